This is an optimization exercise on Yosys and OpenROAD, whose aim is small area, a short achievable clock period and few clock cycles per item, not a production implementation. Only simulation tests tie the RTL to the original design; equivalence was not proved. Runs are listed by start time; runs that overlapped did not see each other's results, and the first one shown may already differ from the original design. The series may have gaps, and a smaller design here may also do less where the tests do not look.

### design/flow/config.mk
export PLATFORM = sky130hd
export DESIGN_NAME = lidar_polar_to_cartesian_unit
export DESIGN_NICKNAME = lidar_polar_to_cartesian_unit
export VERILOG_FILES = /design/flow/design.v
export SDC_FILE = /design/flow/constraint.sdc
export NUM_CORES = 4
export LEC_CHECK = 0
export CAP_MARGIN = 20
export CORE_MARGIN = 2
export CORE_UTILIZATION = 40
export SLEW_MARGIN = 20
### design/flow/constraint.sdc
create_clock -name core_clock -period 10.0 [get_ports {clk}]
set_input_delay 2.0000 -clock core_clock [delete_from_list [all_inputs] [get_ports {clk}]]
set_output_delay 2.0000 -clock core_clock [all_outputs]
set_load 0.01 [all_outputs]
### design/flow/design.v
`timescale 1ns / 1ps
package lp2c_pkg;
    localparam int RW  = 24;    
    localparam int ZW  = 32;    
    localparam int XW  = 44;    
    localparam int PW  = 40;    
    localparam int OW  = 25;    
    localparam int TW  = XW - 16;   
    localparam logic [31:0] GAIN_Q32  = 32'h9B74_EDA8;
    localparam logic [31:0] HALF_TURN = 32'h8000_0000;
    localparam logic signed [TW-1:0] OUT_LIMIT = TW'(16777215);
    typedef enum logic [1:0] {
        REG_START_ANGLE = 2'd0,
        REG_ANGLE_STEP  = 2'd1,
        REG_MIN_RANGE   = 2'd2,
        REG_MAX_RANGE   = 2'd3
    } lp2c_reg_t;
    typedef struct packed {
        logic [ZW-1:0] start_angle;
        logic [ZW-1:0] angle_step;
        logic [RW-1:0] min_range;
        logic [RW-1:0] max_range;
    } lp2c_cfg_t;
    typedef struct packed {
        logic pt_ok;
        logic last;
    } lp2c_tag_t;
    localparam logic [32*32-1:0] ATAN_TAB = {
        32'd0,   
        32'd1,   
        32'd1,   
        32'd3,   
        32'd5,   
        32'd10,   
        32'd20,   
        32'd41,   
        32'd81,   
        32'd163,   
        32'd326,   
        32'd652,   
        32'd1304,   
        32'd2608,   
        32'd5215,   
        32'd10430,   
        32'd20861,   
        32'd41722,   
        32'd83443,   
        32'd166886,   
        32'd333772,   
        32'd667544,   
        32'd1335087,   
        32'd2670163,   
        32'd5340245,   
        32'd10679838,   
        32'd21354465,   
        32'd42667331,   
        32'd85004756,   
        32'd167458907,   
        32'd316933406,   
        32'd536870912    
    };
endpackage
`timescale 1ns / 1ps
import lp2c_pkg::*;
module lp2c_front (
    input  logic                          clk,
    input  logic                          rst_n,
    input  lp2c_pkg::lp2c_cfg_t           cfg,
    input  logic                          in_vld,
    output logic                          in_rdy,
    input  logic [lp2c_pkg::RW-1:0]       in_range,
    input  logic                          in_finite,
    input  logic                          in_last,
    output logic                          out_vld,
    input  logic                          out_rdy,
    output logic signed [lp2c_pkg::XW-1:0] out_x,
    output logic [lp2c_pkg::ZW-1:0]       out_z,
    output lp2c_pkg::lp2c_tag_t           out_tag
);
    logic [ZW-1:0]  beam_angle_reg, beam_angle_next;
    logic           at_start_reg;
    logic [ZW-1:0]  cur_angle;
    logic           range_ok;
    logic [RW+31:0] product;
    logic           a_vld_reg;
    logic [PW-1:0]  a_mag_reg;
    logic [ZW-1:0]  a_ang_reg;
    lp2c_pkg::lp2c_tag_t      a_tag_reg;
    logic           a_rdy;
    logic                 b_vld_reg;
    logic signed [XW-1:0] b_x_reg, b_x_next;
    logic [ZW-1:0]        b_z_reg, b_z_next;
    lp2c_pkg::lp2c_tag_t            b_tag_reg;
    logic                 b_rdy;
    logic                 fold;
    assign cur_angle       = at_start_reg ? cfg.start_angle : beam_angle_reg;
    assign beam_angle_next = cur_angle + cfg.angle_step;
    assign range_ok        = in_finite && (in_range >= cfg.min_range)
                             && (in_range <= cfg.max_range);
    assign product         = {8'd0, in_range} * {{RW{1'b0}}, GAIN_Q32};
    assign b_rdy  = !b_vld_reg || out_rdy;
    assign a_rdy  = !a_vld_reg || b_rdy;
    assign in_rdy = a_rdy;
    assign fold     = (a_ang_reg[31:30] == 2'b01) || (a_ang_reg[31:30] == 2'b10);
    assign b_z_next = fold ? (a_ang_reg + HALF_TURN) : a_ang_reg;
    assign b_x_next = fold ? -$signed({{(XW-PW){1'b0}}, a_mag_reg})
                           :  $signed({{(XW-PW){1'b0}}, a_mag_reg});
    always_ff @(posedge clk or negedge rst_n)
    begin
        if (!rst_n)
        begin
            beam_angle_reg <= '0;
            at_start_reg   <= 1'b1;
            a_vld_reg      <= 1'b0;
            b_vld_reg      <= 1'b0;
        end
        else
        begin
            if (in_vld && a_rdy)
            begin
                beam_angle_reg <= beam_angle_next;
                at_start_reg   <= in_last;
            end
            if (a_rdy)
                a_vld_reg <= in_vld;
            if (b_rdy)
                b_vld_reg <= a_vld_reg;
        end
    end
    always_ff @(posedge clk)
    begin
        if (in_vld && a_rdy)
        begin
            a_mag_reg       <= product[RW+31:16];
            a_ang_reg       <= cur_angle;
            a_tag_reg.pt_ok <= range_ok;
            a_tag_reg.last  <= in_last;
        end
        if (a_vld_reg && b_rdy)
        begin
            b_x_reg   <= b_x_next;
            b_z_reg   <= b_z_next;
            b_tag_reg <= a_tag_reg;
        end
    end
    assign out_vld = b_vld_reg;
    assign out_x   = b_x_reg;
    assign out_z   = b_z_reg;
    assign out_tag = b_tag_reg;
endmodule
`timescale 1ns / 1ps
import lp2c_pkg::*;
module lp2c_cell #(
    parameter int unsigned IDX = 0
) (
    input  logic                           clk,
    input  logic                           rst_n,
    input  logic                           in_vld,
    output logic                           in_rdy,
    input  logic signed [lp2c_pkg::XW-1:0] in_x,
    input  logic signed [lp2c_pkg::XW-1:0] in_y,
    input  logic [lp2c_pkg::ZW-1:0]        in_z,
    input  lp2c_pkg::lp2c_tag_t            in_tag,
    output logic                           out_vld,
    input  logic                           out_rdy,
    output logic signed [lp2c_pkg::XW-1:0] out_x,
    output logic signed [lp2c_pkg::XW-1:0] out_y,
    output logic [lp2c_pkg::ZW-1:0]        out_z,
    output lp2c_pkg::lp2c_tag_t            out_tag
);
    localparam logic [ZW-1:0] ATAN = ATAN_TAB[32*IDX +: 32];
    logic                 vld_reg;
    logic signed [XW-1:0] x_reg, x_next, y_reg, y_next, dx, dy;
    logic [ZW-1:0]        z_reg, z_next;
    lp2c_pkg::lp2c_tag_t            tag_reg;
    assign in_rdy = !vld_reg || out_rdy;
    assign dx     = in_y >>> IDX;
    assign dy     = in_x >>> IDX;
    always_comb
    begin
        if (!in_z[ZW-1])
        begin
            x_next = in_x - dx;
            y_next = in_y + dy;
            z_next = in_z - ATAN;
        end
        else
        begin
            x_next = in_x + dx;
            y_next = in_y - dy;
            z_next = in_z + ATAN;
        end
    end
    always_ff @(posedge clk or negedge rst_n)
    begin
        if (!rst_n)
            vld_reg <= 1'b0;
        else if (in_rdy)
            vld_reg <= in_vld;
    end
    always_ff @(posedge clk)
    begin
        if (in_vld && in_rdy)
        begin
            x_reg   <= x_next;
            y_reg   <= y_next;
            z_reg   <= z_next;
            tag_reg <= in_tag;
        end
    end
    assign out_vld = vld_reg;
    assign out_x   = x_reg;
    assign out_y   = y_reg;
    assign out_z   = z_reg;
    assign out_tag = tag_reg;
endmodule
`timescale 1ns / 1ps
import lp2c_pkg::*;
module lp2c_out (
    input  logic                           clk,
    input  logic                           rst_n,
    input  logic                           in_vld,
    output logic                           in_rdy,
    input  logic signed [lp2c_pkg::XW-1:0] in_x,
    input  logic signed [lp2c_pkg::XW-1:0] in_y,
    input  lp2c_pkg::lp2c_tag_t            in_tag,
    output logic                           out_vld,
    input  logic                           out_rdy,
    output logic signed [lp2c_pkg::OW-1:0] out_x,
    output logic signed [lp2c_pkg::OW-1:0] out_y,
    output lp2c_pkg::lp2c_tag_t            out_tag
);
    logic                 vld_reg;
    logic signed [OW-1:0] x_reg, y_reg, x_next, y_next;
    lp2c_pkg::lp2c_tag_t            tag_reg;
    logic signed [XW-1:0] x_sum, y_sum;
    logic signed [TW-1:0] x_t, y_t;
    logic signed [OW-1:0] x_sat, y_sat;
    assign x_sum = in_x + XW'(32768);
    assign y_sum = in_y + XW'(32768);
    assign x_t   = x_sum[XW-1:16];
    assign y_t   = y_sum[XW-1:16];
    assign x_sat = (x_t > OUT_LIMIT) ? OW'(OUT_LIMIT) : (x_t < -OUT_LIMIT) ? OW'(-OUT_LIMIT) : OW'(x_t);
    assign y_sat = (y_t > OUT_LIMIT) ? OW'(OUT_LIMIT) : (y_t < -OUT_LIMIT) ? OW'(-OUT_LIMIT) : OW'(y_t);
    assign in_rdy = !vld_reg || out_rdy;
    assign x_next = in_tag.pt_ok ? x_sat : '0;
    assign y_next = in_tag.pt_ok ? y_sat : '0;
    always_ff @(posedge clk or negedge rst_n)
    begin
        if (!rst_n)
            vld_reg <= 1'b0;
        else if (in_rdy)
            vld_reg <= in_vld;
    end
    always_ff @(posedge clk)
    begin
        if (in_vld && in_rdy)
        begin
            x_reg   <= x_next;
            y_reg   <= y_next;
            tag_reg <= in_tag;
        end
    end
    assign out_vld = vld_reg;
    assign out_x   = x_reg;
    assign out_y   = y_reg;
    assign out_tag = tag_reg;
endmodule
`timescale 1ns / 1ps
import lp2c_pkg::*;
module lidar_polar_to_cartesian_unit #(
    parameter int CORDIC_STAGES = 20
) (
    input  logic        clk,
    input  logic        rst_n,
    input  logic        cfg_we,
    input  logic [1:0]  cfg_addr,
    input  logic [31:0] cfg_wdata,
    input  logic        s_axis_tvalid,
    output logic        s_axis_tready,
    input  logic [23:0] s_axis_tdata,    
    input  logic        s_axis_tuser,    
    input  logic        s_axis_tlast,    
    output logic        m_axis_tvalid,
    input  logic        m_axis_tready,
    output logic [55:0] m_axis_tdata,    
    output logic        m_axis_tuser,    
    output logic        m_axis_tlast     
);
    localparam int NS = (CORDIC_STAGES > 32) ? 32 : CORDIC_STAGES;
    lp2c_pkg::lp2c_cfg_t cfg_reg;
    always_ff @(posedge clk or negedge rst_n)
    begin
        if (!rst_n)
        begin
            cfg_reg.start_angle <= '0;
            cfg_reg.angle_step  <= '0;
            cfg_reg.min_range   <= '0;
            cfg_reg.max_range   <= '1;
        end
        else if (cfg_we)
        begin
            case (cfg_addr)
                2'd0:            cfg_reg.start_angle <= cfg_wdata;
                2'd1:            cfg_reg.angle_step  <= cfg_wdata;
                2'd2:            cfg_reg.min_range   <= cfg_wdata[RW-1:0];
                2'd3:            cfg_reg.max_range   <= cfg_wdata[RW-1:0];
                default:         cfg_reg             <= cfg_reg;
            endcase
        end
    end
    logic [NS:0]                      c_vld;
    logic [NS:0]                      c_rdy;
    logic [NS:0][XW-1:0]              c_x;
    logic [NS:0][XW-1:0]              c_y;
    logic [NS:0][ZW-1:0]              c_z;
    logic [NS:0][1:0]                 c_tag;   
    logic signed [OW-1:0] pt_x, pt_y;
    lp2c_pkg::lp2c_tag_t            pt_tag;
    lp2c_front u_front (
        .clk       (clk),
        .rst_n     (rst_n),
        .cfg       (cfg_reg),
        .in_vld    (s_axis_tvalid),
        .in_rdy    (s_axis_tready),
        .in_range  (s_axis_tdata[RW-1:0]),
        .in_finite (s_axis_tuser),
        .in_last   (s_axis_tlast),
        .out_vld   (c_vld[0]),
        .out_rdy   (c_rdy[0]),
        .out_x     (c_x[0]),
        .out_z     (c_z[0]),
        .out_tag   (c_tag[0])
    );
    assign c_y[0] = '0;
    for (genvar i = 0; i < NS; i++)
    begin : g_cell
        lp2c_cell #(
            .IDX (i)
        ) u_cell (
            .clk     (clk),
            .rst_n   (rst_n),
            .in_vld  (c_vld[i]),
            .in_rdy  (c_rdy[i]),
            .in_x    (c_x[i]),
            .in_y    (c_y[i]),
            .in_z    (c_z[i]),
            .in_tag  (c_tag[i]),
            .out_vld (c_vld[i+1]),
            .out_rdy (c_rdy[i+1]),
            .out_x   (c_x[i+1]),
            .out_y   (c_y[i+1]),
            .out_z   (c_z[i+1]),
            .out_tag (c_tag[i+1])
        );
    end
    lp2c_out u_out (
        .clk     (clk),
        .rst_n   (rst_n),
        .in_vld  (c_vld[NS] && (c_z[NS] == c_z[NS])),
        .in_rdy  (c_rdy[NS]),
        .in_x    (c_x[NS]),
        .in_y    (c_y[NS]),
        .in_tag  (c_tag[NS]),
        .out_vld (m_axis_tvalid),
        .out_rdy (m_axis_tready),
        .out_x   (pt_x),
        .out_y   (pt_y),
        .out_tag (pt_tag)
    );
    assign m_axis_tdata = {6'd0, pt_y, pt_x};
    assign m_axis_tuser = pt_tag.pt_ok;
    assign m_axis_tlast = pt_tag.last;
endmodule
### design/flow/run.sh
#!/bin/bash
# synth_recipe.tcl (not shown) runs the flow's synth.tcl, then flattens the netlist and writes it again
# the make line also repeats each setting of config.mk as NAME=value (left out here)
make -C /OpenROAD-flow-scripts/flow DESIGN_CONFIG=/design/flow/config.mk WORK_HOME=/design/flow/orfs CLKGATE_MAP_FILE= SYNTH_SCRIPT=/design/flow/synth_recipe.tcl finish
==> results.cfg, run 1 <==
[outcome]
status = no timing/DRC/antenna violations

[timing]
timing.final.ws_setup_ns = 1.04
rsz0062_at_grt = false
clock_skew_ns = 0.0817
hold_viol_final = 0
fin_crit_ns = 8.96
setup_viol_count_final = 0
timing.slew.headroom = 0.265
max_freq_mhz = 112
worst_pin_slew_ns = 1.10
final.period_utilization = 0.896
drv_slew = 0

[floorplanning]
design.die.area_mm2 = 0.579
std_cell_rows = 278
core_area_mm2 = 0.572
die_height_um = 761
start_util = 0.401
num_io_pins = 125
die_w_um = 761

[cells_and_area]
stdcell_count = 31900
largest_register_ffs = 865
mostFrequentLayoutCells = a21oi_1 (2561), edfxtp_1 (2546), ha_1 (2514), xnor2_1 (2162), nor2_1 (2018)
drive_gt1_frac = 0.0484
num-nets-final = 27000
final_common_cell = a21oi_1
areaGrowthSynthToFinish_pct = 9.71

[worst_setup_path]
r2r_end = g_cell[15].u_cell.x_reg[43]
end_kind = flop
r2r_start = g_cell[14].u_cell.y_reg[18]
arrival_ns = 9.69
rrSetupSlack_ns = 3.16
crit_fanout = 4
crit_top_cell = fa_1
crit_slowest_cell = fa_1
worstRegToRegCells = 22
worst-setup-path-type = input pin to flop
critPathLaunchType = input pin
required_ns = 10.72
cp_slowest_stage_delay_ns = 0.65

[hold_path]
holdPathStages = 0
hp-class = flop to flop
holdPathEnd = g_cell[3].u_cell.z_reg[0]
hold_start = g_cell[2].u_cell.z_reg[0]

[place]
port_buffers = 118
dp_cells = 31300
place_congestion = 0.921
dp_slack_ns = 0.109
hpwlAfterDp_um = 521000

[grt]
antenna_found_initial = 6
grt_pass1_wl_um = 985000
grt_usage = 0.213
grt_pass1_vias = 172000
grt_remaining_overflow = 0
grt_max_degree = 102

[clocking]
cts.clk_slew.worst_paths_ns = 0.06
cts.htree.levels = 5
postCtsHoldBufs = 0
cts_setup_buffers = 0
cts_resized = 0
root_buffer = clkbuf_16
cts_buffer_depth = 4
cts_tree = done
clk_latency_ns = 1.00
cts_buffers = 320
cts.sinks = 2714

[yosys]
syn-cell-area_mm2 = 0.229
synth.avg_cell_area_um2 = 9.67
ys_seq_area_frac = 0.352
async_flop_share = 0.0619
synth_cell_type_count = 85
postSynthCellCount = 23700
ys.flop_type = edfxtp_1
ys_warn_count = 23
synth_enable_flop_cells = 2546
synth-seq-cells = 2714

[route]
vias_per_cell = 5.51
drt_iter0_markers = 11100
wire_per_inst_um = 20.1
vias = 176000
wl_um = 641000
firstDrtPassIters = 7
detail-route-antenna-nets = 0
drc_errors = 0

[flow_run]
drv_cap = 0
==> synth_stat cells, types with 32 or more instances <==
library cell	number	area share
a2111oi_0	41	0.0016
a211o_1	40	0.0015
a211oi_1	192	0.0063
a21boi_0	70	0.0023
a21o_1	1198	0.039
a21oi_1	2561	0.056
a221o_1	33	0.0014
a221oi_1	43	0.0016
a31oi_1	240	0.0065
a41oi_1	45	0.0017
and2_1	165	0.0045
and3_1	220	0.0060
buf_1	48	0.00079
clkbuf_1	302	0.0049
dfrtp_1	143	0.016
edfxtp_1	2546	0.33
fa_1	343	0.030
ha_1	2514	0.14
inv_1	1295	0.021
mux2_2	220	0.011
mux2i_1	56	0.0024
nand2_1	1136	0.019
nand2b_1	432	0.012
nand3_1	369	0.0081
nand3b_1	32	0.0010
nand4_1	192	0.0052
nor2_1	2018	0.033
nor2b_1	398	0.011
nor3_1	600	0.013
nor3b_1	55	0.0018
nor4_1	184	0.0050
o211ai_1	61	0.0020
o21a_1	348	0.011
o21ai_0	1082	0.024
o21bai_1	288	0.0094
o31a_1	49	0.0019
o31ai_1	97	0.0032
o41ai_1	77	0.0029
or2_2	61	0.0017
or3_1	139	0.0038
or4_1	62	0.0020
xnor2_1	2163	0.083
xor2_1	1130	0.043
==> area by class of cell <==
cell class              instances  area, um^2
fillers                     54700      321000
multi-input cells           19400      143000
flip-flops and latches       2714       80700
well taps                    7560        9460
clock buffers                 372        8300
inverters                    1301        4880
repair buffers                377        3160
clock inverters               211        2490
diodes                          3        7.51
==> critical path, delay by kind of cell <==
family / cells / cell delay [ns]
buffers and inverters: 8 / 1.34
and+or+nand+nor: 2 / 0.31
adders and majority gates: 8 / 3.96
xor gates and xnor gates: 1 / 0.13
AOI/OAI and AO/OA: 10 / 1.95
==> worst max path at each step <==
stage	cells after the start	slack [ns]	from	end
6_report	29	1.04	s_axis_tdata[6]	u_front.a_mag_reg[38]
5_1_grt	30	0.70	s_axis_tdata[7]	u_front.a_mag_reg[38]
4_1_cts	30	1.17	s_axis_tdata[6]	u_front.a_mag_reg[38]
3_5_place_dp	29	0.11	s_axis_tdata[6]	u_front.a_mag_reg[38]
3_3_place_gp	29	-0.01	s_axis_tdata[6]	u_front.a_mag_reg[38]
2_1_floorplan	8	0.60	m_axis_tready	g_cell[1].u_cell.tag_reg[0]
==> per-stage QoR <==
stage               hold slack (ns)  cell area [um^2]   util  setup TNS, ns
global route                  0.422            252000  0.440              0
finish                        0.404            252000  0.440              0
detailed placement            0.405            241000  0.421              0
global placement              0.401            241000  0.421        -0.0137
CTS                           0.403            251000  0.439              0
floorplan                     0.400            229000      -              0
==> logic make-up after synthesis <==
group,Yosys count,synth area share
fa+ha+maj,2857,0.167
flops,2714,0.352
xor+xnor,3293,0.126
mux,276,0.0132
other cells,1,0.0000164
compound gates,6757,0.184
simple gates,6161,0.130
buf+inv,1662,0.0273
==> per-layer routing <==
metal,global-route usage,share of wire,wire [um]
met4,0.0878,0.047,30400
met3,0.0176,0.033,21100
met2,0.394,0.51,324000
met1,0.253,0.41,265000
met5,0,0.000020,13
Testbench counts, summed over its fixed seeds: cycles 8,376, items 8,192.
Power of run 1 is left out: the tool's default activity adds up to more than one toggle a clock period on the data nets, which glitch-free logic cannot reach.
==> run 2: changes to the inputs <==
==> design/flow/design.v (replaced) <==
`timescale 1ns / 1ps
module lidar_polar_to_cartesian_unit (
    input  logic        clk,
    input  logic        rst_n,
    input  logic        cfg_we,
    input  logic [1:0]  cfg_addr,
    input  logic [31:0] cfg_wdata,
    input  logic        s_axis_tvalid,
    output logic        s_axis_tready,
    input  logic [23:0] s_axis_tdata,
    input  logic        s_axis_tuser,
    input  logic        s_axis_tlast,
    output logic        m_axis_tvalid,
    input  logic        m_axis_tready,
    output logic [55:0] m_axis_tdata,
    output logic        m_axis_tuser,
    output logic        m_axis_tlast
);
    logic [31:0] cfg_start, cfg_step;
    logic [23:0] cfg_min, cfg_max;
    always_ff @(posedge clk or negedge rst_n)
    begin
        if (!rst_n)
        begin
            cfg_start <= '0;
            cfg_step  <= '0;
            cfg_min   <= '0;
            cfg_max   <= '1;
        end
        else if (cfg_we)
        begin
            case (cfg_addr)
                2'd0: cfg_start <= cfg_wdata;
                2'd1: cfg_step  <= cfg_wdata;
                2'd2: cfg_min   <= cfg_wdata[23:0];
                2'd3: cfg_max   <= cfg_wdata[23:0];
                default: ;
            endcase
        end
    end
    logic adv;           
    logic acc;
    assign s_axis_tready = adv;
    assign acc = s_axis_tvalid && adv;
    logic [31:0] beam_angle;
    logic        at_start;
    logic [31:0] cur_angle;
    assign cur_angle = at_start ? cfg_start : beam_angle;
    always_ff @(posedge clk or negedge rst_n)
    begin
        if (!rst_n)
        begin
            beam_angle <= '0;
            at_start   <= 1'b1;
        end
        else if (acc)
        begin
            beam_angle <= cur_angle + cfg_step;
            at_start   <= s_axis_tlast;
        end
    end
    logic [23:1] vld;
    logic [23:1] lst;
    logic [23:2] pok;
    always_ff @(posedge clk or negedge rst_n)
    begin
        if (!rst_n)
            vld <= '0;
        else if (adv)
            vld <= {vld[22:1], s_axis_tvalid};
    end
    logic [23:0] r1;
    logic        f1;
    logic [31:0] a1;
    always_ff @(posedge clk)
    begin
        if (adv)
        begin
            r1     <= s_axis_tdata;
            f1     <= s_axis_tuser;
            lst[1] <= s_axis_tlast;
            a1     <= cur_angle;
        end
    end
    logic [55:0] pa2, pb2;
    logic [55:0] pa_n, pb_n;
    assign pa_n = 56'd0 + (56'(r1) << 3) + (56'(r1) << 5) - (56'(r1) << 7) - (56'(r1) << 9) - (56'(r1) << 12) + (56'(r1) << 16);
    assign pb_n = 56'd0 + (56'(r1) << 18) - (56'(r1) << 20) - (56'(r1) << 23) - (56'(r1) << 26) + (56'(r1) << 29) + (56'(r1) << 31);
    logic sx2, sy2;
    logic signed [29:0] z_1;    
    logic signed [29:0] z1_n;
    assign z1_n = 30'($signed(a1[30:0]) + (a1[30] ? 31'sd536870912 : -31'sd536870912));
    always_ff @(posedge clk)
    begin
        if (adv)
        begin
            pa2    <= pa_n;
            pb2    <= pb_n;
            pok[2] <= f1 && (r1 >= cfg_min) && (r1 <= cfg_max);
            lst[2] <= lst[1];
            sx2    <= a1[31] ^ a1[30];    
            sy2    <= a1[31];             
            z_1    <= z1_n;
        end
    end
    logic [55:0] prod_n;
    logic [39:0] mag3;
    logic sx3, sy3;
    logic signed [29:0] z_1_3;
    assign prod_n = pa2 + pb2;
    always_ff @(posedge clk)
    begin
        if (adv)
        begin
            mag3   <= prod_n[55:16];
            sx3    <= sx2;
            sy3    <= sy2;
            z_1_3  <= z_1;
            pok[3] <= pok[2];
            lst[3] <= lst[2];
        end
    end
    logic signed [40:0] x_1, y_1;
    logic signed [29:0] z_1_4;
    always_ff @(posedge clk)
    begin
        if (adv)
        begin
            x_1    <= sx3 ? -$signed({1'b0, mag3}) : $signed({1'b0, mag3});
            y_1    <= sy3 ? -$signed({1'b0, mag3}) : $signed({1'b0, mag3});
            z_1_4  <= z_1_3;
            pok[4] <= pok[3];
            lst[4] <= lst[3];
        end
    end
    logic signed [40:0] x_2, y_2;
    logic n_1;
    logic signed [40:0] dx_1, dy_1;
    logic [41:0] xs_1, ys_1;
    assign n_1 = z_1_4[29];
    assign dx_1 = y_1 >>> 1;
    assign dy_1 = x_1 >>> 1;
    assign xs_1 = {x_1, 1'b1} + {dx_1 ^ {41{!n_1}}, !n_1};
    assign ys_1 = {y_1, 1'b1} + {dy_1 ^ {41{n_1}}, n_1};
    logic signed [29:0] z_2;
    logic signed [29:0] zs_1;
    assign zs_1 = z_1_4 + (n_1 ? 30'sd316933406 : -30'sd316933406);
    always_ff @(posedge clk)
    begin
        if (adv)
        begin
            x_2 <= xs_1[41:1];
            y_2 <= ys_1[41:1];
            z_2 <= zs_1[29:0];
            pok[5] <= pok[4];
            lst[5] <= lst[4];
        end
    end
    logic signed [40:0] x_3, y_3;
    logic n_2;
    logic signed [40:0] dx_2, dy_2;
    logic [41:0] xs_2, ys_2;
    assign n_2 = z_2[29];
    assign dx_2 = y_2 >>> 2;
    assign dy_2 = x_2 >>> 2;
    assign xs_2 = {x_2, 1'b1} + {dx_2 ^ {41{!n_2}}, !n_2};
    assign ys_2 = {y_2, 1'b1} + {dy_2 ^ {41{n_2}}, n_2};
    logic signed [28:0] z_3;
    logic signed [29:0] zs_2;
    assign zs_2 = z_2 + (n_2 ? 30'sd167458907 : -30'sd167458907);
    always_ff @(posedge clk)
    begin
        if (adv)
        begin
            x_3 <= xs_2[41:1];
            y_3 <= ys_2[41:1];
            z_3 <= zs_2[28:0];
            pok[6] <= pok[5];
            lst[6] <= lst[5];
        end
    end
    logic signed [40:0] x_4, y_4;
    logic n_3;
    logic signed [40:0] dx_3, dy_3;
    logic [41:0] xs_3, ys_3;
    assign n_3 = z_3[28];
    assign dx_3 = y_3 >>> 3;
    assign dy_3 = x_3 >>> 3;
    assign xs_3 = {x_3, 1'b1} + {dx_3 ^ {41{!n_3}}, !n_3};
    assign ys_3 = {y_3, 1'b1} + {dy_3 ^ {41{n_3}}, n_3};
    logic signed [27:0] z_4;
    logic signed [28:0] zs_3;
    assign zs_3 = z_3 + (n_3 ? 29'sd85004756 : -29'sd85004756);
    always_ff @(posedge clk)
    begin
        if (adv)
        begin
            x_4 <= xs_3[41:1];
            y_4 <= ys_3[41:1];
            z_4 <= zs_3[27:0];
            pok[7] <= pok[6];
            lst[7] <= lst[6];
        end
    end
    logic signed [40:0] x_5, y_5;
    logic n_4;
    logic signed [40:0] dx_4, dy_4;
    logic [41:0] xs_4, ys_4;
    assign n_4 = z_4[27];
    assign dx_4 = y_4 >>> 4;
    assign dy_4 = x_4 >>> 4;
    assign xs_4 = {x_4, 1'b1} + {dx_4 ^ {41{!n_4}}, !n_4};
    assign ys_4 = {y_4, 1'b1} + {dy_4 ^ {41{n_4}}, n_4};
    logic signed [26:0] z_5;
    logic signed [27:0] zs_4;
    assign zs_4 = z_4 + (n_4 ? 28'sd42667331 : -28'sd42667331);
    always_ff @(posedge clk)
    begin
        if (adv)
        begin
            x_5 <= xs_4[41:1];
            y_5 <= ys_4[41:1];
            z_5 <= zs_4[26:0];
            pok[8] <= pok[7];
            lst[8] <= lst[7];
        end
    end
    logic signed [40:0] x_6, y_6;
    logic n_5;
    logic signed [40:0] dx_5, dy_5;
    logic [41:0] xs_5, ys_5;
    assign n_5 = z_5[26];
    assign dx_5 = y_5 >>> 5;
    assign dy_5 = x_5 >>> 5;
    assign xs_5 = {x_5, 1'b1} + {dx_5 ^ {41{!n_5}}, !n_5};
    assign ys_5 = {y_5, 1'b1} + {dy_5 ^ {41{n_5}}, n_5};
    logic signed [25:0] z_6;
    logic signed [26:0] zs_5;
    assign zs_5 = z_5 + (n_5 ? 27'sd21354465 : -27'sd21354465);
    always_ff @(posedge clk)
    begin
        if (adv)
        begin
            x_6 <= xs_5[41:1];
            y_6 <= ys_5[41:1];
            z_6 <= zs_5[25:0];
            pok[9] <= pok[8];
            lst[9] <= lst[8];
        end
    end
    logic signed [40:0] x_7, y_7;
    logic n_6;
    logic signed [40:0] dx_6, dy_6;
    logic [41:0] xs_6, ys_6;
    assign n_6 = z_6[25];
    assign dx_6 = y_6 >>> 6;
    assign dy_6 = x_6 >>> 6;
    assign xs_6 = {x_6, 1'b1} + {dx_6 ^ {41{!n_6}}, !n_6};
    assign ys_6 = {y_6, 1'b1} + {dy_6 ^ {41{n_6}}, n_6};
    logic signed [24:0] z_7;
    logic signed [25:0] zs_6;
    assign zs_6 = z_6 + (n_6 ? 26'sd10679838 : -26'sd10679838);
    always_ff @(posedge clk)
    begin
        if (adv)
        begin
            x_7 <= xs_6[41:1];
            y_7 <= ys_6[41:1];
            z_7 <= zs_6[24:0];
            pok[10] <= pok[9];
            lst[10] <= lst[9];
        end
    end
    logic signed [40:0] x_8, y_8;
    logic n_7;
    logic signed [40:0] dx_7, dy_7;
    logic [41:0] xs_7, ys_7;
    assign n_7 = z_7[24];
    assign dx_7 = y_7 >>> 7;
    assign dy_7 = x_7 >>> 7;
    assign xs_7 = {x_7, 1'b1} + {dx_7 ^ {41{!n_7}}, !n_7};
    assign ys_7 = {y_7, 1'b1} + {dy_7 ^ {41{n_7}}, n_7};
    logic signed [23:0] z_8;
    logic signed [24:0] zs_7;
    assign zs_7 = z_7 + (n_7 ? 25'sd5340245 : -25'sd5340245);
    always_ff @(posedge clk)
    begin
        if (adv)
        begin
            x_8 <= xs_7[41:1];
            y_8 <= ys_7[41:1];
            z_8 <= zs_7[23:0];
            pok[11] <= pok[10];
            lst[11] <= lst[10];
        end
    end
    logic signed [40:0] x_9, y_9;
    logic n_8;
    logic signed [40:0] dx_8, dy_8;
    logic [41:0] xs_8, ys_8;
    assign n_8 = z_8[23];
    assign dx_8 = y_8 >>> 8;
    assign dy_8 = x_8 >>> 8;
    assign xs_8 = {x_8, 1'b1} + {dx_8 ^ {41{!n_8}}, !n_8};
    assign ys_8 = {y_8, 1'b1} + {dy_8 ^ {41{n_8}}, n_8};
    logic signed [22:0] z_9;
    logic signed [23:0] zs_8;
    assign zs_8 = z_8 + (n_8 ? 24'sd2670163 : -24'sd2670163);
    always_ff @(posedge clk)
    begin
        if (adv)
        begin
            x_9 <= xs_8[41:1];
            y_9 <= ys_8[41:1];
            z_9 <= zs_8[22:0];
            pok[12] <= pok[11];
            lst[12] <= lst[11];
        end
    end
    logic signed [40:0] x_10, y_10;
    logic n_9;
    logic signed [40:0] dx_9, dy_9;
    logic [41:0] xs_9, ys_9;
    assign n_9 = z_9[22];
    assign dx_9 = y_9 >>> 9;
    assign dy_9 = x_9 >>> 9;
    assign xs_9 = {x_9, 1'b1} + {dx_9 ^ {41{!n_9}}, !n_9};
    assign ys_9 = {y_9, 1'b1} + {dy_9 ^ {41{n_9}}, n_9};
    logic signed [21:0] z_10;
    logic signed [22:0] zs_9;
    assign zs_9 = z_9 + (n_9 ? 23'sd1335087 : -23'sd1335087);
    always_ff @(posedge clk)
    begin
        if (adv)
        begin
            x_10 <= xs_9[41:1];
            y_10 <= ys_9[41:1];
            z_10 <= zs_9[21:0];
            pok[13] <= pok[12];
            lst[13] <= lst[12];
        end
    end
    logic signed [40:0] x_11, y_11;
    logic n_10;
    logic signed [40:0] dx_10, dy_10;
    logic [41:0] xs_10, ys_10;
    assign n_10 = z_10[21];
    assign dx_10 = y_10 >>> 10;
    assign dy_10 = x_10 >>> 10;
    assign xs_10 = {x_10, 1'b1} + {dx_10 ^ {41{!n_10}}, !n_10};
    assign ys_10 = {y_10, 1'b1} + {dy_10 ^ {41{n_10}}, n_10};
    logic signed [20:0] z_11;
    logic signed [21:0] zs_10;
    assign zs_10 = z_10 + (n_10 ? 22'sd667544 : -22'sd667544);
    always_ff @(posedge clk)
    begin
        if (adv)
        begin
            x_11 <= xs_10[41:1];
            y_11 <= ys_10[41:1];
            z_11 <= zs_10[20:0];
            pok[14] <= pok[13];
            lst[14] <= lst[13];
        end
    end
    logic signed [40:0] x_12, y_12;
    logic n_11;
    logic signed [40:0] dx_11, dy_11;
    logic [41:0] xs_11, ys_11;
    assign n_11 = z_11[20];
    assign dx_11 = y_11 >>> 11;
    assign dy_11 = x_11 >>> 11;
    assign xs_11 = {x_11, 1'b1} + {dx_11 ^ {41{!n_11}}, !n_11};
    assign ys_11 = {y_11, 1'b1} + {dy_11 ^ {41{n_11}}, n_11};
    logic signed [19:0] z_12;
    logic signed [20:0] zs_11;
    assign zs_11 = z_11 + (n_11 ? 21'sd333772 : -21'sd333772);
    always_ff @(posedge clk)
    begin
        if (adv)
        begin
            x_12 <= xs_11[41:1];
            y_12 <= ys_11[41:1];
            z_12 <= zs_11[19:0];
            pok[15] <= pok[14];
            lst[15] <= lst[14];
        end
    end
    logic signed [40:0] x_13, y_13;
    logic n_12;
    logic signed [40:0] dx_12, dy_12;
    logic [41:0] xs_12, ys_12;
    assign n_12 = z_12[19];
    assign dx_12 = y_12 >>> 12;
    assign dy_12 = x_12 >>> 12;
    assign xs_12 = {x_12, 1'b1} + {dx_12 ^ {41{!n_12}}, !n_12};
    assign ys_12 = {y_12, 1'b1} + {dy_12 ^ {41{n_12}}, n_12};
    logic signed [18:0] z_13;
    logic signed [19:0] zs_12;
    assign zs_12 = z_12 + (n_12 ? 20'sd166886 : -20'sd166886);
    always_ff @(posedge clk)
    begin
        if (adv)
        begin
            x_13 <= xs_12[41:1];
            y_13 <= ys_12[41:1];
            z_13 <= zs_12[18:0];
            pok[16] <= pok[15];
            lst[16] <= lst[15];
        end
    end
    logic signed [40:0] x_14, y_14;
    logic n_13;
    logic signed [40:0] dx_13, dy_13;
    logic [41:0] xs_13, ys_13;
    assign n_13 = z_13[18];
    assign dx_13 = y_13 >>> 13;
    assign dy_13 = x_13 >>> 13;
    assign xs_13 = {x_13, 1'b1} + {dx_13 ^ {41{!n_13}}, !n_13};
    assign ys_13 = {y_13, 1'b1} + {dy_13 ^ {41{n_13}}, n_13};
    logic signed [17:0] z_14;
    logic signed [18:0] zs_13;
    assign zs_13 = z_13 + (n_13 ? 19'sd83443 : -19'sd83443);
    always_ff @(posedge clk)
    begin
        if (adv)
        begin
            x_14 <= xs_13[41:1];
            y_14 <= ys_13[41:1];
            z_14 <= zs_13[17:0];
            pok[17] <= pok[16];
            lst[17] <= lst[16];
        end
    end
    logic signed [40:0] x_15, y_15;
    logic n_14;
    logic signed [40:0] dx_14, dy_14;
    logic [41:0] xs_14, ys_14;
    assign n_14 = z_14[17];
    assign dx_14 = y_14 >>> 14;
    assign dy_14 = x_14 >>> 14;
    assign xs_14 = {x_14, 1'b1} + {dx_14 ^ {41{!n_14}}, !n_14};
    assign ys_14 = {y_14, 1'b1} + {dy_14 ^ {41{n_14}}, n_14};
    logic signed [16:0] z_15;
    logic signed [17:0] zs_14;
    assign zs_14 = z_14 + (n_14 ? 18'sd41722 : -18'sd41722);
    always_ff @(posedge clk)
    begin
        if (adv)
        begin
            x_15 <= xs_14[41:1];
            y_15 <= ys_14[41:1];
            z_15 <= zs_14[16:0];
            pok[18] <= pok[17];
            lst[18] <= lst[17];
        end
    end
    logic signed [40:0] x_16, y_16;
    logic n_15;
    logic signed [40:0] dx_15, dy_15;
    logic [41:0] xs_15, ys_15;
    assign n_15 = z_15[16];
    assign dx_15 = y_15 >>> 15;
    assign dy_15 = x_15 >>> 15;
    assign xs_15 = {x_15, 1'b1} + {dx_15 ^ {41{!n_15}}, !n_15};
    assign ys_15 = {y_15, 1'b1} + {dy_15 ^ {41{n_15}}, n_15};
    logic signed [15:0] z_16;
    logic signed [16:0] zs_15;
    assign zs_15 = z_15 + (n_15 ? 17'sd20861 : -17'sd20861);
    always_ff @(posedge clk)
    begin
        if (adv)
        begin
            x_16 <= xs_15[41:1];
            y_16 <= ys_15[41:1];
            z_16 <= zs_15[15:0];
            pok[19] <= pok[18];
            lst[19] <= lst[18];
        end
    end
    logic signed [40:0] x_17, y_17;
    logic n_16;
    logic signed [40:0] dx_16, dy_16;
    logic [41:0] xs_16, ys_16;
    assign n_16 = z_16[15];
    assign dx_16 = y_16 >>> 16;
    assign dy_16 = x_16 >>> 16;
    assign xs_16 = {x_16, 1'b1} + {dx_16 ^ {41{!n_16}}, !n_16};
    assign ys_16 = {y_16, 1'b1} + {dy_16 ^ {41{n_16}}, n_16};
    logic signed [14:0] z_17;
    logic signed [15:0] zs_16;
    assign zs_16 = z_16 + (n_16 ? 16'sd10430 : -16'sd10430);
    always_ff @(posedge clk)
    begin
        if (adv)
        begin
            x_17 <= xs_16[41:1];
            y_17 <= ys_16[41:1];
            z_17 <= zs_16[14:0];
            pok[20] <= pok[19];
            lst[20] <= lst[19];
        end
    end
    logic signed [40:0] x_18, y_18;
    logic n_17;
    logic signed [40:0] dx_17, dy_17;
    logic [41:0] xs_17, ys_17;
    assign n_17 = z_17[14];
    assign dx_17 = y_17 >>> 17;
    assign dy_17 = x_17 >>> 17;
    assign xs_17 = {x_17, 1'b1} + {dx_17 ^ {41{!n_17}}, !n_17};
    assign ys_17 = {y_17, 1'b1} + {dy_17 ^ {41{n_17}}, n_17};
    logic signed [13:0] z_18;
    logic signed [14:0] zs_17;
    assign zs_17 = z_17 + (n_17 ? 15'sd5215 : -15'sd5215);
    always_ff @(posedge clk)
    begin
        if (adv)
        begin
            x_18 <= xs_17[41:1];
            y_18 <= ys_17[41:1];
            z_18 <= zs_17[13:0];
            pok[21] <= pok[20];
            lst[21] <= lst[20];
        end
    end
    logic signed [40:0] x_19, y_19;
    logic n_18;
    logic signed [40:0] dx_18, dy_18;
    logic [41:0] xs_18, ys_18;
    assign n_18 = z_18[13];
    assign dx_18 = y_18 >>> 18;
    assign dy_18 = x_18 >>> 18;
    assign xs_18 = {x_18, 1'b1} + {dx_18 ^ {41{!n_18}}, !n_18};
    assign ys_18 = {y_18, 1'b1} + {dy_18 ^ {41{n_18}}, n_18};
    logic signed [12:0] z_19;
    logic signed [13:0] zs_18;
    assign zs_18 = z_18 + (n_18 ? 14'sd2608 : -14'sd2608);
    always_ff @(posedge clk)
    begin
        if (adv)
        begin
            x_19 <= xs_18[41:1];
            y_19 <= ys_18[41:1];
            z_19 <= zs_18[12:0];
            pok[22] <= pok[21];
            lst[22] <= lst[21];
        end
    end
    logic signed [40:0] x_20, y_20;
    logic n_19;
    logic signed [40:0] dx_19, dy_19;
    logic [41:0] xs_19, ys_19;
    assign n_19 = z_19[12];
    assign dx_19 = y_19 >>> 19;
    assign dy_19 = x_19 >>> 19;
    assign xs_19 = {x_19, 1'b1} + {dx_19 ^ {41{!n_19}}, !n_19};
    assign ys_19 = {y_19, 1'b1} + {dy_19 ^ {41{n_19}}, n_19};
    always_ff @(posedge clk)
    begin
        if (adv)
        begin
            x_20 <= xs_19[41:1];
            y_20 <= ys_19[41:1];
            pok[23] <= pok[22];
            lst[23] <= lst[22];
        end
    end
    logic [24:0] rx, ry;
    logic [51:0] pt;     
    assign rx = x_20[40:16] + 25'(x_20[15]);
    assign ry = y_20[40:16] + 25'(y_20[15]);
    assign pt = {pok[23], lst[23], pok[23] ? ry : 25'd0, pok[23] ? rx : 25'd0};
    logic        m_vld, k_vld;
    logic [51:0] m_pt, k_pt;
    logic        push, pop;
    assign push = adv && vld[23];
    assign pop  = m_vld && m_axis_tready;
    always_ff @(posedge clk or negedge rst_n)
    begin
        if (!rst_n)
        begin
            m_vld <= 1'b0;
            k_vld <= 1'b0;
        end
        else if (pop || !m_vld)
        begin
            m_vld <= k_vld || push;
            k_vld <= k_vld && push;
        end
        else
            k_vld <= k_vld || push;
    end
    assign adv = !k_vld;
    always_ff @(posedge clk)
    begin
        if (pop || !m_vld)
            m_pt <= k_vld ? k_pt : pt;
        if (pop || !k_vld)
            k_pt <= pt;
    end
    assign m_axis_tvalid = m_vld;
    assign m_axis_tdata  = {6'd0, m_pt[49:0]};
    assign m_axis_tuser  = m_pt[51];
    assign m_axis_tlast  = m_pt[50];
endmodule
==> run 2 against run 1 <==
  * Clock skew is 0.034 ns lower
  * Sequential share of layout area increased by 3.6 points
  * Critical path type is now flop to flop
  * Critical endpoint is now pb2[55]
  * Wire length shrank 25%
  * Setup slack better by 0.17 ns
  * Die area decreased by 15%
  * Critical path depth grew 9
  * Synthesized cell count decreased by 21%
==> results.cfg, run 2 <==
[clocking]
cts.htree.levels = 5
cts.clk_slew.worst_paths_ns = 0.06
cts_buffer_depth = 4
cts_resized = 0
cts_setup_buffers = 0
postCtsHoldBufs = 0
cts_buffers = 300
cts.sinks = 2554
root_buffer = clkbuf_16
clk_latency_ns = 0.96
cts_tree = done

[cells_and_area]
seqCellArea_mm2 = 0.0759
stdcell_count = 25700
areaGrowthSynthToFinish_pct = 9.62
num-nets-final = 21400
final_common_cell = edfxtp_1
mostFrequentLayoutCells = edfxtp_1 (2384), ha_1 (2154), xnor2_1 (2022), a21oi_1 (1728), xor2_1 (1162)
fillCellCount = 45800
drive_gt1_frac = 0.0494
multi_input_area_mm2 = 0.114

[worst_setup_path]
crit_fanout = 6
cp_slowest_stage_delay_ns = 0.43
crit_start = r1[2]
critPathLaunchType = flop
r2r_start = r1[2]
crit_slowest_cell = fa_1
arrival_ns = 9.50
required_ns = 10.71
worst-setup-path-type = flop to flop
worstRegToRegCells = 38
end_kind = flop
rrSetupSlack_ns = 1.21
crit_end = pb2[55]
r2r_end = pb2[55]
crit_top_cell = a21oi_1

[route]
wire_per_inst_um = 18.8
wl_um = 483000
top_layer = met5
drt_iter0_markers = 8744
dr_wl_met3_um = 15300
firstDrtPassIters = 6
drt-met1-wl_um = 216000
vias = 138000
detail-route-antenna-nets = 0
dr_wl_met2_um = 236000
drc_errors = 0
vias_per_cell = 5.37

[timing]
timing.slew.headroom = 0.266
worst_pin_slew_ns = 1.10
setup_viol_count_final = 0
hold_viol_final = 0
drv_slew = 0
fin_crit_ns = 8.79
setup_tns_ns = 0
clock_skew_ns = 0.0473
max_freq_mhz = 114
rsz0062_at_grt = false
timing.hold.ws_ns = 0.413
final.period_utilization = 0.879

[yosys]
syn-cell-area_mm2 = 0.194
synth_most_common_cell = edfxtp_1
synth_top_area_frac = 0.369
postSynthCellCount = 18800
ys.flop_type = edfxtp_1
async_flop_share = 0.0666
netlist_top_cells_count = edfxtp_1 (2384), ha_1 (2154), xnor2_1 (2022)
ys_seq_area_frac = 0.391
synth-seq-cells = 2554
synth_cell_type_count = 91
netlist_top_cells_area = edfxtp_1 (37%), ha_1 (14%), xnor2_1 (9.1%)
synth_enable_flop_cells = 2384
ys_warn_count = 1
synth_area_leader_cell = edfxtp_1
synth.avg_cell_area_um2 = 10.3

[grt]
grt_usage = 0.191
grt_max_degree = 176
grt_pass1_wl_um = 754000
antenna_found_initial = 5
grt_pass1_vias = 134000
grt_remaining_overflow = 0

[outcome]
status = no timing/DRC/antenna violations

[place]
hpwlAfterDp_um = 383000
port_buffers = 118
place_congestion = 0.901
dp_cells = 25200

[floorplanning]
design.die.area_mm2 = 0.491
num_io_pins = 125
core_area_mm2 = 0.483
start_util = 0.402
std_cell_rows = 255
die_height_um = 701
die_w_um = 701

[flow_run]
drv_cap = 0

[hold_path]
hp-class = flop to flop
[run 2: changes by cell type in the layout (fill, tap and decap cells not counted), sizes merged, moves of 162 or more]
cell | previous run | this run
nor2 | 2018 | 1059
a21oi | 2561 | 1728
inv | 1319 | 784
ha | 2514 | 2154
nor3 | 600 | 254
fa | 343 | 128
a21o | 1198 | 987
edfxtp | 2546 | 2384
[run 2: cell families after synthesis]
| family | count (synthesis) | share of synthesized area |
|---|---|---|
| flip-flops | 2554 | 0.391 |
| AO/OA/AOI/OAI | 5384 | 0.176 |
| multiplexers | 241 | 0.0139 |
| other | 1 | 0.0000193 |
| AND/OR/NAND/NOR | 4078 | 0.102 |
| buffers and inverters | 1113 | 0.0217 |
| XOR/XNOR | 3185 | 0.144 |
| adder cells (fa/ha/maj) | 2282 | 0.152 |
[run 2: cell type report]
cell class / instances / share of cell area
tap: 6425 / 0.0378
clock inverter: 180 / 0.00845
clock buffer: 361 / 0.0374
multi-input combinational: 15200 / 0.536
timing repair buffer: 238 / 0.0101
inverter: 771 / 0.0136
antenna: 2 / 0.0000235
sequential: 2554 / 0.356
[run 2: how the worst min path moves through the flow]
stage	startpoint	end	slack, ns	cells after the start
after CTS	pok[10]	pok[11]	0.41	0
after floorplan	lst[9]	lst[10]	0.40	0
after detailed placement	lst[18]	lst[19]	0.40	0
final	z_1_3[25]	z_1_4[25]	0.41	0
after global routing	z_10[2]	z_11[2]	0.42	0
after global placement	lst[2]	lst[3]	0.40	0
[run 2: per-layer routing]
| metal | up-vias | global-route usage |
|---|---|---|
| met5 | - | 0 |
| met4 | 2 | 0.0580 |
| met3 | 714 | 0.0173 |
| met2 | 2281 | 0.339 |
| met1 | 65200 | 0.245 |
| li1 | 69900 | - |
[run 2: through the flow]
step,instance area [um^2],util,worst slack [ns]
floorplan,194000,-,1.84
global placement,203000,0.421,1.19
detailed placement,203000,0.421,1.21
CTS,213000,0.441,1.17
global route,213000,0.441,0.491
finish,213000,0.441,1.21
[run 2: critical path, delay by kind of cell (launching register included)]
family	cells	cell delay [ns]
AO/OA/AOI/OAI	19	4.07
adder cells (fa/ha/maj)	5	1.71
AND/OR/NAND/NOR	8	1.57
XOR/XNOR	3	0.43
flip-flops	1	0.38
buffers and inverters	3	0.38
Testbench counts for the RTL of run 2, summed over its fixed seeds: cycles 8,384, items 8,192.
Power of run 2 is left out for the same reason.
==> run 3: changes to the inputs <==
==> design/flow/design.v (replaced) <==
`timescale 1ns / 1ps
module lp2c_add #(
    parameter int N = 8
) (
    input  logic [N-1:0] a,
    input  logic [N-1:0] b,
    input  logic         cin,
    output logic [N-1:0] s
);
    localparam int LV = (N <= 2) ? 1 : (N <= 4) ? 2 : (N <= 8) ? 3 : (N <= 16) ? 4 :
                        (N <= 32) ? 5 : (N <= 64) ? 6 : 7;
    logic [N-1:0] p;
    logic [LV:0][N-1:0] g, t;
    assign p    = a ^ b;
    assign g[0] = (a & b) | {{(N-1){1'b0}}, p[0] & cin};
    assign t[0] = {p[N-1:1], 1'b0};
    for (genvar l = 0; l < LV; l++)
    begin : g_lvl
        for (genvar i = 0; i < N; i++)
        begin : g_bit
            if ((i >> l) & 1)
            begin : g_op
                localparam int J = ((i >> l) << l) - 1;
                assign g[l+1][i] = g[l][i] | (t[l][i] & g[l][J]);
                assign t[l+1][i] = t[l][i] & t[l][J];
            end
            else
            begin : g_pass
                assign g[l+1][i] = g[l][i];
                assign t[l+1][i] = t[l][i];
            end
        end
    end
    assign s = p ^ {g[LV][N-2:0], cin};
endmodule
`timescale 1ns / 1ps
module lidar_polar_to_cartesian_unit (
    input  logic        clk,
    input  logic        rst_n,
    input  logic        cfg_we,
    input  logic [1:0]  cfg_addr,
    input  logic [31:0] cfg_wdata,
    input  logic        s_axis_tvalid,
    output logic        s_axis_tready,
    input  logic [23:0] s_axis_tdata,
    input  logic        s_axis_tuser,
    input  logic        s_axis_tlast,
    output logic        m_axis_tvalid,
    input  logic        m_axis_tready,
    output logic [55:0] m_axis_tdata,
    output logic        m_axis_tuser,
    output logic        m_axis_tlast
);
    logic [31:0] cfg_start, cfg_step;
    logic [23:0] cfg_min, cfg_max;
    always_ff @(posedge clk or negedge rst_n)
    begin
        if (!rst_n)
        begin
            cfg_start <= '0;
            cfg_step  <= '0;
            cfg_min   <= '0;
            cfg_max   <= '1;
        end
        else if (cfg_we)
        begin
            case (cfg_addr)
                2'd0: cfg_start <= cfg_wdata;
                2'd1: cfg_step  <= cfg_wdata;
                2'd2: cfg_min   <= cfg_wdata[23:0];
                2'd3: cfg_max   <= cfg_wdata[23:0];
                default: ;
            endcase
        end
    end
    logic adv;           
    logic acc;
    assign s_axis_tready = adv;
    assign acc = s_axis_tvalid && adv;
    logic [31:0] beam_angle;
    logic        at_start;
    logic [31:0] cur_angle, next_angle;
    assign cur_angle = at_start ? cfg_start : beam_angle;
    lp2c_add #(.N(32)) u_angle_add (.a(cur_angle), .b(cfg_step), .cin(1'b0), .s(next_angle));
    always_ff @(posedge clk or negedge rst_n)
    begin
        if (!rst_n)
        begin
            beam_angle <= '0;
            at_start   <= 1'b1;
        end
        else if (acc)
        begin
            beam_angle <= next_angle;
            at_start   <= s_axis_tlast;
        end
    end
    logic [23:1] vld;
    logic [23:1] lst;
    logic [23:2] pok;
    always_ff @(posedge clk or negedge rst_n)
    begin
        if (!rst_n)
            vld <= '0;
        else if (adv)
            vld <= {vld[22:1], s_axis_tvalid};
    end
    logic [23:0] r1;
    logic        f1;
    logic [31:0] a1;
    always_ff @(posedge clk)
    begin
        if (adv)
        begin
            r1     <= s_axis_tdata;
            f1     <= s_axis_tuser;
            lst[1] <= s_axis_tlast;
            a1     <= cur_angle;
        end
    end
    logic pp_1, pp_2;
    assign pp_1 = r1[20] ^ r1[18];
    assign pp_2 = r1[20] & r1[18];
    logic pp_3, pp_4;
    assign pp_3 = r1[21] ^ r1[19];
    assign pp_4 = r1[21] & r1[19];
    logic pp_5, pp_6;
    assign pp_5 = r1[22] ^ r1[20];
    assign pp_6 = r1[22] & r1[20];
    logic pp_7, pp_8;
    assign pp_7 = r1[23] ^ r1[21] ^ ~r1[19];
    assign pp_8 = (r1[23] & r1[21]) | (r1[23] & ~r1[19]) | (r1[21] & ~r1[19]);
    logic pp_9, pp_10;
    assign pp_9 = ~r1[17] ^ ~r1[14];
    assign pp_10 = ~r1[17] & ~r1[14];
    logic pp_11, pp_12;
    assign pp_11 = r1[22] ^ ~r1[20] ^ ~r1[18];
    assign pp_12 = (r1[22] & ~r1[20]) | (r1[22] & ~r1[18]) | (~r1[20] & ~r1[18]);
    logic pp_13, pp_14;
    assign pp_13 = r1[23] ^ ~r1[21];
    assign pp_14 = r1[23] & ~r1[21];
    logic pp_15, pp_16;
    assign pp_15 = ~r1[22] ^ ~r1[20];
    assign pp_16 = ~r1[22] & ~r1[20];
    logic pp_17, pp_18;
    assign pp_17 = ~r1[23] ^ ~r1[21];
    assign pp_18 = ~r1[23] & ~r1[21];
    logic pp_19, pp_20;
    assign pp_19 = ~r1[22] ^ ~r1[19] ^ r1[15];
    assign pp_20 = (~r1[22] & ~r1[19]) | (~r1[22] & r1[15]) | (~r1[19] & r1[15]);
    logic pp_21, pp_22;
    assign pp_21 = ~r1[23] ^ ~r1[20] ^ r1[16];
    assign pp_22 = (~r1[23] & ~r1[20]) | (~r1[23] & r1[16]) | (~r1[20] & r1[16]);
    logic pp_23, pp_24;
    assign pp_23 = r1[15] ^ r1[13];
    assign pp_24 = r1[15] & r1[13];
    logic pp_25, pp_26;
    assign pp_25 = r1[16] ^ r1[14] ^ ~r1[12];
    assign pp_26 = (r1[16] & r1[14]) | (r1[16] & ~r1[12]) | (r1[14] & ~r1[12]);
    logic pp_27, pp_28;
    assign pp_27 = r1[17] ^ r1[15] ^ ~r1[13];
    assign pp_28 = (r1[17] & r1[15]) | (r1[17] & ~r1[13]) | (r1[15] & ~r1[13]);
    logic pp_29, pp_30;
    assign pp_29 = ~r1[11] ^ ~r1[8] ^ r1[4];
    assign pp_30 = (~r1[11] & ~r1[8]) | (~r1[11] & r1[4]) | (~r1[8] & r1[4]);
    logic pp_31, pp_32;
    assign pp_31 = r1[18] ^ r1[16] ^ ~r1[14];
    assign pp_32 = (r1[18] & r1[16]) | (r1[18] & ~r1[14]) | (r1[16] & ~r1[14]);
    logic pp_33, pp_34;
    assign pp_33 = ~r1[12] ^ ~r1[9] ^ r1[5];
    assign pp_34 = (~r1[12] & ~r1[9]) | (~r1[12] & r1[5]) | (~r1[9] & r1[5]);
    logic pp_35, pp_36;
    assign pp_35 = r1[19] ^ r1[17] ^ ~r1[15];
    assign pp_36 = (r1[19] & r1[17]) | (r1[19] & ~r1[15]) | (r1[17] & ~r1[15]);
    logic pp_37, pp_38;
    assign pp_37 = ~r1[13] ^ ~r1[10] ^ r1[6];
    assign pp_38 = (~r1[13] & ~r1[10]) | (~r1[13] & r1[6]) | (~r1[10] & r1[6]);
    logic pp_39, pp_40;
    assign pp_39 = pp_1 ^ ~r1[16] ^ ~r1[14];
    assign pp_40 = (pp_1 & ~r1[16]) | (pp_1 & ~r1[14]) | (~r1[16] & ~r1[14]);
    logic pp_41, pp_42;
    assign pp_41 = ~r1[11] ^ r1[7] ^ r1[5];
    assign pp_42 = (~r1[11] & r1[7]) | (~r1[11] & r1[5]) | (r1[7] & r1[5]);
    logic pp_43, pp_44;
    assign pp_43 = ~r1[3] ^ ~r1[0];
    assign pp_44 = ~r1[3] & ~r1[0];
    logic pp_45, pp_46;
    assign pp_45 = pp_3 ^ ~r1[17] ^ ~r1[15];
    assign pp_46 = (pp_3 & ~r1[17]) | (pp_3 & ~r1[15]) | (~r1[17] & ~r1[15]);
    logic pp_47, pp_48;
    assign pp_47 = ~r1[12] ^ r1[8] ^ r1[6];
    assign pp_48 = (~r1[12] & r1[8]) | (~r1[12] & r1[6]) | (r1[8] & r1[6]);
    logic pp_49, pp_50;
    assign pp_49 = ~r1[4] ^ ~r1[1] ^ pp_2;
    assign pp_50 = (~r1[4] & ~r1[1]) | (~r1[4] & pp_2) | (~r1[1] & pp_2);
    logic pp_51, pp_52;
    assign pp_51 = pp_5 ^ ~r1[18] ^ ~r1[16];
    assign pp_52 = (pp_5 & ~r1[18]) | (pp_5 & ~r1[16]) | (~r1[18] & ~r1[16]);
    logic pp_53, pp_54;
    assign pp_53 = ~r1[13] ^ r1[9] ^ r1[7];
    assign pp_54 = (~r1[13] & r1[9]) | (~r1[13] & r1[7]) | (r1[9] & r1[7]);
    logic pp_55, pp_56;
    assign pp_55 = ~r1[5] ^ ~r1[2] ^ pp_4;
    assign pp_56 = (~r1[5] & ~r1[2]) | (~r1[5] & pp_4) | (~r1[2] & pp_4);
    logic pp_57, pp_58;
    assign pp_57 = pp_7 ^ pp_9 ^ r1[10];
    assign pp_58 = (pp_7 & pp_9) | (pp_7 & r1[10]) | (pp_9 & r1[10]);
    logic pp_59, pp_60;
    assign pp_59 = r1[8] ^ ~r1[6] ^ ~r1[3];
    assign pp_60 = (r1[8] & ~r1[6]) | (r1[8] & ~r1[3]) | (~r1[6] & ~r1[3]);
    logic pp_61, pp_62;
    assign pp_61 = ~r1[0] ^ 1'b1 ^ pp_6;
    assign pp_62 = (~r1[0] & 1'b1) | (~r1[0] & pp_6) | (1'b1 & pp_6);
    logic pp_63, pp_64;
    assign pp_63 = pp_11 ^ ~r1[15] ^ r1[11];
    assign pp_64 = (pp_11 & ~r1[15]) | (pp_11 & r1[11]) | (~r1[15] & r1[11]);
    logic pp_65, pp_66;
    assign pp_65 = r1[9] ^ ~r1[7] ^ ~r1[4];
    assign pp_66 = (r1[9] & ~r1[7]) | (r1[9] & ~r1[4]) | (~r1[7] & ~r1[4]);
    logic pp_67, pp_68;
    assign pp_67 = ~r1[1] ^ pp_8 ^ pp_10;
    assign pp_68 = (~r1[1] & pp_8) | (~r1[1] & pp_10) | (pp_8 & pp_10);
    logic pp_69, pp_70;
    assign pp_69 = pp_13 ^ ~r1[19] ^ ~r1[16];
    assign pp_70 = (pp_13 & ~r1[19]) | (pp_13 & ~r1[16]) | (~r1[19] & ~r1[16]);
    logic pp_71, pp_72;
    assign pp_71 = r1[12] ^ r1[10] ^ ~r1[8];
    assign pp_72 = (r1[12] & r1[10]) | (r1[12] & ~r1[8]) | (r1[10] & ~r1[8]);
    logic pp_73, pp_74;
    assign pp_73 = ~r1[5] ^ ~r1[2] ^ pp_12;
    assign pp_74 = (~r1[5] & ~r1[2]) | (~r1[5] & pp_12) | (~r1[2] & pp_12);
    logic pp_75, pp_76;
    assign pp_75 = pp_15 ^ ~r1[17] ^ r1[13];
    assign pp_76 = (pp_15 & ~r1[17]) | (pp_15 & r1[13]) | (~r1[17] & r1[13]);
    logic pp_77, pp_78;
    assign pp_77 = r1[11] ^ ~r1[9] ^ ~r1[6];
    assign pp_78 = (r1[11] & ~r1[9]) | (r1[11] & ~r1[6]) | (~r1[9] & ~r1[6]);
    logic pp_79, pp_80;
    assign pp_79 = ~r1[3] ^ r1[0] ^ pp_14;
    assign pp_80 = (~r1[3] & r1[0]) | (~r1[3] & pp_14) | (r1[0] & pp_14);
    logic pp_81, pp_82;
    assign pp_81 = pp_17 ^ ~r1[18] ^ r1[14];
    assign pp_82 = (pp_17 & ~r1[18]) | (pp_17 & r1[14]) | (~r1[18] & r1[14]);
    logic pp_83, pp_84;
    assign pp_83 = r1[12] ^ ~r1[10] ^ ~r1[7];
    assign pp_84 = (r1[12] & ~r1[10]) | (r1[12] & ~r1[7]) | (~r1[10] & ~r1[7]);
    logic pp_85, pp_86;
    assign pp_85 = ~r1[4] ^ r1[1] ^ pp_16;
    assign pp_86 = (~r1[4] & r1[1]) | (~r1[4] & pp_16) | (r1[1] & pp_16);
    logic pp_87, pp_88;
    assign pp_87 = pp_19 ^ r1[13] ^ ~r1[11];
    assign pp_88 = (pp_19 & r1[13]) | (pp_19 & ~r1[11]) | (r1[13] & ~r1[11]);
    logic pp_89, pp_90;
    assign pp_89 = ~r1[8] ^ ~r1[5] ^ r1[2];
    assign pp_90 = (~r1[8] & ~r1[5]) | (~r1[8] & r1[2]) | (~r1[5] & r1[2]);
    logic pp_91, pp_92;
    assign pp_91 = r1[0] ^ 1'b1 ^ pp_18;
    assign pp_92 = (r1[0] & 1'b1) | (r1[0] & pp_18) | (1'b1 & pp_18);
    logic pp_93, pp_94;
    assign pp_93 = pp_21 ^ r1[14] ^ ~r1[12];
    assign pp_94 = (pp_21 & r1[14]) | (pp_21 & ~r1[12]) | (r1[14] & ~r1[12]);
    logic pp_95, pp_96;
    assign pp_95 = ~r1[9] ^ ~r1[6] ^ r1[3];
    assign pp_96 = (~r1[9] & ~r1[6]) | (~r1[9] & r1[3]) | (~r1[6] & r1[3]);
    logic pp_97, pp_98;
    assign pp_97 = r1[1] ^ 1'b1 ^ pp_20;
    assign pp_98 = (r1[1] & 1'b1) | (r1[1] & pp_20) | (1'b1 & pp_20);
    logic pp_99, pp_100;
    assign pp_99 = ~r1[21] ^ r1[17] ^ r1[15];
    assign pp_100 = (~r1[21] & r1[17]) | (~r1[21] & r1[15]) | (r1[17] & r1[15]);
    logic pp_101, pp_102;
    assign pp_101 = ~r1[13] ^ ~r1[10] ^ ~r1[7];
    assign pp_102 = (~r1[13] & ~r1[10]) | (~r1[13] & ~r1[7]) | (~r1[10] & ~r1[7]);
    logic pp_103, pp_104;
    assign pp_103 = r1[4] ^ r1[2] ^ pp_22;
    assign pp_104 = (r1[4] & r1[2]) | (r1[4] & pp_22) | (r1[2] & pp_22);
    logic pp_105, pp_106;
    assign pp_105 = ~r1[22] ^ r1[18] ^ r1[16];
    assign pp_106 = (~r1[22] & r1[18]) | (~r1[22] & r1[16]) | (r1[18] & r1[16]);
    logic pp_107, pp_108;
    assign pp_107 = ~r1[14] ^ ~r1[11] ^ ~r1[8];
    assign pp_108 = (~r1[14] & ~r1[11]) | (~r1[14] & ~r1[8]) | (~r1[11] & ~r1[8]);
    logic pp_109, pp_110;
    assign pp_109 = r1[5] ^ r1[3] ^ 1'b1;
    assign pp_110 = (r1[5] & r1[3]) | (r1[5] & 1'b1) | (r1[3] & 1'b1);
    logic pp_111, pp_112;
    assign pp_111 = ~r1[23] ^ r1[19] ^ r1[17];
    assign pp_112 = (~r1[23] & r1[19]) | (~r1[23] & r1[17]) | (r1[19] & r1[17]);
    logic pp_113, pp_114;
    assign pp_113 = ~r1[15] ^ ~r1[12] ^ ~r1[9];
    assign pp_114 = (~r1[15] & ~r1[12]) | (~r1[15] & ~r1[9]) | (~r1[12] & ~r1[9]);
    logic pp_115, pp_116;
    assign pp_115 = r1[6] ^ r1[4] ^ 1'b1;
    assign pp_116 = (r1[6] & r1[4]) | (r1[6] & 1'b1) | (r1[4] & 1'b1);
    logic pp_117, pp_118;
    assign pp_117 = r1[20] ^ r1[18] ^ ~r1[16];
    assign pp_118 = (r1[20] & r1[18]) | (r1[20] & ~r1[16]) | (r1[18] & ~r1[16]);
    logic pp_119, pp_120;
    assign pp_119 = ~r1[13] ^ ~r1[10] ^ r1[7];
    assign pp_120 = (~r1[13] & ~r1[10]) | (~r1[13] & r1[7]) | (~r1[10] & r1[7]);
    logic pp_121, pp_122;
    assign pp_121 = r1[21] ^ r1[19] ^ ~r1[17];
    assign pp_122 = (r1[21] & r1[19]) | (r1[21] & ~r1[17]) | (r1[19] & ~r1[17]);
    logic pp_123, pp_124;
    assign pp_123 = ~r1[14] ^ ~r1[11] ^ r1[8];
    assign pp_124 = (~r1[14] & ~r1[11]) | (~r1[14] & r1[8]) | (~r1[11] & r1[8]);
    logic pp_125, pp_126;
    assign pp_125 = r1[22] ^ r1[20] ^ ~r1[18];
    assign pp_126 = (r1[22] & r1[20]) | (r1[22] & ~r1[18]) | (r1[20] & ~r1[18]);
    logic pp_127, pp_128;
    assign pp_127 = ~r1[15] ^ ~r1[12] ^ r1[9];
    assign pp_128 = (~r1[15] & ~r1[12]) | (~r1[15] & r1[9]) | (~r1[12] & r1[9]);
    logic pp_129, pp_130;
    assign pp_129 = r1[23] ^ r1[21] ^ ~r1[19];
    assign pp_130 = (r1[23] & r1[21]) | (r1[23] & ~r1[19]) | (r1[21] & ~r1[19]);
    logic pp_131, pp_132;
    assign pp_131 = ~r1[16] ^ ~r1[13] ^ r1[10];
    assign pp_132 = (~r1[16] & ~r1[13]) | (~r1[16] & r1[10]) | (~r1[13] & r1[10]);
    logic pp_133, pp_134;
    assign pp_133 = r1[22] ^ ~r1[20] ^ ~r1[17];
    assign pp_134 = (r1[22] & ~r1[20]) | (r1[22] & ~r1[17]) | (~r1[20] & ~r1[17]);
    logic pp_135, pp_136;
    assign pp_135 = ~r1[14] ^ r1[11];
    assign pp_136 = ~r1[14] & r1[11];
    logic pp_137, pp_138;
    assign pp_137 = r1[23] ^ ~r1[21] ^ ~r1[18];
    assign pp_138 = (r1[23] & ~r1[21]) | (r1[23] & ~r1[18]) | (~r1[21] & ~r1[18]);
    logic pp_139, pp_140;
    assign pp_139 = ~r1[15] ^ r1[12];
    assign pp_140 = ~r1[15] & r1[12];
    logic pp_141, pp_142;
    assign pp_141 = ~r1[22] ^ ~r1[19] ^ ~r1[16];
    assign pp_142 = (~r1[22] & ~r1[19]) | (~r1[22] & ~r1[16]) | (~r1[19] & ~r1[16]);
    logic pp_143, pp_144;
    assign pp_143 = ~r1[23] ^ ~r1[20];
    assign pp_144 = ~r1[23] & ~r1[20];
    logic pp_145, pp_146;
    assign pp_145 = r1[6] ^ r1[4];
    assign pp_146 = r1[6] & r1[4];
    logic pp_147, pp_148;
    assign pp_147 = r1[7] ^ r1[5];
    assign pp_148 = r1[7] & r1[5];
    logic pp_149, pp_150;
    assign pp_149 = r1[8] ^ r1[6];
    assign pp_150 = r1[8] & r1[6];
    logic pp_151, pp_152;
    assign pp_151 = r1[9] ^ r1[7] ^ ~r1[5];
    assign pp_152 = (r1[9] & r1[7]) | (r1[9] & ~r1[5]) | (r1[7] & ~r1[5]);
    logic pp_153, pp_154;
    assign pp_153 = ~r1[3] ^ ~r1[0];
    assign pp_154 = ~r1[3] & ~r1[0];
    logic pp_155, pp_156;
    assign pp_155 = r1[10] ^ r1[8] ^ ~r1[6];
    assign pp_156 = (r1[10] & r1[8]) | (r1[10] & ~r1[6]) | (r1[8] & ~r1[6]);
    logic pp_157, pp_158;
    assign pp_157 = ~r1[4] ^ ~r1[1];
    assign pp_158 = ~r1[4] & ~r1[1];
    logic pp_159, pp_160;
    assign pp_159 = r1[11] ^ r1[9] ^ ~r1[7];
    assign pp_160 = (r1[11] & r1[9]) | (r1[11] & ~r1[7]) | (r1[9] & ~r1[7]);
    logic pp_161, pp_162;
    assign pp_161 = ~r1[5] ^ ~r1[2];
    assign pp_162 = ~r1[5] & ~r1[2];
    logic pp_163, pp_164;
    assign pp_163 = r1[12] ^ r1[10] ^ ~r1[8];
    assign pp_164 = (r1[12] & r1[10]) | (r1[12] & ~r1[8]) | (r1[10] & ~r1[8]);
    logic pp_165, pp_166;
    assign pp_165 = ~r1[6] ^ ~r1[3];
    assign pp_166 = ~r1[6] & ~r1[3];
    logic pp_167, pp_168;
    assign pp_167 = r1[13] ^ r1[11] ^ ~r1[9];
    assign pp_168 = (r1[13] & r1[11]) | (r1[13] & ~r1[9]) | (r1[11] & ~r1[9]);
    logic pp_169, pp_170;
    assign pp_169 = ~r1[7] ^ ~r1[4] ^ r1[0];
    assign pp_170 = (~r1[7] & ~r1[4]) | (~r1[7] & r1[0]) | (~r1[4] & r1[0]);
    logic pp_171, pp_172;
    assign pp_171 = r1[14] ^ r1[12] ^ ~r1[10];
    assign pp_172 = (r1[14] & r1[12]) | (r1[14] & ~r1[10]) | (r1[12] & ~r1[10]);
    logic pp_173, pp_174;
    assign pp_173 = ~r1[8] ^ ~r1[5] ^ r1[1];
    assign pp_174 = (~r1[8] & ~r1[5]) | (~r1[8] & r1[1]) | (~r1[5] & r1[1]);
    logic pp_175, pp_176;
    assign pp_175 = pp_23 ^ ~r1[11] ^ ~r1[9];
    assign pp_176 = (pp_23 & ~r1[11]) | (pp_23 & ~r1[9]) | (~r1[11] & ~r1[9]);
    logic pp_177, pp_178;
    assign pp_177 = ~r1[6] ^ r1[2] ^ r1[0];
    assign pp_178 = (~r1[6] & r1[2]) | (~r1[6] & r1[0]) | (r1[2] & r1[0]);
    logic pp_179, pp_180;
    assign pp_179 = pp_25 ^ ~r1[10] ^ ~r1[7];
    assign pp_180 = (pp_25 & ~r1[10]) | (pp_25 & ~r1[7]) | (~r1[10] & ~r1[7]);
    logic pp_181, pp_182;
    assign pp_181 = r1[3] ^ r1[1] ^ pp_24;
    assign pp_182 = (r1[3] & r1[1]) | (r1[3] & pp_24) | (r1[1] & pp_24);
    logic pp_183, pp_184;
    assign pp_183 = pp_27 ^ pp_29 ^ r1[2];
    assign pp_184 = (pp_27 & pp_29) | (pp_27 & r1[2]) | (pp_29 & r1[2]);
    logic pp_185, pp_186;
    assign pp_185 = ~r1[0] ^ 1'b1 ^ pp_26;
    assign pp_186 = (~r1[0] & 1'b1) | (~r1[0] & pp_26) | (1'b1 & pp_26);
    logic pp_187, pp_188;
    assign pp_187 = pp_31 ^ pp_33 ^ r1[3];
    assign pp_188 = (pp_31 & pp_33) | (pp_31 & r1[3]) | (pp_33 & r1[3]);
    logic pp_189, pp_190;
    assign pp_189 = ~r1[1] ^ pp_28 ^ pp_30;
    assign pp_190 = (~r1[1] & pp_28) | (~r1[1] & pp_30) | (pp_28 & pp_30);
    logic pp_191, pp_192;
    assign pp_191 = pp_35 ^ pp_37 ^ r1[4];
    assign pp_192 = (pp_35 & pp_37) | (pp_35 & r1[4]) | (pp_37 & r1[4]);
    logic pp_193, pp_194;
    assign pp_193 = ~r1[2] ^ pp_32 ^ pp_34;
    assign pp_194 = (~r1[2] & pp_32) | (~r1[2] & pp_34) | (pp_32 & pp_34);
    logic pp_195, pp_196;
    assign pp_195 = pp_39 ^ pp_41 ^ pp_43;
    assign pp_196 = (pp_39 & pp_41) | (pp_39 & pp_43) | (pp_41 & pp_43);
    logic pp_197, pp_198;
    assign pp_197 = 1'b1 ^ pp_36 ^ pp_38;
    assign pp_198 = (1'b1 & pp_36) | (1'b1 & pp_38) | (pp_36 & pp_38);
    logic pp_199, pp_200;
    assign pp_199 = pp_45 ^ pp_47 ^ pp_49;
    assign pp_200 = (pp_45 & pp_47) | (pp_45 & pp_49) | (pp_47 & pp_49);
    logic pp_201, pp_202;
    assign pp_201 = pp_40 ^ pp_42 ^ pp_44;
    assign pp_202 = (pp_40 & pp_42) | (pp_40 & pp_44) | (pp_42 & pp_44);
    logic pp_203, pp_204;
    assign pp_203 = pp_51 ^ pp_53 ^ pp_55;
    assign pp_204 = (pp_51 & pp_53) | (pp_51 & pp_55) | (pp_53 & pp_55);
    logic pp_205, pp_206;
    assign pp_205 = pp_46 ^ pp_48 ^ pp_50;
    assign pp_206 = (pp_46 & pp_48) | (pp_46 & pp_50) | (pp_48 & pp_50);
    logic pp_207, pp_208;
    assign pp_207 = pp_57 ^ pp_59 ^ pp_61;
    assign pp_208 = (pp_57 & pp_59) | (pp_57 & pp_61) | (pp_59 & pp_61);
    logic pp_209, pp_210;
    assign pp_209 = pp_52 ^ pp_54 ^ pp_56;
    assign pp_210 = (pp_52 & pp_54) | (pp_52 & pp_56) | (pp_54 & pp_56);
    logic pp_211, pp_212;
    assign pp_211 = pp_63 ^ pp_65 ^ pp_67;
    assign pp_212 = (pp_63 & pp_65) | (pp_63 & pp_67) | (pp_65 & pp_67);
    logic pp_213, pp_214;
    assign pp_213 = pp_58 ^ pp_60 ^ pp_62;
    assign pp_214 = (pp_58 & pp_60) | (pp_58 & pp_62) | (pp_60 & pp_62);
    logic pp_215, pp_216;
    assign pp_215 = pp_69 ^ pp_71 ^ pp_73;
    assign pp_216 = (pp_69 & pp_71) | (pp_69 & pp_73) | (pp_71 & pp_73);
    logic pp_217, pp_218;
    assign pp_217 = pp_64 ^ pp_66 ^ pp_68;
    assign pp_218 = (pp_64 & pp_66) | (pp_64 & pp_68) | (pp_66 & pp_68);
    logic pp_219, pp_220;
    assign pp_219 = pp_75 ^ pp_77 ^ pp_79;
    assign pp_220 = (pp_75 & pp_77) | (pp_75 & pp_79) | (pp_77 & pp_79);
    logic pp_221, pp_222;
    assign pp_221 = pp_70 ^ pp_72 ^ pp_74;
    assign pp_222 = (pp_70 & pp_72) | (pp_70 & pp_74) | (pp_72 & pp_74);
    logic pp_223, pp_224;
    assign pp_223 = pp_81 ^ pp_83 ^ pp_85;
    assign pp_224 = (pp_81 & pp_83) | (pp_81 & pp_85) | (pp_83 & pp_85);
    logic pp_225, pp_226;
    assign pp_225 = pp_76 ^ pp_78 ^ pp_80;
    assign pp_226 = (pp_76 & pp_78) | (pp_76 & pp_80) | (pp_78 & pp_80);
    logic pp_227, pp_228;
    assign pp_227 = pp_87 ^ pp_89 ^ pp_91;
    assign pp_228 = (pp_87 & pp_89) | (pp_87 & pp_91) | (pp_89 & pp_91);
    logic pp_229, pp_230;
    assign pp_229 = pp_82 ^ pp_84 ^ pp_86;
    assign pp_230 = (pp_82 & pp_84) | (pp_82 & pp_86) | (pp_84 & pp_86);
    logic pp_231, pp_232;
    assign pp_231 = pp_93 ^ pp_95 ^ pp_97;
    assign pp_232 = (pp_93 & pp_95) | (pp_93 & pp_97) | (pp_95 & pp_97);
    logic pp_233, pp_234;
    assign pp_233 = pp_88 ^ pp_90 ^ pp_92;
    assign pp_234 = (pp_88 & pp_90) | (pp_88 & pp_92) | (pp_90 & pp_92);
    logic pp_235, pp_236;
    assign pp_235 = pp_99 ^ pp_101 ^ pp_103;
    assign pp_236 = (pp_99 & pp_101) | (pp_99 & pp_103) | (pp_101 & pp_103);
    logic pp_237, pp_238;
    assign pp_237 = pp_94 ^ pp_96 ^ pp_98;
    assign pp_238 = (pp_94 & pp_96) | (pp_94 & pp_98) | (pp_96 & pp_98);
    logic pp_239, pp_240;
    assign pp_239 = pp_105 ^ pp_107 ^ pp_109;
    assign pp_240 = (pp_105 & pp_107) | (pp_105 & pp_109) | (pp_107 & pp_109);
    logic pp_241, pp_242;
    assign pp_241 = pp_100 ^ pp_102 ^ pp_104;
    assign pp_242 = (pp_100 & pp_102) | (pp_100 & pp_104) | (pp_102 & pp_104);
    logic pp_243, pp_244;
    assign pp_243 = pp_111 ^ pp_113 ^ pp_115;
    assign pp_244 = (pp_111 & pp_113) | (pp_111 & pp_115) | (pp_113 & pp_115);
    logic pp_245, pp_246;
    assign pp_245 = pp_106 ^ pp_108 ^ pp_110;
    assign pp_246 = (pp_106 & pp_108) | (pp_106 & pp_110) | (pp_108 & pp_110);
    logic pp_247, pp_248;
    assign pp_247 = pp_117 ^ pp_119 ^ r1[5];
    assign pp_248 = (pp_117 & pp_119) | (pp_117 & r1[5]) | (pp_119 & r1[5]);
    logic pp_249, pp_250;
    assign pp_249 = pp_112 ^ pp_114 ^ pp_116;
    assign pp_250 = (pp_112 & pp_114) | (pp_112 & pp_116) | (pp_114 & pp_116);
    logic pp_251, pp_252;
    assign pp_251 = pp_121 ^ pp_123 ^ r1[6];
    assign pp_252 = (pp_121 & pp_123) | (pp_121 & r1[6]) | (pp_123 & r1[6]);
    logic pp_253, pp_254;
    assign pp_253 = 1'b1 ^ pp_118 ^ pp_120;
    assign pp_254 = (1'b1 & pp_118) | (1'b1 & pp_120) | (pp_118 & pp_120);
    logic pp_255, pp_256;
    assign pp_255 = pp_125 ^ pp_127 ^ r1[7];
    assign pp_256 = (pp_125 & pp_127) | (pp_125 & r1[7]) | (pp_127 & r1[7]);
    logic pp_257, pp_258;
    assign pp_257 = 1'b1 ^ pp_122 ^ pp_124;
    assign pp_258 = (1'b1 & pp_122) | (1'b1 & pp_124) | (pp_122 & pp_124);
    logic pp_259, pp_260;
    assign pp_259 = pp_129 ^ pp_131 ^ r1[8];
    assign pp_260 = (pp_129 & pp_131) | (pp_129 & r1[8]) | (pp_131 & r1[8]);
    logic pp_261, pp_262;
    assign pp_261 = 1'b1 ^ pp_126 ^ pp_128;
    assign pp_262 = (1'b1 & pp_126) | (1'b1 & pp_128) | (pp_126 & pp_128);
    logic pp_263, pp_264;
    assign pp_263 = pp_133 ^ pp_135 ^ r1[9];
    assign pp_264 = (pp_133 & pp_135) | (pp_133 & r1[9]) | (pp_135 & r1[9]);
    logic pp_265, pp_266;
    assign pp_265 = 1'b1 ^ pp_130 ^ pp_132;
    assign pp_266 = (1'b1 & pp_130) | (1'b1 & pp_132) | (pp_130 & pp_132);
    logic pp_267, pp_268;
    assign pp_267 = pp_137 ^ pp_139 ^ r1[10];
    assign pp_268 = (pp_137 & pp_139) | (pp_137 & r1[10]) | (pp_139 & r1[10]);
    logic pp_269, pp_270;
    assign pp_269 = 1'b1 ^ pp_134 ^ pp_136;
    assign pp_270 = (1'b1 & pp_134) | (1'b1 & pp_136) | (pp_134 & pp_136);
    logic pp_271, pp_272;
    assign pp_271 = pp_141 ^ r1[13] ^ r1[11];
    assign pp_272 = (pp_141 & r1[13]) | (pp_141 & r1[11]) | (r1[13] & r1[11]);
    logic pp_273, pp_274;
    assign pp_273 = 1'b1 ^ pp_138 ^ pp_140;
    assign pp_274 = (1'b1 & pp_138) | (1'b1 & pp_140) | (pp_138 & pp_140);
    logic pp_275, pp_276;
    assign pp_275 = pp_143 ^ ~r1[17] ^ r1[14];
    assign pp_276 = (pp_143 & ~r1[17]) | (pp_143 & r1[14]) | (~r1[17] & r1[14]);
    logic pp_277, pp_278;
    assign pp_277 = r1[12] ^ 1'b1 ^ pp_142;
    assign pp_278 = (r1[12] & 1'b1) | (r1[12] & pp_142) | (1'b1 & pp_142);
    logic pp_279, pp_280;
    assign pp_279 = ~r1[21] ^ ~r1[18] ^ r1[15];
    assign pp_280 = (~r1[21] & ~r1[18]) | (~r1[21] & r1[15]) | (~r1[18] & r1[15]);
    logic pp_281, pp_282;
    assign pp_281 = r1[13] ^ pp_144;
    assign pp_282 = r1[13] & pp_144;
    logic pp_283, pp_284;
    assign pp_283 = ~r1[22] ^ ~r1[19] ^ r1[16];
    assign pp_284 = (~r1[22] & ~r1[19]) | (~r1[22] & r1[16]) | (~r1[19] & r1[16]);
    logic pp_285, pp_286;
    assign pp_285 = r1[14] ^ 1'b1;
    assign pp_286 = r1[14] & 1'b1;
    logic pp_287, pp_288;
    assign pp_287 = ~r1[23] ^ ~r1[20] ^ r1[17];
    assign pp_288 = (~r1[23] & ~r1[20]) | (~r1[23] & r1[17]) | (~r1[20] & r1[17]);
    logic pp_289, pp_290;
    assign pp_289 = r1[15] ^ 1'b1;
    assign pp_290 = r1[15] & 1'b1;
    logic pp_291, pp_292;
    assign pp_291 = ~r1[21] ^ r1[18];
    assign pp_292 = ~r1[21] & r1[18];
    logic pp_293, pp_294;
    assign pp_293 = ~r1[22] ^ r1[19];
    assign pp_294 = ~r1[22] & r1[19];
    logic pp_295, pp_296;
    assign pp_295 = ~r1[23] ^ r1[20];
    assign pp_296 = ~r1[23] & r1[20];
    logic pp_297, pp_298;
    assign pp_297 = r1[4] ^ r1[2];
    assign pp_298 = r1[4] & r1[2];
    logic pp_299, pp_300;
    assign pp_299 = r1[5] ^ r1[3];
    assign pp_300 = r1[5] & r1[3];
    logic pp_301, pp_302;
    assign pp_301 = pp_145 ^ ~r1[2] ^ ~r1[0];
    assign pp_302 = (pp_145 & ~r1[2]) | (pp_145 & ~r1[0]) | (~r1[2] & ~r1[0]);
    logic pp_303, pp_304;
    assign pp_303 = pp_147 ^ ~r1[3] ^ ~r1[1];
    assign pp_304 = (pp_147 & ~r1[3]) | (pp_147 & ~r1[1]) | (~r1[3] & ~r1[1]);
    logic pp_305, pp_306;
    assign pp_305 = pp_149 ^ ~r1[4] ^ ~r1[2];
    assign pp_306 = (pp_149 & ~r1[4]) | (pp_149 & ~r1[2]) | (~r1[4] & ~r1[2]);
    logic pp_307, pp_308;
    assign pp_307 = pp_151 ^ pp_153 ^ 1'b1;
    assign pp_308 = (pp_151 & pp_153) | (pp_151 & 1'b1) | (pp_153 & 1'b1);
    logic pp_309, pp_310;
    assign pp_309 = pp_155 ^ pp_157 ^ pp_152;
    assign pp_310 = (pp_155 & pp_157) | (pp_155 & pp_152) | (pp_157 & pp_152);
    logic pp_311, pp_312;
    assign pp_311 = pp_159 ^ pp_161 ^ pp_156;
    assign pp_312 = (pp_159 & pp_161) | (pp_159 & pp_156) | (pp_161 & pp_156);
    logic pp_313, pp_314;
    assign pp_313 = pp_163 ^ pp_165 ^ pp_160;
    assign pp_314 = (pp_163 & pp_165) | (pp_163 & pp_160) | (pp_165 & pp_160);
    logic pp_315, pp_316;
    assign pp_315 = pp_167 ^ pp_169 ^ pp_164;
    assign pp_316 = (pp_167 & pp_169) | (pp_167 & pp_164) | (pp_169 & pp_164);
    logic pp_317, pp_318;
    assign pp_317 = pp_171 ^ pp_173 ^ pp_168;
    assign pp_318 = (pp_171 & pp_173) | (pp_171 & pp_168) | (pp_173 & pp_168);
    logic pp_319, pp_320;
    assign pp_319 = pp_175 ^ pp_177 ^ pp_172;
    assign pp_320 = (pp_175 & pp_177) | (pp_175 & pp_172) | (pp_177 & pp_172);
    logic pp_321, pp_322;
    assign pp_321 = pp_179 ^ pp_181 ^ pp_176;
    assign pp_322 = (pp_179 & pp_181) | (pp_179 & pp_176) | (pp_181 & pp_176);
    logic pp_323, pp_324;
    assign pp_323 = pp_183 ^ pp_185 ^ pp_180;
    assign pp_324 = (pp_183 & pp_185) | (pp_183 & pp_180) | (pp_185 & pp_180);
    logic pp_325, pp_326;
    assign pp_325 = pp_187 ^ pp_189 ^ pp_184;
    assign pp_326 = (pp_187 & pp_189) | (pp_187 & pp_184) | (pp_189 & pp_184);
    logic pp_327, pp_328;
    assign pp_327 = pp_191 ^ pp_193 ^ pp_188;
    assign pp_328 = (pp_191 & pp_193) | (pp_191 & pp_188) | (pp_193 & pp_188);
    logic pp_329, pp_330;
    assign pp_329 = pp_195 ^ pp_197 ^ pp_192;
    assign pp_330 = (pp_195 & pp_197) | (pp_195 & pp_192) | (pp_197 & pp_192);
    logic pp_331, pp_332;
    assign pp_331 = pp_199 ^ pp_201 ^ pp_196;
    assign pp_332 = (pp_199 & pp_201) | (pp_199 & pp_196) | (pp_201 & pp_196);
    logic pp_333, pp_334;
    assign pp_333 = pp_203 ^ pp_205 ^ pp_200;
    assign pp_334 = (pp_203 & pp_205) | (pp_203 & pp_200) | (pp_205 & pp_200);
    logic pp_335, pp_336;
    assign pp_335 = pp_207 ^ pp_209 ^ pp_204;
    assign pp_336 = (pp_207 & pp_209) | (pp_207 & pp_204) | (pp_209 & pp_204);
    logic pp_337, pp_338;
    assign pp_337 = pp_211 ^ pp_213 ^ pp_208;
    assign pp_338 = (pp_211 & pp_213) | (pp_211 & pp_208) | (pp_213 & pp_208);
    logic pp_339, pp_340;
    assign pp_339 = pp_215 ^ pp_217 ^ pp_212;
    assign pp_340 = (pp_215 & pp_217) | (pp_215 & pp_212) | (pp_217 & pp_212);
    logic pp_341, pp_342;
    assign pp_341 = pp_219 ^ pp_221 ^ pp_216;
    assign pp_342 = (pp_219 & pp_221) | (pp_219 & pp_216) | (pp_221 & pp_216);
    logic pp_343, pp_344;
    assign pp_343 = pp_223 ^ pp_225 ^ pp_220;
    assign pp_344 = (pp_223 & pp_225) | (pp_223 & pp_220) | (pp_225 & pp_220);
    logic pp_345, pp_346;
    assign pp_345 = pp_227 ^ pp_229 ^ pp_224;
    assign pp_346 = (pp_227 & pp_229) | (pp_227 & pp_224) | (pp_229 & pp_224);
    logic pp_347, pp_348;
    assign pp_347 = pp_231 ^ pp_233 ^ pp_228;
    assign pp_348 = (pp_231 & pp_233) | (pp_231 & pp_228) | (pp_233 & pp_228);
    logic pp_349, pp_350;
    assign pp_349 = pp_235 ^ pp_237 ^ pp_232;
    assign pp_350 = (pp_235 & pp_237) | (pp_235 & pp_232) | (pp_237 & pp_232);
    logic pp_351, pp_352;
    assign pp_351 = pp_239 ^ pp_241 ^ pp_236;
    assign pp_352 = (pp_239 & pp_241) | (pp_239 & pp_236) | (pp_241 & pp_236);
    logic pp_353, pp_354;
    assign pp_353 = pp_243 ^ pp_245 ^ pp_240;
    assign pp_354 = (pp_243 & pp_245) | (pp_243 & pp_240) | (pp_245 & pp_240);
    logic pp_355, pp_356;
    assign pp_355 = pp_247 ^ pp_249 ^ pp_244;
    assign pp_356 = (pp_247 & pp_249) | (pp_247 & pp_244) | (pp_249 & pp_244);
    logic pp_357, pp_358;
    assign pp_357 = pp_251 ^ pp_253 ^ pp_248;
    assign pp_358 = (pp_251 & pp_253) | (pp_251 & pp_248) | (pp_253 & pp_248);
    logic pp_359, pp_360;
    assign pp_359 = pp_255 ^ pp_257 ^ pp_252;
    assign pp_360 = (pp_255 & pp_257) | (pp_255 & pp_252) | (pp_257 & pp_252);
    logic pp_361, pp_362;
    assign pp_361 = pp_259 ^ pp_261 ^ pp_256;
    assign pp_362 = (pp_259 & pp_261) | (pp_259 & pp_256) | (pp_261 & pp_256);
    logic pp_363, pp_364;
    assign pp_363 = pp_263 ^ pp_265 ^ pp_260;
    assign pp_364 = (pp_263 & pp_265) | (pp_263 & pp_260) | (pp_265 & pp_260);
    logic pp_365, pp_366;
    assign pp_365 = pp_267 ^ pp_269 ^ pp_264;
    assign pp_366 = (pp_267 & pp_269) | (pp_267 & pp_264) | (pp_269 & pp_264);
    logic pp_367, pp_368;
    assign pp_367 = pp_271 ^ pp_273 ^ pp_268;
    assign pp_368 = (pp_271 & pp_273) | (pp_271 & pp_268) | (pp_273 & pp_268);
    logic pp_369, pp_370;
    assign pp_369 = pp_275 ^ pp_277 ^ pp_272;
    assign pp_370 = (pp_275 & pp_277) | (pp_275 & pp_272) | (pp_277 & pp_272);
    logic pp_371, pp_372;
    assign pp_371 = pp_279 ^ pp_281 ^ pp_276;
    assign pp_372 = (pp_279 & pp_281) | (pp_279 & pp_276) | (pp_281 & pp_276);
    logic pp_373, pp_374;
    assign pp_373 = pp_283 ^ pp_285 ^ pp_280;
    assign pp_374 = (pp_283 & pp_285) | (pp_283 & pp_280) | (pp_285 & pp_280);
    logic pp_375, pp_376;
    assign pp_375 = pp_287 ^ pp_289 ^ pp_284;
    assign pp_376 = (pp_287 & pp_289) | (pp_287 & pp_284) | (pp_289 & pp_284);
    logic pp_377, pp_378;
    assign pp_377 = pp_291 ^ r1[16] ^ pp_288;
    assign pp_378 = (pp_291 & r1[16]) | (pp_291 & pp_288) | (r1[16] & pp_288);
    logic pp_379, pp_380;
    assign pp_379 = pp_293 ^ r1[17] ^ 1'b1;
    assign pp_380 = (pp_293 & r1[17]) | (pp_293 & 1'b1) | (r1[17] & 1'b1);
    logic pp_381, pp_382;
    assign pp_381 = pp_295 ^ r1[18] ^ 1'b1;
    assign pp_382 = (pp_295 & r1[18]) | (pp_295 & 1'b1) | (r1[18] & 1'b1);
    logic pp_383, pp_384;
    assign pp_383 = r1[21] ^ r1[19];
    assign pp_384 = r1[21] & r1[19];
    logic pp_385, pp_386;
    assign pp_385 = r1[22] ^ r1[20];
    assign pp_386 = r1[22] & r1[20];
    logic pp_387, pp_388;
    assign pp_387 = r1[23] ^ r1[21];
    assign pp_388 = r1[23] & r1[21];
    logic pp_389, pp_390;
    assign pp_389 = pp_297 ^ ~r1[0];
    assign pp_390 = pp_297 & ~r1[0];
    logic pp_391, pp_392;
    assign pp_391 = pp_299 ^ ~r1[1] ^ pp_298;
    assign pp_392 = (pp_299 & ~r1[1]) | (pp_299 & pp_298) | (~r1[1] & pp_298);
    logic pp_393, pp_394;
    assign pp_393 = pp_301 ^ 1'b1 ^ pp_300;
    assign pp_394 = (pp_301 & 1'b1) | (pp_301 & pp_300) | (1'b1 & pp_300);
    logic pp_395, pp_396;
    assign pp_395 = pp_303 ^ pp_146 ^ pp_302;
    assign pp_396 = (pp_303 & pp_146) | (pp_303 & pp_302) | (pp_146 & pp_302);
    logic pp_397, pp_398;
    assign pp_397 = pp_305 ^ pp_148 ^ pp_304;
    assign pp_398 = (pp_305 & pp_148) | (pp_305 & pp_304) | (pp_148 & pp_304);
    logic pp_399, pp_400;
    assign pp_399 = pp_307 ^ pp_150 ^ pp_306;
    assign pp_400 = (pp_307 & pp_150) | (pp_307 & pp_306) | (pp_150 & pp_306);
    logic pp_401, pp_402;
    assign pp_401 = pp_309 ^ pp_154 ^ pp_308;
    assign pp_402 = (pp_309 & pp_154) | (pp_309 & pp_308) | (pp_154 & pp_308);
    logic pp_403, pp_404;
    assign pp_403 = pp_311 ^ pp_158 ^ pp_310;
    assign pp_404 = (pp_311 & pp_158) | (pp_311 & pp_310) | (pp_158 & pp_310);
    logic pp_405, pp_406;
    assign pp_405 = pp_313 ^ pp_162 ^ pp_312;
    assign pp_406 = (pp_313 & pp_162) | (pp_313 & pp_312) | (pp_162 & pp_312);
    logic pp_407, pp_408;
    assign pp_407 = pp_315 ^ pp_166 ^ pp_314;
    assign pp_408 = (pp_315 & pp_166) | (pp_315 & pp_314) | (pp_166 & pp_314);
    logic pp_409, pp_410;
    assign pp_409 = pp_317 ^ pp_170 ^ pp_316;
    assign pp_410 = (pp_317 & pp_170) | (pp_317 & pp_316) | (pp_170 & pp_316);
    logic pp_411, pp_412;
    assign pp_411 = pp_319 ^ pp_174 ^ pp_318;
    assign pp_412 = (pp_319 & pp_174) | (pp_319 & pp_318) | (pp_174 & pp_318);
    logic pp_413, pp_414;
    assign pp_413 = pp_321 ^ pp_178 ^ pp_320;
    assign pp_414 = (pp_321 & pp_178) | (pp_321 & pp_320) | (pp_178 & pp_320);
    logic pp_415, pp_416;
    assign pp_415 = pp_323 ^ pp_182 ^ pp_322;
    assign pp_416 = (pp_323 & pp_182) | (pp_323 & pp_322) | (pp_182 & pp_322);
    logic pp_417, pp_418;
    assign pp_417 = pp_325 ^ pp_186 ^ pp_324;
    assign pp_418 = (pp_325 & pp_186) | (pp_325 & pp_324) | (pp_186 & pp_324);
    logic pp_419, pp_420;
    assign pp_419 = pp_327 ^ pp_190 ^ pp_326;
    assign pp_420 = (pp_327 & pp_190) | (pp_327 & pp_326) | (pp_190 & pp_326);
    logic pp_421, pp_422;
    assign pp_421 = pp_329 ^ pp_194 ^ pp_328;
    assign pp_422 = (pp_329 & pp_194) | (pp_329 & pp_328) | (pp_194 & pp_328);
    logic pp_423, pp_424;
    assign pp_423 = pp_331 ^ pp_198 ^ pp_330;
    assign pp_424 = (pp_331 & pp_198) | (pp_331 & pp_330) | (pp_198 & pp_330);
    logic pp_425, pp_426;
    assign pp_425 = pp_333 ^ pp_202 ^ pp_332;
    assign pp_426 = (pp_333 & pp_202) | (pp_333 & pp_332) | (pp_202 & pp_332);
    logic pp_427, pp_428;
    assign pp_427 = pp_335 ^ pp_206 ^ pp_334;
    assign pp_428 = (pp_335 & pp_206) | (pp_335 & pp_334) | (pp_206 & pp_334);
    logic pp_429, pp_430;
    assign pp_429 = pp_337 ^ pp_210 ^ pp_336;
    assign pp_430 = (pp_337 & pp_210) | (pp_337 & pp_336) | (pp_210 & pp_336);
    logic pp_431, pp_432;
    assign pp_431 = pp_339 ^ pp_214 ^ pp_338;
    assign pp_432 = (pp_339 & pp_214) | (pp_339 & pp_338) | (pp_214 & pp_338);
    logic pp_433, pp_434;
    assign pp_433 = pp_341 ^ pp_218 ^ pp_340;
    assign pp_434 = (pp_341 & pp_218) | (pp_341 & pp_340) | (pp_218 & pp_340);
    logic pp_435, pp_436;
    assign pp_435 = pp_343 ^ pp_222 ^ pp_342;
    assign pp_436 = (pp_343 & pp_222) | (pp_343 & pp_342) | (pp_222 & pp_342);
    logic pp_437, pp_438;
    assign pp_437 = pp_345 ^ pp_226 ^ pp_344;
    assign pp_438 = (pp_345 & pp_226) | (pp_345 & pp_344) | (pp_226 & pp_344);
    logic pp_439, pp_440;
    assign pp_439 = pp_347 ^ pp_230 ^ pp_346;
    assign pp_440 = (pp_347 & pp_230) | (pp_347 & pp_346) | (pp_230 & pp_346);
    logic pp_441, pp_442;
    assign pp_441 = pp_349 ^ pp_234 ^ pp_348;
    assign pp_442 = (pp_349 & pp_234) | (pp_349 & pp_348) | (pp_234 & pp_348);
    logic pp_443, pp_444;
    assign pp_443 = pp_351 ^ pp_238 ^ pp_350;
    assign pp_444 = (pp_351 & pp_238) | (pp_351 & pp_350) | (pp_238 & pp_350);
    logic pp_445, pp_446;
    assign pp_445 = pp_353 ^ pp_242 ^ pp_352;
    assign pp_446 = (pp_353 & pp_242) | (pp_353 & pp_352) | (pp_242 & pp_352);
    logic pp_447, pp_448;
    assign pp_447 = pp_355 ^ pp_246 ^ pp_354;
    assign pp_448 = (pp_355 & pp_246) | (pp_355 & pp_354) | (pp_246 & pp_354);
    logic pp_449, pp_450;
    assign pp_449 = pp_357 ^ pp_250 ^ pp_356;
    assign pp_450 = (pp_357 & pp_250) | (pp_357 & pp_356) | (pp_250 & pp_356);
    logic pp_451, pp_452;
    assign pp_451 = pp_359 ^ pp_254 ^ pp_358;
    assign pp_452 = (pp_359 & pp_254) | (pp_359 & pp_358) | (pp_254 & pp_358);
    logic pp_453, pp_454;
    assign pp_453 = pp_361 ^ pp_258 ^ pp_360;
    assign pp_454 = (pp_361 & pp_258) | (pp_361 & pp_360) | (pp_258 & pp_360);
    logic pp_455, pp_456;
    assign pp_455 = pp_363 ^ pp_262 ^ pp_362;
    assign pp_456 = (pp_363 & pp_262) | (pp_363 & pp_362) | (pp_262 & pp_362);
    logic pp_457, pp_458;
    assign pp_457 = pp_365 ^ pp_266 ^ pp_364;
    assign pp_458 = (pp_365 & pp_266) | (pp_365 & pp_364) | (pp_266 & pp_364);
    logic pp_459, pp_460;
    assign pp_459 = pp_367 ^ pp_270 ^ pp_366;
    assign pp_460 = (pp_367 & pp_270) | (pp_367 & pp_366) | (pp_270 & pp_366);
    logic pp_461, pp_462;
    assign pp_461 = pp_369 ^ pp_274 ^ pp_368;
    assign pp_462 = (pp_369 & pp_274) | (pp_369 & pp_368) | (pp_274 & pp_368);
    logic pp_463, pp_464;
    assign pp_463 = pp_371 ^ pp_278 ^ pp_370;
    assign pp_464 = (pp_371 & pp_278) | (pp_371 & pp_370) | (pp_278 & pp_370);
    logic pp_465, pp_466;
    assign pp_465 = pp_373 ^ pp_282 ^ pp_372;
    assign pp_466 = (pp_373 & pp_282) | (pp_373 & pp_372) | (pp_282 & pp_372);
    logic pp_467, pp_468;
    assign pp_467 = pp_375 ^ pp_286 ^ pp_374;
    assign pp_468 = (pp_375 & pp_286) | (pp_375 & pp_374) | (pp_286 & pp_374);
    logic pp_469, pp_470;
    assign pp_469 = pp_377 ^ pp_290 ^ pp_376;
    assign pp_470 = (pp_377 & pp_290) | (pp_377 & pp_376) | (pp_290 & pp_376);
    logic pp_471, pp_472;
    assign pp_471 = pp_379 ^ pp_292 ^ pp_378;
    assign pp_472 = (pp_379 & pp_292) | (pp_379 & pp_378) | (pp_292 & pp_378);
    logic pp_473, pp_474;
    assign pp_473 = pp_381 ^ pp_294 ^ pp_380;
    assign pp_474 = (pp_381 & pp_294) | (pp_381 & pp_380) | (pp_294 & pp_380);
    logic pp_475, pp_476;
    assign pp_475 = pp_383 ^ pp_296 ^ pp_382;
    assign pp_476 = (pp_383 & pp_296) | (pp_383 & pp_382) | (pp_296 & pp_382);
    logic pp_477, pp_478;
    assign pp_477 = pp_385 ^ 1'b1 ^ pp_384;
    assign pp_478 = (pp_385 & 1'b1) | (pp_385 & pp_384) | (1'b1 & pp_384);
    logic pp_479, pp_480;
    assign pp_479 = pp_387 ^ 1'b1 ^ pp_386;
    assign pp_480 = (pp_387 & 1'b1) | (pp_387 & pp_386) | (1'b1 & pp_386);
    logic pp_481, pp_482;
    assign pp_481 = r1[22] ^ 1'b1 ^ pp_388;
    assign pp_482 = (r1[22] & 1'b1) | (r1[22] & pp_388) | (1'b1 & pp_388);
    logic pp_483, pp_484;
    assign pp_483 = r1[23] ^ 1'b1;
    assign pp_484 = r1[23] & 1'b1;
    logic [55:0] pa_n, pb_n, pa2, pb2;
    assign pa_n = {1'b1, pp_483, pp_481, pp_479, pp_477, pp_475, pp_473, pp_471, pp_469, pp_467, pp_465, pp_463, pp_461, pp_459, pp_457, pp_455, pp_453, pp_451, pp_449, pp_447, pp_445, pp_443, pp_441, pp_439, pp_437, pp_435, pp_433, pp_431, pp_429, pp_427, pp_425, pp_423, pp_421, pp_419, pp_417, pp_415, pp_413, pp_411, pp_409, pp_407, pp_405, pp_403, pp_401, pp_399, pp_397, pp_395, pp_393, pp_391, pp_389, r1[3], r1[2], r1[1], r1[0], 1'b0, 1'b0, 1'b0};
    assign pb_n = {pp_484, pp_482, pp_480, pp_478, pp_476, pp_474, pp_472, pp_470, pp_468, pp_466, pp_464, pp_462, pp_460, pp_458, pp_456, pp_454, pp_452, pp_450, pp_448, pp_446, pp_444, pp_442, pp_440, pp_438, pp_436, pp_434, pp_432, pp_430, pp_428, pp_426, pp_424, pp_422, pp_420, pp_418, pp_416, pp_414, pp_412, pp_410, pp_408, pp_406, pp_404, pp_402, pp_400, pp_398, pp_396, pp_394, pp_392, pp_390, 1'b1, r1[1], r1[0], 1'b0, 1'b0, 1'b0, 1'b0, 1'b0};
    logic sx2, sy2;
    logic signed [29:0] z_1;    
    logic signed [29:0] z1_n;
    assign z1_n = 30'($signed(a1[30:0]) + (a1[30] ? 31'sd536870912 : -31'sd536870912));
    always_ff @(posedge clk)
    begin
        if (adv)
        begin
            pa2    <= pa_n;
            pb2    <= pb_n;
            pok[2] <= f1 && (r1 >= cfg_min) && (r1 <= cfg_max);
            lst[2] <= lst[1];
            sx2    <= a1[31] ^ a1[30];    
            sy2    <= a1[31];             
            z_1    <= z1_n;
        end
    end
    logic [55:0] prod_n;
    logic [39:0] mag3;
    logic sx3, sy3;
    logic signed [29:0] z_1_3;
    assign prod_n[2:0] = pa2[2:0] + pb2[2:0];    
    lp2c_add #(.N(53)) u_prod_add (.a(pa2[55:3]), .b(pb2[55:3]), .cin(1'b0), .s(prod_n[55:3]));
    always_ff @(posedge clk)
    begin
        if (adv)
        begin
            mag3   <= prod_n[55:16];
            sx3    <= sx2;
            sy3    <= sy2;
            z_1_3  <= z_1;
            pok[3] <= pok[2];
            lst[3] <= lst[2];
        end
    end
    logic signed [40:0] x_1, y_1;
    logic signed [29:0] z_1_4;
    logic sb_1;    
    logic [40:0] x1_n, y1_n;
    lp2c_add #(.N(41)) u_negx (.a({1'b0, mag3} ^ {41{sx3}}), .b(41'd0), .cin(sx3), .s(x1_n));
    lp2c_add #(.N(41)) u_negy (.a({1'b0, mag3} ^ {41{sy3}}), .b(41'd0), .cin(sy3), .s(y1_n));
    always_ff @(posedge clk)
    begin
        if (adv)
        begin
            x_1    <= x1_n;
            y_1    <= y1_n;
            z_1_4  <= z_1_3;
            sb_1   <= !z_1_3[29];
            pok[4] <= pok[3];
            lst[4] <= lst[3];
        end
    end
    logic signed [40:0] x_2, y_2;
    logic n_1;
    logic signed [40:0] dx_1, dy_1;
    logic [40:0] xs_1, ys_1;
    assign n_1 = z_1_4[29];
    assign dx_1 = y_1 >>> 1;
    assign dy_1 = x_1 >>> 1;
    lp2c_add #(.N(41)) u_x1 (.a(x_1), .b(dx_1 ^ {41{sb_1}}), .cin(sb_1), .s(xs_1));
    lp2c_add #(.N(41)) u_y1 (.a(y_1), .b(dy_1 ^ {41{n_1}}), .cin(n_1), .s(ys_1));
    logic signed [29:0] z_2;
    logic signed [29:0] zs_1, zp_1, zm_1;
    logic sb_2;
    lp2c_add #(.N(30)) u_zp1 (.a(z_1_4), .b(~30'd316933406), .cin(1'b1), .s(zp_1));
    lp2c_add #(.N(30)) u_zm1 (.a(z_1_4), .b(30'd316933406), .cin(1'b0), .s(zm_1));
    assign zs_1 = n_1 ? zm_1 : zp_1;
    always_ff @(posedge clk)
    begin
        if (adv)
        begin
            x_2 <= xs_1;
            y_2 <= ys_1;
            z_2 <= zs_1[29:0];
            sb_2 <= !zs_1[29];
            pok[5] <= pok[4];
            lst[5] <= lst[4];
        end
    end
    logic signed [40:0] x_3, y_3;
    logic n_2;
    logic signed [40:0] dx_2, dy_2;
    logic [40:0] xs_2, ys_2;
    assign n_2 = z_2[29];
    assign dx_2 = y_2 >>> 2;
    assign dy_2 = x_2 >>> 2;
    lp2c_add #(.N(41)) u_x2 (.a(x_2), .b(dx_2 ^ {41{sb_2}}), .cin(sb_2), .s(xs_2));
    lp2c_add #(.N(41)) u_y2 (.a(y_2), .b(dy_2 ^ {41{n_2}}), .cin(n_2), .s(ys_2));
    logic signed [28:0] z_3;
    logic signed [29:0] zs_2, zp_2, zm_2;
    logic sb_3;
    lp2c_add #(.N(30)) u_zp2 (.a(z_2), .b(~30'd167458907), .cin(1'b1), .s(zp_2));
    lp2c_add #(.N(30)) u_zm2 (.a(z_2), .b(30'd167458907), .cin(1'b0), .s(zm_2));
    assign zs_2 = n_2 ? zm_2 : zp_2;
    always_ff @(posedge clk)
    begin
        if (adv)
        begin
            x_3 <= xs_2;
            y_3 <= ys_2;
            z_3 <= zs_2[28:0];
            sb_3 <= !zs_2[28];
            pok[6] <= pok[5];
            lst[6] <= lst[5];
        end
    end
    logic signed [40:0] x_4, y_4;
    logic n_3;
    logic signed [40:0] dx_3, dy_3;
    logic [40:0] xs_3, ys_3;
    assign n_3 = z_3[28];
    assign dx_3 = y_3 >>> 3;
    assign dy_3 = x_3 >>> 3;
    lp2c_add #(.N(41)) u_x3 (.a(x_3), .b(dx_3 ^ {41{sb_3}}), .cin(sb_3), .s(xs_3));
    lp2c_add #(.N(41)) u_y3 (.a(y_3), .b(dy_3 ^ {41{n_3}}), .cin(n_3), .s(ys_3));
    logic signed [27:0] z_4;
    logic signed [28:0] zs_3, zp_3, zm_3;
    logic sb_4;
    lp2c_add #(.N(29)) u_zp3 (.a(z_3), .b(~29'd85004756), .cin(1'b1), .s(zp_3));
    lp2c_add #(.N(29)) u_zm3 (.a(z_3), .b(29'd85004756), .cin(1'b0), .s(zm_3));
    assign zs_3 = n_3 ? zm_3 : zp_3;
    always_ff @(posedge clk)
    begin
        if (adv)
        begin
            x_4 <= xs_3;
            y_4 <= ys_3;
            z_4 <= zs_3[27:0];
            sb_4 <= !zs_3[27];
            pok[7] <= pok[6];
            lst[7] <= lst[6];
        end
    end
    logic signed [40:0] x_5, y_5;
    logic n_4;
    logic signed [40:0] dx_4, dy_4;
    logic [40:0] xs_4, ys_4;
    assign n_4 = z_4[27];
    assign dx_4 = y_4 >>> 4;
    assign dy_4 = x_4 >>> 4;
    lp2c_add #(.N(41)) u_x4 (.a(x_4), .b(dx_4 ^ {41{sb_4}}), .cin(sb_4), .s(xs_4));
    lp2c_add #(.N(41)) u_y4 (.a(y_4), .b(dy_4 ^ {41{n_4}}), .cin(n_4), .s(ys_4));
    logic signed [26:0] z_5;
    logic signed [27:0] zs_4, zp_4, zm_4;
    logic sb_5;
    lp2c_add #(.N(28)) u_zp4 (.a(z_4), .b(~28'd42667331), .cin(1'b1), .s(zp_4));
    lp2c_add #(.N(28)) u_zm4 (.a(z_4), .b(28'd42667331), .cin(1'b0), .s(zm_4));
    assign zs_4 = n_4 ? zm_4 : zp_4;
    always_ff @(posedge clk)
    begin
        if (adv)
        begin
            x_5 <= xs_4;
            y_5 <= ys_4;
            z_5 <= zs_4[26:0];
            sb_5 <= !zs_4[26];
            pok[8] <= pok[7];
            lst[8] <= lst[7];
        end
    end
    logic signed [40:0] x_6, y_6;
    logic n_5;
    logic signed [40:0] dx_5, dy_5;
    logic [40:0] xs_5, ys_5;
    assign n_5 = z_5[26];
    assign dx_5 = y_5 >>> 5;
    assign dy_5 = x_5 >>> 5;
    lp2c_add #(.N(41)) u_x5 (.a(x_5), .b(dx_5 ^ {41{sb_5}}), .cin(sb_5), .s(xs_5));
    lp2c_add #(.N(41)) u_y5 (.a(y_5), .b(dy_5 ^ {41{n_5}}), .cin(n_5), .s(ys_5));
    logic signed [25:0] z_6;
    logic signed [26:0] zs_5, zp_5, zm_5;
    logic sb_6;
    lp2c_add #(.N(27)) u_zp5 (.a(z_5), .b(~27'd21354465), .cin(1'b1), .s(zp_5));
    lp2c_add #(.N(27)) u_zm5 (.a(z_5), .b(27'd21354465), .cin(1'b0), .s(zm_5));
    assign zs_5 = n_5 ? zm_5 : zp_5;
    always_ff @(posedge clk)
    begin
        if (adv)
        begin
            x_6 <= xs_5;
            y_6 <= ys_5;
            z_6 <= zs_5[25:0];
            sb_6 <= !zs_5[25];
            pok[9] <= pok[8];
            lst[9] <= lst[8];
        end
    end
    logic signed [40:0] x_7, y_7;
    logic n_6;
    logic signed [40:0] dx_6, dy_6;
    logic [40:0] xs_6, ys_6;
    assign n_6 = z_6[25];
    assign dx_6 = y_6 >>> 6;
    assign dy_6 = x_6 >>> 6;
    lp2c_add #(.N(41)) u_x6 (.a(x_6), .b(dx_6 ^ {41{sb_6}}), .cin(sb_6), .s(xs_6));
    lp2c_add #(.N(41)) u_y6 (.a(y_6), .b(dy_6 ^ {41{n_6}}), .cin(n_6), .s(ys_6));
    logic signed [24:0] z_7;
    logic signed [25:0] zs_6, zp_6, zm_6;
    logic sb_7;
    lp2c_add #(.N(26)) u_zp6 (.a(z_6), .b(~26'd10679838), .cin(1'b1), .s(zp_6));
    lp2c_add #(.N(26)) u_zm6 (.a(z_6), .b(26'd10679838), .cin(1'b0), .s(zm_6));
    assign zs_6 = n_6 ? zm_6 : zp_6;
    always_ff @(posedge clk)
    begin
        if (adv)
        begin
            x_7 <= xs_6;
            y_7 <= ys_6;
            z_7 <= zs_6[24:0];
            sb_7 <= !zs_6[24];
            pok[10] <= pok[9];
            lst[10] <= lst[9];
        end
    end
    logic signed [40:0] x_8, y_8;
    logic n_7;
    logic signed [40:0] dx_7, dy_7;
    logic [40:0] xs_7, ys_7;
    assign n_7 = z_7[24];
    assign dx_7 = y_7 >>> 7;
    assign dy_7 = x_7 >>> 7;
    lp2c_add #(.N(41)) u_x7 (.a(x_7), .b(dx_7 ^ {41{sb_7}}), .cin(sb_7), .s(xs_7));
    lp2c_add #(.N(41)) u_y7 (.a(y_7), .b(dy_7 ^ {41{n_7}}), .cin(n_7), .s(ys_7));
    logic signed [23:0] z_8;
    logic signed [24:0] zs_7, zp_7, zm_7;
    logic sb_8;
    lp2c_add #(.N(25)) u_zp7 (.a(z_7), .b(~25'd5340245), .cin(1'b1), .s(zp_7));
    lp2c_add #(.N(25)) u_zm7 (.a(z_7), .b(25'd5340245), .cin(1'b0), .s(zm_7));
    assign zs_7 = n_7 ? zm_7 : zp_7;
    always_ff @(posedge clk)
    begin
        if (adv)
        begin
            x_8 <= xs_7;
            y_8 <= ys_7;
            z_8 <= zs_7[23:0];
            sb_8 <= !zs_7[23];
            pok[11] <= pok[10];
            lst[11] <= lst[10];
        end
    end
    logic signed [40:0] x_9, y_9;
    logic n_8;
    logic signed [40:0] dx_8, dy_8;
    logic [40:0] xs_8, ys_8;
    assign n_8 = z_8[23];
    assign dx_8 = y_8 >>> 8;
    assign dy_8 = x_8 >>> 8;
    lp2c_add #(.N(41)) u_x8 (.a(x_8), .b(dx_8 ^ {41{sb_8}}), .cin(sb_8), .s(xs_8));
    lp2c_add #(.N(41)) u_y8 (.a(y_8), .b(dy_8 ^ {41{n_8}}), .cin(n_8), .s(ys_8));
    logic signed [22:0] z_9;
    logic signed [23:0] zs_8, zp_8, zm_8;
    logic sb_9;
    lp2c_add #(.N(24)) u_zp8 (.a(z_8), .b(~24'd2670163), .cin(1'b1), .s(zp_8));
    lp2c_add #(.N(24)) u_zm8 (.a(z_8), .b(24'd2670163), .cin(1'b0), .s(zm_8));
    assign zs_8 = n_8 ? zm_8 : zp_8;
    always_ff @(posedge clk)
    begin
        if (adv)
        begin
            x_9 <= xs_8;
            y_9 <= ys_8;
            z_9 <= zs_8[22:0];
            sb_9 <= !zs_8[22];
            pok[12] <= pok[11];
            lst[12] <= lst[11];
        end
    end
    logic signed [40:0] x_10, y_10;
    logic n_9;
    logic signed [40:0] dx_9, dy_9;
    logic [40:0] xs_9, ys_9;
    assign n_9 = z_9[22];
    assign dx_9 = y_9 >>> 9;
    assign dy_9 = x_9 >>> 9;
    lp2c_add #(.N(41)) u_x9 (.a(x_9), .b(dx_9 ^ {41{sb_9}}), .cin(sb_9), .s(xs_9));
    lp2c_add #(.N(41)) u_y9 (.a(y_9), .b(dy_9 ^ {41{n_9}}), .cin(n_9), .s(ys_9));
    logic signed [21:0] z_10;
    logic signed [22:0] zs_9, zp_9, zm_9;
    logic sb_10;
    lp2c_add #(.N(23)) u_zp9 (.a(z_9), .b(~23'd1335087), .cin(1'b1), .s(zp_9));
    lp2c_add #(.N(23)) u_zm9 (.a(z_9), .b(23'd1335087), .cin(1'b0), .s(zm_9));
    assign zs_9 = n_9 ? zm_9 : zp_9;
    always_ff @(posedge clk)
    begin
        if (adv)
        begin
            x_10 <= xs_9;
            y_10 <= ys_9;
            z_10 <= zs_9[21:0];
            sb_10 <= !zs_9[21];
            pok[13] <= pok[12];
            lst[13] <= lst[12];
        end
    end
    logic signed [40:0] x_11, y_11;
    logic n_10;
    logic signed [40:0] dx_10, dy_10;
    logic [40:0] xs_10, ys_10;
    assign n_10 = z_10[21];
    assign dx_10 = y_10 >>> 10;
    assign dy_10 = x_10 >>> 10;
    lp2c_add #(.N(41)) u_x10 (.a(x_10), .b(dx_10 ^ {41{sb_10}}), .cin(sb_10), .s(xs_10));
    lp2c_add #(.N(41)) u_y10 (.a(y_10), .b(dy_10 ^ {41{n_10}}), .cin(n_10), .s(ys_10));
    logic signed [20:0] z_11;
    logic signed [21:0] zs_10, zp_10, zm_10;
    logic sb_11;
    lp2c_add #(.N(22)) u_zp10 (.a(z_10), .b(~22'd667544), .cin(1'b1), .s(zp_10));
    lp2c_add #(.N(22)) u_zm10 (.a(z_10), .b(22'd667544), .cin(1'b0), .s(zm_10));
    assign zs_10 = n_10 ? zm_10 : zp_10;
    always_ff @(posedge clk)
    begin
        if (adv)
        begin
            x_11 <= xs_10;
            y_11 <= ys_10;
            z_11 <= zs_10[20:0];
            sb_11 <= !zs_10[20];
            pok[14] <= pok[13];
            lst[14] <= lst[13];
        end
    end
    logic signed [40:0] x_12, y_12;
    logic n_11;
    logic signed [40:0] dx_11, dy_11;
    logic [40:0] xs_11, ys_11;
    assign n_11 = z_11[20];
    assign dx_11 = y_11 >>> 11;
    assign dy_11 = x_11 >>> 11;
    lp2c_add #(.N(41)) u_x11 (.a(x_11), .b(dx_11 ^ {41{sb_11}}), .cin(sb_11), .s(xs_11));
    lp2c_add #(.N(41)) u_y11 (.a(y_11), .b(dy_11 ^ {41{n_11}}), .cin(n_11), .s(ys_11));
    logic signed [19:0] z_12;
    logic signed [20:0] zs_11, zp_11, zm_11;
    logic sb_12;
    lp2c_add #(.N(21)) u_zp11 (.a(z_11), .b(~21'd333772), .cin(1'b1), .s(zp_11));
    lp2c_add #(.N(21)) u_zm11 (.a(z_11), .b(21'd333772), .cin(1'b0), .s(zm_11));
    assign zs_11 = n_11 ? zm_11 : zp_11;
    always_ff @(posedge clk)
    begin
        if (adv)
        begin
            x_12 <= xs_11;
            y_12 <= ys_11;
            z_12 <= zs_11[19:0];
            sb_12 <= !zs_11[19];
            pok[15] <= pok[14];
            lst[15] <= lst[14];
        end
    end
    logic signed [40:0] x_13, y_13;
    logic n_12;
    logic signed [40:0] dx_12, dy_12;
    logic [40:0] xs_12, ys_12;
    assign n_12 = z_12[19];
    assign dx_12 = y_12 >>> 12;
    assign dy_12 = x_12 >>> 12;
    lp2c_add #(.N(41)) u_x12 (.a(x_12), .b(dx_12 ^ {41{sb_12}}), .cin(sb_12), .s(xs_12));
    lp2c_add #(.N(41)) u_y12 (.a(y_12), .b(dy_12 ^ {41{n_12}}), .cin(n_12), .s(ys_12));
    logic signed [18:0] z_13;
    logic signed [19:0] zs_12, zp_12, zm_12;
    logic sb_13;
    lp2c_add #(.N(20)) u_zp12 (.a(z_12), .b(~20'd166886), .cin(1'b1), .s(zp_12));
    lp2c_add #(.N(20)) u_zm12 (.a(z_12), .b(20'd166886), .cin(1'b0), .s(zm_12));
    assign zs_12 = n_12 ? zm_12 : zp_12;
    always_ff @(posedge clk)
    begin
        if (adv)
        begin
            x_13 <= xs_12;
            y_13 <= ys_12;
            z_13 <= zs_12[18:0];
            sb_13 <= !zs_12[18];
            pok[16] <= pok[15];
            lst[16] <= lst[15];
        end
    end
    logic signed [40:0] x_14, y_14;
    logic n_13;
    logic signed [40:0] dx_13, dy_13;
    logic [40:0] xs_13, ys_13;
    assign n_13 = z_13[18];
    assign dx_13 = y_13 >>> 13;
    assign dy_13 = x_13 >>> 13;
    lp2c_add #(.N(41)) u_x13 (.a(x_13), .b(dx_13 ^ {41{sb_13}}), .cin(sb_13), .s(xs_13));
    lp2c_add #(.N(41)) u_y13 (.a(y_13), .b(dy_13 ^ {41{n_13}}), .cin(n_13), .s(ys_13));
    logic signed [17:0] z_14;
    logic signed [18:0] zs_13, zp_13, zm_13;
    logic sb_14;
    lp2c_add #(.N(19)) u_zp13 (.a(z_13), .b(~19'd83443), .cin(1'b1), .s(zp_13));
    lp2c_add #(.N(19)) u_zm13 (.a(z_13), .b(19'd83443), .cin(1'b0), .s(zm_13));
    assign zs_13 = n_13 ? zm_13 : zp_13;
    always_ff @(posedge clk)
    begin
        if (adv)
        begin
            x_14 <= xs_13;
            y_14 <= ys_13;
            z_14 <= zs_13[17:0];
            sb_14 <= !zs_13[17];
            pok[17] <= pok[16];
            lst[17] <= lst[16];
        end
    end
    logic signed [40:0] x_15, y_15;
    logic n_14;
    logic signed [40:0] dx_14, dy_14;
    logic [40:0] xs_14, ys_14;
    assign n_14 = z_14[17];
    assign dx_14 = y_14 >>> 14;
    assign dy_14 = x_14 >>> 14;
    lp2c_add #(.N(41)) u_x14 (.a(x_14), .b(dx_14 ^ {41{sb_14}}), .cin(sb_14), .s(xs_14));
    lp2c_add #(.N(41)) u_y14 (.a(y_14), .b(dy_14 ^ {41{n_14}}), .cin(n_14), .s(ys_14));
    logic signed [16:0] z_15;
    logic signed [17:0] zs_14, zp_14, zm_14;
    logic sb_15;
    lp2c_add #(.N(18)) u_zp14 (.a(z_14), .b(~18'd41722), .cin(1'b1), .s(zp_14));
    lp2c_add #(.N(18)) u_zm14 (.a(z_14), .b(18'd41722), .cin(1'b0), .s(zm_14));
    assign zs_14 = n_14 ? zm_14 : zp_14;
    always_ff @(posedge clk)
    begin
        if (adv)
        begin
            x_15 <= xs_14;
            y_15 <= ys_14;
            z_15 <= zs_14[16:0];
            sb_15 <= !zs_14[16];
            pok[18] <= pok[17];
            lst[18] <= lst[17];
        end
    end
    logic signed [40:0] x_16, y_16;
    logic n_15;
    logic signed [40:0] dx_15, dy_15;
    logic [40:0] xs_15, ys_15;
    assign n_15 = z_15[16];
    assign dx_15 = y_15 >>> 15;
    assign dy_15 = x_15 >>> 15;
    lp2c_add #(.N(41)) u_x15 (.a(x_15), .b(dx_15 ^ {41{sb_15}}), .cin(sb_15), .s(xs_15));
    lp2c_add #(.N(41)) u_y15 (.a(y_15), .b(dy_15 ^ {41{n_15}}), .cin(n_15), .s(ys_15));
    logic signed [15:0] z_16;
    logic signed [16:0] zs_15, zp_15, zm_15;
    logic sb_16;
    lp2c_add #(.N(17)) u_zp15 (.a(z_15), .b(~17'd20861), .cin(1'b1), .s(zp_15));
    lp2c_add #(.N(17)) u_zm15 (.a(z_15), .b(17'd20861), .cin(1'b0), .s(zm_15));
    assign zs_15 = n_15 ? zm_15 : zp_15;
    always_ff @(posedge clk)
    begin
        if (adv)
        begin
            x_16 <= xs_15;
            y_16 <= ys_15;
            z_16 <= zs_15[15:0];
            sb_16 <= !zs_15[15];
            pok[19] <= pok[18];
            lst[19] <= lst[18];
        end
    end
    logic signed [40:0] x_17, y_17;
    logic n_16;
    logic signed [40:0] dx_16, dy_16;
    logic [40:0] xs_16, ys_16;
    assign n_16 = z_16[15];
    assign dx_16 = y_16 >>> 16;
    assign dy_16 = x_16 >>> 16;
    lp2c_add #(.N(41)) u_x16 (.a(x_16), .b(dx_16 ^ {41{sb_16}}), .cin(sb_16), .s(xs_16));
    lp2c_add #(.N(41)) u_y16 (.a(y_16), .b(dy_16 ^ {41{n_16}}), .cin(n_16), .s(ys_16));
    logic signed [14:0] z_17;
    logic signed [15:0] zs_16, zp_16, zm_16;
    logic sb_17;
    lp2c_add #(.N(16)) u_zp16 (.a(z_16), .b(~16'd10430), .cin(1'b1), .s(zp_16));
    lp2c_add #(.N(16)) u_zm16 (.a(z_16), .b(16'd10430), .cin(1'b0), .s(zm_16));
    assign zs_16 = n_16 ? zm_16 : zp_16;
    always_ff @(posedge clk)
    begin
        if (adv)
        begin
            x_17 <= xs_16;
            y_17 <= ys_16;
            z_17 <= zs_16[14:0];
            sb_17 <= !zs_16[14];
            pok[20] <= pok[19];
            lst[20] <= lst[19];
        end
    end
    logic signed [40:0] x_18, y_18;
    logic n_17;
    logic signed [40:0] dx_17, dy_17;
    logic [40:0] xs_17, ys_17;
    assign n_17 = z_17[14];
    assign dx_17 = y_17 >>> 17;
    assign dy_17 = x_17 >>> 17;
    lp2c_add #(.N(41)) u_x17 (.a(x_17), .b(dx_17 ^ {41{sb_17}}), .cin(sb_17), .s(xs_17));
    lp2c_add #(.N(41)) u_y17 (.a(y_17), .b(dy_17 ^ {41{n_17}}), .cin(n_17), .s(ys_17));
    logic signed [13:0] z_18;
    logic signed [14:0] zs_17, zp_17, zm_17;
    logic sb_18;
    lp2c_add #(.N(15)) u_zp17 (.a(z_17), .b(~15'd5215), .cin(1'b1), .s(zp_17));
    lp2c_add #(.N(15)) u_zm17 (.a(z_17), .b(15'd5215), .cin(1'b0), .s(zm_17));
    assign zs_17 = n_17 ? zm_17 : zp_17;
    always_ff @(posedge clk)
    begin
        if (adv)
        begin
            x_18 <= xs_17;
            y_18 <= ys_17;
            z_18 <= zs_17[13:0];
            sb_18 <= !zs_17[13];
            pok[21] <= pok[20];
            lst[21] <= lst[20];
        end
    end
    logic signed [40:0] x_19, y_19;
    logic n_18;
    logic signed [40:0] dx_18, dy_18;
    logic [40:0] xs_18, ys_18;
    assign n_18 = z_18[13];
    assign dx_18 = y_18 >>> 18;
    assign dy_18 = x_18 >>> 18;
    lp2c_add #(.N(41)) u_x18 (.a(x_18), .b(dx_18 ^ {41{sb_18}}), .cin(sb_18), .s(xs_18));
    lp2c_add #(.N(41)) u_y18 (.a(y_18), .b(dy_18 ^ {41{n_18}}), .cin(n_18), .s(ys_18));
    logic signed [12:0] z_19;
    logic signed [13:0] zs_18, zp_18, zm_18;
    logic sb_19;
    lp2c_add #(.N(14)) u_zp18 (.a(z_18), .b(~14'd2608), .cin(1'b1), .s(zp_18));
    lp2c_add #(.N(14)) u_zm18 (.a(z_18), .b(14'd2608), .cin(1'b0), .s(zm_18));
    assign zs_18 = n_18 ? zm_18 : zp_18;
    always_ff @(posedge clk)
    begin
        if (adv)
        begin
            x_19 <= xs_18;
            y_19 <= ys_18;
            z_19 <= zs_18[12:0];
            sb_19 <= !zs_18[12];
            pok[22] <= pok[21];
            lst[22] <= lst[21];
        end
    end
    logic signed [40:0] x_20, y_20;
    logic n_19;
    logic signed [40:0] dx_19, dy_19;
    logic [40:0] xs_19, ys_19;
    assign n_19 = z_19[12];
    assign dx_19 = y_19 >>> 19;
    assign dy_19 = x_19 >>> 19;
    lp2c_add #(.N(41)) u_x19 (.a(x_19), .b(dx_19 ^ {41{sb_19}}), .cin(sb_19), .s(xs_19));
    lp2c_add #(.N(41)) u_y19 (.a(y_19), .b(dy_19 ^ {41{n_19}}), .cin(n_19), .s(ys_19));
    always_ff @(posedge clk)
    begin
        if (adv)
        begin
            x_20 <= xs_19;
            y_20 <= ys_19;
            pok[23] <= pok[22];
            lst[23] <= lst[22];
        end
    end
    logic [24:0] rx, ry;
    logic [51:0] pt;     
    lp2c_add #(.N(25)) u_rx (.a(x_20[40:16]), .b(25'd0), .cin(x_20[15]), .s(rx));
    lp2c_add #(.N(25)) u_ry (.a(y_20[40:16]), .b(25'd0), .cin(y_20[15]), .s(ry));
    assign pt = {pok[23], lst[23], pok[23] ? ry : 25'd0, pok[23] ? rx : 25'd0};
    logic        m_vld, k_vld;
    logic [51:0] m_pt, k_pt;
    logic        push, pop;
    assign push = adv && vld[23];
    assign pop  = m_vld && m_axis_tready;
    always_ff @(posedge clk or negedge rst_n)
    begin
        if (!rst_n)
        begin
            m_vld <= 1'b0;
            k_vld <= 1'b0;
        end
        else if (pop || !m_vld)
        begin
            m_vld <= k_vld || push;
            k_vld <= k_vld && push;
        end
        else
            k_vld <= k_vld || push;
    end
    assign adv = !k_vld;
    always_ff @(posedge clk)
    begin
        if (pop || !m_vld)
            m_pt <= k_vld ? k_pt : pt;
        if (pop || !k_vld)
            k_pt <= pt;
    end
    assign m_axis_tvalid = m_vld;
    assign m_axis_tdata  = {6'd0, m_pt[49:0]};
    assign m_axis_tuser  = m_pt[51];
    assign m_axis_tlast  = m_pt[50];
endmodule
==> run 3 against run 2 <==
  * Still clean
  * Final cell count is 17% lower
  * Register-to-register slack improved by 3.1 ns
  * Wire length decreased by 19%
  * Non-clock buffer count up 3
  * Critical endpoint is now y_17[39]
==> results.cfg, run 3 <==
[hold_path]
hold_start = sy2
holdPathEnd = sy3
holdPathStages = 0
hp-class = flop to flop

[yosys]
ys_seq_area_frac = 0.446
postSynthCellCount = 15100
synth_cell_type_count = 100
netlist_top_cells_count = edfxtp_1 (2440), ha_1 (1795), xor2_1 (1711)
ys.flop_type = edfxtp_1
synth.avg_cell_area_um2 = 11.5
syn-cell-area_mm2 = 0.174
netlist_top_cells_area = edfxtp_1 (42%), ha_1 (13%), xor2_1 (8.6%)
synth_top_area_frac = 0.421
async_flop_share = 0.0651
synth_area_leader_cell = edfxtp_1
ys_warn_count = 1
synth_enable_flop_cells = 2440
synth-seq-cells = 2610
synth_most_common_cell = edfxtp_1

[grt]
grt_pass1_wl_um = 610000
grt_remaining_overflow = 0
grt_usage = 0.174
grt_max_degree = 158
grt_pass1_vias = 108000
antenna_found_initial = 26

[clocking]
cts_setup_buffers = 0
cts_resized = 0
cts_buffers = 303
cts.sinks = 2610
root_buffer = clkbuf_16
cts_tree = done
postCtsHoldBufs = 0
cts_buffer_depth = 4
clk_latency_ns = 0.94
cts.htree.levels = 5
cts.clk_slew.worst_paths_ns = 0.06

[cells_and_area]
num-nets-final = 17600
areaGrowthSynthToFinish_pct = 10.4
final_common_cell = edfxtp_1
mostFrequentLayoutCells = edfxtp_1 (2440), ha_1 (1795), xor2_1 (1708), inv_1 (1126), xnor2_1 (1061)
drive_gt1_frac = 0.0580

[floorplanning]
die_w_um = 663
core_area_mm2 = 0.434
die_height_um = 663
design.die.area_mm2 = 0.440
start_util = 0.401
std_cell_rows = 242
num_io_pins = 125

[timing]
hold_viol_final = 0
timing.slew.headroom = 0.102
final.period_utilization = 0.571
setup_viol_count_final = 0
clock_skew_ns = 0.0661
worst_pin_slew_ns = 1.34
fin_crit_ns = 5.71
max_freq_mhz = 175
setup_tns_ns = 0
rsz0062_at_grt = false
drv_slew = 0

[worst_setup_path]
r2r_start = z_16[15]
r2r_end = y_17[39]
crit_fanout = 25
crit_family = compound AO/OA/AOI/OAI gates
path_cells = buf_4 > xor2_1 > ha_1 > nor2b_1 > o31ai_1 > a211oi_1 > a211oi_1 > o2bb2ai_1 > a211oi_1 > o221ai_1 > a21oi_1 > nor2b_1 > o21ai_0 > a21oi_1 > xor2_1
crit_slowest_cell = a211oi_1
worst-setup-path-type = flop to flop
cp_num_buf_inv = 1
critPathLaunchType = flop
end_kind = flop
crit_top_cell = a211oi_1
arrival_ns = 6.38
worstRegToRegCells = 15
required_ns = 10.66
rrSetupSlack_ns = 4.29
cp_slowest_stage_delay_ns = 0.83

[route]
wl_um = 391000
dr_wl_met3_um = 13000
detail-route-antenna-nets = 0
dr_wl_met2_um = 187000
drt_iter0_markers = 6324
drt-met1-wl_um = 175000
wire_per_inst_um = 18.3
vias_per_cell = 5.07
vias = 108000
top_layer = met4
drc_errors = 0
firstDrtPassIters = 5

[place]
port_buffers = 118
hpwlAfterDp_um = 305000
place_congestion = 0.889

[outcome]
status = no timing/DRC/antenna violations

[flow_run]
drv_cap = 0
==> run 3: logic make-up after synthesis <==
kind of cell             share of synthesized area
AND/OR/NAND/NOR                             0.0842
XOR/XNOR                                     0.140
AO/OA/AOI/OAI                               0.0977
flip-flops                                   0.446
adder cells (fa/ha/maj)                      0.177
buffers and inverters                       0.0307
multiplexers                                0.0246
other                                    0.0000216
==> run 3: layer usage <==
| metal | up-vias | global-route usage |
|---|---|---|
| li1 | 54200 | - |
| met1 | 51900 | 0.226 |
| met2 | 1513 | 0.299 |
| met3 | 556 | 0.0185 |
| met4 | 0 | 0.0682 |
| met5 | - | 0 |
==> run 3: area by class of cell <==
type / count / area (um^2)
Antenna cell: 25 / 62.6
Clock buffer: 374 / 8060
Clock inverter: 168 / 1640
Fill cell: 40400 / 242000
Inverter: 1129 / 4250
Multi-Input combinational cell: 11000 / 91100
Sequential cell: 2610 / 77600
Tap cell: 5734 / 7170
Timing Repair Buffer: 241 / 2160
==> run 3: worst max path at each step <==
stage | start | to | slack [ns] | cells after the start
floorplan | k_vld | s_axis_tready | 1.71 | 3
global placement | z_8[23] | y_9[32] | 4.40 | 14
detailed placement | z_16[15] | y_17[39] | 4.35 | 15
CTS | z_16[15] | y_17[39] | 4.34 | 15
global route | z_16[15] | y_17[39] | 3.87 | 15
finish | z_16[15] | y_17[39] | 4.29 | 15
==> run 3: per-stage QoR <==
step | area, um^2 | instances | worst slack, ns | util | hold WS, ns
floorplan | 174000 | 15100 | 1.71 | - | 0.400
global placement | 182000 | 20800 | 4.40 | 0.420 | 0.402
detailed placement | 182000 | 20800 | 4.35 | 0.420 | 0.405
CTS | 192000 | 21300 | 4.34 | 0.443 | 0.396
global route | 192000 | 21300 | 3.87 | 0.443 | 0.403
finish | 192000 | 21300 | 4.29 | 0.443 | 0.395
Testbench counts for the RTL of run 3, summed over its fixed seeds: cycles 8,384, items 8,192.
Power of run 3 is left out for the same reason.
==> run 4: changes to the inputs <==
--- a/design/flow/design.v
+++ b/design/flow/design.v
@@ -75,7 +75,8 @@
     end
     logic adv;           
     logic acc;
-    assign s_axis_tready = adv;
+    logic rdy_q;         
+    assign s_axis_tready = rdy_q;
     assign acc = s_axis_tvalid && adv;
     logic [31:0] beam_angle;
     logic        at_start;
@@ -95,15 +96,15 @@
             at_start   <= s_axis_tlast;
         end
     end
-    logic [23:1] vld;
-    logic [23:1] lst;
-    logic [23:2] pok;
+    logic [22:1] vld;
+    logic [22:1] lst;
+    logic [22:2] pok;
     always_ff @(posedge clk or negedge rst_n)
     begin
         if (!rst_n)
             vld <= '0;
         else if (adv)
-            vld <= {vld[22:1], s_axis_tvalid};
+            vld <= {vld[21:1], s_axis_tvalid};
     end
     logic [23:0] r1;
     logic        f1;
@@ -882,38 +883,31 @@
             lst[3] <= lst[2];
         end
     end
-    logic signed [40:0] x_1, y_1;
-    logic signed [29:0] z_1_4;
-    logic sb_1;    
-    logic [40:0] x1_n, y1_n;
-    lp2c_add #(.N(41)) u_negx (.a({1'b0, mag3} ^ {41{sx3}}), .b(41'd0), .cin(sx3), .s(x1_n));
-    lp2c_add #(.N(41)) u_negy (.a({1'b0, mag3} ^ {41{sy3}}), .b(41'd0), .cin(sy3), .s(y1_n));
-    always_ff @(posedge clk)
-    begin
-        if (adv)
-        begin
-            x_1    <= x1_n;
-            y_1    <= y1_n;
-            z_1_4  <= z_1_3;
-            sb_1   <= !z_1_3[29];
-            pok[4] <= pok[3];
-            lst[4] <= lst[3];
-        end
-    end
     logic signed [40:0] x_2, y_2;
     logic n_1;
     logic signed [40:0] dx_1, dy_1;
     logic [40:0] xs_1, ys_1;
-    assign n_1 = z_1_4[29];
-    assign dx_1 = y_1 >>> 1;
-    assign dy_1 = x_1 >>> 1;
-    lp2c_add #(.N(41)) u_x1 (.a(x_1), .b(dx_1 ^ {41{sb_1}}), .cin(sb_1), .s(xs_1));
-    lp2c_add #(.N(41)) u_y1 (.a(y_1), .b(dy_1 ^ {41{n_1}}), .cin(n_1), .s(ys_1));
+    assign n_1 = z_1_3[29];
+    logic [40:0] hx, hy, ux, uy, cx, cy;
+    logic        bx, by;
+    assign hx = {1'b0, mag3} ^ {41{sx3}};               
+    assign hy = {1'b0, mag3} ^ {41{sy3}};               
+    assign ux = {2'b0, mag3[39:1]} ^ {41{sy3 ^ !n_1}};    
+    assign bx = (sy3 & !mag3[0]) ^ !n_1;
+    assign uy = {2'b0, mag3[39:1]} ^ {41{sx3 ^ n_1}};     
+    assign by = (sx3 & !mag3[0]) ^ n_1;
+    logic [40:0] sx_cs, sy_cs;
+    assign sx_cs = hx ^ ux ^ {40'd0, bx};
+    assign cx    = {(hx[39:0] & ux[39:0]) | (hx[39:0] & {39'd0, bx}) | (ux[39:0] & {39'd0, bx}), 1'b0};
+    assign sy_cs = hy ^ uy ^ {40'd0, by};
+    assign cy    = {(hy[39:0] & uy[39:0]) | (hy[39:0] & {39'd0, by}) | (uy[39:0] & {39'd0, by}), 1'b0};
+    lp2c_add #(.N(41)) u_x1 (.a(sx_cs), .b(cx), .cin(sx3), .s(xs_1));
+    lp2c_add #(.N(41)) u_y1 (.a(sy_cs), .b(cy), .cin(sy3), .s(ys_1));
     logic signed [29:0] z_2;
     logic signed [29:0] zs_1, zp_1, zm_1;
     logic sb_2;
-    lp2c_add #(.N(30)) u_zp1 (.a(z_1_4), .b(~30'd316933406), .cin(1'b1), .s(zp_1));
-    lp2c_add #(.N(30)) u_zm1 (.a(z_1_4), .b(30'd316933406), .cin(1'b0), .s(zm_1));
+    lp2c_add #(.N(30)) u_zp1 (.a(z_1_3), .b(~30'd316933406), .cin(1'b1), .s(zp_1));
+    lp2c_add #(.N(30)) u_zm1 (.a(z_1_3), .b(30'd316933406), .cin(1'b0), .s(zm_1));
     assign zs_1 = n_1 ? zm_1 : zp_1;
     always_ff @(posedge clk)
     begin
@@ -923,8 +917,8 @@
             y_2 <= ys_1;
             z_2 <= zs_1[29:0];
             sb_2 <= !zs_1[29];
-            pok[5] <= pok[4];
-            lst[5] <= lst[4];
+            pok[4] <= pok[3];
+            lst[4] <= lst[3];
         end
     end
     logic signed [40:0] x_3, y_3;
@@ -950,8 +944,8 @@
             y_3 <= ys_2;
             z_3 <= zs_2[28:0];
             sb_3 <= !zs_2[28];
-            pok[6] <= pok[5];
-            lst[6] <= lst[5];
+            pok[5] <= pok[4];
+            lst[5] <= lst[4];
         end
     end
     logic signed [40:0] x_4, y_4;
@@ -977,8 +971,8 @@
             y_4 <= ys_3;
             z_4 <= zs_3[27:0];
             sb_4 <= !zs_3[27];
-            pok[7] <= pok[6];
-            lst[7] <= lst[6];
+            pok[6] <= pok[5];
+            lst[6] <= lst[5];
         end
     end
     logic signed [40:0] x_5, y_5;
@@ -1004,8 +998,8 @@
             y_5 <= ys_4;
             z_5 <= zs_4[26:0];
             sb_5 <= !zs_4[26];
-            pok[8] <= pok[7];
-            lst[8] <= lst[7];
+            pok[7] <= pok[6];
+            lst[7] <= lst[6];
         end
     end
     logic signed [40:0] x_6, y_6;
@@ -1031,8 +1025,8 @@
             y_6 <= ys_5;
             z_6 <= zs_5[25:0];
             sb_6 <= !zs_5[25];
-            pok[9] <= pok[8];
-            lst[9] <= lst[8];
+            pok[8] <= pok[7];
+            lst[8] <= lst[7];
         end
     end
     logic signed [40:0] x_7, y_7;
@@ -1058,8 +1052,8 @@
             y_7 <= ys_6;
             z_7 <= zs_6[24:0];
             sb_7 <= !zs_6[24];
-            pok[10] <= pok[9];
-            lst[10] <= lst[9];
+            pok[9] <= pok[8];
+            lst[9] <= lst[8];
         end
     end
     logic signed [40:0] x_8, y_8;
@@ -1085,8 +1079,8 @@
             y_8 <= ys_7;
             z_8 <= zs_7[23:0];
             sb_8 <= !zs_7[23];
-            pok[11] <= pok[10];
-            lst[11] <= lst[10];
+            pok[10] <= pok[9];
+            lst[10] <= lst[9];
         end
     end
     logic signed [40:0] x_9, y_9;
@@ -1112,8 +1106,8 @@
             y_9 <= ys_8;
             z_9 <= zs_8[22:0];
             sb_9 <= !zs_8[22];
-            pok[12] <= pok[11];
-            lst[12] <= lst[11];
+            pok[11] <= pok[10];
+            lst[11] <= lst[10];
         end
     end
     logic signed [40:0] x_10, y_10;
@@ -1139,8 +1133,8 @@
             y_10 <= ys_9;
             z_10 <= zs_9[21:0];
             sb_10 <= !zs_9[21];
-            pok[13] <= pok[12];
-            lst[13] <= lst[12];
+            pok[12] <= pok[11];
+            lst[12] <= lst[11];
         end
     end
     logic signed [40:0] x_11, y_11;
@@ -1166,8 +1160,8 @@
             y_11 <= ys_10;
             z_11 <= zs_10[20:0];
             sb_11 <= !zs_10[20];
-            pok[14] <= pok[13];
-            lst[14] <= lst[13];
+            pok[13] <= pok[12];
+            lst[13] <= lst[12];
         end
     end
     logic signed [40:0] x_12, y_12;
@@ -1193,8 +1187,8 @@
             y_12 <= ys_11;
             z_12 <= zs_11[19:0];
             sb_12 <= !zs_11[19];
-            pok[15] <= pok[14];
-            lst[15] <= lst[14];
+            pok[14] <= pok[13];
+            lst[14] <= lst[13];
         end
     end
     logic signed [40:0] x_13, y_13;
@@ -1220,8 +1214,8 @@
             y_13 <= ys_12;
             z_13 <= zs_12[18:0];
             sb_13 <= !zs_12[18];
-            pok[16] <= pok[15];
-            lst[16] <= lst[15];
+            pok[15] <= pok[14];
+            lst[15] <= lst[14];
         end
     end
     logic signed [40:0] x_14, y_14;
@@ -1247,8 +1241,8 @@
             y_14 <= ys_13;
             z_14 <= zs_13[17:0];
             sb_14 <= !zs_13[17];
-            pok[17] <= pok[16];
-            lst[17] <= lst[16];
+            pok[16] <= pok[15];
+            lst[16] <= lst[15];
         end
     end
     logic signed [40:0] x_15, y_15;
@@ -1274,8 +1268,8 @@
             y_15 <= ys_14;
             z_15 <= zs_14[16:0];
             sb_15 <= !zs_14[16];
-            pok[18] <= pok[17];
-            lst[18] <= lst[17];
+            pok[17] <= pok[16];
+            lst[17] <= lst[16];
         end
     end
     logic signed [40:0] x_16, y_16;
@@ -1301,8 +1295,8 @@
             y_16 <= ys_15;
             z_16 <= zs_15[15:0];
             sb_16 <= !zs_15[15];
-            pok[19] <= pok[18];
-            lst[19] <= lst[18];
+            pok[18] <= pok[17];
+            lst[18] <= lst[17];
         end
     end
     logic signed [40:0] x_17, y_17;
@@ -1328,8 +1322,8 @@
             y_17 <= ys_16;
             z_17 <= zs_16[14:0];
             sb_17 <= !zs_16[14];
-            pok[20] <= pok[19];
-            lst[20] <= lst[19];
+            pok[19] <= pok[18];
+            lst[19] <= lst[18];
         end
     end
     logic signed [40:0] x_18, y_18;
@@ -1355,8 +1349,8 @@
             y_18 <= ys_17;
             z_18 <= zs_17[13:0];
             sb_18 <= !zs_17[13];
-            pok[21] <= pok[20];
-            lst[21] <= lst[20];
+            pok[20] <= pok[19];
+            lst[20] <= lst[19];
         end
     end
     logic signed [40:0] x_19, y_19;
@@ -1382,8 +1376,8 @@
             y_19 <= ys_18;
             z_19 <= zs_18[12:0];
             sb_19 <= !zs_18[12];
-            pok[22] <= pok[21];
-            lst[22] <= lst[21];
+            pok[21] <= pok[20];
+            lst[21] <= lst[20];
         end
     end
     logic signed [40:0] x_20, y_20;
@@ -1401,34 +1395,37 @@
         begin
             x_20 <= xs_19;
             y_20 <= ys_19;
-            pok[23] <= pok[22];
-            lst[23] <= lst[22];
+            pok[22] <= pok[21];
+            lst[22] <= lst[21];
         end
     end
     logic [24:0] rx, ry;
     logic [51:0] pt;     
     lp2c_add #(.N(25)) u_rx (.a(x_20[40:16]), .b(25'd0), .cin(x_20[15]), .s(rx));
     lp2c_add #(.N(25)) u_ry (.a(y_20[40:16]), .b(25'd0), .cin(y_20[15]), .s(ry));
-    assign pt = {pok[23], lst[23], pok[23] ? ry : 25'd0, pok[23] ? rx : 25'd0};
+    assign pt = {pok[22], lst[22], pok[22] ? ry : 25'd0, pok[22] ? rx : 25'd0};
     logic        m_vld, k_vld;
     logic [51:0] m_pt, k_pt;
     logic        push, pop;
-    assign push = adv && vld[23];
+    assign push = adv && vld[22];
     assign pop  = m_vld && m_axis_tready;
+    logic k_vld_n;
+    assign k_vld_n = (pop || !m_vld) ? (k_vld && push) : (k_vld || push);
     always_ff @(posedge clk or negedge rst_n)
     begin
         if (!rst_n)
         begin
             m_vld <= 1'b0;
             k_vld <= 1'b0;
+            rdy_q <= 1'b1;
         end
-        else if (pop || !m_vld)
+        else
         begin
-            m_vld <= k_vld || push;
-            k_vld <= k_vld && push;
+            if (pop || !m_vld)
+                m_vld <= k_vld || push;
+            k_vld <= k_vld_n;
+            rdy_q <= !k_vld_n;
         end
-        else
-            k_vld <= k_vld || push;
     end
     assign adv = !k_vld;
     always_ff @(posedge clk)
==> design/flow/flow/run.sh (new file) <==
#!/bin/bash
# Own layout flow: the standard layout (standard.sh, unchanged synthesis and
# steps), with repair_timing asked to leave SETUP_SLACK_MARGIN ns of setup slack
# at the design's clock period, so that paths are sized for the period the
# design can reach rather than for the 10 ns constraint. The SDC, the clock
# period and every other setting stay the standard flow's.
set -euo pipefail
export SETUP_SLACK_MARGIN="${LP2C_SETUP_MARGIN:-6.2}"
bash standard.sh finish > standard_flow.log 2>&1
==> design/flow/standard.sh (new file) <==
#!/bin/bash
# synth_recipe.tcl (not shown) runs the flow's synth.tcl, then flattens the netlist and writes it again
# the make line also repeats each setting of config.mk as NAME=value (left out here)
make -C /OpenROAD-flow-scripts/flow DESIGN_CONFIG=/design/flow/config.mk WORK_HOME=/design/flow/orfs CLKGATE_MAP_FILE= SYNTH_SCRIPT=/design/flow/synth_recipe.tcl "${@:-finish}"
removed: design/flow/run.sh
==> run 4 against run 3 <==
  * Setup slack improved by 0.89 ns
  * Die area fell by 2.6%
  * Cell area rose by 5.4%
  * Sequential share of layout area fell by 3.8 points
  * Global-route usage rose by 1.1 points
  * Clock-buffer cell count fell by 1
  * Largest cell class unchanged
  * Synthesized cell count fell by 2.9%
  * Non-clock buffer count rose by 802
==> results.cfg, run 4 <==
[yosys]
synth_enable_flop_cells = 2325
postSynthCellCount = 14600
netlist_top_cells_count = edfxtp_1 (2325), ha_1 (1861), xor2_1 (1607)
synth_top_area_frac = 0.412
syn-cell-area_mm2 = 0.169
synth_cell_type_count = 100
netlist_top_cells_area = edfxtp_1 (41%), ha_1 (14%), xor2_1 (8.3%)
ys_warn_count = 1
synth_most_common_cell = edfxtp_1
synth-seq-cells = 2495
synth.avg_cell_area_um2 = 11.6
async_flop_share = 0.0681
synth_area_leader_cell = edfxtp_1
ys_seq_area_frac = 0.437
ys.flop_type = edfxtp_1

[worst_setup_path]
required_ns = 10.70
crit_family = compound AO/OA/AOI/OAI gates
cp_slowest_stage_delay_ns = 0.52
worst-setup-path-type = flop to flop
crit_slowest_cell = fa_1
end_kind = flop
path_cells = buf_12 > xnor2_4 > buf_12 > xor2_2 > fa_1 > inv_2 > ha_4 > fa_2 > a21o_1 > a21o_1 > a2111oi_4 > o31ai_4 > a21oi_4 > o31ai_4 > a221oi_2 > buf_4 > o41ai_4 > or4_4 > a31oi_2 > xnor2_1
critPathLaunchType = flop
crit_fanout = 4
arrival_ns = 5.52
rrSetupSlack_ns = 5.17
cp_num_buf_inv = 4

[timing]
fin_crit_ns = 4.83
clock_skew_ns = 0.0486
max_freq_mhz = 207
drv_slew = 0
rsz0062_at_grt = true
worst_pin_slew_ns = 1.28
final.period_utilization = 0.483
setup_tns_ns = 0
timing.hold.ws_ns = 0.408
hold_viol_final = 0
timing.slew.headroom = 0.137
setup_viol_count_final = 0

[clocking]
cts.sinks = 2495
cts_buffers = 296
cts_tree = done
clk_latency_ns = 0.95
root_buffer = clkbuf_16
cts.clk_slew.worst_paths_ns = 0.06
postCtsHoldBufs = 0
cts.htree.levels = 5
cts_buffer_depth = 4

[place]
port_buffers = 118
place_congestion = 0.871
hpwlAfterDp_um = 291000

[grt]
grt_max_degree = 240
grt_pass1_vias = 110000
grt_pass1_wl_um = 626000
grt_remaining_overflow = 0
antenna_found_initial = 10
grt_usage = 0.186

[floorplanning]
num_io_pins = 125
core_area_mm2 = 0.421
die_w_um = 655
die_height_um = 655
start_util = 0.402
std_cell_rows = 238
design.die.area_mm2 = 0.429

[hold_path]
hp-class = flop to flop

[cells_and_area]
mostFrequentLayoutCells = edfxtp_1 (2325), ha_1 (1809), xor2_1 (1533), inv_1 (1116), xnor2_1 (1063)
final_common_cell = edfxtp_1
drive_gt1_frac = 0.160
num-nets-final = 18100
areaGrowthSynthToFinish_pct = 19.4
final_core_util = 0.480

[route]
wl_um = 416000
drc_errors = 0
firstDrtPassIters = 5
drt_iter0_markers = 6782
wire_per_inst_um = 19.3
vias = 111000
vias_per_cell = 5.14
detail-route-antenna-nets = 0

[flow_run]
drv_cap = 0

[outcome]
status = no timing/DRC/antenna violations
## run 4: metrics by stage
stage          area [um^2]  setup WS [ns]  std cells
6_report            202000           5.17      21600
5_1_grt             202000           4.93      21600
4_1_cts             196000           5.22      21200
3_5_place_dp        178000           3.48      20300
3_3_place_gp        178000           3.42      20300
2_1_floorplan       169000           3.19      14600
## run 4: layer usage
metal,routed length [um],global-route usage
met1,187000,0.248
met2,198000,0.314
met3,14300,0.0184
met4,16500,0.0663
met5,0,0
## run 4: worst reg2reg max path, delay by kind of cell (launching register included)
kind                       cells  cell delay (ns)
AOI/OAI and AO/OA              9             1.78
xor gates and xnor gates       3             0.38
adders and majority gates      3             1.01
buffers and inverters          4             0.54
DFF                            1             0.42
and+or+nand+nor                1             0.45
## run 4: cells by family (layout without fill, tap and decap cells)
family          count (synthesis)  count (layout)  synth area share
compound gates               2543            2543            0.0983
simple gates                 2839            2839            0.0830
fa+ha+maj                    2277            2277             0.187
other cells                     1              15         0.0000221
buf+inv                      1387            2719            0.0309
flops                        2495            2495             0.437
mux                           378             378            0.0240
xor+xnor                     2700            2700             0.140
## run 4: final timing paths
kind | startpoint | end | cells after the start
max | sx3 | y_2[40] | 20
min | z_1[17] | z_1_3[17] | 0
max reg2reg | sx3 | y_2[40] | 20
min reg2reg | z_1[17] | z_1_3[17] | 0
max in group asynchronous | rst_n | cfg_step[7] | 2
min in group asynchronous | rst_n | cfg_step[26] | 1
## run 4: layout make-up
| type | instances | area, um^2 |
|---|---|---|
| Fill cell | 37800 | 219000 |
| Multi-Input combinational cell | 10700 | 96100 |
| Sequential cell | 2495 | 74100 |
| Timing Repair Buffer | 1043 | 11000 |
| Clock buffer | 373 | 7960 |
| Tap cell | 5640 | 7060 |
| Inverter | 1138 | 4330 |
| Clock inverter | 165 | 1740 |
| Antenna cell | 9 | 22.5 |
## run 4: repair_timing
item	CTS	global route
setup endpoints to repair	887	451
gates cloned	56	16
setup buffers	365	349
gates resized for setup	927	681
pin swaps	402	545
Testbench counts for the RTL of run 4, summed over its fixed seeds: cycles 8,376, items 8,192.
Power of run 4 is left out for the same reason.
==> run 5: changes to the inputs <==
--- a/design/flow/config.mk
+++ b/design/flow/config.mk
@@ -7,5 +7,8 @@
 export LEC_CHECK = 0
 export CAP_MARGIN = 20
 export CORE_MARGIN = 2
-export CORE_UTILIZATION = 40
+export CORE_UTILIZATION = 55
+export CTS_CLUSTER_DIAMETER = 80
+export CTS_CLUSTER_SIZE = 30
+export PLACE_DENSITY = 0.7
 export SLEW_MARGIN = 20
==> run 5 against run 4 <==
  * Still clean
  * Global-route usage grew 5.0 points
  * Synthesized cell count is the same
  * Final cell count shrank 8.7%
  * Sequential share of layout area grew 1.5 points
  * Critical endpoint unchanged
==> results.cfg, run 5 <==
[yosys]
postSynthCellCount = 14600
synth-seq-cells = 2495
synth_enable_flop_cells = 2325
synth_area_leader_cell = edfxtp_1
synth_most_common_cell = edfxtp_1
syn-cell-area_mm2 = 0.169
ys_warn_count = 1
ys_seq_area_frac = 0.437
ys.flop_type = edfxtp_1
netlist_top_cells_count = edfxtp_1 (2325), ha_1 (1861), xor2_1 (1607)
synth.avg_cell_area_um2 = 11.6
synth_top_area_frac = 0.412
async_flop_share = 0.0681
synth_cell_type_count = 100
netlist_top_cells_area = edfxtp_1 (41%), ha_1 (14%), xor2_1 (8.3%)

[flow_run]
drv_cap = 0

[route]
wire_per_inst_um = 19.7
vias = 111000
detail-route-antenna-nets = 0
wl_um = 389000
drc_errors = 0
drt_iter0_markers = 7713
firstDrtPassIters = 5
vias_per_cell = 5.62

[clocking]
root_buffer = clkbuf_16
cts.clk_slew.worst_paths_ns = 0.11
cts_buffer_depth = 4
cts.sinks = 2495
cts.htree.levels = 4
cts_buffers = 150
postCtsHoldBufs = 0
cts_tree = done
clk_latency_ns = 0.89

[worst_setup_path]
cp_slowest_stage_delay_ns = 0.49
rrSetupSlack_ns = 5.07
crit_slowest_cell = fa_1
cp_num_buf_inv = 4
end_kind = flop
crit_fanout = 4
crit_family = compound AO/OA/AOI/OAI gates
critPathLaunchType = flop
worst-setup-path-type = flop to flop
required_ns = 10.61
arrival_ns = 5.54
path_cells = buf_12 > xnor2_4 > buf_12 > xor2_2 > fa_1 > inv_1 > ha_2 > fa_2 > a21o_1 > a21o_1 > a2111oi_4 > o31ai_4 > a21oi_2 > o31ai_1 > buf_4 > a221oi_4 > o41ai_4 > or4_4 > a31oi_4 > xnor2_1

[place]
port_buffers = 118
place_congestion = 0.883
hpwlAfterDp_um = 272000

[cells_and_area]
final_core_util = 0.636
final_common_cell = edfxtp_1
num-nets-final = 17800
drive_gt1_frac = 0.143
mostFrequentLayoutCells = edfxtp_1 (2325), ha_1 (1819), xor2_1 (1545), inv_1 (1117), xnor2_1 (1066)
areaGrowthSynthToFinish_pct = 14.9

[floorplanning]
die_height_um = 559
design.die.area_mm2 = 0.312
num_io_pins = 125
die_w_um = 559
std_cell_rows = 203
core_area_mm2 = 0.306
start_util = 0.553

[timing]
setup_tns_ns = 0
max_freq_mhz = 203
clock_skew_ns = 0.0731
final.period_utilization = 0.493
setup_viol_count_final = 0
hold_viol_final = 0
rsz0062_at_grt = true
timing.slew.headroom = 0.260
fin_crit_ns = 4.93
drv_slew = 0
worst_pin_slew_ns = 1.11

[grt]
grt_pass1_wl_um = 591000
grt_pass1_vias = 108000
grt_remaining_overflow = 0
grt_usage = 0.236
grt_max_degree = 173
antenna_found_initial = 2

[outcome]
status = no timing/DRC/antenna violations

[hold_path]
hp-class = flop to flop
-- run 5: path summary, 6_finish.rpt --
kind                         from     endpoint  cells after the start
min reg2reg                z_3[1]       z_4[1]                      0
max in group asynchronous   rst_n  cfg_step[9]                      3
min                        z_3[1]       z_4[1]                      0
max reg2reg                   sx3      y_2[40]                     20
max                           sx3      y_2[40]                     20
min in group asynchronous   rst_n       vld[5]                      1
-- run 5: area by class of cell --
class / count / area, um^2
Clock inverter: 104 / 1410
Multi-Input combinational cell: 10700 / 95400
Timing Repair Buffer: 972 / 10200
Inverter: 1138 / 4310
Tap cell: 4100 / 5130
Clock buffer: 164 / 3960
Sequential cell: 2495 / 74100
Antenna cell: 1 / 2.50
Fill cell: 23400 / 112000
-- run 5: metrics by stage --
stage / setup slack [ns] / cell area [um^2] / hold WS [ns] / cells
finish: 5.07 / 195000 / 0.403 / 19700
global route: 4.87 / 195000 / 0.411 / 19700
CTS: 5.15 / 188000 / 0.405 / 19400
detailed placement: 3.50 / 176000 / 0.405 / 18700
global placement: 3.54 / 176000 / 0.400 / 18700
floorplan: 3.19 / 169000 / 0.400 / 14600
-- run 5: layer usage --
metal	track usage	up-vias	share of wire
li1	-	53800	-
met2	0.414	2025	0.50
met5	0	-	0
met3	0.0223	493	0.042
met1	0.315	54500	0.43
met4	0.0510	0	0.023
-- run 5: what timing repair did --
action,CTS,global route
setup endpoints to repair,775,435
resized for setup,795,657
gates cloned,50,21
setup buffers,343,334
pin swaps,299,510
-- run 5: logic make-up after synthesis --
family,after synthesis,synth area share
AOI/OAI and AO/OA,2543,0.0983
xor gates and xnor gates,2700,0.140
adders and majority gates,2277,0.187
buffers and inverters,1387,0.0309
DFF,2495,0.437
muxes,378,0.0240
other,1,0.0000221
and+or+nand+nor,2839,0.0830
Power of run 5 is left out for the same reason.
==> run 6: changes to the inputs <==
--- a/design/flow/design.v
+++ b/design/flow/design.v
@@ -96,15 +96,15 @@
             at_start   <= s_axis_tlast;
         end
     end
-    logic [22:1] vld;
-    logic [22:1] lst;
-    logic [22:2] pok;
+    logic [23:1] vld;
+    logic [23:1] lst;
+    logic [23:2] pok;
     always_ff @(posedge clk or negedge rst_n)
     begin
         if (!rst_n)
             vld <= '0;
         else if (adv)
-            vld <= {vld[21:1], s_axis_tvalid};
+            vld <= {vld[22:1], s_axis_tvalid};
     end
     logic [23:0] r1;
     logic        f1;
@@ -883,31 +883,38 @@
             lst[3] <= lst[2];
         end
     end
+    logic signed [40:0] x_1, y_1;
+    logic signed [29:0] z_1_4;
+    logic sb_1;    
+    logic [40:0] x1_n, y1_n;
+    lp2c_add #(.N(41)) u_negx (.a({1'b0, mag3} ^ {41{sx3}}), .b(41'd0), .cin(sx3), .s(x1_n));
+    lp2c_add #(.N(41)) u_negy (.a({1'b0, mag3} ^ {41{sy3}}), .b(41'd0), .cin(sy3), .s(y1_n));
+    always_ff @(posedge clk)
+    begin
+        if (adv)
+        begin
+            x_1    <= x1_n;
+            y_1    <= y1_n;
+            z_1_4  <= z_1_3;
+            sb_1   <= !z_1_3[29];
+            pok[4] <= pok[3];
+            lst[4] <= lst[3];
+        end
+    end
     logic signed [40:0] x_2, y_2;
     logic n_1;
     logic signed [40:0] dx_1, dy_1;
     logic [40:0] xs_1, ys_1;
-    assign n_1 = z_1_3[29];
-    logic [40:0] hx, hy, ux, uy, cx, cy;
-    logic        bx, by;
-    assign hx = {1'b0, mag3} ^ {41{sx3}};               
-    assign hy = {1'b0, mag3} ^ {41{sy3}};               
-    assign ux = {2'b0, mag3[39:1]} ^ {41{sy3 ^ !n_1}};    
-    assign bx = (sy3 & !mag3[0]) ^ !n_1;
-    assign uy = {2'b0, mag3[39:1]} ^ {41{sx3 ^ n_1}};     
-    assign by = (sx3 & !mag3[0]) ^ n_1;
-    logic [40:0] sx_cs, sy_cs;
-    assign sx_cs = hx ^ ux ^ {40'd0, bx};
-    assign cx    = {(hx[39:0] & ux[39:0]) | (hx[39:0] & {39'd0, bx}) | (ux[39:0] & {39'd0, bx}), 1'b0};
-    assign sy_cs = hy ^ uy ^ {40'd0, by};
-    assign cy    = {(hy[39:0] & uy[39:0]) | (hy[39:0] & {39'd0, by}) | (uy[39:0] & {39'd0, by}), 1'b0};
-    lp2c_add #(.N(41)) u_x1 (.a(sx_cs), .b(cx), .cin(sx3), .s(xs_1));
-    lp2c_add #(.N(41)) u_y1 (.a(sy_cs), .b(cy), .cin(sy3), .s(ys_1));
+    assign n_1 = z_1_4[29];
+    assign dx_1 = y_1 >>> 1;
+    assign dy_1 = x_1 >>> 1;
+    lp2c_add #(.N(41)) u_x1 (.a(x_1), .b(dx_1 ^ {41{sb_1}}), .cin(sb_1), .s(xs_1));
+    lp2c_add #(.N(41)) u_y1 (.a(y_1), .b(dy_1 ^ {41{n_1}}), .cin(n_1), .s(ys_1));
     logic signed [29:0] z_2;
     logic signed [29:0] zs_1, zp_1, zm_1;
     logic sb_2;
-    lp2c_add #(.N(30)) u_zp1 (.a(z_1_3), .b(~30'd316933406), .cin(1'b1), .s(zp_1));
-    lp2c_add #(.N(30)) u_zm1 (.a(z_1_3), .b(30'd316933406), .cin(1'b0), .s(zm_1));
+    lp2c_add #(.N(30)) u_zp1 (.a(z_1_4), .b(~30'd316933406), .cin(1'b1), .s(zp_1));
+    lp2c_add #(.N(30)) u_zm1 (.a(z_1_4), .b(30'd316933406), .cin(1'b0), .s(zm_1));
     assign zs_1 = n_1 ? zm_1 : zp_1;
     always_ff @(posedge clk)
     begin
@@ -917,8 +924,8 @@
             y_2 <= ys_1;
             z_2 <= zs_1[29:0];
             sb_2 <= !zs_1[29];
-            pok[4] <= pok[3];
-            lst[4] <= lst[3];
+            pok[5] <= pok[4];
+            lst[5] <= lst[4];
         end
     end
     logic signed [40:0] x_3, y_3;
@@ -944,8 +951,8 @@
             y_3 <= ys_2;
             z_3 <= zs_2[28:0];
             sb_3 <= !zs_2[28];
-            pok[5] <= pok[4];
-            lst[5] <= lst[4];
+            pok[6] <= pok[5];
+            lst[6] <= lst[5];
         end
     end
     logic signed [40:0] x_4, y_4;
@@ -971,8 +978,8 @@
             y_4 <= ys_3;
             z_4 <= zs_3[27:0];
             sb_4 <= !zs_3[27];
-            pok[6] <= pok[5];
-            lst[6] <= lst[5];
+            pok[7] <= pok[6];
+            lst[7] <= lst[6];
         end
     end
     logic signed [40:0] x_5, y_5;
@@ -998,8 +1005,8 @@
             y_5 <= ys_4;
             z_5 <= zs_4[26:0];
             sb_5 <= !zs_4[26];
-            pok[7] <= pok[6];
-            lst[7] <= lst[6];
+            pok[8] <= pok[7];
+            lst[8] <= lst[7];
         end
     end
     logic signed [40:0] x_6, y_6;
@@ -1025,8 +1032,8 @@
             y_6 <= ys_5;
             z_6 <= zs_5[25:0];
             sb_6 <= !zs_5[25];
-            pok[8] <= pok[7];
-            lst[8] <= lst[7];
+            pok[9] <= pok[8];
+            lst[9] <= lst[8];
         end
     end
     logic signed [40:0] x_7, y_7;
@@ -1052,8 +1059,8 @@
             y_7 <= ys_6;
             z_7 <= zs_6[24:0];
             sb_7 <= !zs_6[24];
-            pok[9] <= pok[8];
-            lst[9] <= lst[8];
+            pok[10] <= pok[9];
+            lst[10] <= lst[9];
         end
     end
     logic signed [40:0] x_8, y_8;
@@ -1079,8 +1086,8 @@
             y_8 <= ys_7;
             z_8 <= zs_7[23:0];
             sb_8 <= !zs_7[23];
-            pok[10] <= pok[9];
-            lst[10] <= lst[9];
+            pok[11] <= pok[10];
+            lst[11] <= lst[10];
         end
     end
     logic signed [40:0] x_9, y_9;
@@ -1106,8 +1113,8 @@
             y_9 <= ys_8;
             z_9 <= zs_8[22:0];
             sb_9 <= !zs_8[22];
-            pok[11] <= pok[10];
-            lst[11] <= lst[10];
+            pok[12] <= pok[11];
+            lst[12] <= lst[11];
         end
     end
     logic signed [40:0] x_10, y_10;
@@ -1133,8 +1140,8 @@
             y_10 <= ys_9;
             z_10 <= zs_9[21:0];
             sb_10 <= !zs_9[21];
-            pok[12] <= pok[11];
-            lst[12] <= lst[11];
+            pok[13] <= pok[12];
+            lst[13] <= lst[12];
         end
     end
     logic signed [40:0] x_11, y_11;
@@ -1160,8 +1167,8 @@
             y_11 <= ys_10;
             z_11 <= zs_10[20:0];
             sb_11 <= !zs_10[20];
-            pok[13] <= pok[12];
-            lst[13] <= lst[12];
+            pok[14] <= pok[13];
+            lst[14] <= lst[13];
         end
     end
     logic signed [40:0] x_12, y_12;
@@ -1187,8 +1194,8 @@
             y_12 <= ys_11;
             z_12 <= zs_11[19:0];
             sb_12 <= !zs_11[19];
-            pok[14] <= pok[13];
-            lst[14] <= lst[13];
+            pok[15] <= pok[14];
+            lst[15] <= lst[14];
         end
     end
     logic signed [40:0] x_13, y_13;
@@ -1214,8 +1221,8 @@
             y_13 <= ys_12;
             z_13 <= zs_12[18:0];
             sb_13 <= !zs_12[18];
-            pok[15] <= pok[14];
-            lst[15] <= lst[14];
+            pok[16] <= pok[15];
+            lst[16] <= lst[15];
         end
     end
     logic signed [40:0] x_14, y_14;
@@ -1241,8 +1248,8 @@
             y_14 <= ys_13;
             z_14 <= zs_13[17:0];
             sb_14 <= !zs_13[17];
-            pok[16] <= pok[15];
-            lst[16] <= lst[15];
+            pok[17] <= pok[16];
+            lst[17] <= lst[16];
         end
     end
     logic signed [40:0] x_15, y_15;
@@ -1268,8 +1275,8 @@
             y_15 <= ys_14;
             z_15 <= zs_14[16:0];
             sb_15 <= !zs_14[16];
-            pok[17] <= pok[16];
-            lst[17] <= lst[16];
+            pok[18] <= pok[17];
+            lst[18] <= lst[17];
         end
     end
     logic signed [40:0] x_16, y_16;
@@ -1295,8 +1302,8 @@
             y_16 <= ys_15;
             z_16 <= zs_15[15:0];
             sb_16 <= !zs_15[15];
-            pok[18] <= pok[17];
-            lst[18] <= lst[17];
+            pok[19] <= pok[18];
+            lst[19] <= lst[18];
         end
     end
     logic signed [40:0] x_17, y_17;
@@ -1322,8 +1329,8 @@
             y_17 <= ys_16;
             z_17 <= zs_16[14:0];
             sb_17 <= !zs_16[14];
-            pok[19] <= pok[18];
-            lst[19] <= lst[18];
+            pok[20] <= pok[19];
+            lst[20] <= lst[19];
         end
     end
     logic signed [40:0] x_18, y_18;
@@ -1349,8 +1356,8 @@
             y_18 <= ys_17;
             z_18 <= zs_17[13:0];
             sb_18 <= !zs_17[13];
-            pok[20] <= pok[19];
-            lst[20] <= lst[19];
+            pok[21] <= pok[20];
+            lst[21] <= lst[20];
         end
     end
     logic signed [40:0] x_19, y_19;
@@ -1376,8 +1383,8 @@
             y_19 <= ys_18;
             z_19 <= zs_18[12:0];
             sb_19 <= !zs_18[12];
-            pok[21] <= pok[20];
-            lst[21] <= lst[20];
+            pok[22] <= pok[21];
+            lst[22] <= lst[21];
         end
     end
     logic signed [40:0] x_20, y_20;
@@ -1395,19 +1402,19 @@
         begin
             x_20 <= xs_19;
             y_20 <= ys_19;
-            pok[22] <= pok[21];
-            lst[22] <= lst[21];
+            pok[23] <= pok[22];
+            lst[23] <= lst[22];
         end
     end
     logic [24:0] rx, ry;
     logic [51:0] pt;     
     lp2c_add #(.N(25)) u_rx (.a(x_20[40:16]), .b(25'd0), .cin(x_20[15]), .s(rx));
     lp2c_add #(.N(25)) u_ry (.a(y_20[40:16]), .b(25'd0), .cin(y_20[15]), .s(ry));
-    assign pt = {pok[22], lst[22], pok[22] ? ry : 25'd0, pok[22] ? rx : 25'd0};
+    assign pt = {pok[23], lst[23], pok[23] ? ry : 25'd0, pok[23] ? rx : 25'd0};
     logic        m_vld, k_vld;
     logic [51:0] m_pt, k_pt;
     logic        push, pop;
-    assign push = adv && vld[22];
+    assign push = adv && vld[23];
     assign pop  = m_vld && m_axis_tready;
     logic k_vld_n;
     assign k_vld_n = (pop || !m_vld) ? (k_vld && push) : (k_vld || push);
--- a/design/flow/flow/run.sh
+++ b/design/flow/flow/run.sh
@@ -5,5 +5,5 @@
 # design can reach rather than for the 10 ns constraint. The SDC, the clock
 # period and every other setting stay the standard flow's.
 set -euo pipefail
-export SETUP_SLACK_MARGIN="${LP2C_SETUP_MARGIN:-6.2}"
+export SETUP_SLACK_MARGIN="${LP2C_SETUP_MARGIN:-6.5}"
 bash standard.sh finish > standard_flow.log 2>&1
==> design/flow/config.mk (replaced) <==
export PLATFORM = sky130hd
export DESIGN_NAME = lidar_polar_to_cartesian_unit
export DESIGN_NICKNAME = lidar_polar_to_cartesian_unit
export VERILOG_FILES = /design/flow/design.v
export SDC_FILE = /design/flow/constraint.sdc
export NUM_CORES = 4
export LEC_CHECK = 0
export ABC_AREA = 1
export CAP_MARGIN = 20
export CORE_MARGIN = 2
export CORE_UTILIZATION = 40
export SLEW_MARGIN = 20
==> run 6 against run 5 <==
  * Clock-buffer cell count grew 212
  * Wire length grew 15%
  * Critical path depth shrank 19
  * Worst hold slack lost 0.022 ns
  * Non-clock buffer count shrank 495
  * Clock skew grew 0.072 ns
  * Utilization shrank 18 points
  * Via count grew 22%
  * First-iteration DRC count shrank 7.4%
  * Global-route usage shrank 5.5 points
  * Critical endpoint is now m_axis_tdata[37]
==> results.cfg, run 6 <==
[outcome]
status = no timing/DRC/antenna violations

[timing]
setup_tns_ns = 0
worst_pin_slew_ns = 1.07
clock_skew_ns = 0.145
final.period_utilization = 0.370
fin_crit_ns = 3.70
timing.final.ws_setup_ns = 6.30
hold_viol_final = 0
rsz0062_at_grt = true
max_freq_mhz = 270
setup_viol_count_final = 0
timing.slew.headroom = 0.284
drv_slew = 0

[grt]
grt_pass1_wl_um = 700000
grt_max_degree = 173
grt_usage = 0.181
antenna_found_initial = 9
grt_remaining_overflow = 0
grt_pass1_vias = 133000

[yosys]
synth_area_leader_cell = edfxtp_1
synth_top_area_frac = 0.387
ys.flop_type = edfxtp_1
netlist_top_cells_count = nand2_1 (5290), inv_1 (2985), edfxtp_1 (2440)
synth_enable_flop_cells = 2440
ys_warn_count = 1
ys_seq_area_frac = 0.410
postSynthCellCount = 21100
async_flop_share = 0.0655
synth_most_common_cell = nand2_1
syn-cell-area_mm2 = 0.189
synth-seq-cells = 2611
netlist_top_cells_area = edfxtp_1 (39%), ha_1 (12%), nand2_1 (10%)
synth.avg_cell_area_um2 = 8.97
synth_cell_type_count = 66

[worst_setup_path]
cp_num_buf_inv = 1
end_kind = output port
arrival_ns = 1.70
cp_slowest_stage_delay_ns = 0.52
worst-setup-path-type = flop to output port
path_cells = buf_2
crit_family = flip-flops
required_ns = 8.00
crit_slowest_cell = edfxtp_1
crit_fanout = 1
critPathLaunchType = flop

[clocking]
cts_buffers = 315
clk_latency_ns = 1.02
cts_tree = done
postCtsHoldBufs = 0
cts_buffer_depth = 4
cts.sinks = 2611
root_buffer = clkbuf_16
cts.htree.levels = 5
cts.clk_slew.worst_paths_ns = 0.06

[cells_and_area]
areaGrowthSynthToFinish_pct = 12.2
mostFrequentLayoutCells = nand2_1 (5204), inv_1 (2935), edfxtp_1 (2440), xor2_1 (1834), ha_1 (1765)
num-nets-final = 23800
final_common_cell = nand2_1
drive_gt1_frac = 0.0574

[flow_run]
drv_cap = 0

[floorplanning]
std_cell_rows = 252
die_w_um = 692
die_height_um = 692
start_util = 0.402
core_area_mm2 = 0.471
num_io_pins = 125
design.die.area_mm2 = 0.478

[hold_path]
hp-class = flop to flop

[place]
hpwlAfterDp_um = 336000
port_buffers = 118
place_congestion = 0.895
dp_slack_ns = 5.06

[route]
drc_errors = 0
firstDrtPassIters = 6
wire_per_inst_um = 15.9
drt_iter0_markers = 7141
vias_per_cell = 4.83
vias = 135000
detail-route-antenna-nets = 0
wl_um = 447000
## run 6: changes by cell type after synthesis, moves of 135 or more
cell / delta
a21o_1: -319
a21oi_1: +661
inv_1: +1851
mux2_2: -206
nand2_1: +4844
nand2b_1: -148
nand3_1: +1120
nor2b_1: -222
nor3_1: -161
o21a_1: -283
o21ai_0: +135
xnor2_1: -512
xor2_1: +227
## run 6: kinds of logic after synthesis
group | synth area share
multiplexers | 0.00282
AO/OA/AOI/OAI | 0.0711
buffers and inverters | 0.0668
AND/OR/NAND/NOR | 0.173
adder cells (fa/ha/maj) | 0.163
other | 0.0000198
flip-flops | 0.410
XOR/XNOR | 0.113
## run 6: area by class of cell
class / count / area [um^2]
well taps: 6223 / 7790
repair buffers: 477 / 5060
clock inverters: 183 / 1970
inverters: 2994 / 11400
flip-flops and latches: 2611 / 77600
diodes: 1 / 2.50
fillers: 45100 / 259000
multi-input cells: 15200 / 100000
clock buffers: 376 / 8220
repair inverters: 3 / 15.0
## run 6: worst reg2reg max path, stage by stage (launching register included)
cell	delay, ns
edfxtp_1	0.47
clkinvlp_4	0.19
fa_1	0.54
inv_2	0.05
fa_1	0.47
inv_1	0.05
fa_2	0.53
inv_2	0.04
fa_2	0.52
inv_2	0.04
fa_2	0.41
## run 6: worst paths after layout
check	start	endpoint	slack, ns	depth (start not counted)
worst max-delay path	m_pt[37]	m_axis_tdata[37]	6.30	1
worst min-delay path	lst[17]	lst[18]	0.38	0
worst max register to register	r1[22]	pa2[27]	6.37	10
worst min register to register	lst[17]	lst[18]	0.38	0
max in group asynchronous	rst_n	cfg_step[3]	6.97	3
min in group asynchronous	rst_n	vld[22]	1.10	1
## run 6: per-stage QoR
stage	cells	cell area [um^2]	utilization	hold slack, ns
2_1_floorplan	21100	189000	-	0.400
3_3_place_gp	27200	198000	0.420	0.400
3_5_place_dp	27200	198000	0.420	0.405
4_1_cts	27900	210000	0.446	0.387
5_1_grt	28000	212000	0.451	0.398
6_report	28000	212000	0.451	0.381
## run 6: timing repair
item	CTS	global route
cloned	17	19
pin swaps	4	33
setup buffers	108	110
resized for setup	460	245
endpoints found under the setup margin	869	334
## run 6: metal layers
layer	wire length, um	share of wire	GRT usage	vias up
met2	226000	0.51	0.333	2242
met1	180000	0.40	0.207	62000
met4	27800	0.062	0.0912	4
met3	13600	0.030	0.0181	1004
li1	-	-	-	70200
met5	31	0.000069	0	-
Testbench counts for the RTL of run 6, summed over its fixed seeds: cycles 8,384, items 8,192.
Power of run 6 is left out for the same reason.
==> run 7: changes to the inputs <==
--- a/design/flow/design.v
+++ b/design/flow/design.v
@@ -1,37 +1,76 @@
 `timescale 1ns / 1ps
 module lp2c_add #(
-    parameter int N = 8
+    parameter int N = 8,
+    parameter int K = 1
 ) (
     input  logic [N-1:0] a,
     input  logic [N-1:0] b,
     input  logic         cin,
     output logic [N-1:0] s
 );
-    localparam int LV = (N <= 2) ? 1 : (N <= 4) ? 2 : (N <= 8) ? 3 : (N <= 16) ? 4 :
-                        (N <= 32) ? 5 : (N <= 64) ? 6 : 7;
-    logic [N-1:0] p;
-    logic [LV:0][N-1:0] g, t;
-    assign p    = a ^ b;
-    assign g[0] = (a & b) | {{(N-1){1'b0}}, p[0] & cin};
-    assign t[0] = {p[N-1:1], 1'b0};
+    localparam int NG = (N + K - 1) / K;
+    localparam int LV = (NG <= 2) ? 1 : (NG <= 4) ? 2 : (NG <= 8) ? 3 : (NG <= 16) ? 4 :
+                        (NG <= 32) ? 5 : (NG <= 64) ? 6 : 7;
+    logic [N-1:0] p, g, gi, ti, c;
+    logic [LV:0][NG-1:0] gg, tg;
+    assign p = a ^ b;
+    assign g = (a & b) | {{(N-1){1'b0}}, p[0] & cin};
+    for (genvar i = 0; i < N; i++)
+    begin : g_in
+        if (i % K == 0)
+        begin : g_first
+            assign gi[i] = g[i];
+            assign ti[i] = (i == 0) ? 1'b0 : p[i];
+        end
+        else
+        begin : g_next
+            assign gi[i] = g[i] | (p[i] & gi[i-1]);
+            assign ti[i] = p[i] & ti[i-1];
+        end
+    end
+    for (genvar j = 0; j < NG; j++)
+    begin : g_grp
+        localparam int L = (j * K + K - 1 < N) ? j * K + K - 1 : N - 1;
+        assign gg[0][j] = gi[L];
+        assign tg[0][j] = ti[L];
+    end
     for (genvar l = 0; l < LV; l++)
     begin : g_lvl
-        for (genvar i = 0; i < N; i++)
+        for (genvar j = 0; j < NG; j++)
         begin : g_bit
-            if ((i >> l) & 1)
+            if ((j >> l) & 1)
             begin : g_op
-                localparam int J = ((i >> l) << l) - 1;
-                assign g[l+1][i] = g[l][i] | (t[l][i] & g[l][J]);
-                assign t[l+1][i] = t[l][i] & t[l][J];
+                localparam int J = ((j >> l) << l) - 1;
+                assign gg[l+1][j] = gg[l][j] | (tg[l][j] & gg[l][J]);
+                assign tg[l+1][j] = tg[l][j] & tg[l][J];
             end
             else
             begin : g_pass
-                assign g[l+1][i] = g[l][i];
-                assign t[l+1][i] = t[l][i];
+                assign gg[l+1][j] = gg[l][j];
+                assign tg[l+1][j] = tg[l][j];
             end
         end
     end
-    assign s = p ^ {g[LV][N-2:0], cin};
+    for (genvar i = 0; i < N; i++)
+    begin : g_c
+        if (i == 0)
+        begin : g_c0
+            assign c[i] = cin;
+        end
+        else if (i % K == 0)
+        begin : g_cg
+            assign c[i] = gg[LV][i/K - 1];
+        end
+        else if (i < K)
+        begin : g_cf
+            assign c[i] = gi[i-1];
+        end
+        else
+        begin : g_ci
+            assign c[i] = gi[i-1] | (ti[i-1] & gg[LV][i/K - 1]);
+        end
+    end
+    assign s = p ^ c;
 endmodule
 `timescale 1ns / 1ps
 module lidar_polar_to_cartesian_unit (
@@ -908,8 +947,8 @@
     assign n_1 = z_1_4[29];
     assign dx_1 = y_1 >>> 1;
     assign dy_1 = x_1 >>> 1;
-    lp2c_add #(.N(41)) u_x1 (.a(x_1), .b(dx_1 ^ {41{sb_1}}), .cin(sb_1), .s(xs_1));
-    lp2c_add #(.N(41)) u_y1 (.a(y_1), .b(dy_1 ^ {41{n_1}}), .cin(n_1), .s(ys_1));
+    lp2c_add #(.N(41), .K(1)) u_x1 (.a(x_1), .b(dx_1 ^ {41{sb_1}}), .cin(sb_1), .s(xs_1));
+    lp2c_add #(.N(41), .K(1)) u_y1 (.a(y_1), .b(dy_1 ^ {41{n_1}}), .cin(n_1), .s(ys_1));
     logic signed [29:0] z_2;
     logic signed [29:0] zs_1, zp_1, zm_1;
     logic sb_2;
@@ -935,8 +974,8 @@
     assign n_2 = z_2[29];
     assign dx_2 = y_2 >>> 2;
     assign dy_2 = x_2 >>> 2;
-    lp2c_add #(.N(41)) u_x2 (.a(x_2), .b(dx_2 ^ {41{sb_2}}), .cin(sb_2), .s(xs_2));
-    lp2c_add #(.N(41)) u_y2 (.a(y_2), .b(dy_2 ^ {41{n_2}}), .cin(n_2), .s(ys_2));
+    lp2c_add #(.N(41), .K(1)) u_x2 (.a(x_2), .b(dx_2 ^ {41{sb_2}}), .cin(sb_2), .s(xs_2));
+    lp2c_add #(.N(41), .K(1)) u_y2 (.a(y_2), .b(dy_2 ^ {41{n_2}}), .cin(n_2), .s(ys_2));
     logic signed [28:0] z_3;
     logic signed [29:0] zs_2, zp_2, zm_2;
     logic sb_3;
@@ -962,8 +1001,8 @@
     assign n_3 = z_3[28];
     assign dx_3 = y_3 >>> 3;
     assign dy_3 = x_3 >>> 3;
-    lp2c_add #(.N(41)) u_x3 (.a(x_3), .b(dx_3 ^ {41{sb_3}}), .cin(sb_3), .s(xs_3));
-    lp2c_add #(.N(41)) u_y3 (.a(y_3), .b(dy_3 ^ {41{n_3}}), .cin(n_3), .s(ys_3));
+    lp2c_add #(.N(41), .K(1)) u_x3 (.a(x_3), .b(dx_3 ^ {41{sb_3}}), .cin(sb_3), .s(xs_3));
+    lp2c_add #(.N(41), .K(1)) u_y3 (.a(y_3), .b(dy_3 ^ {41{n_3}}), .cin(n_3), .s(ys_3));
     logic signed [27:0] z_4;
     logic signed [28:0] zs_3, zp_3, zm_3;
     logic sb_4;
@@ -989,8 +1028,8 @@
     assign n_4 = z_4[27];
     assign dx_4 = y_4 >>> 4;
     assign dy_4 = x_4 >>> 4;
-    lp2c_add #(.N(41)) u_x4 (.a(x_4), .b(dx_4 ^ {41{sb_4}}), .cin(sb_4), .s(xs_4));
-    lp2c_add #(.N(41)) u_y4 (.a(y_4), .b(dy_4 ^ {41{n_4}}), .cin(n_4), .s(ys_4));
+    lp2c_add #(.N(41), .K(1)) u_x4 (.a(x_4), .b(dx_4 ^ {41{sb_4}}), .cin(sb_4), .s(xs_4));
+    lp2c_add #(.N(41), .K(1)) u_y4 (.a(y_4), .b(dy_4 ^ {41{n_4}}), .cin(n_4), .s(ys_4));
     logic signed [26:0] z_5;
     logic signed [27:0] zs_4, zp_4, zm_4;
     logic sb_5;
@@ -1016,8 +1055,8 @@
     assign n_5 = z_5[26];
     assign dx_5 = y_5 >>> 5;
     assign dy_5 = x_5 >>> 5;
-    lp2c_add #(.N(41)) u_x5 (.a(x_5), .b(dx_5 ^ {41{sb_5}}), .cin(sb_5), .s(xs_5));
-    lp2c_add #(.N(41)) u_y5 (.a(y_5), .b(dy_5 ^ {41{n_5}}), .cin(n_5), .s(ys_5));
+    lp2c_add #(.N(41), .K(1)) u_x5 (.a(x_5), .b(dx_5 ^ {41{sb_5}}), .cin(sb_5), .s(xs_5));
+    lp2c_add #(.N(41), .K(1)) u_y5 (.a(y_5), .b(dy_5 ^ {41{n_5}}), .cin(n_5), .s(ys_5));
     logic signed [25:0] z_6;
     logic signed [26:0] zs_5, zp_5, zm_5;
     logic sb_6;
@@ -1043,8 +1082,8 @@
     assign n_6 = z_6[25];
     assign dx_6 = y_6 >>> 6;
     assign dy_6 = x_6 >>> 6;
-    lp2c_add #(.N(41)) u_x6 (.a(x_6), .b(dx_6 ^ {41{sb_6}}), .cin(sb_6), .s(xs_6));
-    lp2c_add #(.N(41)) u_y6 (.a(y_6), .b(dy_6 ^ {41{n_6}}), .cin(n_6), .s(ys_6));
+    lp2c_add #(.N(41), .K(1)) u_x6 (.a(x_6), .b(dx_6 ^ {41{sb_6}}), .cin(sb_6), .s(xs_6));
+    lp2c_add #(.N(41), .K(1)) u_y6 (.a(y_6), .b(dy_6 ^ {41{n_6}}), .cin(n_6), .s(ys_6));
     logic signed [24:0] z_7;
     logic signed [25:0] zs_6, zp_6, zm_6;
     logic sb_7;
@@ -1070,8 +1109,8 @@
     assign n_7 = z_7[24];
     assign dx_7 = y_7 >>> 7;
     assign dy_7 = x_7 >>> 7;
-    lp2c_add #(.N(41)) u_x7 (.a(x_7), .b(dx_7 ^ {41{sb_7}}), .cin(sb_7), .s(xs_7));
-    lp2c_add #(.N(41)) u_y7 (.a(y_7), .b(dy_7 ^ {41{n_7}}), .cin(n_7), .s(ys_7));
+    lp2c_add #(.N(41), .K(1)) u_x7 (.a(x_7), .b(dx_7 ^ {41{sb_7}}), .cin(sb_7), .s(xs_7));
+    lp2c_add #(.N(41), .K(1)) u_y7 (.a(y_7), .b(dy_7 ^ {41{n_7}}), .cin(n_7), .s(ys_7));
     logic signed [23:0] z_8;
     logic signed [24:0] zs_7, zp_7, zm_7;
     logic sb_8;
@@ -1097,8 +1136,8 @@
     assign n_8 = z_8[23];
     assign dx_8 = y_8 >>> 8;
     assign dy_8 = x_8 >>> 8;
-    lp2c_add #(.N(41)) u_x8 (.a(x_8), .b(dx_8 ^ {41{sb_8}}), .cin(sb_8), .s(xs_8));
-    lp2c_add #(.N(41)) u_y8 (.a(y_8), .b(dy_8 ^ {41{n_8}}), .cin(n_8), .s(ys_8));
+    lp2c_add #(.N(41), .K(1)) u_x8 (.a(x_8), .b(dx_8 ^ {41{sb_8}}), .cin(sb_8), .s(xs_8));
+    lp2c_add #(.N(41), .K(1)) u_y8 (.a(y_8), .b(dy_8 ^ {41{n_8}}), .cin(n_8), .s(ys_8));
     logic signed [22:0] z_9;
     logic signed [23:0] zs_8, zp_8, zm_8;
     logic sb_9;
@@ -1124,8 +1163,8 @@
     assign n_9 = z_9[22];
     assign dx_9 = y_9 >>> 9;
     assign dy_9 = x_9 >>> 9;
-    lp2c_add #(.N(41)) u_x9 (.a(x_9), .b(dx_9 ^ {41{sb_9}}), .cin(sb_9), .s(xs_9));
-    lp2c_add #(.N(41)) u_y9 (.a(y_9), .b(dy_9 ^ {41{n_9}}), .cin(n_9), .s(ys_9));
+    lp2c_add #(.N(41), .K(1)) u_x9 (.a(x_9), .b(dx_9 ^ {41{sb_9}}), .cin(sb_9), .s(xs_9));
+    lp2c_add #(.N(41), .K(1)) u_y9 (.a(y_9), .b(dy_9 ^ {41{n_9}}), .cin(n_9), .s(ys_9));
     logic signed [21:0] z_10;
     logic signed [22:0] zs_9, zp_9, zm_9;
     logic sb_10;
@@ -1151,8 +1190,8 @@
     assign n_10 = z_10[21];
     assign dx_10 = y_10 >>> 10;
     assign dy_10 = x_10 >>> 10;
-    lp2c_add #(.N(41)) u_x10 (.a(x_10), .b(dx_10 ^ {41{sb_10}}), .cin(sb_10), .s(xs_10));
-    lp2c_add #(.N(41)) u_y10 (.a(y_10), .b(dy_10 ^ {41{n_10}}), .cin(n_10), .s(ys_10));
+    lp2c_add #(.N(41), .K(1)) u_x10 (.a(x_10), .b(dx_10 ^ {41{sb_10}}), .cin(sb_10), .s(xs_10));
+    lp2c_add #(.N(41), .K(1)) u_y10 (.a(y_10), .b(dy_10 ^ {41{n_10}}), .cin(n_10), .s(ys_10));
     logic signed [20:0] z_11;
     logic signed [21:0] zs_10, zp_10, zm_10;
     logic sb_11;
@@ -1178,8 +1217,8 @@
     assign n_11 = z_11[20];
     assign dx_11 = y_11 >>> 11;
     assign dy_11 = x_11 >>> 11;
-    lp2c_add #(.N(41)) u_x11 (.a(x_11), .b(dx_11 ^ {41{sb_11}}), .cin(sb_11), .s(xs_11));
-    lp2c_add #(.N(41)) u_y11 (.a(y_11), .b(dy_11 ^ {41{n_11}}), .cin(n_11), .s(ys_11));
+    lp2c_add #(.N(41), .K(1)) u_x11 (.a(x_11), .b(dx_11 ^ {41{sb_11}}), .cin(sb_11), .s(xs_11));
+    lp2c_add #(.N(41), .K(1)) u_y11 (.a(y_11), .b(dy_11 ^ {41{n_11}}), .cin(n_11), .s(ys_11));
     logic signed [19:0] z_12;
     logic signed [20:0] zs_11, zp_11, zm_11;
     logic sb_12;
@@ -1205,8 +1244,8 @@
     assign n_12 = z_12[19];
     assign dx_12 = y_12 >>> 12;
     assign dy_12 = x_12 >>> 12;
-    lp2c_add #(.N(41)) u_x12 (.a(x_12), .b(dx_12 ^ {41{sb_12}}), .cin(sb_12), .s(xs_12));
-    lp2c_add #(.N(41)) u_y12 (.a(y_12), .b(dy_12 ^ {41{n_12}}), .cin(n_12), .s(ys_12));
+    lp2c_add #(.N(41), .K(1)) u_x12 (.a(x_12), .b(dx_12 ^ {41{sb_12}}), .cin(sb_12), .s(xs_12));
+    lp2c_add #(.N(41), .K(1)) u_y12 (.a(y_12), .b(dy_12 ^ {41{n_12}}), .cin(n_12), .s(ys_12));
     logic signed [18:0] z_13;
     logic signed [19:0] zs_12, zp_12, zm_12;
     logic sb_13;
@@ -1232,8 +1271,8 @@
     assign n_13 = z_13[18];
     assign dx_13 = y_13 >>> 13;
     assign dy_13 = x_13 >>> 13;
-    lp2c_add #(.N(41)) u_x13 (.a(x_13), .b(dx_13 ^ {41{sb_13}}), .cin(sb_13), .s(xs_13));
-    lp2c_add #(.N(41)) u_y13 (.a(y_13), .b(dy_13 ^ {41{n_13}}), .cin(n_13), .s(ys_13));
+    lp2c_add #(.N(41), .K(1)) u_x13 (.a(x_13), .b(dx_13 ^ {41{sb_13}}), .cin(sb_13), .s(xs_13));
+    lp2c_add #(.N(41), .K(1)) u_y13 (.a(y_13), .b(dy_13 ^ {41{n_13}}), .cin(n_13), .s(ys_13));
     logic signed [17:0] z_14;
     logic signed [18:0] zs_13, zp_13, zm_13;
     logic sb_14;
@@ -1259,8 +1298,8 @@
     assign n_14 = z_14[17];
     assign dx_14 = y_14 >>> 14;
     assign dy_14 = x_14 >>> 14;
-    lp2c_add #(.N(41)) u_x14 (.a(x_14), .b(dx_14 ^ {41{sb_14}}), .cin(sb_14), .s(xs_14));
-    lp2c_add #(.N(41)) u_y14 (.a(y_14), .b(dy_14 ^ {41{n_14}}), .cin(n_14), .s(ys_14));
+    lp2c_add #(.N(41), .K(1)) u_x14 (.a(x_14), .b(dx_14 ^ {41{sb_14}}), .cin(sb_14), .s(xs_14));
+    lp2c_add #(.N(41), .K(1)) u_y14 (.a(y_14), .b(dy_14 ^ {41{n_14}}), .cin(n_14), .s(ys_14));
     logic signed [16:0] z_15;
     logic signed [17:0] zs_14, zp_14, zm_14;
     logic sb_15;
@@ -1286,8 +1325,8 @@
     assign n_15 = z_15[16];
     assign dx_15 = y_15 >>> 15;
     assign dy_15 = x_15 >>> 15;
-    lp2c_add #(.N(41)) u_x15 (.a(x_15), .b(dx_15 ^ {41{sb_15}}), .cin(sb_15), .s(xs_15));
-    lp2c_add #(.N(41)) u_y15 (.a(y_15), .b(dy_15 ^ {41{n_15}}), .cin(n_15), .s(ys_15));
+    lp2c_add #(.N(41), .K(1)) u_x15 (.a(x_15), .b(dx_15 ^ {41{sb_15}}), .cin(sb_15), .s(xs_15));
+    lp2c_add #(.N(41), .K(1)) u_y15 (.a(y_15), .b(dy_15 ^ {41{n_15}}), .cin(n_15), .s(ys_15));
     logic signed [15:0] z_16;
     logic signed [16:0] zs_15, zp_15, zm_15;
     logic sb_16;
@@ -1313,8 +1352,8 @@
     assign n_16 = z_16[15];
     assign dx_16 = y_16 >>> 16;
     assign dy_16 = x_16 >>> 16;
-    lp2c_add #(.N(41)) u_x16 (.a(x_16), .b(dx_16 ^ {41{sb_16}}), .cin(sb_16), .s(xs_16));
-    lp2c_add #(.N(41)) u_y16 (.a(y_16), .b(dy_16 ^ {41{n_16}}), .cin(n_16), .s(ys_16));
+    lp2c_add #(.N(41), .K(1)) u_x16 (.a(x_16), .b(dx_16 ^ {41{sb_16}}), .cin(sb_16), .s(xs_16));
+    lp2c_add #(.N(41), .K(1)) u_y16 (.a(y_16), .b(dy_16 ^ {41{n_16}}), .cin(n_16), .s(ys_16));
     logic signed [14:0] z_17;
     logic signed [15:0] zs_16, zp_16, zm_16;
     logic sb_17;
@@ -1340,8 +1379,8 @@
     assign n_17 = z_17[14];
     assign dx_17 = y_17 >>> 17;
     assign dy_17 = x_17 >>> 17;
-    lp2c_add #(.N(41)) u_x17 (.a(x_17), .b(dx_17 ^ {41{sb_17}}), .cin(sb_17), .s(xs_17));
-    lp2c_add #(.N(41)) u_y17 (.a(y_17), .b(dy_17 ^ {41{n_17}}), .cin(n_17), .s(ys_17));
+    lp2c_add #(.N(41), .K(1)) u_x17 (.a(x_17), .b(dx_17 ^ {41{sb_17}}), .cin(sb_17), .s(xs_17));
+    lp2c_add #(.N(41), .K(1)) u_y17 (.a(y_17), .b(dy_17 ^ {41{n_17}}), .cin(n_17), .s(ys_17));
     logic signed [13:0] z_18;
     logic signed [14:0] zs_17, zp_17, zm_17;
     logic sb_18;
@@ -1367,8 +1406,8 @@
     assign n_18 = z_18[13];
     assign dx_18 = y_18 >>> 18;
     assign dy_18 = x_18 >>> 18;
-    lp2c_add #(.N(41)) u_x18 (.a(x_18), .b(dx_18 ^ {41{sb_18}}), .cin(sb_18), .s(xs_18));
-    lp2c_add #(.N(41)) u_y18 (.a(y_18), .b(dy_18 ^ {41{n_18}}), .cin(n_18), .s(ys_18));
+    lp2c_add #(.N(41), .K(1)) u_x18 (.a(x_18), .b(dx_18 ^ {41{sb_18}}), .cin(sb_18), .s(xs_18));
+    lp2c_add #(.N(41), .K(1)) u_y18 (.a(y_18), .b(dy_18 ^ {41{n_18}}), .cin(n_18), .s(ys_18));
     logic signed [12:0] z_19;
     logic signed [13:0] zs_18, zp_18, zm_18;
     logic sb_19;
@@ -1394,8 +1433,8 @@
     assign n_19 = z_19[12];
     assign dx_19 = y_19 >>> 19;
     assign dy_19 = x_19 >>> 19;
-    lp2c_add #(.N(41)) u_x19 (.a(x_19), .b(dx_19 ^ {41{sb_19}}), .cin(sb_19), .s(xs_19));
-    lp2c_add #(.N(41)) u_y19 (.a(y_19), .b(dy_19 ^ {41{n_19}}), .cin(n_19), .s(ys_19));
+    lp2c_add #(.N(41), .K(1)) u_x19 (.a(x_19), .b(dx_19 ^ {41{sb_19}}), .cin(sb_19), .s(xs_19));
+    lp2c_add #(.N(41), .K(1)) u_y19 (.a(y_19), .b(dy_19 ^ {41{n_19}}), .cin(n_19), .s(ys_19));
     always_ff @(posedge clk)
     begin
         if (adv)
--- a/design/flow/config.mk
+++ b/design/flow/config.mk
@@ -8,5 +8,8 @@
 export ABC_AREA = 1
 export CAP_MARGIN = 20
 export CORE_MARGIN = 2
-export CORE_UTILIZATION = 40
+export CORE_UTILIZATION = 55
+export CTS_CLUSTER_DIAMETER = 80
+export CTS_CLUSTER_SIZE = 30
+export PLACE_DENSITY = 0.7
 export SLEW_MARGIN = 20
==> run 7 against run 6 <==
  * Largest cell class unchanged
  * Die area down 27%
  * Non-clock buffer count down 26
  * Via count up 0.76%
  * Sequential cell count unchanged
  * Cell area down 3.1%
  * Sequential share of layout area up 1.2 points
  * Setup slack better by 0.094 ns
  * Final cell count down 6.8%
  * Synthesized area about the same
==> results.cfg, run 7 <==
[yosys]
netlist_top_cells_area = edfxtp_1 (39%), ha_1 (12%), nand2_1 (11%)
ys.flop_type = edfxtp_1
synth_enable_flop_cells = 2440
synth_top_area_frac = 0.387
syn-cell-area_mm2 = 0.189
synth_most_common_cell = nand2_1
ys_seq_area_frac = 0.410
postSynthCellCount = 21100
synth_area_leader_cell = edfxtp_1
synth_cell_type_count = 55
async_flop_share = 0.0655
netlist_top_cells_count = nand2_1 (5360), inv_1 (2968), edfxtp_1 (2440)
ys_warn_count = 1
synth-seq-cells = 2611
synth.avg_cell_area_um2 = 8.95

[clocking]
cts_tree = done
clk_latency_ns = 0.90
cts_buffers = 158
cts_buffer_depth = 4
cts.htree.levels = 4
cts.clk_slew.worst_paths_ns = 0.08
cts.sinks = 2611
root_buffer = clkbuf_16

[grt]
grt_pass1_wl_um = 674000
grt_remaining_overflow = 0
grt_max_degree = 190
antenna_found_initial = 6
grt_usage = 0.239
grt_pass1_vias = 131000

[worst_setup_path]
crit_end = pa2[27]
r2r_end = pa2[27]
critPathLaunchType = flop
arrival_ns = 4.24
rrSetupSlack_ns = 6.39
required_ns = 10.63
worstRegToRegCells = 10
worst-setup-path-type = flop to flop
crit_fanout = 8
end_kind = flop
crit_start = r1[22]
r2r_start = r1[22]

[route]
vias_per_cell = 5.23
vias = 136000
wl_um = 430000
detail-route-antenna-nets = 0
firstDrtPassIters = 6
drc_errors = 0
wire_per_inst_um = 16.5
drt_iter0_markers = 8085

[floorplanning]
die_height_um = 591
num_io_pins = 125
start_util = 0.552
std_cell_rows = 215
die_w_um = 591
design.die.area_mm2 = 0.349
core_area_mm2 = 0.343

[timing]
fin_crit_ns = 3.61
rsz0062_at_grt = true
setup_tns_ns = 0
max_freq_mhz = 277
setup_viol_count_final = 0
clock_skew_ns = 0.0517
final.period_utilization = 0.361
drv_slew = 0
hold_viol_final = 0
worst_pin_slew_ns = 1.06
timing.slew.headroom = 0.290

[cells_and_area]
fillCellCount = 29100
areaGrowthSynthToFinish_pct = 8.66
mostFrequentLayoutCells = nand2_1 (5275), inv_1 (2932), edfxtp_1 (2440), xor2_1 (1848), ha_1 (1757)
final_common_cell = nand2_1
final_core_util = 0.600
drive_gt1_frac = 0.0470
num-nets-final = 23700

[hold_path]
hp-class = flop to flop
holdPathStages = 0

[place]
hpwlAfterDp_um = 323000
place_congestion = 0.915
port_buffers = 118

[outcome]
status = no timing/DRC/antenna violations

[flow_run]
drv_cap = 0
-- run 7: critical path, stage by stage (launching register included) --
cell and delay [ns]:
edfxtp_1 0.45, inv_1 0.41, fa_1 0.52, inv_2 0.08
fa_1 0.41, inv_1 0.08, fa_1 0.42, inv_2 0.09
fa_1 0.41, inv_1 0.09, fa_2 0.42
-- run 7: kinds of logic after synthesis --
family / Yosys count / share of synthesized area
muxes: 48 / 0.00264
adders and majority gates: 2209 / 0.162
xor gates and xnor gates: 2437 / 0.113
buffers and inverters: 3310 / 0.0665
and+or+nand+nor: 8080 / 0.174
other: 1 / 0.0000198
DFF: 2611 / 0.410
AOI/OAI and AO/OA: 2438 / 0.0713
-- run 7: layout make-up --
| class | count | area, um^2 | share of cell area |
|---|---|---|---|
| Clock buffer | 174 | 4170 | 0.0203 |
| Multi-Input combinational cell | 15200 | 101000 | 0.489 |
| Tap cell | 4557 | 5700 | 0.0277 |
| Clock inverter | 110 | 1430 | 0.00694 |
| Antenna cell | 2 | 5.00 | 0.0000243 |
| Timing Repair Buffer | 451 | 4880 | 0.0237 |
| Timing Repair inverter | 2 | 12.5 | 0.0000608 |
| Sequential cell | 2611 | 77600 | 0.377 |
| Inverter | 2984 | 11300 | 0.0551 |
-- run 7: layer usage --
layer	track usage	share of wire	up-vias
li1	-	-	69900
met4	0.116	0.062	4
met3	0.0215	0.035	909
met5	0	0.000060	-
met2	0.442	0.51	2501
met1	0.277	0.40	63200
-- run 7: repair_timing --
action                                  in CTS  in global routing
gates cloned                                11                 24
pin swaps                                   10                 27
endpoints found under the setup margin     823                433
gates resized for setup                    474                246
setup buffers                               83                118
hold buffers                                 0                  0
-- run 7: how the worst min path moves through the flow --
| stage | from | to | slack (ns) |
|---|---|---|---|
| detailed placement | lst[11] | lst[12] | 0.40 |
| global route | lst[12] | lst[13] | 0.43 |
| global placement | z_1[3] | z_1_3[3] | 0.40 |
| finish | z_10[2] | z_11[2] | 0.42 |
| CTS | lst[12] | lst[13] | 0.42 |
| floorplan | lst[9] | lst[10] | 0.40 |
-- run 7: through the flow --
step	std cells	setup WS (ns)	hold slack, ns	cell area (um^2)
2_1_floorplan	21100	3.33	0.400	189000
3_3_place_gp	25600	4.98	0.401	196000
3_5_place_dp	25600	5.04	0.405	196000
4_1_cts	26000	6.35	0.424	203000
5_1_grt	26100	6.32	0.429	206000
6_report	26100	6.39	0.416	206000
Testbench counts for the RTL of run 7, summed over its fixed seeds: cycles 8,384, items 8,192.
Power of run 7 is left out for the same reason.
==> run 8: changes to the inputs <==
==> design/flow/design.v (replaced) <==
`timescale 1ns / 1ps
module lp2c_add #(
    parameter int N = 8,
    parameter int K = 1
) (
    input  logic [N-1:0] a,
    input  logic [N-1:0] b,
    input  logic         cin,
    output logic [N-1:0] s
);
    localparam int NG = (N + K - 1) / K;
    localparam int LV = (NG <= 2) ? 1 : (NG <= 4) ? 2 : (NG <= 8) ? 3 : (NG <= 16) ? 4 :
                        (NG <= 32) ? 5 : (NG <= 64) ? 6 : 7;
    logic [N-1:0] p, g, gi, ti, c;
    logic [LV:0][NG-1:0] gg, tg;
    assign p = a ^ b;
    assign g = (a & b) | {{(N-1){1'b0}}, p[0] & cin};
    for (genvar i = 0; i < N; i++)
    begin : g_in
        if (i % K == 0)
        begin : g_first
            assign gi[i] = g[i];
            assign ti[i] = (i == 0) ? 1'b0 : p[i];
        end
        else
        begin : g_next
            assign gi[i] = g[i] | (p[i] & gi[i-1]);
            assign ti[i] = p[i] & ti[i-1];
        end
    end
    for (genvar j = 0; j < NG; j++)
    begin : g_grp
        localparam int L = (j * K + K - 1 < N) ? j * K + K - 1 : N - 1;
        assign gg[0][j] = gi[L];
        assign tg[0][j] = ti[L];
    end
    for (genvar l = 0; l < LV; l++)
    begin : g_lvl
        for (genvar j = 0; j < NG; j++)
        begin : g_bit
            if ((j >> l) & 1)
            begin : g_op
                localparam int J = ((j >> l) << l) - 1;
                assign gg[l+1][j] = gg[l][j] | (tg[l][j] & gg[l][J]);
                assign tg[l+1][j] = tg[l][j] & tg[l][J];
            end
            else
            begin : g_pass
                assign gg[l+1][j] = gg[l][j];
                assign tg[l+1][j] = tg[l][j];
            end
        end
    end
    for (genvar i = 0; i < N; i++)
    begin : g_c
        if (i == 0)
        begin : g_c0
            assign c[i] = cin;
        end
        else if (i % K == 0)
        begin : g_cg
            assign c[i] = gg[LV][i/K - 1];
        end
        else if (i < K)
        begin : g_cf
            assign c[i] = gi[i-1];
        end
        else
        begin : g_ci
            assign c[i] = gi[i-1] | (ti[i-1] & gg[LV][i/K - 1]);
        end
    end
    assign s = p ^ c;
endmodule
`timescale 1ns / 1ps
module lidar_polar_to_cartesian_unit (
    input  logic        clk,
    input  logic        rst_n,
    input  logic        cfg_we,
    input  logic [1:0]  cfg_addr,
    input  logic [31:0] cfg_wdata,
    input  logic        s_axis_tvalid,
    output logic        s_axis_tready,
    input  logic [23:0] s_axis_tdata,
    input  logic        s_axis_tuser,
    input  logic        s_axis_tlast,
    output logic        m_axis_tvalid,
    input  logic        m_axis_tready,
    output logic [55:0] m_axis_tdata,
    output logic        m_axis_tuser,
    output logic        m_axis_tlast
);
    logic [31:0] cfg_start, cfg_step;
    logic [23:0] cfg_min, cfg_max;
    always_ff @(posedge clk or negedge rst_n)
    begin
        if (!rst_n)
        begin
            cfg_start <= '0;
            cfg_step  <= '0;
            cfg_min   <= '0;
            cfg_max   <= '1;
        end
        else if (cfg_we)
        begin
            case (cfg_addr)
                2'd0: cfg_start <= cfg_wdata;
                2'd1: cfg_step  <= cfg_wdata;
                2'd2: cfg_min   <= cfg_wdata[23:0];
                2'd3: cfg_max   <= cfg_wdata[23:0];
                default: ;
            endcase
        end
    end
    logic adv;           
    logic acc;
    logic rdy_q;         
    assign s_axis_tready = rdy_q;
    assign acc = s_axis_tvalid && adv;
    logic [31:0] beam_angle;
    logic        at_start;
    logic [31:0] cur_angle, next_angle;
    assign cur_angle = at_start ? cfg_start : beam_angle;
    lp2c_add #(.N(32)) u_angle_add (.a(cur_angle), .b(cfg_step), .cin(1'b0), .s(next_angle));
    always_ff @(posedge clk or negedge rst_n)
    begin
        if (!rst_n)
        begin
            beam_angle <= '0;
            at_start   <= 1'b1;
        end
        else if (acc)
        begin
            beam_angle <= next_angle;
            at_start   <= s_axis_tlast;
        end
    end
    logic [23:1] vld;
    logic [23:1] lst;
    logic [23:2] pok;
    always_ff @(posedge clk or negedge rst_n)
    begin
        if (!rst_n)
            vld <= '0;
        else if (adv)
            vld <= {vld[22:1], s_axis_tvalid};
    end
    logic [23:0] r1;
    logic        f1;
    logic [31:0] a1;
    logic [26:0] r5_1;    
    logic [26:0] r5_n;
    lp2c_add #(.N(27)) u_r5 (.a({3'd0, s_axis_tdata}), .b({1'b0, s_axis_tdata, 2'd0}), .cin(1'b0), .s(r5_n));
    always_ff @(posedge clk)
    begin
        if (adv)
        begin
            r1     <= s_axis_tdata;
            r5_1   <= r5_n;
            f1     <= s_axis_tuser;
            lst[1] <= s_axis_tlast;
            a1     <= cur_angle;
        end
    end
    logic pp_1, pp_2;
    assign pp_1 = r5_1[20] ^ ~r5_1[16];
    assign pp_2 = r5_1[20] & ~r5_1[16];
    logic pp_3, pp_4;
    assign pp_3 = r5_1[21] ^ ~r5_1[17];
    assign pp_4 = r5_1[21] & ~r5_1[17];
    logic pp_5, pp_6;
    assign pp_5 = r5_1[22] ^ ~r5_1[18];
    assign pp_6 = r5_1[22] & ~r5_1[18];
    logic pp_7, pp_8;
    assign pp_7 = r5_1[23] ^ ~r5_1[19] ^ r5_1[10];
    assign pp_8 = (r5_1[23] & ~r5_1[19]) | (r5_1[23] & r5_1[10]) | (~r5_1[19] & r5_1[10]);
    logic pp_9, pp_10;
    assign pp_9 = ~r1[14] ^ ~r1[6];
    assign pp_10 = ~r1[14] & ~r1[6];
    logic pp_11, pp_12;
    assign pp_11 = r5_1[24] ^ ~r5_1[20] ^ r5_1[11];
    assign pp_12 = (r5_1[24] & ~r5_1[20]) | (r5_1[24] & r5_1[11]) | (~r5_1[20] & r5_1[11]);
    logic pp_13, pp_14;
    assign pp_13 = ~r1[15] ^ ~r1[7];
    assign pp_14 = ~r1[15] & ~r1[7];
    logic pp_15, pp_16;
    assign pp_15 = r5_1[25] ^ ~r5_1[21] ^ r5_1[12];
    assign pp_16 = (r5_1[25] & ~r5_1[21]) | (r5_1[25] & r5_1[12]) | (~r5_1[21] & r5_1[12]);
    logic pp_17, pp_18;
    assign pp_17 = ~r1[16] ^ ~r1[8];
    assign pp_18 = ~r1[16] & ~r1[8];
    logic pp_19, pp_20;
    assign pp_19 = r5_1[26] ^ ~r5_1[22] ^ r5_1[13];
    assign pp_20 = (r5_1[26] & ~r5_1[22]) | (r5_1[26] & r5_1[13]) | (~r5_1[22] & r5_1[13]);
    logic pp_21, pp_22;
    assign pp_21 = r5_1[0] ^ ~r1[17] ^ ~r1[9];
    assign pp_22 = (r5_1[0] & ~r1[17]) | (r5_1[0] & ~r1[9]) | (~r1[17] & ~r1[9]);
    logic pp_23, pp_24;
    assign pp_23 = ~r5_1[23] ^ r5_1[14] ^ r5_1[1];
    assign pp_24 = (~r5_1[23] & r5_1[14]) | (~r5_1[23] & r5_1[1]) | (r5_1[14] & r5_1[1]);
    logic pp_25, pp_26;
    assign pp_25 = ~r1[18] ^ ~r1[10];
    assign pp_26 = ~r1[18] & ~r1[10];
    logic pp_27, pp_28;
    assign pp_27 = ~r5_1[24] ^ r5_1[15] ^ r5_1[2];
    assign pp_28 = (~r5_1[24] & r5_1[15]) | (~r5_1[24] & r5_1[2]) | (r5_1[15] & r5_1[2]);
    logic pp_29, pp_30;
    assign pp_29 = ~r1[19] ^ ~r1[11];
    assign pp_30 = ~r1[19] & ~r1[11];
    logic pp_31, pp_32;
    assign pp_31 = ~r5_1[25] ^ r5_1[16] ^ r5_1[3];
    assign pp_32 = (~r5_1[25] & r5_1[16]) | (~r5_1[25] & r5_1[3]) | (r5_1[16] & r5_1[3]);
    logic pp_33, pp_34;
    assign pp_33 = ~r1[20] ^ ~r1[12];
    assign pp_34 = ~r1[20] & ~r1[12];
    logic pp_35, pp_36;
    assign pp_35 = ~r5_1[26] ^ r5_1[17] ^ r5_1[4];
    assign pp_36 = (~r5_1[26] & r5_1[17]) | (~r5_1[26] & r5_1[4]) | (r5_1[17] & r5_1[4]);
    logic pp_37, pp_38;
    assign pp_37 = ~r1[21] ^ ~r1[13];
    assign pp_38 = ~r1[21] & ~r1[13];
    logic pp_39, pp_40;
    assign pp_39 = r5_1[18] ^ r5_1[5] ^ ~r1[22];
    assign pp_40 = (r5_1[18] & r5_1[5]) | (r5_1[18] & ~r1[22]) | (r5_1[5] & ~r1[22]);
    logic pp_41, pp_42;
    assign pp_41 = ~r1[14] ^ ~r1[11];
    assign pp_42 = ~r1[14] & ~r1[11];
    logic pp_43, pp_44;
    assign pp_43 = r5_1[19] ^ r5_1[6] ^ ~r1[23];
    assign pp_44 = (r5_1[19] & r5_1[6]) | (r5_1[19] & ~r1[23]) | (r5_1[6] & ~r1[23]);
    logic pp_45, pp_46;
    assign pp_45 = ~r1[15] ^ ~r1[12];
    assign pp_46 = ~r1[15] & ~r1[12];
    logic pp_47, pp_48;
    assign pp_47 = r5_1[20] ^ r5_1[7];
    assign pp_48 = r5_1[20] & r5_1[7];
    logic pp_49, pp_50;
    assign pp_49 = r5_1[21] ^ r5_1[8];
    assign pp_50 = r5_1[21] & r5_1[8];
    logic pp_51, pp_52;
    assign pp_51 = r5_1[22] ^ r5_1[9];
    assign pp_52 = r5_1[22] & r5_1[9];
    logic pp_53, pp_54;
    assign pp_53 = r5_1[23] ^ r5_1[10];
    assign pp_54 = r5_1[23] & r5_1[10];
    logic pp_55, pp_56;
    assign pp_55 = r5_1[24] ^ r5_1[11];
    assign pp_56 = r5_1[24] & r5_1[11];
    logic pp_57, pp_58;
    assign pp_57 = r5_1[25] ^ r5_1[12];
    assign pp_58 = r5_1[25] & r5_1[12];
    logic pp_59, pp_60;
    assign pp_59 = r5_1[26] ^ r5_1[13];
    assign pp_60 = r5_1[26] & r5_1[13];
    logic pp_61, pp_62;
    assign pp_61 = r5_1[17] ^ ~r5_1[13] ^ r5_1[4];
    assign pp_62 = (r5_1[17] & ~r5_1[13]) | (r5_1[17] & r5_1[4]) | (~r5_1[13] & r5_1[4]);
    logic pp_63, pp_64;
    assign pp_63 = r5_1[18] ^ ~r5_1[14] ^ r5_1[5];
    assign pp_64 = (r5_1[18] & ~r5_1[14]) | (r5_1[18] & r5_1[5]) | (~r5_1[14] & r5_1[5]);
    logic pp_65, pp_66;
    assign pp_65 = r5_1[19] ^ ~r5_1[15] ^ r5_1[6];
    assign pp_66 = (r5_1[19] & ~r5_1[15]) | (r5_1[19] & r5_1[6]) | (~r5_1[15] & r5_1[6]);
    logic pp_67, pp_68;
    assign pp_67 = pp_1 ^ r5_1[7] ^ ~r1[11];
    assign pp_68 = (pp_1 & r5_1[7]) | (pp_1 & ~r1[11]) | (r5_1[7] & ~r1[11]);
    logic pp_69, pp_70;
    assign pp_69 = ~r1[3] ^ ~r1[0];
    assign pp_70 = ~r1[3] & ~r1[0];
    logic pp_71, pp_72;
    assign pp_71 = pp_3 ^ r5_1[8] ^ ~r1[12];
    assign pp_72 = (pp_3 & r5_1[8]) | (pp_3 & ~r1[12]) | (r5_1[8] & ~r1[12]);
    logic pp_73, pp_74;
    assign pp_73 = ~r1[4] ^ ~r1[1] ^ pp_2;
    assign pp_74 = (~r1[4] & ~r1[1]) | (~r1[4] & pp_2) | (~r1[1] & pp_2);
    logic pp_75, pp_76;
    assign pp_75 = pp_5 ^ r5_1[9] ^ ~r1[13];
    assign pp_76 = (pp_5 & r5_1[9]) | (pp_5 & ~r1[13]) | (r5_1[9] & ~r1[13]);
    logic pp_77, pp_78;
    assign pp_77 = ~r1[5] ^ ~r1[2] ^ pp_4;
    assign pp_78 = (~r1[5] & ~r1[2]) | (~r1[5] & pp_4) | (~r1[2] & pp_4);
    logic pp_79, pp_80;
    assign pp_79 = pp_7 ^ pp_9 ^ ~r1[3];
    assign pp_80 = (pp_7 & pp_9) | (pp_7 & ~r1[3]) | (pp_9 & ~r1[3]);
    logic pp_81, pp_82;
    assign pp_81 = ~r1[0] ^ 1'b1 ^ pp_6;
    assign pp_82 = (~r1[0] & 1'b1) | (~r1[0] & pp_6) | (1'b1 & pp_6);
    logic pp_83, pp_84;
    assign pp_83 = pp_11 ^ pp_13 ^ ~r1[4];
    assign pp_84 = (pp_11 & pp_13) | (pp_11 & ~r1[4]) | (pp_13 & ~r1[4]);
    logic pp_85, pp_86;
    assign pp_85 = ~r1[1] ^ pp_8 ^ pp_10;
    assign pp_86 = (~r1[1] & pp_8) | (~r1[1] & pp_10) | (pp_8 & pp_10);
    logic pp_87, pp_88;
    assign pp_87 = pp_15 ^ pp_17 ^ ~r1[5];
    assign pp_88 = (pp_15 & pp_17) | (pp_15 & ~r1[5]) | (pp_17 & ~r1[5]);
    logic pp_89, pp_90;
    assign pp_89 = ~r1[2] ^ pp_12 ^ pp_14;
    assign pp_90 = (~r1[2] & pp_12) | (~r1[2] & pp_14) | (pp_12 & pp_14);
    logic pp_91, pp_92;
    assign pp_91 = pp_19 ^ pp_21 ^ ~r1[6];
    assign pp_92 = (pp_19 & pp_21) | (pp_19 & ~r1[6]) | (pp_21 & ~r1[6]);
    logic pp_93, pp_94;
    assign pp_93 = ~r1[3] ^ pp_16 ^ pp_18;
    assign pp_94 = (~r1[3] & pp_16) | (~r1[3] & pp_18) | (pp_16 & pp_18);
    logic pp_95, pp_96;
    assign pp_95 = pp_23 ^ pp_25 ^ ~r1[7];
    assign pp_96 = (pp_23 & pp_25) | (pp_23 & ~r1[7]) | (pp_25 & ~r1[7]);
    logic pp_97, pp_98;
    assign pp_97 = ~r1[4] ^ pp_20 ^ pp_22;
    assign pp_98 = (~r1[4] & pp_20) | (~r1[4] & pp_22) | (pp_20 & pp_22);
    logic pp_99, pp_100;
    assign pp_99 = pp_27 ^ pp_29 ^ ~r1[8];
    assign pp_100 = (pp_27 & pp_29) | (pp_27 & ~r1[8]) | (pp_29 & ~r1[8]);
    logic pp_101, pp_102;
    assign pp_101 = ~r1[5] ^ pp_24 ^ pp_26;
    assign pp_102 = (~r1[5] & pp_24) | (~r1[5] & pp_26) | (pp_24 & pp_26);
    logic pp_103, pp_104;
    assign pp_103 = pp_31 ^ pp_33 ^ ~r1[9];
    assign pp_104 = (pp_31 & pp_33) | (pp_31 & ~r1[9]) | (pp_33 & ~r1[9]);
    logic pp_105, pp_106;
    assign pp_105 = ~r1[6] ^ pp_28 ^ pp_30;
    assign pp_106 = (~r1[6] & pp_28) | (~r1[6] & pp_30) | (pp_28 & pp_30);
    logic pp_107, pp_108;
    assign pp_107 = pp_35 ^ pp_37 ^ ~r1[10];
    assign pp_108 = (pp_35 & pp_37) | (pp_35 & ~r1[10]) | (pp_37 & ~r1[10]);
    logic pp_109, pp_110;
    assign pp_109 = ~r1[7] ^ pp_32 ^ pp_34;
    assign pp_110 = (~r1[7] & pp_32) | (~r1[7] & pp_34) | (pp_32 & pp_34);
    logic pp_111, pp_112;
    assign pp_111 = pp_39 ^ pp_41 ^ ~r1[8];
    assign pp_112 = (pp_39 & pp_41) | (pp_39 & ~r1[8]) | (pp_41 & ~r1[8]);
    logic pp_113, pp_114;
    assign pp_113 = 1'b1 ^ pp_36 ^ pp_38;
    assign pp_114 = (1'b1 & pp_36) | (1'b1 & pp_38) | (pp_36 & pp_38);
    logic pp_115, pp_116;
    assign pp_115 = pp_43 ^ pp_45 ^ ~r1[9];
    assign pp_116 = (pp_43 & pp_45) | (pp_43 & ~r1[9]) | (pp_45 & ~r1[9]);
    logic pp_117, pp_118;
    assign pp_117 = 1'b1 ^ pp_40 ^ pp_42;
    assign pp_118 = (1'b1 & pp_40) | (1'b1 & pp_42) | (pp_40 & pp_42);
    logic pp_119, pp_120;
    assign pp_119 = pp_47 ^ ~r1[16] ^ ~r1[13];
    assign pp_120 = (pp_47 & ~r1[16]) | (pp_47 & ~r1[13]) | (~r1[16] & ~r1[13]);
    logic pp_121, pp_122;
    assign pp_121 = ~r1[10] ^ pp_44 ^ pp_46;
    assign pp_122 = (~r1[10] & pp_44) | (~r1[10] & pp_46) | (pp_44 & pp_46);
    logic pp_123, pp_124;
    assign pp_123 = pp_49 ^ ~r1[17] ^ ~r1[14];
    assign pp_124 = (pp_49 & ~r1[17]) | (pp_49 & ~r1[14]) | (~r1[17] & ~r1[14]);
    logic pp_125, pp_126;
    assign pp_125 = ~r1[11] ^ 1'b1 ^ pp_48;
    assign pp_126 = (~r1[11] & 1'b1) | (~r1[11] & pp_48) | (1'b1 & pp_48);
    logic pp_127, pp_128;
    assign pp_127 = pp_51 ^ ~r1[18] ^ ~r1[15];
    assign pp_128 = (pp_51 & ~r1[18]) | (pp_51 & ~r1[15]) | (~r1[18] & ~r1[15]);
    logic pp_129, pp_130;
    assign pp_129 = ~r1[12] ^ 1'b1 ^ pp_50;
    assign pp_130 = (~r1[12] & 1'b1) | (~r1[12] & pp_50) | (1'b1 & pp_50);
    logic pp_131, pp_132;
    assign pp_131 = pp_53 ^ ~r1[19] ^ ~r1[16];
    assign pp_132 = (pp_53 & ~r1[19]) | (pp_53 & ~r1[16]) | (~r1[19] & ~r1[16]);
    logic pp_133, pp_134;
    assign pp_133 = ~r1[13] ^ 1'b1 ^ pp_52;
    assign pp_134 = (~r1[13] & 1'b1) | (~r1[13] & pp_52) | (1'b1 & pp_52);
    logic pp_135, pp_136;
    assign pp_135 = pp_55 ^ ~r1[20] ^ ~r1[17];
    assign pp_136 = (pp_55 & ~r1[20]) | (pp_55 & ~r1[17]) | (~r1[20] & ~r1[17]);
    logic pp_137, pp_138;
    assign pp_137 = ~r1[14] ^ 1'b1 ^ pp_54;
    assign pp_138 = (~r1[14] & 1'b1) | (~r1[14] & pp_54) | (1'b1 & pp_54);
    logic pp_139, pp_140;
    assign pp_139 = pp_57 ^ ~r1[21] ^ ~r1[18];
    assign pp_140 = (pp_57 & ~r1[21]) | (pp_57 & ~r1[18]) | (~r1[21] & ~r1[18]);
    logic pp_141, pp_142;
    assign pp_141 = ~r1[15] ^ 1'b1 ^ pp_56;
    assign pp_142 = (~r1[15] & 1'b1) | (~r1[15] & pp_56) | (1'b1 & pp_56);
    logic pp_143, pp_144;
    assign pp_143 = pp_59 ^ ~r1[22] ^ ~r1[19];
    assign pp_144 = (pp_59 & ~r1[22]) | (pp_59 & ~r1[19]) | (~r1[22] & ~r1[19]);
    logic pp_145, pp_146;
    assign pp_145 = ~r1[16] ^ 1'b1 ^ pp_58;
    assign pp_146 = (~r1[16] & 1'b1) | (~r1[16] & pp_58) | (1'b1 & pp_58);
    logic pp_147, pp_148;
    assign pp_147 = r5_1[14] ^ ~r1[23] ^ ~r1[20];
    assign pp_148 = (r5_1[14] & ~r1[23]) | (r5_1[14] & ~r1[20]) | (~r1[23] & ~r1[20]);
    logic pp_149, pp_150;
    assign pp_149 = ~r1[17] ^ 1'b1 ^ pp_60;
    assign pp_150 = (~r1[17] & 1'b1) | (~r1[17] & pp_60) | (1'b1 & pp_60);
    logic pp_151, pp_152;
    assign pp_151 = r5_1[15] ^ ~r1[21];
    assign pp_152 = r5_1[15] & ~r1[21];
    logic pp_153, pp_154;
    assign pp_153 = r5_1[16] ^ ~r1[22];
    assign pp_154 = r5_1[16] & ~r1[22];
    logic pp_155, pp_156;
    assign pp_155 = r5_1[17] ^ ~r1[23];
    assign pp_156 = r5_1[17] & ~r1[23];
    logic pp_157, pp_158;
    assign pp_157 = r5_1[9] ^ ~r5_1[5];
    assign pp_158 = r5_1[9] & ~r5_1[5];
    logic pp_159, pp_160;
    assign pp_159 = r5_1[10] ^ ~r5_1[6];
    assign pp_160 = r5_1[10] & ~r5_1[6];
    logic pp_161, pp_162;
    assign pp_161 = r5_1[11] ^ ~r5_1[7];
    assign pp_162 = r5_1[11] & ~r5_1[7];
    logic pp_163, pp_164;
    assign pp_163 = r5_1[12] ^ ~r5_1[8];
    assign pp_164 = r5_1[12] & ~r5_1[8];
    logic pp_165, pp_166;
    assign pp_165 = r5_1[13] ^ ~r5_1[9] ^ r5_1[0];
    assign pp_166 = (r5_1[13] & ~r5_1[9]) | (r5_1[13] & r5_1[0]) | (~r5_1[9] & r5_1[0]);
    logic pp_167, pp_168;
    assign pp_167 = r5_1[14] ^ ~r5_1[10] ^ r5_1[1];
    assign pp_168 = (r5_1[14] & ~r5_1[10]) | (r5_1[14] & r5_1[1]) | (~r5_1[10] & r5_1[1]);
    logic pp_169, pp_170;
    assign pp_169 = r5_1[15] ^ ~r5_1[11] ^ r5_1[2];
    assign pp_170 = (r5_1[15] & ~r5_1[11]) | (r5_1[15] & r5_1[2]) | (~r5_1[11] & r5_1[2]);
    logic pp_171, pp_172;
    assign pp_171 = r5_1[16] ^ ~r5_1[12] ^ r5_1[3];
    assign pp_172 = (r5_1[16] & ~r5_1[12]) | (r5_1[16] & r5_1[3]) | (~r5_1[12] & r5_1[3]);
    logic pp_173, pp_174;
    assign pp_173 = pp_61 ^ ~r1[8] ^ ~r1[0];
    assign pp_174 = (pp_61 & ~r1[8]) | (pp_61 & ~r1[0]) | (~r1[8] & ~r1[0]);
    logic pp_175, pp_176;
    assign pp_175 = pp_63 ^ ~r1[9] ^ ~r1[1];
    assign pp_176 = (pp_63 & ~r1[9]) | (pp_63 & ~r1[1]) | (~r1[9] & ~r1[1]);
    logic pp_177, pp_178;
    assign pp_177 = pp_65 ^ ~r1[10] ^ ~r1[2];
    assign pp_178 = (pp_65 & ~r1[10]) | (pp_65 & ~r1[2]) | (~r1[10] & ~r1[2]);
    logic pp_179, pp_180;
    assign pp_179 = pp_67 ^ pp_69 ^ 1'b1;
    assign pp_180 = (pp_67 & pp_69) | (pp_67 & 1'b1) | (pp_69 & 1'b1);
    logic pp_181, pp_182;
    assign pp_181 = pp_71 ^ pp_73 ^ pp_68;
    assign pp_182 = (pp_71 & pp_73) | (pp_71 & pp_68) | (pp_73 & pp_68);
    logic pp_183, pp_184;
    assign pp_183 = pp_75 ^ pp_77 ^ pp_72;
    assign pp_184 = (pp_75 & pp_77) | (pp_75 & pp_72) | (pp_77 & pp_72);
    logic pp_185, pp_186;
    assign pp_185 = pp_79 ^ pp_81 ^ pp_76;
    assign pp_186 = (pp_79 & pp_81) | (pp_79 & pp_76) | (pp_81 & pp_76);
    logic pp_187, pp_188;
    assign pp_187 = pp_83 ^ pp_85 ^ pp_80;
    assign pp_188 = (pp_83 & pp_85) | (pp_83 & pp_80) | (pp_85 & pp_80);
    logic pp_189, pp_190;
    assign pp_189 = pp_87 ^ pp_89 ^ pp_84;
    assign pp_190 = (pp_87 & pp_89) | (pp_87 & pp_84) | (pp_89 & pp_84);
    logic pp_191, pp_192;
    assign pp_191 = pp_91 ^ pp_93 ^ pp_88;
    assign pp_192 = (pp_91 & pp_93) | (pp_91 & pp_88) | (pp_93 & pp_88);
    logic pp_193, pp_194;
    assign pp_193 = pp_95 ^ pp_97 ^ pp_92;
    assign pp_194 = (pp_95 & pp_97) | (pp_95 & pp_92) | (pp_97 & pp_92);
    logic pp_195, pp_196;
    assign pp_195 = pp_99 ^ pp_101 ^ pp_96;
    assign pp_196 = (pp_99 & pp_101) | (pp_99 & pp_96) | (pp_101 & pp_96);
    logic pp_197, pp_198;
    assign pp_197 = pp_103 ^ pp_105 ^ pp_100;
    assign pp_198 = (pp_103 & pp_105) | (pp_103 & pp_100) | (pp_105 & pp_100);
    logic pp_199, pp_200;
    assign pp_199 = pp_107 ^ pp_109 ^ pp_104;
    assign pp_200 = (pp_107 & pp_109) | (pp_107 & pp_104) | (pp_109 & pp_104);
    logic pp_201, pp_202;
    assign pp_201 = pp_111 ^ pp_113 ^ pp_108;
    assign pp_202 = (pp_111 & pp_113) | (pp_111 & pp_108) | (pp_113 & pp_108);
    logic pp_203, pp_204;
    assign pp_203 = pp_115 ^ pp_117 ^ pp_112;
    assign pp_204 = (pp_115 & pp_117) | (pp_115 & pp_112) | (pp_117 & pp_112);
    logic pp_205, pp_206;
    assign pp_205 = pp_119 ^ pp_121 ^ pp_116;
    assign pp_206 = (pp_119 & pp_121) | (pp_119 & pp_116) | (pp_121 & pp_116);
    logic pp_207, pp_208;
    assign pp_207 = pp_123 ^ pp_125 ^ pp_120;
    assign pp_208 = (pp_123 & pp_125) | (pp_123 & pp_120) | (pp_125 & pp_120);
    logic pp_209, pp_210;
    assign pp_209 = pp_127 ^ pp_129 ^ pp_124;
    assign pp_210 = (pp_127 & pp_129) | (pp_127 & pp_124) | (pp_129 & pp_124);
    logic pp_211, pp_212;
    assign pp_211 = pp_131 ^ pp_133 ^ pp_128;
    assign pp_212 = (pp_131 & pp_133) | (pp_131 & pp_128) | (pp_133 & pp_128);
    logic pp_213, pp_214;
    assign pp_213 = pp_135 ^ pp_137 ^ pp_132;
    assign pp_214 = (pp_135 & pp_137) | (pp_135 & pp_132) | (pp_137 & pp_132);
    logic pp_215, pp_216;
    assign pp_215 = pp_139 ^ pp_141 ^ pp_136;
    assign pp_216 = (pp_139 & pp_141) | (pp_139 & pp_136) | (pp_141 & pp_136);
    logic pp_217, pp_218;
    assign pp_217 = pp_143 ^ pp_145 ^ pp_140;
    assign pp_218 = (pp_143 & pp_145) | (pp_143 & pp_140) | (pp_145 & pp_140);
    logic pp_219, pp_220;
    assign pp_219 = pp_147 ^ pp_149 ^ pp_144;
    assign pp_220 = (pp_147 & pp_149) | (pp_147 & pp_144) | (pp_149 & pp_144);
    logic pp_221, pp_222;
    assign pp_221 = pp_151 ^ ~r1[18] ^ pp_148;
    assign pp_222 = (pp_151 & ~r1[18]) | (pp_151 & pp_148) | (~r1[18] & pp_148);
    logic pp_223, pp_224;
    assign pp_223 = pp_153 ^ ~r1[19] ^ 1'b1;
    assign pp_224 = (pp_153 & ~r1[19]) | (pp_153 & 1'b1) | (~r1[19] & 1'b1);
    logic pp_225, pp_226;
    assign pp_225 = pp_155 ^ ~r1[20] ^ 1'b1;
    assign pp_226 = (pp_155 & ~r1[20]) | (pp_155 & 1'b1) | (~r1[20] & 1'b1);
    logic pp_227, pp_228;
    assign pp_227 = r5_1[18] ^ ~r1[21];
    assign pp_228 = r5_1[18] & ~r1[21];
    logic pp_229, pp_230;
    assign pp_229 = r5_1[19] ^ ~r1[22];
    assign pp_230 = r5_1[19] & ~r1[22];
    logic pp_231, pp_232;
    assign pp_231 = r5_1[20] ^ ~r1[23];
    assign pp_232 = r5_1[20] & ~r1[23];
    logic pp_233, pp_234;
    assign pp_233 = r5_1[4] ^ ~r5_1[0];
    assign pp_234 = r5_1[4] & ~r5_1[0];
    logic pp_235, pp_236;
    assign pp_235 = r5_1[5] ^ ~r5_1[1];
    assign pp_236 = r5_1[5] & ~r5_1[1];
    logic pp_237, pp_238;
    assign pp_237 = r5_1[6] ^ ~r5_1[2];
    assign pp_238 = r5_1[6] & ~r5_1[2];
    logic pp_239, pp_240;
    assign pp_239 = r5_1[7] ^ ~r5_1[3];
    assign pp_240 = r5_1[7] & ~r5_1[3];
    logic pp_241, pp_242;
    assign pp_241 = r5_1[8] ^ ~r5_1[4];
    assign pp_242 = r5_1[8] & ~r5_1[4];
    logic pp_243, pp_244;
    assign pp_243 = pp_157 ^ ~r1[0] ^ 1'b1;
    assign pp_244 = (pp_157 & ~r1[0]) | (pp_157 & 1'b1) | (~r1[0] & 1'b1);
    logic pp_245, pp_246;
    assign pp_245 = pp_159 ^ ~r1[1] ^ pp_158;
    assign pp_246 = (pp_159 & ~r1[1]) | (pp_159 & pp_158) | (~r1[1] & pp_158);
    logic pp_247, pp_248;
    assign pp_247 = pp_161 ^ ~r1[2] ^ pp_160;
    assign pp_248 = (pp_161 & ~r1[2]) | (pp_161 & pp_160) | (~r1[2] & pp_160);
    logic pp_249, pp_250;
    assign pp_249 = pp_163 ^ ~r1[3] ^ pp_162;
    assign pp_250 = (pp_163 & ~r1[3]) | (pp_163 & pp_162) | (~r1[3] & pp_162);
    logic pp_251, pp_252;
    assign pp_251 = pp_165 ^ ~r1[4] ^ pp_164;
    assign pp_252 = (pp_165 & ~r1[4]) | (pp_165 & pp_164) | (~r1[4] & pp_164);
    logic pp_253, pp_254;
    assign pp_253 = pp_167 ^ ~r1[5] ^ pp_166;
    assign pp_254 = (pp_167 & ~r1[5]) | (pp_167 & pp_166) | (~r1[5] & pp_166);
    logic pp_255, pp_256;
    assign pp_255 = pp_169 ^ ~r1[6] ^ pp_168;
    assign pp_256 = (pp_169 & ~r1[6]) | (pp_169 & pp_168) | (~r1[6] & pp_168);
    logic pp_257, pp_258;
    assign pp_257 = pp_171 ^ ~r1[7] ^ pp_170;
    assign pp_258 = (pp_171 & ~r1[7]) | (pp_171 & pp_170) | (~r1[7] & pp_170);
    logic pp_259, pp_260;
    assign pp_259 = pp_173 ^ 1'b1 ^ pp_172;
    assign pp_260 = (pp_173 & 1'b1) | (pp_173 & pp_172) | (1'b1 & pp_172);
    logic pp_261, pp_262;
    assign pp_261 = pp_175 ^ pp_62 ^ pp_174;
    assign pp_262 = (pp_175 & pp_62) | (pp_175 & pp_174) | (pp_62 & pp_174);
    logic pp_263, pp_264;
    assign pp_263 = pp_177 ^ pp_64 ^ pp_176;
    assign pp_264 = (pp_177 & pp_64) | (pp_177 & pp_176) | (pp_64 & pp_176);
    logic pp_265, pp_266;
    assign pp_265 = pp_179 ^ pp_66 ^ pp_178;
    assign pp_266 = (pp_179 & pp_66) | (pp_179 & pp_178) | (pp_66 & pp_178);
    logic pp_267, pp_268;
    assign pp_267 = pp_181 ^ pp_70 ^ pp_180;
    assign pp_268 = (pp_181 & pp_70) | (pp_181 & pp_180) | (pp_70 & pp_180);
    logic pp_269, pp_270;
    assign pp_269 = pp_183 ^ pp_74 ^ pp_182;
    assign pp_270 = (pp_183 & pp_74) | (pp_183 & pp_182) | (pp_74 & pp_182);
    logic pp_271, pp_272;
    assign pp_271 = pp_185 ^ pp_78 ^ pp_184;
    assign pp_272 = (pp_185 & pp_78) | (pp_185 & pp_184) | (pp_78 & pp_184);
    logic pp_273, pp_274;
    assign pp_273 = pp_187 ^ pp_82 ^ pp_186;
    assign pp_274 = (pp_187 & pp_82) | (pp_187 & pp_186) | (pp_82 & pp_186);
    logic pp_275, pp_276;
    assign pp_275 = pp_189 ^ pp_86 ^ pp_188;
    assign pp_276 = (pp_189 & pp_86) | (pp_189 & pp_188) | (pp_86 & pp_188);
    logic pp_277, pp_278;
    assign pp_277 = pp_191 ^ pp_90 ^ pp_190;
    assign pp_278 = (pp_191 & pp_90) | (pp_191 & pp_190) | (pp_90 & pp_190);
    logic pp_279, pp_280;
    assign pp_279 = pp_193 ^ pp_94 ^ pp_192;
    assign pp_280 = (pp_193 & pp_94) | (pp_193 & pp_192) | (pp_94 & pp_192);
    logic pp_281, pp_282;
    assign pp_281 = pp_195 ^ pp_98 ^ pp_194;
    assign pp_282 = (pp_195 & pp_98) | (pp_195 & pp_194) | (pp_98 & pp_194);
    logic pp_283, pp_284;
    assign pp_283 = pp_197 ^ pp_102 ^ pp_196;
    assign pp_284 = (pp_197 & pp_102) | (pp_197 & pp_196) | (pp_102 & pp_196);
    logic pp_285, pp_286;
    assign pp_285 = pp_199 ^ pp_106 ^ pp_198;
    assign pp_286 = (pp_199 & pp_106) | (pp_199 & pp_198) | (pp_106 & pp_198);
    logic pp_287, pp_288;
    assign pp_287 = pp_201 ^ pp_110 ^ pp_200;
    assign pp_288 = (pp_201 & pp_110) | (pp_201 & pp_200) | (pp_110 & pp_200);
    logic pp_289, pp_290;
    assign pp_289 = pp_203 ^ pp_114 ^ pp_202;
    assign pp_290 = (pp_203 & pp_114) | (pp_203 & pp_202) | (pp_114 & pp_202);
    logic pp_291, pp_292;
    assign pp_291 = pp_205 ^ pp_118 ^ pp_204;
    assign pp_292 = (pp_205 & pp_118) | (pp_205 & pp_204) | (pp_118 & pp_204);
    logic pp_293, pp_294;
    assign pp_293 = pp_207 ^ pp_122 ^ pp_206;
    assign pp_294 = (pp_207 & pp_122) | (pp_207 & pp_206) | (pp_122 & pp_206);
    logic pp_295, pp_296;
    assign pp_295 = pp_209 ^ pp_126 ^ pp_208;
    assign pp_296 = (pp_209 & pp_126) | (pp_209 & pp_208) | (pp_126 & pp_208);
    logic pp_297, pp_298;
    assign pp_297 = pp_211 ^ pp_130 ^ pp_210;
    assign pp_298 = (pp_211 & pp_130) | (pp_211 & pp_210) | (pp_130 & pp_210);
    logic pp_299, pp_300;
    assign pp_299 = pp_213 ^ pp_134 ^ pp_212;
    assign pp_300 = (pp_213 & pp_134) | (pp_213 & pp_212) | (pp_134 & pp_212);
    logic pp_301, pp_302;
    assign pp_301 = pp_215 ^ pp_138 ^ pp_214;
    assign pp_302 = (pp_215 & pp_138) | (pp_215 & pp_214) | (pp_138 & pp_214);
    logic pp_303, pp_304;
    assign pp_303 = pp_217 ^ pp_142 ^ pp_216;
    assign pp_304 = (pp_217 & pp_142) | (pp_217 & pp_216) | (pp_142 & pp_216);
    logic pp_305, pp_306;
    assign pp_305 = pp_219 ^ pp_146 ^ pp_218;
    assign pp_306 = (pp_219 & pp_146) | (pp_219 & pp_218) | (pp_146 & pp_218);
    logic pp_307, pp_308;
    assign pp_307 = pp_221 ^ pp_150 ^ pp_220;
    assign pp_308 = (pp_221 & pp_150) | (pp_221 & pp_220) | (pp_150 & pp_220);
    logic pp_309, pp_310;
    assign pp_309 = pp_223 ^ pp_152 ^ pp_222;
    assign pp_310 = (pp_223 & pp_152) | (pp_223 & pp_222) | (pp_152 & pp_222);
    logic pp_311, pp_312;
    assign pp_311 = pp_225 ^ pp_154 ^ pp_224;
    assign pp_312 = (pp_225 & pp_154) | (pp_225 & pp_224) | (pp_154 & pp_224);
    logic pp_313, pp_314;
    assign pp_313 = pp_227 ^ pp_156 ^ pp_226;
    assign pp_314 = (pp_227 & pp_156) | (pp_227 & pp_226) | (pp_156 & pp_226);
    logic pp_315, pp_316;
    assign pp_315 = pp_229 ^ 1'b1 ^ pp_228;
    assign pp_316 = (pp_229 & 1'b1) | (pp_229 & pp_228) | (1'b1 & pp_228);
    logic pp_317, pp_318;
    assign pp_317 = pp_231 ^ 1'b1 ^ pp_230;
    assign pp_318 = (pp_231 & 1'b1) | (pp_231 & pp_230) | (1'b1 & pp_230);
    logic pp_319, pp_320;
    assign pp_319 = r5_1[21] ^ pp_232;
    assign pp_320 = r5_1[21] & pp_232;
    logic pp_321, pp_322;
    assign pp_321 = r5_1[22] ^ 1'b1;
    assign pp_322 = r5_1[22] & 1'b1;
    logic pp_323, pp_324;
    assign pp_323 = r5_1[23] ^ 1'b1;
    assign pp_324 = r5_1[23] & 1'b1;
    logic pp_325, pp_326;
    assign pp_325 = r5_1[24] ^ 1'b1;
    assign pp_326 = r5_1[24] & 1'b1;
    logic pp_327, pp_328;
    assign pp_327 = r5_1[25] ^ 1'b1;
    assign pp_328 = r5_1[25] & 1'b1;
    logic pp_329, pp_330;
    assign pp_329 = r5_1[26] ^ 1'b1;
    assign pp_330 = r5_1[26] & 1'b1;
    logic [55:0] pa_n, pb_n, pa2, pb2;
    assign pa_n = {pp_329, pp_327, pp_325, pp_323, pp_321, pp_319, pp_317, pp_315, pp_313, pp_311, pp_309, pp_307, pp_305, pp_303, pp_301, pp_299, pp_297, pp_295, pp_293, pp_291, pp_289, pp_287, pp_285, pp_283, pp_281, pp_279, pp_277, pp_275, pp_273, pp_271, pp_269, pp_267, pp_265, pp_263, pp_261, pp_259, pp_257, pp_255, pp_253, pp_251, pp_249, pp_247, pp_245, pp_243, pp_241, pp_239, pp_237, pp_235, pp_233, r5_1[3], r5_1[2], r5_1[1], r5_1[0], 1'b0, 1'b0, 1'b0};
    assign pb_n = {pp_328, pp_326, pp_324, pp_322, pp_320, pp_318, pp_316, pp_314, pp_312, pp_310, pp_308, pp_306, pp_304, pp_302, pp_300, pp_298, pp_296, pp_294, pp_292, pp_290, pp_288, pp_286, pp_284, pp_282, pp_280, pp_278, pp_276, pp_274, pp_272, pp_270, pp_268, pp_266, pp_264, pp_262, pp_260, pp_258, pp_256, pp_254, pp_252, pp_250, pp_248, pp_246, pp_244, pp_242, pp_240, pp_238, pp_236, pp_234, 1'b1, 1'b0, 1'b0, 1'b0, 1'b0, 1'b0, 1'b0, 1'b0};
    logic sx2, sy2;
    logic signed [29:0] z_1;    
    logic signed [29:0] z1_n;
    assign z1_n = 30'($signed(a1[30:0]) + (a1[30] ? 31'sd536870912 : -31'sd536870912));
    always_ff @(posedge clk)
    begin
        if (adv)
        begin
            pa2    <= pa_n;
            pb2    <= pb_n;
            pok[2] <= f1 && (r1 >= cfg_min) && (r1 <= cfg_max);
            lst[2] <= lst[1];
            sx2    <= a1[31] ^ a1[30];    
            sy2    <= a1[31];             
            z_1    <= z1_n;
        end
    end
    logic [55:0] prod_n;
    logic [39:0] mag3;
    logic sx3, sy3;
    logic signed [29:0] z_1_3;
    assign prod_n[2:0] = pa2[2:0] + pb2[2:0];    
    lp2c_add #(.N(53)) u_prod_add (.a(pa2[55:3]), .b(pb2[55:3]), .cin(1'b0), .s(prod_n[55:3]));
    always_ff @(posedge clk)
    begin
        if (adv)
        begin
            mag3   <= prod_n[55:16];
            sx3    <= sx2;
            sy3    <= sy2;
            z_1_3  <= z_1;
            pok[3] <= pok[2];
            lst[3] <= lst[2];
        end
    end
    logic signed [40:0] x_1, y_1;
    logic signed [29:0] z_1_4;
    logic sb_1;    
    logic [40:0] x1_n, y1_n;
    lp2c_add #(.N(41)) u_negx (.a({1'b0, mag3} ^ {41{sx3}}), .b(41'd0), .cin(sx3), .s(x1_n));
    lp2c_add #(.N(41)) u_negy (.a({1'b0, mag3} ^ {41{sy3}}), .b(41'd0), .cin(sy3), .s(y1_n));
    always_ff @(posedge clk)
    begin
        if (adv)
        begin
            x_1    <= x1_n;
            y_1    <= y1_n;
            z_1_4  <= z_1_3;
            sb_1   <= !z_1_3[29];
            pok[4] <= pok[3];
            lst[4] <= lst[3];
        end
    end
    logic signed [40:0] x_2, y_2;
    logic n_1;
    logic signed [40:0] dx_1, dy_1;
    logic [40:0] xs_1, ys_1;
    assign n_1 = z_1_4[29];
    assign dx_1 = y_1 >>> 1;
    assign dy_1 = x_1 >>> 1;
    lp2c_add #(.N(41), .K(1)) u_x1 (.a(x_1), .b(dx_1 ^ {41{sb_1}}), .cin(sb_1), .s(xs_1));
    lp2c_add #(.N(41), .K(1)) u_y1 (.a(y_1), .b(dy_1 ^ {41{n_1}}), .cin(n_1), .s(ys_1));
    logic signed [29:0] z_2;
    logic signed [29:0] zs_1, zp_1, zm_1;
    logic sb_2;
    lp2c_add #(.N(30)) u_zp1 (.a(z_1_4), .b(~30'd316933406), .cin(1'b1), .s(zp_1));
    lp2c_add #(.N(30)) u_zm1 (.a(z_1_4), .b(30'd316933406), .cin(1'b0), .s(zm_1));
    assign zs_1 = n_1 ? zm_1 : zp_1;
    always_ff @(posedge clk)
    begin
        if (adv)
        begin
            x_2 <= xs_1;
            y_2 <= ys_1;
            z_2 <= zs_1[29:0];
            sb_2 <= !zs_1[29];
            pok[5] <= pok[4];
            lst[5] <= lst[4];
        end
    end
    logic signed [40:0] x_3, y_3;
    logic n_2;
    logic signed [40:0] dx_2, dy_2;
    logic [40:0] xs_2, ys_2;
    assign n_2 = z_2[29];
    assign dx_2 = y_2 >>> 2;
    assign dy_2 = x_2 >>> 2;
    lp2c_add #(.N(41), .K(1)) u_x2 (.a(x_2), .b(dx_2 ^ {41{sb_2}}), .cin(sb_2), .s(xs_2));
    lp2c_add #(.N(41), .K(1)) u_y2 (.a(y_2), .b(dy_2 ^ {41{n_2}}), .cin(n_2), .s(ys_2));
    logic signed [28:0] z_3;
    logic signed [29:0] zs_2, zp_2, zm_2;
    logic sb_3;
    lp2c_add #(.N(30)) u_zp2 (.a(z_2), .b(~30'd167458907), .cin(1'b1), .s(zp_2));
    lp2c_add #(.N(30)) u_zm2 (.a(z_2), .b(30'd167458907), .cin(1'b0), .s(zm_2));
    assign zs_2 = n_2 ? zm_2 : zp_2;
    always_ff @(posedge clk)
    begin
        if (adv)
        begin
            x_3 <= xs_2;
            y_3 <= ys_2;
            z_3 <= zs_2[28:0];
            sb_3 <= !zs_2[28];
            pok[6] <= pok[5];
            lst[6] <= lst[5];
        end
    end
    logic signed [40:0] x_4, y_4;
    logic n_3;
    logic signed [40:0] dx_3, dy_3;
    logic [40:0] xs_3, ys_3;
    assign n_3 = z_3[28];
    assign dx_3 = y_3 >>> 3;
    assign dy_3 = x_3 >>> 3;
    lp2c_add #(.N(41), .K(1)) u_x3 (.a(x_3), .b(dx_3 ^ {41{sb_3}}), .cin(sb_3), .s(xs_3));
    lp2c_add #(.N(41), .K(1)) u_y3 (.a(y_3), .b(dy_3 ^ {41{n_3}}), .cin(n_3), .s(ys_3));
    logic signed [27:0] z_4;
    logic signed [28:0] zs_3, zp_3, zm_3;
    logic sb_4;
    lp2c_add #(.N(29)) u_zp3 (.a(z_3), .b(~29'd85004756), .cin(1'b1), .s(zp_3));
    lp2c_add #(.N(29)) u_zm3 (.a(z_3), .b(29'd85004756), .cin(1'b0), .s(zm_3));
    assign zs_3 = n_3 ? zm_3 : zp_3;
    always_ff @(posedge clk)
    begin
        if (adv)
        begin
            x_4 <= xs_3;
            y_4 <= ys_3;
            z_4 <= zs_3[27:0];
            sb_4 <= !zs_3[27];
            pok[7] <= pok[6];
            lst[7] <= lst[6];
        end
    end
    logic signed [40:0] x_5, y_5;
    logic n_4;
    logic signed [40:0] dx_4, dy_4;
    logic [40:0] xs_4, ys_4;
    assign n_4 = z_4[27];
    assign dx_4 = y_4 >>> 4;
    assign dy_4 = x_4 >>> 4;
    lp2c_add #(.N(41), .K(1)) u_x4 (.a(x_4), .b(dx_4 ^ {41{sb_4}}), .cin(sb_4), .s(xs_4));
    lp2c_add #(.N(41), .K(1)) u_y4 (.a(y_4), .b(dy_4 ^ {41{n_4}}), .cin(n_4), .s(ys_4));
    logic signed [26:0] z_5;
    logic signed [27:0] zs_4, zp_4, zm_4;
    logic sb_5;
    lp2c_add #(.N(28)) u_zp4 (.a(z_4), .b(~28'd42667331), .cin(1'b1), .s(zp_4));
    lp2c_add #(.N(28)) u_zm4 (.a(z_4), .b(28'd42667331), .cin(1'b0), .s(zm_4));
    assign zs_4 = n_4 ? zm_4 : zp_4;
    always_ff @(posedge clk)
    begin
        if (adv)
        begin
            x_5 <= xs_4;
            y_5 <= ys_4;
            z_5 <= zs_4[26:0];
            sb_5 <= !zs_4[26];
            pok[8] <= pok[7];
            lst[8] <= lst[7];
        end
    end
    logic signed [40:0] x_6, y_6;
    logic n_5;
    logic signed [40:0] dx_5, dy_5;
    logic [40:0] xs_5, ys_5;
    assign n_5 = z_5[26];
    assign dx_5 = y_5 >>> 5;
    assign dy_5 = x_5 >>> 5;
    lp2c_add #(.N(41), .K(1)) u_x5 (.a(x_5), .b(dx_5 ^ {41{sb_5}}), .cin(sb_5), .s(xs_5));
    lp2c_add #(.N(41), .K(1)) u_y5 (.a(y_5), .b(dy_5 ^ {41{n_5}}), .cin(n_5), .s(ys_5));
    logic signed [25:0] z_6;
    logic signed [26:0] zs_5, zp_5, zm_5;
    logic sb_6;
    lp2c_add #(.N(27)) u_zp5 (.a(z_5), .b(~27'd21354465), .cin(1'b1), .s(zp_5));
    lp2c_add #(.N(27)) u_zm5 (.a(z_5), .b(27'd21354465), .cin(1'b0), .s(zm_5));
    assign zs_5 = n_5 ? zm_5 : zp_5;
    always_ff @(posedge clk)
    begin
        if (adv)
        begin
            x_6 <= xs_5;
            y_6 <= ys_5;
            z_6 <= zs_5[25:0];
            sb_6 <= !zs_5[25];
            pok[9] <= pok[8];
            lst[9] <= lst[8];
        end
    end
    logic signed [40:0] x_7, y_7;
    logic n_6;
    logic signed [40:0] dx_6, dy_6;
    logic [40:0] xs_6, ys_6;
    assign n_6 = z_6[25];
    assign dx_6 = y_6 >>> 6;
    assign dy_6 = x_6 >>> 6;
    lp2c_add #(.N(41), .K(1)) u_x6 (.a(x_6), .b(dx_6 ^ {41{sb_6}}), .cin(sb_6), .s(xs_6));
    lp2c_add #(.N(41), .K(1)) u_y6 (.a(y_6), .b(dy_6 ^ {41{n_6}}), .cin(n_6), .s(ys_6));
    logic signed [24:0] z_7;
    logic signed [25:0] zs_6, zp_6, zm_6;
    logic sb_7;
    lp2c_add #(.N(26)) u_zp6 (.a(z_6), .b(~26'd10679838), .cin(1'b1), .s(zp_6));
    lp2c_add #(.N(26)) u_zm6 (.a(z_6), .b(26'd10679838), .cin(1'b0), .s(zm_6));
    assign zs_6 = n_6 ? zm_6 : zp_6;
    always_ff @(posedge clk)
    begin
        if (adv)
        begin
            x_7 <= xs_6;
            y_7 <= ys_6;
            z_7 <= zs_6[24:0];
            sb_7 <= !zs_6[24];
            pok[10] <= pok[9];
            lst[10] <= lst[9];
        end
    end
    logic signed [40:0] x_8, y_8;
    logic n_7;
    logic signed [40:0] dx_7, dy_7;
    logic [40:0] xs_7, ys_7;
    assign n_7 = z_7[24];
    assign dx_7 = y_7 >>> 7;
    assign dy_7 = x_7 >>> 7;
    lp2c_add #(.N(41), .K(1)) u_x7 (.a(x_7), .b(dx_7 ^ {41{sb_7}}), .cin(sb_7), .s(xs_7));
    lp2c_add #(.N(41), .K(1)) u_y7 (.a(y_7), .b(dy_7 ^ {41{n_7}}), .cin(n_7), .s(ys_7));
    logic signed [23:0] z_8;
    logic signed [24:0] zs_7, zp_7, zm_7;
    logic sb_8;
    lp2c_add #(.N(25)) u_zp7 (.a(z_7), .b(~25'd5340245), .cin(1'b1), .s(zp_7));
    lp2c_add #(.N(25)) u_zm7 (.a(z_7), .b(25'd5340245), .cin(1'b0), .s(zm_7));
    assign zs_7 = n_7 ? zm_7 : zp_7;
    always_ff @(posedge clk)
    begin
        if (adv)
        begin
            x_8 <= xs_7;
            y_8 <= ys_7;
            z_8 <= zs_7[23:0];
            sb_8 <= !zs_7[23];
            pok[11] <= pok[10];
            lst[11] <= lst[10];
        end
    end
    logic signed [40:0] x_9, y_9;
    logic n_8;
    logic signed [40:0] dx_8, dy_8;
    logic [40:0] xs_8, ys_8;
    assign n_8 = z_8[23];
    assign dx_8 = y_8 >>> 8;
    assign dy_8 = x_8 >>> 8;
    lp2c_add #(.N(41), .K(1)) u_x8 (.a(x_8), .b(dx_8 ^ {41{sb_8}}), .cin(sb_8), .s(xs_8));
    lp2c_add #(.N(41), .K(1)) u_y8 (.a(y_8), .b(dy_8 ^ {41{n_8}}), .cin(n_8), .s(ys_8));
    logic signed [22:0] z_9;
    logic signed [23:0] zs_8, zp_8, zm_8;
    logic sb_9;
    lp2c_add #(.N(24)) u_zp8 (.a(z_8), .b(~24'd2670163), .cin(1'b1), .s(zp_8));
    lp2c_add #(.N(24)) u_zm8 (.a(z_8), .b(24'd2670163), .cin(1'b0), .s(zm_8));
    assign zs_8 = n_8 ? zm_8 : zp_8;
    always_ff @(posedge clk)
    begin
        if (adv)
        begin
            x_9 <= xs_8;
            y_9 <= ys_8;
            z_9 <= zs_8[22:0];
            sb_9 <= !zs_8[22];
            pok[12] <= pok[11];
            lst[12] <= lst[11];
        end
    end
    logic signed [40:0] x_10, y_10;
    logic n_9;
    logic signed [40:0] dx_9, dy_9;
    logic [40:0] xs_9, ys_9;
    assign n_9 = z_9[22];
    assign dx_9 = y_9 >>> 9;
    assign dy_9 = x_9 >>> 9;
    lp2c_add #(.N(41), .K(1)) u_x9 (.a(x_9), .b(dx_9 ^ {41{sb_9}}), .cin(sb_9), .s(xs_9));
    lp2c_add #(.N(41), .K(1)) u_y9 (.a(y_9), .b(dy_9 ^ {41{n_9}}), .cin(n_9), .s(ys_9));
    logic signed [21:0] z_10;
    logic signed [22:0] zs_9, zp_9, zm_9;
    logic sb_10;
    lp2c_add #(.N(23)) u_zp9 (.a(z_9), .b(~23'd1335087), .cin(1'b1), .s(zp_9));
    lp2c_add #(.N(23)) u_zm9 (.a(z_9), .b(23'd1335087), .cin(1'b0), .s(zm_9));
    assign zs_9 = n_9 ? zm_9 : zp_9;
    always_ff @(posedge clk)
    begin
        if (adv)
        begin
            x_10 <= xs_9;
            y_10 <= ys_9;
            z_10 <= zs_9[21:0];
            sb_10 <= !zs_9[21];
            pok[13] <= pok[12];
            lst[13] <= lst[12];
        end
    end
    logic signed [40:0] x_11, y_11;
    logic n_10;
    logic signed [40:0] dx_10, dy_10;
    logic [40:0] xs_10, ys_10;
    assign n_10 = z_10[21];
    assign dx_10 = y_10 >>> 10;
    assign dy_10 = x_10 >>> 10;
    lp2c_add #(.N(41), .K(1)) u_x10 (.a(x_10), .b(dx_10 ^ {41{sb_10}}), .cin(sb_10), .s(xs_10));
    lp2c_add #(.N(41), .K(1)) u_y10 (.a(y_10), .b(dy_10 ^ {41{n_10}}), .cin(n_10), .s(ys_10));
    logic signed [20:0] z_11;
    logic signed [21:0] zs_10, zp_10, zm_10;
    logic sb_11;
    lp2c_add #(.N(22)) u_zp10 (.a(z_10), .b(~22'd667544), .cin(1'b1), .s(zp_10));
    lp2c_add #(.N(22)) u_zm10 (.a(z_10), .b(22'd667544), .cin(1'b0), .s(zm_10));
    assign zs_10 = n_10 ? zm_10 : zp_10;
    always_ff @(posedge clk)
    begin
        if (adv)
        begin
            x_11 <= xs_10;
            y_11 <= ys_10;
            z_11 <= zs_10[20:0];
            sb_11 <= !zs_10[20];
            pok[14] <= pok[13];
            lst[14] <= lst[13];
        end
    end
    logic signed [40:0] x_12, y_12;
    logic n_11;
    logic signed [40:0] dx_11, dy_11;
    logic [40:0] xs_11, ys_11;
    assign n_11 = z_11[20];
    assign dx_11 = y_11 >>> 11;
    assign dy_11 = x_11 >>> 11;
    lp2c_add #(.N(41), .K(1)) u_x11 (.a(x_11), .b(dx_11 ^ {41{sb_11}}), .cin(sb_11), .s(xs_11));
    lp2c_add #(.N(41), .K(1)) u_y11 (.a(y_11), .b(dy_11 ^ {41{n_11}}), .cin(n_11), .s(ys_11));
    logic signed [19:0] z_12;
    logic signed [20:0] zs_11, zp_11, zm_11;
    logic sb_12;
    lp2c_add #(.N(21)) u_zp11 (.a(z_11), .b(~21'd333772), .cin(1'b1), .s(zp_11));
    lp2c_add #(.N(21)) u_zm11 (.a(z_11), .b(21'd333772), .cin(1'b0), .s(zm_11));
    assign zs_11 = n_11 ? zm_11 : zp_11;
    always_ff @(posedge clk)
    begin
        if (adv)
        begin
            x_12 <= xs_11;
            y_12 <= ys_11;
            z_12 <= zs_11[19:0];
            sb_12 <= !zs_11[19];
            pok[15] <= pok[14];
            lst[15] <= lst[14];
        end
    end
    logic signed [40:0] x_13, y_13;
    logic n_12;
    logic signed [40:0] dx_12, dy_12;
    logic [40:0] xs_12, ys_12;
    assign n_12 = z_12[19];
    assign dx_12 = y_12 >>> 12;
    assign dy_12 = x_12 >>> 12;
    lp2c_add #(.N(41), .K(1)) u_x12 (.a(x_12), .b(dx_12 ^ {41{sb_12}}), .cin(sb_12), .s(xs_12));
    lp2c_add #(.N(41), .K(1)) u_y12 (.a(y_12), .b(dy_12 ^ {41{n_12}}), .cin(n_12), .s(ys_12));
    logic signed [18:0] z_13;
    logic signed [19:0] zs_12, zp_12, zm_12;
    logic sb_13;
    lp2c_add #(.N(20)) u_zp12 (.a(z_12), .b(~20'd166886), .cin(1'b1), .s(zp_12));
    lp2c_add #(.N(20)) u_zm12 (.a(z_12), .b(20'd166886), .cin(1'b0), .s(zm_12));
    assign zs_12 = n_12 ? zm_12 : zp_12;
    always_ff @(posedge clk)
    begin
        if (adv)
        begin
            x_13 <= xs_12;
            y_13 <= ys_12;
            z_13 <= zs_12[18:0];
            sb_13 <= !zs_12[18];
            pok[16] <= pok[15];
            lst[16] <= lst[15];
        end
    end
    logic signed [40:0] x_14, y_14;
    logic n_13;
    logic signed [40:0] dx_13, dy_13;
    logic [40:0] xs_13, ys_13;
    assign n_13 = z_13[18];
    assign dx_13 = y_13 >>> 13;
    assign dy_13 = x_13 >>> 13;
    lp2c_add #(.N(41), .K(1)) u_x13 (.a(x_13), .b(dx_13 ^ {41{sb_13}}), .cin(sb_13), .s(xs_13));
    lp2c_add #(.N(41), .K(1)) u_y13 (.a(y_13), .b(dy_13 ^ {41{n_13}}), .cin(n_13), .s(ys_13));
    logic signed [17:0] z_14;
    logic signed [18:0] zs_13, zp_13, zm_13;
    logic sb_14;
    lp2c_add #(.N(19)) u_zp13 (.a(z_13), .b(~19'd83443), .cin(1'b1), .s(zp_13));
    lp2c_add #(.N(19)) u_zm13 (.a(z_13), .b(19'd83443), .cin(1'b0), .s(zm_13));
    assign zs_13 = n_13 ? zm_13 : zp_13;
    always_ff @(posedge clk)
    begin
        if (adv)
        begin
            x_14 <= xs_13;
            y_14 <= ys_13;
            z_14 <= zs_13[17:0];
            sb_14 <= !zs_13[17];
            pok[17] <= pok[16];
            lst[17] <= lst[16];
        end
    end
    logic signed [40:0] x_15, y_15;
    logic n_14;
    logic signed [40:0] dx_14, dy_14;
    logic [40:0] xs_14, ys_14;
    assign n_14 = z_14[17];
    assign dx_14 = y_14 >>> 14;
    assign dy_14 = x_14 >>> 14;
    lp2c_add #(.N(41), .K(1)) u_x14 (.a(x_14), .b(dx_14 ^ {41{sb_14}}), .cin(sb_14), .s(xs_14));
    lp2c_add #(.N(41), .K(1)) u_y14 (.a(y_14), .b(dy_14 ^ {41{n_14}}), .cin(n_14), .s(ys_14));
    logic signed [16:0] z_15;
    logic signed [17:0] zs_14, zp_14, zm_14;
    logic sb_15;
    lp2c_add #(.N(18)) u_zp14 (.a(z_14), .b(~18'd41722), .cin(1'b1), .s(zp_14));
    lp2c_add #(.N(18)) u_zm14 (.a(z_14), .b(18'd41722), .cin(1'b0), .s(zm_14));
    assign zs_14 = n_14 ? zm_14 : zp_14;
    always_ff @(posedge clk)
    begin
        if (adv)
        begin
            x_15 <= xs_14;
            y_15 <= ys_14;
            z_15 <= zs_14[16:0];
            sb_15 <= !zs_14[16];
            pok[18] <= pok[17];
            lst[18] <= lst[17];
        end
    end
    logic signed [40:0] x_16, y_16;
    logic n_15;
    logic signed [40:0] dx_15, dy_15;
    logic [40:0] xs_15, ys_15;
    assign n_15 = z_15[16];
    assign dx_15 = y_15 >>> 15;
    assign dy_15 = x_15 >>> 15;
    lp2c_add #(.N(41), .K(1)) u_x15 (.a(x_15), .b(dx_15 ^ {41{sb_15}}), .cin(sb_15), .s(xs_15));
    lp2c_add #(.N(41), .K(1)) u_y15 (.a(y_15), .b(dy_15 ^ {41{n_15}}), .cin(n_15), .s(ys_15));
    logic signed [15:0] z_16;
    logic signed [16:0] zs_15, zp_15, zm_15;
    logic sb_16;
    lp2c_add #(.N(17)) u_zp15 (.a(z_15), .b(~17'd20861), .cin(1'b1), .s(zp_15));
    lp2c_add #(.N(17)) u_zm15 (.a(z_15), .b(17'd20861), .cin(1'b0), .s(zm_15));
    assign zs_15 = n_15 ? zm_15 : zp_15;
    always_ff @(posedge clk)
    begin
        if (adv)
        begin
            x_16 <= xs_15;
            y_16 <= ys_15;
            z_16 <= zs_15[15:0];
            sb_16 <= !zs_15[15];
            pok[19] <= pok[18];
            lst[19] <= lst[18];
        end
    end
    logic signed [40:0] x_17, y_17;
    logic n_16;
    logic signed [40:0] dx_16, dy_16;
    logic [40:0] xs_16, ys_16;
    assign n_16 = z_16[15];
    assign dx_16 = y_16 >>> 16;
    assign dy_16 = x_16 >>> 16;
    lp2c_add #(.N(41), .K(1)) u_x16 (.a(x_16), .b(dx_16 ^ {41{sb_16}}), .cin(sb_16), .s(xs_16));
    lp2c_add #(.N(41), .K(1)) u_y16 (.a(y_16), .b(dy_16 ^ {41{n_16}}), .cin(n_16), .s(ys_16));
    logic signed [14:0] z_17;
    logic signed [15:0] zs_16, zp_16, zm_16;
    logic sb_17;
    lp2c_add #(.N(16)) u_zp16 (.a(z_16), .b(~16'd10430), .cin(1'b1), .s(zp_16));
    lp2c_add #(.N(16)) u_zm16 (.a(z_16), .b(16'd10430), .cin(1'b0), .s(zm_16));
    assign zs_16 = n_16 ? zm_16 : zp_16;
    always_ff @(posedge clk)
    begin
        if (adv)
        begin
            x_17 <= xs_16;
            y_17 <= ys_16;
            z_17 <= zs_16[14:0];
            sb_17 <= !zs_16[14];
            pok[20] <= pok[19];
            lst[20] <= lst[19];
        end
    end
    logic signed [40:0] x_18, y_18;
    logic n_17;
    logic signed [40:0] dx_17, dy_17;
    logic [40:0] xs_17, ys_17;
    assign n_17 = z_17[14];
    assign dx_17 = y_17 >>> 17;
    assign dy_17 = x_17 >>> 17;
    lp2c_add #(.N(41), .K(1)) u_x17 (.a(x_17), .b(dx_17 ^ {41{sb_17}}), .cin(sb_17), .s(xs_17));
    lp2c_add #(.N(41), .K(1)) u_y17 (.a(y_17), .b(dy_17 ^ {41{n_17}}), .cin(n_17), .s(ys_17));
    logic signed [13:0] z_18;
    logic signed [14:0] zs_17, zp_17, zm_17;
    logic sb_18;
    lp2c_add #(.N(15)) u_zp17 (.a(z_17), .b(~15'd5215), .cin(1'b1), .s(zp_17));
    lp2c_add #(.N(15)) u_zm17 (.a(z_17), .b(15'd5215), .cin(1'b0), .s(zm_17));
    assign zs_17 = n_17 ? zm_17 : zp_17;
    always_ff @(posedge clk)
    begin
        if (adv)
        begin
            x_18 <= xs_17;
            y_18 <= ys_17;
            z_18 <= zs_17[13:0];
            sb_18 <= !zs_17[13];
            pok[21] <= pok[20];
            lst[21] <= lst[20];
        end
    end
    logic signed [40:0] x_19, y_19;
    logic n_18;
    logic signed [40:0] dx_18, dy_18;
    logic [40:0] xs_18, ys_18;
    assign n_18 = z_18[13];
    assign dx_18 = y_18 >>> 18;
    assign dy_18 = x_18 >>> 18;
    lp2c_add #(.N(41), .K(1)) u_x18 (.a(x_18), .b(dx_18 ^ {41{sb_18}}), .cin(sb_18), .s(xs_18));
    lp2c_add #(.N(41), .K(1)) u_y18 (.a(y_18), .b(dy_18 ^ {41{n_18}}), .cin(n_18), .s(ys_18));
    logic signed [12:0] z_19;
    logic signed [13:0] zs_18, zp_18, zm_18;
    logic sb_19;
    lp2c_add #(.N(14)) u_zp18 (.a(z_18), .b(~14'd2608), .cin(1'b1), .s(zp_18));
    lp2c_add #(.N(14)) u_zm18 (.a(z_18), .b(14'd2608), .cin(1'b0), .s(zm_18));
    assign zs_18 = n_18 ? zm_18 : zp_18;
    always_ff @(posedge clk)
    begin
        if (adv)
        begin
            x_19 <= xs_18;
            y_19 <= ys_18;
            z_19 <= zs_18[12:0];
            sb_19 <= !zs_18[12];
            pok[22] <= pok[21];
            lst[22] <= lst[21];
        end
    end
    logic signed [40:0] x_20, y_20;
    logic n_19;
    logic signed [40:0] dx_19, dy_19;
    logic [40:0] xs_19, ys_19;
    assign n_19 = z_19[12];
    assign dx_19 = y_19 >>> 19;
    assign dy_19 = x_19 >>> 19;
    lp2c_add #(.N(41), .K(1)) u_x19 (.a(x_19), .b(dx_19 ^ {41{sb_19}}), .cin(sb_19), .s(xs_19));
    lp2c_add #(.N(41), .K(1)) u_y19 (.a(y_19), .b(dy_19 ^ {41{n_19}}), .cin(n_19), .s(ys_19));
    always_ff @(posedge clk)
    begin
        if (adv)
        begin
            x_20 <= xs_19;
            y_20 <= ys_19;
            pok[23] <= pok[22];
            lst[23] <= lst[22];
        end
    end
    logic [24:0] rx, ry;
    logic [51:0] pt;     
    lp2c_add #(.N(25)) u_rx (.a(x_20[40:16]), .b(25'd0), .cin(x_20[15]), .s(rx));
    lp2c_add #(.N(25)) u_ry (.a(y_20[40:16]), .b(25'd0), .cin(y_20[15]), .s(ry));
    assign pt = {pok[23], lst[23], pok[23] ? ry : 25'd0, pok[23] ? rx : 25'd0};
    logic        m_vld, k_vld;
    logic [51:0] m_pt, k_pt;
    logic        push, pop;
    assign push = adv && vld[23];
    assign pop  = m_vld && m_axis_tready;
    logic k_vld_n;
    assign k_vld_n = (pop || !m_vld) ? (k_vld && push) : (k_vld || push);
    always_ff @(posedge clk or negedge rst_n)
    begin
        if (!rst_n)
        begin
            m_vld <= 1'b0;
            k_vld <= 1'b0;
            rdy_q <= 1'b1;
        end
        else
        begin
            if (pop || !m_vld)
                m_vld <= k_vld || push;
            k_vld <= k_vld_n;
            rdy_q <= !k_vld_n;
        end
    end
    assign adv = !k_vld;
    always_ff @(posedge clk)
    begin
        if (pop || !m_vld)
            m_pt <= k_vld ? k_pt : pt;
        if (pop || !k_vld)
            k_pt <= pt;
    end
    assign m_axis_tvalid = m_vld;
    assign m_axis_tdata  = {6'd0, m_pt[49:0]};
    assign m_axis_tuser  = m_pt[51];
    assign m_axis_tlast  = m_pt[50];
endmodule
--- a/design/flow/config.mk
+++ b/design/flow/config.mk
@@ -9,7 +9,7 @@
 export CAP_MARGIN = 20
 export CORE_MARGIN = 2
 export CORE_UTILIZATION = 55
-export CTS_CLUSTER_DIAMETER = 80
-export CTS_CLUSTER_SIZE = 30
+export CTS_CLUSTER_DIAMETER = 70
+export CTS_CLUSTER_SIZE = 25
 export PLACE_DENSITY = 0.7
 export SLEW_MARGIN = 20
==> run 8 against run 7 <==
  * Maximum frequency down 3.7%
  * Setup slack worse by 0.14 ns
  * Critical path type is now flop to output port
  * Die area shrank 0.22%
  * Critical endpoint is now m_axis_tdata[10]
  * Worst hold slack got worse by 0.0067 ns
  * Still clean
  * Clock-buffer cell count increased by 29
  * Sequential share of layout area rose by 0.38 points
  * Via count increased by 0.47%
  * Sequential cell count is 22 higher
==> results.cfg, run 8 <==
[worst_setup_path]
crit_fanout = 1
crit_family = flip-flops
worst-setup-path-type = flop to output port
crit_slowest_cell = edfxtp_1
r2r_start = z_11[20]
worstRegToRegCells = 13
arrival_ns = 1.74
end_kind = output port
cp_num_buf_inv = 1
required_ns = 8.00
rrSetupSlack_ns = 6.60
critPathLaunchType = flop
r2r_end = y_12[33]
path_cells = buf_2
cp_slowest_stage_delay_ns = 0.59

[floorplanning]
die_height_um = 590
core_area_mm2 = 0.342
start_util = 0.551
std_cell_rows = 215
design.die.area_mm2 = 0.348
num_io_pins = 125
die_w_um = 590

[grt]
grt_remaining_overflow = 0
grt_pass1_wl_um = 678000
antenna_found_initial = 3
grt_pass1_vias = 129000
grt_max_degree = 179
grt_usage = 0.244

[timing]
worst_pin_slew_ns = 1.09
setup_tns_ns = 0
max_freq_mhz = 267
clock_skew_ns = 0.0910
timing.final.ws_setup_ns = 6.26
hold_viol_final = 0
fin_crit_ns = 3.74
timing.slew.headroom = 0.263
drv_slew = 0
final.period_utilization = 0.374
rsz0062_at_grt = true
setup_viol_count_final = 0

[cells_and_area]
areaGrowthSynthToFinish_pct = 8.74
mostFrequentLayoutCells = nand2_1 (5265), inv_1 (2945), edfxtp_1 (2462), xor2_1 (1836), ha_1 (1786)
final_common_cell = nand2_1
num-nets-final = 23600
final_core_util = 0.600
drive_gt1_frac = 0.0448
stdcell_count = 26100

[clocking]
root_buffer = clkbuf_16
cts.sinks = 2633
cts.htree.levels = 4
cts.clk_slew.worst_paths_ns = 0.09
cts_buffers = 187
clk_latency_ns = 0.96
cts_buffer_depth = 4
cts_tree = done

[outcome]
status = no timing/DRC/antenna violations

[place]
dp_slack_ns = 4.97
dp_cells = 25600
place_congestion = 0.927
port_buffers = 118
hpwlAfterDp_um = 339000

[yosys]
ys_warn_count = 1
netlist_top_cells_count = nand2_1 (5334), inv_1 (2968), edfxtp_1 (2462)
syn-cell-area_mm2 = 0.189
postSynthCellCount = 21100
async_flop_share = 0.0649
synth_most_common_cell = nand2_1
synth_cell_type_count = 62
synth-seq-cells = 2633
synth_area_leader_cell = edfxtp_1
synth_enable_flop_cells = 2462
synth.avg_cell_area_um2 = 8.94
ys.flop_type = edfxtp_1
netlist_top_cells_area = edfxtp_1 (39%), ha_1 (12%), nand2_1 (11%)
synth_top_area_frac = 0.392
ys_seq_area_frac = 0.414

[route]
drc_errors = 0
drt_iter0_markers = 8825
firstDrtPassIters = 7
wire_per_inst_um = 16.9
vias = 137000
vias_per_cell = 5.26
detail-route-antenna-nets = 0
wl_um = 440000

[flow_run]
drv_cap = 0

[hold_path]
hp-class = flop to flop
holdPathEnd = z_1[24]
hold_start = a1[24]
holdPathStages = 0
## run 8: cell types whose count changed after synthesis, sizes merged, moves of 11 or more
cell    before   now
ha        1795  1811
nor3       173   162
edfxtp    2440  2462
o21ai      533   551
o21bai     108   121
fa         414   338
nor2       995  1014
nand2     5364  5341
## run 8: timing repair
item,4_1_cts,5_1_grt
cloned,8,20
gates resized for setup,431,201
endpoints found under the setup margin,1326,601
setup buffers,59,76
hold buffers,0,0
pin swaps,5,13
## run 8: how the worst max path moves through the flow
stage | from | endpoint | slack (ns) | depth (start not counted)
after global placement | s_axis_tdata[2] | r5_1[16] | 5.00 | 10
after floorplan | k_vld | a1[0] | 3.28 | 2
after CTS | m_pt[10] | m_axis_tdata[10] | 6.18 | 1
after detailed placement | s_axis_tdata[2] | r5_1[16] | 4.97 | 10
final | m_pt[10] | m_axis_tdata[10] | 6.26 | 1
after global routing | m_pt[10] | m_axis_tdata[10] | 6.21 | 1
## run 8: area by class of cell
type,instances,area [um^2]
Fill cell,28900,137000
Tap cell,4557,5700
Sequential cell,2633,78200
Inverter,2984,11300
Timing Repair Buffer,384,4200
Antenna cell,3,7.51
Timing Repair inverter,1,5.00
Multi-Input combinational cell,15200,99200
Clock buffer,203,4880
Clock inverter,141,1790
## run 8: through the flow
stage               cell area (um^2)  hold WS, ns
finish                        205000        0.409
global placement              195000        0.400
global route                  205000        0.410
floorplan                     189000        0.400
detailed placement            195000        0.405
CTS                           203000        0.412
## run 8: logic make-up (layout without fill, tap and decap cells)
kind of cell	after synthesis	in the layout	share of synthesized area
other cells	1	9	0.0000199
buf+inv	3313	3713	0.0667
xor+xnor	2439	2439	0.114
fa+ha+maj	2149	2149	0.156
flops	2633	2633	0.414
simple gates	8069	8071	0.174
mux	49	49	0.00269
compound gates	2467	2467	0.0724
## run 8: per-layer routing
layer / vias to the layer above / share of wire / track usage / wire length, um
li1: 69900 / - / - / -
met1: 63400 / 0.40 / 0.295 / 178000
met2: 3035 / 0.50 / 0.438 / 218000
met3: 845 / 0.046 / 0.0227 / 20400
met4: 2 / 0.054 / 0.112 / 23600
met5: - / 0.000045 / 0 / 20
Testbench counts for the RTL of run 8, summed over its fixed seeds: cycles 8,384, items 8,192.
Power of run 8 is left out for the same reason.
==> run 9: changes to the inputs <==
--- a/design/flow/design.v
+++ b/design/flow/design.v
@@ -1247,10 +1247,15 @@
         end
     end
     assign adv = !k_vld;
-    always_ff @(posedge clk)
+    always_ff @(posedge clk or negedge rst_n)
     begin
-        if (pop || !m_vld)
+        if (!rst_n)
+            m_pt <= '0;
+        else if (pop || !m_vld)
             m_pt <= k_vld ? k_pt : pt;
+    end
+    always_ff @(posedge clk)
+    begin
         if (pop || !k_vld)
             k_pt <= pt;
     end
==> run 9 against run 8 <==
  * Still clean
  * Maximum frequency rose by 4.3%
  * Utilization rose by 0.50 points
  * Clock skew increased by 0.011 ns
  * Non-clock buffer count is 71 higher
  * Via count rose by 1.3%
  * Cell area up 0.91%
  * Final cell count up 0.94%
  * Die area up 0.29%
  * Sequential share of layout area down 0.47 points
  * Critical path type unchanged
==> results.cfg, run 9 <==
[yosys]
netlist_top_cells_count = nand2_1 (5346), inv_1 (3031), edfxtp_1 (2410)
synth_top_area_frac = 0.382
synthAdderAreaFrac = 0.155
synthSimpleGateAreaFrac = 0.175
synth.avg_cell_area_um2 = 8.89
synth_area_leader_cell = edfxtp_1
ys_warn_count = 1
netlist_top_cells_area = edfxtp_1 (38%), ha_1 (12%), nand2_1 (11%)
syn-cell-area_mm2 = 0.189
postSynthCellCount = 21300
synth.area.mux_share = 0.00279
synth-seq-cells = 2633
synth_comb_area_leader = simple AND/OR/NAND/NOR gates
ys.flop_type = edfxtp_1
synth_cell_type_count = 64
synth_most_common_cell = nand2_1
async_flop_share = 0.0847
synth_compound_gate_area_share = 0.0736
synthXorXnorAreaFrac = 0.113
synth_enable_flop_cells = 2410
ys_seq_area_frac = 0.412

[place]
dp_slack_ns = 5.07
port_buffers = 118
place_congestion = 0.917
hpwlAfterDp_um = 340000

[clocking]
root_buffer = clkbuf_16
cts_tree = done
cts.clk_slew.worst_paths_ns = 0.10
cts_buffer_depth = 4
cts.htree.levels = 4
postCtsHoldBufs = 0
cts.sinks = 2633
cts_buffers = 188
clk_latency_ns = 0.97

[grt]
grt.busiest_layer = met2
grtUsageMet3 = 0.0239
grt_remaining_overflow = 0
grt_usage = 0.249
antenna_found_initial = 3
grt_pass1_wl_um = 695000
use_met2 = 0.462
met1_usage = 0.283
grt_pass1_vias = 133000
grt_max_degree = 164

[cells_and_area]
areaGrowthSynthToFinish_pct = 9.41
fillCellCount = 29100
final_core_util = 0.605
drive_gt1_frac = 0.0497
num-nets-final = 23800
final_common_cell = nand2_1
mostFrequentLayoutCells = nand2_1 (5268), inv_1 (3006), edfxtp_1 (2410), xor2_1 (1851), ha_1 (1778)

[worst_setup_path]
worst-setup-path-type = flop to output port
critPathLaunchType = flop
required_ns = 8.00
path_cells = buf_6
crit_family = flip-flops
crit_fanout = 2
cp_num_buf_inv = 1
arrival_ns = 1.59
end_kind = output port
crit_slowest_cell = dfrtp_2
cp_slowest_stage_delay_ns = 0.49

[route]
firstDrtPassIters = 6
drt_iter0_markers = 8923
drc_errors = 0
wire_per_inst_um = 17.2
wl_um = 452000
detail-route-antenna-nets = 0
vias_per_cell = 5.28
vias = 139000

[timing]
fin_crit_ns = 3.59
max_freq_mhz = 279
hold_viol_final = 0
clock_skew_ns = 0.102
timing.hold.ws_ns = 0.399
setup_tns_ns = 0
final.period_utilization = 0.359
worst_pin_slew_ns = 0.921
drv_slew = 0
timing.slew.headroom = 0.386
rsz0062_at_grt = true
setup_viol_count_final = 0
timing.final.ws_setup_ns = 6.41

[floorplanning]
start_util = 0.553
std_cell_rows = 215
die_w_um = 591
num_io_pins = 125
die_height_um = 591
core_area_mm2 = 0.343
design.die.area_mm2 = 0.349

[hold_path]
hp-class = flop to flop

[outcome]
status = no timing/DRC/antenna violations

[flow_run]
drv_cap = 0
[run 9: changes by cell type in the layout (fill, tap and decap cells not counted), sizes merged, moves of 12 or more]
cell and change:
xnor2 -17, dfrtp +52, clkbuf +13, buf +57, inv +34, a21oi +54
edfxtp -52, nand3 +48, o21ai -12, xor2 +12, clkinv +16
[run 9: worst paths after layout]
| kind | from | endpoint | slack (ns) | depth (start not counted) |
|---|---|---|---|---|
| max | m_pt[38] | m_axis_tdata[38] | 6.41 | 1 |
| min in group asynchronous | rst_n | m_pt[1] | 1.04 | 1 |
| min reg2reg | pok[5] | pok[6] | 0.40 | 0 |
| min | pok[5] | pok[6] | 0.40 | 0 |
| max in group asynchronous | rst_n | cfg_start[27] | 7.07 | 3 |
| max reg2reg | sb_15 | x_16[33] | 6.58 | 16 |
[run 9: final cells by class]
type | count | area, um^2 | share of cell area
timing repair inverter | 7 | 37.5 | 0.000181
tap | 4557 | 5700 | 0.0275
inverter | 3040 | 11500 | 0.0555
clock inverter | 142 | 1850 | 0.00892
multi-input combinational | 15300 | 99900 | 0.482
antenna | 3 | 7.51 | 0.0000362
sequential | 2633 | 78000 | 0.376
clock buffer | 207 | 4850 | 0.0234
timing repair buffer | 455 | 5310 | 0.0256
[run 9: repair_timing]
item,CTS,global route
gates cloned,19,31
setup buffers,64,141
setup endpoints to repair,1154,659
resized for setup,494,242
pin swaps,4,45
[run 9: stage by stage]
step | area [um^2] | std cells
CTS | 204000 | 26200
global route | 207000 | 26300
global placement | 196000 | 25700
finish | 207000 | 26300
detailed placement | 196000 | 25700
floorplan | 189000 | 21300
[run 9: cell families after synthesis]
family	count (synthesis)
and+or+nand+nor	8128
AOI/OAI and AO/OA	2517
adders and majority gates	2149
muxes	51
xor gates and xnor gates	2434
DFF	2633
other	1
buffers and inverters	3384
[run 9: metal layers]
metal	routed length, um	vias up
met2	229000	2891
met5	0	-
li1	-	70600
met4	29800	0
met1	175000	64400
met3	17800	1038
Testbench counts for the RTL of run 9, summed over its fixed seeds: cycles 8,384, items 8,192.
Power of run 9 is left out for the same reason.
==> run 10: changes to the inputs <==
--- a/design/flow/config.mk
+++ b/design/flow/config.mk
@@ -8,8 +8,8 @@
 export ABC_AREA = 1
 export CAP_MARGIN = 20
 export CORE_MARGIN = 2
-export CORE_UTILIZATION = 55
+export CORE_UTILIZATION = 65
 export CTS_CLUSTER_DIAMETER = 70
 export CTS_CLUSTER_SIZE = 25
-export PLACE_DENSITY = 0.7
+export PLACE_DENSITY = 0.8
 export SLEW_MARGIN = 20
==> run 10 against run 9 <==
  * Still clean
  * Synthesized cell count unchanged
  * Critical path depth did not move
  * Maximum frequency is 0.76% higher
  * Die area shrank 15%
  * Setup slack improved by 0.027 ns
  * Wire length is essentially flat
  * Non-clock buffer count is 22 higher
  * Worst hold slack better by 0.0085 ns
  * Sequential share of layout area is 0.21 points higher
  * Clock-buffer cell count decreased by 6
  * Final cell count shrank 2.5%
==> results.cfg, run 10 <==
[worst_setup_path]
path_cells = buf_6
crit_family = flip-flops
r2r_end = y_5[17]
critPathLaunchType = flop
required_ns = 8.00
worstRegToRegCells = 11
crit_end = m_axis_tdata[34]
cp_slowest_stage_delay_ns = 0.49
end_kind = output port
crit_slowest_cell = dfrtp_2
worst-setup-path-type = flop to output port
crit_fanout = 2
path_depth = 1
rrSetupSlack_ns = 6.52
crit_start = m_pt[34]
arrival_ns = 1.56
r2r_start = z_4[27]
cp_num_buf_inv = 1

[timing]
rsz0062_at_grt = true
timing.slew.headroom = 0.274
clock_skew_ns = 0.0404
timing.final.ws_setup_ns = 6.44
setup_tns_ns = 0
drv_slew = 0
setup_viol_count_final = 0
hold_viol_final = 0
fin_crit_ns = 3.56
max_freq_mhz = 281
worst_pin_slew_ns = 1.09
final.period_utilization = 0.356

[clocking]
cts.clk_slew.worst_paths_ns = 0.09
cts_buffer_depth = 4
clk_latency_ns = 0.92
cts_tree = done
root_buffer = clkbuf_16
cts_buffers = 178
cts.sinks = 2633
cts.htree.levels = 4

[yosys]
postSynthCellCount = 21300
netlist_top_cells_count = nand2_1 (5346), inv_1 (3031), edfxtp_1 (2410)
synth_most_common_cell = nand2_1
ys_seq_area_frac = 0.412
async_flop_share = 0.0847
synth.avg_cell_area_um2 = 8.89
synth_top_area_frac = 0.382
synth-seq-cells = 2633
ys_warn_count = 1
ys.flop_type = edfxtp_1
syn-cell-area_mm2 = 0.189
synth_cell_type_count = 64
netlist_top_cells_area = edfxtp_1 (38%), ha_1 (12%), nand2_1 (11%)
synth_area_leader_cell = edfxtp_1
synth_enable_flop_cells = 2410

[grt]
grt_pass1_vias = 136000
grt_usage = 0.293
grt_remaining_overflow = 0
antenna_found_initial = 6
grt_pass1_wl_um = 698000
grt_max_degree = 183

[hold_path]
holdPathStages = 0
hp-class = flop to flop

[cells_and_area]
num-nets-final = 23800
drive_gt1_frac = 0.0512
mostFrequentLayoutCells = nand2_1 (5257), inv_1 (3005), edfxtp_1 (2410), xor2_1 (1851), ha_1 (1774)
fillCellCount = 21400
final_common_cell = nand2_1
areaGrowthSynthToFinish_pct = 8.82

[route]
firstDrtPassIters = 9
wl_um = 452000
drt_iter0_markers = 11000
vias_per_cell = 5.57
vias = 143000
wire_per_inst_um = 17.6
drc_errors = 0
detail-route-antenna-nets = 0

[floorplanning]
design.die.area_mm2 = 0.296
core_area_mm2 = 0.290
die_height_um = 544
num_io_pins = 125
std_cell_rows = 198
die_w_um = 544
start_util = 0.652

[place]
place_congestion = 0.951
hpwlAfterDp_um = 332000
port_buffers = 118
dp_slack_ns = 5.03

[outcome]
status = no timing/DRC/antenna violations

[flow_run]
drv_cap = 0
==> run 10: cell counts after synthesis <==
No cell type changed its count.
==> run 10: cell families after synthesis <==
family / Yosys count / synth area share
adder cells (fa/ha/maj): 2149 / 0.155
buffers and inverters: 3384 / 0.0679
multiplexers: 51 / 0.00279
AND/OR/NAND/NOR: 8128 / 0.175
other: 1 / 0.0000198
XOR/XNOR: 2434 / 0.113
flip-flops: 2633 / 0.412
AO/OA/AOI/OAI: 2517 / 0.0736
==> run 10: worst min-delay path by stage <==
stage	start	end	slack [ns]
global route	lst[12]	lst[13]	0.41
detailed placement	a1[12]	z_1[12]	0.40
CTS	lst[12]	lst[13]	0.39
global placement	z_1[8]	z_1_3[8]	0.40
floorplan	lst[9]	lst[10]	0.40
finish	lst[12]	lst[13]	0.41
==> run 10: final cells by class <==
class / count / area (um^2) / area share
Tap cell: 3900 / 4880 / 0.0237
Clock buffer: 201 / 4700 / 0.0228
Multi-Input combinational cell: 15300 / 100000 / 0.486
Timing Repair Buffer: 477 / 5170 / 0.0251
Antenna cell: 4 / 10.0 / 0.0000486
Timing Repair inverter: 4 / 20.0 / 0.0000971
Inverter: 3040 / 11500 / 0.0558
Clock inverter: 127 / 1690 / 0.00818
Sequential cell: 2633 / 78000 / 0.378
==> run 10: metrics by stage <==
step / instances / util / hold slack (ns) / area [um^2]
detailed placement: 25100 / 0.671 / 0.405 / 195000
floorplan: 21300 / - / 0.400 / 189000
CTS: 25500 / 0.700 / 0.395 / 203000
finish: 25700 / 0.710 / 0.407 / 206000
global route: 25700 / 0.710 / 0.410 / 206000
global placement: 25100 / 0.671 / 0.401 / 195000
==> run 10: routing by layer <==
metal / share of wire / up-vias / global-route usage
li1: - / 70600 / -
met1: 0.39 / 67100 / 0.364
met2: 0.49 / 4204 / 0.514
met3: 0.056 / 1059 / 0.0265
met4: 0.062 / 2 / 0.142
met5: 0.000029 / - / 0
==> run 10: timing repair <==
item | CTS | global route
pin swaps | 7 | 42
hold buffers | 0 | 0
endpoints found under the hold margin | 0 | 0
cloned | 11 | 27
setup buffers | 91 | 149
gates resized for setup | 493 | 230
setup endpoints to repair | 1015 | 950
Power of run 10 is left out for the same reason.
==> run 11: changes to the inputs <==
--- a/design/flow/design.v
+++ b/design/flow/design.v
@@ -720,8 +720,8 @@
     assign n_1 = z_1_4[29];
     assign dx_1 = y_1 >>> 1;
     assign dy_1 = x_1 >>> 1;
-    lp2c_add #(.N(41), .K(1)) u_x1 (.a(x_1), .b(dx_1 ^ {41{sb_1}}), .cin(sb_1), .s(xs_1));
-    lp2c_add #(.N(41), .K(1)) u_y1 (.a(y_1), .b(dy_1 ^ {41{n_1}}), .cin(n_1), .s(ys_1));
+    lp2c_add #(.N(41), .K(2)) u_x1 (.a(x_1), .b(dx_1 ^ {41{sb_1}}), .cin(sb_1), .s(xs_1));
+    lp2c_add #(.N(41), .K(2)) u_y1 (.a(y_1), .b(dy_1 ^ {41{n_1}}), .cin(n_1), .s(ys_1));
     logic signed [29:0] z_2;
     logic signed [29:0] zs_1, zp_1, zm_1;
     logic sb_2;
@@ -747,8 +747,8 @@
     assign n_2 = z_2[29];
     assign dx_2 = y_2 >>> 2;
     assign dy_2 = x_2 >>> 2;
-    lp2c_add #(.N(41), .K(1)) u_x2 (.a(x_2), .b(dx_2 ^ {41{sb_2}}), .cin(sb_2), .s(xs_2));
-    lp2c_add #(.N(41), .K(1)) u_y2 (.a(y_2), .b(dy_2 ^ {41{n_2}}), .cin(n_2), .s(ys_2));
+    lp2c_add #(.N(41), .K(2)) u_x2 (.a(x_2), .b(dx_2 ^ {41{sb_2}}), .cin(sb_2), .s(xs_2));
+    lp2c_add #(.N(41), .K(2)) u_y2 (.a(y_2), .b(dy_2 ^ {41{n_2}}), .cin(n_2), .s(ys_2));
     logic signed [28:0] z_3;
     logic signed [29:0] zs_2, zp_2, zm_2;
     logic sb_3;
@@ -774,8 +774,8 @@
     assign n_3 = z_3[28];
     assign dx_3 = y_3 >>> 3;
     assign dy_3 = x_3 >>> 3;
-    lp2c_add #(.N(41), .K(1)) u_x3 (.a(x_3), .b(dx_3 ^ {41{sb_3}}), .cin(sb_3), .s(xs_3));
-    lp2c_add #(.N(41), .K(1)) u_y3 (.a(y_3), .b(dy_3 ^ {41{n_3}}), .cin(n_3), .s(ys_3));
+    lp2c_add #(.N(41), .K(2)) u_x3 (.a(x_3), .b(dx_3 ^ {41{sb_3}}), .cin(sb_3), .s(xs_3));
+    lp2c_add #(.N(41), .K(2)) u_y3 (.a(y_3), .b(dy_3 ^ {41{n_3}}), .cin(n_3), .s(ys_3));
     logic signed [27:0] z_4;
     logic signed [28:0] zs_3, zp_3, zm_3;
     logic sb_4;
@@ -801,8 +801,8 @@
     assign n_4 = z_4[27];
     assign dx_4 = y_4 >>> 4;
     assign dy_4 = x_4 >>> 4;
-    lp2c_add #(.N(41), .K(1)) u_x4 (.a(x_4), .b(dx_4 ^ {41{sb_4}}), .cin(sb_4), .s(xs_4));
-    lp2c_add #(.N(41), .K(1)) u_y4 (.a(y_4), .b(dy_4 ^ {41{n_4}}), .cin(n_4), .s(ys_4));
+    lp2c_add #(.N(41), .K(2)) u_x4 (.a(x_4), .b(dx_4 ^ {41{sb_4}}), .cin(sb_4), .s(xs_4));
+    lp2c_add #(.N(41), .K(2)) u_y4 (.a(y_4), .b(dy_4 ^ {41{n_4}}), .cin(n_4), .s(ys_4));
     logic signed [26:0] z_5;
     logic signed [27:0] zs_4, zp_4, zm_4;
     logic sb_5;
@@ -828,8 +828,8 @@
     assign n_5 = z_5[26];
     assign dx_5 = y_5 >>> 5;
     assign dy_5 = x_5 >>> 5;
-    lp2c_add #(.N(41), .K(1)) u_x5 (.a(x_5), .b(dx_5 ^ {41{sb_5}}), .cin(sb_5), .s(xs_5));
-    lp2c_add #(.N(41), .K(1)) u_y5 (.a(y_5), .b(dy_5 ^ {41{n_5}}), .cin(n_5), .s(ys_5));
+    lp2c_add #(.N(41), .K(2)) u_x5 (.a(x_5), .b(dx_5 ^ {41{sb_5}}), .cin(sb_5), .s(xs_5));
+    lp2c_add #(.N(41), .K(2)) u_y5 (.a(y_5), .b(dy_5 ^ {41{n_5}}), .cin(n_5), .s(ys_5));
     logic signed [25:0] z_6;
     logic signed [26:0] zs_5, zp_5, zm_5;
     logic sb_6;
@@ -855,8 +855,8 @@
     assign n_6 = z_6[25];
     assign dx_6 = y_6 >>> 6;
     assign dy_6 = x_6 >>> 6;
-    lp2c_add #(.N(41), .K(1)) u_x6 (.a(x_6), .b(dx_6 ^ {41{sb_6}}), .cin(sb_6), .s(xs_6));
-    lp2c_add #(.N(41), .K(1)) u_y6 (.a(y_6), .b(dy_6 ^ {41{n_6}}), .cin(n_6), .s(ys_6));
+    lp2c_add #(.N(41), .K(2)) u_x6 (.a(x_6), .b(dx_6 ^ {41{sb_6}}), .cin(sb_6), .s(xs_6));
+    lp2c_add #(.N(41), .K(2)) u_y6 (.a(y_6), .b(dy_6 ^ {41{n_6}}), .cin(n_6), .s(ys_6));
     logic signed [24:0] z_7;
     logic signed [25:0] zs_6, zp_6, zm_6;
     logic sb_7;
@@ -882,8 +882,8 @@
     assign n_7 = z_7[24];
     assign dx_7 = y_7 >>> 7;
     assign dy_7 = x_7 >>> 7;
-    lp2c_add #(.N(41), .K(1)) u_x7 (.a(x_7), .b(dx_7 ^ {41{sb_7}}), .cin(sb_7), .s(xs_7));
-    lp2c_add #(.N(41), .K(1)) u_y7 (.a(y_7), .b(dy_7 ^ {41{n_7}}), .cin(n_7), .s(ys_7));
+    lp2c_add #(.N(41), .K(2)) u_x7 (.a(x_7), .b(dx_7 ^ {41{sb_7}}), .cin(sb_7), .s(xs_7));
+    lp2c_add #(.N(41), .K(2)) u_y7 (.a(y_7), .b(dy_7 ^ {41{n_7}}), .cin(n_7), .s(ys_7));
     logic signed [23:0] z_8;
     logic signed [24:0] zs_7, zp_7, zm_7;
     logic sb_8;
@@ -909,8 +909,8 @@
     assign n_8 = z_8[23];
     assign dx_8 = y_8 >>> 8;
     assign dy_8 = x_8 >>> 8;
-    lp2c_add #(.N(41), .K(1)) u_x8 (.a(x_8), .b(dx_8 ^ {41{sb_8}}), .cin(sb_8), .s(xs_8));
-    lp2c_add #(.N(41), .K(1)) u_y8 (.a(y_8), .b(dy_8 ^ {41{n_8}}), .cin(n_8), .s(ys_8));
+    lp2c_add #(.N(41), .K(2)) u_x8 (.a(x_8), .b(dx_8 ^ {41{sb_8}}), .cin(sb_8), .s(xs_8));
+    lp2c_add #(.N(41), .K(2)) u_y8 (.a(y_8), .b(dy_8 ^ {41{n_8}}), .cin(n_8), .s(ys_8));
     logic signed [22:0] z_9;
     logic signed [23:0] zs_8, zp_8, zm_8;
     logic sb_9;
@@ -936,8 +936,8 @@
     assign n_9 = z_9[22];
     assign dx_9 = y_9 >>> 9;
     assign dy_9 = x_9 >>> 9;
-    lp2c_add #(.N(41), .K(1)) u_x9 (.a(x_9), .b(dx_9 ^ {41{sb_9}}), .cin(sb_9), .s(xs_9));
-    lp2c_add #(.N(41), .K(1)) u_y9 (.a(y_9), .b(dy_9 ^ {41{n_9}}), .cin(n_9), .s(ys_9));
+    lp2c_add #(.N(41), .K(2)) u_x9 (.a(x_9), .b(dx_9 ^ {41{sb_9}}), .cin(sb_9), .s(xs_9));
+    lp2c_add #(.N(41), .K(2)) u_y9 (.a(y_9), .b(dy_9 ^ {41{n_9}}), .cin(n_9), .s(ys_9));
     logic signed [21:0] z_10;
     logic signed [22:0] zs_9, zp_9, zm_9;
     logic sb_10;
@@ -963,8 +963,8 @@
     assign n_10 = z_10[21];
     assign dx_10 = y_10 >>> 10;
     assign dy_10 = x_10 >>> 10;
-    lp2c_add #(.N(41), .K(1)) u_x10 (.a(x_10), .b(dx_10 ^ {41{sb_10}}), .cin(sb_10), .s(xs_10));
-    lp2c_add #(.N(41), .K(1)) u_y10 (.a(y_10), .b(dy_10 ^ {41{n_10}}), .cin(n_10), .s(ys_10));
+    lp2c_add #(.N(41), .K(2)) u_x10 (.a(x_10), .b(dx_10 ^ {41{sb_10}}), .cin(sb_10), .s(xs_10));
+    lp2c_add #(.N(41), .K(2)) u_y10 (.a(y_10), .b(dy_10 ^ {41{n_10}}), .cin(n_10), .s(ys_10));
     logic signed [20:0] z_11;
     logic signed [21:0] zs_10, zp_10, zm_10;
     logic sb_11;
@@ -990,8 +990,8 @@
     assign n_11 = z_11[20];
     assign dx_11 = y_11 >>> 11;
     assign dy_11 = x_11 >>> 11;
-    lp2c_add #(.N(41), .K(1)) u_x11 (.a(x_11), .b(dx_11 ^ {41{sb_11}}), .cin(sb_11), .s(xs_11));
-    lp2c_add #(.N(41), .K(1)) u_y11 (.a(y_11), .b(dy_11 ^ {41{n_11}}), .cin(n_11), .s(ys_11));
+    lp2c_add #(.N(41), .K(2)) u_x11 (.a(x_11), .b(dx_11 ^ {41{sb_11}}), .cin(sb_11), .s(xs_11));
+    lp2c_add #(.N(41), .K(2)) u_y11 (.a(y_11), .b(dy_11 ^ {41{n_11}}), .cin(n_11), .s(ys_11));
     logic signed [19:0] z_12;
     logic signed [20:0] zs_11, zp_11, zm_11;
     logic sb_12;
@@ -1017,8 +1017,8 @@
     assign n_12 = z_12[19];
     assign dx_12 = y_12 >>> 12;
     assign dy_12 = x_12 >>> 12;
-    lp2c_add #(.N(41), .K(1)) u_x12 (.a(x_12), .b(dx_12 ^ {41{sb_12}}), .cin(sb_12), .s(xs_12));
-    lp2c_add #(.N(41), .K(1)) u_y12 (.a(y_12), .b(dy_12 ^ {41{n_12}}), .cin(n_12), .s(ys_12));
+    lp2c_add #(.N(41), .K(2)) u_x12 (.a(x_12), .b(dx_12 ^ {41{sb_12}}), .cin(sb_12), .s(xs_12));
+    lp2c_add #(.N(41), .K(2)) u_y12 (.a(y_12), .b(dy_12 ^ {41{n_12}}), .cin(n_12), .s(ys_12));
     logic signed [18:0] z_13;
     logic signed [19:0] zs_12, zp_12, zm_12;
     logic sb_13;
@@ -1044,8 +1044,8 @@
     assign n_13 = z_13[18];
     assign dx_13 = y_13 >>> 13;
     assign dy_13 = x_13 >>> 13;
-    lp2c_add #(.N(41), .K(1)) u_x13 (.a(x_13), .b(dx_13 ^ {41{sb_13}}), .cin(sb_13), .s(xs_13));
-    lp2c_add #(.N(41), .K(1)) u_y13 (.a(y_13), .b(dy_13 ^ {41{n_13}}), .cin(n_13), .s(ys_13));
+    lp2c_add #(.N(41), .K(2)) u_x13 (.a(x_13), .b(dx_13 ^ {41{sb_13}}), .cin(sb_13), .s(xs_13));
+    lp2c_add #(.N(41), .K(2)) u_y13 (.a(y_13), .b(dy_13 ^ {41{n_13}}), .cin(n_13), .s(ys_13));
     logic signed [17:0] z_14;
     logic signed [18:0] zs_13, zp_13, zm_13;
     logic sb_14;
@@ -1071,8 +1071,8 @@
     assign n_14 = z_14[17];
     assign dx_14 = y_14 >>> 14;
     assign dy_14 = x_14 >>> 14;
-    lp2c_add #(.N(41), .K(1)) u_x14 (.a(x_14), .b(dx_14 ^ {41{sb_14}}), .cin(sb_14), .s(xs_14));
-    lp2c_add #(.N(41), .K(1)) u_y14 (.a(y_14), .b(dy_14 ^ {41{n_14}}), .cin(n_14), .s(ys_14));
+    lp2c_add #(.N(41), .K(2)) u_x14 (.a(x_14), .b(dx_14 ^ {41{sb_14}}), .cin(sb_14), .s(xs_14));
+    lp2c_add #(.N(41), .K(2)) u_y14 (.a(y_14), .b(dy_14 ^ {41{n_14}}), .cin(n_14), .s(ys_14));
     logic signed [16:0] z_15;
     logic signed [17:0] zs_14, zp_14, zm_14;
     logic sb_15;
@@ -1098,8 +1098,8 @@
     assign n_15 = z_15[16];
     assign dx_15 = y_15 >>> 15;
     assign dy_15 = x_15 >>> 15;
-    lp2c_add #(.N(41), .K(1)) u_x15 (.a(x_15), .b(dx_15 ^ {41{sb_15}}), .cin(sb_15), .s(xs_15));
-    lp2c_add #(.N(41), .K(1)) u_y15 (.a(y_15), .b(dy_15 ^ {41{n_15}}), .cin(n_15), .s(ys_15));
+    lp2c_add #(.N(41), .K(2)) u_x15 (.a(x_15), .b(dx_15 ^ {41{sb_15}}), .cin(sb_15), .s(xs_15));
+    lp2c_add #(.N(41), .K(2)) u_y15 (.a(y_15), .b(dy_15 ^ {41{n_15}}), .cin(n_15), .s(ys_15));
     logic signed [15:0] z_16;
     logic signed [16:0] zs_15, zp_15, zm_15;
     logic sb_16;
@@ -1125,8 +1125,8 @@
     assign n_16 = z_16[15];
     assign dx_16 = y_16 >>> 16;
     assign dy_16 = x_16 >>> 16;
-    lp2c_add #(.N(41), .K(1)) u_x16 (.a(x_16), .b(dx_16 ^ {41{sb_16}}), .cin(sb_16), .s(xs_16));
-    lp2c_add #(.N(41), .K(1)) u_y16 (.a(y_16), .b(dy_16 ^ {41{n_16}}), .cin(n_16), .s(ys_16));
+    lp2c_add #(.N(41), .K(2)) u_x16 (.a(x_16), .b(dx_16 ^ {41{sb_16}}), .cin(sb_16), .s(xs_16));
+    lp2c_add #(.N(41), .K(2)) u_y16 (.a(y_16), .b(dy_16 ^ {41{n_16}}), .cin(n_16), .s(ys_16));
     logic signed [14:0] z_17;
     logic signed [15:0] zs_16, zp_16, zm_16;
     logic sb_17;
@@ -1152,8 +1152,8 @@
     assign n_17 = z_17[14];
     assign dx_17 = y_17 >>> 17;
     assign dy_17 = x_17 >>> 17;
-    lp2c_add #(.N(41), .K(1)) u_x17 (.a(x_17), .b(dx_17 ^ {41{sb_17}}), .cin(sb_17), .s(xs_17));
-    lp2c_add #(.N(41), .K(1)) u_y17 (.a(y_17), .b(dy_17 ^ {41{n_17}}), .cin(n_17), .s(ys_17));
+    lp2c_add #(.N(41), .K(2)) u_x17 (.a(x_17), .b(dx_17 ^ {41{sb_17}}), .cin(sb_17), .s(xs_17));
+    lp2c_add #(.N(41), .K(2)) u_y17 (.a(y_17), .b(dy_17 ^ {41{n_17}}), .cin(n_17), .s(ys_17));
     logic signed [13:0] z_18;
     logic signed [14:0] zs_17, zp_17, zm_17;
     logic sb_18;
@@ -1179,8 +1179,8 @@
     assign n_18 = z_18[13];
     assign dx_18 = y_18 >>> 18;
     assign dy_18 = x_18 >>> 18;
-    lp2c_add #(.N(41), .K(1)) u_x18 (.a(x_18), .b(dx_18 ^ {41{sb_18}}), .cin(sb_18), .s(xs_18));
-    lp2c_add #(.N(41), .K(1)) u_y18 (.a(y_18), .b(dy_18 ^ {41{n_18}}), .cin(n_18), .s(ys_18));
+    lp2c_add #(.N(41), .K(2)) u_x18 (.a(x_18), .b(dx_18 ^ {41{sb_18}}), .cin(sb_18), .s(xs_18));
+    lp2c_add #(.N(41), .K(2)) u_y18 (.a(y_18), .b(dy_18 ^ {41{n_18}}), .cin(n_18), .s(ys_18));
     logic signed [12:0] z_19;
     logic signed [13:0] zs_18, zp_18, zm_18;
     logic sb_19;
@@ -1206,8 +1206,8 @@
     assign n_19 = z_19[12];
     assign dx_19 = y_19 >>> 19;
     assign dy_19 = x_19 >>> 19;
-    lp2c_add #(.N(41), .K(1)) u_x19 (.a(x_19), .b(dx_19 ^ {41{sb_19}}), .cin(sb_19), .s(xs_19));
-    lp2c_add #(.N(41), .K(1)) u_y19 (.a(y_19), .b(dy_19 ^ {41{n_19}}), .cin(n_19), .s(ys_19));
+    lp2c_add #(.N(41), .K(2)) u_x19 (.a(x_19), .b(dx_19 ^ {41{sb_19}}), .cin(sb_19), .s(xs_19));
+    lp2c_add #(.N(41), .K(2)) u_y19 (.a(y_19), .b(dy_19 ^ {41{n_19}}), .cin(n_19), .s(ys_19));
     always_ff @(posedge clk)
     begin
         if (adv)
--- a/design/flow/config.mk
+++ b/design/flow/config.mk
@@ -8,8 +8,8 @@
 export ABC_AREA = 1
 export CAP_MARGIN = 20
 export CORE_MARGIN = 2
-export CORE_UTILIZATION = 65
+export CORE_UTILIZATION = 55
 export CTS_CLUSTER_DIAMETER = 70
 export CTS_CLUSTER_SIZE = 25
-export PLACE_DENSITY = 0.8
+export PLACE_DENSITY = 0.7
 export SLEW_MARGIN = 20
==> run 11 against run 10 <==
  * Utilization shrank 10 points
  * Register-to-register slack gained 0.02 ns
  * Synthesized area decreased by 2.1%
  * Wire length fell by 8.5%
  * Clock-buffer cell count is 5 higher
==> results.cfg, run 11 <==
[route]
wire_per_inst_um = 17.7
vias_per_cell = 5.26
drt_iter0_markers = 6488
firstDrtPassIters = 8
detail-route-antenna-nets = 0
drc_errors = 0
wl_um = 414000
vias = 123000

[floorplanning]
num_io_pins = 125
std_cell_rows = 213
design.die.area_mm2 = 0.342
start_util = 0.552
die_height_um = 585
die_w_um = 585
core_area_mm2 = 0.336

[grt]
grt_pass1_wl_um = 645000
grt_usage = 0.238
grt_remaining_overflow = 0
grt_max_degree = 187
grt_pass1_vias = 124000
antenna_found_initial = 4

[yosys]
ys_warn_count = 1
synthXorXnorAreaFrac = 0.108
synth_most_common_cell = nand2_1
synth_comb_area_leader = adder cells
ys.flop_type = edfxtp_1
synth.avg_cell_area_um2 = 10.1
netlist_top_cells_area = edfxtp_1 (39%), ha_1 (12%), fa_1 (9.3%)
synthAdderAreaFrac = 0.215
synthSimpleGateAreaFrac = 0.117
ys_seq_area_frac = 0.421
synth_cell_type_count = 61
postSynthCellCount = 18400
syn-cell-area_mm2 = 0.185
synth_enable_flop_cells = 2410
netlist_top_cells_count = nand2_1 (3179), inv_1 (3001), edfxtp_1 (2410)
async_flop_share = 0.0847
synth_compound_gate_area_share = 0.0686
synth-seq-cells = 2633
synth_area_leader_cell = edfxtp_1
synth.area.mux_share = 0.00253
synth_top_area_frac = 0.390

[timing]
max_freq_mhz = 280
setup_tns_ns = 0
fin_crit_ns = 3.57
final.period_utilization = 0.357
clock_skew_ns = 0.0625
rsz0062_at_grt = true
timing.slew.headroom = 0.192
drv_slew = 0
hold_viol_final = 0
setup_viol_count_final = 0
worst_pin_slew_ns = 1.21

[worst_setup_path]
crit_slowest_cell = dfstp_2
required_ns = 8.00
worst-setup-path-type = flop to output port
cp_slowest_stage_delay_ns = 0.53
path_cells = buf_6
critPathLaunchType = flop
crit_family = flip-flops
crit_fanout = 1
end_kind = output port
arrival_ns = 1.57
cp_num_buf_inv = 1

[cells_and_area]
fillCellCount = 27600
areaGrowthSynthToFinish_pct = 9.70
mostFrequentLayoutCells = nand2_1 (3048), inv_1 (2966), edfxtp_1 (2410), ha_1 (1786), xor2_1 (1295)
drive_gt1_frac = 0.0643
num-nets-final = 21500
final_common_cell = nand2_1

[clocking]
cts.sinks = 2633
cts_tree = done
clk_latency_ns = 0.94
cts_buffers = 184
cts.htree.levels = 4
root_buffer = clkbuf_16
cts_buffer_depth = 4
cts.clk_slew.worst_paths_ns = 0.09

[flow_run]
drv_cap = 0

[place]
hpwlAfterDp_um = 313000
port_buffers = 118
place_congestion = 0.935

[hold_path]
hp-class = flop to flop

[outcome]
status = no timing/DRC/antenna violations
[run 11: kinds of logic (layout without fill, tap and decap cells)]
logic type               Yosys count  after routing
buffers and inverters           3313           3827
other                              1             13
XOR/XNOR                        2279           2279
flip-flops                      2633           2633
AND/OR/NAND/NOR                 5222           5222
adder cells (fa/ha/maj)         2673           2673
multiplexers                      45             45
AO/OA/AOI/OAI                   2194           2194
[run 11: stage by stage]
| stage | hold slack, ns | area (um^2) | setup WS (ns) | std cells | utilization |
|---|---|---|---|---|---|
| finish | 0.410 | 203000 | 6.43 | 23400 | 0.605 |
| global route | 0.415 | 203000 | 6.35 | 23400 | 0.605 |
| CTS | 0.407 | 200000 | 6.35 | 23300 | 0.596 |
| detailed placement | 0.405 | 192000 | 5.05 | 22800 | 0.571 |
| global placement | 0.400 | 192000 | 5.06 | 22800 | 0.571 |
| floorplan | 0.400 | 185000 | 3.03 | 18400 | - |
[run 11: repair_timing]
| action | CTS | global route |
|---|---|---|
| gates cloned | 20 | 22 |
| setup buffers | 98 | 117 |
| gates resized for setup | 478 | 341 |
| hold buffers | 0 | 0 |
| setup endpoints to repair | 1804 | 1308 |
| pin swaps | 3 | 37 |
[run 11: final timing paths]
path	start	endpoint	slack [ns]	cells past startpoint
worst max-delay path	rdy_q	s_axis_tready	6.43	1
max in group asynchronous	rst_n	cfg_start[30]	7.21	3
min in group asynchronous	rst_n	vld[1]	0.93	1
worst min-delay path	pok[11]	pok[12]	0.41	0
worst max register to register	z_11[20]	y_12[40]	6.54	14
worst min register to register	pok[11]	pok[12]	0.41	0
[run 11: routing by layer]
layer  part of all wire  GRT usage
met2               0.53      0.455
met3              0.029     0.0219
met5           0.000022          0
met4              0.081      0.152
met1               0.36      0.247
[run 11: layout make-up]
type / count / area, um^2 / area share
Multi-Input combinational cell: 12400 / 96700 / 0.475
Sequential cell: 2633 / 78000 / 0.383
Inverter: 3013 / 11400 / 0.0562
Tap cell: 4515 / 5650 / 0.0278
Timing Repair Buffer: 468 / 5150 / 0.0253
Clock buffer: 206 / 4800 / 0.0236
Clock inverter: 135 / 1650 / 0.00810
Timing Repair inverter: 5 / 27.5 / 0.000135
Antenna cell: 7 / 17.5 / 0.0000861
Testbench counts for the RTL of run 11, summed over its fixed seeds: cycles 8,384, items 8,192.
Power of run 11 is left out for the same reason.
==> run 12: changes to the inputs <==
--- a/design/flow/config.mk
+++ b/design/flow/config.mk
@@ -8,8 +8,8 @@
 export ABC_AREA = 1
 export CAP_MARGIN = 20
 export CORE_MARGIN = 2
-export CORE_UTILIZATION = 55
+export CORE_UTILIZATION = 65
 export CTS_CLUSTER_DIAMETER = 70
 export CTS_CLUSTER_SIZE = 25
-export PLACE_DENSITY = 0.7
+export PLACE_DENSITY = 0.8
 export SLEW_MARGIN = 20
==> run 12 against run 11 <==
  * Clock-buffer cell count down 14
  * Cell area down 0.26%
  * Clock skew decreased by 0.0012 ns
  * Critical endpoint is now x_18[23]
  * Sequential share of layout area grew 0.10 points
  * Synthesized area is the same
  * Critical path depth is 14 higher
  * Via count grew 3.6%
  * Non-clock buffer count up 40
  * Setup slack worse by 0.11 ns
  * Wire length up 4.0%
  * Sequential cell count unchanged
  * Largest cell class unchanged
  * Die area fell by 15%
==> results.cfg, run 12 <==
[clocking]
clk_latency_ns = 0.92
cts.htree.levels = 4
cts.clk_slew.worst_paths_ns = 0.09
cts.sinks = 2633
cts_tree = done
root_buffer = clkbuf_16
cts_buffers = 173
cts_buffer_depth = 4
postCtsHoldBufs = 0

[timing]
drv_slew = 0
setup_tns_ns = 0
worst_pin_slew_ns = 1.20
final.period_utilization = 0.368
fin_crit_ns = 3.68
setup_viol_count_final = 0
hold_viol_final = 0
max_freq_mhz = 272
rsz0062_at_grt = true
timing.slew.headroom = 0.195
clock_skew_ns = 0.0613

[worst_setup_path]
required_ns = 10.62
r2r_start = sb_17
worst-setup-path-type = flop to flop
arrival_ns = 4.29
r2r_end = x_18[23]
crit_fanout = 12
worstRegToRegCells = 15
critPathLaunchType = flop
end_kind = flop
rrSetupSlack_ns = 6.32

[yosys]
synth_most_common_cell = nand2_1
netlist_top_cells_count = nand2_1 (3179), inv_1 (3001), edfxtp_1 (2410)
async_flop_share = 0.0847
synth_area_leader_cell = edfxtp_1
postSynthCellCount = 18400
synth-seq-cells = 2633
ys.flop_type = edfxtp_1
ys_seq_area_frac = 0.421
synth_cell_type_count = 61
netlist_top_cells_area = edfxtp_1 (39%), ha_1 (12%), fa_1 (9.3%)
ys_warn_count = 1
synth.avg_cell_area_um2 = 10.1
synth_enable_flop_cells = 2410
synth_top_area_frac = 0.390
syn-cell-area_mm2 = 0.185

[hold_path]
holdPathStages = 0
holdPathEnd = z_1_3[26]
hold_start = z_1[26]
hp-class = flop to flop

[place]
port_buffers = 118
place_congestion = 0.948
hpwlAfterDp_um = 314000

[cells_and_area]
num-nets-final = 21500
fillCellCount = 19900
drive_gt1_frac = 0.0686
mostFrequentLayoutCells = nand2_1 (3046), inv_1 (2961), edfxtp_1 (2410), ha_1 (1782), xor2_1 (1287)
areaGrowthSynthToFinish_pct = 9.41
final_common_cell = nand2_1

[route]
wl_um = 430000
vias = 127000
wire_per_inst_um = 19.0
detail-route-antenna-nets = 0
firstDrtPassIters = 9
drc_errors = 0
vias_per_cell = 5.62
drt_iter0_markers = 8090

[floorplanning]
start_util = 0.652
die_height_um = 538
core_area_mm2 = 0.284
design.die.area_mm2 = 0.289
num_io_pins = 125
std_cell_rows = 196
die_w_um = 538

[flow_run]
drv_cap = 0

[grt]
grt_remaining_overflow = 0
grt_pass1_vias = 129000
grt_usage = 0.287
antenna_found_initial = 7
grt_pass1_wl_um = 658000
grt_max_degree = 182

[outcome]
status = no timing/DRC/antenna violations
-- run 12: cell types whose count changed in the layout (fill, tap and decap cells not counted), sizes merged --
cell | previous run | this run
buf | 369 | 401
bufbuf | 14 | 21
bufinv | 6 | 7
clkbuf | 228 | 215
clkdlybuf4s15 | 1 | 0
clkdlybuf4s50 | 58 | 60
clkinv | 57 | 59
clkinvlp | 39 | 41
diode | 7 | 6
dlygate4sd2 | 0 | 1
dlymetal6s2s | 4 | 2
inv | 3051 | 3035
-- run 12: critical path: stages (launching register included) --
cell	delay, ns
edfxtp_1	0.46
buf_4	0.18
clkbuf_16	0.18
mux2i_1	0.21
fa_1	0.22
inv_1	0.07
nand3_1	0.07
nand2_1	0.11
nand4_1	0.09
nand2_1	0.12
nand2_1	0.10
nand2_2	0.16
a21oi_1	0.27
o21ai_0	0.15
fa_1	0.43
xor2_1	0.54
-- run 12: how the worst max path moves through the flow --
stage	start	endpoint	slack (ns)	cells after the start
after floorplan	k_vld	a1[0]	3.03	5
after global placement	s_axis_tdata[2]	r5_1[16]	5.10	12
after detailed placement	s_axis_tdata[2]	r5_1[16]	5.13	12
after CTS	rdy_q	s_axis_tready	6.43	1
after global routing	sb_17	x_18[23]	6.02	15
final	sb_17	x_18[23]	6.32	15
-- run 12: cell type report --
class | instances | area, um^2 | area share
Tap cell | 3762 | 4710 | 0.0232
Antenna cell | 6 | 15.0 | 0.0000740
Clock inverter | 124 | 1420 | 0.00701
Sequential cell | 2633 | 78000 | 0.384
Timing Repair Buffer | 508 | 5580 | 0.0275
Multi-Input combinational cell | 12400 | 97100 | 0.479
Clock buffer | 192 | 4540 | 0.0224
Timing Repair inverter | 5 | 27.5 | 0.000136
Inverter | 3013 | 11500 | 0.0565
-- run 12: what timing repair did --
item / 4_1_cts / 5_1_grt
cloned: 26 / 25
endpoints found under the setup margin: 2071 / 1397
gates resized for setup: 495 / 372
pin swaps: 6 / 73
setup buffers: 106 / 155
-- run 12: per-stage QoR --
step | util | area [um^2] | hold WS [ns] | std cells | setup WS [ns]
after detailed placement | 0.671 | 191000 | 0.405 | 22000 | 5.13
after global placement | 0.671 | 191000 | 0.400 | 22000 | 5.10
after CTS | 0.700 | 199000 | 0.399 | 22500 | 6.43
after floorplan | - | 185000 | 0.400 | 18400 | 3.03
after global routing | 0.713 | 203000 | 0.424 | 22700 | 6.02
final | 0.713 | 203000 | 0.411 | 22700 | 6.32
-- run 12: per-layer routing --
| metal | track usage | part of all wire | up-vias |
|---|---|---|---|
| li1 | - | - | 61400 |
| met1 | 0.290 | 0.34 | 61000 |
| met2 | 0.542 | 0.52 | 3442 |
| met4 | 0.219 | 0.096 | 6 |
| met3 | 0.0289 | 0.039 | 1521 |
| met5 | 0 | 0.00010 | - |
-- run 12: kinds of logic (layout without fill, tap and decap cells) --
family | count (synthesis) | count (layout) | synth area share
simple gates | 5222 | 5222 | 0.117
buf+inv | 3313 | 3842 | 0.0679
fa+ha+maj | 2673 | 2673 | 0.215
flops | 2633 | 2633 | 0.421
xor+xnor | 2279 | 2279 | 0.108
compound gates | 2194 | 2194 | 0.0686
mux | 45 | 45 | 0.00253
other cells | 1 | 12 | 0.0000202
Power of run 12 is left out for the same reason.
==> run 13: changes to the inputs <==
--- a/design/flow/config.mk
+++ b/design/flow/config.mk
@@ -8,8 +8,8 @@
 export ABC_AREA = 1
 export CAP_MARGIN = 20
 export CORE_MARGIN = 2
-export CORE_UTILIZATION = 65
+export CORE_UTILIZATION = 70
 export CTS_CLUSTER_DIAMETER = 70
 export CTS_CLUSTER_SIZE = 25
-export PLACE_DENSITY = 0.8
+export PLACE_DENSITY = 0.85
 export SLEW_MARGIN = 20
==> run 13 against run 12 <==
  * Still clean
  * Non-clock buffer count is 24 lower
  * Maximum frequency is 1.7% lower
  * Setup slack worse by 0.062 ns
  * Worst hold slack worse by 0.0067 ns
  * Sequential share of layout area hardly changed
  * Wire length is 4.7% higher
  * Register-to-register slack worse by 0.06 ns
  * Cell area hardly changed
  * Global-route usage is 2.9 points higher
  * Critical path depth is 1 lower
  * Largest cell class unchanged
==> results.cfg, run 13 <==
[outcome]
status = no timing/DRC/antenna violations

[clocking]
cts_buffer_depth = 4
postCtsHoldBufs = 0
cts.clk_slew.worst_paths_ns = 0.10
cts_tree = done
root_buffer = clkbuf_16
clk_latency_ns = 0.93
cts.sinks = 2633
cts_buffers = 174
cts.htree.levels = 4

[floorplanning]
die_w_um = 519
std_cell_rows = 188
design.die.area_mm2 = 0.269
num_io_pins = 125
core_area_mm2 = 0.263
start_util = 0.705
die_height_um = 519

[timing]
max_freq_mhz = 267
hold_viol_final = 0
setup_tns_ns = 0
worst_pin_slew_ns = 1.06
timing.slew.headroom = 0.295
setup_viol_count_final = 0
clock_skew_ns = 0.0714
timing.hold.ws_ns = 0.404
drv_slew = 0
final.period_utilization = 0.374
fin_crit_ns = 3.74
rsz0062_at_grt = true

[worst_setup_path]
cp_num_buf_inv = 3
arrival_ns = 4.40
crit_family = compound AO/OA/AOI/OAI gates
r2r_start = z_10[21]
crit_fanout = 23
worstRegToRegCells = 14
worst-setup-path-type = flop to flop
cp_slowest_stage_delay_ns = 0.44
rrSetupSlack_ns = 6.26
crit_top_cell = xor2_1
end_kind = flop
required_ns = 10.66
crit_slowest_cell = edfxtp_1
r2r_end = y_11[31]
path_cells = buf_6 > buf_4 > bufbuf_16 > xor2_1 > ha_1 > a21oi_2 > o21ai_0 > a21o_1 > a21oi_4 > nor2_1 > o21bai_1 > nand2_1 > fa_1 > xor2_1
critPathLaunchType = flop

[yosys]
netlist_top_cells_area = edfxtp_1 (39%), ha_1 (12%), fa_1 (9.3%)
async_flop_share = 0.0847
synthSimpleGateAreaFrac = 0.117
synth_top_area_frac = 0.390
synth.avg_cell_area_um2 = 10.1
synth-seq-cells = 2633
syn-cell-area_mm2 = 0.185
synth_area_leader_cell = edfxtp_1
synthXorXnorAreaFrac = 0.108
postSynthCellCount = 18400
netlist_top_cells_count = nand2_1 (3179), inv_1 (3001), edfxtp_1 (2410)
ys_warn_count = 1
synth_enable_flop_cells = 2410
ys.flop_type = edfxtp_1
synth.area.mux_share = 0.00253
synth_comb_area_leader = adder cells
synth_cell_type_count = 61
synthAdderAreaFrac = 0.215
ys_seq_area_frac = 0.421
synth_compound_gate_area_share = 0.0686
synth_most_common_cell = nand2_1

[grt]
grt_max_degree = 188
grt_usage = 0.316
grt_remaining_overflow = 0
antenna_found_initial = 7
grt_pass1_wl_um = 676000
grt_pass1_vias = 132000

[route]
firstDrtPassIters = 11
vias = 131000
wire_per_inst_um = 20.1
wl_um = 450000
drc_errors = 0
drt_iter0_markers = 9949
vias_per_cell = 5.86
detail-route-antenna-nets = 0

[cells_and_area]
areaGrowthSynthToFinish_pct = 9.35
final_common_cell = nand2_1
mostFrequentLayoutCells = nand2_1 (3054), inv_1 (2967), edfxtp_1 (2410), ha_1 (1794), xor2_1 (1281)
fillCellCount = 15800
num-nets-final = 21500
stdcell_count = 22400
drive_gt1_frac = 0.0673

[place]
place_congestion = 0.983
hpwlAfterDp_um = 317000
dp_cells = 21800
port_buffers = 118

[hold_path]
hp-class = flop to flop
holdPathStages = 0
hold_start = pok[10]
holdPathEnd = pok[11]

[flow_run]
drv_cap = 0
run 13: cell counts after synthesis:
Identical to the previous run, type by type.
run 13: cell type report:
class                   count  area [um^2]  share of cell area
inverters                3013        11400              0.0565
well taps                3515         4400              0.0217
multi-input cells       12400        97100               0.479
clock inverters           123         1620             0.00801
repair buffers            484         5510              0.0272
clock buffers             195         4560              0.0225
diodes                      9         22.5            0.000111
flip-flops and latches   2633        78000               0.385
repair inverters            6         35.0            0.000173
run 13: worst max-delay path by stage:
stage	end	start	cells after the start
6_report	y_11[31]	z_10[21]	14
3_5_place_dp	r5_1[16]	s_axis_tdata[2]	12
5_1_grt	y_11[31]	z_10[21]	15
2_1_floorplan	a1[0]	k_vld	5
4_1_cts	s_axis_tready	rdy_q	1
3_3_place_gp	r5_1[16]	s_axis_tdata[2]	12
run 13: through the flow:
step / setup slack, ns / utilization / cell area, um^2
detailed placement: 5.01 / 0.724 / 190000
global placement: 5.03 / 0.724 / 190000
floorplan: 3.03 / - / 185000
finish: 6.26 / 0.771 / 203000
CTS: 6.41 / 0.756 / 199000
global route: 6.18 / 0.771 / 203000
run 13: metal layers:
metal  global-route usage  vias to the layer above  wire, um
li1                     -                    61400         -
met1                0.325                    62800    150000
met2                0.579                     5090    230000
met3               0.0399                     1960     25200
met4                0.250                        4     44900
met5                    0                        -        36
run 13: repair_timing:
action / in CTS / in global routing
gates resized for setup: 486 / 389
setup buffers: 79 / 156
setup endpoints to repair: 2015 / 1554
pin swaps: 6 / 70
gates cloned: 29 / 27
run 13: cell families after synthesis:
group	Yosys count
buffers and inverters	3313
AOI/OAI and AO/OA	2194
muxes	45
xor gates and xnor gates	2279
adders and majority gates	2673
DFF	2633
other	1
and+or+nand+nor	5222
Power of run 13 is left out for the same reason.

[static timing again, ports no longer ideal]
The flow's constraints put no driver on any port. The routed layouts listed below were extracted and timed again, unchanged, in two steps.
Step 1 sets driving cells, clkbuf_16 on the clock port and buf_2 on the other inputs (assumed; they add their load-dependent delay and slew).
Step 2 moves the port delays by t, midway between the first and last clock arrival at a register: inputs arrive t later, outputs are due t later. That takes back most of the time a late clock gives input paths.
Slacks: ideal / step 1 / step 2; pairs: ideal / step 1.
run	t (ns)	slack for setup (ns)	cell pins on the clock port's net
run 1	1.091	1.037 / 1.135 / 0.044	1
run 2	1.059	1.207 / 1.207 / 1.207	1
run 3	1.018	4.286 / 4.286 / 4.286	1
run 4	1.032	5.172 / 5.172 / 5.172	1
run 5	0.961	5.072 / 5.072 / 5.072	1
run 6	1.067	6.301 / 6.182 / 5.929	1
run 7	0.984	6.395 / 6.332 / 6.299	1
run 8	1.024	6.256 / 6.148 / 5.609	1
run 9	1.028	6.412 / 6.305 / 5.612	1
run 10	1.002	6.439 / 6.335 / 5.658	1
run 11	1.000	6.435 / 6.345 / 5.654	1
run 12	0.992	6.323 / 6.323 / 5.650	1
run 13	1.002	6.261 / 6.261 / 5.654	1
After both steps every run listed still meets setup and hold. For run 1, which loses most, drivers alone change the setup slack by +0.098 ns; drivers and shift together by -0.993 ns.
